Source: an optimization exercise on an open RTL-to-GDS flow (aim: small area, a short achievable clock period and few clock cycles per item). Production flows keep margins and buffers that such runs may drop.
At most, simulation tests tie the RTL to the original design; equivalence was not proved.
Runs are listed by start time; runs that overlapped did not see each other's results, and the first one shown may already differ from the original design.
The series may have gaps, and a smaller design here may also do less where the tests do not look.
The RTL of runs 4, 5, 7, 11, 12, 19 to 22 and 28 was laid out without a check of its function.
Power is estimated from default activity; no workload was simulated.

`design/flow/config.mk`:
```
export PLATFORM = sky130hd
export DESIGN_NAME = fixflo_top
export DESIGN_NICKNAME = fixflo_top
export VERILOG_FILES = /design/flow/design.v
export SDC_FILE = /design/flow/constraint.sdc
export NUM_CORES = 4
export LEC_CHECK = 0
export CAP_MARGIN = 20
export CORE_MARGIN = 2
export CORE_UTILIZATION = 40
export SLEW_MARGIN = 20
```
`design/flow/constraint.sdc`:
```
create_clock -name core_clock -period 7.7 [get_ports {clk}]
set_input_delay 1.5400 -clock core_clock [delete_from_list [all_inputs] [get_ports {clk}]]
set_output_delay 1.5400 -clock core_clock [all_outputs]
set_load 0.01 [all_outputs]
```
`design/flow/design.v`:
```
`default_nettype none
package fixflo_pkg;
  localparam int DATA_W = 16;
  localparam int FRAC_W = 8;    
  localparam int MAN_W    = 10;
  localparam int EXP_W    = 5;
  localparam int EXP_BIAS = 15;
  localparam int EXP_MAX  = 31;
  localparam logic [DATA_W-1:0] QNAN = 16'h7E00;
  localparam int ADR_W = 3;
  localparam logic [ADR_W-1:0] REG_A      = 3'd0;
  localparam logic [ADR_W-1:0] REG_B      = 3'd1;
  localparam logic [ADR_W-1:0] REG_CTRL   = 3'd2;  
  localparam logic [ADR_W-1:0] REG_RESULT = 3'd3;
  localparam logic [ADR_W-1:0] REG_STATUS = 3'd4;
  localparam int STAT_FLAGS_LSB = 0;
  localparam int STAT_DONE      = 8;
  typedef enum logic [1:0] {
    OP_FIX_ADD = 2'd0,
    OP_FIX_MUL = 2'd1,
    OP_FLT_MUL = 2'd2
  } op_e;   
  typedef struct packed {
    logic overflow;
    logic zero;
    logic nan;
    logic prec_lost;
  } flags_t;
endpackage
`default_nettype wire
`timescale 1ns/1ps
`default_nettype none
module float_mul (
  input  logic [fixflo_pkg::DATA_W-1:0] a,
  input  logic [fixflo_pkg::DATA_W-1:0] b,
  output logic [fixflo_pkg::DATA_W-1:0] product,
  output fixflo_pkg::flags_t            flags
);
  logic                          sa, sb, sr;
  logic [fixflo_pkg::EXP_W-1:0]  ea, eb;
  logic [fixflo_pkg::MAN_W-1:0]  fa, fb;
  logic                          a_zero, b_zero;
  logic                          a_inf, b_inf;
  logic                          a_nan, b_nan;
  logic [2*fixflo_pkg::MAN_W+1:0] sig_prod;   
  logic                          norm;
  logic [fixflo_pkg::MAN_W-1:0]  mant;
  logic                          lost;
  logic [fixflo_pkg::EXP_W:0]    exp_raw;    
  logic [fixflo_pkg::EXP_W:0]    exp_unb;
  assign {sa, ea, fa} = a;
  assign {sb, eb, fb} = b;
  assign sr = sa ^ sb;
  assign a_zero = (ea == '0);
  assign b_zero = (eb == '0);
  assign a_inf  = (ea == fixflo_pkg::EXP_MAX) && (fa == '0);
  assign b_inf  = (eb == fixflo_pkg::EXP_MAX) && (fb == '0);
  assign a_nan  = (ea == fixflo_pkg::EXP_MAX) && (fa != '0);
  assign b_nan  = (eb == fixflo_pkg::EXP_MAX) && (fb != '0);
  assign sig_prod = {1'b1, fa} * {1'b1, fb};
  assign norm     = sig_prod[2*fixflo_pkg::MAN_W+1];  
  assign mant = norm ? sig_prod[2*fixflo_pkg::MAN_W -: fixflo_pkg::MAN_W]
                     : sig_prod[2*fixflo_pkg::MAN_W-1 -: fixflo_pkg::MAN_W];
  assign lost = norm ? |sig_prod[fixflo_pkg::MAN_W:0]
                     : |sig_prod[fixflo_pkg::MAN_W-1:0];
  assign exp_raw = {1'b0, ea} + {1'b0, eb} + {{fixflo_pkg::EXP_W{1'b0}}, norm};
  assign exp_unb = exp_raw - (fixflo_pkg::EXP_W+1)'(fixflo_pkg::EXP_BIAS);
  always_comb
  begin
    flags = '0;
    if (a_nan || b_nan || (a_inf && b_zero) || (b_inf && a_zero))
    begin
      product   = fixflo_pkg::QNAN;
      flags.nan = 1'b1;
    end
    else if (a_inf || b_inf)
    begin
      product        = {sr, {fixflo_pkg::EXP_W{1'b1}}, {fixflo_pkg::MAN_W{1'b0}}};
      flags.overflow = 1'b1;
    end
    else if (a_zero || b_zero)
    begin
      product    = {sr, {(fixflo_pkg::DATA_W-1){1'b0}}};
      flags.zero = 1'b1;
    end
    else if (exp_raw >= fixflo_pkg::EXP_MAX + fixflo_pkg::EXP_BIAS)
    begin
      product        = {sr, {fixflo_pkg::EXP_W{1'b1}}, {fixflo_pkg::MAN_W{1'b0}}};
      flags.overflow = 1'b1;
    end
    else if (exp_raw < 1 + fixflo_pkg::EXP_BIAS)
    begin
      product         = {sr, {(fixflo_pkg::DATA_W-1){1'b0}}};
      flags.zero      = 1'b1;
      flags.prec_lost = 1'b1;
    end
    else
    begin
      product         = {sr, exp_unb[fixflo_pkg::EXP_W-1:0], mant};
      flags.prec_lost = lost;
    end
  end
endmodule
`default_nettype wire
`timescale 1ns/1ps
`default_nettype none
module arith_unit (
  input  logic                          clk,
  input  logic                          reset,
  input  logic                          op_start,
  input  fixflo_pkg::op_e               op_opcode,
  input  logic [fixflo_pkg::DATA_W-1:0] op_a,
  input  logic [fixflo_pkg::DATA_W-1:0] op_b,
  output logic                          res_valid,
  output logic [fixflo_pkg::DATA_W-1:0] res_data,
  output fixflo_pkg::flags_t            res_flags
);
  logic [fixflo_pkg::DATA_W:0]     add_full;    
  logic [2*fixflo_pkg::DATA_W-1:0] mul_full;
  logic [fixflo_pkg::DATA_W-1:0]   flt_prod;
  fixflo_pkg::flags_t              flt_flags;
  logic [fixflo_pkg::DATA_W-1:0]   nxt_data;
  fixflo_pkg::flags_t              nxt_flags;
  float_mul u_float_mul (
    .a       (op_a),
    .b       (op_b),
    .product (flt_prod),
    .flags   (flt_flags)
  );
  assign add_full = {1'b0, op_a} + {1'b0, op_b};
  assign mul_full = op_a * op_b;
  always_comb
  begin
    nxt_flags = '0;
    case (op_opcode)
      fixflo_pkg::OP_FIX_ADD:
      begin
        nxt_data           = add_full[fixflo_pkg::DATA_W-1:0];
        nxt_flags.overflow = add_full[fixflo_pkg::DATA_W];
        nxt_flags.zero     = (nxt_data == '0);
      end
      fixflo_pkg::OP_FIX_MUL:
      begin
        nxt_data            = mul_full[fixflo_pkg::FRAC_W +: fixflo_pkg::DATA_W];
        nxt_flags.overflow  = |mul_full[2*fixflo_pkg::DATA_W-1 :
                                        fixflo_pkg::DATA_W+fixflo_pkg::FRAC_W];
        nxt_flags.prec_lost = |mul_full[fixflo_pkg::FRAC_W-1:0];
        nxt_flags.zero      = (nxt_data == '0);
      end
      fixflo_pkg::OP_FLT_MUL:
      begin
        nxt_data  = flt_prod;
        nxt_flags = flt_flags;
      end
      default: nxt_data = '0;
    endcase
  end
  always_ff @(posedge clk)
  begin
    if (reset)
    begin
      res_valid <= 1'b0;
      res_data  <= '0;
      res_flags <= '0;
    end
    else
    begin
      res_valid <= op_start;
      if (op_start)
      begin
        res_data  <= nxt_data;
        res_flags <= nxt_flags;
      end
    end
  end
endmodule
`default_nettype wire
`timescale 1ns/1ps
`default_nettype none
module result_regs (
  input  logic                          clk,
  input  logic                          reset,
  input  logic                          res_valid,
  input  logic [fixflo_pkg::DATA_W-1:0] res_data,
  input  fixflo_pkg::flags_t            res_flags,
  input  logic                          rd_result,
  output logic [fixflo_pkg::DATA_W-1:0] res_word,
  output fixflo_pkg::flags_t            flags,
  output logic                          done
);
  always_ff @(posedge clk)
  begin
    if (reset)
    begin
      res_word <= '0;
      flags    <= '0;
      done     <= 1'b0;
    end
    else
    begin
      if (res_valid)
      begin
        res_word <= res_data;    
        flags    <= res_flags;
        done     <= 1'b1;
      end
      else if (rd_result)
        done <= 1'b0;            
    end
  end
endmodule
`default_nettype wire
`timescale 1ns/1ps
`default_nettype none
module wb_op_regs (
  input  logic                            clk,
  input  logic                            reset,
  input  logic                            wb_cyc,
  input  logic                            wb_stb,
  input  logic                            wb_we,
  input  logic [fixflo_pkg::ADR_W-1:0]    wb_adr,
  input  logic [fixflo_pkg::DATA_W-1:0]   wb_dat_i,
  output logic [fixflo_pkg::DATA_W-1:0]   wb_dat_o,
  output logic                            wb_ack,
  output logic                            op_start,
  output fixflo_pkg::op_e                 op_opcode,
  output logic [fixflo_pkg::DATA_W-1:0]   op_a,
  output logic [fixflo_pkg::DATA_W-1:0]   op_b,
  input  logic [fixflo_pkg::DATA_W-1:0]   res_word,
  input  fixflo_pkg::flags_t              res_flags,
  input  logic                            done,
  output logic                            rd_result
);
  logic                          req;
  logic                          acc;        
  logic [fixflo_pkg::DATA_W-1:0] reg_a;
  logic [fixflo_pkg::DATA_W-1:0] reg_b;
  logic [fixflo_pkg::DATA_W-1:0] status;
  logic [fixflo_pkg::DATA_W-1:0] rd_mux;
  assign req = wb_cyc & wb_stb;
  assign acc = req & ~wb_ack;    
  assign rd_result = acc & ~wb_we & (wb_adr == fixflo_pkg::REG_RESULT);
  assign op_a = reg_a;
  assign op_b = reg_b;
  always_comb
  begin
    status = '0;
    status[fixflo_pkg::STAT_FLAGS_LSB +: 4] = res_flags;
    status[fixflo_pkg::STAT_DONE]           = done;
  end
  always_comb
  begin
    case (wb_adr)
      fixflo_pkg::REG_A:      rd_mux = reg_a;
      fixflo_pkg::REG_B:      rd_mux = reg_b;
      fixflo_pkg::REG_RESULT: rd_mux = res_word;
      fixflo_pkg::REG_STATUS: rd_mux = status;
      default:                rd_mux = '0;    
    endcase
  end
  always_ff @(posedge clk)
  begin
    if (reset)
    begin
      wb_ack    <= 1'b0;
      wb_dat_o  <= '0;
      reg_a     <= '0;
      reg_b     <= '0;
      op_start  <= 1'b0;
      op_opcode <= fixflo_pkg::OP_FIX_ADD;
    end
    else
    begin
      wb_ack   <= acc;
      op_start <= 1'b0;
      if (acc && !wb_we)
        wb_dat_o <= rd_mux;
      if (acc && wb_we)
      begin
        case (wb_adr)
          fixflo_pkg::REG_A: reg_a <= wb_dat_i;
          fixflo_pkg::REG_B: reg_b <= wb_dat_i;
          fixflo_pkg::REG_CTRL:
            if (wb_dat_i[1:0] != 2'd3)  
            begin
              op_start  <= 1'b1;
              op_opcode <= fixflo_pkg::op_e'(wb_dat_i[1:0]);
            end
          default: ;
        endcase
      end
    end
  end
endmodule
`default_nettype wire
`timescale 1ns/1ps
`default_nettype none
module fixflo_top (
  input  logic                          clk,
  input  logic                          reset,
  input  logic                          wb_cyc,
  input  logic                          wb_stb,
  input  logic                          wb_we,
  input  logic [fixflo_pkg::ADR_W-1:0]  wb_adr,
  input  logic [fixflo_pkg::DATA_W-1:0] wb_dat_i,
  output logic [fixflo_pkg::DATA_W-1:0] wb_dat_o,
  output logic                          wb_ack
);
  logic                          op_start;
  fixflo_pkg::op_e               op_opcode;
  logic [fixflo_pkg::DATA_W-1:0] op_a;
  logic [fixflo_pkg::DATA_W-1:0] op_b;
  logic                          res_valid;
  logic [fixflo_pkg::DATA_W-1:0] res_data;
  fixflo_pkg::flags_t            res_flags;
  logic [fixflo_pkg::DATA_W-1:0] res_word;
  fixflo_pkg::flags_t            stored_flags;
  logic                          done;
  logic                          rd_result;
  wb_op_regs u_wb_op_regs (
    .clk       (clk),
    .reset     (reset),
    .wb_cyc    (wb_cyc),
    .wb_stb    (wb_stb),
    .wb_we     (wb_we),
    .wb_adr    (wb_adr),
    .wb_dat_i  (wb_dat_i),
    .wb_dat_o  (wb_dat_o),
    .wb_ack    (wb_ack),
    .op_start  (op_start),
    .op_opcode (op_opcode),
    .op_a      (op_a),
    .op_b      (op_b),
    .res_word  (res_word),
    .res_flags (stored_flags),
    .done      (done),
    .rd_result (rd_result)
  );
  arith_unit u_arith_unit (
    .clk       (clk),
    .reset     (reset),
    .op_start  (op_start),
    .op_opcode (op_opcode),
    .op_a      (op_a),
    .op_b      (op_b),
    .res_valid (res_valid),
    .res_data  (res_data),
    .res_flags (res_flags)
  );
  result_regs u_result_regs (
    .clk       (clk),
    .reset     (reset),
    .res_valid (res_valid),
    .res_data  (res_data),
    .res_flags (res_flags),
    .rd_result (rd_result),
    .res_word  (res_word),
    .flags     (stored_flags),
    .done      (done)
  );
endmodule
`default_nettype wire
```
`design/flow/run.sh`:
```
#!/bin/bash
# synth_recipe.tcl (not shown) runs the flow's synth.tcl, then flattens the netlist and writes it again
# the make line also repeats each setting of config.mk as NAME=value (left out here)
make -C /OpenROAD-flow-scripts/flow DESIGN_CONFIG=/design/flow/config.mk WORK_HOME=/design/flow/orfs CLKGATE_MAP_FILE= SYNTH_SCRIPT=/design/flow/synth_recipe.tcl finish
```
==> metrics.log, run 1 <==
[metrics] top-area cell type share of the netlist area: 31.9%
[metrics] number of cells in the finished layout apart from fillers: ~2,800
[metrics] capturing element type of the critical path: flip-flop
[metrics] largest incremental delay on the critical path: between 500 and 600 ps
[metrics] area taken by flip-flops and latches: between 1500 and 2000 sq um
[metrics] result of the run: timing/DRC/antenna clean
[metrics] post-synthesis cell count: about 2,000
[metrics] Filler Cell Count: 4,307
[metrics] post-route antenna net violation count: 0
[metrics] post-synthesis cell type count: 71
[metrics] final worst path period share: 98.3%
[metrics] family with the most delay on the worst path: adder cells
[metrics] main flop type after synthesis: dfxtp_1
[metrics] root cell of the clock tree: clkbuf_16
[metrics] Relative slew margins: roughly 36%
[metrics] area of the core: ~43,000 sq um
[metrics] CTS tree: built
[metrics] Global Route Usage Sum: 25.3%
[metrics] synthesized flop and latch total: 94
[metrics] Core Rows: 76
[metrics] number of setup violations in the final report: 0
[metrics] die height: between 200 and 250 um
[metrics] yosys synthesis warning count: 4
[metrics] library cell occupying the most area in the post-synthesis netlist: fa_1
[metrics] iteration-0 DRC count of the detailed router: 1,074
[metrics] Area Growth Syn to Fin: 14.4%
[metrics] endpoint arrival time on the critical path: around 8000 ps
[metrics] effective utilization at floorplan: between 40% and 50%
[metrics] pin slew with the least headroom to its limit: approximately 950 ps
[metrics] initial antenna violation count: 1
[metrics] Clk pin slew, worst setup/hold paths: about 80 ps
[metrics] half-perimeter wire length after placement: 45,900 um
[metrics] FFs w/ async S/R, synth: 0%
[metrics] Crit-path slowest cell: fa_1
[metrics] max-cap check violation count: 0
[metrics] die span in x: 213 um
[metrics] worst path required time: about 8000 ps
[metrics] Final Hold Vio Count: 0
[metrics] Fmax: 132 MHz
[metrics] Critical Path Most Common Cell: fa_1
[metrics] worst-path maximum fanout: 4
[metrics] area occupied by multi-input gates: ~14,000 sq um
[metrics] Worst Setup Path Type: flip-flop to flip-flop
[metrics] total via count in the routed design: about 15,000
[metrics] global placement routability congestion: slightly below 1
[metrics] setup repair after global routing missed its margin: yes
[metrics] via count of the first global-routing pass: 15,100
[metrics] Mapped Avg Cell Area: roughly 8.4 sq um
[metrics] Buffers & Inverters on Critical Path: 8
[metrics] Max clock buf depth: 2
[metrics] Port-buffer cells: 40
[metrics] Seq/Total Area, Yosys: 10.8%
[metrics] post-detailed-route DRC marker count: 0
[metrics] Tightest Hold Check Type: flip-flop to flip-flop
[metrics] minimum period implied by the final worst setup slack: 7570 ps
[metrics] total gr overflow: 0
[metrics] Synth Net Count: between 2,000 and 3,000
[metrics] sort of element at the start of the critical path: flip-flop
[metrics] routed wire length: roughly 55,000 um
[metrics] WL per Instance: around 20 um
[metrics] Pre-antenna DRT Iters: 5
[metrics] cells taking the most area after synthesis: fa_1 (32%), ha_1 (13%), dfxtp_1 (11%), inv_1 (8.8%), nand2_1 (4.5%)
[metrics] synthesized area: 17,400 sq um
[metrics] Max Slew Vio Count: 0
[metrics] wire length of the first global-routing pass: approximately 87,000 um
[metrics] source-to-sink clock delay at the later pin of the worst-skew pair: between 300 and 400 ps
[metrics] via-per-instance ratio: roughly 5.3
[metrics] cell area power density: approximately 56 nW/um^2
[metrics] boundary pin count: 41
[metrics] Clock Skews: 11.7 ps
[metrics] Die ar.: 45,200 sq um
[metrics] clock buffer count from CTS: 9
[metrics] area after detailed placement: 19,300 sq um
[metrics] CTS sink count: 94
[metrics] share of layout cells above drive strength 1: ~12%
[metrics] Cell Count Post-Placement: 2,736
[metrics] leading cell types by count after synthesis: inv_1 (408), fa_1 (277), nand2_1 (208)
[metrics] pin count of the biggest net entering global routing: between 80 and 90
[metrics] finished layout cell area: approximately 20,000 sq um
[metrics] most common cell in the netlist: inv_1
[metrics] number of enable-type register cells in the synthesized netlist: 0
[metrics] Layout Nets: 2,654
[metrics] total number of H-tree levels: 3
[metrics] Leak: 9.72 nW
[metrics] peak supply drop: a little over 0.0001 V
## metal layers
metal | global-route usage, % | wire length, um
met2 | 43.1 | 26300
met4 | 9.26 | 2500
met1 | 33.3 | 23800
met3 | 2.69 | 2920
met5 | 0 | 0
## logic make-up (layout without fill, tap and decap cells)
family | count (synthesis) | after routing | share of synthesized area [%]
fa+ha+maj | 460 | 460 | 45.0
buf+inv | 502 | 617 | 10.9
other cells | 0 | 1 | 0
mux | 58 | 58 | 3.44
compound gates | 316 | 316 | 12.0
simple gates | 579 | 579 | 15.3
flops | 94 | 94 | 10.8
xor+xnor | 51 | 51 | 2.57
## cell usage in the layout, fill, tap and decap left out, types with 8 or more instances in the layout
cell and count:
a211oi_1 12, a21o_1 28, a21oi_1 95, a22oi_1 13, a31oi_1 10, and2_1 92, buf_4 140, clkbuf_16 9
clkdlybuf4s50_1 39, dfxtp_1 84, fa_1 272, ha_1 177, inv_1 402, inv_2 8, mux2_2 14, mux2i_1 44
nand2_1 207, nand3_1 27, nor2_1 159, nor3_1 16, nor4_1 12, o211ai_1 15, o21a_1 9, o21ai_0 60
xnor2_1 28, xor2_1 22
## final cells by class
class                           count  share of cell area [%]
Timing Repair Buffer              187                    7.75
Clock inverter                      6                   0.591
Inverter                          414                    7.82
Clock buffer                       10                    1.15
Sequential cell                    94                    9.57
Antenna cell                        1                  0.0126
Tap cell                          585                    3.68
Multi-Input combinational cell   1464                    69.4
## worst paths after layout
kind                                                start                   endpoint  slack, ps  cells after the start
worst max-delay path                u_wb_op_regs.reg_b[4]  u_arith_unit.res_data[10]        130                     33
worst min-delay path            u_arith_unit.res_data[12]  u_arith_unit.res_data[12]        460                      2
worst max register to register      u_wb_op_regs.reg_b[4]  u_arith_unit.res_data[10]        130                     33
worst min register to register  u_arith_unit.res_data[12]  u_arith_unit.res_data[12]        460                      2
## through the flow
| stage | hold slack, ps | setup WS, ps | TNS, ps | utilization (%) | power, W |
|---|---|---|---|---|---|
| 4_1_cts | 469 | 7.34 | 0 | 45.7 | 0.00112 |
| 5_1_grt | 480 | -181 | -523 | 46.3 | 0.00115 |
| 2_1_floorplan | 425 | 11.4 | 0 | - | 0.000542 |
| 3_3_place_gp | 449 | 67.8 | 0 | 44.9 | 0.000586 |
| 3_5_place_dp | 455 | -152 | -270 | 44.9 | 0.000586 |
| 6_report | 465 | 135 | 0 | 46.3 | 0.00112 |
## sequential cells by signal, summed over array words and instances (netlist names)
register / cells
u_result_regs.res_word: 16
u_wb_op_regs.op_opcode: 2
u_wb_op_regs.reg_a: 16
u_wb_op_regs.op_start: 1
u_wb_op_regs.reg_b: 16
u_result_regs.done: 1
u_wb_op_regs.wb_dat_o: 16
u_arith_unit.res_flags: 4
u_arith_unit.res_valid: 1
u_wb_op_regs.wb_ack: 1
u_result_regs.flags: 4
u_arith_unit.res_data: 16
## where the power goes
part	internal [W]	switching, W
Clock	0.000322	0.000219
Combinational	0.0000317	0.0000544
Sequential	0.000487	0.00000310
Total	0.000841	0.000277
## worst register-to-register path, delay by kind of cell, from the launching register on
| kind | cells | cell delay [ps] |
|---|---|---|
| adders and majority gates | 9 | 3620 |
| AOI/OAI and AO/OA | 9 | 1410 |
| and+or+nand+nor | 7 | 1400 |
| DFF | 1 | 360 |
| buffers and inverters | 8 | 710 |
## what timing repair did
item                                    in CTS  in global routing
pin swaps                                    3                 16
setup buffers                                0                  8
endpoints found under the setup margin       3                 18
gates cloned                                 0                  0
gates resized for setup                      4                 64
hold buffers                                 0                  0
Testbench counts, summed over its fixed seeds: cycles 28,800, ops 2,400.
==> inputs of run 2 (changes only) <==
==> design/flow/design.v (replaced) <==
`default_nettype none
package fixflo_pkg;
  localparam int DATA_W = 16;
  localparam int FRAC_W = 8;    
  localparam int MAN_W    = 10;
  localparam int EXP_W    = 5;
  localparam int EXP_BIAS = 15;
  localparam int EXP_MAX  = 31;
  localparam logic [DATA_W-1:0] QNAN = 16'h7E00;
  localparam int ADR_W = 3;
  localparam logic [ADR_W-1:0] REG_A      = 3'd0;
  localparam logic [ADR_W-1:0] REG_B      = 3'd1;
  localparam logic [ADR_W-1:0] REG_CTRL   = 3'd2;  
  localparam logic [ADR_W-1:0] REG_RESULT = 3'd3;
  localparam logic [ADR_W-1:0] REG_STATUS = 3'd4;
  localparam int STAT_FLAGS_LSB = 0;
  localparam int STAT_DONE      = 8;
  typedef enum logic [1:0] {
    OP_FIX_ADD = 2'd0,
    OP_FIX_MUL = 2'd1,
    OP_FLT_MUL = 2'd2
  } op_e;   
  typedef struct packed {
    logic overflow;
    logic zero;
    logic nan;
    logic prec_lost;
  } flags_t;
endpackage
`default_nettype wire
`timescale 1ns/1ps
`default_nettype none
module fixflo_top (
  input  logic                          clk,
  input  logic                          reset,
  input  logic                          wb_cyc,
  input  logic                          wb_stb,
  input  logic                          wb_we,
  input  logic [fixflo_pkg::ADR_W-1:0]  wb_adr,
  input  logic [fixflo_pkg::DATA_W-1:0] wb_dat_i,
  output logic [fixflo_pkg::DATA_W-1:0] wb_dat_o,
  output logic                          wb_ack
);
  localparam logic [1:0] OP_ADD = 2'd0;
  localparam logic [1:0] OP_MUL = 2'd1;
  localparam logic [1:0] OP_FLT = 2'd2;
  logic [15:0] reg_a, reg_b;
  logic [15:0] res;         
  logic [3:0]  flags;       
  logic        done;
  logic        busy;        
  logic        fin;         
  logic [1:0]  op;
  logic [2:0]  cnt;         
  logic [15:0] acc;
  logic        sticky;
  logic        c_flt, c_add, c_keep;
  logic [1:0]  d;
  logic req, acc_en, wr, rd_result, launch;
  logic [1:0] opc;
  assign req       = wb_cyc & wb_stb;
  assign acc_en    = req & ~wb_ack;
  assign wr        = acc_en & wb_we;
  assign rd_result = acc_en & ~wb_we & (wb_adr == fixflo_pkg::REG_RESULT);
  assign opc       = wb_dat_i[1:0];
  assign launch    = wr & (wb_adr == fixflo_pkg::REG_CTRL) & (opc != 2'd3) & ~busy;
  logic [15:0] x;
  logic [15:0] acc_in;
  logic [17:0] sum;
  assign x      = c_flt ? {6'b000001, reg_a[9:0]} : reg_a;
  assign acc_in = (acc & {16{c_keep}}) | (reg_b & {16{c_add}});
  assign sum    = {2'b00, acc_in} + ({2'b00, x} & {18{d[0]}}) + ({1'b0, x, 1'b0} & {18{d[1]}});
  logic last;
  always_comb
    case (op)
      OP_MUL:  last = (cnt == 3'd7);
      OP_FLT:  last = (cnt == 3'd4);
      default: last = 1'b1;
    endcase
  logic       busy_nx, fin_nx;
  logic [1:0] op_nx;
  logic [2:0] cnt_nx;
  always_comb
  begin
    busy_nx = busy;
    fin_nx  = fin;
    op_nx   = op;
    cnt_nx  = cnt;
    if (reset)
    begin
      busy_nx = 1'b0;
      fin_nx  = 1'b0;
      cnt_nx  = 3'd0;
    end
    else if (launch)
    begin
      busy_nx = 1'b1;
      op_nx   = opc;
      cnt_nx  = (opc == OP_MUL) ? 3'd1 : 3'd0;
    end
    else if (fin)
    begin
      busy_nx = 1'b0;
      fin_nx  = 1'b0;
      cnt_nx  = 3'd0;
    end
    else if (busy)
    begin
      cnt_nx = cnt + 3'd1;
      fin_nx = last;
    end
  end
  logic        sr;
  logic [4:0]  ea, eb;
  logic [9:0]  fa, fb;
  logic        a_zero, b_zero, a_inf, b_inf, a_nan, b_nan;
  logic [5:0]  e_sum;
  logic [5:0]  e_unb;
  logic        c_nan, c_inf, c_zero;
  logic [11:0] pre;           
  assign sr     = reg_a[15] ^ reg_b[15];
  assign ea     = reg_a[14:10];
  assign eb     = reg_b[14:10];
  assign fa     = reg_a[9:0];
  assign fb     = reg_b[9:0];
  assign a_zero = (ea == 5'd0);
  assign b_zero = (eb == 5'd0);
  assign a_inf  = (ea == 5'd31) & (fa == 10'd0);
  assign b_inf  = (eb == 5'd31) & (fb == 10'd0);
  assign a_nan  = (ea == 5'd31) & (fa != 10'd0);
  assign b_nan  = (eb == 5'd31) & (fb != 10'd0);
  assign c_nan  = a_nan | b_nan | (a_inf & b_zero) | (b_inf & a_zero);
  assign c_inf  = a_inf | b_inf;
  assign c_zero = a_zero | b_zero;
  assign e_sum  = {1'b0, ea} + {1'b0, eb};
  assign e_unb  = e_sum - 6'd15;
  logic ovf0, ovf1, uf0, uf1;
  assign ovf0 = (e_sum >= 6'd46);
  assign ovf1 = (e_sum >= 6'd45);
  assign uf0  = (e_sum <  6'd16);
  assign uf1  = (e_sum <  6'd15);
  assign pre = {c_nan,
                ~c_nan & (c_inf | (~c_zero & ovf0)),
                ~c_nan & (c_inf | (~c_zero & ovf1)),
                ~c_nan & ~c_inf & (c_zero | uf0),
                ~c_nan & ~c_inf & (c_zero | uf1),
                ~c_zero & uf0,
                ~c_zero & uf1,
                e_unb[4:0]};
  logic [11:0] s_top;         
  logic        n;
  logic [9:0]  mant;
  logic [4:0]  f_exp;
  logic        f_nan, f_inf, f_zero, f_uf;
  logic [15:0] f_res;
  logic [3:0]  f_flags;
  assign s_top  = acc[11:0] + {1'b1, fa};    
  assign n      = s_top[11];
  assign mant   = n ? s_top[10:1] : s_top[9:0];
  assign f_exp  = n ? res[4:0] + 5'd1 : res[4:0];
  assign f_nan  = res[11];
  assign f_inf  = n ? res[9] : res[10];
  assign f_zero = n ? res[7] : res[8];
  assign f_uf   = n ? res[5] : res[6];
  always_comb
  begin
    if (f_nan)
      f_res = fixflo_pkg::QNAN;
    else if (f_inf)
      f_res = {sr, 5'h1F, 10'h0};
    else if (f_zero)
      f_res = {sr, 15'h0};
    else
      f_res = {sr, f_exp, mant};
  end
  assign f_flags = {f_inf, f_zero, f_nan,
                    f_uf | (~f_nan & ~f_inf & ~f_zero & (sticky | (n & s_top[0])))};
  logic [15:0] res_nx;
  logic [3:0]  flags_nx;      
  always_comb
  begin
    case (op)
      OP_MUL:
      begin
        res_nx   = {acc[7:0], res[7:0]};
        flags_nx = {(|acc[15:8]), (res_nx == 16'h0), 1'b0, sticky};
      end
      OP_FLT:
      begin
        res_nx   = f_res;
        flags_nx = f_flags;
      end
      default:
      begin
        res_nx   = {acc[13:0], res[7:6]};
        flags_nx = {acc[14], (res_nx == 16'h0), 2'b00};
      end
    endcase
  end
  always_ff @(posedge clk)
  begin
    acc    <= sum[17:2];
    busy   <= busy_nx;
    fin    <= fin_nx;
    op     <= op_nx;
    cnt    <= cnt_nx;
    c_flt  <= busy_nx & ~fin_nx & (op_nx == OP_FLT);
    c_add  <= busy_nx & ~fin_nx & (op_nx == OP_ADD);
    c_keep <= busy_nx & ~fin_nx & (cnt_nx != 3'd0);
    d      <= (busy_nx & (op_nx == OP_ADD)) ? 2'b01 : reg_b[2*cnt_nx +: 2];
    if (reset)
    begin
      wb_ack <= 1'b0;
      reg_a  <= '0;
      reg_b  <= '0;
      res    <= '0;
      flags  <= '0;
      done   <= 1'b0;
    end
    else
    begin
      wb_ack <= acc_en;
      if (wr && wb_adr == fixflo_pkg::REG_A) reg_a <= wb_dat_i;
      if (wr && wb_adr == fixflo_pkg::REG_B) reg_b <= wb_dat_i;
      if (rd_result) done <= 1'b0;
      if (fin)
      begin
        res   <= res_nx;
        flags <= flags_nx;
        done  <= 1'b1;
      end
      else if (busy)
      begin
        if ((op == OP_MUL && cnt[2]) || op == OP_ADD)
          res[7:0] <= {sum[1:0], res[7:2]};
        if (op == OP_FLT)
          res[11:0] <= pre;
      end
    end
    if (!busy || (!fin && (op == OP_FLT || !cnt[2])))
      sticky <= (c_keep & sticky) | (|sum[1:0]);
  end
  logic [15:0] status;
  always_comb
  begin
    status      = '0;
    status[8]   = done | fin;
    status[3:0] = fin ? flags_nx : flags;
  end
  always_ff @(posedge clk)
  begin
    case (wb_adr)
      fixflo_pkg::REG_A:      wb_dat_o <= reg_a;
      fixflo_pkg::REG_B:      wb_dat_o <= reg_b;
      fixflo_pkg::REG_RESULT: wb_dat_o <= res;
      fixflo_pkg::REG_STATUS: wb_dat_o <= status;
      default:                wb_dat_o <= '0;
    endcase
  end
endmodule
`default_nettype wire
--- a/design/flow/config.mk
+++ b/design/flow/config.mk
@@ -6,4 +6,5 @@
 export NUM_CORES = 4
 export LEC_CHECK = 0
+export ABC_CLOCK_PERIOD_IN_PS = 2400
 export CAP_MARGIN = 20
 export CORE_MARGIN = 2
==> run 2 against run 1 <==
  * Still clean on timing, DRC and antenna
  * Non-clock buffer count shrank 142
  * Clock power shrank 3%
  * Power is 4.9% higher
  * Critical path depth decreased by 25
  * Die area is 59% lower
  * Critical path type is now input port to flip-flop
==> metrics.log, run 2 <==
[metrics] wire length of the first global-routing pass: 34,700 um (-60%)
[metrics] Tightest Hold Check Type: flip-flop to flip-flop
[metrics] area after detailed placement: 7510 sq um (-61%)
[metrics] startpoint of the lowest-slack register-to-register path: c_keep
[metrics] CTS hold repair buffers: 0 (unchanged)
[metrics] most used cells in the layout excluding fill and tap cells: nand2_1 (101), dfxtp_1 (98), nor2_1 (85)
[metrics] Max clock buf depth: 2 (unchanged)
[metrics] post-detailed-route DRC marker count: 0 (unchanged)
[metrics] most common cell in the netlist: nand2_1
[metrics] boundary pin count: 41 (unchanged)
[metrics] via count of the first global-routing pass: 5,969 (-61%)
[metrics] Relative slew margins: 30.4% (-5.9 points)
[metrics] finished layout cell area: 7860 sq um (-61%)
[metrics] worst-path maximum fanout: 19 (+15)
[metrics] Placement Setup Slack: 2910 ps (+3060 ps)
[metrics] setup repair after global routing missed its margin: no
[metrics] die height: 136 um (-36%)
[metrics] Post-Route Setup TNS: 0 ps (unchanged)
[metrics] family with the most delay on the worst path: simple AND/OR/NAND/NOR gates
[metrics] number of diodes added for antenna fixing: 0 (-1)
[metrics] Global Route Usage Sum: 24.9% (-0.39 points)
[metrics] post-synthesis cell count: 860 (-58%)
[metrics] share of layout cells above drive strength 1: 6.31% (-5.2 points)
[metrics] result of the run: timing/DRC/antenna clean
[metrics] post-cts resize count: 0 (-4)
[metrics] Buffers & Inverters on Critical Path: 1 (-7)
[metrics] source-to-sink clock delay at the later pin of the worst-skew pair: 360 ps (about the same)
[metrics] Fmax: 227 MHz (+72%)
[metrics] Area Growth Syn to Fin: 12.6%
[metrics] cell area power density: 149 nW/um^2 (+170%)
[metrics] post-synthesis cell type count: 74 (+4.2%)
[metrics] endpoint arrival time on the critical path: 4700 ps (-3140 ps)
[metrics] Worst Setup Path Type: input port to flip-flop
[metrics] number of setup buffers added after CTS: 0 (unchanged)
[metrics] Final Hold Vio Count: 0 (unchanged)
[metrics] die span in x: 136 um (-36%)
[metrics] Mapped Avg Cell Area: 8.12 sq um (-3.9%)
[metrics] max-cap check violation count: 0 (unchanged)
[metrics] global placement routability congestion: 0.956 (-1.0%)
[metrics] number of enable-type register cells in the synthesized netlist: 1 (+1)
[metrics] total number of H-tree levels: 3 (unchanged)
[metrics] Leak: 3.22 nW (-67%)
[metrics] clock buffer count from CTS: 9 (unchanged)
[metrics] FFs w/ async S/R, synth: 0% (unchanged)
[metrics] Compound-Gate Fraction of Synth Area: 20.9% (+8.8 points)
[metrics] effective utilization at floorplan: 40.6% (+0.15 points)
[metrics] pin slew with the least headroom to its limit: 1040 ps (+88.0 ps)
[metrics] yosys synthesis warning count: 1 (-3)
[metrics] Critical Path Most Common Cell: mux2i_1
[metrics] total power of the final layout: 0.00117 W (+4.9%)
[metrics] peak supply drop: 0.000102 V (+0.48%)
[metrics] Synth Net Count: 944 (-63%)
[metrics] iteration-0 DRC count of the detailed router: 650 (-39%)
[metrics] CP Cell Sequence: clkdlybuf4s50_1 > nor4bb_1 > nand4_1 > mux2i_1 > nor2_2 > mux2i_1 > mux4_2 > nand2_1
[metrics] post-route antenna net violation count: 0 (unchanged)
[metrics] start point of the critical path: wb_adr[2]
[metrics] adder-cell share of the synthesized area: 12.7% (-32 points)
[metrics] start point of the worst hold path: wb_ack
[metrics] share of synthesized cell area in and, or, nand and nor gates: 19.4% (+4.1 points)
[metrics] cells taking the most area after synthesis: dfxtp_1 (28%), ha_1 (7.5%), mux2i_1 (5.7%), nand2_1 (5.4%), fa_1 (5.2%)
[metrics] WL per Instance: 20.8 um (+3.5%)
[metrics] library cell occupying the most area in the post-synthesis netlist: dfxtp_1
[metrics] Max Slew Vio Count: 0 (unchanged)
[metrics] Crit-path slowest cell: nor4bb_1
[metrics] xor and xnor area share after synthesis: 3.89% (+1.3 points)
[metrics] worst hold slack after final layout: 468 ps (+3.02 ps)
[metrics] capturing element type of the critical path: flip-flop
[metrics] largest incremental delay on the critical path: 780 ps (+260 ps)
[metrics] Port-buffer cells: 40 (unchanged)
[metrics] sort of element at the start of the critical path: input port
[metrics] initial antenna violation count: 0 (-1)
[metrics] final worst path period share: 57.1% (-41 points)
[metrics] area of the core: 17,200 sq um (-60%)
[metrics] Die ar.: 18,500 sq um (-59%)
[metrics] top-area cell type share of the netlist area: 28.1% (-3.8 points)
[metrics] leading cell types by count after synthesis: nand2_1 (101), dfxtp_1 (98), nor2_1 (85)
[metrics] multiplexer fraction of the synthesized cell area: 8.53% (+5.1 points)
[metrics] main flop type after synthesis: dfxtp_1
[metrics] Clk pin slew, worst setup/hold paths: 70 ps (about the same)
[metrics] total via count in the routed design: 6,580 (-55%)
[metrics] worst path required time: 8010 ps (+30 ps)
[metrics] half-perimeter wire length after placement: 16,500 um (-64%)
[metrics] total gr overflow: 0 (unchanged)
[metrics] root cell of the clock tree: clkbuf_16
[metrics] synthesized area: 6980 sq um (-60%)
[metrics] number of setup violations in the final report: 0 (unchanged)
[metrics] Core Rows: 48 (-37%)
[metrics] Pre-antenna DRT Iters: 5 (unchanged)
[metrics] CTS tree: built
[metrics] minimum setup slack in the final design: 3300 ps (+3170 ps)
[metrics] Seq/Total Area, Yosys: 28.5% (+18 points)
[metrics] Clock Skews: 10.2 ps (-1.54 ps)
[metrics] main combinational cell family by area after synthesis: compound AO/OA/AOI/OAI gates
[metrics] Layout Nets: 951 (-64%)
[metrics] routed wire length: 22,800 um (-59%)
[metrics] synthesized flop and latch total: 99 (+5.3%)
[metrics] CTS sink count: 99 (+5.3%)
[metrics] pin count of the biggest net entering global routing: 63 (-23%)
[metrics] via-per-instance ratio: 6.00 (+13%)
[metrics] minimum period implied by the final worst setup slack: 4400 ps (-3170 ps)
[metrics] most frequent standard cell in the layout excluding fill and tap cells: nand2_1
-- run 2: changes by cell type after synthesis, moves of 14 or more --
cell / change
o21ai_0: -33
nor2_1: -81
clkbuf_1: -39
a21oi_1: -43
a22oi_1: +14
nand2_1: -107
and2_1: -88
ha_1: -141
a21o_1: -23
inv_1: -347
fa_1: -259
-- run 2: cell families (layout without fill, tap and decap cells) --
kind of cell	after synthesis	after routing
xor gates and xnor gates	31	31
and+or+nand+nor	297	297
buffers and inverters	110	122
DFF	99	99
muxes	56	56
adders and majority gates	60	60
AOI/OAI and AO/OA	207	207
-- run 2: layer usage --
metal  vias up  track usage (%)  share of wire [%]
li1       3066                -                  -
met1      3168             35.5                 45
met2       299             37.2                 44
met3        47             5.82                8.3
met4         0             7.93                2.9
met5         -                0                  0
-- run 2: worst paths after layout --
path,to,slack [ps],depth (start not counted)
max,d[0],3300,8
min,wb_ack,470,1
max reg2reg,acc[13],3790,14
min reg2reg,wb_ack,470,1
-- run 2: power breakdown --
part / internal [W] / switching, W / leakage (nW) / total, W
combinational: 0.0000396 / 0.0000828 / 2.25 / 0.000122
sequential: 0.000517 / 0.00000779 / 0.803 / 0.000525
clock: 0.000295 / 0.000230 / 0.167 / 0.000525
total: 0.000851 / 0.000321 / 3.22 / 0.00117
-- run 2: area by class of cell --
cell class | count | area [sq um]
fillers | 1784 | 9320
multi-input cells | 651 | 4580
flip-flops and latches | 99 | 1990
repair buffers | 45 | 433
well taps | 225 | 282
inverters | 61 | 229
clock buffers | 9 | 225
clock inverters | 7 | 116
-- run 2: through the flow --
stage,instances,utilization [%]
after floorplan,860,-
after global placement,1081,43.7
after detailed placement,1081,43.7
after CTS,1097,45.7
after global routing,1097,45.8
final,1097,45.8
Testbench counts for the RTL of run 2, summed over its fixed seeds: cycles 32,316, ops 2,400.
==> inputs of run 3 (changes only) <==
--- a/design/flow/config.mk
+++ b/design/flow/config.mk
@@ -10,3 +10,4 @@
 export CORE_MARGIN = 2
 export CORE_UTILIZATION = 40
+export SETUP_SLACK_MARGIN = 5
 export SLEW_MARGIN = 20
==> run 3 against run 2 <==
  * Still clean
  * Die area did not move
  * Clock skew rose by 3.9 ps
  * First-iteration DRC count rose by 2.8%
  * Power fell by 3.1%
  * Area after synthesis did not move
  * Clock-buffer cell count did not move
  * Global-route usage rose by 1.3 points
  * Register-to-register slack improved by 750 ps
  * Non-clock buffer count rose by 61
  * Fmax rose by 39%
  * Cell count rose by 5.7%
  * Worst hold slack improved by 16 ps
  * Largest cell class unchanged
==> metrics.log, run 3 <==
[metrics] result of the run: timing/DRC/antenna clean
[metrics] source-to-sink clock delay at the later pin of the worst-skew pair: 370 ps (about the same)
[metrics] number of cells on the worst hold path: 1 (unchanged)
[metrics] peak supply drop: 0.000110 V (+7.9%)
[metrics] most common cell in the netlist: nand2_1
[metrics] Worst Setup Path Type: flip-flop to flip-flop
[metrics] Area Growth Syn to Fin: 30.1%
[metrics] leading cell types by count after synthesis: nand2_1 (101), dfxtp_1 (98), nor2_1 (85)
[metrics] WL per Instance: 21.2 um (+2.0%)
[metrics] Fmax: 316 MHz (+39%)
[metrics] CTS hold repair buffers: 0 (unchanged)
[metrics] Seq/Total Area, Yosys: 28.5% (unchanged)
[metrics] Global Route Usage Sum: 26.2% (+1.3 points)
[metrics] CTS sink count: 99 (unchanged)
[metrics] start point of the worst hold path: wb_ack
[metrics] Post-Route Setup TNS: 0 ps (unchanged)
[metrics] Util after Layout: 52.9% (+7.1 points)
[metrics] endpoint arrival time on the critical path: 3460 ps (-1240 ps)
[metrics] most frequent standard cell in the layout excluding fill and tap cells: nand2_1
[metrics] Max clock buf depth: 2 (unchanged)
[metrics] main flop type after synthesis: dfxtp_1
[metrics] Clock Skews: 14.0 ps (+3.86 ps)
[metrics] Max Slew Vio Count: 0 (unchanged)
[metrics] boundary pin count: 41 (unchanged)
[metrics] switching power total: 0.000341 W (+6.3%)
[metrics] end point of the worst hold path: wb_ack
[metrics] worst-path maximum fanout: 7 (-12)
[metrics] Mapped Avg Cell Area: 8.12 sq um (unchanged)
[metrics] root cell of the clock tree: clkbuf_16
[metrics] Switching Share: 30.0% (+2.7 points)
[metrics] Critical Path Most Common Cell: a21oi_4
[metrics] Die ar.: 18,500 sq um (unchanged)
[metrics] via count of the first global-routing pass: 6,393 (+7.1%)
[metrics] terminus of the critical flop-to-flop path: acc[14]
[metrics] half-perimeter wire length after placement: 16,600 um (+0.49%)
[metrics] Relative slew margins: 46.7% (+16 points)
[metrics] capturing element type of the critical path: flip-flop
[metrics] FFs w/ async S/R, synth: 0% (unchanged)
[metrics] sort of element at the start of the critical path: flip-flop
[metrics] total via count in the routed design: 6,963 (+5.8%)
[metrics] share of layout cells above drive strength 1: 26.1% (+20 points)
[metrics] Buffers & Inverters on Critical Path: 2 (+1)
[metrics] Pre-antenna DRT Iters: 6 (+1)
[metrics] via-per-instance ratio: 6.01 (+0.16%)
[metrics] portion of total power attributed to the clock network: 41.4% (-3.4 points)
[metrics] area of the core: 17,200 sq um (unchanged)
[metrics] Port-buffer cells: 40 (unchanged)
[metrics] Synth Net Count: 944 (unchanged)
[metrics] yosys synthesis warning count: 1 (unchanged)
[metrics] post-synthesis cell type count: 74 (unchanged)
[metrics] Filler Cell Count: 1,600 (-10%)
[metrics] iteration-0 DRC count of the detailed router: 668 (+2.8%)
[metrics] synthesized flop and latch total: 99 (unchanged)
[metrics] number of cells traversed by the worst register-to-register path: 13 (-1)
[metrics] top-area cell type share of the netlist area: 28.1% (unchanged)
[metrics] Leak: 3.67 nW (+14%)
[metrics] clock buffer count from CTS: 9 (unchanged)
[metrics] pin slew with the least headroom to its limit: 800 ps (-242 ps)
[metrics] Core Rows: 48 (unchanged)
[metrics] number of setup violations in the final report: 0 (unchanged)
[metrics] setup repair after global routing missed its margin: yes
[metrics] wire length of the first global-routing pass: 36,500 um (+5.1%)
[metrics] cells taking the most area after synthesis: dfxtp_1 (28%), ha_1 (7.5%), mux2i_1 (5.7%), nand2_1 (5.4%), fa_1 (5.2%)
[metrics] library cell occupying the most area in the post-synthesis netlist: dfxtp_1
[metrics] family with the most delay on the worst path: compound AO/OA/AOI/OAI gates
[metrics] most used cells in the layout excluding fill and tap cells: nand2_1 (99), nor2_1 (78), dfxtp_1 (65)
[metrics] CTS tree: built
[metrics] final worst path period share: 41.1% (-16 points)
[metrics] die span in x: 136 um (unchanged)
[metrics] post-synthesis cell count: 860 (unchanged)
[metrics] global placement routability congestion: 0.947 (-1.0%)
[metrics] routed wire length: 24,600 um (+7.8%)
[metrics] CP Cell Sequence: buf_6 > a22oi_2 > fa_1 > inv_2 > ha_4 > a21oi_4 > o21ai_2 > a21oi_4 > o31ai_4 > or4_4 > and3_4 > a311oi_2 > xnor2_1
[metrics] die height: 136 um (unchanged)
[metrics] minimum period implied by the final worst setup slack: 3160 ps (-1230 ps)
[metrics] startpoint of the lowest-slack register-to-register path: c_keep
[metrics] Tightest Hold Check Type: flip-flop to flip-flop
[metrics] total gr overflow: 0 (unchanged)
[metrics] post-route antenna net violation count: 0 (unchanged)
[metrics] worst hold slack after final layout: 484 ps (+15.9 ps)
[metrics] number of enable-type register cells in the synthesized netlist: 1 (unchanged)
[metrics] effective utilization at floorplan: 40.6% (unchanged)
[metrics] cell area power density: 125 nW/um^2 (-16%)
[metrics] total number of H-tree levels: 3 (unchanged)
[metrics] worst path required time: 8000 ps (about the same)
[metrics] Crit-path slowest cell: fa_1
[metrics] pin count of the biggest net entering global routing: 64 (+1.6%)
[metrics] Final Hold Vio Count: 0 (unchanged)
[metrics] number of diodes added for antenna fixing: 0 (unchanged)
[metrics] Layout Nets: 1,013 (+6.5%)
[metrics] combinational fraction of design power: 12.7% (+2.3 points)
[metrics] cell-internal power: 0.000795 W (-6.6%)
[metrics] max-cap check violation count: 0 (unchanged)
[metrics] largest incremental delay on the critical path: 590 ps (-190 ps)
[metrics] synthesized area: 6980 sq um (unchanged)
[metrics] post-detailed-route DRC marker count: 0 (unchanged)
[metrics] initial antenna violation count: 0 (unchanged)
[metrics] register-to-register setup slack: 4540 ps (+750 ps)
[metrics] sequential cell fraction of total power: 45.8% (+1.0 points)
[metrics] Clk pin slew, worst setup/hold paths: 80 ps (about the same)
[metrics] total power of the final layout: 0.00114 W (-3.1%)
run 3: cell counts after synthesis:
No cell type changed its count.
run 3: cell type report:
class                      count  area, sq um  area share, %
clock buffer                   9          225           2.48
tap                          225          282           3.10
timing repair buffer         106          992           10.9
multi-input combinational    652         5200           57.3
sequential                    99         2070           22.7
clock inverter                 7         85.1          0.937
inverter                      61          229           2.52
run 3: worst max-delay path by stage:
stage,start,to,slack [ps],depth (start not counted)
2_1_floorplan,wb_adr[2],d[0],4370,8
3_3_place_gp,wb_adr[2],reg_b[3],3230,5
3_5_place_dp,wb_adr[2],d[0],3290,8
4_1_cts,c_keep,acc[14],4540,11
5_1_grt,c_keep,acc[14],4460,13
6_report,c_keep,acc[14],4540,13
run 3: logic make-up (layout without fill, tap and decap cells):
kind of cell	Yosys count	count (layout)	synth area share, %
buf+inv	110	183	6.08
simple gates	297	298	19.4
xor+xnor	31	31	3.89
flops	99	99	28.5
compound gates	207	207	20.9
mux	56	56	8.53
fa+ha+maj	60	60	12.7
run 3: routing by layer:
layer	up-vias	global-route usage [%]	part of all wire, %
met4	0	11.7	4.2
li1	3205	-	-
met5	-	0	0
met1	3351	35.8	43
met3	74	5.18	8.0
met2	333	39.9	45
run 3: stage by stage:
step | instances | cell area [sq um] | setup WS [ps]
after floorplan | 860 | 7220 | 4370
after global placement | 1083 | 7650 | 3230
after detailed placement | 1084 | 7670 | 3290
after CTS | 1133 | 8490 | 4540
after global routing | 1159 | 9080 | 4460
final | 1159 | 9080 | 4540
run 3: power groups by stage:
stage	Sequential (W)	Clock (W)	Combinational [W]
after floorplan	0.000533	0	0.0000815
after global placement	0.000537	0	0.000124
after detailed placement	0.000537	0	0.000122
after CTS	0.000521	0.000475	0.000135
after global routing	0.000521	0.000492	0.000156
final	0.000521	0.000470	0.000145
run 3: repair_timing:
item                       in CTS  in global routing
hold endpoints to repair        0                  0
setup buffers                  31                 26
setup endpoints to repair     107                 54
gates resized for setup       130                 83
pin swaps                      18                 41
cloned                          2                  0
==> inputs of run 4 (changes only) <==
--- a/design/flow/design.v
+++ b/design/flow/design.v
@@ -50,8 +50,10 @@
   logic        done;
   logic        busy;        
-  logic        fin;         
-  logic [1:0]  op;
+  logic        fin1;        
+  logic        fin2;        
+  logic        op_add, op_mul, op_flt;
   logic [2:0]  cnt;         
-  logic [15:0] acc;
+  logic [15:0] acc_s, acc_c;
+  logic        cy;
   logic        sticky;
   logic        c_flt, c_add, c_keep;
@@ -66,29 +68,34 @@
   assign launch    = wr & (wb_adr == fixflo_pkg::REG_CTRL) & (opc != 2'd3) & ~busy;
   logic [15:0] x;
-  logic [15:0] acc_in;
-  logic [17:0] sum;
-  assign x      = c_flt ? {6'b000001, reg_a[9:0]} : reg_a;
-  assign acc_in = (acc & {16{c_keep}}) | (reg_b & {16{c_add}});
-  assign sum    = {2'b00, acc_in} + ({2'b00, x} & {18{d[0]}}) + ({1'b0, x, 1'b0} & {18{d[1]}});
-  logic last;
-  always_comb
-    case (op)
-      OP_MUL:  last = (cnt == 3'd7);
-      OP_FLT:  last = (cnt == 3'd4);
-      default: last = 1'b1;
-    endcase
-  logic       busy_nx, fin_nx;
-  logic [1:0] op_nx;
+  logic [17:0] r0, r1, r2, r3, u1, v1, u2, v2;
+  logic [2:0]  low;
+  assign x   = c_flt ? {6'b000001, reg_a[9:0]} : reg_a;
+  assign r0  = {2'b00, (acc_s & {16{c_keep}}) | (reg_b & {16{c_add}})};
+  assign r1  = {2'b00, acc_c & {16{c_keep}}};
+  assign r2  = {2'b00, x & {16{d[0]}}};
+  assign r3  = {1'b0, x & {16{d[1]}}, 1'b0};
+  assign u1  = r0 ^ r1 ^ r2;
+  assign v1  = {(r0[16:0] & r1[16:0]) | (r0[16:0] & r2[16:0]) | (r1[16:0] & r2[16:0]), 1'b0};
+  assign u2  = u1 ^ v1 ^ r3;
+  assign v2  = {(u1[16:0] & v1[16:0]) | (u1[16:0] & r3[16:0]) | (v1[16:0] & r3[16:0]), 1'b0};
+  assign low = {1'b0, u2[1:0]} + {1'b0, v2[1:0]} + {2'b00, cy & c_keep};
+  logic step, last;
+  assign step = busy & ~fin1 & ~fin2;
+  assign last = op_mul ? (cnt == 3'd7) : op_flt ? (cnt == 3'd4) : 1'b1;
+  logic       busy_nx, fin1_nx, fin2_nx, steps_nx;
+  logic       add_nx, mul_nx, flt_nx;
   logic [2:0] cnt_nx;
   always_comb
   begin
     busy_nx = busy;
-    fin_nx  = fin;
-    op_nx   = op;
+    fin1_nx = 1'b0;
+    fin2_nx = 1'b0;
+    add_nx  = op_add;
+    mul_nx  = op_mul;
+    flt_nx  = op_flt;
     cnt_nx  = cnt;
     if (reset)
     begin
       busy_nx = 1'b0;
-      fin_nx  = 1'b0;
       cnt_nx  = 3'd0;
     end
@@ -96,19 +103,23 @@
     begin
       busy_nx = 1'b1;
-      op_nx   = opc;
+      add_nx  = (opc == OP_ADD);
+      mul_nx  = (opc == OP_MUL);
+      flt_nx  = (opc == OP_FLT);
       cnt_nx  = (opc == OP_MUL) ? 3'd1 : 3'd0;
     end
-    else if (fin)
+    else if (fin2)
     begin
       busy_nx = 1'b0;
-      fin_nx  = 1'b0;
       cnt_nx  = 3'd0;
     end
+    else if (fin1)
+      fin2_nx = 1'b1;
     else if (busy)
     begin
-      cnt_nx = cnt + 3'd1;
-      fin_nx = last;
-    end
-  end
+      cnt_nx  = cnt + 3'd1;
+      fin1_nx = last;
+    end
+  end
+  assign steps_nx = busy_nx & ~fin1_nx & ~fin2_nx & ~fin1;
   logic        sr;
   logic [4:0]  ea, eb;
@@ -148,19 +159,37 @@
                 ~c_zero & uf1,
                 e_unb[4:0]};
-  logic [11:0] s_top;         
+  logic [15:0] t3, tu, tv, tsum;
+  logic        n1;
+  logic [3:0]  flags_nx;      
+  assign t3 = op_flt ? {5'b00000, 1'b1, fa} : 16'h0;
+  assign tu = acc_s ^ acc_c ^ t3;
+  assign tv = {(acc_s[14:0] & acc_c[14:0]) | (acc_s[14:0] & t3[14:0]) | (acc_c[14:0] & t3[14:0]), 1'b0};
+  ks_add #(16) u_fin_add (.a(tu), .b(tv), .cin(cy), .s(tsum));
+  assign n1 = tsum[11];
+  always_comb
+  begin
+    if (op_mul)
+      flags_nx = {(|tsum[15:8]), ({tsum[7:0], res[7:0]} == 16'h0), 1'b0, sticky};
+    else if (op_flt)
+      flags_nx = {n1 ? res[9] : res[10],
+                  n1 ? res[7] : res[8],
+                  res[11],
+                  n1 ? (res[5] | (~res[11] & ~res[9] & ~res[7] & (sticky | tsum[0])))
+                     : (res[6] | (~res[11] & ~res[10] & ~res[8] & sticky))};
+    else
+      flags_nx = {tsum[14], ({tsum[13:0], res[7:6]} == 16'h0), 2'b00};
+  end
   logic        n;
   logic [9:0]  mant;
   logic [4:0]  f_exp;
-  logic        f_nan, f_inf, f_zero, f_uf;
+  logic        f_nan, f_inf, f_zero;
   logic [15:0] f_res;
-  logic [3:0]  f_flags;
-  assign s_top  = acc[11:0] + {1'b1, fa};    
-  assign n      = s_top[11];
-  assign mant   = n ? s_top[10:1] : s_top[9:0];
+  logic [15:0] res_nx;
+  assign n      = acc_s[11];
+  assign mant   = n ? acc_s[10:1] : acc_s[9:0];
   assign f_exp  = n ? res[4:0] + 5'd1 : res[4:0];
   assign f_nan  = res[11];
   assign f_inf  = n ? res[9] : res[10];
   assign f_zero = n ? res[7] : res[8];
-  assign f_uf   = n ? res[5] : res[6];
   always_comb
   begin
@@ -174,39 +203,23 @@
       f_res = {sr, f_exp, mant};
   end
-  assign f_flags = {f_inf, f_zero, f_nan,
-                    f_uf | (~f_nan & ~f_inf & ~f_zero & (sticky | (n & s_top[0])))};
-  logic [15:0] res_nx;
-  logic [3:0]  flags_nx;      
-  always_comb
-  begin
-    case (op)
-      OP_MUL:
-      begin
-        res_nx   = {acc[7:0], res[7:0]};
-        flags_nx = {(|acc[15:8]), (res_nx == 16'h0), 1'b0, sticky};
-      end
-      OP_FLT:
-      begin
-        res_nx   = f_res;
-        flags_nx = f_flags;
-      end
-      default:
-      begin
-        res_nx   = {acc[13:0], res[7:6]};
-        flags_nx = {acc[14], (res_nx == 16'h0), 2'b00};
-      end
-    endcase
-  end
+  assign res_nx = op_mul ? {acc_s[7:0], res[7:0]} :
+                  op_flt ? f_res :
+                           {acc_s[13:0], res[7:6]};
   always_ff @(posedge clk)
   begin
-    acc    <= sum[17:2];
+    acc_s  <= fin1 ? tsum : u2[17:2];
+    acc_c  <= v2[17:2];
+    cy     <= low[2];
     busy   <= busy_nx;
-    fin    <= fin_nx;
-    op     <= op_nx;
+    fin1   <= fin1_nx;
+    fin2   <= fin2_nx;
+    op_add <= add_nx;
+    op_mul <= mul_nx;
+    op_flt <= flt_nx;
     cnt    <= cnt_nx;
-    c_flt  <= busy_nx & ~fin_nx & (op_nx == OP_FLT);
-    c_add  <= busy_nx & ~fin_nx & (op_nx == OP_ADD);
-    c_keep <= busy_nx & ~fin_nx & (cnt_nx != 3'd0);
-    d      <= (busy_nx & (op_nx == OP_ADD)) ? 2'b01 : reg_b[2*cnt_nx +: 2];
+    c_flt  <= steps_nx & flt_nx;
+    c_add  <= steps_nx & add_nx;
+    c_keep <= steps_nx & (cnt_nx != 3'd0);
+    d      <= (steps_nx & add_nx) ? 2'b01 : reg_b[2*cnt_nx +: 2];
     if (reset)
     begin
@@ -224,20 +237,21 @@
       if (wr && wb_adr == fixflo_pkg::REG_B) reg_b <= wb_dat_i;
       if (rd_result) done <= 1'b0;
-      if (fin)
+      if (fin1)
       begin
-        res   <= res_nx;
         flags <= flags_nx;
         done  <= 1'b1;
       end
-      else if (busy)
+      if (fin2)
+        res <= res_nx;
+      else if (step)
       begin
-        if ((op == OP_MUL && cnt[2]) || op == OP_ADD)
-          res[7:0] <= {sum[1:0], res[7:2]};
-        if (op == OP_FLT)
+        if ((op_mul && cnt[2]) || op_add)
+          res[7:0] <= {low[1:0], res[7:2]};
+        if (op_flt)
           res[11:0] <= pre;
       end
     end
-    if (!busy || (!fin && (op == OP_FLT || !cnt[2])))
-      sticky <= (c_keep & sticky) | (|sum[1:0]);
+    if (!busy || (step && (op_flt || !cnt[2])))
+      sticky <= (c_keep & sticky) | (|low[1:0]);
   end
   logic [15:0] status;
@@ -245,6 +259,6 @@
   begin
     status      = '0;
-    status[8]   = done | fin;
-    status[3:0] = fin ? flags_nx : flags;
+    status[8]   = done | fin1;
+    status[3:0] = fin1 ? flags_nx : flags;
   end
   always_ff @(posedge clk)
@@ -260,2 +274,29 @@
 endmodule
 `default_nettype wire
+module ks_add #(
+  parameter int W = 16
+) (
+  input  logic [W-1:0] a,
+  input  logic [W-1:0] b,
+  input  logic         cin,
+  output logic [W-1:0] s
+);
+  localparam int L = $clog2(W + 1);
+  logic [W:0] g [0:L];
+  logic [W:0] p [0:L];
+  assign g[0] = {a & b, cin};
+  assign p[0] = {a ^ b, 1'b0};
+  for (genvar k = 0; k < L; k++) begin : g_lvl
+    for (genvar i = 0; i <= W; i++) begin : g_bit
+      if (i >= (1 << k)) begin : g_op
+        assign g[k+1][i] = g[k][i] | (p[k][i] & g[k][i - (1 << k)]);
+        assign p[k+1][i] = p[k][i] & p[k][i - (1 << k)];
+      end else begin : g_pass
+        assign g[k+1][i] = g[k][i];
+        assign p[k+1][i] = p[k][i];
+      end
+    end
+  end
+  assign s = p[0][W:1] ^ g[L][W-1:0];
+endmodule
+`default_nettype wire
==> run 4 against run 3 <==
  * First-iteration DRC count fell by 11%
  * Global-route usage down 0.49 points
  * Power grew 37%
==> metrics.log, run 4 <==
[metrics] result of the run: timing/DRC/antenna clean
[metrics] area of the core: 20,000 sq um (+17%)
[metrics] setup repair after global routing missed its margin: yes
[metrics] die height: 146 um (+7.5%)
[metrics] Pre-antenna DRT Iters: 5 (-1)
[metrics] Max clock buf depth: 2 (unchanged)
[metrics] total number of H-tree levels: 4 (+1)
[metrics] minimum period implied by the final worst setup slack: 3750 ps (+587 ps)
[metrics] iteration-0 DRC count of the detailed router: 596 (-11%)
[metrics] endpoint arrival time on the critical path: 4070 ps (+610 ps)
[metrics] finished layout cell area: 10,300 sq um (+14%)
[metrics] Clock Skews: 10.7 ps (-3.32 ps)
[metrics] peak supply drop: 0.000145 V (+31%)
[metrics] worst path required time: 8020 ps (+20 ps)
[metrics] routed wire length: 27,600 um (+12%)
[metrics] most used cells in the layout excluding fill and tap cells: nor2_1 (120), dfxtp_1 (94), mux2i_1 (73), inv_1 (73), nand2_1 (66)
[metrics] cell area power density: 151 nW/um^2 (+21%)
[metrics] clock buffer count from CTS: 17 (+8)
[metrics] worst hold slack after final layout: 454 ps (-29.9 ps)
[metrics] WL per Instance: 21.2 um (about the same)
[metrics] pin slew with the least headroom to its limit: 740 ps (-60.2 ps)
[metrics] capturing element type of the critical path: flip-flop
[metrics] total via count in the routed design: 7,542 (+8.3%)
[metrics] cell-internal power: 0.00115 W (+44%)
[metrics] most frequent standard cell in the layout excluding fill and tap cells: nor2_1
[metrics] library cell occupying the most area in the post-synthesis netlist: dfxtp_1
[metrics] half-perimeter wire length after placement: 19,000 um (+14%)
[metrics] max-cap check violation count: 0 (unchanged)
[metrics] post-synthesis cell count: 952 (+11%)
[metrics] switching power total: 0.000411 W (+21%)
[metrics] worst-path maximum fanout: 7 (unchanged)
[metrics] Relative slew margins: 50.7% (+4.0 points)
[metrics] Max Slew Vio Count: 0 (unchanged)
[metrics] wire length of the first global-routing pass: 42,300 um (+16%)
[metrics] share of layout cells above drive strength 1: 19.7% (-6.4 points)
[metrics] portion of total power attributed to the clock network: 51.7% (+10 points)
[metrics] CTS tree: built
[metrics] sequential cell fraction of total power: 40.0% (-5.8 points)
[metrics] Port-buffer cells: 40 (unchanged)
[metrics] number of diodes added for antenna fixing: 0 (unchanged)
[metrics] pin count of the biggest net entering global routing: 60 (-6.3%)
[metrics] final worst path period share: 48.7% (+7.6 points)
[metrics] root cell of the clock tree: clkbuf_16
[metrics] most common cell in the netlist: nor2_1
[metrics] via count of the first global-routing pass: 7,289 (+14%)
[metrics] leading cell types by count after synthesis: nor2_1 (123), dfxtp_1 (116), inv_1 (79)
[metrics] Post-Route Setup TNS: 0 ps (unchanged)
[metrics] total gr overflow: 0 (unchanged)
[metrics] CTS hold repair buffers: 0 (unchanged)
[metrics] Synth Net Count: 1,055 (+12%)
[metrics] Worst Setup Path Type: flip-flop to flip-flop
[metrics] post-route antenna net violation count: 0 (unchanged)
[metrics] die span in x: 146 um (+7.5%)
[metrics] main flop type after synthesis: dfxtp_1
[metrics] post-synthesis cell type count: 75 (+1.4%)
[metrics] area after detailed placement: 8860 sq um (+16%)
[metrics] source-to-sink clock delay at the later pin of the worst-skew pair: 440 ps (+70 ps)
[metrics] post-detailed-route DRC marker count: 0 (unchanged)
[metrics] effective utilization at floorplan: 40.4% (-0.21 points)
[metrics] synthesized area: 8100 sq um (+16%)
[metrics] boundary pin count: 41 (unchanged)
[metrics] number of setup violations in the final report: 0 (unchanged)
[metrics] Core Rows: 52 (+8.3%)
[metrics] Clk pin slew, worst setup/hold paths: 60 ps (-20 ps)
[metrics] Area Growth Syn to Fin: 27.5%
[metrics] number of enable-type register cells in the synthesized netlist: 2 (+1)
[metrics] combinational fraction of design power: 8.2% (-4.5 points)
[metrics] Mapped Avg Cell Area: 8.51 sq um (+4.9%)
[metrics] initial antenna violation count: 0 (unchanged)
[metrics] CTS sink count: 118 (+19%)
[metrics] cells taking the most area after synthesis: dfxtp_1 (29%), fa_1 (11%), mux2i_1 (9.0%), nor2_1 (5.7%), ha_1 (5.6%)
[metrics] Leak: 4.64 nW (+27%)
[metrics] global placement routability congestion: 0.909 (-4.0%)
[metrics] Fmax: 267 MHz (-16%)
[metrics] Final Hold Vio Count: 0 (unchanged)
[metrics] synthesized flop and latch total: 118 (+19%)
[metrics] via-per-instance ratio: 5.80 (-3.4%)
[metrics] FFs w/ async S/R, synth: 0% (unchanged)
[metrics] yosys synthesis warning count: 4 (+3)
[metrics] top-area cell type share of the netlist area: 28.7% (+0.55 points)
[metrics] Global Route Usage Sum: 25.7% (-0.49 points)
[metrics] Switching Share: 26.4% (-3.6 points)
[metrics] sort of element at the start of the critical path: flip-flop
[metrics] Die ar.: 21,400 sq um (+16%)
[metrics] Seq/Total Area, Yosys: 29.4% (+0.87 points)
[metrics] Tightest Hold Check Type: flip-flop to flip-flop
[metrics] Layout Nets: 1,120 (+11%)
-- run 4: path summary, 6_finish.rpt --
path,to,cells past startpoint,startpoint,slack (ps)
setup / recovery,wb_dat_o[3],13,op_flt,3950
hold / removal,wb_ack,1,wb_ack,450
setup reg to reg,wb_dat_o[3],13,op_flt,3950
hold reg to reg,wb_ack,1,wb_ack,450
-- run 4: cell families after synthesis --
group | synth area share, %
compound gates | 17.1
mux | 10.4
fa+ha+maj | 16.2
xor+xnor | 2.05
simple gates | 18.9
flops | 29.4
buf+inv | 6.04
-- run 4: final cells by class --
cell class | instances | area [sq um]
fill | 1922 | 9710
sequential | 118 | 2430
clock inverter | 13 | 138
timing repair buffer | 94 | 971
multi-input combinational | 704 | 5690
inverter | 82 | 312
clock buffer | 19 | 454
tap | 270 | 338
-- run 4: power by group through the flow --
stage	registers, W	clock network [W]	logic (W)
3_3_place_gp	0.000644	0	0.0000879
5_1_grt	0.000623	0.000843	0.000136
3_5_place_dp	0.000644	0	0.0000871
6_report	0.000623	0.000805	0.000128
4_1_cts	0.000624	0.000812	0.000120
2_1_floorplan	0.000634	0	0.0000672
-- run 4: metrics by stage --
step / utilization (%) / power (W) / setup slack [ps] / std cells
2_1_floorplan: - / 0.000701 / 3840 / 952
3_5_place_dp: 44.2 / 0.000731 / 2840 / 1223
4_1_cts: 49.9 / 0.00156 / 4010 / 1279
6_report: 51.6 / 0.00156 / 3950 / 1300
5_1_grt: 51.6 / 0.00160 / 3840 / 1300
3_3_place_gp: 44.2 / 0.000732 / 2950 / 1223
-- run 4: per-layer routing --
metal  vias up  track usage (%)  part of all wire, %
li1       3469                -                    -
met1      3649             35.4                   43
met2       367             40.8                   46
met3        57             4.06                  8.3
met4         0             9.81                  2.8
met5         -                0                    0
-- run 4: worst max-delay path, stage by stage (launching register included) --
cell and delay [ps]:
dfxtp_4 390, buf_12 130, nand2_4 50, fa_1 500, inv_2 50, ha_4 150, or3_4 390, o221a_4 260
or3b_1 360, mux4_2 500, a221oi_2 230, a41oi_2 230, o311ai_1 300, o21ai_1 90
-- run 4: timing repair --
| action | CTS | global route |
|---|---|---|
| cloned | 3 | 1 |
| setup buffers | 21 | 20 |
| pin swaps | 17 | 15 |
| resized for setup | 107 | 49 |
| endpoints found under the setup margin | 104 | 47 |
==> inputs of run 5 (changes only) <==
--- a/design/flow/design.v
+++ b/design/flow/design.v
@@ -127,7 +127,7 @@
   logic        a_zero, b_zero, a_inf, b_inf, a_nan, b_nan;
   logic [5:0]  e_sum;
-  logic [5:0]  e_unb;
+  logic [4:0]  e_unb;
   logic        c_nan, c_inf, c_zero;
-  logic [11:0] pre;           
+  logic        ovf0, ovf1, uf0, uf1;
   assign sr     = reg_a[15] ^ reg_b[15];
   assign ea     = reg_a[14:10];
@@ -145,18 +145,14 @@
   assign c_zero = a_zero | b_zero;
   assign e_sum  = {1'b0, ea} + {1'b0, eb};
-  assign e_unb  = e_sum - 6'd15;
-  logic ovf0, ovf1, uf0, uf1;
+  assign e_unb  = ea + eb + 5'd17;           
   assign ovf0 = (e_sum >= 6'd46);
   assign ovf1 = (e_sum >= 6'd45);
   assign uf0  = (e_sum <  6'd16);
   assign uf1  = (e_sum <  6'd15);
-  assign pre = {c_nan,
-                ~c_nan & (c_inf | (~c_zero & ovf0)),
-                ~c_nan & (c_inf | (~c_zero & ovf1)),
-                ~c_nan & ~c_inf & (c_zero | uf0),
-                ~c_nan & ~c_inf & (c_zero | uf1),
-                ~c_zero & uf0,
-                ~c_zero & uf1,
-                e_unb[4:0]};
+  logic inf0, inf1, zero0, zero1;
+  assign inf0  = ~c_nan & (c_inf | (~c_zero & ovf0));
+  assign inf1  = ~c_nan & (c_inf | (~c_zero & ovf1));
+  assign zero0 = ~c_nan & ~c_inf & (c_zero | uf0);
+  assign zero1 = ~c_nan & ~c_inf & (c_zero | uf1);
   logic [15:0] t3, tu, tv, tsum;
   logic        n1;
@@ -172,41 +168,37 @@
       flags_nx = {(|tsum[15:8]), ({tsum[7:0], res[7:0]} == 16'h0), 1'b0, sticky};
     else if (op_flt)
-      flags_nx = {n1 ? res[9] : res[10],
-                  n1 ? res[7] : res[8],
-                  res[11],
-                  n1 ? (res[5] | (~res[11] & ~res[9] & ~res[7] & (sticky | tsum[0])))
-                     : (res[6] | (~res[11] & ~res[10] & ~res[8] & sticky))};
+      flags_nx = {n1 ? inf1 : inf0,
+                  n1 ? zero1 : zero0,
+                  c_nan,
+                  n1 ? ((~c_zero & uf1) | (~c_nan & ~inf1 & ~zero1 & (sticky | tsum[0])))
+                     : ((~c_zero & uf0) | (~c_nan & ~inf0 & ~zero0 & sticky))};
     else
       flags_nx = {tsum[14], ({tsum[13:0], res[7:6]} == 16'h0), 2'b00};
   end
+  logic [15:0] res_fin1;
+  assign res_fin1 = op_mul ? {tsum[7:0], res[7:0]} :
+                    op_flt ? {res[15:12], tsum[11:0]} :
+                             {tsum[13:0], res[7:6]};
   logic        n;
   logic [9:0]  mant;
   logic [4:0]  f_exp;
-  logic        f_nan, f_inf, f_zero;
   logic [15:0] f_res;
-  logic [15:0] res_nx;
-  assign n      = acc_s[11];
-  assign mant   = n ? acc_s[10:1] : acc_s[9:0];
-  assign f_exp  = n ? res[4:0] + 5'd1 : res[4:0];
-  assign f_nan  = res[11];
-  assign f_inf  = n ? res[9] : res[10];
-  assign f_zero = n ? res[7] : res[8];
-  always_comb
-  begin
-    if (f_nan)
+  assign n      = res[11];
+  assign mant   = n ? res[10:1] : res[9:0];
+  assign f_exp  = n ? e_unb + 5'd1 : e_unb;
+  always_comb
+  begin
+    if (c_nan)
       f_res = fixflo_pkg::QNAN;
-    else if (f_inf)
+    else if (n ? inf1 : inf0)
       f_res = {sr, 5'h1F, 10'h0};
-    else if (f_zero)
+    else if (n ? zero1 : zero0)
       f_res = {sr, 15'h0};
     else
       f_res = {sr, f_exp, mant};
   end
-  assign res_nx = op_mul ? {acc_s[7:0], res[7:0]} :
-                  op_flt ? f_res :
-                           {acc_s[13:0], res[7:6]};
   always_ff @(posedge clk)
   begin
-    acc_s  <= fin1 ? tsum : u2[17:2];
+    acc_s  <= u2[17:2];
     acc_c  <= v2[17:2];
     cy     <= low[2];
@@ -242,12 +234,14 @@
         done  <= 1'b1;
       end
-      if (fin2)
-        res <= res_nx;
+      if (fin1)
+        res <= res_fin1;
+      else if (fin2)
+      begin
+        if (op_flt) res <= f_res;
+      end
       else if (step)
       begin
         if ((op_mul && cnt[2]) || op_add)
           res[7:0] <= {low[1:0], res[7:2]};
-        if (op_flt)
-          res[11:0] <= pre;
       end
     end
==> run 5 against run 4 <==
  * Still clean
  * Synthesized cell count is 6.2% lower
  * Routed wire length fell by 13%
  * Worst hold slack got worse by 25 ps
  * Sequential cell count fell by 1
  * Clock-buffer cell count increased by 2
  * Power rose by 4.1%
  * Critical path depth fell by 1
  * Fmax increased by 16%
  * Worst setup slack improved by 510 ps
  * First-iteration DRC count increased by 17%
  * Combinational power decreased by 24%
==> metrics.log, run 5 <==
[metrics] result of the run: timing/DRC/antenna clean
[metrics] setup repair after global routing missed its margin: yes
[metrics] most frequent standard cell in the layout excluding fill and tap cells: nor2_1
[metrics] worst hold slack after final layout: 429 ps (-24.9 ps)
[metrics] source-to-sink clock delay at the later pin of the worst-skew pair: 440 ps (about the same)
[metrics] number of setup violations in the final report: 0 (unchanged)
[metrics] library cell occupying the most area in the post-synthesis netlist: dfxtp_1
[metrics] post-synthesis cell count: 893 (-6.2%)
[metrics] Switching Share: 22.5% (-3.8 points)
[metrics] Relative slew margins: 48.2% (-2.5 points)
[metrics] wire length of the first global-routing pass: 37,400 um (-12%)
[metrics] top-area cell type share of the netlist area: 29.4% (+0.78 points)
[metrics] final worst path period share: 42.1% (-6.6 points)
[metrics] Crit-path slowest cell: fa_1
[metrics] die height: 144 um (-1.7%)
[metrics] Leak: 4.69 nW (+1.0%)
[metrics] total gr overflow: 0 (unchanged)
[metrics] Port-buffer cells: 40 (unchanged)
[metrics] peak supply drop: 0.000212 V (+47%)
[metrics] sort of element at the start of the critical path: flip-flop
[metrics] synthesized area: 7820 sq um (-3.5%)
[metrics] via count of the first global-routing pass: 6,786 (-6.9%)
[metrics] Final Hold Vio Count: 0 (unchanged)
[metrics] Core Rows: 51 (-1.9%)
[metrics] Cell Count Post-Placement: 1,165 (-4.7%)
[metrics] portion of total power attributed to the clock network: 55.9% (+4.2 points)
[metrics] worst-path maximum fanout: 7 (unchanged)
[metrics] Max clock buf depth: 2 (unchanged)
[metrics] minimum period implied by the final worst setup slack: 3240 ps (-511 ps)
[metrics] Pre-antenna DRT Iters: 5 (unchanged)
[metrics] die span in x: 144 um (-1.7%)
[metrics] CP Cell Sequence: and2_4 > fa_1 > ha_4 > nand3b_1 > a211oi_2 > xor2_2 > or4_1 > nand4bb_1 > a31oi_2 > buf_4 > nand3_2 > nor2_1
[metrics] main flop type after synthesis: dfxtp_1
[metrics] number of diodes added for antenna fixing: 0 (unchanged)
[metrics] Seq/Total Area, Yosys: 30.2% (+0.81 points)
[metrics] largest incremental delay on the critical path: 480 ps (-20 ps)
[metrics] Fmax: 309 MHz (+16%)
[metrics] number of enable-type register cells in the synthesized netlist: 2 (unchanged)
[metrics] FFs w/ async S/R, synth: 0% (unchanged)
[metrics] routed wire length: 24,000 um (-13%)
[metrics] effective utilization at floorplan: 40.5% (about the same)
[metrics] clock buffer count from CTS: 17 (unchanged)
[metrics] WL per Instance: 19.2 um (-9.7%)
[metrics] worst path required time: 8070 ps (+50 ps)
[metrics] via-per-instance ratio: 5.59 (-3.6%)
[metrics] CTS sink count: 117 (-0.85%)
[metrics] share of layout cells above drive strength 1: 25.7% (+6.0 points)
[metrics] post-route antenna net violation count: 0 (unchanged)
[metrics] CTS hold repair buffers: 0 (unchanged)
[metrics] total number of H-tree levels: 4 (unchanged)
[metrics] Layout Nets: 1,082 (-3.4%)
[metrics] max-cap check violation count: 0 (unchanged)
[metrics] capturing element type of the critical path: flip-flop
[metrics] combinational fraction of design power: 6.0% (-2.2 points)
[metrics] initial antenna violation count: 0 (unchanged)
[metrics] CTS tree: built
[metrics] Clock Skews: 10.4 ps (-0.295 ps)
[metrics] pin count of the biggest net entering global routing: 61 (+1.7%)
[metrics] Post-Route Setup TNS: 0 ps (unchanged)
[metrics] Worst Setup Path Type: flip-flop to flip-flop
[metrics] Area Growth Syn to Fin: 34.0%
[metrics] Synth Net Count: 999 (-5.3%)
[metrics] endpoint arrival time on the critical path: 3610 ps (-460 ps)
[metrics] Tightest Hold Check Type: flip-flop to flip-flop
[metrics] iteration-0 DRC count of the detailed router: 695 (+17%)
[metrics] synthesized flop and latch total: 117 (-0.85%)
[metrics] root cell of the clock tree: clkbuf_16
[metrics] total power of the final layout: 0.00162 W (+4.1%)
[metrics] Mapped Avg Cell Area: 8.76 sq um (+2.9%)
[metrics] pin slew with the least headroom to its limit: 769 ps (+29.4 ps)
[metrics] most common cell in the netlist: dfxtp_1
[metrics] global placement routability congestion: 0.882 (-2.9%)
[metrics] yosys synthesis warning count: 4 (unchanged)
[metrics] cells taking the most area after synthesis: dfxtp_1 (29%), fa_1 (12%), mux2i_1 (7.6%), ha_1 (5.6%), nor2_1 (5.4%)
[metrics] area of the core: 19,300 sq um (-3.5%)
[metrics] total via count in the routed design: 7,014 (-7.0%)
[metrics] cell area power density: 155 nW/um^2 (+2.6%)
[metrics] Max Slew Vio Count: 0 (unchanged)
[metrics] leading cell types by count after synthesis: dfxtp_1 (115), nor2_1 (112), inv_1 (87)
[metrics] half-perimeter wire length after placement: 15,800 um (-17%)
[metrics] post-synthesis cell type count: 72 (-4.0%)
[metrics] boundary pin count: 41 (unchanged)
[metrics] Die ar.: 20,700 sq um (-3.4%)
[metrics] switching power total: 0.000365 W (-11%)
[metrics] cell-internal power: 0.00126 W (+9.5%)
[metrics] most used cells in the layout excluding fill and tap cells: nor2_1 (102), dfxtp_1 (92), inv_1 (83)
[metrics] number of cells in the finished layout apart from fillers: 1,254 (-3.5%)
[metrics] sequential cell fraction of total power: 38.0% (-2.0 points)
[metrics] Clk pin slew, worst setup/hold paths: 60 ps (about the same)
[metrics] Global Route Usage Sum: 23.9% (-1.8 points)
[metrics] post-detailed-route DRC marker count: 0 (unchanged)
-- run 5: changes by cell type after synthesis, moves of 8 or more --
cell      delta
mux2i_1     -14
nor2_1      -11
o21ai_0     -11
a21oi_1     -10
clkbuf_1    -10
inv_1        +8
-- run 5: final cells by class --
type,instances,area [sq um]
fillers,1729,8850
multi-input cells,652,5790
flip-flops and latches,117,2410
repair buffers,101,957
clock buffers,21,472
well taps,265,332
inverters,87,327
clock inverters,11,196
-- run 5: timing repair --
action | CTS | global route
gates resized for setup | 166 | 42
gates cloned | 4 | 1
setup buffers | 43 | 9
endpoints found under the setup margin | 99 | 29
endpoints found under the hold margin | 0 | 0
pin swaps | 58 | 30
-- run 5: path summary, 6_finish.rpt --
kind | slack (ps) | cells past startpoint | endpoint | startpoint
worst max register to register | 4460 | 12 | flags[2] | op_flt
worst min register to register | 430 | 1 | wb_ack | wb_ack
worst max-delay path | 4460 | 12 | flags[2] | op_flt
worst min-delay path | 430 | 1 | wb_ack | wb_ack
-- run 5: per-stage QoR --
step | utilization [%] | cell area, sq um | setup WS, ps
2_1_floorplan | - | 8110 | 4490
3_3_place_gp | 44.8 | 8660 | 2950
3_5_place_dp | 44.8 | 8660 | 2810
4_1_cts | 52.8 | 10200 | 4550
5_1_grt | 54.2 | 10500 | 4370
6_report | 54.2 | 10500 | 4460
-- run 5: critical path, delay by kind of cell (launching register included) --
| family | cells | cell delay [ps] |
|---|---|---|
| simple gates | 6 | 1070 |
| compound gates | 2 | 590 |
| fa+ha+maj | 2 | 810 |
| xor+xnor | 1 | 160 |
| buf+inv | 1 | 140 |
| flops | 1 | 380 |
-- run 5: logic make-up (layout without fill, tap and decap cells) --
group	count (synthesis)	after routing	synth area share (%)
muxes	60	60	7.84
AOI/OAI and AO/OA	187	189	17.4
buffers and inverters	126	220	6.16
DFF	117	117	30.2
xor gates and xnor gates	21	21	2.35
adders and majority gates	82	82	17.6
and+or+nand+nor	300	300	18.4
-- run 5: power by group through the flow --
stage	clock (W)	combinational, W	sequential (W)
floorplan	0	0.0000467	0.000628
global placement	0	0.0000652	0.000636
detailed placement	0	0.0000656	0.000636
CTS	0.000912	0.0000927	0.000616
global route	0.000942	0.000104	0.000617
finish	0.000907	0.0000978	0.000616
-- run 5: per-layer routing --
layer  vias to the layer above  GRT usage (%)  wire length (um)
li1                       3276              -                 -
met1                      3410           31.7             10600
met2                       274           37.9             11000
met3                        54           6.13              1690
met4                         0           7.95               749
met5                         -              0                 0
==> inputs of run 6 (changes only) <==
==> design/flow/design.v: back to that of run 2 <==
--- a/design/flow/config.mk
+++ b/design/flow/config.mk
@@ -6,8 +6,7 @@
 export NUM_CORES = 4
 export LEC_CHECK = 0
-export ABC_CLOCK_PERIOD_IN_PS = 2400
 export CAP_MARGIN = 20
 export CORE_MARGIN = 2
 export CORE_UTILIZATION = 40
-export SETUP_SLACK_MARGIN = 5
+export SETUP_SLACK_MARGIN = 4.0
 export SLEW_MARGIN = 20
==> run 6 against run 5 <==
  * Largest power group unchanged
  * Largest cell class unchanged
  * Via count down 5.8%
  * Cell count is 12% lower
  * Clock-buffer cell count is 12 lower
  * Sequential power shrank 15%
  * Still clean on timing, DRC and antenna
==> metrics.log, run 6 <==
[metrics] most used cells in the layout excluding fill and tap cells: nand2_1 (101), dfxtp_1 (89), nor2_1 (84)
[metrics] post-synthesis cell type count: 74 (+2.8%)
[metrics] effective utilization at floorplan: 40.6% (+0.20 points)
[metrics] endpoint arrival time on the critical path: 3830 ps (+220 ps)
[metrics] routed wire length: 22,900 um (-4.9%)
[metrics] Max Slew Vio Count: 0 (unchanged)
[metrics] synthesized flop and latch total: 99 (-15%)
[metrics] Pre-antenna DRT Iters: 7 (+2)
[metrics] share of layout cells above drive strength 1: 8.36% (-17 points)
[metrics] Layout Nets: 952 (-12%)
[metrics] Leak: 3.24 nW (-31%)
[metrics] global placement routability congestion: 0.956 (+8.4%)
[metrics] capturing element type of the critical path: flip-flop
[metrics] sort of element at the start of the critical path: input port
[metrics] main flop type after synthesis: dfxtp_1
[metrics] cells taking the most area after synthesis: dfxtp_1 (28%), ha_1 (7.5%), mux2i_1 (5.7%), nand2_1 (5.4%), fa_1 (5.2%)
[metrics] Die ar.: 18,500 sq um (-10%)
[metrics] Clock Skews: 10.6 ps (+0.178 ps)
[metrics] family with the most delay on the worst path: multiplexers
[metrics] sequential cell fraction of total power: 44.6% (+6.6 points)
[metrics] die height: 136 um (-5.4%)
[metrics] Filler Cell Count: 1,771 (+2.4%)
[metrics] Cell Count Post-Placement: 1,081 (-7.2%)
[metrics] post-synthesis cell count: 860 (-3.7%)
[metrics] number of cells in the finished layout apart from fillers: 1,098 (-12%)
[metrics] number of diodes added for antenna fixing: 0 (unchanged)
[metrics] clock buffer count from CTS: 9 (-8)
[metrics] via-per-instance ratio: 6.02 (+7.6%)
[metrics] Worst Setup Path Type: input port to flip-flop
[metrics] initial antenna violation count: 0 (unchanged)
[metrics] Crit-path slowest cell: clkdlybuf4s50_1
[metrics] half-perimeter wire length after placement: 16,500 um (+4.4%)
[metrics] Post-Route Setup TNS: 0 ps (unchanged)
[metrics] synthesized area: 6980 sq um (-11%)
[metrics] most frequent standard cell in the layout excluding fill and tap cells: nand2_1
[metrics] Buffers & Inverters on Critical Path: 1 (unchanged)
[metrics] WL per Instance: 20.8 um (+8.6%)
[metrics] CP Cell Sequence: clkdlybuf4s50_1 > a211oi_1 > nand4_1 > mux2i_1 > nor2_4 > mux2i_1 > mux4_2 > nand2_1
[metrics] pin count of the biggest net entering global routing: 63 (+3.3%)
[metrics] portion of total power attributed to the clock network: 44.8% (-11 points)
[metrics] total number of H-tree levels: 3 (-1)
[metrics] total gr overflow: 0 (unchanged)
[metrics] die span in x: 136 um (-5.4%)
[metrics] CTS hold repair buffers: 0 (unchanged)
[metrics] Relative slew margins: 43.5% (-4.7 points)
[metrics] leading cell types by count after synthesis: nand2_1 (101), dfxtp_1 (98), nor2_1 (85)
[metrics] number of enable-type register cells in the synthesized netlist: 1 (-1)
[metrics] cell-internal power: 0.000851 W (-32%)
[metrics] pin slew with the least headroom to its limit: 848 ps (+79.3 ps)
[metrics] Core Rows: 48 (-5.9%)
[metrics] result of the run: timing/DRC/antenna clean
[metrics] top-area cell type share of the netlist area: 28.1% (-1.3 points)
[metrics] max-cap check violation count: 0 (unchanged)
[metrics] Critical Path Most Common Cell: mux2i_1
[metrics] start point of the worst hold path: done
[metrics] FFs w/ async S/R, synth: 0% (unchanged)
[metrics] CTS sink count: 99 (-15%)
[metrics] source-to-sink clock delay at the later pin of the worst-skew pair: 360 ps (-80 ps)
[metrics] area of the core: 17,200 sq um (-11%)
[metrics] combinational fraction of design power: 10.6% (+4.6 points)
[metrics] Fmax: 283 MHz (-8.2%)
[metrics] most common cell in the netlist: nand2_1
[metrics] total via count in the routed design: 6,607 (-5.8%)
[metrics] Port-buffer cells: 40 (unchanged)
[metrics] Tightest Hold Check Type: flip-flop to flip-flop
[metrics] cell area power density: 148 nW/um^2 (-4.2%)
[metrics] worst hold slack after final layout: 511 ps (+81.8 ps)
[metrics] worst path required time: 8000 ps (-70 ps)
[metrics] Area Growth Syn to Fin: 13.5%
[metrics] Mapped Avg Cell Area: 8.12 sq um (-7.3%)
[metrics] post-route antenna net violation count: 0 (unchanged)
[metrics] root cell of the clock tree: clkbuf_16
[metrics] library cell occupying the most area in the post-synthesis netlist: dfxtp_1
[metrics] Max clock buf depth: 2 (unchanged)
[metrics] yosys synthesis warning count: 1 (-3)
[metrics] Clk pin slew, worst setup/hold paths: 70 ps (about the same)
[metrics] setup repair after global routing missed its margin: no
[metrics] start point of the critical path: wb_dat_i[0]
[metrics] post-detailed-route DRC marker count: 0 (unchanged)
[metrics] minimum period implied by the final worst setup slack: 3530 ps (+291 ps)
[metrics] startpoint of the lowest-slack register-to-register path: reg_a[4]
[metrics] largest incremental delay on the critical path: 570 ps (+90 ps)
[metrics] switching power total: 0.000323 W (-12%)
[metrics] Seq/Total Area, Yosys: 28.5% (-1.7 points)
[metrics] Switching Share: 27.5% (+5.0 points)
[metrics] number of setup violations in the final report: 0 (unchanged)
[metrics] iteration-0 DRC count of the detailed router: 687 (-1.2%)
[metrics] peak supply drop: 0.000102 V (-52%)
[metrics] wire length of the first global-routing pass: 34,800 um (-7.0%)
[metrics] boundary pin count: 41 (unchanged)
[metrics] CTS tree: built
[metrics] final worst path period share: 45.9% (+3.8 points)
[metrics] Synth Net Count: 944 (-5.5%)
[metrics] via count of the first global-routing pass: 5,968 (-12%)
[metrics] Global Route Usage Sum: 24.9% (+1.1 points)
[metrics] worst-path maximum fanout: 10 (+3)
[metrics] Final Hold Vio Count: 0 (unchanged)
[run 6: changes by cell type after synthesis, sizes merged, moves of 8 or more]
cell / before / now
fa: 47 / 18
a21oi: 44 / 54
mux2i: 59 / 40
inv: 87 / 61
and2: 31 / 5
nand2: 69 / 101
xnor2: 13 / 21
mux2: 0 / 15
nor2: 114 / 86
dfxtp: 115 / 98
a22oi: 15 / 27
[run 6: worst paths after layout]
path            endpoint  slack (ps)  depth (start not counted)
min reg2reg         done         510                          2
min                 done         510                          2
max                 d[0]        4170                          8
max reg2reg  wb_dat_o[0]        4240                          9
[run 6: power by group through the flow]
| stage | sequential, W | clock (W) | combinational [W] |
|---|---|---|---|
| after floorplan | 0.000533 | 0 | 0.0000788 |
| after global placement | 0.000537 | 0 | 0.000120 |
| after detailed placement | 0.000536 | 0 | 0.000120 |
| after global routing | 0.000524 | 0.000551 | 0.000135 |
| final | 0.000524 | 0.000526 | 0.000124 |
| after CTS | 0.000524 | 0.000529 | 0.000121 |
[run 6: routing by layer]
metal	wire length (um)	up-vias	GRT usage [%]	share of wire, %
met2	10100	305	36.9	44
met5	0	-	0	0
li1	-	3077	-	-
met3	1860	46	5.85	8.1
met1	10300	3179	35.6	45
met4	660	0	8.22	2.9
[run 6: cell families after synthesis]
logic type               Yosys count  synth area share, %
AO/OA/AOI/OAI                    207                 20.9
XOR/XNOR                          31                 3.89
adder cells (fa/ha/maj)           60                 12.7
buffers and inverters            110                 6.08
flip-flops                        99                 28.5
multiplexers                      56                 8.53
AND/OR/NAND/NOR                  297                 19.4
[run 6: metrics by stage]
step           utilization [%]  area (sq um)  worst slack [ps]  total power (W)
2_1_floorplan                -          6980              4010         0.000611
3_3_place_gp              43.7          7510              2980         0.000656
3_5_place_dp              43.7          7510              2910         0.000657
4_1_cts                   45.9          7880              4020          0.00117
5_1_grt                   46.1          7930              4030          0.00121
6_report                  46.1          7930              4170          0.00117
[run 6: cell type report]
class | instances | area (sq um) | share of cell area (%)
Multi-Input combinational cell | 651 | 4640 | 58.5
Clock inverter | 7 | 116 | 1.47
Timing Repair Buffer | 46 | 429 | 5.42
Sequential cell | 99 | 2010 | 25.3
Clock buffer | 9 | 225 | 2.84
Tap cell | 225 | 282 | 3.55
Inverter | 61 | 229 | 2.89
[run 6: worst reg2reg max path: stages, from the launching register on]
cell	delay, ps
dfxtp_1	600
ha_1	370
a21oi_1	220
o211ai_2	160
a41o_4	310
a211oi_4	360
or2_4	330
mux2_2	400
o41ai_1	430
o2bb2ai_1	180
[run 6: repair_timing]
action | CTS | global route
pin swaps | 0 | 1
setup buffers | 0 | 1
endpoints found under the setup margin | 29 | 7
resized for setup | 12 | 17
Testbench counts for the RTL of run 6, summed over its fixed seeds: cycles 32,316, ops 2,400.
==> inputs of run 7 (changes only) <==
--- a/design/flow/design.v
+++ b/design/flow/design.v
@@ -56,6 +56,9 @@
   logic        sticky;
   logic        c_flt, c_add, c_keep;
-  logic [1:0]  d;
-  logic req, acc_en, wr, rd_result, launch;
+  logic        s1, s2, s3;   
+  logic [9:0]  x3_lo;        
+  logic [7:0]  x3_fix;       
+  logic [2:0]  x3_flt;       
+  logic req, acc_en, wr, rd_result, ctrl_wr;
   logic [1:0] opc;
   assign req       = wb_cyc & wb_stb;
@@ -64,11 +67,17 @@
   assign rd_result = acc_en & ~wb_we & (wb_adr == fixflo_pkg::REG_RESULT);
   assign opc       = wb_dat_i[1:0];
-  assign launch    = wr & (wb_adr == fixflo_pkg::REG_CTRL) & (opc != 2'd3) & ~busy;
+  assign ctrl_wr   = wr & (wb_adr == fixflo_pkg::REG_CTRL);
   logic [15:0] x;
+  logic [17:0] x3;
+  logic [17:0] pp;
   logic [15:0] acc_in;
   logic [17:0] sum;
+  logic [11:0] t3a;
   assign x      = c_flt ? {6'b000001, reg_a[9:0]} : reg_a;
+  assign x3     = c_flt ? {5'b00000, x3_flt, x3_lo} : {x3_fix, x3_lo};
+  assign pp     = ({2'b00, x} & {18{s1}}) | ({1'b0, x, 1'b0} & {18{s2}}) | (x3 & {18{s3}});
   assign acc_in = (acc & {16{c_keep}}) | (reg_b & {16{c_add}});
-  assign sum    = {2'b00, acc_in} + ({2'b00, x} & {18{d[0]}}) + ({1'b0, x, 1'b0} & {18{d[1]}});
+  assign sum    = {2'b00, acc_in} + pp;
+  assign t3a    = {2'b00, reg_a[9:0]} + {1'b0, reg_a[9:0], 1'b0};
   logic last;
   always_comb
@@ -93,7 +102,8 @@
       cnt_nx  = 3'd0;
     end
-    else if (launch)
-    begin
-      busy_nx = 1'b1;
+    else if (ctrl_wr)
+    begin
+      busy_nx = (opc != 2'd3);
+      fin_nx  = 1'b0;
       op_nx   = opc;
       cnt_nx  = (opc == OP_MUL) ? 3'd1 : 3'd0;
@@ -208,5 +218,16 @@
     c_add  <= busy_nx & ~fin_nx & (op_nx == OP_ADD);
     c_keep <= busy_nx & ~fin_nx & (cnt_nx != 3'd0);
-    d      <= (busy_nx & (op_nx == OP_ADD)) ? 2'b01 : reg_b[2*cnt_nx +: 2];
+    x3_lo  <= t3a[9:0];
+    x3_fix <= {6'b000000, t3a[11:10]} + {1'b0, reg_a[15:10], 1'b0} + {2'b00, reg_a[15:10]};
+    x3_flt <= {1'b0, t3a[11:10]} + 3'd3;
+    if (busy_nx && op_nx == OP_ADD)
+      {s3, s2, s1} <= 3'b001;
+    else
+      case (reg_b[2*cnt_nx +: 2])
+        2'd1:    {s3, s2, s1} <= 3'b001;
+        2'd2:    {s3, s2, s1} <= 3'b010;
+        2'd3:    {s3, s2, s1} <= 3'b100;
+        default: {s3, s2, s1} <= 3'b000;
+      endcase
     if (reset)
     begin
--- a/design/flow/config.mk
+++ b/design/flow/config.mk
@@ -6,7 +6,8 @@
 export NUM_CORES = 4
 export LEC_CHECK = 0
+export ABC_CLOCK_PERIOD_IN_PS = 2400
 export CAP_MARGIN = 20
 export CORE_MARGIN = 2
 export CORE_UTILIZATION = 40
-export SETUP_SLACK_MARGIN = 4.0
+export SETUP_SLACK_MARGIN = 5
 export SLEW_MARGIN = 20
==> run 7 against run 6 <==
  * Still clean on timing, DRC and antenna
  * Critical path depth increased by 11
  * Combinational power about the same
  * Clock skew decreased by 2.4 ps
==> metrics.log, run 7 <==
[metrics] most common cell in the netlist: dfxtp_1
[metrics] FFs w/ async S/R, synth: 0% (unchanged)
[metrics] cells taking the most area after synthesis: dfxtp_1 (30%), ha_1 (11%), nor2_1 (4.1%), nand2_1 (3.8%), a21oi_1 (3.8%)
[metrics] Global Route Usage Sum: 25.9% (+0.93 points)
[metrics] destination of the critical timing path: x3_fix[3]
[metrics] via count of the first global-routing pass: 7,370 (+23%)
[metrics] Placement Setup Slack: 3090 ps (+180 ps)
[metrics] minimum period implied by the final worst setup slack: 3580 ps (+46.3 ps)
[metrics] cell area power density: 146 nW/um^2 (-1.2%)
[metrics] boundary pin count: 41 (unchanged)
[metrics] portion of total power attributed to the clock network: 50.6% (+5.8 points)
[metrics] combinational fraction of design power: 8.1% (-2.5 points)
[metrics] post-route antenna net violation count: 0 (unchanged)
[metrics] number of cells traversed by the worst register-to-register path: 19 (+10)
[metrics] switching power total: 0.000406 W (+25%)
[metrics] iteration-0 DRC count of the detailed router: 806 (+17%)
[metrics] Pre-antenna DRT Iters: 5 (-2)
[metrics] register-to-register setup slack: 4120 ps (-120 ps)
[metrics] worst path required time: 8010 ps (about the same)
[metrics] total power of the final layout: 0.00155 W (+32%)
[metrics] source-to-sink clock delay at the later pin of the worst-skew pair: 430 ps (+70 ps)
[metrics] post-synthesis cell type count: 81 (+9.5%)
[metrics] Synth Net Count: 1,043 (+10%)
[metrics] Max clock buf depth: 2 (unchanged)
[metrics] terminus of the critical flop-to-flop path: x3_fix[3]
[metrics] top-area cell type share of the netlist area: 29.9% (+1.8 points)
[metrics] Post-Route Setup TNS: 0 ps (unchanged)
[metrics] sort of element at the start of the critical path: flip-flop
[metrics] Layout Nets: 1,141 (+20%)
[metrics] number of enable-type register cells in the synthesized netlist: 1 (unchanged)
[metrics] capturing element type of the critical path: flip-flop
[metrics] sequential cell fraction of total power: 41.4% (-3.2 points)
[metrics] CTS sink count: 121 (+22%)
[metrics] area of the core: 19,600 sq um (+14%)
[metrics] worst-path maximum fanout: 5 (-5)
[metrics] routed wire length: 27,800 um (+21%)
[metrics] peak supply drop: 0.000148 V (+45%)
[metrics] most used cells in the layout excluding fill and tap cells: dfxtp_1 (96), nor2_1 (86), nand2_1 (80)
[metrics] post-synthesis cell count: 941 (+9.4%)
[metrics] max-cap check violation count: 0 (unchanged)
[metrics] Tightest Hold Check Type: flip-flop to flip-flop
[metrics] CTS tree: built
[metrics] die height: 146 um (+7.0%)
[metrics] setup repair after global routing missed its margin: yes
[metrics] Relative slew margins: 43.7% (+0.25 points)
[metrics] synthesized area: 8020 sq um (+15%)
[metrics] Switching Share: 26.2% (-1.3 points)
[metrics] Fmax: 279 MHz (-1.3%)
[metrics] pin slew with the least headroom to its limit: 844 ps (-4.68 ps)
[metrics] root cell of the clock tree: clkbuf_16
[metrics] post-detailed-route DRC marker count: 0 (unchanged)
[metrics] cell-internal power: 0.00114 W (+34%)
[metrics] die span in x: 146 um (+7.0%)
[metrics] number of diodes added for antenna fixing: 0 (unchanged)
[metrics] minimum setup slack in the final design: 4120 ps (-46.3 ps)
[metrics] Area Growth Syn to Fin: 31.8%
[metrics] startpoint of the lowest-slack register-to-register path: reg_a[1]
[metrics] Worst Setup Path Type: flip-flop to flip-flop
[metrics] result of the run: timing/DRC/antenna clean
[metrics] Core Rows: 51 (+6.3%)
[metrics] Port-buffer cells: 40 (unchanged)
[metrics] number of setup violations in the final report: 0 (unchanged)
[metrics] Mapped Avg Cell Area: 8.52 sq um (+5.0%)
[metrics] Clock Skews: 8.20 ps (-2.40 ps)
[metrics] total gr overflow: 0 (unchanged)
[metrics] most frequent standard cell in the layout excluding fill and tap cells: dfxtp_1
[metrics] WL per Instance: 21.1 um (+1.2%)
[metrics] total number of H-tree levels: 4 (+1)
[metrics] library cell occupying the most area in the post-synthesis netlist: dfxtp_1
[metrics] final worst path period share: 46.5% (+0.60 points)
[metrics] Util after Layout: 54.0% (+7.8 points)
[metrics] Final Hold Vio Count: 0 (unchanged)
[metrics] effective utilization at floorplan: 40.9% (+0.30 points)
[metrics] pin count of the biggest net entering global routing: 62 (-1.6%)
[metrics] via-per-instance ratio: 5.79 (-3.7%)
[metrics] clock buffer count from CTS: 17 (+8)
[metrics] start point of the critical path: reg_a[1]
[metrics] global placement routability congestion: 0.976 (+2.1%)
[metrics] half-perimeter wire length after placement: 18,500 um (+12%)
[metrics] Leak: 4.58 nW (+41%)
[metrics] Clk pin slew, worst setup/hold paths: 60 ps (about the same)
[metrics] Seq/Total Area, Yosys: 30.3% (+1.8 points)
[metrics] yosys synthesis warning count: 1 (unchanged)
[metrics] Die ar.: 21,200 sq um (+14%)
[metrics] total via count in the routed design: 7,630 (+15%)
[metrics] leading cell types by count after synthesis: dfxtp_1 (120), nor2_1 (88), nand2_1 (82)
[metrics] initial antenna violation count: 1 (+1)
[metrics] share of layout cells above drive strength 1: 24.9% (+17 points)
[metrics] synthesized flop and latch total: 121 (+22%)
[metrics] Max Slew Vio Count: 0 (unchanged)
[metrics] endpoint arrival time on the critical path: 3890 ps (+60 ps)
[metrics] main flop type after synthesis: dfxtp_1
[metrics] wire length of the first global-routing pass: 42,400 um (+22%)
run 7: repair_timing:
item | CTS | global route
endpoints found under the setup margin | 111 | 46
endpoints found under the hold margin | 0 | 0
hold buffers | 0 | 0
pin swaps | 46 | 48
resized for setup | 140 | 72
cloned | 3 | 1
setup buffers | 56 | 21
run 7: worst min path at each step:
stage / start / endpoint / slack [ps] / cells past startpoint
finish: wb_ack / wb_ack / 470 / 1
global route: wb_ack / wb_ack / 510 / 1
CTS: wb_ack / wb_ack / 460 / 1
detailed placement: wb_ack / wb_ack / 460 / 1
global placement: wb_ack / wb_ack / 460 / 1
floorplan: reg_a[0] / x3_lo[0] / 410 / 0
run 7: area by class of cell:
type | count | area [sq um]
clock buffer | 19 | 454
tap | 265 | 332
timing repair buffer | 127 | 1260
sequential | 121 | 2490
multi-input combinational | 708 | 5670
clock inverter | 13 | 119
fill | 1802 | 9020
inverter | 64 | 245
run 7: worst max-delay path, cell delays in order (launching register included):
cell      delay, ps
dfxtp_4         390
ha_4            170
inv_2            50
fa_2            210
nor2b_2          50
o21ai_2         170
a21boi_2         80
o21ai_1         140
nand2b_1         90
a21o_1          170
a21o_1          170
a21o_1          190
fa_2            590
ha_4            140
inv_2            30
fa_2            340
buf_4           140
buf_4           120
buf_6           100
xnor2_1         120
run 7: through the flow:
step	instance area (sq um)	hold slack, ps	cells
2_1_floorplan	8130	407	941
3_3_place_gp	8650	458	1204
3_5_place_dp	8650	459	1204
4_1_cts	10100	462	1295
5_1_grt	10600	508	1317
6_report	10600	466	1317
run 7: cells by family after synthesis:
kind of cell | count (synthesis) | synth area share [%]
AND/OR/NAND/NOR | 282 | 16.5
AO/OA/AOI/OAI | 249 | 21.9
flip-flops | 121 | 30.3
buffers and inverters | 112 | 5.88
adder cells (fa/ha/maj) | 78 | 12.7
multiplexers | 55 | 7.80
XOR/XNOR | 44 | 4.80
run 7: layer usage:
layer	track usage, %	vias to the layer above	wire (um)
met5	0	-	0
met4	9.56	0	1060
met3	5.77	74	2110
met2	41.3	322	12500
met1	34.4	3621	12100
li1	-	3613	-
run 7: power groups by stage:
stage	Combinational, W	Sequential, W	Clock, W
floorplan	0.0000701	0.000651	0
global placement	0.000104	0.000656	0
detailed placement	0.000105	0.000656	0
CTS	0.000119	0.000641	0.000783
global route	0.000132	0.000640	0.000816
finish	0.000125	0.000640	0.000782
==> inputs of run 8 (changes only) <==
--- a/design/flow/design.v
+++ b/design/flow/design.v
@@ -56,9 +56,6 @@
   logic        sticky;
   logic        c_flt, c_add, c_keep;
-  logic        s1, s2, s3;   
-  logic [9:0]  x3_lo;        
-  logic [7:0]  x3_fix;       
-  logic [2:0]  x3_flt;       
-  logic req, acc_en, wr, rd_result, ctrl_wr;
+  logic [1:0]  d;
+  logic req, acc_en, wr, rd_result, launch;
   logic [1:0] opc;
   assign req       = wb_cyc & wb_stb;
@@ -67,17 +64,11 @@
   assign rd_result = acc_en & ~wb_we & (wb_adr == fixflo_pkg::REG_RESULT);
   assign opc       = wb_dat_i[1:0];
-  assign ctrl_wr   = wr & (wb_adr == fixflo_pkg::REG_CTRL);
+  assign launch    = wr & (wb_adr == fixflo_pkg::REG_CTRL) & (opc != 2'd3) & ~busy;
   logic [15:0] x;
-  logic [17:0] x3;
-  logic [17:0] pp;
   logic [15:0] acc_in;
   logic [17:0] sum;
-  logic [11:0] t3a;
   assign x      = c_flt ? {6'b000001, reg_a[9:0]} : reg_a;
-  assign x3     = c_flt ? {5'b00000, x3_flt, x3_lo} : {x3_fix, x3_lo};
-  assign pp     = ({2'b00, x} & {18{s1}}) | ({1'b0, x, 1'b0} & {18{s2}}) | (x3 & {18{s3}});
   assign acc_in = (acc & {16{c_keep}}) | (reg_b & {16{c_add}});
-  assign sum    = {2'b00, acc_in} + pp;
-  assign t3a    = {2'b00, reg_a[9:0]} + {1'b0, reg_a[9:0], 1'b0};
+  assign sum    = {2'b00, acc_in} + ({2'b00, x} & {18{d[0]}}) + ({1'b0, x, 1'b0} & {18{d[1]}});
   logic last;
   always_comb
@@ -102,8 +93,7 @@
       cnt_nx  = 3'd0;
     end
-    else if (ctrl_wr)
-    begin
-      busy_nx = (opc != 2'd3);
-      fin_nx  = 1'b0;
+    else if (launch)
+    begin
+      busy_nx = 1'b1;
       op_nx   = opc;
       cnt_nx  = (opc == OP_MUL) ? 3'd1 : 3'd0;
@@ -218,16 +208,5 @@
     c_add  <= busy_nx & ~fin_nx & (op_nx == OP_ADD);
     c_keep <= busy_nx & ~fin_nx & (cnt_nx != 3'd0);
-    x3_lo  <= t3a[9:0];
-    x3_fix <= {6'b000000, t3a[11:10]} + {1'b0, reg_a[15:10], 1'b0} + {2'b00, reg_a[15:10]};
-    x3_flt <= {1'b0, t3a[11:10]} + 3'd3;
-    if (busy_nx && op_nx == OP_ADD)
-      {s3, s2, s1} <= 3'b001;
-    else
-      case (reg_b[2*cnt_nx +: 2])
-        2'd1:    {s3, s2, s1} <= 3'b001;
-        2'd2:    {s3, s2, s1} <= 3'b010;
-        2'd3:    {s3, s2, s1} <= 3'b100;
-        default: {s3, s2, s1} <= 3'b000;
-      endcase
+    d      <= (busy_nx & (op_nx == OP_ADD)) ? 2'b01 : reg_b[2*cnt_nx +: 2];
     if (reset)
     begin
--- a/design/flow/config.mk
+++ b/design/flow/config.mk
@@ -6,8 +6,7 @@
 export NUM_CORES = 4
 export LEC_CHECK = 0
-export ABC_CLOCK_PERIOD_IN_PS = 2400
 export CAP_MARGIN = 20
 export CORE_MARGIN = 2
 export CORE_UTILIZATION = 40
-export SETUP_SLACK_MARGIN = 5
+export SETUP_SLACK_MARGIN = 4.5
 export SLEW_MARGIN = 20
==> run 8 against run 7 <==
  * Area after synthesis down 13%
  * Fmax up 12%
  * Final area down 21%
  * Synthesized cell count down 8.6%
  * Clock power down about 40%
  * Global-route usage up 0.29 points
  * Sequential share of layout area up 0.78 points
  * Worst hold slack better by 32 ps
  * Power down 27%
  * Critical endpoint is now acc[14]
==> metrics.log, run 8 <==
[metrics] result of the run: timing/DRC/antenna clean
[metrics] Die ar.: 18,500 sq um (-13%)
[metrics] Mapped Avg Cell Area: 8.12 sq um (-4.8%)
[metrics] total number of H-tree levels: 3 (-1)
[metrics] total power of the final layout: 0.00113 W (-27%)
[metrics] FFs w/ async S/R, synth: 0% (unchanged)
[metrics] Leak: 3.45 nW (-25%)
[metrics] total via count in the routed design: 6,787 (-11%)
[metrics] cells taking the most area after synthesis: dfxtp_1 (28%), ha_1 (7.5%), mux2i_1 (5.7%), nand2_1 (5.4%), fa_1 (5.2%)
[metrics] Port-buffer cells: 40 (unchanged)
[metrics] post-synthesis cell type count: 74 (-8.6%)
[metrics] Buffers & Inverters on Critical Path: 2 (-3)
[metrics] main flop type after synthesis: dfxtp_1
[metrics] CP Cell Sequence: buf_6 > a22oi_1 > fa_1 > inv_1 > ha_1 > or3_4 > a21oi_4 > o31ai_2 > or4_1 > and3_1 > a311oi_2 > xnor2_1
[metrics] initial antenna violation count: 0 (-1)
[metrics] final worst path period share: 41.7% (-4.8 points)
[metrics] Crit-path slowest cell: fa_1
[metrics] Pre-antenna DRT Iters: 5 (unchanged)
[metrics] post-synthesis cell count: 860 (-8.6%)
[metrics] startpoint of the lowest-slack register-to-register path: c_add
[metrics] Fmax: 312 MHz (+12%)
[metrics] setup repair after global routing missed its margin: yes
[metrics] WL per Instance: 21.1 um (+0.15%)
[metrics] die height: 136 um (-6.5%)
[metrics] peak supply drop: 0.000101 V (-32%)
[metrics] capturing element type of the critical path: flip-flop
[metrics] iteration-0 DRC count of the detailed router: 749 (-7.1%)
[metrics] number of setup violations in the final report: 0 (unchanged)
[metrics] Core Rows: 48 (-5.9%)
[metrics] routed wire length: 23,900 um (-14%)
[metrics] family with the most delay on the worst path: simple AND/OR/NAND/NOR gates
[metrics] finished layout cell area: 8380 sq um (-21%)
[metrics] root cell of the clock tree: clkbuf_16
[metrics] area of the core: 17,200 sq um (-12%)
[metrics] endpoint arrival time on the critical path: 3510 ps (-380 ps)
[metrics] largest incremental delay on the critical path: 550 ps (-40 ps)
[metrics] most used cells in the layout excluding fill and tap cells: nand2_1 (101), nor2_1 (83), dfxtp_1 (75)
[metrics] half-perimeter wire length after placement: 16,500 um (-10%)
[metrics] max-cap check violation count: 0 (unchanged)
[metrics] minimum period implied by the final worst setup slack: 3210 ps (-370 ps)
[metrics] Cell Count Post-Placement: 1,082 (-10%)
[metrics] post-detailed-route DRC marker count: 0 (unchanged)
[metrics] Final Hold Vio Count: 0 (unchanged)
[metrics] Worst Setup Path Type: flip-flop to flip-flop
[metrics] Global Route Usage Sum: 26.2% (+0.29 points)
[metrics] leading cell types by count after synthesis: nand2_1 (101), dfxtp_1 (98), nor2_1 (85)
[metrics] post-route antenna net violation count: 0 (unchanged)
[metrics] terminus of the critical flop-to-flop path: acc[14]
[metrics] Max clock buf depth: 2 (unchanged)
[metrics] Area Growth Syn to Fin: 20.0%
[metrics] Seq/Total Area, Yosys: 28.5% (-1.8 points)
[metrics] number of cells in the finished layout apart from fillers: 1,132 (-14%)
[metrics] total gr overflow: 0 (unchanged)
[metrics] start point of the critical path: c_add
[metrics] number of cells traversed by the worst register-to-register path: 12 (-7)
[metrics] Worst path depth: 12 (-7)
[metrics] area after detailed placement: 7540 sq um (-13%)
[metrics] cell area power density: 135 nW/um^2 (-7.9%)
[metrics] synthesized area: 6980 sq um (-13%)
[metrics] number of diodes added for antenna fixing: 0 (unchanged)
[metrics] share of layout cells above drive strength 1: 15.7% (-9.2 points)
[metrics] Tightest Hold Check Type: flip-flop to flip-flop
[metrics] clock buffer count from CTS: 9 (-8)
[metrics] top-area cell type share of the netlist area: 28.1% (-1.8 points)
[metrics] CTS sink count: 99 (-18%)
[metrics] most common cell in the netlist: nand2_1
[metrics] Clk pin slew, worst setup/hold paths: 80 ps (+20 ps)
[metrics] source-to-sink clock delay at the later pin of the worst-skew pair: 370 ps (-60 ps)
[metrics] library cell occupying the most area in the post-synthesis netlist: dfxtp_1
[metrics] most frequent standard cell in the layout excluding fill and tap cells: nand2_1
[metrics] boundary pin count: 41 (unchanged)
[metrics] Layout Nets: 986 (-14%)
[metrics] CTS hold repair buffers: 0 (unchanged)
[metrics] Post-Route Setup TNS: 0 ps (unchanged)
[metrics] Synth Net Count: 944 (-9.5%)
[metrics] Clock Skews: 11.5 ps (+3.26 ps)
[metrics] synthesized flop and latch total: 99 (-18%)
[metrics] Relative slew margins: 46.5% (+2.8 points)
[metrics] pin slew with the least headroom to its limit: 802 ps (-41.2 ps)
[metrics] destination of the critical timing path: acc[14]
[metrics] number of enable-type register cells in the synthesized netlist: 1 (unchanged)
[metrics] yosys synthesis warning count: 1 (unchanged)
[metrics] pin count of the biggest net entering global routing: 64 (+3.2%)
[metrics] register-to-register setup slack: 4490 ps (+370 ps)
[metrics] via count of the first global-routing pass: 6,394 (-13%)
[metrics] worst path required time: 8000 ps (about the same)
[metrics] Max Slew Vio Count: 0 (unchanged)
[metrics] sort of element at the start of the critical path: flip-flop
[metrics] worst-path maximum fanout: 6 (+1)
[metrics] die span in x: 136 um (-6.5%)
[metrics] global placement routability congestion: 0.954 (-2.3%)
[metrics] effective utilization at floorplan: 40.6% (-0.30 points)
[metrics] wire length of the first global-routing pass: 36,900 um (-13%)
[metrics] CTS tree: built
[metrics] via-per-instance ratio: 6.00 (+3.5%)
## run 8: changes by cell type in the layout (fill, tap and decap cells not counted), sizes merged, moves of 10 or more
cell           change
a222oi            -10
clkdlybuf4s50     +17
buf               -47
mux2i             +12
nand2             +19
ha                -30
dfxtp             -22
fa                +12
dlygate4sd2       -16
clkbuf            -11
a22o              -17
## run 8: layout make-up
class                           count  area [sq um]
Tap cell                          225           282
Clock buffer                        9           225
Sequential cell                    99          2040
Fill cell                        1695          8800
Clock inverter                      7          80.1
Timing Repair Buffer               79           741
Multi-Input combinational cell    652          4780
Inverter                           61           229
## run 8: cell families (layout without fill, tap and decap cells)
logic type	after synthesis	in the layout	share of synthesized area [%]
adder cells (fa/ha/maj)	60	60	12.7
buffers and inverters	110	156	6.08
multiplexers	56	56	8.53
AND/OR/NAND/NOR	297	298	19.4
XOR/XNOR	31	31	3.89
flip-flops	99	99	28.5
AO/OA/AOI/OAI	207	207	20.9
## run 8: worst min path at each step
| stage | from | endpoint | slack [ps] | depth (start not counted) |
|---|---|---|---|---|
| floorplan | flags[1] | flags[1] | 450 | 2 |
| global placement | flags[1] | flags[1] | 470 | 2 |
| detailed placement | flags[1] | flags[1] | 480 | 2 |
| CTS | flags[1] | flags[1] | 490 | 2 |
| global route | res[13] | res[13] | 530 | 2 |
| finish | res[13] | res[13] | 500 | 2 |
## run 8: repair_timing
item,4_1_cts,5_1_grt
gates cloned,2,0
setup buffers,22,10
endpoints found under the setup margin,68,21
pin swaps,10,7
resized for setup,75,30
## run 8: per-stage QoR
stage | setup WS [ps] | util [%] | hold WS (ps)
floorplan | 4370 | - | 449
global placement | 3360 | 43.9 | 466
detailed placement | 3270 | 43.9 | 478
CTS | 4500 | 47.8 | 495
global route | 4340 | 48.8 | 527
finish | 4490 | 48.8 | 498
## run 8: where the power goes
part | total (W) | switching, W | internal (W)
clock network | 0.000473 | 0.000241 | 0.000232
registers | 0.000522 | 0.00000776 | 0.000514
logic | 0.000134 | 0.0000887 | 0.0000455
total | 0.00113 | 0.000338 | 0.000792
## run 8: worst reg2reg max path: stages, from the launching register on
cell      delay (ps)
dfxtp_4          420
buf_6            160
a22oi_1          130
fa_1             550
inv_1             40
ha_1             230
or3_4            360
a21oi_4          160
o31ai_2          120
or4_1            410
and3_1           210
a311oi_2         230
xnor2_1          140
## run 8: routing by layer
metal  share of wire (%)  vias up  global-route usage [%]
met4                 3.4        0                    8.80
met2                  44      347                    39.7
met3                 8.6       74                    4.21
met1                  44     3221                    37.6
met5                   0        -                       0
li1                    -     3145                       -
Testbench counts for the RTL of run 8, summed over its fixed seeds: cycles 32,316, ops 2,400.
==> inputs of run 9 (changes only) <==
--- a/design/flow/config.mk
+++ b/design/flow/config.mk
@@ -8,5 +8,5 @@
 export CAP_MARGIN = 20
 export CORE_MARGIN = 2
-export CORE_UTILIZATION = 40
+export CORE_UTILIZATION = 65
 export SETUP_SLACK_MARGIN = 4.5
 export SLEW_MARGIN = 20
==> run 9 against run 8 <==
  * Synthesized cell count stayed put
  * Die area shrank 37%
  * Largest power group unchanged
  * Sequential share of layout area rose by 0.41 points
  * First-iteration DRC count rose by 26%
  * Clock power down 21%
==> metrics.log, run 9 <==
[metrics] library cell occupying the most area in the post-synthesis netlist: dfxtp_1
[metrics] number of setup violations in the final report: 0 (unchanged)
[metrics] Worst Setup Path Type: flip-flop to flip-flop
[metrics] leading cell types by count after synthesis: nand2_1 (101), dfxtp_1 (98), nor2_1 (85)
[metrics] boundary pin count: 41 (unchanged)
[metrics] Relative slew margins: 26.9% (-20 points)
[metrics] Clock Skews: 7.36 ps (-4.11 ps)
[metrics] Layout Nets: 984 (-0.20%)
[metrics] family with the most delay on the worst path: adder cells
[metrics] Area Growth Syn to Fin: 18.1%
[metrics] die height: 108 um (-21%)
[metrics] Seq/Total Area, Yosys: 28.5% (unchanged)
[metrics] Max Slew Vio Count: 0 (unchanged)
[metrics] final worst path period share: 42.5% (+0.83 points)
[metrics] iteration-0 DRC count of the detailed router: 946 (+26%)
[metrics] register-to-register setup slack: 4430 ps (-60 ps)
[metrics] area of the core: 10,400 sq um (-40%)
[metrics] setup repair after global routing missed its margin: yes
[metrics] Filler Cell Count: 744 (-56%)
[metrics] top-area cell type share of the netlist area: 28.1% (unchanged)
[metrics] routed wire length: 24,100 um (+0.84%)
[metrics] largest incremental delay on the critical path: 560 ps (about the same)
[metrics] peak supply drop: 0.000140 V (+39%)
[metrics] pin count of the biggest net entering global routing: 64 (unchanged)
[metrics] number of cells in the finished layout apart from fillers: 1,041 (-8.0%)
[metrics] Post-Route Setup TNS: 0 ps (unchanged)
[metrics] capturing element type of the critical path: flip-flop
[metrics] root cell of the clock tree: clkbuf_8
[metrics] wire length of the first global-routing pass: 36,100 um (-2.0%)
[metrics] post-synthesis cell count: 860 (unchanged)
[metrics] startpoint of the lowest-slack register-to-register path: c_keep
[metrics] cell area power density: 125 nW/um^2 (-7.6%)
[metrics] effective utilization at floorplan: 67.3% (+27 points)
[metrics] most used cells in the layout excluding fill and tap cells: nand2_1 (101), nor2_1 (83), dfxtp_1 (74)
[metrics] endpoint arrival time on the critical path: 3560 ps (+50 ps)
[metrics] Synth Net Count: 944 (unchanged)
[metrics] Max clock buf depth: 2 (unchanged)
[metrics] Port-buffer cells: 40 (unchanged)
[metrics] CTS tree: built
[metrics] share of layout cells above drive strength 1: 18.3% (+2.7 points)
[metrics] most common cell in the netlist: nand2_1
[metrics] number of enable-type register cells in the synthesized netlist: 1 (unchanged)
[metrics] number of cells traversed by the worst register-to-register path: 13 (+1)
[metrics] most frequent standard cell in the layout excluding fill and tap cells: nand2_1
[metrics] CTS hold repair buffers: 0 (unchanged)
[metrics] pin slew with the least headroom to its limit: 1100 ps (+295 ps)
[metrics] Global Route Usage Sum: 41.1% (+15 points)
[metrics] result of the run: timing/DRC/antenna clean
[metrics] worst-path maximum fanout: 6 (unchanged)
[metrics] initial antenna violation count: 1 (+1)
[metrics] Core Rows: 37 (-23%)
[metrics] half-perimeter wire length after placement: 15,900 um (-3.7%)
[metrics] Pre-antenna DRT Iters: 6 (+1)
[metrics] Cell Count Post-Placement: 990 (-8.5%)
[metrics] global placement routability congestion: 1.01 (+5.8%)
[metrics] total via count in the routed design: 7,184 (+5.8%)
[metrics] Placement Setup Slack: 3100 ps (-168 ps)
[metrics] WL per Instance: 23.1 um (+9.7%)
[metrics] minimum setup slack in the final design: 4430 ps (-63.6 ps)
[metrics] terminus of the critical flop-to-flop path: acc[14]
[metrics] number of diodes added for antenna fixing: 0 (unchanged)
[metrics] Tightest Hold Check Type: flip-flop to flip-flop
[metrics] area occupied by multi-input gates: 4900 sq um (+2.5%)
[metrics] Leak: 3.37 nW (-2.4%)
[metrics] via count of the first global-routing pass: 6,845 (+7.1%)
[metrics] finished layout cell area: 8250 sq um (-1.6%)
[metrics] synthesized area: 6980 sq um (unchanged)
[metrics] Buffers & Inverters on Critical Path: 3 (+1)
[metrics] total number of H-tree levels: 3 (unchanged)
[metrics] worst hold slack after final layout: 504 ps (+5.98 ps)
[metrics] post-detailed-route DRC marker count: 0 (unchanged)
[metrics] area after detailed placement: 7400 sq um (-1.8%)
[metrics] sort of element at the start of the critical path: flip-flop
[metrics] start point of the worst hold path: flags[1]
[metrics] worst path required time: 7990 ps (about the same)
[metrics] die span in x: 108 um (-21%)
[metrics] cells taking the most area after synthesis: dfxtp_1 (28%), ha_1 (7.5%), mux2i_1 (5.7%), nand2_1 (5.4%), fa_1 (5.2%)
[metrics] end point of the worst hold path: flags[1]
[metrics] FFs w/ async S/R, synth: 0% (unchanged)
[metrics] Die ar.: 11,600 sq um (-37%)
[metrics] Fmax: 306 MHz (-1.9%)
[metrics] CTS sink count: 99 (unchanged)
[metrics] total gr overflow: 0 (unchanged)
[metrics] CP Cell Sequence: buf_12 > buf_4 > a22oi_2 > fa_1 > inv_1 > ha_4 > and3_1 > a21oi_2 > o31ai_4 > or4_1 > and3_4 > a311oi_2 > xnor2_1
[metrics] Clk pin slew, worst setup/hold paths: 110 ps (+30 ps)
[metrics] via-per-instance ratio: 6.90 (+15%)
[metrics] synthesized flop and latch total: 99 (unchanged)
[metrics] max-cap check violation count: 0 (unchanged)
[metrics] number of cells on the worst hold path: 2 (unchanged)
[metrics] yosys synthesis warning count: 1 (unchanged)
[metrics] source-to-sink clock delay at the later pin of the worst-skew pair: 390 ps (+20 ps)
[metrics] post-synthesis cell type count: 74 (unchanged)
[metrics] main flop type after synthesis: dfxtp_1
[metrics] Mapped Avg Cell Area: 8.12 sq um (unchanged)
[metrics] area taken by flip-flops and latches: 2040 sq um (about the same)
[metrics] minimum period implied by the final worst setup slack: 3270 ps (+63.6 ps)
[metrics] Crit-path slowest cell: fa_1
[metrics] post-route antenna net violation count: 0 (unchanged)
[metrics] Final Hold Vio Count: 0 (unchanged)
[metrics] clock buffer count from CTS: 9 (unchanged)
run 9: cell types whose count changed in the layout (fill, tap and decap cells not counted), moves of 3 or more:
cell       previous run  this run
clkbuf_8              0        10
clkbuf_16             9         0
a22oi_1              26        20
a22oi_2               1         7
ha_1                 39        34
ha_2                  1         4
inv_1                61        58
inv_2                 0         3
run 9: logic make-up (layout without fill, tap and decap cells):
kind of cell	count (synthesis)	after routing	synth area share, %
compound gates	207	207	20.9
xor+xnor	31	31	3.89
fa+ha+maj	60	60	12.7
buf+inv	110	154	6.08
flops	99	99	28.5
mux	56	56	8.53
simple gates	297	298	19.4
run 9: what timing repair did:
item	4_1_cts	5_1_grt
pin swaps	10	30
setup endpoints to repair	82	21
gates cloned	1	0
gates resized for setup	70	66
setup buffers	18	16
run 9: power by group:
part | switching [W] | leakage (nW) | internal [W]
sequential | 0.00000781 | 0.817 | 0.000515
clock | 0.000210 | 0.107 | 0.000166
combinational | 0.0000872 | 2.45 | 0.0000416
total | 0.000305 | 3.37 | 0.000722
run 9: cell type report:
cell class / instances / area share (%)
clock buffer: 10 / 1.67
clock inverter: 6 / 0.941
inverter: 61 / 2.78
multi-input combinational: 652 / 59.4
sequential: 99 / 24.8
tap: 136 / 2.06
timing repair buffer: 77 / 8.35
run 9: worst max-delay path by stage:
stage | start | end | slack (ps) | cells after the start
after floorplan | wb_adr[2] | d[0] | 4370 | 8
after global placement | wb_adr[1] | reg_a[12] | 3240 | 5
after detailed placement | wb_adr[1] | reg_a[5] | 3100 | 5
after CTS | wb_adr[0] | d[0] | 4500 | 8
after global routing | d[1] | acc[13] | 4330 | 15
final | c_keep | acc[14] | 4430 | 13
run 9: layer usage:
| layer | vias up | part of all wire (%) | wire length, um | track usage [%] |
|---|---|---|---|---|
| li1 | 3139 | - | - | - |
| met1 | 3363 | 37 | 8820 | 52.7 |
| met2 | 535 | 43 | 10500 | 61.1 |
| met3 | 145 | 13 | 3070 | 11.6 |
| met4 | 2 | 7.1 | 1710 | 25.0 |
| met5 | - | 0.054 | 13 | 0 |
run 9: worst register-to-register path, stage by stage, from the launching register on:
cell	delay (ps)
dfxtp_4	430
buf_12	130
buf_4	150
a22oi_2	80
fa_1	560
inv_1	80
ha_4	260
and3_1	150
a21oi_2	210
o31ai_4	130
or4_1	410
and3_4	190
a311oi_2	290
xnor2_1	110
run 9: stage by stage:
step / utilization (%) / total power (W)
3_3_place_gp: 71.4 / 0.000650
4_1_cts: 76.2 / 0.00101
3_5_place_dp: 71.4 / 0.000652
2_1_floorplan: - / 0.000613
5_1_grt: 79.5 / 0.00106
6_report: 79.5 / 0.00103
==> inputs of run 10 (changes only) <==
--- a/design/flow/config.mk
+++ b/design/flow/config.mk
@@ -6,7 +6,8 @@
 export NUM_CORES = 4
 export LEC_CHECK = 0
+export ABC_AREA = 1
 export CAP_MARGIN = 20
 export CORE_MARGIN = 2
-export CORE_UTILIZATION = 65
+export CORE_UTILIZATION = 40
 export SETUP_SLACK_MARGIN = 4.5
 export SLEW_MARGIN = 20
==> run 10 against run 9 <==
  * Sequential share of layout area down 0.79 points
  * Still clean
  * Largest cell class unchanged
  * Worst hold slack worse by 24 ps
  * Highest routed layer is now met4
  * Area after synthesis down 3.0%
==> metrics.log, run 10 <==
[metrics] source-to-sink clock delay at the later pin of the worst-skew pair: 370 ps (-20 ps)
[metrics] post-synthesis cell count: 966 (+12%)
[metrics] number of setup violations in the final report: 0 (unchanged)
[metrics] result of the run: timing/DRC/antenna clean
[metrics] Area Growth Syn to Fin: 23.3%
[metrics] max-cap check violation count: 0 (unchanged)
[metrics] Filler Cell Count: 1,662 (+120%)
[metrics] main flop type after synthesis: dfxtp_1
[metrics] capturing element type of the critical path: flip-flop
[metrics] initial antenna violation count: 0 (-1)
[metrics] half-perimeter wire length after placement: 17,700 um (+11%)
[metrics] total via count in the routed design: 7,005 (-2.5%)
[metrics] Leak: 3.57 nW (+5.9%)
[metrics] Pre-antenna DRT Iters: 5 (-1)
[metrics] worst path required time: 7950 ps (-40 ps)
[metrics] pin count of the biggest net entering global routing: 45 (-30%)
[metrics] minimum period implied by the final worst setup slack: 3150 ps (-126 ps)
[metrics] pin slew with the least headroom to its limit: 636 ps (-461 ps)
[metrics] Port-buffer cells: 40 (unchanged)
[metrics] start point of the worst hold path: wb_ack
[metrics] start point of the critical path: wb_adr[0]
[metrics] cells taking the most area after synthesis: dfxtp_1 (29%), inv_1 (9.4%), nand2_1 (8.4%), ha_1 (7.8%), a21oi_1 (7.2%)
[metrics] Global Route Usage Sum: 25.4% (-16 points)
[metrics] CP Cell Sequence: clkdlybuf4s50_1 > inv_1 > nor3_2 > inv_2 > nor2_4 > clkinvlp_4 > buf_4 > o21ai_0 > a21oi_1
[metrics] via-per-instance ratio: 5.63 (-18%)
[metrics] Max clock buf depth: 2 (unchanged)
[metrics] routed wire length: 23,600 um (-2.0%)
[metrics] CTS tree: built
[metrics] synthesized area: 6770 sq um (-3.0%)
[metrics] Layout Nets: 1,103 (+12%)
[metrics] Relative slew margins: 57.4% (+31 points)
[metrics] library cell occupying the most area in the post-synthesis netlist: dfxtp_1
[metrics] Crit-path slowest cell: clkdlybuf4s50_1
[metrics] CTS sink count: 99 (unchanged)
[metrics] most used cells in the layout excluding fill and tap cells: inv_1 (157), nand2_1 (146), dfxtp_1 (93)
[metrics] post-synthesis cell type count: 51 (-31%)
[metrics] Synth Net Count: 1,050 (+11%)
[metrics] peak supply drop: 0.000130 V (-7.4%)
[metrics] Fmax: 318 MHz (+4.0%)
[metrics] leading cell types by count after synthesis: inv_1 (169), nand2_1 (152), dfxtp_1 (98)
[metrics] worst-path maximum fanout: 15 (+9)
[metrics] startpoint of the lowest-slack register-to-register path: c_keep
[metrics] share of layout cells above drive strength 1: 13.3% (-5.1 points)
[metrics] most frequent standard cell in the layout excluding fill and tap cells: inv_1
[metrics] WL per Instance: 19.0 um (-18%)
[metrics] Clk pin slew, worst setup/hold paths: 80 ps (-30 ps)
[metrics] Max Slew Vio Count: 0 (unchanged)
[metrics] die span in x: 134 um (+25%)
[metrics] Tightest Hold Check Type: flip-flop to flip-flop
[metrics] iteration-0 DRC count of the detailed router: 840 (-11%)
[metrics] effective utilization at floorplan: 40.8% (-26 points)
[metrics] synthesized flop and latch total: 99 (unchanged)
[metrics] post-detailed-route DRC marker count: 0 (unchanged)
[metrics] Seq/Total Area, Yosys: 29.4% (+0.87 points)
[metrics] setup repair after global routing missed its margin: yes
[metrics] FFs w/ async S/R, synth: 0% (unchanged)
[metrics] Worst Setup Path Type: input port to flip-flop
[metrics] sort of element at the start of the critical path: input port
[metrics] clock buffer count from CTS: 9 (unchanged)
[metrics] total power of the final layout: 0.00113 W (+10%)
[metrics] endpoint arrival time on the critical path: 3400 ps (-160 ps)
[metrics] finished layout cell area: 8360 sq um (+1.3%)
[metrics] largest incremental delay on the critical path: 490 ps (-70 ps)
[metrics] yosys synthesis warning count: 1 (unchanged)
[metrics] top-area cell type share of the netlist area: 29.0% (+0.86 points)
[metrics] total number of H-tree levels: 3 (unchanged)
[metrics] via count of the first global-routing pass: 6,116 (-11%)
[metrics] global placement routability congestion: 0.941 (-6.8%)
[metrics] area of the core: 16,600 sq um (+60%)
[metrics] boundary pin count: 41 (unchanged)
[metrics] root cell of the clock tree: clkbuf_16
[metrics] final worst path period share: 40.9% (-1.6 points)
[metrics] cell area power density: 136 nW/um^2 (+8.8%)
[metrics] Core Rows: 47 (+27%)
[metrics] post-route antenna net violation count: 0 (unchanged)
[metrics] Final Hold Vio Count: 0 (unchanged)
[metrics] most common cell in the netlist: inv_1
[metrics] number of enable-type register cells in the synthesized netlist: 1 (unchanged)
[metrics] Mapped Avg Cell Area: 7.01 sq um (-14%)
[metrics] minimum setup slack in the final design: 4550 ps (+126 ps)
[metrics] die height: 134 um (+25%)
[metrics] area after detailed placement: 7360 sq um (-0.56%)
[metrics] number of diodes added for antenna fixing: 0 (unchanged)
[metrics] Clock Skews: 15.2 ps (+7.88 ps)
[metrics] Placement Setup Slack: 3680 ps (+578 ps)
[metrics] register-to-register setup slack: 4600 ps (+170 ps)
[metrics] Post-Route Setup TNS: 0 ps (unchanged)
[metrics] total gr overflow: 0 (unchanged)
[metrics] Die ar.: 18,000 sq um (+55%)
[metrics] wire length of the first global-routing pass: 35,000 um (-3.2%)
[metrics] worst hold slack after final layout: 479 ps (-24.2 ps)
[run 10: cell count changes after synthesis, moves of 14 or more]
| cell | delta |
|---|---|
| mux2i_1 | -40 |
| mux2_2 | -14 |
| nor2_1 | -19 |
| nor2b_1 | -15 |
| nand3_1 | +34 |
| o21ai_0 | +65 |
| o22ai_1 | +23 |
| a21oi_1 | +43 |
| clkbuf_1 | -20 |
| inv_1 | +108 |
| a22oi_1 | -24 |
| nand2_1 | +51 |
[run 10: layer usage]
metal | GRT usage, % | vias to the layer above | share of wire [%]
li1 | - | 3330 | -
met1 | 36.7 | 3268 | 45
met2 | 38.3 | 348 | 44
met3 | 3.82 | 59 | 7.2
met4 | 9.77 | 0 | 3.4
met5 | 0 | - | 0
[run 10: worst paths after layout]
| path | endpoint | cells after the start |
|---|---|---|
| worst min register to register | wb_ack | 1 |
| worst min-delay path | wb_ack | 1 |
| worst max register to register | acc[14] | 17 |
| worst max-delay path | reg_b[12] | 9 |
[run 10: cell families after synthesis]
kind of cell | count (synthesis) | synth area share, %
and+or+nand+nor | 317 | 20.7
AOI/OAI and AO/OA | 265 | 22.1
buffers and inverters | 199 | 11.3
DFF | 99 | 29.4
adders and majority gates | 60 | 13.1
xor gates and xnor gates | 26 | 3.36
[run 10: critical path, delay by kind of cell]
kind	cells	cell delay [ps]
buffers and inverters	5	1120
AOI/OAI and AO/OA	2	230
and+or+nand+nor	2	490
[run 10: layout make-up]
cell class,count,area (sq um),share of cell area (%)
sequential,99,2000,24.0
multi-input combinational,668,4450,53.3
tap,220,275,3.29
clock inverter,7,80.1,0.958
inverter,173,672,8.04
clock buffer,9,225,2.70
timing repair inverter,2,15.0,0.180
timing repair buffer,66,634,7.59
[run 10: repair_timing]
item                                    CTS  global route
setup buffers                             7            17
endpoints found under the setup margin   44            41
pin swaps                                 4            24
hold buffers                              0             0
gates cloned                              1             1
gates resized for setup                  33            76
[run 10: power breakdown]
part | leakage, nW | total, W | switching [W] | internal, W
clock | 0.146 | 0.000476 | 0.000244 | 0.000232
combinational | 2.62 | 0.000131 | 0.0000883 | 0.0000430
sequential | 0.806 | 0.000525 | 0.00000777 | 0.000517
[run 10: per-stage QoR]
step,cells,utilization [%]
after floorplan,966,-
after global placement,1202,44.4
after detailed placement,1202,44.4
after CTS,1226,47.2
after global routing,1244,50.4
final,1244,50.4
==> inputs of run 11 (changes only) <==
--- a/design/flow/design.v
+++ b/design/flow/design.v
@@ -57,5 +57,5 @@
   logic        c_flt, c_add, c_keep;
   logic [1:0]  d;
-  logic req, acc_en, wr, rd_result, launch;
+  logic req, acc_en, wr, rd_result, ctrl_wr;
   logic [1:0] opc;
   assign req       = wb_cyc & wb_stb;
@@ -64,5 +64,5 @@
   assign rd_result = acc_en & ~wb_we & (wb_adr == fixflo_pkg::REG_RESULT);
   assign opc       = wb_dat_i[1:0];
-  assign launch    = wr & (wb_adr == fixflo_pkg::REG_CTRL) & (opc != 2'd3) & ~busy;
+  assign ctrl_wr   = wr & (wb_adr == fixflo_pkg::REG_CTRL);
   logic [15:0] x;
   logic [15:0] acc_in;
@@ -93,7 +93,8 @@
       cnt_nx  = 3'd0;
     end
-    else if (launch)
-    begin
-      busy_nx = 1'b1;
+    else if (ctrl_wr)
+    begin
+      busy_nx = (opc != 2'd3);
+      fin_nx  = 1'b0;
       op_nx   = opc;
       cnt_nx  = (opc == OP_MUL) ? 3'd1 : 3'd0;
==> run 11 against run 10 <==
  * Non-clock buffer count up 3
  * Via count up 0.24%
  * Clock power up 0.8%
  * Clock-buffer cell count unchanged
  * Power down 0.39%
  * Global-route usage up 0.78 points
  * Die area down 0.14%
  * Worst hold slack worse by 5.1 ps
  * Still clean on timing, DRC and antenna
  * Combinational power down 7%
  * Register-to-register slack worse by 30 ps
  * First-iteration DRC count up 0.36%
  * Sequential power about the same
==> metrics.log, run 11 <==
[metrics] Worst Setup Path Type: input port to flip-flop
[metrics] most frequent standard cell in the layout excluding fill and tap cells: nand2_1
[metrics] number of diodes added for antenna fixing: 0 (unchanged)
[metrics] main combinational cell family by area after synthesis: compound AO/OA/AOI/OAI gates
[metrics] post-route antenna net violation count: 0 (unchanged)
[metrics] iteration-0 DRC count of the detailed router: 843 (+0.36%)
[metrics] Compound-Gate Fraction of Synth Area: 22.7% (+0.55 points)
[metrics] Post-Route Setup TNS: 0 ps (unchanged)
[metrics] Tightest Hold Check Type: flip-flop to flip-flop
[metrics] die height: 134 um (about the same)
[metrics] Max clock buf depth: 2 (unchanged)
[metrics] number of enable-type register cells in the synthesized netlist: 1 (unchanged)
[metrics] adder-cell share of the synthesized area: 13.1% (+0.019 points)
[metrics] minimum period implied by the final worst setup slack: 3160 ps (+11.0 ps)
[metrics] Mapped Avg Cell Area: 6.99 sq um (-0.35%)
[metrics] worst-path maximum fanout: 4 (-11)
[metrics] post-detailed-route DRC marker count: 0 (unchanged)
[metrics] Max Slew Vio Count: 0 (unchanged)
[metrics] global placement routability congestion: 0.965 (+2.6%)
[metrics] startpoint of the lowest-slack register-to-register path: c_keep
[metrics] Core Rows: 47 (unchanged)
[metrics] Clock Skews: 10.9 ps (-4.34 ps)
[metrics] WL per Instance: 18.7 um (-1.3%)
[metrics] via count of the first global-routing pass: 6,310 (+3.2%)
[metrics] pin slew with the least headroom to its limit: 572 ps (-64.2 ps)
[metrics] most common cell in the netlist: nand2_1
[metrics] sort of element at the start of the critical path: input port
[metrics] finished layout cell area: 8190 sq um (-1.9%)
[metrics] Area Growth Syn to Fin: 21.1%
[metrics] initial antenna violation count: 0 (unchanged)
[metrics] boundary pin count: 41 (unchanged)
[metrics] yosys synthesis warning count: 1 (unchanged)
[metrics] minimum setup slack in the final design: 4540 ps (-11.0 ps)
[metrics] Seq/Total Area, Yosys: 29.4% (+0.044 points)
[metrics] share of layout cells above drive strength 1: 11.3% (-1.9 points)
[metrics] CTS sink count: 99 (unchanged)
[metrics] final worst path period share: 41.0% (+0.14 points)
[metrics] post-synthesis cell type count: 49 (-3.9%)
[metrics] Pre-antenna DRT Iters: 5 (unchanged)
[metrics] Relative slew margins: 61.9% (+4.4 points)
[metrics] number of cells traversed by the worst register-to-register path: 16 (-1)
[metrics] synthesized flop and latch total: 99 (unchanged)
[metrics] library cell occupying the most area in the post-synthesis netlist: dfxtp_1
[metrics] half-perimeter wire length after placement: 17,800 um (+0.53%)
[metrics] most used cells in the layout excluding fill and tap cells: nand2_1 (169), inv_1 (160), dfxtp_1 (92)
[metrics] terminus of the critical flop-to-flop path: acc[11]
[metrics] share of synthesized cell area in and, or, nand and nor gates: 20.4% (-0.36 points)
[metrics] leading cell types by count after synthesis: nand2_1 (173), inv_1 (167), dfxtp_1 (98)
[metrics] area of the core: 16,600 sq um (unchanged)
[metrics] die span in x: 134 um (about the same)
[metrics] setup repair after global routing missed its margin: yes
[metrics] cell area power density: 138 nW/um^2 (+1.6%)
[metrics] pin count of the biggest net entering global routing: 46 (+2.2%)
[metrics] Clk pin slew, worst setup/hold paths: 80 ps (about the same)
[metrics] multiplexer fraction of the synthesized cell area: 0.148% (+0.15 points)
[metrics] worst hold slack after final layout: 474 ps (-5.11 ps)
[metrics] Fmax: 317 MHz (-0.35%)
[metrics] Die ar.: 18,000 sq um (-0.14%)
[metrics] endpoint arrival time on the critical path: 3450 ps (+50 ps)
[metrics] top-area cell type share of the netlist area: 29.0% (+0.043 points)
[metrics] CTS tree: built
[metrics] number of setup violations in the final report: 0 (unchanged)
[metrics] start point of the worst hold path: res[15]
[metrics] register-to-register setup slack: 4570 ps (-30 ps)
[metrics] number of cells on the worst hold path: 2 (+1)
[metrics] synthesized area: 6760 sq um (-0.15%)
[metrics] xor and xnor area share after synthesis: 3.37% (+0.0050 points)
[metrics] result of the run: timing/DRC/antenna clean
[metrics] Final Hold Vio Count: 0 (unchanged)
[metrics] clock buffer count from CTS: 9 (unchanged)
[metrics] via-per-instance ratio: 5.61 (-0.40%)
[metrics] Leak: 3.60 nW (+0.83%)
[metrics] area after detailed placement: 7360 sq um (about the same)
[metrics] Global Route Usage Sum: 26.2% (+0.78 points)
[metrics] source-to-sink clock delay at the later pin of the worst-skew pair: 370 ps (about the same)
[metrics] Placement Setup Slack: 3560 ps (-118 ps)
[metrics] Synth Net Count: 1,052 (+0.19%)
[metrics] main flop type after synthesis: dfxtp_1
[metrics] max-cap check violation count: 0 (unchanged)
[metrics] Port-buffer cells: 40 (unchanged)
[metrics] Layout Nets: 1,111 (+0.73%)
[metrics] worst path required time: 8000 ps (+50 ps)
[metrics] cells taking the most area after synthesis: dfxtp_1 (29%), nand2_1 (9.6%), inv_1 (9.3%), ha_1 (7.8%), o21ai_0 (7.0%)
[metrics] total gr overflow: 0 (unchanged)
[metrics] capturing element type of the critical path: flip-flop
[metrics] end point of the worst hold path: res[15]
[metrics] routed wire length: 23,500 um (-0.66%)
[metrics] total power of the final layout: 0.00113 W (-0.39%)
[metrics] effective utilization at floorplan: 40.8% (-0.060 points)
[metrics] post-synthesis cell count: 968 (+0.21%)
[metrics] root cell of the clock tree: clkbuf_16
[metrics] total via count in the routed design: 7,022 (+0.24%)
[metrics] wire length of the first global-routing pass: 35,800 um (+2.5%)
[metrics] total number of H-tree levels: 3 (unchanged)
[metrics] peak supply drop: 0.000108 V (-17%)
[metrics] FFs w/ async S/R, synth: 0% (unchanged)
-- run 11: cell count changes after synthesis, moves of 4 or more --
cell,delta
nor2_1,-6
a21oi_1,-6
nand3_1,-11
nand4_1,+4
nand2_1,+21
-- run 11: what timing repair did --
action / in CTS / in global routing
pin swaps: 9 / 15
cloned: 1 / 3
setup buffers: 14 / 12
hold endpoints to repair: 0 / 0
hold buffers: 0 / 0
setup endpoints to repair: 40 / 33
gates resized for setup: 32 / 53
-- run 11: layout make-up --
| cell class | count | area (sq um) |
|---|---|---|
| Fill cell | 1656 | 8390 |
| Multi-Input combinational cell | 674 | 4280 |
| Timing Repair Buffer | 69 | 633 |
| Clock buffer | 9 | 225 |
| Clock inverter | 7 | 93.8 |
| Sequential cell | 99 | 2000 |
| Inverter | 170 | 653 |
| Tap cell | 220 | 275 |
| Timing Repair inverter | 4 | 27.5 |
-- run 11: cells by family after synthesis --
logic type               Yosys count
AND/OR/NAND/NOR                  320
AO/OA/AOI/OAI                    267
buffers and inverters            195
flip-flops                        99
adder cells (fa/ha/maj)           60
XOR/XNOR                          26
multiplexers                       1
-- run 11: worst max path at each step --
| stage | to | cells past startpoint | start |
|---|---|---|---|
| 2_1_floorplan | acc[11] | 14 | d[0] |
| 3_3_place_gp | reg_b[9] | 8 | wb_adr[0] |
| 3_5_place_dp | reg_b[14] | 8 | wb_adr[0] |
| 4_1_cts | reg_b[14] | 7 | wb_adr[1] |
| 5_1_grt | acc[14] | 16 | c_keep |
| 6_report | c_add | 12 | wb_adr[0] |
-- run 11: layer usage --
metal  track usage [%]  vias up  wire [um]
met5                 0        -          0
li1                  -     3348          -
met2              38.5      383      10000
met4              12.6        0       1130
met3              4.84       82       2000
met1              37.0     3209      10300
-- run 11: metrics by stage --
step	instances	utilization, %
floorplan	968	-
global placement	1206	44.4
detailed placement	1206	44.4
CTS	1237	47.6
global route	1252	49.4
finish	1252	49.4
-- run 11: critical path: stages --
cell             delay (ps)
clkdlybuf4s50_1         490
inv_2                    70
nand4_1                 190
nor2_2                   80
buf_4                   140
buf_4                   120
buf_4                   120
buf_4                   120
a22oi_2                 220
nand2_2                 120
buf_4                   150
nor2_1                  100
-- run 11: report_power, final --
group	switching (W)	internal [W]	total, W
logic	0.0000834	0.0000386	0.000122
registers	0.00000859	0.000517	0.000526
clock network	0.000245	0.000235	0.000480
==> inputs of run 12 (changes only) <==
--- a/design/flow/config.mk
+++ b/design/flow/config.mk
@@ -10,4 +10,5 @@
 export CORE_MARGIN = 2
 export CORE_UTILIZATION = 40
+export CTS_BUF_LIST = sky130_fd_sc_hd__clkbuf_4 sky130_fd_sc_hd__clkbuf_8
 export SETUP_SLACK_MARGIN = 4.5
 export SLEW_MARGIN = 20
==> run 12 against run 11 <==
  * Via count down 1.7%
  * Utilization fell by 0.93 points
  * Critical endpoint is now acc[11]
  * Cell count shrank 0.80%
  * Sequential power barely moved
  * Non-clock buffer count decreased by 9
  * Fmax up 0.75%
  * Routed wire length is 0.19% lower
==> metrics.log, run 12 <==
[metrics] pin slew with the least headroom to its limit: 576 ps (+4.36 ps)
[metrics] via count of the first global-routing pass: 6,254 (-0.89%)
[metrics] Max Slew Vio Count: 0 (unchanged)
[metrics] WL per Instance: 18.9 um (+0.61%)
[metrics] length of routed met2 wiring: 10,100 um (+0.94%)
[metrics] sequential cell fraction of total power: 52.0% (+5.4 points)
[metrics] total gr overflow: 0 (unchanged)
[metrics] number of enable-type register cells in the synthesized netlist: 1 (unchanged)
[metrics] cell area power density: 126 nW/um^2 (-8.6%)
[metrics] met3 wire len: 1710 um (-15%)
[metrics] post-synthesis cell type count: 49 (unchanged)
[metrics] half-perimeter wire length after placement: 17,800 um (unchanged)
[metrics] number of cells in the finished layout apart from fillers: 1,242 (-0.80%)
[metrics] pin count of the biggest net entering global routing: 46 (unchanged)
[metrics] post-synthesis cell count: 968 (unchanged)
[metrics] Cell Count Post-Placement: 1,206 (unchanged)
[metrics] Crit-path slowest cell: fa_1
[metrics] top-area cell type share of the netlist area: 29.0% (unchanged)
[metrics] Switching Share: 31.9% (+2.0 points)
[metrics] peak supply drop: 0.0000778 V (-28%)
[metrics] area of the core: 16,600 sq um (unchanged)
[metrics] main combinational cell family by area after synthesis: compound AO/OA/AOI/OAI gates
[metrics] Seq/Total Area, Yosys: 29.4% (unchanged)
[metrics] worst path required time: 8000 ps (about the same)
[metrics] initial antenna violation count: 0 (unchanged)
[metrics] number of cells traversed by the worst register-to-register path: 15 (-1)
[metrics] area after detailed placement: 7360 sq um (unchanged)
[metrics] multiplexer fraction of the synthesized cell area: 0.148% (unchanged)
[metrics] total number of H-tree levels: 3 (unchanged)
[metrics] setup repair after global routing missed its margin: yes
[metrics] Final Hold Vio Count: 0 (unchanged)
[metrics] Top Metal Used: met4
[metrics] worst hold slack after final layout: 483 ps (+8.16 ps)
[metrics] number of diodes added for antenna fixing: 0 (unchanged)
[metrics] Fmax: 319 MHz (+0.75%)
[metrics] most used cells in the layout excluding fill and tap cells: nand2_1 (169), inv_1 (161), dfxtp_1 (91)
[metrics] cells taking the most area after synthesis: dfxtp_1 (29%), nand2_1 (9.6%), inv_1 (9.3%), ha_1 (7.8%), o21ai_0 (7.0%)
[metrics] share of layout cells above drive strength 1: 10.9% (-0.48 points)
[metrics] end point of the worst hold path: flags[2]
[metrics] share of synthesized cell area in and, or, nand and nor gates: 20.4% (unchanged)
[metrics] post-detailed-route DRC marker count: 0 (unchanged)
[metrics] Buffers & Inverters on Critical Path: 4 (-3)
[metrics] CTS hold repair buffers: 0 (unchanged)
[metrics] number of setup violations in the final report: 0 (unchanged)
[metrics] most frequent standard cell in the layout excluding fill and tap cells: nand2_1
[metrics] switching power total: 0.000323 W (-4.2%)
[metrics] Layout Nets: 1,101 (-0.90%)
[metrics] portion of total power attributed to the clock network: 35.8% (-6.8 points)
[metrics] Clock Skews: 14.8 ps (+3.92 ps)
[metrics] Filler Cell Count: 1,689 (+2.0%)
[metrics] Mapped Avg Cell Area: 6.99 sq um (unchanged)
[metrics] clock buffer count from CTS: 9 (unchanged)
[metrics] CTS tree: built
[metrics] minimum period implied by the final worst setup slack: 3130 ps (-23.5 ps)
[metrics] max-cap check violation count: 0 (unchanged)
[metrics] Clk pin slew, worst setup/hold paths: 120 ps (+40 ps)
[metrics] final worst path period share: 40.7% (-0.31 points)
[metrics] finished layout cell area: 8040 sq um (-1.9%)
[metrics] worst-path maximum fanout: 6 (+2)
[metrics] Area Growth Syn to Fin: 18.9%
[metrics] capturing element type of the critical path: flip-flop
[metrics] post-route antenna net violation count: 0 (unchanged)
[metrics] FFs w/ async S/R, synth: 0% (unchanged)
[metrics] via-per-instance ratio: 5.56 (-0.90%)
[metrics] Relative slew margins: 61.6% (-0.29 points)
[metrics] startpoint of the lowest-slack register-to-register path: c_keep
[metrics] family with the most delay on the worst path: adder cells
[metrics] Port-buffer cells: 40 (unchanged)
[metrics] die height: 134 um (unchanged)
[metrics] total via count in the routed design: 6,903 (-1.7%)
[metrics] effective utilization at floorplan: 40.8% (unchanged)
[metrics] CTS sink count: 99 (unchanged)
[metrics] synthesized flop and latch total: 99 (unchanged)
[metrics] iteration-0 DRC count of the detailed router: 843 (unchanged)
[metrics] routed wire length: 23,400 um (-0.19%)
[metrics] cell-internal power: 0.000688 W (-13%)
[metrics] Core Rows: 47 (unchanged)
[metrics] source-to-sink clock delay at the later pin of the worst-skew pair: 410 ps (+40 ps)
[metrics] register-to-register setup slack: 4570 ps (about the same)
[metrics] result of the run: timing/DRC/antenna clean
[metrics] Pre-antenna DRT Iters: 6 (+1)
[metrics] yosys synthesis warning count: 1 (unchanged)
[metrics] leading cell types by count after synthesis: nand2_1 (173), inv_1 (167), dfxtp_1 (98)
[metrics] main flop type after synthesis: dfxtp_1
[metrics] Compound-Gate Fraction of Synth Area: 22.7% (unchanged)
[metrics] metal1 wirelength: 10,500 um (+2.4%)
[metrics] Die ar.: 18,000 sq um (unchanged)
[metrics] library cell occupying the most area in the post-synthesis netlist: dfxtp_1
[metrics] Critical Path Most Common Cell: inv_1
[metrics] Post-Route Setup TNS: 0 ps (unchanged)
[metrics] die span in x: 134 um (unchanged)
[metrics] endpoint arrival time on the critical path: 3440 ps (about the same)
[metrics] wire length of the first global-routing pass: 35,700 um (-0.27%)
[metrics] Synth Net Count: 1,052 (unchanged)
[metrics] global placement routability congestion: 0.965 (unchanged)
[metrics] xor and xnor area share after synthesis: 3.37% (unchanged)
[metrics] Tightest Hold Check Type: flip-flop to flip-flop
[metrics] synthesized area: 6760 sq um (unchanged)
[metrics] sort of element at the start of the critical path: flip-flop
[metrics] root cell of the clock tree: clkbuf_8
[metrics] Max clock buf depth: 2 (unchanged)
[metrics] terminus of the critical flop-to-flop path: acc[11]
[metrics] start point of the worst hold path: flags[2]
[metrics] combinational fraction of design power: 12.2% (+1.4 points)
[metrics] Leak: 3.47 nW (-3.5%)
[metrics] Worst Setup Path Type: flip-flop to flip-flop
[metrics] CP Cell Sequence: clkinvlp_4 > o21ai_2 > inv_1 > fa_1 > inv_1 > ha_2 > inv_1 > fa_2 > nor4_4 > nor2_4 > o21ai_2 > a21oi_1 > o21bai_1 > a21oi_1 > xnor2_1
[metrics] boundary pin count: 41 (unchanged)
[metrics] Global Route Usage Sum: 26.2% (-0.056 points)
[metrics] number of cells on the worst hold path: 2 (unchanged)
[metrics] largest incremental delay on the critical path: 460 ps (-30 ps)
[metrics] most common cell in the netlist: nand2_1
[metrics] adder-cell share of the synthesized area: 13.1% (unchanged)
## run 12: cell types whose count changed in the layout (fill, tap and decap cells not counted), sizes merged
cell           change
clkdlybuf4s50      +2
dlymetal6s2s       -2
clkinvlp           -1
clkbuf             +1
buf               -10
dlygate4sd2        +1
clkdlybuf4s15      -1
## run 12: cells by family after synthesis
| group | Yosys count |
|---|---|
| AND/OR/NAND/NOR | 320 |
| AO/OA/AOI/OAI | 267 |
| buffers and inverters | 195 |
| flip-flops | 99 |
| adder cells (fa/ha/maj) | 60 |
| XOR/XNOR | 26 |
| multiplexers | 1 |
## run 12: layer usage
layer	track usage, %	vias to the layer above
met5	0	-
met4	12.7	0
met3	4.35	63
met2	38.5	321
met1	37.1	3192
li1	-	3327
## run 12: how the worst max path moves through the flow
stage | start | end | slack [ps] | cells past startpoint
after floorplan | d[0] | acc[11] | 4600 | 14
after global placement | wb_adr[0] | reg_b[9] | 3630 | 8
after detailed placement | wb_adr[0] | reg_b[14] | 3560 | 8
after CTS | c_keep | acc[11] | 4500 | 15
after global routing | c_keep | acc[11] | 4410 | 15
final | c_keep | acc[11] | 4570 | 15
## run 12: worst min-delay path, stage by stage (launching register included)
cell     delay [ps]
dfxtp_1         320
nand2_1          70
a21oi_1          60
## run 12: final cells by class
class                           instances  area, sq um  share of cell area [%]
Clock inverter                          7         93.8                    1.17
Timing Repair inverter                  3         20.0                   0.249
Inverter                              170          653                    8.12
Sequential cell                        99         2010                    25.0
Multi-Input combinational cell        674         4270                    53.2
Clock buffer                            9          124                    1.54
Tap cell                              220          275                    3.42
Timing Repair Buffer                   60          592                    7.36
## run 12: what timing repair did
item | in CTS | in global routing
resized for setup | 31 | 57
cloned | 1 | 3
setup buffers | 7 | 9
pin swaps | 6 | 14
setup endpoints to repair | 39 | 35
## run 12: power groups by stage
stage | logic (W) | clock network (W) | registers [W]
after floorplan | 0.0000709 | 0 | 0.000534
after global placement | 0.000113 | 0 | 0.000538
after detailed placement | 0.000113 | 0 | 0.000538
after CTS | 0.000115 | 0.000368 | 0.000526
after global routing | 0.000132 | 0.000388 | 0.000526
final | 0.000123 | 0.000362 | 0.000526
## run 12: metrics by stage
step | power [W] | setup slack [ps] | utilization (%)
2_1_floorplan | 0.000605 | 4600 | -
3_3_place_gp | 0.000651 | 3630 | 44.4
3_5_place_dp | 0.000651 | 3560 | 44.4
4_1_cts | 0.00101 | 4500 | 46.7
5_1_grt | 0.00105 | 4410 | 48.5
6_report | 0.00101 | 4570 | 48.5
==> inputs of run 13 (changes only) <==
--- a/design/flow/design.v
+++ b/design/flow/design.v
@@ -242,21 +242,14 @@
       sticky <= (c_keep & sticky) | (|sum[1:0]);
   end
-  logic [15:0] status;
-  always_comb
-  begin
-    status      = '0;
-    status[8]   = done | fin;
-    status[3:0] = fin ? flags_nx : flags;
-  end
+  logic sel_a, sel_b, sel_res, sel_stat;
   always_ff @(posedge clk)
   begin
-    case (wb_adr)
-      fixflo_pkg::REG_A:      wb_dat_o <= reg_a;
-      fixflo_pkg::REG_B:      wb_dat_o <= reg_b;
-      fixflo_pkg::REG_RESULT: wb_dat_o <= res;
-      fixflo_pkg::REG_STATUS: wb_dat_o <= status;
-      default:                wb_dat_o <= '0;
-    endcase
-  end
+    sel_a    <= (wb_adr == fixflo_pkg::REG_A);
+    sel_b    <= (wb_adr == fixflo_pkg::REG_B);
+    sel_res  <= (wb_adr == fixflo_pkg::REG_RESULT);
+    sel_stat <= (wb_adr == fixflo_pkg::REG_STATUS);
+  end
+  assign wb_dat_o = (reg_a & {16{sel_a}}) | (reg_b & {16{sel_b}}) | (res & {16{sel_res}}) |
+                    ({7'd0, done, 4'd0, flags} & {16{sel_stat}});
 endmodule
 `default_nettype wire
--- a/design/flow/config.mk
+++ b/design/flow/config.mk
@@ -6,9 +6,7 @@
 export NUM_CORES = 4
 export LEC_CHECK = 0
-export ABC_AREA = 1
 export CAP_MARGIN = 20
 export CORE_MARGIN = 2
 export CORE_UTILIZATION = 40
-export CTS_BUF_LIST = sky130_fd_sc_hd__clkbuf_4 sky130_fd_sc_hd__clkbuf_8
 export SETUP_SLACK_MARGIN = 4.5
 export SLEW_MARGIN = 20
==> run 13 against run 12 <==
  * Still clean
  * Synthesized cell count shrank 17%
  * Sequential share of layout area shrank 1.6 points
  * Worst hold slack lost 2.8 ps
  * Clock-buffer cell count grew 1
  * Via count shrank 8.3%
  * Clock skew shrank 5.8 ps
  * Worst setup slack lost 94 ps
  * Power grew 0.33%
  * Critical endpoint is now wb_dat_o[1]
  * Largest cell class unchanged
  * Highest routed layer unchanged
==> metrics.log, run 13 <==
[metrics] post-route antenna net violation count: 0 (unchanged)
[metrics] synthesized flop and latch total: 87 (-12%)
[metrics] worst hold slack after final layout: 480 ps (-2.82 ps)
[metrics] most used cells in the layout excluding fill and tap cells: nor2_1 (85), nand2_1 (68), inv_1 (67)
[metrics] Max Slew Vio Count: 0 (unchanged)
[metrics] area of the core: 16,400 sq um (-1.1%)
[metrics] Fmax: 310 MHz (-2.9%)
[metrics] Clk pin slew, worst setup/hold paths: 60 ps (-60 ps)
[metrics] global placement routability congestion: 0.903 (-6.4%)
[metrics] half-perimeter wire length after placement: 15,700 um (-12%)
[metrics] Die ar.: 17,700 sq um (-1.5%)
[metrics] minimum period implied by the final worst setup slack: 3230 ps (+94.3 ps)
[metrics] capturing element type of the critical path: output port
[metrics] Util after Layout: 47.4% (-1.0 points)
[metrics] die height: 133 um (-0.76%)
[metrics] leading cell types by count after synthesis: nor2_1 (87), dfxtp_1 (86), nand2_1 (69)
[metrics] WL per Instance: 20.6 um (+9.4%)
[metrics] area taken by flip-flops and latches: 1820 sq um (-9.4%)
[metrics] setup repair after global routing missed its margin: yes
[metrics] iteration-0 DRC count of the detailed router: 591 (-30%)
[metrics] Core Rows: 47 (unchanged)
[metrics] Clock Skews: 9.00 ps (-5.82 ps)
[metrics] cell-internal power: 0.000742 W (+7.7%)
[metrics] Max clock buf depth: 2 (unchanged)
[metrics] wire length of the first global-routing pass: 33,600 um (-6.0%)
[metrics] die span in x: 133 um (-0.76%)
[metrics] sort of element at the start of the critical path: flip-flop
[metrics] total via count in the routed design: 6,330 (-8.3%)
[metrics] Buffers & Inverters on Critical Path: 2 (-2)
[metrics] share of synthesized cell area in and, or, nand and nor gates: 18.8% (-1.6 points)
[metrics] main combinational cell family by area after synthesis: compound AO/OA/AOI/OAI gates
[metrics] adder-cell share of the synthesized area: 13.3% (+0.21 points)
[metrics] clock buffer count from CTS: 9 (unchanged)
[metrics] source-to-sink clock delay at the later pin of the worst-skew pair: 350 ps (-60 ps)
[metrics] peak supply drop: 0.0000868 V (+12%)
[metrics] total power of the final layout: 0.00101 W (+0.33%)
[metrics] combinational fraction of design power: 9.2% (-3.0 points)
[metrics] number of enable-type register cells in the synthesized netlist: 1 (unchanged)
[metrics] synthesized area: 6660 sq um (-1.6%)
[metrics] area occupied by multi-input gates: 4620 sq um (+8.1%)
[metrics] finished layout cell area: 7780 sq um (-3.2%)
[metrics] initial antenna violation count: 0 (unchanged)
[metrics] xor and xnor area share after synthesis: 3.81% (+0.45 points)
[metrics] portion of total power attributed to the clock network: 45.0% (+9.2 points)
[metrics] number of diodes added for antenna fixing: 0 (unchanged)
[metrics] worst-path maximum fanout: 9 (+3)
[metrics] post-synthesis cell count: 803 (-17%)
[metrics] via count of the first global-routing pass: 6,029 (-3.6%)
[metrics] Global Route Usage Sum: 24.6% (-1.6 points)
[metrics] pin count of the biggest net entering global routing: 52 (+13%)
[metrics] register-to-register setup slack: 4610 ps (+40 ps)
[metrics] Worst Setup Path Type: flip-flop to output port
[metrics] library cell occupying the most area in the post-synthesis netlist: dfxtp_1
[metrics] routed wire length: 21,800 um (-7.1%)
[metrics] worst path required time: 6160 ps (-1840 ps)
[metrics] Switching Share: 26.9% (-5.0 points)
[metrics] final worst path period share: 41.9% (+1.2 points)
[metrics] Pre-antenna DRT Iters: 6 (unchanged)
[metrics] yosys synthesis warning count: 1 (unchanged)
[metrics] Compound-Gate Fraction of Synth Area: 22.2% (-0.54 points)
[metrics] multiplexer fraction of the synthesized cell area: 9.45% (+9.3 points)
[metrics] Layout Nets: 914 (-17%)
[metrics] Filler Cell Count: 1,601 (-5.2%)
[metrics] Final Hold Vio Count: 0 (unchanged)
[metrics] Seq/Total Area, Yosys: 26.3% (-3.1 points)
[metrics] root cell of the clock tree: clkbuf_16
[metrics] post-synthesis cell type count: 77 (+57%)
[metrics] main flop type after synthesis: dfxtp_1
[metrics] cell area power density: 130 nW/um^2 (+3.6%)
[metrics] sequential cell fraction of total power: 45.8% (-6.2 points)
[metrics] result of the run: timing/DRC/antenna clean
[metrics] effective utilization at floorplan: 40.6% (-0.20 points)
[metrics] largest incremental delay on the critical path: 490 ps (+30 ps)
[metrics] family with the most delay on the worst path: buffers and inverters
[metrics] number of setup violations in the final report: 0 (unchanged)
[metrics] endpoint arrival time on the critical path: 1690 ps (-1750 ps)
[metrics] Port-buffer cells: 40 (unchanged)
[metrics] FFs w/ async S/R, synth: 0% (unchanged)
[metrics] Mapped Avg Cell Area: 8.29 sq um (+19%)
[metrics] most frequent standard cell in the layout excluding fill and tap cells: nor2_1
[metrics] Area Growth Syn to Fin: 16.9%
[metrics] pin slew with the least headroom to its limit: 683 ps (+106 ps)
[metrics] Post-Route Setup TNS: 0 ps (unchanged)
[metrics] most common cell in the netlist: nor2_1
[metrics] boundary pin count: 41 (unchanged)
[metrics] share of layout cells above drive strength 1: 14.3% (+3.4 points)
[metrics] Crit-path slowest cell: clkdlybuf4s50_1
[metrics] Leak: 3.50 nW (+0.85%)
[metrics] Relative slew margins: 54.5% (-7.1 points)
[metrics] post-detailed-route DRC marker count: 0 (unchanged)
[metrics] total number of H-tree levels: 3 (unchanged)
[metrics] max-cap check violation count: 0 (unchanged)
[metrics] CTS tree: built
[metrics] Synth Net Count: 887 (-16%)
[metrics] area after detailed placement: 7210 sq um (-2.1%)
[metrics] Tightest Hold Check Type: flip-flop to flip-flop
[metrics] total gr overflow: 0 (unchanged)
[metrics] cells taking the most area after synthesis: dfxtp_1 (26%), ha_1 (7.9%), mux2i_1 (6.9%), fa_1 (5.4%), nor2_1 (4.9%)
[metrics] CTS sink count: 87 (-12%)
[metrics] top-area cell type share of the netlist area: 25.9% (-3.1 points)
[metrics] via-per-instance ratio: 6.00 (+8.0%)
[metrics] CP Cell Sequence: buf_12 > a22oi_1 > nand2_1 > clkdlybuf4s50_1
[metrics] switching power total: 0.000273 W (-15%)
run 13: cell types whose count changed after synthesis, moves of 26 or more:
cell / before / now
a21oi_1: 91 / 43
nor2_1: 60 / 87
o21ai_0: 94 / 20
nand2_1: 173 / 69
mux2i_1: 1 / 46
inv_1: 167 / 67
nand3_1: 46 / 20
run 13: logic make-up (layout without fill, tap and decap cells):
family,count (synthesis),count (layout)
multiplexers,58,58
XOR/XNOR,29,29
flip-flops,87,87
buffers and inverters,108,139
AND/OR/NAND/NOR,263,264
adder cells (fa/ha/maj),60,60
AO/OA/AOI/OAI,198,198
run 13: worst paths after layout:
kind,startpoint,end,cells past startpoint
worst max-delay path,sel_a,wb_dat_o[1],4
worst min-delay path,flags[1],flags[1],2
worst min register to register,flags[1],flags[1],2
worst max register to register,reg_a[3],res[1],9
run 13: power groups by stage:
stage	clock [W]	sequential, W	combinational, W
floorplan	0	0.000470	0.0000591
global placement	0	0.000477	0.0000870
detailed placement	0	0.000477	0.0000872
CTS	0.000460	0.000464	0.0000883
global route	0.000480	0.000465	0.000102
finish	0.000457	0.000465	0.0000933
run 13: final cells by class:
class | instances | area share (%)
inverters | 68 | 3.31
clock inverters | 6 | 0.852
multi-input cells | 609 | 59.3
repair buffers | 55 | 6.65
clock buffers | 10 | 2.94
flip-flops and latches | 87 | 23.4
well taps | 220 | 3.54
run 13: per-layer routing:
metal / wire length (um) / global-route usage [%] / vias to the layer above
li1: - / - / 2970
met1: 9120 / 32.6 / 2995
met2: 10100 / 39.5 / 287
met3: 1690 / 4.83 / 78
met4: 812 / 9.50 / 0
met5: 0 / 0 / -
run 13: worst min-delay path, stage by stage, from the launching register on:
cell and delay (ps):
dfxtp_1 320, nand2_1 60, a21oi_1 50
run 13: per-stage QoR:
stage	std cells	worst slack (ps)
2_1_floorplan	803	4390
4_1_cts	1047	4390
5_1_grt	1055	4410
6_report	1055	4470
3_3_place_gp	1025	3190
3_5_place_dp	1026	3110
run 13: repair_timing:
item / CTS / global route
setup buffers: 5 / 7
setup endpoints to repair: 63 / 28
resized for setup: 72 / 30
pin swaps: 13 / 12
gates cloned: 0 / 1
hold buffers: 0 / 0
Testbench counts for the RTL of run 13, summed over its fixed seeds: cycles 32,316, ops 2,400.
==> inputs of run 14 (changes only) <==
--- a/design/flow/config.mk
+++ b/design/flow/config.mk
@@ -6,7 +6,9 @@
 export NUM_CORES = 4
 export LEC_CHECK = 0
+export ABC_AREA = 1
 export CAP_MARGIN = 20
 export CORE_MARGIN = 2
 export CORE_UTILIZATION = 40
+export CTS_BUF_LIST = sky130_fd_sc_hd__clkbuf_8
 export SETUP_SLACK_MARGIN = 4.5
 export SLEW_MARGIN = 20
==> run 14 against run 13 <==
  * Area after synthesis rose by 3.4%
  * Die area rose by 3.3%
  * Fmax about the same
  * Sequential power is essentially flat
  * Highest routed layer unchanged
  * Still clean
  * Clock skew up 7.6 ps
  * Via count is 11% higher
  * Sequential cell count did not move
  * Clock-buffer cell count stayed put
  * Critical path depth rose by 1
  * Worst hold slack about the same
==> metrics.log, run 14 <==
[metrics] Layout Nets: 1,153 (+26%)
[metrics] Clock Skews: 16.6 ps (+7.62 ps)
[metrics] total via count in the routed design: 7,055 (+11%)
[metrics] Leak: 3.75 nW (+6.9%)
[metrics] total number of H-tree levels: 3 (unchanged)
[metrics] start point of the critical path: sel_b
[metrics] WL per Instance: 18.1 um (-12%)
[metrics] post-route antenna net violation count: 0 (unchanged)
[metrics] minimum period implied by the final worst setup slack: 3230 ps (+2.44 ps)
[metrics] post-detailed-route DRC marker count: 0 (unchanged)
[metrics] global placement routability congestion: 0.954 (+5.6%)
[metrics] yosys synthesis warning count: 1 (unchanged)
[metrics] cell area power density: 121 nW/um^2 (-6.9%)
[metrics] number of enable-type register cells in the synthesized netlist: 1 (unchanged)
[metrics] pin count of the biggest net entering global routing: 51 (-1.9%)
[metrics] CTS sink count: 87 (unchanged)
[metrics] Synth Net Count: 1,107 (+25%)
[metrics] top-area cell type share of the netlist area: 25.0% (-0.86 points)
[metrics] Fmax: 310 MHz (about the same)
[metrics] number of cells traversed by the worst register-to-register path: 15 (+6)
[metrics] Area Growth Syn to Fin: 16.3%
[metrics] sort of element at the start of the critical path: flip-flop
[metrics] Filler Cell Count: 1,777 (+11%)
[metrics] wire length of the first global-routing pass: 35,400 um (+5.3%)
[metrics] pin slew with the least headroom to its limit: 872 ps (+189 ps)
[metrics] Final Hold Vio Count: 0 (unchanged)
[metrics] post-synthesis cell count: 1,023 (+27%)
[metrics] area of the core: 16,700 sq um (+1.8%)
[metrics] terminus of the critical flop-to-flop path: acc[8]
[metrics] multiplexer fraction of the synthesized cell area: 0% (-9.5 points)
[metrics] Post-Route Setup TNS: 0 ps (unchanged)
[metrics] Max Slew Vio Count: 0 (unchanged)
[metrics] clock buffer count from CTS: 9 (unchanged)
[metrics] iteration-0 DRC count of the detailed router: 845 (+43%)
[metrics] worst path required time: 6160 ps (about the same)
[metrics] number of setup violations in the final report: 0 (unchanged)
[metrics] Compound-Gate Fraction of Synth Area: 20.1% (-2.1 points)
[metrics] Tightest Hold Check Type: flip-flop to flip-flop
[metrics] FFs w/ async S/R, synth: 0% (unchanged)
[metrics] Global Route Usage Sum: 25.5% (+0.89 points)
[metrics] half-perimeter wire length after placement: 17,900 um (+14%)
[metrics] library cell occupying the most area in the post-synthesis netlist: dfxtp_1
[metrics] most frequent standard cell in the layout excluding fill and tap cells: nand2_1
[metrics] xor and xnor area share after synthesis: 3.43% (-0.38 points)
[metrics] routed wire length: 23,500 um (+7.9%)
[metrics] Die ar.: 18,300 sq um (+3.3%)
[metrics] Pre-antenna DRT Iters: 5 (-1)
[metrics] initial antenna violation count: 0 (unchanged)
[metrics] die span in x: 135 um (+1.7%)
[metrics] leading cell types by count after synthesis: nand2_1 (230), inv_1 (178), dfxtp_1 (86)
[metrics] Mapped Avg Cell Area: 6.73 sq um (-19%)
[metrics] largest incremental delay on the critical path: 380 ps (-110 ps)
[metrics] number of cells in the finished layout apart from fillers: 1,294 (+23%)
[metrics] number of diodes added for antenna fixing: 0 (unchanged)
[metrics] post-synthesis cell type count: 51 (-34%)
[metrics] total gr overflow: 0 (unchanged)
[metrics] Crit-path slowest cell: dfxtp_4
[metrics] main combinational cell family by area after synthesis: simple AND/OR/NAND/NOR gates
[metrics] result of the run: timing/DRC/antenna clean
[metrics] CTS tree: built
[metrics] synthesized area: 6890 sq um (+3.4%)
[metrics] main flop type after synthesis: dfxtp_1
[metrics] synthesized flop and latch total: 87 (unchanged)
[metrics] Core Rows: 47 (unchanged)
[metrics] Max clock buf depth: 2 (unchanged)
[metrics] Worst Setup Path Type: flip-flop to output port
[metrics] via count of the first global-routing pass: 6,307 (+4.6%)
[metrics] Cell Count Post-Placement: 1,251 (+22%)
[metrics] share of layout cells above drive strength 1: 12.0% (-2.2 points)
[metrics] root cell of the clock tree: clkbuf_8
[metrics] effective utilization at floorplan: 41.2% (+0.66 points)
[metrics] max-cap check violation count: 0 (unchanged)
[metrics] worst-path maximum fanout: 11 (+2)
[metrics] Port-buffer cells: 40 (unchanged)
[metrics] destination of the critical timing path: wb_dat_o[13]
[metrics] source-to-sink clock delay at the later pin of the worst-skew pair: 390 ps (+40 ps)
[metrics] Relative slew margins: 41.8% (-13 points)
[metrics] boundary pin count: 41 (unchanged)
[metrics] most common cell in the netlist: nand2_1
[metrics] setup repair after global routing missed its margin: yes
[metrics] die height: 135 um (+1.7%)
[metrics] Seq/Total Area, Yosys: 25.4% (-0.87 points)
[metrics] most used cells in the layout excluding fill and tap cells: nand2_1 (225), inv_1 (173), a21oi_1 (79)
[metrics] CP Cell Sequence: clkinvlp_4 > buf_4 > buf_12 > o221ai_1 > dlygate4sd2_1
[metrics] endpoint arrival time on the critical path: 1690 ps (about the same)
[metrics] register-to-register setup slack: 4640 ps (+30 ps)
[metrics] via-per-instance ratio: 5.45 (-9.1%)
[metrics] final worst path period share: 41.9% (about the same)
[metrics] share of synthesized cell area in and, or, nand and nor gates: 25.9% (+7.1 points)
[metrics] Clk pin slew, worst setup/hold paths: 80 ps (+20 ps)
[metrics] capturing element type of the critical path: output port
[metrics] peak supply drop: 0.0000880 V (+1.3%)
[metrics] adder-cell share of the synthesized area: 12.9% (-0.44 points)
[metrics] cells taking the most area after synthesis: dfxtp_1 (25%), nand2_1 (13%), inv_1 (9.7%), ha_1 (7.6%), o21ai_0 (6.2%)
[metrics] startpoint of the lowest-slack register-to-register path: c_add
-- run 14: cell count changes after synthesis, moves of 12 or more --
cell,delta
o22ai_1,+18
xnor2_1,-12
o21ai_0,+65
nor2_1,-38
a21oi_1,+38
nand2_1,+161
nand4_1,+15
inv_1,+111
nand3_1,+31
mux2i_1,-46
a22oi_1,-23
-- run 14: cell families after synthesis --
kind of cell / after synthesis
xor gates and xnor gates: 27
buffers and inverters: 217
adders and majority gates: 60
and+or+nand+nor: 392
DFF: 87
AOI/OAI and AO/OA: 240
-- run 14: layout make-up --
type / count / area (sq um) / share of cell area [%]
Tap cell: 220 / 275 / 3.44
Clock buffer: 10 / 138 / 1.72
Multi-Input combinational cell: 719 / 4450 / 55.5
Clock inverter: 6 / 92.6 / 1.16
Sequential cell: 87 / 1770 / 22.1
Inverter: 184 / 706 / 8.81
Timing Repair Buffer: 68 / 583 / 7.28
-- run 14: worst min-delay path by stage --
stage                   from       end  slack, ps  cells after the start
floorplan           flags[0]  flags[0]        430                      2
global placement    flags[0]  flags[0]        480                      2
detailed placement  flags[0]  flags[0]        460                      2
CTS                 flags[0]  flags[0]        480                      2
global route        flags[0]  flags[0]        510                      2
finish              flags[0]  flags[0]        480                      2
-- run 14: worst max-delay path, delay by kind of cell (launching register included) --
kind	cells	cell delay [ps]
AOI/OAI and AO/OA	1	170
buffers and inverters	4	770
DFF	1	380
-- run 14: routing by layer --
metal  GRT usage [%]  up-vias  routed length, um
li1                -     3462                  -
met5               0        -                  0
met2            39.7      283              10500
met1            36.0     3277              10700
met3            5.31       33               1760
met4            6.66        0                550
-- run 14: per-stage QoR --
step	power [W]	area [sq um]	worst slack (ps)	utilization, %	hold WS [ps]
2_1_floorplan	0.000546	6890	4800	-	427
5_1_grt	0.00101	8010	4400	48.0	511
3_5_place_dp	0.000595	7410	3930	44.4	463
6_report	0.000972	8010	4470	48.0	480
3_3_place_gp	0.000596	7410	3950	44.4	480
4_1_cts	0.000964	7740	4260	46.4	475
-- run 14: where the power goes --
part           switching, W  internal (W)  total (W)
Clock              0.000182      0.000193   0.000375
Sequential       0.00000901      0.000456   0.000465
Combinational     0.0000904     0.0000420   0.000132
Total              0.000281      0.000691   0.000972
-- run 14: timing repair --
action                                  in CTS  in global routing
endpoints found under the setup margin      26                 55
setup buffers                                8                 19
cloned                                       0                  0
pin swaps                                    0                  8
gates resized for setup                     31                 74
hold buffers                                 0                  0
==> inputs of run 15 (changes only) <==
--- a/design/flow/config.mk
+++ b/design/flow/config.mk
@@ -6,5 +6,4 @@
 export NUM_CORES = 4
 export LEC_CHECK = 0
-export ABC_AREA = 1
 export CAP_MARGIN = 20
 export CORE_MARGIN = 2
==> run 15 against run 14 <==
  * Sequential power about the same
  * Via count down 10%
  * Clock-buffer cell count down 1
  * Critical path depth down 1
  * Worst setup slack worse by 9.3 ps
  * Still clean on timing, DRC and antenna
  * Largest cell class unchanged
  * Utilization down 0.89 points
==> metrics.log, run 15 <==
[metrics] final worst path period share: 42.1% (+0.12 points)
[metrics] CTS sink count: 87 (unchanged)
[metrics] pin slew with the least headroom to its limit: 712 ps (-160 ps)
[metrics] Tightest Hold Check Type: flip-flop to flip-flop
[metrics] wire length of the first global-routing pass: 33,700 um (-4.9%)
[metrics] post-synthesis cell type count: 77 (+51%)
[metrics] result of the run: timing/DRC/antenna clean
[metrics] area of the core: 16,400 sq um (-1.8%)
[metrics] Core Rows: 47 (unchanged)
[metrics] sort of element at the start of the critical path: flip-flop
[metrics] Leak: 3.51 nW (-6.2%)
[metrics] share of layout cells above drive strength 1: 15.5% (+3.4 points)
[metrics] Final Hold Vio Count: 0 (unchanged)
[metrics] Port-buffer cells: 40 (unchanged)
[metrics] peak supply drop: 0.0000766 V (-13%)
[metrics] Max Slew Vio Count: 0 (unchanged)
[metrics] CTS hold repair buffers: 0 (unchanged)
[metrics] synthesized area: 6660 sq um (-3.3%)
[metrics] half-perimeter wire length after placement: 15,700 um (-12%)
[metrics] area taken by flip-flops and latches: 1830 sq um (+3.2%)
[metrics] FFs w/ async S/R, synth: 0% (unchanged)
[metrics] Synth Net Count: 887 (-20%)
[metrics] Seq/Total Area, Yosys: 26.3% (+0.87 points)
[metrics] worst path required time: 6160 ps (about the same)
[metrics] number of cells in the finished layout apart from fillers: 1,061 (-18%)
[metrics] Area Growth Syn to Fin: 16.0%
[metrics] boundary pin count: 41 (unchanged)
[metrics] clock buffer count from CTS: 9 (unchanged)
[metrics] endpoint arrival time on the critical path: 1700 ps (about the same)
[metrics] setup repair after global routing missed its margin: yes
[metrics] Pre-antenna DRT Iters: 6 (+1)
[metrics] Worst Setup Path Type: flip-flop to output port
[metrics] via-per-instance ratio: 5.98 (+9.7%)
[metrics] Global Route Usage Sum: 24.6% (-0.89 points)
[metrics] CP Cell Sequence: buf_4 > a222oi_1 > inv_1 > dlygate4sd2_1
[metrics] WL per Instance: 20.4 um (+12%)
[metrics] family with the most delay on the worst path: buffers and inverters
[metrics] Clock Skews: 11.9 ps (-4.70 ps)
[metrics] initial antenna violation count: 0 (unchanged)
[metrics] number of setup violations in the final report: 0 (unchanged)
[metrics] minimum period implied by the final worst setup slack: 3240 ps (+9.30 ps)
[metrics] cells taking the most area after synthesis: dfxtp_1 (26%), ha_1 (7.9%), mux2i_1 (6.9%), fa_1 (5.4%), nor2_1 (4.9%)
[metrics] Crit-path slowest cell: dfxtp_4
[metrics] Buffers & Inverters on Critical Path: 3 (-1)
[metrics] pin count of the biggest net entering global routing: 52 (+2.0%)
[metrics] top-area cell type share of the netlist area: 25.9% (+0.86 points)
[metrics] total power of the final layout: 0.000902 W (-7.2%)
[metrics] Placement Setup Slack: 3110 ps (-819 ps)
[metrics] source-to-sink clock delay at the later pin of the worst-skew pair: 390 ps (about the same)
[metrics] area occupied by multi-input gates: 4600 sq um (+3.4%)
[metrics] Filler Cell Count: 1,611 (-9.3%)
[metrics] Die ar.: 17,700 sq um (-3.2%)
[metrics] Relative slew margins: 52.5% (+11 points)
[metrics] yosys synthesis warning count: 1 (unchanged)
[metrics] largest incremental delay on the critical path: 400 ps (+20 ps)
[metrics] Clk pin slew, worst setup/hold paths: 90 ps (about the same)
[metrics] main flop type after synthesis: dfxtp_1
[metrics] synthesized flop and latch total: 87 (unchanged)
[metrics] post-route antenna net violation count: 0 (unchanged)
[metrics] die height: 133 um (-1.6%)
[metrics] Layout Nets: 920 (-20%)
[metrics] root cell of the clock tree: clkbuf_8
[metrics] leading cell types by count after synthesis: nor2_1 (87), dfxtp_1 (86), nand2_1 (69)
[metrics] most used cells in the layout excluding fill and tap cells: nor2_1 (85), nand2_1 (68), inv_1 (68)
[metrics] max-cap check violation count: 0 (unchanged)
[metrics] number of diodes added for antenna fixing: 0 (unchanged)
[metrics] Mapped Avg Cell Area: 8.29 sq um (+23%)
[metrics] post-synthesis cell count: 803 (-22%)
[metrics] Cell Count Post-Placement: 1,026 (-18%)
[metrics] Fmax: 309 MHz (-0.29%)
[metrics] cell area power density: 117 nW/um^2 (-3.8%)
[metrics] post-detailed-route DRC marker count: 0 (unchanged)
[metrics] routed wire length: 21,600 um (-8.0%)
[metrics] CTS tree: built
[metrics] number of enable-type register cells in the synthesized netlist: 1 (unchanged)
[metrics] minimum setup slack in the final design: 4460 ps (-9.30 ps)
[metrics] via count of the first global-routing pass: 6,046 (-4.1%)
[metrics] iteration-0 DRC count of the detailed router: 647 (-23%)
[metrics] effective utilization at floorplan: 40.6% (-0.66 points)
[metrics] Post-Route Setup TNS: 0 ps (unchanged)
[metrics] library cell occupying the most area in the post-synthesis netlist: dfxtp_1
[metrics] total number of H-tree levels: 3 (unchanged)
[metrics] capturing element type of the critical path: output port
[metrics] global placement routability congestion: 0.903 (-5.3%)
[metrics] most common cell in the netlist: nor2_1
[metrics] Max clock buf depth: 2 (unchanged)
[metrics] most frequent standard cell in the layout excluding fill and tap cells: nor2_1
[metrics] die span in x: 133 um (-1.6%)
[metrics] worst-path maximum fanout: 11 (unchanged)
[metrics] worst hold slack after final layout: 483 ps (+3.52 ps)
[metrics] total gr overflow: 0 (unchanged)
[metrics] total via count in the routed design: 6,347 (-10%)
[run 15: cell types whose count changed after synthesis, moves of 18 or more]
| cell | change |
|---|---|
| o22ai_1 | -18 |
| inv_1 | -111 |
| a22oi_1 | +23 |
| nand3_1 | -31 |
| mux2i_1 | +46 |
| nor2_1 | +38 |
| nand2_1 | -161 |
| o21ai_0 | -65 |
| a21oi_1 | -38 |
[run 15: report_power, final]
group	internal, W	switching (W)	total [W]
combinational	0.0000359	0.0000609	0.0000968
sequential	0.000453	0.0000103	0.000463
clock	0.000151	0.000191	0.000342
total	0.000640	0.000262	0.000902
[run 15: per-layer routing]
layer | vias to the layer above | part of all wire (%) | GRT usage (%)
met5 | - | 0 | 0
met4 | 0 | 3.4 | 9.50
met3 | 61 | 7.4 | 4.60
met2 | 264 | 47 | 39.9
met1 | 3041 | 43 | 32.4
li1 | 2981 | - | -
[run 15: cells by family (layout without fill, tap and decap cells)]
kind of cell / Yosys count / in the layout / share of synthesized area (%)
xor+xnor: 29 / 29 / 3.81
fa+ha+maj: 60 / 60 / 13.3
buf+inv: 108 / 146 / 6.18
compound gates: 198 / 198 / 22.2
flops: 87 / 87 / 26.3
simple gates: 263 / 263 / 18.8
mux: 58 / 58 / 9.45
[run 15: cell type report]
type	instances	area share (%)
Clock buffer	9	1.60
Clock inverter	7	0.907
Inverter	68	3.34
Multi-Input combinational cell	608	59.5
Sequential cell	87	23.7
Tap cell	220	3.56
Timing Repair Buffer	62	7.40
[run 15: worst paths after layout]
path | endpoint | slack (ps) | cells past startpoint | startpoint
max | wb_dat_o[9] | 4460 | 4 | sel_a
min | flags[1] | 480 | 2 | flags[1]
max reg2reg | acc[14] | 4690 | 10 | d[0]
min reg2reg | flags[1] | 480 | 2 | flags[1]
[run 15: through the flow]
| step | util [%] | area (sq um) |
|---|---|---|
| after floorplan | - | 6680 |
| after global placement | 43.9 | 7200 |
| after detailed placement | 44.0 | 7210 |
| after CTS | 46.3 | 7590 |
| after global routing | 47.1 | 7730 |
| final | 47.1 | 7730 |
[run 15: worst reg2reg max path: stages, from the launching register on]
cell,delay [ps]
dfxtp_4,450
nor2b_1,340
nand2_1,140
fa_1,540
inv_1,50
ha_1,260
or3_1,430
a211oi_2,290
o31ai_1,150
a21oi_1,180
xnor2_1,130
[run 15: what timing repair did]
| action | CTS | global route |
|---|---|---|
| gates resized for setup | 80 | 34 |
| pin swaps | 13 | 13 |
| setup buffers | 9 | 10 |
| setup endpoints to repair | 63 | 29 |
==> inputs of run 16 (changes only) <==
==> design/flow/flow/run.sh (new file) <==
#!/bin/bash
set -euo pipefail
work=$(pwd)
{
  echo "include $work/config.mk"
  echo "export BUFFER_PORTS_ARGS = -buffer_cell sky130_fd_sc_hd__buf_2"
} > "$work/own_config.mk"
sed "s#DESIGN_CONFIG=[^ ]*#DESIGN_CONFIG=$work/own_config.mk#" standard.sh > own_standard.sh
bash own_standard.sh > "$work/own_flow.log" 2>&1
==> design/flow/standard.sh (new file) <==
#!/bin/bash
# synth_recipe.tcl (not shown) runs the flow's synth.tcl, then flattens the netlist and writes it again
# the make line also repeats each setting of config.mk as NAME=value (left out here)
make -C /OpenROAD-flow-scripts/flow DESIGN_CONFIG=/design/flow/config.mk WORK_HOME=/design/flow/orfs CLKGATE_MAP_FILE= SYNTH_SCRIPT=/design/flow/synth_recipe.tcl "${@:-finish}"
--- a/design/flow/config.mk
+++ b/design/flow/config.mk
@@ -9,5 +9,4 @@
 export CORE_MARGIN = 2
 export CORE_UTILIZATION = 40
-export CTS_BUF_LIST = sky130_fd_sc_hd__clkbuf_8
-export SETUP_SLACK_MARGIN = 4.5
+export SETUP_SLACK_MARGIN = 5
 export SLEW_MARGIN = 20
removed: design/flow/run.sh
==> run 16 against run 15 <==
  * Still clean
  * Die area is the same
  * Register-to-register slack improved by 220 ps
  * Power rose by 16%
  * Critical path depth stayed put
  * Utilization rose by 6.4 points
  * Final area increased by 14%
  * Via count grew 4.3%
  * Global-route usage increased by 1.6 points
  * Critical endpoint is now wb_dat_o[5]
  * Highest routed layer unchanged
==> metrics.log, run 16 <==
[metrics] Layout Nets: 973 (+5.8%)
[metrics] worst path required time: 6160 ps (about the same)
[metrics] most used cells in the layout excluding fill and tap cells: nor2_1 (82), nand2_1 (64), inv_1 (64), buf_4 (64)
[metrics] endpoint arrival time on the critical path: 1510 ps (-190 ps)
[metrics] Clock Skews: 6.87 ps (-5.05 ps)
[metrics] Port-buffer cells: 40 (unchanged)
[metrics] global placement routability congestion: 0.884 (-2.1%)
[metrics] Seq/Total Area, Yosys: 26.3% (unchanged)
[metrics] Worst Setup Path Type: flip-flop to output port
[metrics] peak supply drop: 0.000100 V (+31%)
[metrics] worst-path maximum fanout: 6 (-5)
[metrics] via-per-instance ratio: 5.94 (-0.65%)
[metrics] CTS hold repair buffers: 0 (unchanged)
[metrics] Mapped Avg Cell Area: 8.29 sq um (unchanged)
[metrics] pin count of the biggest net entering global routing: 30 (-42%)
[metrics] number of cells in the finished layout apart from fillers: 1,114 (+5.0%)
[metrics] Max Slew Vio Count: 0 (unchanged)
[metrics] die span in x: 133 um (unchanged)
[metrics] Area Growth Syn to Fin: 31.7%
[metrics] Tightest Hold Check Type: flip-flop to flip-flop
[metrics] cells taking the most area after synthesis: dfxtp_1 (26%), ha_1 (7.9%), mux2i_1 (6.9%), fa_1 (5.4%), nor2_1 (4.9%)
[metrics] total via count in the routed design: 6,621 (+4.3%)
[metrics] Final Hold Vio Count: 0 (unchanged)
[metrics] boundary pin count: 41 (unchanged)
[metrics] Pre-antenna DRT Iters: 9 (+3)
[metrics] Filler Cell Count: 1,499 (-7.0%)
[metrics] leading cell types by count after synthesis: nor2_1 (87), dfxtp_1 (86), nand2_1 (69)
[metrics] Placement Setup Slack: 3130 ps (+18.6 ps)
[metrics] Max clock buf depth: 2 (unchanged)
[metrics] root cell of the clock tree: clkbuf_16
[metrics] FFs w/ async S/R, synth: 0% (unchanged)
[metrics] Global Route Usage Sum: 26.2% (+1.6 points)
[metrics] yosys synthesis warning count: 1 (unchanged)
[metrics] area taken by flip-flops and latches: 1860 sq um (+1.4%)
[metrics] minimum period implied by the final worst setup slack: 3050 ps (-193 ps)
[metrics] synthesized flop and latch total: 87 (unchanged)
[metrics] total number of H-tree levels: 3 (unchanged)
[metrics] post-route antenna net violation count: 0 (unchanged)
[metrics] max-cap check violation count: 0 (unchanged)
[metrics] share of layout cells above drive strength 1: 33.1% (+18 points)
[metrics] half-perimeter wire length after placement: 15,700 um (-0.19%)
[metrics] cell area power density: 119 nW/um^2 (+2.1%)
[metrics] Core Rows: 47 (unchanged)
[metrics] minimum setup slack in the final design: 4650 ps (+193 ps)
[metrics] clock buffer count from CTS: 9 (unchanged)
[metrics] pin slew with the least headroom to its limit: 631 ps (-80.6 ps)
[metrics] Fmax: 328 MHz (+6.3%)
[metrics] Synth Net Count: 887 (unchanged)
[metrics] CTS sink count: 87 (unchanged)
[metrics] final worst path period share: 39.6% (-2.5 points)
[metrics] number of enable-type register cells in the synthesized netlist: 1 (unchanged)
[metrics] Clk pin slew, worst setup/hold paths: 70 ps (-20 ps)
[metrics] Leak: 3.80 nW (+8.1%)
[metrics] WL per Instance: 21.1 um (+3.5%)
[metrics] top-area cell type share of the netlist area: 25.9% (unchanged)
[metrics] post-synthesis cell type count: 77 (unchanged)
[metrics] initial antenna violation count: 0 (unchanged)
[metrics] Relative slew margins: 57.9% (+5.4 points)
[metrics] Post-Route Setup TNS: 0 ps (unchanged)
[metrics] area occupied by multi-input gates: 5170 sq um (+13%)
[metrics] CTS tree: built
[metrics] source-to-sink clock delay at the later pin of the worst-skew pair: 350 ps (-40 ps)
[metrics] effective utilization at floorplan: 40.6% (unchanged)
[metrics] area after detailed placement: 7070 sq um (-2.0%)
[metrics] routed wire length: 23,500 um (+8.6%)
[metrics] total gr overflow: 0 (unchanged)
[metrics] area of the core: 16,400 sq um (unchanged)
[metrics] library cell occupying the most area in the post-synthesis netlist: dfxtp_1
[metrics] synthesized area: 6660 sq um (unchanged)
[metrics] wire length of the first global-routing pass: 35,500 um (+5.3%)
[metrics] most frequent standard cell in the layout excluding fill and tap cells: nor2_1
[metrics] most common cell in the netlist: nor2_1
[metrics] finished layout cell area: 8770 sq um (+14%)
[metrics] Die ar.: 17,700 sq um (unchanged)
[metrics] Cell Count Post-Placement: 1,025 (-0.097%)
[metrics] Util after Layout: 53.5% (+6.4 points)
[metrics] result of the run: timing/DRC/antenna clean
[metrics] number of setup violations in the final report: 0 (unchanged)
[metrics] iteration-0 DRC count of the detailed router: 623 (-3.7%)
[metrics] sort of element at the start of the critical path: flip-flop
[metrics] capturing element type of the critical path: output port
[metrics] die height: 133 um (unchanged)
[metrics] setup repair after global routing missed its margin: yes
[metrics] via count of the first global-routing pass: 6,340 (+4.9%)
[metrics] number of diodes added for antenna fixing: 0 (unchanged)
[metrics] main flop type after synthesis: dfxtp_1
[metrics] post-synthesis cell count: 803 (unchanged)
[metrics] post-detailed-route DRC marker count: 0 (unchanged)
==> run 16: stage by stage <==
stage	power, W	hold slack (ps)
floorplan	0.000530	445
finish	0.00105	489
CTS	0.00104	478
detailed placement	0.000558	467
global route	0.00108	502
global placement	0.000558	464
==> run 16: cell families after synthesis <==
group / after synthesis / share of synthesized area [%]
compound gates: 198 / 22.2
flops: 87 / 26.3
fa+ha+maj: 60 / 13.3
xor+xnor: 29 / 3.81
simple gates: 263 / 18.8
mux: 58 / 9.45
buf+inv: 108 / 6.18
==> run 16: per-layer routing <==
metal / track usage, % / share of wire (%) / vias up
li1: - / - / 3098
met1: 33.8 / 41 / 3189
met2: 43.5 / 48 / 267
met3: 3.91 / 6.8 / 67
met4: 11.4 / 3.8 / 0
met5: 0 / 0 / -
==> run 16: final timing paths <==
kind                            cells after the start  slack, ps      from     endpoint
worst min register to register                      1        490  flags[2]     flags[2]
worst min-delay path                                1        490  flags[2]     flags[2]
worst max-delay path                                4       4650     sel_a  wb_dat_o[5]
worst max register to register                     12       4910  reg_a[1]      acc[12]
==> run 16: layout make-up <==
cell class	instances	area share [%]
Tap cell	220	3.14
Clock buffer	11	2.90
Clock inverter	5	0.713
Timing Repair Buffer	115	10.1
Sequential cell	87	21.2
Inverter	68	2.97
Multi-Input combinational cell	608	59.0
==> run 16: what timing repair did <==
action / 4_1_cts / 5_1_grt
pin swaps: 43 / 41
setup endpoints to repair: 87 / 40
gates resized for setup: 121 / 67
endpoints found under the hold margin: 0 / 0
cloned: 1 / 0
setup buffers: 47 / 25
==> run 16: where the power goes <==
| group | total (W) | internal [W] | switching, W |
|---|---|---|---|
| registers | 0.000460 | 0.000449 | 0.0000107 |
| clock network | 0.000476 | 0.000275 | 0.000201 |
| logic | 0.000110 | 0.0000412 | 0.0000686 |
==> run 16: critical path: stages, from the launching register on <==
cell and delay (ps):
dfxtp_4 390, buf_6 140, a222oi_1 400, inv_1 70, buf_2 150
==> inputs of run 17 (changes only) <==
--- a/design/flow/config.mk
+++ b/design/flow/config.mk
@@ -9,4 +9,4 @@
 export CORE_MARGIN = 2
 export CORE_UTILIZATION = 40
-export SETUP_SLACK_MARGIN = 5
+export SETUP_SLACK_MARGIN = 4.8
 export SLEW_MARGIN = 20
==> run 17 against run 16 <==
  * Sequential cell count stayed put
  * Sequential share of layout area is 1.2 points higher
  * Largest power group is now registers
  * Final area is 6.4% lower
  * Critical endpoint is now wb_dat_o[10]
==> metrics.log, run 17 <==
[metrics] post-detailed-route DRC marker count: 0 (unchanged)
[metrics] Final Hold Vio Count: 0 (unchanged)
[metrics] family with the most delay on the worst path: compound AO/OA/AOI/OAI gates
[metrics] leading cell types by count after synthesis: nor2_1 (87), dfxtp_1 (86), nand2_1 (69)
[metrics] endpoint arrival time on the critical path: 1520 ps (about the same)
[metrics] CTS hold repair buffers: 0 (unchanged)
[metrics] startpoint of the lowest-slack register-to-register path: c_add
[metrics] sequential cell fraction of total power: 45.0% (+1.0 points)
[metrics] setup repair after global routing missed its margin: yes
[metrics] Tightest Hold Check Type: flip-flop to flip-flop
[metrics] share of layout cells above drive strength 1: 25.5% (-7.6 points)
[metrics] capturing element type of the critical path: output port
[metrics] Switching Share: 27.4% (+0.53 points)
[metrics] half-perimeter wire length after placement: 15,600 um (-0.73%)
[metrics] main flop type after synthesis: dfxtp_1
[metrics] cells taking the most area after synthesis: dfxtp_1 (26%), ha_1 (7.9%), mux2i_1 (6.9%), fa_1 (5.4%), nor2_1 (4.9%)
[metrics] register-to-register setup slack: 4870 ps (-40 ps)
[metrics] worst path required time: 6160 ps (about the same)
[metrics] post-synthesis cell count: 803 (unchanged)
[metrics] minimum period implied by the final worst setup slack: 3060 ps (+13.2 ps)
[metrics] clock buffer count from CTS: 9 (unchanged)
[metrics] Mapped Avg Cell Area: 8.29 sq um (unchanged)
[metrics] Top Metal Used: met4
[metrics] area after detailed placement: 7040 sq um (-0.34%)
[metrics] Core Rows: 47 (unchanged)
[metrics] initial antenna violation count: 0 (unchanged)
[metrics] via count of the first global-routing pass: 6,077 (-4.1%)
[metrics] number of diodes added for antenna fixing: 0 (unchanged)
[metrics] CP Cell Sequence: a222oi_1 > inv_1 > buf_2
[metrics] area of the core: 16,400 sq um (unchanged)
[metrics] top-area cell type share of the netlist area: 25.9% (unchanged)
[metrics] yosys synthesis warning count: 1 (unchanged)
[metrics] Fmax: 327 MHz (-0.43%)
[metrics] largest incremental delay on the critical path: 540 ps (+140 ps)
[metrics] total number of H-tree levels: 3 (unchanged)
[metrics] Relative slew margins: 52.7% (-5.3 points)
[metrics] source-to-sink clock delay at the later pin of the worst-skew pair: 360 ps (about the same)
[metrics] synthesized flop and latch total: 87 (unchanged)
[metrics] die height: 133 um (unchanged)
[metrics] routed wire length: 22,600 um (-3.5%)
[metrics] most frequent standard cell in the layout excluding fill and tap cells: nor2_1
[metrics] peak supply drop: 0.0000844 V (-16%)
[metrics] Worst Setup Path Type: flip-flop to output port
[metrics] wire length of the first global-routing pass: 34,400 um (-2.9%)
[metrics] most common cell in the netlist: nor2_1
[metrics] Seq/Total Area, Yosys: 26.3% (unchanged)
[metrics] sort of element at the start of the critical path: flip-flop
[metrics] finished layout cell area: 8210 sq um (-6.4%)
[metrics] most used cells in the layout excluding fill and tap cells: nor2_1 (85), nand2_1 (67), inv_1 (65)
[metrics] total via count in the routed design: 6,574 (-0.71%)
[metrics] Synth Net Count: 887 (unchanged)
[metrics] Max Slew Vio Count: 0 (unchanged)
[metrics] Clk pin slew, worst setup/hold paths: 60 ps (about the same)
[metrics] global placement routability congestion: 0.852 (-3.6%)
[metrics] synthesized area: 6660 sq um (unchanged)
[metrics] number of cells traversed by the worst register-to-register path: 14 (+2)
[metrics] end point of the worst hold path: flags[1]
[metrics] number of setup violations in the final report: 0 (unchanged)
[metrics] final worst path period share: 39.7% (+0.17 points)
[metrics] cell-internal power: 0.000743 W (-2.8%)
[metrics] root cell of the clock tree: clkbuf_16
[metrics] portion of total power attributed to the clock network: 44.7% (-0.8 points)
[metrics] WL per Instance: 20.8 um (-1.4%)
[metrics] metal1 wirelength: 9330 um (-3.7%)
[metrics] terminus of the critical flop-to-flop path: acc[11]
[metrics] CTS tree: built
[metrics] number of cells on the worst hold path: 2 (+1)
[metrics] post-route antenna net violation count: 0 (unchanged)
[metrics] Filler Cell Count: 1,563 (+4.3%)
[metrics] Leak: 3.64 nW (-4.2%)
[metrics] library cell occupying the most area in the post-synthesis netlist: dfxtp_1
[metrics] Clock Skews: 8.51 ps (+1.64 ps)
[metrics] Port-buffer cells: 40 (unchanged)
[metrics] Area Growth Syn to Fin: 23.3%
[metrics] FFs w/ async S/R, synth: 0% (unchanged)
[metrics] result of the run: timing/DRC/antenna clean
[metrics] effective utilization at floorplan: 40.6% (unchanged)
[metrics] max-cap check violation count: 0 (unchanged)
[metrics] Crit-path slowest cell: a222oi_1
[metrics] Die ar.: 17,700 sq um (unchanged)
[metrics] Post-Route Setup TNS: 0 ps (unchanged)
[metrics] worst-path maximum fanout: 5 (-1)
[metrics] combinational fraction of design power: 10.3% (-0.2 points)
[metrics] met3 wire len: 1820 um (+14%)
[metrics] Buffers & Inverters on Critical Path: 2 (-1)
[metrics] CTS sink count: 87 (unchanged)
[metrics] cell area power density: 125 nW/um^2 (+4.6%)
[metrics] Pre-antenna DRT Iters: 9 (unchanged)
[metrics] post-synthesis cell type count: 77 (unchanged)
[metrics] total gr overflow: 0 (unchanged)
[metrics] Max clock buf depth: 2 (unchanged)
[metrics] iteration-0 DRC count of the detailed router: 635 (+1.9%)
[metrics] length of routed met2 wiring: 10,700 um (-5.4%)
[metrics] die span in x: 133 um (unchanged)
[metrics] start point of the worst hold path: flags[1]
[metrics] switching power total: 0.000280 W (-0.19%)
[metrics] pin slew with the least headroom to its limit: 710 ps (+78.9 ps)
[metrics] via-per-instance ratio: 6.03 (+1.5%)
[metrics] Global Route Usage Sum: 25.4% (-0.73 points)
[metrics] boundary pin count: 41 (unchanged)
[metrics] Layout Nets: 949 (-2.5%)
[metrics] pin count of the biggest net entering global routing: 29 (-3.3%)
[metrics] number of enable-type register cells in the synthesized netlist: 1 (unchanged)
## run 17: metal layers
| metal | GRT usage, % | vias to the layer above |
|---|---|---|
| li1 | - | 3033 |
| met1 | 32.7 | 3173 |
| met2 | 41.5 | 304 |
| met3 | 5.25 | 64 |
| met4 | 10.8 | 0 |
| met5 | 0 | - |
## run 17: area by class of cell
| type | instances | area (sq um) | area share (%) |
|---|---|---|---|
| Multi-Input combinational cell | 609 | 4850 | 59.0 |
| Sequential cell | 87 | 1840 | 22.4 |
| Clock buffer | 10 | 229 | 2.79 |
| Clock inverter | 6 | 66.3 | 0.808 |
| Inverter | 68 | 260 | 3.17 |
| Timing Repair Buffer | 90 | 699 | 8.52 |
| Tap cell | 220 | 275 | 3.35 |
## run 17: power by group through the flow
stage / registers (W) / logic, W / clock network, W
finish: 0.000461 / 0.000105 / 0.000457
global route: 0.000461 / 0.000113 / 0.000477
CTS: 0.000461 / 0.0000987 / 0.000457
detailed placement: 0.000477 / 0.0000831 / 0
global placement: 0.000477 / 0.0000826 / 0
floorplan: 0.000470 / 0.0000594 / 0
## run 17: logic make-up (layout without fill, tap and decap cells)
logic type                 after synthesis  count (layout)  synth area share (%)
and+or+nand+nor                        263             264                  18.8
AOI/OAI and AO/OA                      198             198                  22.2
buffers and inverters                  108             174                  6.18
DFF                                     87              87                  26.3
adders and majority gates               60              60                  13.3
muxes                                   58              58                  9.45
xor gates and xnor gates                29              29                  3.81
## run 17: worst max-delay path by stage
stage | start | endpoint | slack [ps] | depth (start not counted)
2_1_floorplan | wb_cyc | d[1] | 4390 | 9
3_3_place_gp | reset | d[1] | 3560 | 9
3_5_place_dp | reset | d[1] | 3550 | 9
4_1_cts | reg_a[10] | wb_dat_o[10] | 4650 | 3
5_1_grt | wb_we | d[1] | 4620 | 8
6_report | sel_a | wb_dat_o[10] | 4640 | 3
## run 17: per-stage QoR
step                      total power, W  util, %  hold WS (ps)  std cells  worst slack (ps)
final                            0.00102     50.0           485       1090              4640
after global routing             0.00105     50.0           519       1090              4620
after CTS                        0.00102     47.7           485       1072              4650
after detailed placement        0.000560     42.9           466       1026              3550
after global placement          0.000560     42.9           460       1026              3560
after floorplan                 0.000529        -           445        803              4390
## run 17: worst reg2reg max path, cell delays in order (launching register included)
cell and delay [ps]:
dfxtp_4 420, a22oi_2 100, fa_1 490, inv_2 50, ha_4 170, inv_2 60
fa_2 220, nor2b_2 50, o21ai_2 190, a21oi_4 100, o41ai_4 270, o21ai_2 110
buf_4 150, o41ai_2 250, xnor2_1 150
## run 17: what timing repair did
item                       in CTS  in global routing
gates resized for setup        70                 60
setup buffers                  28                 17
pin swaps                      28                 28
setup endpoints to repair      66                 49
gates cloned                    2                  1
==> inputs of run 18 (changes only) <==
--- a/design/flow/config.mk
+++ b/design/flow/config.mk
@@ -9,4 +9,4 @@
 export CORE_MARGIN = 2
 export CORE_UTILIZATION = 40
-export SETUP_SLACK_MARGIN = 4.8
+export SETUP_SLACK_MARGIN = 4.5
 export SLEW_MARGIN = 20
==> run 18 against run 17 <==
  * Still clean
  * Register-to-register slack got worse by 250 ps
  * Synthesized cell count unchanged
  * Sequential share of layout area increased by 1.4 points
  * First-iteration DRC count decreased by 1.1%
  * Worst setup slack got worse by 120 ps
  * Cell count decreased by 3.7%
  * Clock power increased by 6.3%
  * Sequential cell count unchanged
  * Sequential power increased by 0.9%
  * Final area decreased by 8.5%
  * Via count decreased by 4.1%
  * Largest cell class unchanged
==> metrics.log, run 18 <==
[metrics] total number of H-tree levels: 3 (unchanged)
[metrics] Area Growth Syn to Fin: 12.8%
[metrics] initial antenna violation count: 0 (unchanged)
[metrics] Fmax: 315 MHz (-3.7%)
[metrics] total power of the final layout: 0.00104 W (+1.7%)
[metrics] Mapped Avg Cell Area: 8.29 sq um (unchanged)
[metrics] Pre-antenna DRT Iters: 7 (-2)
[metrics] post-detailed-route DRC marker count: 0 (unchanged)
[metrics] boundary pin count: 41 (unchanged)
[metrics] main combinational cell family by area after synthesis: compound AO/OA/AOI/OAI gates
[metrics] start point of the critical path: reg_a[10]
[metrics] library cell occupying the most area in the post-synthesis netlist: dfxtp_1
[metrics] synthesized area: 6660 sq um (unchanged)
[metrics] peak supply drop: 0.0000854 V (+1.2%)
[metrics] endpoint arrival time on the critical path: 1640 ps (+120 ps)
[metrics] start point of the worst hold path: flags[2]
[metrics] root cell of the clock tree: clkbuf_16
[metrics] Clock Skews: 4.94 ps (-3.57 ps)
[metrics] leading cell types by count after synthesis: nor2_1 (87), dfxtp_1 (86), nand2_1 (69)
[metrics] adder-cell share of the synthesized area: 13.3% (unchanged)
[metrics] Crit-path slowest cell: a222oi_1
[metrics] post-synthesis cell type count: 77 (unchanged)
[metrics] synthesized flop and latch total: 87 (unchanged)
[metrics] clock buffer count from CTS: 9 (unchanged)
[metrics] yosys synthesis warning count: 1 (unchanged)
[metrics] Synth Net Count: 887 (unchanged)
[metrics] max-cap check violation count: 0 (unchanged)
[metrics] register-to-register setup slack: 4620 ps (-250 ps)
[metrics] half-perimeter wire length after placement: 15,600 um (about the same)
[metrics] routed wire length: 21,300 um (-6.1%)
[metrics] number of cells traversed by the worst register-to-register path: 11 (-3)
[metrics] startpoint of the lowest-slack register-to-register path: reg_b[3]
[metrics] CTS hold repair buffers: 0 (unchanged)
[metrics] cell area power density: 139 nW/um^2 (+11%)
[metrics] Die ar.: 17,700 sq um (unchanged)
[metrics] family with the most delay on the worst path: compound AO/OA/AOI/OAI gates
[metrics] Layout Nets: 910 (-4.1%)
[metrics] source-to-sink clock delay at the later pin of the worst-skew pair: 360 ps (about the same)
[metrics] via count of the first global-routing pass: 5,938 (-2.3%)
[metrics] Post-Route Setup TNS: 0 ps (unchanged)
[metrics] CTS sink count: 87 (unchanged)
[metrics] end point of the worst hold path: flags[2]
[metrics] number of cells on the worst hold path: 1 (-1)
[metrics] pin count of the biggest net entering global routing: 52 (+79%)
[metrics] die span in x: 133 um (unchanged)
[metrics] worst-path maximum fanout: 7 (+2)
[metrics] CP Cell Sequence: a222oi_1 > inv_1 > buf_2
[metrics] Clk pin slew, worst setup/hold paths: 70 ps (about the same)
[metrics] total gr overflow: 0 (unchanged)
[metrics] Port-buffer cells: 40 (unchanged)
[metrics] Seq/Total Area, Yosys: 26.3% (unchanged)
[metrics] number of diodes added for antenna fixing: 0 (unchanged)
[metrics] final worst path period share: 41.3% (+1.5 points)
[metrics] worst path required time: 6160 ps (about the same)
[metrics] met3 wire len: 1480 um (-19%)
[metrics] via-per-instance ratio: 6.01 (-0.42%)
[metrics] terminus of the critical flop-to-flop path: acc[15]
[metrics] pin slew with the least headroom to its limit: 999 ps (+289 ps)
[metrics] cells taking the most area after synthesis: dfxtp_1 (26%), ha_1 (7.9%), mux2i_1 (6.9%), fa_1 (5.4%), nor2_1 (4.9%)
[metrics] share of layout cells above drive strength 1: 14.3% (-11 points)
[metrics] top-area cell type share of the netlist area: 25.9% (unchanged)
[metrics] CTS tree: built
[metrics] Max clock buf depth: 2 (unchanged)
[metrics] Relative slew margins: 33.2% (-19 points)
[metrics] result of the run: timing/DRC/antenna clean
[metrics] iteration-0 DRC count of the detailed router: 628 (-1.1%)
[metrics] most frequent standard cell in the layout excluding fill and tap cells: nor2_1
[metrics] Buffers & Inverters on Critical Path: 2 (unchanged)
[metrics] xor and xnor area share after synthesis: 3.81% (unchanged)
[metrics] most used cells in the layout excluding fill and tap cells: nor2_1 (86), dfxtp_1 (72), nand2_1 (69)
[metrics] post-route antenna net violation count: 0 (unchanged)
[metrics] post-synthesis cell count: 803 (unchanged)
[metrics] Core Rows: 47 (unchanged)
[metrics] Top Metal Used: met4
[metrics] Worst Setup Path Type: flip-flop to output port
[metrics] length of routed met2 wiring: 10,000 um (-6.0%)
[metrics] area of the core: 16,400 sq um (unchanged)
[metrics] metal1 wirelength: 9060 um (-2.9%)
[metrics] multiplexer fraction of the synthesized cell area: 9.45% (unchanged)
[metrics] wire length of the first global-routing pass: 33,300 um (-3.1%)
[metrics] sort of element at the start of the critical path: flip-flop
[metrics] Tightest Hold Check Type: flip-flop to flip-flop
[metrics] Global Route Usage Sum: 24.3% (-1.1 points)
[metrics] WL per Instance: 20.2 um (-2.5%)
[metrics] Compound-Gate Fraction of Synth Area: 22.2% (unchanged)
[metrics] setup repair after global routing missed its margin: yes
[metrics] Max Slew Vio Count: 0 (unchanged)
[metrics] Leak: 3.39 nW (-6.8%)
[metrics] share of synthesized cell area in and, or, nand and nor gates: 18.8% (unchanged)
[metrics] number of setup violations in the final report: 0 (unchanged)
[metrics] FFs w/ async S/R, synth: 0% (unchanged)
[metrics] total via count in the routed design: 6,306 (-4.1%)
[metrics] main flop type after synthesis: dfxtp_1
[metrics] effective utilization at floorplan: 40.6% (unchanged)
[metrics] largest incremental delay on the critical path: 610 ps (+70 ps)
[metrics] die height: 133 um (unchanged)
[metrics] number of enable-type register cells in the synthesized netlist: 1 (unchanged)
[metrics] most common cell in the netlist: nor2_1
[metrics] minimum period implied by the final worst setup slack: 3180 ps (+119 ps)
[metrics] global placement routability congestion: 0.910 (+6.8%)
[metrics] capturing element type of the critical path: output port
[metrics] Final Hold Vio Count: 0 (unchanged)
==> run 18: cell types whose count changed in the layout (fill, tap and decap cells not counted), sizes merged <==
cell,previous run,this run
buf,87,52
bufbuf,2,0
clkbuf,11,9
clkinv,2,0
bufinv,1,2
clkinvlp,1,2
nand3,21,20
==> run 18: kinds of logic (layout without fill, tap and decap cells) <==
logic type	count (synthesis)	count (layout)
adder cells (fa/ha/maj)	60	60
XOR/XNOR	29	29
AO/OA/AOI/OAI	198	198
AND/OR/NAND/NOR	263	263
buffers and inverters	108	135
flip-flops	87	87
multiplexers	58	58
==> run 18: worst max-delay path by stage <==
stage                         endpoint  slack (ps)  depth (start not counted)
after global placement            d[1]        3580                          9
after detailed placement          d[1]        3580                          9
after global routing           acc[15]        4490                         11
after CTS                         d[1]        4500                          7
after floorplan                   d[1]        4390                          9
final                     wb_dat_o[10]        4520                          3
==> run 18: report_power, final <==
part / internal (W) / switching, W / total (W)
combinational: 0.0000288 / 0.0000595 / 0.0000883
clock: 0.000285 / 0.000202 / 0.000486
sequential: 0.000454 / 0.0000114 / 0.000465
==> run 18: per-stage QoR <==
stage	area (sq um)	util (%)	cells	hold WS [ps]	setup slack, ps
floorplan	6680	-	803	445	4390
global placement	7020	42.8	1027	462	3580
detailed placement	7020	42.8	1027	468	3580
CTS	7430	45.3	1045	482	4500
global route	7510	45.8	1050	516	4490
finish	7510	45.8	1050	483	4520
==> run 18: area by class of cell <==
cell class / instances / area [sq um]
clock buffer: 9 / 225
clock inverter: 6 / 92.6
fill: 1607 / 8900
inverter: 68 / 258
multi-input combinational: 608 / 4570
sequential: 87 / 1780
tap: 220 / 275
timing repair buffer: 52 / 303
==> run 18: worst reg2reg max path, cell delays in order, from the launching register on <==
cell and delay, ps:
dfxtp_1 470, a22oi_1 170, fa_1 550, inv_1 40
ha_1 330, nor2b_1 150, o21ai_0 250, a21oi_2 140
o41ai_4 280, o21ai_2 140, o21a_1 230, a31o_2 240
==> run 18: what timing repair did <==
action                                  in CTS  in global routing
pin swaps                                    3                  8
setup buffers                                3                  5
resized for setup                           29                  8
cloned                                       0                  0
endpoints found under the setup margin      15                 10
==> run 18: routing by layer <==
layer,up-vias,global-route usage [%]
met2,265,39.6
met4,0,10.1
met1,3029,32.0
li1,2959,-
met3,53,3.98
met5,-,0
==> inputs of run 19 (changes only) <==
--- a/design/flow/design.v
+++ b/design/flow/design.v
@@ -78,38 +78,39 @@
       default: last = 1'b1;
     endcase
-  logic       busy_nx, fin_nx;
-  logic [1:0] op_nx;
-  logic [2:0] cnt_nx;
-  always_comb
-  begin
-    busy_nx = busy;
-    fin_nx  = fin;
-    op_nx   = op;
-    cnt_nx  = cnt;
-    if (reset)
-    begin
-      busy_nx = 1'b0;
-      fin_nx  = 1'b0;
-      cnt_nx  = 3'd0;
-    end
-    else if (ctrl_wr)
-    begin
-      busy_nx = (opc != 2'd3);
-      fin_nx  = 1'b0;
-      op_nx   = opc;
-      cnt_nx  = (opc == OP_MUL) ? 3'd1 : 3'd0;
-    end
-    else if (fin)
-    begin
-      busy_nx = 1'b0;
-      fin_nx  = 1'b0;
-      cnt_nx  = 3'd0;
+  logic       busy_st, fin_st;
+  logic [2:0] cnt_st;
+  always_comb
+  begin
+    busy_st = busy;
+    fin_st  = fin;
+    cnt_st  = cnt;
+    if (reset || fin)
+    begin
+      busy_st = 1'b0;
+      fin_st  = 1'b0;
+      cnt_st  = 3'd0;
     end
     else if (busy)
     begin
-      cnt_nx = cnt + 3'd1;
-      fin_nx = last;
-    end
-  end
+      cnt_st = cnt + 3'd1;
+      fin_st = last;
+    end
+  end
+  logic       st_step;
+  logic       st_flt, st_add, st_keep;
+  logic [1:0] st_d;
+  logic       ln_flt, ln_add, ln_keep;
+  logic [1:0] ln_d;
+  assign st_step = busy_st & ~fin_st;
+  assign st_flt  = st_step & (op == OP_FLT);
+  assign st_add  = st_step & (op == OP_ADD);
+  assign st_keep = st_step & (cnt_st != 3'd0);
+  assign st_d    = st_add ? 2'b01 : reg_b[2*cnt_st +: 2];
+  assign ln_flt  = (opc == OP_FLT);
+  assign ln_add  = (opc == OP_ADD);
+  assign ln_keep = (opc == OP_MUL);
+  assign ln_d    = ln_add ? 2'b01 : ln_keep ? reg_b[3:2] : reg_b[1:0];
+  logic go;                   
+  assign go = ctrl_wr & ~reset;
   logic        sr;
   logic [4:0]  ea, eb;
@@ -135,5 +136,5 @@
   assign c_zero = a_zero | b_zero;
   assign e_sum  = {1'b0, ea} + {1'b0, eb};
-  assign e_unb  = e_sum - 6'd15;
+  assign e_unb  = {1'b0, ea + eb + 5'd17};    
   logic ovf0, ovf1, uf0, uf1;
   assign ovf0 = (e_sum >= 6'd46);
@@ -202,12 +203,12 @@
   begin
     acc    <= sum[17:2];
-    busy   <= busy_nx;
-    fin    <= fin_nx;
-    op     <= op_nx;
-    cnt    <= cnt_nx;
-    c_flt  <= busy_nx & ~fin_nx & (op_nx == OP_FLT);
-    c_add  <= busy_nx & ~fin_nx & (op_nx == OP_ADD);
-    c_keep <= busy_nx & ~fin_nx & (cnt_nx != 3'd0);
-    d      <= (busy_nx & (op_nx == OP_ADD)) ? 2'b01 : reg_b[2*cnt_nx +: 2];
+    busy   <= go ? (opc != 2'd3) : busy_st;
+    fin    <= go ? 1'b0 : fin_st;
+    op     <= go ? opc : op;
+    cnt    <= go ? {2'b00, ln_keep} : cnt_st;
+    c_flt  <= go ? ln_flt : st_flt;
+    c_add  <= go ? ln_add : st_add;
+    c_keep <= go ? ln_keep : st_keep;
+    d      <= go ? ln_d : st_d;
     if (reset)
     begin
==> run 19 against run 18 <==
  * Largest cell class unchanged
  * Highest routed layer unchanged
  * Utilization fell by 0.21 points
  * Sequential share of layout area up 0.49 points
  * Clock skew up 5.7 ps
  * Critical path depth is the same
==> metrics.log, run 19 <==
[metrics] top-area cell type share of the netlist area: 25.3% (-0.57 points)
[metrics] Max clock buf depth: 2 (unchanged)
[metrics] yosys synthesis warning count: 1 (unchanged)
[metrics] half-perimeter wire length after placement: 16,300 um (+5.0%)
[metrics] effective utilization at floorplan: 40.5% (-0.046 points)
[metrics] total number of H-tree levels: 3 (unchanged)
[metrics] Fmax: 317 MHz (+0.61%)
[metrics] largest incremental delay on the critical path: 540 ps (-70 ps)
[metrics] Max Slew Vio Count: 0 (unchanged)
[metrics] max-cap check violation count: 0 (unchanged)
[metrics] family with the most delay on the worst path: compound AO/OA/AOI/OAI gates
[metrics] source-to-sink clock delay at the later pin of the worst-skew pair: 350 ps (about the same)
[metrics] die height: 133 um (about the same)
[metrics] synthesized area: 6650 sq um (-0.11%)
[metrics] Seq/Total Area, Yosys: 26.6% (+0.33 points)
[metrics] total gr overflow: 0 (unchanged)
[metrics] post-route antenna net violation count: 0 (unchanged)
[metrics] final worst path period share: 41.0% (-0.25 points)
[metrics] Worst Setup Path Type: flip-flop to output port
[metrics] CTS hold repair buffers: 0 (unchanged)
[metrics] Synth Net Count: 933 (+5.2%)
[metrics] result of the run: timing/DRC/antenna clean
[metrics] endpoint arrival time on the critical path: 1620 ps (-20 ps)
[metrics] synthesized flop and latch total: 87 (unchanged)
[metrics] area after detailed placement: 7010 sq um (-0.16%)
[metrics] via count of the first global-routing pass: 5,790 (-2.5%)
[metrics] Die ar.: 17,700 sq um (-0.11%)
[metrics] Port-buffer cells: 40 (unchanged)
[metrics] area of the core: 16,400 sq um (unchanged)
[metrics] Relative slew margins: 40.1% (+6.9 points)
[metrics] minimum period implied by the final worst setup slack: 3160 ps (-19.4 ps)
[metrics] wire length of the first global-routing pass: 33,200 um (-0.56%)
[metrics] share of layout cells above drive strength 1: 14.5% (+0.19 points)
[metrics] Buffers & Inverters on Critical Path: 2 (unchanged)
[metrics] cell area power density: 122 nW/um^2 (-12%)
[metrics] Tightest Hold Check Type: flip-flop to flip-flop
[metrics] Layout Nets: 957 (+5.2%)
[metrics] number of enable-type register cells in the synthesized netlist: 3 (+2)
[metrics] leading cell types by count after synthesis: nand2_1 (107), dfxtp_1 (84), nor2_1 (81)
[metrics] die span in x: 133 um (about the same)
[metrics] Global Route Usage Sum: 24.6% (+0.22 points)
[metrics] most frequent standard cell in the layout excluding fill and tap cells: nand2_1
[metrics] capturing element type of the critical path: output port
[metrics] cells taking the most area after synthesis: dfxtp_1 (25%), ha_1 (7.9%), fa_1 (6.6%), nand2_1 (6.0%), a21oi_1 (4.6%)
[metrics] post-detailed-route DRC marker count: 0 (unchanged)
[metrics] worst-path maximum fanout: 12 (+5)
[metrics] finished layout cell area: 7480 sq um (-0.45%)
[metrics] number of diodes added for antenna fixing: 0 (unchanged)
[metrics] main flop type after synthesis: dfxtp_1
[metrics] worst path required time: 6160 ps (about the same)
[metrics] global placement routability congestion: 0.939 (+3.2%)
[metrics] most common cell in the netlist: nand2_1
[metrics] library cell occupying the most area in the post-synthesis netlist: dfxtp_1
[metrics] boundary pin count: 41 (unchanged)
[metrics] pin count of the biggest net entering global routing: 53 (+1.9%)
[metrics] via-per-instance ratio: 5.87 (-2.2%)
[metrics] CP Cell Sequence: a222oi_1 > inv_1 > buf_2
[metrics] Final Hold Vio Count: 0 (unchanged)
[metrics] number of setup violations in the final report: 0 (unchanged)
[metrics] initial antenna violation count: 0 (unchanged)
[metrics] WL per Instance: 20.0 um (-1.4%)
[metrics] Core Rows: 47 (unchanged)
[metrics] Clk pin slew, worst setup/hold paths: 70 ps (about the same)
[metrics] post-synthesis cell count: 845 (+5.2%)
[metrics] most used cells in the layout excluding fill and tap cells: nand2_1 (105), nor2_1 (80), inv_1 (72)
[metrics] pin slew with the least headroom to its limit: 892 ps (-107 ps)
[metrics] post-synthesis cell type count: 69 (-10%)
[metrics] FFs w/ async S/R, synth: 0% (unchanged)
[metrics] Area Growth Syn to Fin: 12.4%
[metrics] Clock Skews: 10.6 ps (+5.68 ps)
[metrics] Crit-path slowest cell: a222oi_1
[metrics] Leak: 3.33 nW (-1.8%)
[metrics] CTS tree: built
[metrics] root cell of the clock tree: clkbuf_16
[metrics] sort of element at the start of the critical path: flip-flop
[metrics] setup repair after global routing missed its margin: yes
[metrics] Post-Route Setup TNS: 0 ps (unchanged)
[metrics] Mapped Avg Cell Area: 7.87 sq um (-5.1%)
[metrics] Pre-antenna DRT Iters: 9 (+2)
[metrics] CTS sink count: 87 (unchanged)
[metrics] iteration-0 DRC count of the detailed router: 780 (+24%)
[metrics] peak supply drop: 0.0000910 V (+6.5%)
[metrics] total via count in the routed design: 6,424 (+1.9%)
[metrics] clock buffer count from CTS: 9 (unchanged)
[metrics] routed wire length: 21,800 um (+2.7%)
## run 19: cell types whose count changed after synthesis, sizes merged, moves of 6 or more
cell and delta:
nand2 +38, and2 +6, and3 -6, o21ai +13
a21oi +19, mux2i -24
## run 19: per-stage QoR
step	worst slack, ps	utilization (%)	total power, W	hold WS, ps	instances
6_report	4540	45.6	0.000910	439	1094
5_1_grt	4400	45.6	0.000938	459	1094
4_1_cts	4430	44.7	0.000914	440	1088
3_5_place_dp	4030	42.7	0.000508	429	1069
3_3_place_gp	4060	42.7	0.000508	438	1069
2_1_floorplan	4550	-	0.000490	441	845
## run 19: worst register-to-register path: cells and delay by family (launching register included)
kind	cells	cell delay (ps)
xor gates and xnor gates	1	130
AOI/OAI and AO/OA	8	1420
adders and majority gates	2	840
buffers and inverters	1	140
DFF	1	360
and+or+nand+nor	1	150
## run 19: final cells by class
cell class / count / area, sq um
Tap cell: 220 / 275
Fill cell: 1627 / 8930
Inverter: 74 / 278
Clock inverter: 5 / 32.5
Timing Repair Buffer: 53 / 317
Sequential cell: 87 / 1810
Multi-Input combinational cell: 644 / 4530
Clock buffer: 11 / 233
## run 19: worst paths after layout
path / depth (start not counted) / end / slack [ps] / startpoint
worst min-delay path: 1 / wb_ack / 440 / wb_ack
worst max register to register: 13 / acc[13] / 4580 / c_keep
worst min register to register: 1 / wb_ack / 440 / wb_ack
worst max-delay path: 3 / wb_dat_o[7] / 4540 / res[7]
## run 19: kinds of logic (layout without fill, tap and decap cells)
| group | count (synthesis) | after routing | share of synthesized area (%) |
|---|---|---|---|
| AO/OA/AOI/OAI | 213 | 213 | 22.2 |
| adder cells (fa/ha/maj) | 64 | 64 | 14.5 |
| AND/OR/NAND/NOR | 307 | 307 | 21.5 |
| buffers and inverters | 114 | 143 | 6.45 |
| XOR/XNOR | 28 | 28 | 3.69 |
| flip-flops | 87 | 87 | 26.6 |
| multiplexers | 32 | 32 | 5.00 |
## run 19: routing by layer
metal | vias to the layer above | global-route usage (%) | share of wire (%)
met4 | 0 | 11.4 | 3.7
met2 | 284 | 37.9 | 45
met1 | 3028 | 33.6 | 43
met5 | - | 0 | 0
met3 | 54 | 4.18 | 8.4
li1 | 3058 | - | -
## run 19: report_power, final
group | internal [W] | total (W) | switching (W)
clock | 0.000219 | 0.000411 | 0.000193
combinational | 0.0000134 | 0.0000361 | 0.0000227
sequential | 0.000453 | 0.000462 | 0.00000899
total | 0.000685 | 0.000910 | 0.000224
## run 19: repair_timing
action                     in CTS  in global routing
resized for setup              22                 31
setup endpoints to repair      20                 21
pin swaps                       5                  9
setup buffers                   3                  6
==> inputs of run 20 (changes only) <==
--- a/design/flow/config.mk
+++ b/design/flow/config.mk
@@ -8,5 +8,5 @@
 export CAP_MARGIN = 20
 export CORE_MARGIN = 2
-export CORE_UTILIZATION = 40
+export CORE_UTILIZATION = 60
 export SETUP_SLACK_MARGIN = 4.5
 export SLEW_MARGIN = 20
==> run 20 against run 19 <==
  * Worst setup slack better by 52 ps
  * Critical path type unchanged
  * Via count increased by 4.7%
  * Final area is 1.4% lower
  * First-iteration DRC count increased by 10%
  * Cell count down 6.9%
  * Fmax is 1.7% higher
  * Global-route usage increased by 14 points
  * Clock skew is 5.4 ps higher
  * Non-clock buffer count is 5 higher
==> metrics.log, run 20 <==
[metrics] result of the run: timing/DRC/antenna clean
[metrics] terminus of the critical flop-to-flop path: res[7]
[metrics] Post-Route Setup TNS: 0 ps (unchanged)
[metrics] main combinational cell family by area after synthesis: compound AO/OA/AOI/OAI gates
[metrics] via-per-instance ratio: 6.60 (+12%)
[metrics] number of cells on the worst hold path: 1 (unchanged)
[metrics] WL per Instance: 21.9 um (+9.6%)
[metrics] most frequent standard cell in the layout excluding fill and tap cells: nand2_1
[metrics] wire length of the first global-routing pass: 34,200 um (+3.2%)
[metrics] endpoint arrival time on the critical path: 1570 ps (-50 ps)
[metrics] initial antenna violation count: 0 (unchanged)
[metrics] Pre-antenna DRT Iters: 10 (+1)
[metrics] final worst path period share: 40.4% (-0.67 points)
[metrics] finished layout cell area: 7370 sq um (-1.4%)
[metrics] adder-cell share of the synthesized area: 14.5% (unchanged)
[metrics] Clock Skews: 16.1 ps (+5.45 ps)
[metrics] library cell occupying the most area in the post-synthesis netlist: dfxtp_1
[metrics] cell area power density: 118 nW/um^2 (-3.3%)
[metrics] minimum setup slack in the final design: 4590 ps (+51.9 ps)
[metrics] top-area cell type share of the netlist area: 25.3% (unchanged)
[metrics] Port-buffer cells: 40 (unchanged)
[metrics] Global Route Usage Sum: 38.3% (+14 points)
[metrics] synthesized flop and latch total: 87 (unchanged)
[metrics] max-cap check violation count: 0 (unchanged)
[metrics] worst-path maximum fanout: 12 (unchanged)
[metrics] half-perimeter wire length after placement: 16,500 um (+0.86%)
[metrics] total gr overflow: 0 (unchanged)
[metrics] share of layout cells above drive strength 1: 15.4% (+0.83 points)
[metrics] number of diodes added for antenna fixing: 0 (unchanged)
[metrics] total via count in the routed design: 6,724 (+4.7%)
[metrics] global placement routability congestion: 1.01 (+8.1%)
[metrics] post-route antenna net violation count: 0 (unchanged)
[metrics] sort of element at the start of the critical path: flip-flop
[metrics] Layout Nets: 962 (+0.52%)
[metrics] Seq/Total Area, Yosys: 26.6% (unchanged)
[metrics] number of setup violations in the final report: 0 (unchanged)
[metrics] Mapped Avg Cell Area: 7.87 sq um (unchanged)
[metrics] peak supply drop: 0.000110 V (+21%)
[metrics] Max clock buf depth: 2 (unchanged)
[metrics] via count of the first global-routing pass: 6,403 (+11%)
[metrics] most used cells in the layout excluding fill and tap cells: nand2_1 (105), nor2_1 (81), inv_1 (71)
[metrics] Final Hold Vio Count: 0 (unchanged)
[metrics] Max Slew Vio Count: 0 (unchanged)
[metrics] routed wire length: 22,300 um (+2.1%)
[metrics] Core Rows: 38 (-19%)
[metrics] Clk pin slew, worst setup/hold paths: 90 ps (+20 ps)
[metrics] Placement Setup Slack: 3980 ps (-49.6 ps)
[metrics] area of the core: 10,800 sq um (-34%)
[metrics] synthesized area: 6650 sq um (unchanged)
[metrics] number of cells traversed by the worst register-to-register path: 11 (-2)
[metrics] Worst Setup Path Type: flip-flop to output port
[metrics] Leak: 3.33 nW (about the same)
[metrics] Die ar.: 11,900 sq um (-32%)
[metrics] total number of H-tree levels: 3 (unchanged)
[metrics] cells taking the most area after synthesis: dfxtp_1 (25%), ha_1 (7.9%), fa_1 (6.6%), nand2_1 (6.0%), a21oi_1 (4.6%)
[metrics] Cell Count Post-Placement: 988 (-7.6%)
[metrics] Util after Layout: 68.0% (+22 points)
[metrics] xor and xnor area share after synthesis: 3.69% (unchanged)
[metrics] CTS tree: built
[metrics] post-synthesis cell count: 845 (unchanged)
[metrics] number of cells in the finished layout apart from fillers: 1,019 (-6.9%)
[metrics] capturing element type of the critical path: output port
[metrics] boundary pin count: 41 (unchanged)
[metrics] minimum period implied by the final worst setup slack: 3110 ps (-51.9 ps)
[metrics] number of enable-type register cells in the synthesized netlist: 3 (unchanged)
[metrics] die height: 109 um (-18%)
[metrics] start point of the worst hold path: wb_ack
[metrics] post-detailed-route DRC marker count: 0 (unchanged)
[metrics] post-synthesis cell type count: 69 (unchanged)
[metrics] Relative slew margins: 41.7% (+1.7 points)
[metrics] Area Growth Syn to Fin: 10.8%
[metrics] iteration-0 DRC count of the detailed router: 860 (+10%)
[metrics] die span in x: 109 um (-18%)
[metrics] Synth Net Count: 933 (unchanged)
[metrics] Compound-Gate Fraction of Synth Area: 22.2% (unchanged)
[metrics] start point of the critical path: res[7]
[metrics] root cell of the clock tree: clkbuf_8
[metrics] register-to-register setup slack: 4600 ps (+20 ps)
[metrics] Tightest Hold Check Type: flip-flop to flip-flop
[metrics] startpoint of the lowest-slack register-to-register path: acc[6]
[metrics] pin slew with the least headroom to its limit: 867 ps (-24.6 ps)
[metrics] worst path required time: 6160 ps (about the same)
[metrics] most common cell in the netlist: nand2_1
[metrics] Fmax: 322 MHz (+1.7%)
[metrics] destination of the critical timing path: wb_dat_o[7]
[metrics] source-to-sink clock delay at the later pin of the worst-skew pair: 380 ps (+30 ps)
[metrics] CTS sink count: 87 (unchanged)
[metrics] leading cell types by count after synthesis: nand2_1 (107), dfxtp_1 (84), nor2_1 (81)
[metrics] share of synthesized cell area in and, or, nand and nor gates: 21.5% (unchanged)
[metrics] main flop type after synthesis: dfxtp_1
[metrics] clock buffer count from CTS: 9 (unchanged)
[metrics] area after detailed placement: 6900 sq um (-1.5%)
[metrics] effective utilization at floorplan: 61.4% (+21 points)
[metrics] pin count of the biggest net entering global routing: 53 (unchanged)
[metrics] yosys synthesis warning count: 1 (unchanged)
[metrics] setup repair after global routing missed its margin: yes
[metrics] multiplexer fraction of the synthesized cell area: 5.00% (unchanged)
[metrics] FFs w/ async S/R, synth: 0% (unchanged)
## run 20: cell counts after synthesis
Identical to the previous run, type by type.
## run 20: layout make-up
cell class / instances / area [sq um]
flip-flops and latches: 87 / 1810
inverters: 74 / 278
well taps: 140 / 175
repair buffers: 58 / 344
clock inverters: 5 / 82.6
fillers: 927 / 3470
multi-input cells: 644 / 4540
clock buffers: 11 / 141
## run 20: power by group
part	switching, W	internal [W]	leakage [nW]	total [W]
Clock	0.000178	0.000192	0.102	0.000370
Combinational	0.0000235	0.0000132	2.51	0.0000367
Sequential	0.00000882	0.000452	0.718	0.000461
Total	0.000210	0.000657	3.33	0.000868
## run 20: logic make-up after synthesis
family,Yosys count
mux,32
xor+xnor,28
flops,87
simple gates,307
fa+ha+maj,64
buf+inv,114
compound gates,213
## run 20: worst max-delay path: stages (launching register included)
cell and delay, ps:
dfxtp_1 500, a222oi_1 460, inv_1 80, buf_2 150
## run 20: worst min path at each step
stage                     endpoint  slack (ps)
after global routing        wb_ack         460
after floorplan           flags[1]         440
final                       wb_ack         450
after CTS                   wb_ack         460
after detailed placement    wb_ack         440
after global placement      wb_ack         430
## run 20: routing by layer
| metal | GRT usage, % | wire length, um | vias to the layer above |
|---|---|---|---|
| met3 | 9.66 | 2460 | 83 |
| met5 | 0 | 0 | - |
| met1 | 47.9 | 8370 | 3184 |
| li1 | - | - | 3061 |
| met4 | 19.3 | 903 | 0 |
| met2 | 61.4 | 10600 | 396 |
## run 20: through the flow
| stage | hold slack (ps) | power [W] |
|---|---|---|
| after global routing | 461 | 0.000891 |
| after global placement | 430 | 0.000507 |
| after CTS | 457 | 0.000868 |
| final | 450 | 0.000868 |
| after floorplan | 441 | 0.000490 |
| after detailed placement | 438 | 0.000508 |
## run 20: what timing repair did
action / CTS / global route
setup buffers: 5 / 9
hold buffers: 0 / 0
gates resized for setup: 21 / 33
pin swaps: 4 / 17
endpoints found under the hold margin: 0 / 0
endpoints found under the setup margin: 14 / 26
==> inputs of run 21 (changes only) <==
--- a/design/flow/config.mk
+++ b/design/flow/config.mk
@@ -8,5 +8,5 @@
 export CAP_MARGIN = 20
 export CORE_MARGIN = 2
-export CORE_UTILIZATION = 60
-export SETUP_SLACK_MARGIN = 4.5
+export CORE_UTILIZATION = 40
+export SETUP_SLACK_MARGIN = 4.3
 export SLEW_MARGIN = 20
==> run 21 against run 20 <==
  * Sequential power about the same
  * Critical path depth stayed put
  * Global-route usage down 13 points
  * Sequential cell count unchanged
  * Utilization decreased by 23 points
  * Clock power increased by 14%
  * Worst setup slack got worse by 210 ps
  * Non-clock buffer count down 9
  * Clock skew is 6.1 ps lower
  * Largest power group unchanged
  * Highest routed layer unchanged
==> metrics.log, run 21 <==
[metrics] result of the run: timing/DRC/antenna clean
[metrics] post-synthesis cell count: 845 (unchanged)
[metrics] startpoint of the lowest-slack register-to-register path: reg_a[4]
[metrics] peak supply drop: 0.000104 V (-5.5%)
[metrics] area of the core: 16,400 sq um (+51%)
[metrics] top-area cell type share of the netlist area: 25.3% (unchanged)
[metrics] CTS sink count: 87 (unchanged)
[metrics] most frequent standard cell in the layout excluding fill and tap cells: nand2_1
[metrics] boundary pin count: 41 (unchanged)
[metrics] Global Route Usage Sum: 24.9% (-13 points)
[metrics] cell area power density: 125 nW/um^2 (+5.8%)
[metrics] minimum period implied by the final worst setup slack: 3310 ps (+205 ps)
[metrics] iteration-0 DRC count of the detailed router: 625 (-27%)
[metrics] post-route antenna net violation count: 0 (unchanged)
[metrics] final worst path period share: 43.0% (+2.7 points)
[metrics] worst path required time: 6160 ps (about the same)
[metrics] Clock Skews: 9.95 ps (-6.12 ps)
[metrics] Filler Cell Count: 1,668 (+80%)
[metrics] synthesized area: 6650 sq um (unchanged)
[metrics] library cell occupying the most area in the post-synthesis netlist: dfxtp_1
[metrics] CTS tree: built
[metrics] total number of H-tree levels: 3 (unchanged)
[metrics] die height: 133 um (+22%)
[metrics] Area Growth Syn to Fin: 10.9%
[metrics] post-detailed-route DRC marker count: 0 (unchanged)
[metrics] worst-path maximum fanout: 16 (+4)
[metrics] initial antenna violation count: 1 (+1)
[metrics] area after detailed placement: 7000 sq um (+1.5%)
[metrics] Pre-antenna DRT Iters: 8 (-2)
[metrics] number of cells on the worst hold path: 1 (unchanged)
[metrics] Core Rows: 47 (+24%)
[metrics] WL per Instance: 20.0 um (-8.6%)
[metrics] Post-Route Setup TNS: 0 ps (unchanged)
[metrics] pin slew with the least headroom to its limit: 916 ps (+48.9 ps)
[metrics] FFs w/ async S/R, synth: 0% (unchanged)
[metrics] global placement routability congestion: 0.927 (-8.6%)
[metrics] clock buffer count from CTS: 9 (unchanged)
[metrics] yosys synthesis warning count: 1 (unchanged)
[metrics] source-to-sink clock delay at the later pin of the worst-skew pair: 360 ps (-20 ps)
[metrics] total via count in the routed design: 6,368 (-5.3%)
[metrics] via-per-instance ratio: 5.84 (-11%)
[metrics] Synth Net Count: 933 (unchanged)
[metrics] Final Hold Vio Count: 0 (unchanged)
[metrics] number of cells traversed by the worst register-to-register path: 9 (-2)
[metrics] setup repair after global routing missed its margin: yes
[metrics] Clk pin slew, worst setup/hold paths: 60 ps (-30 ps)
[metrics] routed wire length: 21,800 um (-2.2%)
[metrics] root cell of the clock tree: clkbuf_16
[metrics] Fmax: 302 MHz (-6.2%)
[metrics] die span in x: 133 um (+22%)
[metrics] pin count of the biggest net entering global routing: 53 (unchanged)
[metrics] number of setup violations in the final report: 0 (unchanged)
[metrics] Seq/Total Area, Yosys: 26.6% (unchanged)
[metrics] most used cells in the layout excluding fill and tap cells: nand2_1 (106), nor2_1 (81), dfxtp_1 (75)
[metrics] terminus of the critical flop-to-flop path: res[1]
[metrics] Relative slew margins: 38.5% (-3.3 points)
[metrics] share of layout cells above drive strength 1: 12.2% (-3.2 points)
[metrics] Layout Nets: 953 (-0.94%)
[metrics] capturing element type of the critical path: output port
[metrics] Mapped Avg Cell Area: 7.87 sq um (unchanged)
[metrics] Port-buffer cells: 40 (unchanged)
[metrics] post-synthesis cell type count: 69 (unchanged)
[metrics] total gr overflow: 0 (unchanged)
[metrics] Die ar.: 17,700 sq um (+48%)
[metrics] cells taking the most area after synthesis: dfxtp_1 (25%), ha_1 (7.9%), fa_1 (6.6%), nand2_1 (6.0%), a21oi_1 (4.6%)
[metrics] endpoint arrival time on the critical path: 1770 ps (+200 ps)
[metrics] synthesized flop and latch total: 87 (unchanged)
[metrics] main flop type after synthesis: dfxtp_1
[metrics] effective utilization at floorplan: 40.5% (-21 points)
[metrics] wire length of the first global-routing pass: 33,700 um (-1.6%)
[metrics] Worst Setup Path Type: flip-flop to output port
[metrics] register-to-register setup slack: 4470 ps (-130 ps)
[metrics] half-perimeter wire length after placement: 16,400 um (-0.69%)
[metrics] most common cell in the netlist: nand2_1
[metrics] max-cap check violation count: 0 (unchanged)
[metrics] Leak: 3.29 nW (-1.2%)
[metrics] start point of the worst hold path: wb_ack
[metrics] CTS hold repair buffers: 0 (unchanged)
[metrics] Tightest Hold Check Type: flip-flop to flip-flop
[metrics] finished layout cell area: 7380 sq um (+0.12%)
[metrics] number of diodes added for antenna fixing: 0 (unchanged)
[metrics] via count of the first global-routing pass: 6,000 (-6.3%)
[metrics] end point of the worst hold path: wb_ack
[metrics] leading cell types by count after synthesis: nand2_1 (107), dfxtp_1 (84), nor2_1 (81)
[metrics] number of enable-type register cells in the synthesized netlist: 3 (unchanged)
[metrics] sort of element at the start of the critical path: flip-flop
[metrics] Max clock buf depth: 2 (unchanged)
[metrics] Max Slew Vio Count: 0 (unchanged)
run 21: changes by cell type in the layout (fill, tap and decap cells not counted), moves of 2 or more:
cell,delta
dfxtp_4,-6
o21ai_2,-2
buf_4,-7
inv_6,+2
clkbuf_8,-10
dfxtp_1,+7
bufinv_16,-2
o21ai_0,+3
clkbuf_16,+9
clkinv_1,+2
run 21: per-stage QoR:
step	setup WS (ps)	total power [W]	instances	hold WS, ps	utilization (%)
2_1_floorplan	4320	0.000490	845	441	-
3_3_place_gp	4060	0.000508	1068	440	42.7
3_5_place_dp	4030	0.000508	1068	436	42.7
4_1_cts	4320	0.000921	1084	446	44.4
5_1_grt	4250	0.000944	1090	473	45.0
6_report	4390	0.000919	1090	442	45.0
run 21: worst max path at each step:
| stage | from | endpoint | slack (ps) | depth (start not counted) |
|---|---|---|---|---|
| final | sel_res | wb_dat_o[2] | 4390 | 3 |
| after CTS | acc[1] | acc[13] | 4320 | 15 |
| after global routing | d[0] | acc[13] | 4250 | 15 |
| after floorplan | c_add | acc[14] | 4320 | 15 |
| after detailed placement | reset | d[0] | 4030 | 9 |
| after global placement | reset | d[0] | 4060 | 9 |
run 21: kinds of logic (layout without fill, tap and decap cells):
group | count (synthesis) | in the layout | share of synthesized area (%)
mux | 32 | 32 | 5.00
fa+ha+maj | 64 | 64 | 14.5
buf+inv | 114 | 139 | 6.45
flops | 87 | 87 | 26.6
xor+xnor | 28 | 28 | 3.69
simple gates | 307 | 307 | 21.5
compound gates | 213 | 213 | 22.2
run 21: power by group:
| part | internal [W] | switching [W] |
|---|---|---|
| sequential | 0.000454 | 0.00000916 |
| combinational | 0.0000127 | 0.0000224 |
| clock | 0.000219 | 0.000201 |
| total | 0.000686 | 0.000233 |
run 21: layout make-up:
cell class | count | area (sq um) | area share [%]
inverters | 74 | 278 | 3.76
clock inverters | 7 | 47.5 | 0.644
repair buffers | 49 | 272 | 3.68
well taps | 220 | 275 | 3.73
flip-flops and latches | 87 | 1790 | 24.2
multi-input cells | 644 | 4490 | 60.9
clock buffers | 9 | 225 | 3.05
run 21: critical path, cell delays in order, from the launching register on:
cell and delay (ps):
dfxtp_1 850, a22oi_1 260, nand2_1 170, buf_2 140
run 21: routing by layer:
metal | track usage, % | routed length [um]
met5 | 0 | 0
met4 | 12.1 | 929
met3 | 4.83 | 1900
met2 | 39.3 | 9800
met1 | 32.6 | 9170
run 21: repair_timing:
item                       4_1_cts  5_1_grt
setup buffers                    0        6
resized for setup                8       16
pin swaps                        0        4
setup endpoints to repair        8       14
gates cloned                     0        0
==> inputs of run 22 (changes only) <==
==> design/flow/flow/run.sh (replaced) <==
#!/bin/bash
set -euo pipefail
work=$(pwd)
{
  echo "include $work/config.mk"
  echo "export BUFFER_PORTS_ARGS = -buffer_cell sky130_fd_sc_hd__buf_2"
} > "$work/own_config.mk"
sed -e "s#DESIGN_CONFIG=[^ ]*#DESIGN_CONFIG=$work/own_config.mk MATCH_CELL_FOOTPRINT=0#" standard.sh > own_standard.sh
bash own_standard.sh > "$work/own_flow.log" 2>&1
--- a/design/flow/config.mk
+++ b/design/flow/config.mk
@@ -9,4 +9,4 @@
 export CORE_MARGIN = 2
 export CORE_UTILIZATION = 40
-export SETUP_SLACK_MARGIN = 4.3
+export SETUP_SLACK_MARGIN = 4.5
 export SLEW_MARGIN = 20
==> run 22 against run 21 <==
  * Synthesized cell count stayed put
  * Still clean on timing, DRC and antenna
  * Routed wire length rose by 0.83%
  * Cell count is 0.64% higher
  * Non-clock buffer count grew 7
  * Clock-buffer cell count rose by 2
  * Largest cell class unchanged
  * Critical endpoint is now wb_dat_o[4]
  * Critical path type unchanged
  * Utilization grew 1.0 points
==> metrics.log, run 22 <==
[metrics] result of the run: timing/DRC/antenna clean
[metrics] total via count in the routed design: 6,476 (+1.7%)
[metrics] post-synthesis cell type count: 69 (unchanged)
[metrics] total power of the final layout: 0.000983 W (+7.0%)
[metrics] start point of the worst hold path: wb_ack
[metrics] Leak: 3.36 nW (+2.3%)
[metrics] sort of element at the start of the critical path: flip-flop
[metrics] iteration-0 DRC count of the detailed router: 809 (+29%)
[metrics] number of enable-type register cells in the synthesized netlist: 3 (unchanged)
[metrics] post-detailed-route DRC marker count: 0 (unchanged)
[metrics] clock buffer count from CTS: 9 (unchanged)
[metrics] multiplexer fraction of the synthesized cell area: 5.00% (unchanged)
[metrics] Synth Net Count: 933 (unchanged)
[metrics] number of diodes added for antenna fixing: 0 (unchanged)
[metrics] FFs w/ async S/R, synth: 0% (unchanged)
[metrics] area occupied by multi-input gates: 4540 sq um (+0.92%)
[metrics] post-route antenna net violation count: 0 (unchanged)
[metrics] main combinational cell family by area after synthesis: compound AO/OA/AOI/OAI gates
[metrics] terminus of the critical flop-to-flop path: acc[14]
[metrics] Layout Nets: 960 (+0.73%)
[metrics] end point of the worst hold path: wb_ack
[metrics] synthesized flop and latch total: 87 (unchanged)
[metrics] Clock Skews: 8.84 ps (-1.11 ps)
[metrics] Core Rows: 47 (unchanged)
[metrics] yosys synthesis warning count: 1 (unchanged)
[metrics] total gr overflow: 0 (unchanged)
[metrics] area taken by flip-flops and latches: 1810 sq um (+1.2%)
[metrics] synthesized area: 6650 sq um (unchanged)
[metrics] max-cap check violation count: 0 (unchanged)
[metrics] Fmax: 319 MHz (+5.8%)
[metrics] routed wire length: 22,000 um (+0.83%)
[metrics] startpoint of the lowest-slack register-to-register path: c_keep
[metrics] effective utilization at floorplan: 40.5% (unchanged)
[metrics] post-synthesis cell count: 845 (unchanged)
[metrics] endpoint arrival time on the critical path: 1590 ps (-180 ps)
[metrics] total number of H-tree levels: 3 (unchanged)
[metrics] Final Hold Vio Count: 0 (unchanged)
[metrics] Compound-Gate Fraction of Synth Area: 22.2% (unchanged)
[metrics] Post-Route Setup TNS: 0 ps (unchanged)
[metrics] via-per-instance ratio: 5.90 (+1.0%)
[metrics] Area Growth Syn to Fin: 13.4%
[metrics] share of layout cells above drive strength 1: 14.7% (+2.5 points)
[metrics] root cell of the clock tree: clkbuf_16
[metrics] Die ar.: 17,700 sq um (unchanged)
[metrics] peak supply drop: 0.0000980 V (-5.9%)
[metrics] die span in x: 133 um (unchanged)
[metrics] die height: 133 um (unchanged)
[metrics] Pre-antenna DRT Iters: 7 (-1)
[metrics] Filler Cell Count: 1,649 (-1.1%)
[metrics] source-to-sink clock delay at the later pin of the worst-skew pair: 360 ps (about the same)
[metrics] initial antenna violation count: 0 (-1)
[metrics] pin count of the biggest net entering global routing: 53 (unchanged)
[metrics] Top Metal Used: met4
[metrics] Mapped Avg Cell Area: 7.87 sq um (unchanged)
[metrics] Tightest Hold Check Type: flip-flop to flip-flop
[metrics] number of setup violations in the final report: 0 (unchanged)
[metrics] length of routed met2 wiring: 9840 um (+0.38%)
[metrics] global placement routability congestion: 0.921 (-0.69%)
[metrics] adder-cell share of the synthesized area: 14.5% (unchanged)
[metrics] top-area cell type share of the netlist area: 25.3% (unchanged)
[metrics] most common cell in the netlist: nand2_1
[metrics] Max Slew Vio Count: 0 (unchanged)
[metrics] number of cells traversed by the worst register-to-register path: 12 (+3)
[metrics] main flop type after synthesis: dfxtp_1
[metrics] CTS sink count: 87 (unchanged)
[metrics] Port-buffer cells: 40 (unchanged)
[metrics] Seq/Total Area, Yosys: 26.6% (unchanged)
[metrics] Max clock buf depth: 2 (unchanged)
[metrics] most used cells in the layout excluding fill and tap cells: nand2_1 (105), nor2_1 (80), inv_1 (72)
[metrics] most frequent standard cell in the layout excluding fill and tap cells: nand2_1
[metrics] xor and xnor area share after synthesis: 3.69% (unchanged)
[metrics] pin slew with the least headroom to its limit: 907 ps (-9.00 ps)
[metrics] boundary pin count: 41 (unchanged)
[metrics] wire length of the first global-routing pass: 33,700 um (about the same)
[metrics] metal1 wirelength: 9540 um (+4.1%)
[metrics] WL per Instance: 20.0 um (+0.19%)
[metrics] library cell occupying the most area in the post-synthesis netlist: dfxtp_1
[metrics] minimum period implied by the final worst setup slack: 3130 ps (-182 ps)
[metrics] capturing element type of the critical path: output port
[metrics] area of the core: 16,400 sq um (unchanged)
[metrics] Global Route Usage Sum: 25.1% (+0.21 points)
[metrics] Worst Setup Path Type: flip-flop to output port
[metrics] final worst path period share: 40.6% (-2.4 points)
[metrics] worst-path maximum fanout: 16 (unchanged)
[metrics] cells taking the most area after synthesis: dfxtp_1 (25%), ha_1 (7.9%), fa_1 (6.6%), nand2_1 (6.0%), a21oi_1 (4.6%)
[metrics] setup repair after global routing missed its margin: yes
[metrics] met3 wire len: 1750 um (-7.8%)
[metrics] minimum setup slack in the final design: 4570 ps (+182 ps)
[metrics] leading cell types by count after synthesis: nand2_1 (107), dfxtp_1 (84), nor2_1 (81)
[metrics] register-to-register setup slack: 4610 ps (+140 ps)
[metrics] number of cells on the worst hold path: 1 (unchanged)
[metrics] Placement Setup Slack: 4000 ps (-34.1 ps)
[metrics] via count of the first global-routing pass: 5,917 (-1.4%)
[metrics] Clk pin slew, worst setup/hold paths: 70 ps (about the same)
[metrics] half-perimeter wire length after placement: 16,400 um (about the same)
[metrics] share of synthesized cell area in and, or, nand and nor gates: 21.5% (unchanged)
[metrics] CTS tree: built
[metrics] cell area power density: 130 nW/um^2 (+4.7%)
[metrics] worst path required time: 6160 ps (about the same)
[metrics] Relative slew margins: 39.1% (+0.60 points)
## run 22: cell types whose count changed in the layout (fill, tap and decap cells not counted), moves of 3 or more
cell / previous run / this run
dfxtp_1: 75 / 68
buf_4: 8 / 14
clkinvlp_4: 3 / 0
dfxtp_4: 2 / 7
## run 22: timing repair
| action | in CTS | in global routing |
|---|---|---|
| resized for setup | 17 | 34 |
| hold buffers | 0 | 0 |
| pin swaps | 2 | 13 |
| setup buffers | 7 | 5 |
| endpoints found under the setup margin | 18 | 24 |
## run 22: worst max path at each step
stage | from | endpoint | slack, ps | cells past startpoint
6_report | sel_a | wb_dat_o[4] | 4570 | 3
5_1_grt | reset | c_keep | 4470 | 6
4_1_cts | c_keep | acc[13] | 4450 | 15
3_5_place_dp | reset | d[0] | 4000 | 9
3_3_place_gp | reset | d[0] | 4060 | 9
2_1_floorplan | c_keep | acc[14] | 4580 | 13
## run 22: metrics by stage
step | utilization (%) | area [sq um] | hold slack [ps] | std cells
5_1_grt | 46.0 | 7540 | 479 | 1097
3_5_place_dp | 42.7 | 7010 | 431 | 1069
3_3_place_gp | 42.7 | 7000 | 440 | 1068
4_1_cts | 45.2 | 7410 | 441 | 1092
2_1_floorplan | - | 6660 | 441 | 845
6_report | 46.0 | 7540 | 440 | 1097
## run 22: layout make-up
| class | instances | share of cell area [%] |
|---|---|---|
| multi-input cells | 644 | 60.1 |
| well taps | 220 | 3.65 |
| inverters | 74 | 3.68 |
| clock inverters | 5 | 1.09 |
| repair buffers | 56 | 4.38 |
| flip-flops and latches | 87 | 24.0 |
| clock buffers | 11 | 3.09 |
## run 22: kinds of logic after synthesis
family / Yosys count
AOI/OAI and AO/OA: 213
xor gates and xnor gates: 28
adders and majority gates: 64
and+or+nand+nor: 307
buffers and inverters: 114
muxes: 32
DFF: 87
## run 22: report_power, final
group          internal, W  total (W)  switching, W  leakage [nW]
registers         0.000453   0.000462    0.00000889         0.718
clock network     0.000286   0.000485      0.000200         0.154
logic            0.0000132  0.0000359     0.0000227          2.49
total             0.000752   0.000983      0.000231          3.36
## run 22: per-layer routing
metal | track usage [%] | up-vias
met1 | 34.5 | 3039
li1 | - | 3061
met4 | 12.1 | 0
met3 | 3.68 | 59
met2 | 38.5 | 317
met5 | 0 | -
## run 22: worst max-delay path: stages, from the launching register on
cell      delay [ps]
dfxtp_2          420
a222oi_1         580
inv_1             80
buf_2            150
==> inputs of run 23 (changes only) <==
--- a/design/flow/design.v
+++ b/design/flow/design.v
@@ -57,5 +57,5 @@
   logic        c_flt, c_add, c_keep;
   logic [1:0]  d;
-  logic req, acc_en, wr, rd_result, ctrl_wr;
+  logic req, acc_en, wr, rd_result, ctrl_wr, ab_wr, b_wr;
   logic [1:0] opc;
   assign req       = wb_cyc & wb_stb;
@@ -65,4 +65,6 @@
   assign opc       = wb_dat_i[1:0];
   assign ctrl_wr   = wr & (wb_adr == fixflo_pkg::REG_CTRL);
+  assign b_wr      = wr & (wb_adr == fixflo_pkg::REG_B);
+  assign ab_wr     = wr & ((wb_adr == fixflo_pkg::REG_A) | (wb_adr == fixflo_pkg::REG_B));
   logic [15:0] x;
   logic [15:0] acc_in;
@@ -96,4 +98,6 @@
       fin_st = last;
     end
+    else
+      cnt_st = {2'b00, ~ab_wr & (cnt == 3'd0)};
   end
   logic       st_step;
@@ -102,13 +106,18 @@
   logic       ln_flt, ln_add, ln_keep;
   logic [1:0] ln_d;
+  logic [2:0]  ln_cnt;
   assign st_step = busy_st & ~fin_st;
-  assign st_flt  = st_step & (op == OP_FLT);
+  assign st_flt  = ~busy_st | (op == OP_FLT);
   assign st_add  = st_step & (op == OP_ADD);
-  assign st_keep = st_step & (cnt_st != 3'd0);
-  assign st_d    = st_add ? 2'b01 : reg_b[2*cnt_st +: 2];
-  assign ln_flt  = (opc == OP_FLT);
+  assign st_keep = (cnt_st != 3'd0);
+  assign st_d    = st_add    ? 2'b01 :
+                   busy_st   ? reg_b[2*cnt_st +: 2] :
+                   b_wr      ? wb_dat_i[1:0] :          
+                   cnt_st[0] ? reg_b[3:2] : reg_b[1:0];
+  assign ln_flt  = (opc == OP_FLT) | (opc == 2'd3);
   assign ln_add  = (opc == OP_ADD);
-  assign ln_keep = (opc == OP_MUL);
-  assign ln_d    = ln_add ? 2'b01 : ln_keep ? reg_b[3:2] : reg_b[1:0];
+  assign ln_keep = (opc == OP_FLT);
+  assign ln_cnt  = (opc == OP_FLT) ? cnt + 3'd1 : 3'd0;
+  assign ln_d    = ln_add ? 2'b01 : (opc == OP_FLT) ? (cnt[0] ? reg_b[5:4] : reg_b[3:2]) : reg_b[1:0];
   logic go;                   
   assign go = ctrl_wr & ~reset;
@@ -206,5 +215,5 @@
     fin    <= go ? 1'b0 : fin_st;
     op     <= go ? opc : op;
-    cnt    <= go ? {2'b00, ln_keep} : cnt_st;
+    cnt    <= go ? ln_cnt : cnt_st;
     c_flt  <= go ? ln_flt : st_flt;
     c_add  <= go ? ln_add : st_add;
==> design/flow/flow/run.sh (replaced) <==
#!/bin/bash
set -euo pipefail
work=$(pwd)
{
  echo "include $work/config.mk"
  echo "export BUFFER_PORTS_ARGS = -buffer_cell sky130_fd_sc_hd__buf_2"
} > "$work/own_config.mk"
sed "s#DESIGN_CONFIG=[^ ]*#DESIGN_CONFIG=$work/own_config.mk#" standard.sh > own_standard.sh
bash own_standard.sh > "$work/own_flow.log" 2>&1
==> run 23 against run 22 <==
  * Sequential power up 0.9%
  * Critical path depth grew 1
  * Fmax is 3.7% lower
  * Die area rose by 1.7%
  * Power rose by 2.8%
  * Cell count rose by 1.9%
  * Worst setup slack got worse by 120 ps
  * Largest cell class unchanged
  * Via count increased by 4.4%
  * Worst hold slack gained 27 ps
  * Area after synthesis rose by 1.7%
  * Non-clock buffer count up 4
==> metrics.log, run 23 <==
[metrics] total number of H-tree levels: 3 (unchanged)
[metrics] Tightest Hold Check Type: flip-flop to flip-flop
[metrics] endpoint arrival time on the critical path: 1710 ps (+120 ps)
[metrics] number of diodes added for antenna fixing: 0 (unchanged)
[metrics] leading cell types by count after synthesis: nand2_1 (123), dfxtp_1 (84), a21oi_1 (78)
[metrics] clock buffer count from CTS: 9 (unchanged)
[metrics] Synth Net Count: 959 (+2.8%)
[metrics] capturing element type of the critical path: output port
[metrics] Seq/Total Area, Yosys: 26.2% (-0.45 points)
[metrics] setup repair after global routing missed its margin: yes
[metrics] boundary pin count: 41 (unchanged)
[metrics] CTS tree: built
[metrics] Relative slew margins: 48.2% (+9.2 points)
[metrics] Pre-antenna DRT Iters: 6 (-1)
[metrics] most used cells in the layout excluding fill and tap cells: nand2_1 (123), a21oi_1 (78), inv_1 (70)
[metrics] Worst Setup Path Type: flip-flop to output port
[metrics] final worst path period share: 42.2% (+1.6 points)
[metrics] terminus of the critical flop-to-flop path: acc[14]
[metrics] register-to-register setup slack: 4600 ps (about the same)
[metrics] Max Slew Vio Count: 0 (unchanged)
[metrics] Port-buffer cells: 40 (unchanged)
[metrics] result of the run: timing/DRC/antenna clean
[metrics] startpoint of the lowest-slack register-to-register path: acc[10]
[metrics] Global Route Usage Sum: 26.8% (+1.7 points)
[metrics] number of cells traversed by the worst register-to-register path: 10 (-2)
[metrics] start point of the worst hold path: flags[1]
[metrics] source-to-sink clock delay at the later pin of the worst-skew pair: 370 ps (about the same)
[metrics] root cell of the clock tree: clkbuf_16
[metrics] share of layout cells above drive strength 1: 14.9% (+0.21 points)
[metrics] die height: 134 um (+0.83%)
[metrics] post-route antenna net violation count: 0 (unchanged)
[metrics] total gr overflow: 0 (unchanged)
[metrics] Final Hold Vio Count: 0 (unchanged)
[metrics] Core Rows: 47 (unchanged)
[metrics] area after detailed placement: 7090 sq um (+1.1%)
[metrics] via count of the first global-routing pass: 6,102 (+3.1%)
[metrics] length of routed met2 wiring: 10,200 um (+4.0%)
[metrics] synthesized area: 6770 sq um (+1.7%)
[metrics] Fmax: 308 MHz (-3.7%)
[metrics] Top Metal Used: met4
[metrics] number of enable-type register cells in the synthesized netlist: 3 (unchanged)
[metrics] CTS sink count: 87 (unchanged)
[metrics] synthesized flop and latch total: 87 (unchanged)
[metrics] metal1 wirelength: 10,300 um (+7.5%)
[metrics] Leak: 3.26 nW (-2.9%)
[metrics] Mapped Avg Cell Area: 7.78 sq um (-1.2%)
[metrics] cell area power density: 131 nW/um^2 (+0.70%)
[metrics] pin slew with the least headroom to its limit: 777 ps (-130 ps)
[metrics] Clk pin slew, worst setup/hold paths: 70 ps (about the same)
[metrics] top-area cell type share of the netlist area: 24.9% (-0.43 points)
[metrics] Post-Route Setup TNS: 0 ps (unchanged)
[metrics] cells taking the most area after synthesis: dfxtp_1 (25%), ha_1 (8.0%), nand2_1 (6.8%), fa_1 (6.5%), a21oi_1 (5.8%)
[metrics] WL per Instance: 21.6 um (+7.6%)
[metrics] Die ar.: 18,000 sq um (+1.7%)
[metrics] yosys synthesis warning count: 1 (unchanged)
[metrics] sort of element at the start of the critical path: flip-flop
[metrics] end point of the worst hold path: flags[1]
[metrics] worst path required time: 6160 ps (about the same)
[metrics] Placement Setup Slack: 3980 ps (-12.7 ps)
[metrics] global placement routability congestion: 0.921 (unchanged)
[metrics] most frequent standard cell in the layout excluding fill and tap cells: nand2_1
[metrics] effective utilization at floorplan: 40.8% (+0.26 points)
[metrics] minimum setup slack in the final design: 4450 ps (-122 ps)
[metrics] most common cell in the netlist: nand2_1
[metrics] post-detailed-route DRC marker count: 0 (unchanged)
[metrics] Area Growth Syn to Fin: 13.8%
[metrics] Max clock buf depth: 2 (unchanged)
[metrics] main flop type after synthesis: dfxtp_1
[metrics] minimum period implied by the final worst setup slack: 3250 ps (+122 ps)
[metrics] Clock Skews: 10.7 ps (+1.88 ps)
[metrics] FFs w/ async S/R, synth: 0% (unchanged)
[metrics] wire length of the first global-routing pass: 36,400 um (+8.0%)
[metrics] worst-path maximum fanout: 7 (-9)
[metrics] Layout Nets: 982 (+2.3%)
[metrics] initial antenna violation count: 0 (unchanged)
[metrics] worst hold slack after final layout: 467 ps (+27.1 ps)
[metrics] iteration-0 DRC count of the detailed router: 796 (-1.6%)
[metrics] half-perimeter wire length after placement: 17,000 um (+3.9%)
[metrics] die span in x: 134 um (+0.83%)
[metrics] number of cells on the worst hold path: 2 (+1)
[metrics] post-synthesis cell count: 870 (+3.0%)
[metrics] total power of the final layout: 0.00101 W (+2.8%)
[metrics] pin count of the biggest net entering global routing: 54 (+1.9%)
[metrics] library cell occupying the most area in the post-synthesis netlist: dfxtp_1
[metrics] number of setup violations in the final report: 0 (unchanged)
[metrics] finished layout cell area: 7700 sq um (+2.1%)
[metrics] max-cap check violation count: 0 (unchanged)
[metrics] post-synthesis cell type count: 66 (-4.3%)
[metrics] peak supply drop: 0.000106 V (+8.6%)
[metrics] via-per-instance ratio: 6.05 (+2.5%)
[metrics] routed wire length: 24,100 um (+9.6%)
[metrics] met3 wire len: 2450 um (+40%)
[metrics] area of the core: 16,600 sq um (+1.1%)
[metrics] total via count in the routed design: 6,764 (+4.4%)
==> run 23: changes by cell type in the layout (fill, tap and decap cells not counted), sizes merged, moves of 7 or more <==
cell / delta
a21oi: +16
mux2: -7
o21ai: -7
nand2: +16
a31oi: +8
nor2: -29
==> run 23: routing by layer <==
layer	track usage (%)	vias to the layer above
met4	12.4	0
met2	39.4	393
met1	38.1	3116
li1	-	3176
met5	0	-
met3	4.99	79
==> run 23: power by group <==
| group | internal, W | total (W) | switching, W |
|---|---|---|---|
| Clock | 0.000270 | 0.000487 | 0.000217 |
| Sequential | 0.000453 | 0.000466 | 0.0000128 |
| Combinational | 0.0000229 | 0.0000577 | 0.0000348 |
| Total | 0.000746 | 0.00101 | 0.000265 |
==> run 23: logic make-up after synthesis <==
family / count (synthesis) / synth area share (%)
AND/OR/NAND/NOR: 311 / 21.6
AO/OA/AOI/OAI: 236 / 23.4
flip-flops: 87 / 26.2
XOR/XNOR: 31 / 4.01
multiplexers: 21 / 3.35
buffers and inverters: 119 / 7.01
adder cells (fa/ha/maj): 65 / 14.5
==> run 23: worst max-delay path by stage <==
stage,start,end,slack (ps),cells past startpoint
finish,sel_a,wb_dat_o[4],4450,4
global route,acc[1],acc[15],4430,14
CTS,wb_stb,d[0],4500,9
detailed placement,reset,d[0],3980,9
global placement,reset,d[0],4060,9
floorplan,wb_stb,d[0],4540,8
==> run 23: final cells by class <==
class,instances,area [sq um]
Fill cell,1708,8880
Timing Repair Buffer,60,354
Clock buffer,10,239
Inverter,71,267
Clock inverter,6,86.3
Tap cell,220,275
Sequential cell,87,1850
Multi-Input combinational cell,664,4630
==> run 23: timing repair <==
action,4_1_cts,5_1_grt
setup endpoints to repair,23,22
hold buffers,0,0
pin swaps,3,8
gates resized for setup,24,50
setup buffers,0,15
endpoints found under the hold margin,0,0
==> run 23: through the flow <==
step / utilization (%) / instances
final: 46.4 / 1118
after global routing: 46.4 / 1118
after CTS: 45.0 / 1103
after detailed placement: 42.7 / 1087
after global placement: 42.7 / 1087
after floorplan: - / 870
==> run 23: critical path, stage by stage, from the launching register on <==
cell and delay, ps:
dfxtp_4 380, buf_6 140, a222oi_1 590, inv_1 80, buf_2 160
Testbench counts for the RTL of run 23, summed over its fixed seeds: cycles 31,048, ops 2,400.
==> inputs of run 24 (changes only) <==
--- a/design/flow/config.mk
+++ b/design/flow/config.mk
@@ -6,4 +6,5 @@
 export NUM_CORES = 4
 export LEC_CHECK = 0
+export ABC_AREA = 1
 export CAP_MARGIN = 20
 export CORE_MARGIN = 2
==> run 24 against run 23 <==
  * Still clean on timing, DRC and antenna
  * Largest cell class unchanged
  * Clock-buffer cell count fell by 1
  * Fmax rose by 4.0%
  * Clock skew fell by 2.7 ps
  * Via count rose by 5.6%
  * Die area rose by 3.5%
  * Worst hold slack barely moved
  * Register-to-register slack improved by 30 ps
  * Critical endpoint is now wb_dat_o[5]
  * Clock power fell by 11%
  * Largest power group is now registers
  * Sequential cell count did not move
  * Routed wire length fell by 0.29%
  * Sequential share of layout area fell by 1.1 points
==> metrics.log, run 24 <==
[metrics] FFs w/ async S/R, synth: 0% (unchanged)
[metrics] synthesized area: 7010 sq um (+3.6%)
[metrics] most common cell in the netlist: nand2_1
[metrics] Worst Setup Path Type: flip-flop to output port
[metrics] clock buffer count from CTS: 9 (unchanged)
[metrics] sort of element at the start of the critical path: flip-flop
[metrics] peak supply drop: 0.000109 V (+2.8%)
[metrics] Post-Route Setup TNS: 0 ps (unchanged)
[metrics] worst path required time: 6160 ps (about the same)
[metrics] Seq/Total Area, Yosys: 25.3% (-0.92 points)
[metrics] total gr overflow: 0 (unchanged)
[metrics] top-area cell type share of the netlist area: 24.0% (-0.87 points)
[metrics] Leak: 3.62 nW (+11%)
[metrics] total number of H-tree levels: 3 (unchanged)
[metrics] synthesized flop and latch total: 87 (unchanged)
[metrics] Relative slew margins: 40.5% (-7.8 points)
[metrics] switching power total: 0.000298 W (+13%)
[metrics] Die ar.: 18,600 sq um (+3.5%)
[metrics] root cell of the clock tree: clkbuf_16
[metrics] WL per Instance: 18.3 um (-15%)
[metrics] pin count of the biggest net entering global routing: 46 (-15%)
[metrics] portion of total power attributed to the clock network: 42.3% (-5.9 points)
[metrics] routed wire length: 24,000 um (-0.29%)
[metrics] area of the core: 17,200 sq um (+3.9%)
[metrics] combinational fraction of design power: 10.6% (+4.9 points)
[metrics] via count of the first global-routing pass: 6,584 (+7.9%)
[metrics] main flop type after synthesis: dfxtp_1
[metrics] area taken by flip-flops and latches: 1780 sq um (-3.7%)
[metrics] library cell occupying the most area in the post-synthesis netlist: dfxtp_1
[metrics] CTS tree: built
[metrics] Fmax: 320 MHz (+4.0%)
[metrics] half-perimeter wire length after placement: 18,800 um (+11%)
[metrics] Final Hold Vio Count: 0 (unchanged)
[metrics] post-synthesis cell count: 1,053 (+21%)
[metrics] post-route antenna net violation count: 0 (unchanged)
[metrics] Pre-antenna DRT Iters: 5 (-1)
[metrics] Mapped Avg Cell Area: 6.66 sq um (-14%)
[metrics] Tightest Hold Check Type: flip-flop to flip-flop
[metrics] Filler Cell Count: 1,788 (+4.7%)
[metrics] max-cap check violation count: 0 (unchanged)
[metrics] most used cells in the layout excluding fill and tap cells: nand2_1 (240), inv_1 (186), a21oi_1 (82)
[metrics] initial antenna violation count: 0 (unchanged)
[metrics] area occupied by multi-input gates: 4440 sq um (-4.0%)
[metrics] result of the run: timing/DRC/antenna clean
[metrics] yosys synthesis warning count: 1 (unchanged)
[metrics] die height: 136 um (+1.8%)
[metrics] final worst path period share: 40.6% (-1.6 points)
[metrics] endpoint arrival time on the critical path: 1590 ps (-120 ps)
[metrics] post-synthesis cell type count: 52 (-21%)
[metrics] source-to-sink clock delay at the later pin of the worst-skew pair: 360 ps (about the same)
[metrics] CTS sink count: 87 (unchanged)
[metrics] most frequent standard cell in the layout excluding fill and tap cells: nand2_1
[metrics] minimum period implied by the final worst setup slack: 3130 ps (-124 ps)
[metrics] number of setup violations in the final report: 0 (unchanged)
[metrics] via-per-instance ratio: 5.45 (-9.8%)
[metrics] iteration-0 DRC count of the detailed router: 702 (-12%)
[metrics] total via count in the routed design: 7,146 (+5.6%)
[metrics] Max clock buf depth: 2 (unchanged)
[metrics] share of layout cells above drive strength 1: 10.3% (-4.6 points)
[metrics] cell area power density: 132 nW/um^2 (+0.26%)
[metrics] die span in x: 136 um (+1.8%)
[metrics] worst-path maximum fanout: 11 (+4)
[metrics] leading cell types by count after synthesis: nand2_1 (242), inv_1 (188), a21oi_1 (84), dfxtp_1 (84), o21ai_0 (79)
[metrics] total power of the final layout: 0.00102 W (+0.95%)
[metrics] number of enable-type register cells in the synthesized netlist: 3 (unchanged)
[metrics] number of diodes added for antenna fixing: 0 (unchanged)
[metrics] capturing element type of the critical path: output port
[metrics] Core Rows: 48 (+2.1%)
[metrics] wire length of the first global-routing pass: 36,900 um (+1.5%)
[metrics] pin slew with the least headroom to its limit: 890 ps (+113 ps)
[metrics] cell-internal power: 0.000722 W (-3.2%)
[metrics] Max Slew Vio Count: 0 (unchanged)
[metrics] Area Growth Syn to Fin: 10.5%
[metrics] Global Route Usage Sum: 26.5% (-0.30 points)
[metrics] boundary pin count: 41 (unchanged)
[metrics] Port-buffer cells: 40 (unchanged)
[metrics] post-detailed-route DRC marker count: 0 (unchanged)
[metrics] Clk pin slew, worst setup/hold paths: 70 ps (about the same)
[metrics] Layout Nets: 1,169 (+19%)
[metrics] Clock Skews: 7.98 ps (-2.73 ps)
[metrics] Synth Net Count: 1,142 (+19%)
[metrics] global placement routability congestion: 0.992 (+7.7%)
[metrics] setup repair after global routing missed its margin: yes
[metrics] Switching Share: 29.2% (+3.0 points)
[metrics] effective utilization at floorplan: 40.7% (-0.12 points)
[metrics] sequential cell fraction of total power: 47.1% (+1.0 points)
[metrics] cells taking the most area after synthesis: dfxtp_1 (24%), nand2_1 (13%), inv_1 (10%), ha_1 (7.7%), fa_1 (6.3%)
run 24: cell type report:
| type | count | area share [%] |
|---|---|---|
| Multi-Input combinational cell | 745 | 57.3 |
| Sequential cell | 87 | 23.0 |
| Inverter | 191 | 9.34 |
| Tap cell | 225 | 3.63 |
| Timing Repair Buffer | 46 | 3.16 |
| Clock buffer | 9 | 2.91 |
| Clock inverter | 7 | 0.678 |
run 24: final timing paths:
path / from / slack (ps) / to / cells after the start
worst max-delay path: sel_a / 4570 / wb_dat_o[5] / 3
worst min-delay path: flags[0] / 470 / flags[0] / 2
worst max register to register: c_add / 4630 / acc[11] / 16
worst min register to register: flags[0] / 470 / flags[0] / 2
run 24: cell families (layout without fill, tap and decap cells):
family	Yosys count	in the layout	share of synthesized area [%]
compound gates	240	240	19.5
xor+xnor	24	24	3.00
fa+ha+maj	65	65	14.0
buf+inv	221	253	12.4
flops	87	87	25.3
simple gates	416	416	25.8
run 24: what timing repair did:
item,in CTS,in global routing
hold buffers,0,0
setup buffers,4,1
setup endpoints to repair,13,13
gates resized for setup,9,18
run 24: worst max-delay path: stages (launching register included):
cell	delay, ps
dfxtp_1	470
inv_1	260
o221ai_1	310
buf_2	190
run 24: power by group through the flow:
stage               registers (W)  clock network (W)  logic (W)
finish                   0.000481           0.000432   0.000108
global route             0.000481           0.000453   0.000119
CTS                      0.000480           0.000438   0.000104
detailed placement       0.000490                  0   0.000100
global placement         0.000490                  0   0.000100
floorplan                0.000478                  0  0.0000737
run 24: layer usage:
| layer | GRT usage [%] | vias to the layer above | part of all wire [%] |
|---|---|---|---|
| met4 | 8.62 | 0 | 2.8 |
| met2 | 39.5 | 323 | 43 |
| li1 | - | 3505 | - |
| met3 | 5.07 | 49 | 8.1 |
| met5 | 0 | - | 0 |
| met1 | 38.3 | 3269 | 46 |
run 24: through the flow:
step | cell area [sq um] | setup slack [ps] | hold WS (ps) | std cells | util [%]
after floorplan | 7010 | 4760 | 426 | 1053 | -
after global placement | 7350 | 3950 | 454 | 1289 | 42.6
after detailed placement | 7350 | 3890 | 450 | 1289 | 42.6
after CTS | 7670 | 4510 | 461 | 1309 | 44.5
after global routing | 7750 | 4470 | 500 | 1310 | 45.0
final | 7750 | 4570 | 467 | 1310 | 45.0
==> inputs of run 25 (changes only) <==
--- a/design/flow/config.mk
+++ b/design/flow/config.mk
@@ -9,5 +9,5 @@
 export CAP_MARGIN = 20
 export CORE_MARGIN = 2
-export CORE_UTILIZATION = 40
+export CORE_UTILIZATION = 60
 export SETUP_SLACK_MARGIN = 4.5
 export SLEW_MARGIN = 20
==> run 25 against run 24 <==
  * Still clean
  * Global-route usage increased by 9.6 points
  * Via count grew 3.6%
  * Non-clock buffer count grew 7
  * Sequential share of layout area hardly changed
  * Combinational power grew 5%
  * Worst setup slack got worse by 41 ps
  * Cell count is 5.6% lower
  * Area after synthesis is the same
  * Critical path depth increased by 2
  * Fmax shrank 1.3%
  * Register-to-register slack gained 80 ps
  * Critical path type unchanged
  * Critical endpoint is now wb_dat_o[8]
  * Highest routed layer unchanged
==> metrics.log, run 25 <==
[metrics] area of the core: 11,400 sq um (-34%)
[metrics] Max clock buf depth: 2 (unchanged)
[metrics] minimum setup slack in the final design: 4530 ps (-41.5 ps)
[metrics] FFs w/ async S/R, synth: 0% (unchanged)
[metrics] post-synthesis cell count: 1,053 (unchanged)
[metrics] Tightest Hold Check Type: flip-flop to flip-flop
[metrics] number of diodes added for antenna fixing: 0 (unchanged)
[metrics] pin slew with the least headroom to its limit: 930 ps (+39.7 ps)
[metrics] most frequent standard cell in the layout excluding fill and tap cells: nand2_1
[metrics] leading cell types by count after synthesis: nand2_1 (242), inv_1 (188), a21oi_1 (84), dfxtp_1 (84), o21ai_0 (79)
[metrics] total gr overflow: 0 (unchanged)
[metrics] main flop type after synthesis: dfxtp_1
[metrics] Pre-antenna DRT Iters: 6 (+1)
[metrics] Max Slew Vio Count: 0 (unchanged)
[metrics] Global Route Usage Sum: 36.1% (+9.6 points)
[metrics] die span in x: 112 um (-18%)
[metrics] worst-path maximum fanout: 12 (+1)
[metrics] start point of the worst hold path: flags[0]
[metrics] Filler Cell Count: 1,085 (-39%)
[metrics] library cell occupying the most area in the post-synthesis netlist: dfxtp_1
[metrics] initial antenna violation count: 0 (unchanged)
[metrics] Clk pin slew, worst setup/hold paths: 70 ps (about the same)
[metrics] cells taking the most area after synthesis: dfxtp_1 (24%), nand2_1 (13%), inv_1 (10%), ha_1 (7.7%), fa_1 (6.3%)
[metrics] Final Hold Vio Count: 0 (unchanged)
[metrics] number of setup violations in the final report: 0 (unchanged)
[metrics] number of enable-type register cells in the synthesized netlist: 3 (unchanged)
[metrics] result of the run: timing/DRC/antenna clean
[metrics] worst path required time: 6160 ps (about the same)
[metrics] sort of element at the start of the critical path: flip-flop
[metrics] source-to-sink clock delay at the later pin of the worst-skew pair: 350 ps (about the same)
[metrics] Clock Skews: 7.77 ps (-0.208 ps)
[metrics] start point of the critical path: sel_res
[metrics] Synth Net Count: 1,142 (unchanged)
[metrics] clock buffer count from CTS: 9 (unchanged)
[metrics] Placement Setup Slack: 3980 ps (+87.2 ps)
[metrics] yosys synthesis warning count: 1 (unchanged)
[metrics] endpoint arrival time on the critical path: 1630 ps (+40 ps)
[metrics] CTS sink count: 87 (unchanged)
[metrics] Fmax: 316 MHz (-1.3%)
[metrics] root cell of the clock tree: clkbuf_16
[metrics] via count of the first global-routing pass: 6,623 (+0.59%)
[metrics] die height: 112 um (-18%)
[metrics] final worst path period share: 41.2% (+0.54 points)
[metrics] Die ar.: 12,600 sq um (-32%)
[metrics] share of layout cells above drive strength 1: 11.5% (+1.2 points)
[metrics] total power of the final layout: 0.00101 W (-1.1%)
[metrics] number of cells in the finished layout apart from fillers: 1,236 (-5.6%)
[metrics] Port-buffer cells: 40 (unchanged)
[metrics] most common cell in the netlist: nand2_1
[metrics] Relative slew margins: 37.6% (-2.9 points)
[metrics] peak supply drop: 0.000145 V (+33%)
[metrics] cell area power density: 130 nW/um^2 (-1.2%)
[metrics] via-per-instance ratio: 5.99 (+9.8%)
[metrics] most used cells in the layout excluding fill and tap cells: nand2_1 (240), inv_1 (186), a21oi_1 (80)
[metrics] Seq/Total Area, Yosys: 25.3% (unchanged)
[metrics] wire length of the first global-routing pass: 35,400 um (-4.1%)
[metrics] global placement routability congestion: 1.03 (+4.1%)
[metrics] top-area cell type share of the netlist area: 24.0% (unchanged)
[metrics] post-detailed-route DRC marker count: 0 (unchanged)
[metrics] Worst Setup Path Type: flip-flop to output port
[metrics] minimum period implied by the final worst setup slack: 3170 ps (+41.5 ps)
[metrics] Leak: 3.64 nW (+0.57%)
[metrics] capturing element type of the critical path: output port
[metrics] pin count of the biggest net entering global routing: 46 (unchanged)
[metrics] CTS hold repair buffers: 0 (unchanged)
[metrics] Mapped Avg Cell Area: 6.66 sq um (unchanged)
[metrics] effective utilization at floorplan: 61.4% (+21 points)
[metrics] boundary pin count: 41 (unchanged)
[metrics] iteration-0 DRC count of the detailed router: 775 (+10%)
[metrics] startpoint of the lowest-slack register-to-register path: c_add
[metrics] worst hold slack after final layout: 468 ps (+1.48 ps)
[metrics] max-cap check violation count: 0 (unchanged)
[metrics] Post-Route Setup TNS: 0 ps (unchanged)
[metrics] half-perimeter wire length after placement: 17,300 um (-7.8%)
[metrics] CTS tree: built
[metrics] post-synthesis cell type count: 52 (unchanged)
[metrics] Core Rows: 39 (-19%)
[metrics] post-route antenna net violation count: 0 (unchanged)
[metrics] total via count in the routed design: 7,406 (+3.6%)
[metrics] synthesized flop and latch total: 87 (unchanged)
[metrics] routed wire length: 22,900 um (-4.8%)
[metrics] Cell Count Post-Placement: 1,207 (-6.4%)
[metrics] synthesized area: 7010 sq um (unchanged)
[metrics] Area Growth Syn to Fin: 10.7% (about the same)
[metrics] setup repair after global routing missed its margin: yes
[metrics] Layout Nets: 1,177 (+0.68%)
[metrics] total number of H-tree levels: 3 (unchanged)
[metrics] WL per Instance: 18.5 um (+0.93%)
==> run 25: cell counts after synthesis <==
No cell type changed its count.
==> run 25: worst max-delay path, stage by stage, from the launching register on <==
cell	delay [ps]
dfxtp_2	480
inv_1	150
o22ai_1	240
a21oi_1	90
o21ai_0	140
buf_2	180
==> run 25: logic make-up (layout without fill, tap and decap cells) <==
| logic type | Yosys count | count (layout) | synth area share [%] |
|---|---|---|---|
| buffers and inverters | 221 | 260 | 12.4 |
| and+or+nand+nor | 416 | 417 | 25.8 |
| xor gates and xnor gates | 24 | 24 | 3.00 |
| AOI/OAI and AO/OA | 240 | 240 | 19.5 |
| DFF | 87 | 87 | 25.3 |
| adders and majority gates | 65 | 65 | 14.0 |
==> run 25: timing repair <==
action | in CTS | in global routing
setup buffers | 7 | 5
cloned | 0 | 1
pin swaps | 0 | 4
resized for setup | 7 | 30
endpoints found under the setup margin | 9 | 8
==> run 25: power by group <==
part           internal, W  switching (W)
combinational    0.0000418      0.0000710
sequential        0.000462      0.0000189
clock             0.000220       0.000195
total             0.000724       0.000285
==> run 25: layout make-up <==
class / count / area (sq um) / share of cell area (%)
multi-input cells: 746 / 4500 / 58.0
flip-flops and latches: 87 / 1780 / 23.0
inverters: 191 / 724 / 9.34
repair buffers: 53 / 298 / 3.84
clock buffers: 10 / 229 / 2.95
well taps: 143 / 179 / 2.31
clock inverters: 6 / 43.8 / 0.564
==> run 25: path summary, 6_finish.rpt <==
check	to	slack [ps]	cells past startpoint
setup / recovery	wb_dat_o[8]	4530	5
setup reg to reg	acc[14]	4710	17
hold / removal	flags[0]	470	2
hold reg to reg	flags[0]	470	2
==> run 25: per-stage QoR <==
stage	util [%]	area [sq um]
after floorplan	-	7010
after global placement	63.4	7240
after detailed placement	63.4	7240
after CTS	66.4	7590
after global routing	68.0	7760
final	68.0	7760
==> run 25: per-layer routing <==
metal,wire (um),GRT usage [%],up-vias
li1,-,-,3520
met1,10100,52.1,3453
met4,723,13.7,0
met5,0,0,-
met2,9900,53.9,384
met3,2190,6.59,49
==> inputs of run 26 (changes only) <==
--- a/design/flow/config.mk
+++ b/design/flow/config.mk
@@ -9,5 +9,5 @@
 export CAP_MARGIN = 20
 export CORE_MARGIN = 2
-export CORE_UTILIZATION = 60
-export SETUP_SLACK_MARGIN = 4.5
+export CORE_UTILIZATION = 40
+export SETUP_SLACK_MARGIN = 4.4
 export SLEW_MARGIN = 20
==> run 26 against run 25 <==
  * Power increased by 1.4%
  * Sequential share of layout area increased by 0.083 points
  * Cell count increased by 6.2%
  * Synthesized cell count unchanged
  * Non-clock buffer count decreased by 5
  * Largest power group unchanged
  * Worst hold slack got worse by 2.3 ps
  * Sequential power about the same
  * Largest cell class unchanged
  * Critical path depth increased by 2
  * Worst setup slack got worse by 66 ps
  * Fmax decreased by 2.0%
  * Register-to-register slack got worse by 190 ps
  * Highest routed layer unchanged
  * Area after synthesis unchanged
==> metrics.log, run 26 <==
[metrics] pin count of the biggest net entering global routing: 46 (unchanged)
[metrics] synthesized area: 7010 sq um (unchanged)
[metrics] Area Growth Syn to Fin: 10.1%
[metrics] Leak: 3.64 nW (-0.19%)
[metrics] CTS hold repair buffers: 0 (unchanged)
[metrics] number of cells on the worst hold path: 2 (unchanged)
[metrics] sort of element at the start of the critical path: input port
[metrics] area occupied by multi-input gates: 4390 sq um (-2.5%)
[metrics] post-route antenna net violation count: 0 (unchanged)
[metrics] area taken by flip-flops and latches: 1780 sq um (-0.14%)
[metrics] library cell occupying the most area in the post-synthesis netlist: dfxtp_1
[metrics] result of the run: timing/DRC/antenna clean
[metrics] worst path required time: 7890 ps (+1730 ps)
[metrics] peak supply drop: 0.000110 V (-25%)
[metrics] yosys synthesis warning count: 1 (unchanged)
[metrics] Clk pin slew, worst setup/hold paths: 70 ps (about the same)
[metrics] boundary pin count: 41 (unchanged)
[metrics] finished layout cell area: 7720 sq um (-0.50%)
[metrics] Seq/Total Area, Yosys: 25.3% (unchanged)
[metrics] Relative slew margins: 36.8% (-0.75 points)
[metrics] Max Slew Vio Count: 0 (unchanged)
[metrics] final worst path period share: 42.0% (+0.86 points)
[metrics] post-detailed-route DRC marker count: 0 (unchanged)
[metrics] total via count in the routed design: 7,201 (-2.8%)
[metrics] Worst Setup Path Type: input port to flip-flop
[metrics] top-area cell type share of the netlist area: 24.0% (unchanged)
[metrics] Global Route Usage Sum: 26.5% (-9.6 points)
[metrics] Util after Layout: 44.8% (-23 points)
[metrics] post-synthesis cell type count: 52 (unchanged)
[metrics] via-per-instance ratio: 5.48 (-8.5%)
[metrics] post-synthesis cell count: 1,053 (unchanged)
[metrics] Placement Setup Slack: 3890 ps (-87.2 ps)
[metrics] wire length of the first global-routing pass: 36,900 um (+4.3%)
[metrics] CP Cell Sequence: buf_2 > nand3_1 > nor2_2 > inv_1 > nor3_1 > nand2_1 > o211ai_1
[metrics] setup repair after global routing missed its margin: yes
[metrics] worst hold slack after final layout: 466 ps (-2.30 ps)
[metrics] WL per Instance: 18.3 um (-1.1%)
[metrics] total gr overflow: 0 (unchanged)
[metrics] FFs w/ async S/R, synth: 0% (unchanged)
[metrics] Pre-antenna DRT Iters: 5 (-1)
[metrics] root cell of the clock tree: clkbuf_16
[metrics] Post-Route Setup TNS: 0 ps (unchanged)
[metrics] terminus of the critical flop-to-flop path: acc[11]
[metrics] pin slew with the least headroom to its limit: 941 ps (+11.2 ps)
[metrics] Crit-path slowest cell: nor3_1
[metrics] Die ar.: 18,600 sq um (+48%)
[metrics] number of setup violations in the final report: 0 (unchanged)
[metrics] CTS tree: built
[metrics] Buffers & Inverters on Critical Path: 2 (unchanged)
[metrics] half-perimeter wire length after placement: 18,800 um (+8.5%)
[metrics] largest incremental delay on the critical path: 730 ps (+250 ps)
[metrics] Core Rows: 48 (+23%)
[metrics] startpoint of the lowest-slack register-to-register path: c_add
[metrics] source-to-sink clock delay at the later pin of the worst-skew pair: 360 ps (about the same)
[metrics] Max clock buf depth: 2 (unchanged)
[metrics] routed wire length: 24,100 um (+5.1%)
[metrics] family with the most delay on the worst path: simple AND/OR/NAND/NOR gates
[metrics] Layout Nets: 1,172 (-0.42%)
[metrics] area after detailed placement: 7350 sq um (+1.4%)
[metrics] endpoint arrival time on the critical path: 3430 ps (+1800 ps)
[metrics] via count of the first global-routing pass: 6,543 (-1.2%)
[metrics] die height: 136 um (+22%)
[metrics] capturing element type of the critical path: flip-flop
[metrics] initial antenna violation count: 0 (unchanged)
[metrics] start point of the worst hold path: flags[0]
[metrics] share of layout cells above drive strength 1: 9.83% (-1.7 points)
[metrics] die span in x: 136 um (+22%)
[metrics] Final Hold Vio Count: 0 (unchanged)
[metrics] number of enable-type register cells in the synthesized netlist: 3 (unchanged)
[metrics] effective utilization at floorplan: 40.7% (-21 points)
[metrics] clock buffer count from CTS: 9 (unchanged)
[metrics] number of diodes added for antenna fixing: 0 (unchanged)
[metrics] synthesized flop and latch total: 87 (unchanged)
[metrics] Mapped Avg Cell Area: 6.66 sq um (unchanged)
[metrics] Fmax: 309 MHz (-2.0%)
[metrics] cells taking the most area after synthesis: dfxtp_1 (24%), nand2_1 (13%), inv_1 (10%), ha_1 (7.7%), fa_1 (6.3%)
[metrics] area of the core: 17,200 sq um (+51%)
[metrics] total number of H-tree levels: 3 (unchanged)
[metrics] leading cell types by count after synthesis: nand2_1 (242), inv_1 (188), a21oi_1 (84), dfxtp_1 (84), o21ai_0 (79)
[metrics] Port-buffer cells: 40 (unchanged)
[metrics] register-to-register setup slack: 4520 ps (-190 ps)
[metrics] cell area power density: 133 nW/um^2 (+2.0%)
[metrics] CTS sink count: 87 (unchanged)
[metrics] end point of the worst hold path: flags[0]
[metrics] Tightest Hold Check Type: flip-flop to flip-flop
[metrics] minimum period implied by the final worst setup slack: 3240 ps (+66.3 ps)
[metrics] most common cell in the netlist: nand2_1
[metrics] Synth Net Count: 1,142 (unchanged)
[metrics] worst-path maximum fanout: 8 (-4)
[metrics] Filler Cell Count: 1,795 (+65%)
[metrics] number of cells traversed by the worst register-to-register path: 16 (-1)
[metrics] main flop type after synthesis: dfxtp_1
[metrics] iteration-0 DRC count of the detailed router: 725 (-6.5%)
[metrics] most frequent standard cell in the layout excluding fill and tap cells: nand2_1
[metrics] minimum setup slack in the final design: 4460 ps (-66.3 ps)
[metrics] Clock Skews: 9.54 ps (+1.77 ps)
[metrics] global placement routability congestion: 0.992 (-3.9%)
[metrics] max-cap check violation count: 0 (unchanged)
[metrics] most used cells in the layout excluding fill and tap cells: nand2_1 (240), inv_1 (186), a21oi_1 (83)
==> run 26: cell counts after synthesis <==
Identical to the previous run, type by type.
==> run 26: cell type report <==
class                   count  area share, %
flip-flops and latches     87           23.0
well taps                 225           3.65
multi-input cells         745           56.9
clock inverters             7          0.681
clock buffers               9           2.92
repair buffers             48           3.37
repair inverters            1         0.0648
inverters                 191           9.38
==> run 26: timing repair <==
| action | CTS | global route |
|---|---|---|
| gates resized for setup | 5 | 11 |
| setup buffers | 0 | 7 |
| gates cloned | 0 | 1 |
| endpoints found under the setup margin | 8 | 6 |
==> run 26: kinds of logic after synthesis <==
group / count (synthesis) / share of synthesized area [%]
fa+ha+maj: 65 / 14.0
flops: 87 / 25.3
xor+xnor: 24 / 3.00
compound gates: 240 / 19.5
simple gates: 416 / 25.8
buf+inv: 221 / 12.4
==> run 26: metrics by stage <==
stage	total power [W]	cells
after CTS	0.00102	1305
after detailed placement	0.000590	1289
final	0.00102	1313
after global routing	0.00105	1313
after global placement	0.000590	1289
after floorplan	0.000552	1053
==> run 26: worst min-delay path, delay by kind of cell, from the launching register on <==
family        cells  cell delay (ps)
flops             1              320
simple gates      2              100
==> run 26: worst max-delay path by stage <==
stage	start	to	slack [ps]	depth (start not counted)
CTS	reg_b[1]	acc[11]	4440	16
global route	c_add	acc[11]	4330	16
detailed placement	wb_cyc	d[0]	3890	12
finish	wb_cyc	c_keep	4460	7
global placement	wb_cyc	d[0]	3950	14
floorplan	d[0]	acc[11]	4760	15
==> run 26: report_power, final <==
group	switching (W)	internal, W
sequential	0.0000195	0.000462
clock	0.000211	0.000223
combinational	0.0000698	0.0000379
total	0.000301	0.000723
==> run 26: per-layer routing <==
| metal | vias up | part of all wire, % | global-route usage, % | wire length (um) |
|---|---|---|---|---|
| met5 | - | 0 | 0 | 0 |
| met4 | 0 | 2.8 | 7.99 | 663 |
| met3 | 49 | 8.2 | 5.07 | 1970 |
| met2 | 328 | 43 | 39.7 | 10400 |
| met1 | 3315 | 46 | 38.3 | 11000 |
| li1 | 3509 | - | - | - |
==> inputs of run 27 (changes only) <==
--- a/design/flow/config.mk
+++ b/design/flow/config.mk
@@ -10,4 +10,4 @@
 export CORE_MARGIN = 2
 export CORE_UTILIZATION = 40
-export SETUP_SLACK_MARGIN = 4.4
+export SETUP_SLACK_MARGIN = 4.6
 export SLEW_MARGIN = 20
==> run 27 against run 26 <==
  * Critical endpoint is now wb_dat_o[7]
  * Largest power group unchanged
  * First-iteration DRC count is 10% higher
  * Clock skew hardly changed
  * Worst setup slack better by 160 ps
==> metrics.log, run 27 <==
[metrics] result of the run: timing/DRC/antenna clean
[metrics] Most Used Layer, Global Route: met2
[metrics] die height: 136 um (unchanged)
[metrics] startpoint of the lowest-slack register-to-register path: c_add
[metrics] adder-cell share of the synthesized area: 14.0% (unchanged)
[metrics] via-per-instance ratio: 5.56 (+1.5%)
[metrics] sort of element at the start of the critical path: flip-flop
[metrics] half-perimeter wire length after placement: 18,800 um (unchanged)
[metrics] met2 demand-to-capacity share in global routing: 39.8% (+0.084 points)
[metrics] post-route antenna net violation count: 0 (unchanged)
[metrics] Port-buffer cells: 40 (unchanged)
[metrics] Clock Skews: 9.58 ps (+0.0380 ps)
[metrics] capturing element type of the critical path: output port
[metrics] share of layout cells above drive strength 1: 13.1% (+3.2 points)
[metrics] Relative slew margins: 48.2% (+11 points)
[metrics] max-cap check violation count: 0 (unchanged)
[metrics] minimum period implied by the final worst setup slack: 3070 ps (-161 ps)
[metrics] most common cell in the netlist: nand2_1
[metrics] worst path required time: 6160 ps (-1730 ps)
[metrics] area occupied by multi-input gates: 4540 sq um (+3.4%)
[metrics] Synth Net Count: 1,142 (unchanged)
[metrics] iteration-0 DRC count of the detailed router: 799 (+10%)
[metrics] number of enable-type register cells in the synthesized netlist: 3 (unchanged)
[metrics] Max Slew Vio Count: 0 (unchanged)
[metrics] top-area cell type share of the netlist area: 24.0% (unchanged)
[metrics] Layout Nets: 1,179 (+0.60%)
[metrics] peak supply drop: 0.000111 V (+1.5%)
[metrics] area of the core: 17,200 sq um (unchanged)
[metrics] met3 Use GR: 5.18% (+0.11 points)
[metrics] finished layout cell area: 7950 sq um (+3.0%)
[metrics] Pre-antenna DRT Iters: 7 (+2)
[metrics] leading cell types by count after synthesis: nand2_1 (242), inv_1 (188), a21oi_1 (84), dfxtp_1 (84), o21ai_0 (79)
[metrics] number of cells in the finished layout apart from fillers: 1,320 (+0.53%)
[metrics] cell area power density: 130 nW/um^2 (-2.1%)
[metrics] final worst path period share: 39.9% (-2.1 points)
[metrics] setup repair after global routing missed its margin: yes
[metrics] pin count of the biggest net entering global routing: 46 (unchanged)
[metrics] cells taking the most area after synthesis: dfxtp_1 (24%), nand2_1 (13%), inv_1 (10%), ha_1 (7.7%), fa_1 (6.3%)
[metrics] most used cells in the layout excluding fill and tap cells: nand2_1 (239), inv_1 (183), a21oi_1 (80)
[metrics] Compound-Gate Fraction of Synth Area: 19.5% (unchanged)
[metrics] CTS sink count: 87 (unchanged)
[metrics] FFs w/ async S/R, synth: 0% (unchanged)
[metrics] Buffers & Inverters on Critical Path: 3 (+1)
[metrics] Global Route Usage Sum: 26.6% (+0.12 points)
[metrics] Max clock buf depth: 2 (unchanged)
[metrics] most frequent standard cell in the layout excluding fill and tap cells: nand2_1
[metrics] Worst Setup Path Type: flip-flop to output port
[metrics] Area Growth Syn to Fin: 13.4%
[metrics] effective utilization at floorplan: 40.7% (unchanged)
[metrics] number of setup violations in the final report: 0 (unchanged)
[metrics] pin slew with the least headroom to its limit: 776 ps (-165 ps)
[metrics] initial antenna violation count: 0 (unchanged)
[metrics] family with the most delay on the worst path: buffers and inverters
[metrics] Post-Route Setup TNS: 0 ps (unchanged)
[metrics] boundary pin count: 41 (unchanged)
[metrics] wire length of the first global-routing pass: 37,100 um (+0.43%)
[metrics] end point of the worst hold path: flags[0]
[metrics] post-synthesis cell type count: 52 (unchanged)
[metrics] Final Hold Vio Count: 0 (unchanged)
[metrics] Mapped Avg Cell Area: 6.66 sq um (unchanged)
[metrics] die span in x: 136 um (unchanged)
[metrics] register-to-register setup slack: 4730 ps (+210 ps)
[metrics] Seq/Total Area, Yosys: 25.3% (unchanged)
[metrics] met1 track demand over resource: 38.3% (about the same)
[metrics] main combinational cell family by area after synthesis: simple AND/OR/NAND/NOR gates
[metrics] number of cells on the worst hold path: 2 (unchanged)
[metrics] Clk pin slew, worst setup/hold paths: 70 ps (about the same)
[metrics] WL per Instance: 18.7 um (+2.2%)
[metrics] routed wire length: 24,700 um (+2.8%)
[metrics] global placement routability congestion: 0.992 (unchanged)
[metrics] source-to-sink clock delay at the later pin of the worst-skew pair: 360 ps (about the same)
[metrics] Die ar.: 18,600 sq um (unchanged)
[metrics] number of cells traversed by the worst register-to-register path: 16 (unchanged)
[metrics] synthesized area: 7010 sq um (unchanged)
[metrics] post-detailed-route DRC marker count: 0 (unchanged)
[metrics] CTS tree: built
[metrics] terminus of the critical flop-to-flop path: acc[11]
[metrics] total via count in the routed design: 7,345 (+2.0%)
[metrics] Fmax: 325 MHz (+5.2%)
[metrics] xor and xnor area share after synthesis: 3.00% (unchanged)
[metrics] root cell of the clock tree: clkbuf_16
[metrics] endpoint arrival time on the critical path: 1530 ps (-1900 ps)
[metrics] Core Rows: 48 (unchanged)
[metrics] clock buffer count from CTS: 9 (unchanged)
[metrics] Tightest Hold Check Type: flip-flop to flip-flop
[metrics] synthesized flop and latch total: 87 (unchanged)
[metrics] via count of the first global-routing pass: 6,624 (+1.2%)
[metrics] largest incremental delay on the critical path: 430 ps (-300 ps)
[metrics] total number of H-tree levels: 3 (unchanged)
[metrics] Cell Count Post-Placement: 1,289 (unchanged)
[metrics] multiplexer fraction of the synthesized cell area: 0% (unchanged)
[metrics] area after detailed placement: 7350 sq um (unchanged)
[metrics] yosys synthesis warning count: 1 (unchanged)
[metrics] total power of the final layout: 0.00103 W (+0.83%)
[metrics] start point of the worst hold path: flags[0]
[metrics] CP Cell Sequence: clkinvlp_4 > buf_4 > o221ai_1 > buf_2
[metrics] share of synthesized cell area in and, or, nand and nor gates: 25.8% (unchanged)
[metrics] worst-path maximum fanout: 11 (+3)
[metrics] library cell occupying the most area in the post-synthesis netlist: dfxtp_1
[metrics] Crit-path slowest cell: dfxtp_2
[metrics] total gr overflow: 0 (unchanged)
[metrics] Leak: 3.67 nW (+1.1%)
[metrics] Filler Cell Count: 1,782 (-0.72%)
[metrics] worst hold slack after final layout: 467 ps (+0.940 ps)
[metrics] post-synthesis cell count: 1,053 (unchanged)
[metrics] CTS hold repair buffers: 0 (unchanged)
[metrics] number of diodes added for antenna fixing: 0 (unchanged)
[metrics] area taken by flip-flops and latches: 1790 sq um (+0.49%)
[metrics] main flop type after synthesis: dfxtp_1
==> run 27: per-stage QoR <==
| stage | setup WS (ps) | util [%] |
|---|---|---|
| global route | 4550 | 46.1 |
| finish | 4630 | 46.1 |
| floorplan | 4760 | - |
| CTS | 4570 | 44.8 |
| detailed placement | 3890 | 42.6 |
| global placement | 3950 | 42.6 |
==> run 27: cell type report <==
class                      count  share of cell area [%]
multi-input combinational    746                    57.1
sequential                    87                    22.5
inverter                     191                    9.20
timing repair buffer          55                    4.15
tap                          225                    3.54
clock buffer                   9                    2.83
clock inverter                 7                   0.661
==> run 27: worst max path at each step <==
stage / from / end / cells after the start
after global routing: reset / d[0] / 16
final: sel_a / wb_dat_o[7] / 4
after detailed placement: wb_cyc / d[0] / 12
after global placement: wb_cyc / d[0] / 14
after floorplan: d[0] / acc[11] / 15
after CTS: wb_cyc / d[0] / 12
==> run 27: logic make-up after synthesis <==
logic type | after synthesis
XOR/XNOR | 24
AO/OA/AOI/OAI | 240
AND/OR/NAND/NOR | 416
adder cells (fa/ha/maj) | 65
flip-flops | 87
buffers and inverters | 221
==> run 27: worst min-delay path, stage by stage, from the launching register on <==
cell and delay (ps):
dfxtp_1 320, nand2_1 60, nand2_1 40
==> run 27: repair_timing <==
action                     CTS  global route
setup endpoints to repair   14            14
gates cloned                 0             2
setup buffers                5             8
pin swaps                    0             8
gates resized for setup     21            35
==> run 27: power breakdown <==
group | switching [W] | internal [W] | total, W
logic | 0.0000741 | 0.0000426 | 0.000117
clock network | 0.000211 | 0.000223 | 0.000434
registers | 0.0000196 | 0.000461 | 0.000481
==> run 27: per-layer routing <==
metal | vias up | routed length, um
met4 | 0 | 646
met3 | 49 | 2360
li1 | 3522 | -
met1 | 3384 | 11000
met2 | 390 | 10700
met5 | - | 0
==> inputs of run 28 (changes only) <==
--- a/design/flow/design.v
+++ b/design/flow/design.v
@@ -169,9 +169,9 @@
   assign n      = s_top[11];
   assign mant   = n ? s_top[10:1] : s_top[9:0];
-  assign f_exp  = n ? res[4:0] + 5'd1 : res[4:0];
-  assign f_nan  = res[11];
-  assign f_inf  = n ? res[9] : res[10];
-  assign f_zero = n ? res[7] : res[8];
-  assign f_uf   = n ? res[5] : res[6];
+  assign f_exp  = n ? pre[4:0] + 5'd1 : pre[4:0];
+  assign f_nan  = pre[11];
+  assign f_inf  = n ? pre[9] : pre[10];
+  assign f_zero = n ? pre[7] : pre[8];
+  assign f_uf   = n ? pre[5] : pre[6];
   always_comb
   begin
@@ -245,6 +245,4 @@
         if ((op == OP_MUL && cnt[2]) || op == OP_ADD)
           res[7:0] <= {sum[1:0], res[7:2]};
-        if (op == OP_FLT)
-          res[11:0] <= pre;
       end
     end
--- a/design/flow/config.mk
+++ b/design/flow/config.mk
@@ -10,4 +10,4 @@
 export CORE_MARGIN = 2
 export CORE_UTILIZATION = 40
-export SETUP_SLACK_MARGIN = 4.6
+export SETUP_SLACK_MARGIN = 4.5
 export SLEW_MARGIN = 20
==> run 28 against run 27 <==
  * Worst setup slack worse by 93 ps
  * Worst hold slack worse by 12 ps
  * Via count is 4.2% lower
  * Area after synthesis is 1.0% lower
  * Critical path depth stayed put
  * Still clean on timing, DRC and antenna
  * Highest routed layer unchanged
  * Largest cell class unchanged
==> metrics.log, run 28 <==
[metrics] result of the run: timing/DRC/antenna clean
[metrics] peak supply drop: 0.000119 V (+7.1%)
[metrics] Filler Cell Count: 1,799 (+0.95%)
[metrics] Core Rows: 48 (unchanged)
[metrics] CTS sink count: 87 (unchanged)
[metrics] Mapped Avg Cell Area: 6.75 sq um (+1.4%)
[metrics] cells taking the most area after synthesis: dfxtp_1 (24%), nand2_1 (12%), inv_1 (8.5%), ha_1 (7.6%), fa_1 (6.3%)
[metrics] capturing element type of the critical path: output port
[metrics] most used cells in the layout excluding fill and tap cells: nand2_1 (225), inv_1 (154), nor2_1 (81)
[metrics] leading cell types by count after synthesis: nand2_1 (228), inv_1 (157), dfxtp_1 (84)
[metrics] clock buffer count from CTS: 9 (unchanged)
[metrics] Clk pin slew, worst setup/hold paths: 60 ps (about the same)
[metrics] pin count of the biggest net entering global routing: 49 (+6.5%)
[metrics] Tightest Hold Check Type: flip-flop to flip-flop
[metrics] Layout Nets: 1,151 (-2.4%)
[metrics] most frequent standard cell in the layout excluding fill and tap cells: nand2_1
[metrics] cell area power density: 135 nW/um^2 (+3.9%)
[metrics] Port-buffer cells: 40 (unchanged)
[metrics] setup repair after global routing missed its margin: yes
[metrics] Pre-antenna DRT Iters: 6 (-1)
[metrics] Synth Net Count: 1,116 (-2.3%)
[metrics] Die ar.: 18,400 sq um (-0.99%)
[metrics] total gr overflow: 0 (unchanged)
[metrics] post-synthesis cell count: 1,028 (-2.4%)
[metrics] Max Slew Vio Count: 0 (unchanged)
[metrics] sort of element at the start of the critical path: flip-flop
[metrics] Worst Setup Path Type: flip-flop to output port
[metrics] top-area cell type share of the netlist area: 24.2% (+0.25 points)
[metrics] half-perimeter wire length after placement: 17,400 um (-7.7%)
[metrics] initial antenna violation count: 0 (unchanged)
[metrics] die height: 136 um (-0.49%)
[metrics] source-to-sink clock delay at the later pin of the worst-skew pair: 350 ps (about the same)
[metrics] WL per Instance: 17.6 um (-5.9%)
[metrics] via count of the first global-routing pass: 6,433 (-2.9%)
[metrics] Fmax: 316 MHz (-2.9%)
[metrics] Post-Route Setup TNS: 0 ps (unchanged)
[metrics] Area Growth Syn to Fin: 13.1%
[metrics] max-cap check violation count: 0 (unchanged)
[metrics] endpoint arrival time on the critical path: 1630 ps (+100 ps)
[metrics] die span in x: 136 um (-0.49%)
[metrics] number of diodes added for antenna fixing: 0 (unchanged)
[metrics] main flop type after synthesis: dfxtp_1
[metrics] wire length of the first global-routing pass: 35,500 um (-4.2%)
[metrics] via-per-instance ratio: 5.45 (-2.1%)
[metrics] synthesized area: 6940 sq um (-1.0%)
[metrics] FFs w/ async S/R, synth: 0% (unchanged)
[metrics] effective utilization at floorplan: 40.6% (-0.13 points)
[metrics] CTS tree: built
[metrics] iteration-0 DRC count of the detailed router: 743 (-7.0%)
[metrics] worst path required time: 6160 ps (about the same)
[metrics] worst-path maximum fanout: 9 (-2)
[metrics] Max clock buf depth: 2 (unchanged)
[metrics] yosys synthesis warning count: 1 (unchanged)
[metrics] Crit-path slowest cell: dfxtp_2
[metrics] post-detailed-route DRC marker count: 0 (unchanged)
[metrics] post-synthesis cell type count: 56 (+7.7%)
[metrics] post-route antenna net violation count: 0 (unchanged)
[metrics] routed wire length: 22,800 um (-7.9%)
[metrics] boundary pin count: 41 (unchanged)
[metrics] root cell of the clock tree: clkbuf_16
[metrics] pin slew with the least headroom to its limit: 1030 ps (+253 ps)
[metrics] Cell Count Post-Placement: 1,267 (-1.7%)
[metrics] register-to-register setup slack: 4650 ps (-80 ps)
[metrics] largest incremental delay on the critical path: 400 ps (-30 ps)
[metrics] Clock Skews: 6.15 ps (-3.43 ps)
[metrics] minimum period implied by the final worst setup slack: 3170 ps (+93.0 ps)
[metrics] Seq/Total Area, Yosys: 25.5% (+0.26 points)
[metrics] Global Route Usage Sum: 25.2% (-1.4 points)
[metrics] number of cells in the finished layout apart from fillers: 1,292 (-2.1%)
[metrics] number of setup violations in the final report: 0 (unchanged)
[metrics] synthesized flop and latch total: 87 (unchanged)
[metrics] final worst path period share: 41.1% (+1.2 points)
[metrics] library cell occupying the most area in the post-synthesis netlist: dfxtp_1
[metrics] Relative slew margins: 31.1% (-17 points)
[metrics] total number of H-tree levels: 3 (unchanged)
[metrics] Final Hold Vio Count: 0 (unchanged)
[metrics] global placement routability congestion: 0.914 (-7.8%)
[metrics] total via count in the routed design: 7,036 (-4.2%)
[metrics] CP Cell Sequence: inv_1 > o22ai_1 > a221o_1 > buf_2
[metrics] Leak: 3.66 nW (-0.32%)
[metrics] area of the core: 17,100 sq um (-0.70%)
[metrics] share of layout cells above drive strength 1: 12.6% (-0.50 points)
[metrics] most common cell in the netlist: nand2_1
[metrics] number of enable-type register cells in the synthesized netlist: 3 (unchanged)
[run 28: cell types whose count changed after synthesis, moves of 6 or more]
cell     previous run  this run
nand2_1           242       228
nor2_1             58        82
o21ai_0            79        73
o22ai_1            24        18
inv_1             188       157
o21ai_1             9         1
nand3_1            53        70
[run 28: worst paths after layout]
check,startpoint,end,cells after the start
worst min register to register,flags[0],flags[0],2
worst min-delay path,flags[0],flags[0],2
worst max-delay path,sel_a,wb_dat_o[0],4
worst max register to register,c_keep,acc[14],17
[run 28: cell families (layout without fill, tap and decap cells)]
kind of cell,after synthesis,in the layout,synth area share (%)
AND/OR/NAND/NOR,447,447,29.3
flip-flops,87,87,25.5
buffers and inverters,193,232,10.7
adder cells (fa/ha/maj),64,64,13.9
XOR/XNOR,23,23,2.90
AO/OA/AOI/OAI,214,214,17.7
[run 28: repair_timing]
action | 4_1_cts | 5_1_grt
resized for setup | 7 | 32
setup endpoints to repair | 6 | 11
setup buffers | 4 | 6
pin swaps | 0 | 3
hold buffers | 0 | 0
[run 28: through the flow]
step / util, % / hold WS [ps] / area, sq um / power (W) / setup WS (ps)
after floorplan: - / 426 / 6940 / 0.000530 / 4860
after global placement: 42.7 / 442 / 7320 / 0.000560 / 4040
after detailed placement: 42.7 / 443 / 7320 / 0.000560 / 3970
after CTS: 44.9 / 454 / 7690 / 0.00105 / 4500
after global routing: 45.9 / 468 / 7850 / 0.00109 / 4430
final: 45.9 / 455 / 7850 / 0.00106 / 4530
[run 28: critical path: cells and delay by family (launching register included)]
| family | cells | cell delay [ps] |
|---|---|---|
| flip-flops | 1 | 400 |
| buffers and inverters | 2 | 430 |
| AO/OA/AOI/OAI | 2 | 440 |
[run 28: area by class of cell]
class	instances	area [sq um]	area share [%]
multi-input combinational	748	4520	57.6
sequential	87	1790	22.8
inverter	165	633	8.06
timing repair buffer	52	292	3.71
tap	225	282	3.59
clock buffer	11	254	3.24
clock inverter	4	77.6	0.988
[run 28: report_power, final]
| group | switching [W] | internal (W) | total, W |
|---|---|---|---|
| Combinational | 0.0000546 | 0.0000310 | 0.0000856 |
| Clock | 0.000194 | 0.000304 | 0.000498 |
| Sequential | 0.0000152 | 0.000459 | 0.000474 |
[run 28: layer usage]
| layer | GRT usage, % | share of wire, % |
|---|---|---|
| met2 | 38.8 | 44 |
| met5 | 0 | 0 |
| met1 | 35.0 | 44 |
| met4 | 7.75 | 2.5 |
| met3 | 5.69 | 8.7 |
==> inputs of run 29 (changes only) <==
--- a/design/flow/design.v
+++ b/design/flow/design.v
@@ -169,9 +169,9 @@
   assign n      = s_top[11];
   assign mant   = n ? s_top[10:1] : s_top[9:0];
-  assign f_exp  = n ? pre[4:0] + 5'd1 : pre[4:0];
-  assign f_nan  = pre[11];
-  assign f_inf  = n ? pre[9] : pre[10];
-  assign f_zero = n ? pre[7] : pre[8];
-  assign f_uf   = n ? pre[5] : pre[6];
+  assign f_exp  = n ? res[4:0] + 5'd1 : res[4:0];
+  assign f_nan  = res[11];
+  assign f_inf  = n ? res[9] : res[10];
+  assign f_zero = n ? res[7] : res[8];
+  assign f_uf   = n ? res[5] : res[6];
   always_comb
   begin
@@ -245,4 +245,6 @@
         if ((op == OP_MUL && cnt[2]) || op == OP_ADD)
           res[7:0] <= {sum[1:0], res[7:2]};
+        if (op == OP_FLT)
+          res[11:0] <= pre;
       end
     end
--- a/design/flow/config.mk
+++ b/design/flow/config.mk
@@ -10,4 +10,5 @@
 export CORE_MARGIN = 2
 export CORE_UTILIZATION = 40
+export CTS_BUF_LIST = sky130_fd_sc_hd__clkbuf_8
 export SETUP_SLACK_MARGIN = 4.5
 export SLEW_MARGIN = 20
==> run 29 against run 28 <==
  * Final area decreased by 2.2%
  * Fmax increased by 0.28%
  * Still clean on timing, DRC and antenna
  * Utilization decreased by 1.3 points
==> metrics.log, run 29 <==
[metrics] number of cells traversed by the worst register-to-register path: 15 (-2)
[metrics] yosys synthesis warning count: 1 (unchanged)
[metrics] number of cells in the finished layout apart from fillers: 1,315 (+1.8%)
[metrics] post-detailed-route DRC marker count: 0 (unchanged)
[metrics] max-cap check violation count: 0 (unchanged)
[metrics] final worst path period share: 41.0% (-0.11 points)
[metrics] Max clock buf depth: 2 (unchanged)
[metrics] finished layout cell area: 7680 sq um (-2.2%)
[metrics] number of setup violations in the final report: 0 (unchanged)
[metrics] Mapped Avg Cell Area: 6.66 sq um (-1.4%)
[metrics] cells taking the most area after synthesis: dfxtp_1 (24%), nand2_1 (13%), inv_1 (10%), ha_1 (7.7%), fa_1 (6.3%)
[metrics] result of the run: timing/DRC/antenna clean
[metrics] routed wire length: 24,100 um (+5.7%)
[metrics] cell area power density: 118 nW/um^2 (-12%)
[metrics] main flop type after synthesis: dfxtp_1
[metrics] terminus of the critical flop-to-flop path: acc[11]
[metrics] iteration-0 DRC count of the detailed router: 763 (+2.7%)
[metrics] capturing element type of the critical path: output port
[metrics] most frequent standard cell in the layout excluding fill and tap cells: nand2_1
[metrics] post-synthesis cell count: 1,053 (+2.4%)
[metrics] most common cell in the netlist: nand2_1
[metrics] WL per Instance: 18.3 um (+3.8%)
[metrics] Pre-antenna DRT Iters: 5 (-1)
[metrics] startpoint of the lowest-slack register-to-register path: acc[4]
[metrics] Cell Count Post-Placement: 1,289 (+1.7%)
[metrics] clock buffer count from CTS: 9 (unchanged)
[metrics] wire length of the first global-routing pass: 36,900 um (+3.8%)
[metrics] area after detailed placement: 7350 sq um (+0.41%)
[metrics] leading cell types by count after synthesis: nand2_1 (242), inv_1 (188), a21oi_1 (84), dfxtp_1 (84), o21ai_0 (79)
[metrics] endpoint arrival time on the critical path: 1620 ps (about the same)
[metrics] Fmax: 317 MHz (+0.28%)
[metrics] number of diodes added for antenna fixing: 0 (unchanged)
[metrics] Clock Skews: 13.3 ps (+7.13 ps)
[metrics] number of enable-type register cells in the synthesized netlist: 3 (unchanged)
[metrics] source-to-sink clock delay at the later pin of the worst-skew pair: 390 ps (+40 ps)
[metrics] CTS tree: built
[metrics] via-per-instance ratio: 5.46 (+0.18%)
[metrics] via count of the first global-routing pass: 6,553 (+1.9%)
[metrics] minimum period implied by the final worst setup slack: 3160 ps (-8.78 ps)
[metrics] Leak: 3.59 nW (-1.9%)
[metrics] pin count of the biggest net entering global routing: 46 (-6.1%)
[metrics] effective utilization at floorplan: 40.7% (+0.13 points)
[metrics] Core Rows: 48 (unchanged)
[metrics] library cell occupying the most area in the post-synthesis netlist: dfxtp_1
[metrics] worst path required time: 6160 ps (about the same)
[metrics] top-area cell type share of the netlist area: 24.0% (-0.25 points)
[metrics] Tightest Hold Check Type: flip-flop to flip-flop
[metrics] post-synthesis cell type count: 52 (-7.1%)
[metrics] share of layout cells above drive strength 1: 10.8% (-1.7 points)
[metrics] Clk pin slew, worst setup/hold paths: 100 ps (+40 ps)
[metrics] half-perimeter wire length after placement: 18,800 um (+8.4%)
[metrics] Final Hold Vio Count: 0 (unchanged)
[metrics] global placement routability congestion: 0.992 (+8.5%)
[metrics] FFs w/ async S/R, synth: 0% (unchanged)
[metrics] boundary pin count: 41 (unchanged)
[metrics] Die ar.: 18,600 sq um (+1.0%)
[metrics] Max Slew Vio Count: 0 (unchanged)
[metrics] root cell of the clock tree: clkbuf_8
[metrics] post-route antenna net violation count: 0 (unchanged)
[metrics] total gr overflow: 0 (unchanged)
[metrics] total via count in the routed design: 7,174 (+2.0%)
[metrics] minimum setup slack in the final design: 4540 ps (+8.78 ps)
[metrics] end point of the worst hold path: flags[0]
[metrics] pin slew with the least headroom to its limit: 760 ps (-269 ps)
[metrics] worst-path maximum fanout: 6 (-3)
[metrics] total number of H-tree levels: 3 (unchanged)
[metrics] Layout Nets: 1,174 (+2.0%)
[metrics] Port-buffer cells: 40 (unchanged)
[metrics] Global Route Usage Sum: 26.4% (+1.2 points)
[metrics] most used cells in the layout excluding fill and tap cells: nand2_1 (240), inv_1 (185), a21oi_1 (83)
[metrics] Area Growth Syn to Fin: 9.46%
[metrics] start point of the worst hold path: flags[0]
[metrics] die span in x: 136 um (+0.50%)
[metrics] Worst Setup Path Type: flip-flop to output port
[metrics] area of the core: 17,200 sq um (+0.70%)
[metrics] CTS sink count: 87 (unchanged)
[metrics] Seq/Total Area, Yosys: 25.3% (-0.26 points)
[metrics] Post-Route Setup TNS: 0 ps (unchanged)
[metrics] Synth Net Count: 1,142 (+2.3%)
[metrics] peak supply drop: 0.0000751 V (-37%)
[metrics] sort of element at the start of the critical path: flip-flop
[metrics] synthesized area: 7010 sq um (+1.0%)
[metrics] die height: 136 um (+0.50%)
[metrics] Util after Layout: 44.5% (-1.3 points)
[metrics] setup repair after global routing missed its margin: yes
[metrics] number of cells on the worst hold path: 2 (unchanged)
[metrics] synthesized flop and latch total: 87 (unchanged)
[metrics] Placement Setup Slack: 3890 ps (-79.2 ps)
[metrics] Relative slew margins: 49.3% (+18 points)
[metrics] register-to-register setup slack: 4590 ps (-60 ps)
[metrics] initial antenna violation count: 0 (unchanged)
[metrics] CTS hold repair buffers: 0 (unchanged)
-- run 29: changes by cell type after synthesis, moves of 4 or more --
cell | before | now
inv_1 | 157 | 188
nor2_1 | 82 | 58
nand3_1 | 70 | 53
nand2_1 | 228 | 242
o21ai_1 | 1 | 9
o21ai_0 | 73 | 79
o22ai_1 | 18 | 24
nor3_1 | 7 | 11
nor4_1 | 3 | 7
o221ai_1 | 7 | 11
-- run 29: critical path, stage by stage (launching register included) --
cell	delay (ps)
dfxtp_1	440
inv_1	130
o21ai_0	250
a21oi_1	70
o21ai_0	140
buf_2	200
-- run 29: power by group --
group / switching [W] / internal (W) / leakage, nW
Sequential: 0.0000194 / 0.000461 / 0.714
Clock: 0.000196 / 0.000121 / 0.0961
Combinational: 0.0000704 / 0.0000387 / 2.78
-- run 29: stage by stage --
stage          hold WS [ps]  total power (W)
6_report                471         0.000907
5_1_grt                 505         0.000940
4_1_cts                 465         0.000902
3_5_place_dp            450         0.000590
3_3_place_gp            454         0.000590
2_1_floorplan           426         0.000552
-- run 29: final cells by class --
type                            instances  area (sq um)
Sequential cell                        87          1780
Fill cell                            1805          9560
Clock inverter                          7          52.6
Multi-Input combinational cell        745          4430
Timing Repair Buffer                   50           275
Timing Repair inverter                  1          5.00
Tap cell                              225           282
Clock buffer                            9           124
Inverter                              191           728
-- run 29: cell families after synthesis --
group / share of synthesized area (%)
buf+inv: 12.4
simple gates: 25.8
compound gates: 19.5
fa+ha+maj: 14.0
flops: 25.3
xor+xnor: 3.00
-- run 29: routing by layer --
metal,part of all wire [%],GRT usage [%]
met1,46,38.6
met2,44,39.5
met3,8.3,4.51
met4,2.4,7.70
met5,0,0
-- run 29: worst max-delay path by stage --
| stage | to | startpoint |
|---|---|---|
| floorplan | acc[11] | d[0] |
| global placement | d[0] | wb_cyc |
| detailed placement | d[0] | wb_cyc |
| CTS | acc[11] | reg_b[1] |
| global route | acc[11] | c_keep |
| finish | wb_dat_o[2] | res[2] |
-- run 29: what timing repair did --
item / 4_1_cts / 5_1_grt
gates cloned: 0 / 1
hold endpoints to repair: 0 / 0
resized for setup: 5 / 22
setup endpoints to repair: 12 / 18
setup buffers: 0 / 9
Testbench counts for the RTL of run 29, summed over its fixed seeds: cycles 31,048, ops 2,400.

afterwards: timing with drivers on the ports:
No port has a modelled driver above. Below, the same layouts with a new extraction and two added sets of constraints. Step 1 assumes that a clkbuf_16 drives the clock port and a buf_2 every other input. Step 2, shift: input delay + t, output delay - t, t = (earliest + latest rising clock arrival at the registers) / 2. This alone moves slack from input paths to output paths. Slacks: no drivers / after step 1 / after step 2; pairs: no drivers / after step 1.
| run | t (ns) | slack for setup (ns) | clock arrival spread, ns |
|---|---|---|---|
| run 1 | 0.390 | 0.135 / 0.135 / 0.135 | 0.012 / 0.013 |
| run 2 | 0.399 | 3.302 / 3.321 / 2.922 | 0.011 / 0.010 |
| run 3 | 0.406 | 4.536 / 4.536 / 4.169 | 0.014 / 0.014 |
| run 4 | 0.478 | 3.949 / 3.949 / 3.949 | 0.011 / 0.011 |
| run 5 | 0.477 | 4.459 / 4.459 / 4.308 | 0.011 / 0.010 |
| run 6 | 0.400 | 4.168 / 4.188 / 3.788 | 0.011 / 0.010 |
| run 7 | 0.471 | 4.122 / 4.122 / 3.998 | 0.008 / 0.009 |
| run 8 | 0.405 | 4.492 / 4.492 / 4.097 | 0.012 / 0.012 |
| run 9 | 0.427 | 4.429 / 4.429 / 4.065 | 0.007 / 0.007 |
| run 10 | 0.404 | 4.554 / 4.567 / 4.163 | 0.015 / 0.015 |
| run 11 | 0.413 | 4.543 / 4.559 / 4.145 | 0.011 / 0.011 |
| run 12 | 0.431 | 4.567 / 4.567 / 4.176 | 0.015 / 0.015 |
| run 13 | 0.390 | 4.473 / 4.432 / 4.232 | 0.009 / 0.010 |
| run 14 | 0.418 | 4.470 / 4.430 / 4.191 | 0.018 / 0.018 |
| run 15 | 0.417 | 4.461 / 4.424 / 4.163 | 0.012 / 0.012 |
| run 16 | 0.394 | 4.653 / 4.611 / 4.307 | 0.007 / 0.007 |
| run 17 | 0.395 | 4.640 / 4.600 / 4.298 | 0.009 / 0.009 |
| run 18 | 0.400 | 4.522 / 4.478 / 4.205 | 0.006 / 0.005 |
| run 19 | 0.394 | 4.541 / 4.496 / 4.244 | 0.011 / 0.011 |
| run 20 | 0.404 | 4.593 / 4.559 / 4.283 | 0.016 / 0.016 |
| run 21 | 0.396 | 4.388 / 4.344 / 4.154 | 0.010 / 0.010 |
| run 22 | 0.397 | 4.570 / 4.526 / 4.239 | 0.009 / 0.008 |
| run 23 | 0.401 | 4.448 / 4.408 / 4.256 | 0.013 / 0.013 |
| run 24 | 0.395 | 4.573 / 4.531 / 4.271 | 0.008 / 0.008 |
| run 25 | 0.388 | 4.531 / 4.492 / 4.316 | 0.008 / 0.009 |
| run 26 | 0.397 | 4.465 / 4.457 / 4.084 | 0.010 / 0.009 |
| run 27 | 0.399 | 4.626 / 4.585 / 4.258 | 0.009 / 0.009 |
| run 28 | 0.396 | 4.533 / 4.487 / 4.337 | 0.006 / 0.006 |
| run 29 | 0.422 | 4.542 / 4.506 / 4.241 | 0.014 / 0.013 |
After both steps setup and hold are still met in every run listed. The setup slack of run 11, which loses most, moves by +0.016 ns with the drivers and by -0.398 ns with both steps.
